Source: an optimization exercise on an open RTL-to-GDS flow (aim: small area and few clock cycles per item). Production flows keep margins and buffers that such runs may drop.
Only simulation tests tie the RTL to the original design; equivalence was not proved.
The runs stand in the order in which they began. Some may have run side by side, so a run need not build on the results above it, and the first need not be the original design.
Not every run is shown, and edits may drop behaviour that the tests do not exercise.

[flow/config.mk]
export PLATFORM = sky130hd
export DESIGN_NAME = air_quality_index_daily_summary
export DESIGN_NICKNAME = air_quality_index_daily_summary
export VERILOG_FILES = /design/flow/design.v
export SDC_FILE = /design/flow/constraint.sdc
export NUM_CORES = 4
export LEC_CHECK = 0
export CAP_MARGIN = 20
export CORE_MARGIN = 2
export CORE_UTILIZATION = 40
export SLEW_MARGIN = 20
[flow/constraint.sdc]
create_clock -name core_clock -period 11.0 [get_ports {clk}]
set_input_delay 2.2000 -clock core_clock [delete_from_list [all_inputs] [get_ports {clk}]]
set_output_delay 2.2000 -clock core_clock [all_outputs]
set_load 0.01 [all_outputs]
[flow/design.v]
package aqids_pkg;
  typedef enum logic [2:0] {
    SEG_GOOD,
    SEG_MODERATE,
    SEG_SENSITIVE,
    SEG_UNHEALTHY,
    SEG_VERY_UNHEALTHY,
    SEG_HAZARDOUS
  } aqi_seg_t;
  localparam int SEG_N = 6;
  function automatic logic [13:0] aqi_clo(input logic [2:0] s);
    case (s)
      3'd0: aqi_clo = 14'd0;
      3'd1: aqi_clo = 14'd121;
      3'd2: aqi_clo = 14'd355;
      3'd3: aqi_clo = 14'd555;
      3'd4: aqi_clo = 14'd1505;
      default: aqi_clo = 14'd2505;
    endcase
  endfunction
  function automatic logic [7:0] aqi_k(input logic [2:0] s);
    case (s)
      3'd0: aqi_k = 8'd50;
      3'd1: aqi_k = 8'd49;
      3'd2: aqi_k = 8'd49;
      3'd3: aqi_k = 8'd49;
      3'd4: aqi_k = 8'd99;
      default: aqi_k = 8'd199;
    endcase
  endfunction
  function automatic logic [8:0] aqi_ilo(input logic [2:0] s);
    case (s)
      3'd0: aqi_ilo = 9'd0;
      3'd1: aqi_ilo = 9'd51;
      3'd2: aqi_ilo = 9'd101;
      3'd3: aqi_ilo = 9'd151;
      3'd4: aqi_ilo = 9'd201;
      default: aqi_ilo = 9'd301;
    endcase
  endfunction
  function automatic logic [4:0] aqi_sh(input logic [2:0] s);
    case (s)
      3'd0: aqi_sh = 5'd20;
      3'd1: aqi_sh = 5'd22;
      3'd2: aqi_sh = 5'd22;
      3'd3: aqi_sh = 5'd26;
      3'd4: aqi_sh = 5'd27;
      default: aqi_sh = 5'd31;
    endcase
  endfunction
  function automatic logic [19:0] aqi_m(input logic [2:0] s);
    case (s)
      3'd0: aqi_m = 20'(((64'd1 << 20) + 64'd119) / 64'd120);
      3'd1: aqi_m = 20'(((64'd1 << 22) + 64'd232) / 64'd233);
      3'd2: aqi_m = 20'(((64'd1 << 22) + 64'd198) / 64'd199);
      3'd3: aqi_m = 20'(((64'd1 << 26) + 64'd948) / 64'd949);
      3'd4: aqi_m = 20'(((64'd1 << 27) + 64'd998) / 64'd999);
      default: aqi_m = 20'(((64'd1 << 31) + 64'd2494) / 64'd2495);
    endcase
  endfunction
  localparam logic [11:0] AQI_X_MAX = 12'd2600;
  localparam logic [8:0]  AQI_MAX   = 9'd500;
  localparam int AQI_NUM_W = 19;
  localparam int THI_NUM_W = 19;
  localparam logic signed [11:0] THI_T_OFS  = 12'sd144;
  localparam logic signed [21:0] THI_T_GAIN = 22'sd800;
  localparam logic signed [23:0] THI_BIAS   = 24'sd464000;
  localparam logic signed [23:0] THI_X_MIN  = -24'sd400000;
  localparam logic signed [23:0] THI_X_MAX  = 24'sd1850999;
  localparam logic signed [23:0] THI_X_OFS  = 24'sd400000;
  localparam int                 THI_SH     = 26;
  localparam logic [19:0]        THI_M      = 20'(((64'd1 << 26) + 64'd124) / 64'd125);
  localparam logic [11:0]        THI_Q_OFS  = 12'd400;
  localparam logic signed [11:0] THI_MIN    = -12'sd400;
  localparam logic signed [11:0] THI_MAX    = 12'sd1850;
  localparam logic signed [11:0] THI_LIM_1  = 12'sd270;
  localparam logic signed [11:0] THI_LIM_2  = 12'sd290;
  localparam logic signed [11:0] THI_LIM_3  = 12'sd320;
  localparam logic signed [11:0] THI_LIM_4  = 12'sd350;
  localparam logic [8:0] AQI_LIM_GOOD      = 9'd50;
  localparam logic [8:0] AQI_LIM_MODERATE  = 9'd100;
  localparam logic [8:0] AQI_LIM_SENSITIVE = 9'd150;
  localparam logic [8:0] AQI_LIM_UNHEALTHY = 9'd200;
  localparam logic [2:0] AQI_LVL_GOOD           = 3'd0;
  localparam logic [2:0] AQI_LVL_MODERATE       = 3'd1;
  localparam logic [2:0] AQI_LVL_SENSITIVE      = 3'd2;
  localparam logic [2:0] AQI_LVL_UNHEALTHY      = 3'd3;
  localparam logic [2:0] AQI_LVL_VERY_UNHEALTHY = 3'd4;
  localparam logic [1:0] CO2_LVL_GOOD     = 2'd0;
  localparam logic [1:0] CO2_LVL_MODERATE = 2'd1;
  localparam logic [1:0] CO2_LVL_POOR     = 2'd2;
  localparam logic [1:0] CO2_LVL_SEVERE   = 2'd3;
  localparam logic [1:0] THI_LVL_0 = 2'd0;
  localparam logic [1:0] THI_LVL_1 = 2'd1;
  localparam logic [1:0] THI_LVL_2 = 2'd2;
  localparam logic [1:0] THI_LVL_3 = 2'd3;
  localparam logic [2:0] REC_THI_LVL_0 = 3'd0;
  localparam logic [2:0] REC_THI_LVL_1 = 3'd1;
  localparam logic [2:0] REC_THI_LVL_2 = 3'd2;
  localparam logic [2:0] REC_THI_LVL_3 = 3'd3;
  localparam logic [2:0] REC_THI_LVL_4 = 3'd4;
  localparam int         CFG_IDX_W        = 2;
  localparam logic [1:0] CFG_CO2_GOOD     = 2'd0;
  localparam logic [1:0] CFG_CO2_MODERATE = 2'd1;
  localparam logic [1:0] CFG_CO2_HIGH     = 2'd2;
  localparam logic [13:0] CO2_GOOD_RST     = 14'd800;
  localparam logic [13:0] CO2_MODERATE_RST = 14'd1200;
  localparam logic [13:0] CO2_HIGH_RST     = 14'd2000;
  localparam int FIFO_DEPTH = 2;
  typedef struct packed {
    logic [13:0] co2_good;
    logic [13:0] co2_moderate;
    logic [13:0] co2_high;
  } cfg_t;
  typedef struct packed {
    aqi_seg_t               seg;
    logic [AQI_NUM_W-1:0]   aqi_num;
    logic [THI_NUM_W-1:0]   thi_num;
    logic [13:0]            co2;
    logic [1:0]             co2_lvl;
  } item_t;
  typedef struct packed {
    logic [8:0]         aqi_index;
    logic [2:0]         aqi_level;
    logic [1:0]         co2_level;
    logic signed [11:0] thi_tenths;
    logic [1:0]         thi_level;
    logic               day_done;
    logic [8:0]         avg_aqi;
    logic [13:0]        avg_co2;
    logic signed [11:0] avg_thi_tenths;
    logic [2:0]         rec_aqi_level;
    logic [1:0]         rec_co2_level;
    logic [2:0]         rec_thi_level;
  } result_t;
  function automatic logic [2:0] aqi_category(input logic [8:0] a);
    logic [2:0] lvl;
    if (a <= AQI_LIM_GOOD) lvl = AQI_LVL_GOOD;
    else if (a <= AQI_LIM_MODERATE) lvl = AQI_LVL_MODERATE;
    else if (a <= AQI_LIM_SENSITIVE) lvl = AQI_LVL_SENSITIVE;
    else if (a <= AQI_LIM_UNHEALTHY) lvl = AQI_LVL_UNHEALTHY;
    else lvl = AQI_LVL_VERY_UNHEALTHY;
    aqi_category = lvl;
  endfunction
endpackage
module aqids_front (
  input  logic                      in_valid,
  output logic                      in_ready,
  input  logic [13:0]               in_pm25_tenths,
  input  logic [13:0]               in_co2_ppm,
  input  logic signed [10:0]        in_temperature_tenths,
  input  logic [9:0]                in_humidity_tenths,
  input  aqids_pkg::cfg_t           cfg,
  input  logic                      fifo_full,
  output logic                      fifo_push,
  output aqids_pkg::item_t          fifo_wdata
);
  aqids_pkg::aqi_seg_t seg;
  logic [13:0]         pm_off;
  logic [11:0]         pm_x;
  logic [19:0]         aqi_prod;
  logic signed [11:0]  t_off;
  logic signed [10:0]  h_s;
  logic signed [22:0]  h_prod;
  logic signed [21:0]  t_gain;
  logic signed [23:0]  thi_x;
  logic signed [23:0]  thi_c;
  logic signed [23:0]  thi_y;
  logic [1:0]          co2_lvl;
  assign in_ready  = !fifo_full;
  assign fifo_push = in_valid && !fifo_full;
  always_comb begin
    if (in_pm25_tenths < aqids_pkg::aqi_clo(aqids_pkg::SEG_MODERATE)) begin
      seg = aqids_pkg::SEG_GOOD;
    end else if (in_pm25_tenths < aqids_pkg::aqi_clo(aqids_pkg::SEG_SENSITIVE)) begin
      seg = aqids_pkg::SEG_MODERATE;
    end else if (in_pm25_tenths < aqids_pkg::aqi_clo(aqids_pkg::SEG_UNHEALTHY)) begin
      seg = aqids_pkg::SEG_SENSITIVE;
    end else if (in_pm25_tenths < aqids_pkg::aqi_clo(aqids_pkg::SEG_VERY_UNHEALTHY)) begin
      seg = aqids_pkg::SEG_UNHEALTHY;
    end else if (in_pm25_tenths < aqids_pkg::aqi_clo(aqids_pkg::SEG_HAZARDOUS)) begin
      seg = aqids_pkg::SEG_VERY_UNHEALTHY;
    end else begin
      seg = aqids_pkg::SEG_HAZARDOUS;
    end
  end
  assign pm_off   = in_pm25_tenths - aqids_pkg::aqi_clo(seg);
  assign pm_x     = (pm_off > 14'(aqids_pkg::AQI_X_MAX)) ? aqids_pkg::AQI_X_MAX : pm_off[11:0];
  assign aqi_prod = 20'(pm_x) * 20'(aqids_pkg::aqi_k(seg));
  assign t_off  = 12'(in_temperature_tenths) - aqids_pkg::THI_T_OFS;
  assign h_s    = $signed({1'b0, in_humidity_tenths});
  assign h_prod = h_s * t_off;
  assign t_gain = in_temperature_tenths * aqids_pkg::THI_T_GAIN;
  assign thi_x  = 24'(t_gain) + 24'(h_prod) + aqids_pkg::THI_BIAS;
  always_comb begin
    if (thi_x < aqids_pkg::THI_X_MIN) begin
      thi_c = aqids_pkg::THI_X_MIN;
    end else if (thi_x > aqids_pkg::THI_X_MAX) begin
      thi_c = aqids_pkg::THI_X_MAX;
    end else begin
      thi_c = thi_x;
    end
  end
  assign thi_y = thi_c + aqids_pkg::THI_X_OFS;
  always_comb begin
    if (in_co2_ppm <= cfg.co2_good) begin
      co2_lvl = aqids_pkg::CO2_LVL_GOOD;
    end else if (in_co2_ppm <= cfg.co2_moderate) begin
      co2_lvl = aqids_pkg::CO2_LVL_MODERATE;
    end else begin
      co2_lvl = aqids_pkg::CO2_LVL_POOR;
    end
  end
  always_comb begin
    fifo_wdata.seg     = seg;
    fifo_wdata.aqi_num = aqi_prod[aqids_pkg::AQI_NUM_W-1:0];
    fifo_wdata.thi_num = thi_y[aqids_pkg::THI_NUM_W+2:3];
    fifo_wdata.co2     = in_co2_ppm;
    fifo_wdata.co2_lvl = co2_lvl;
  end
endmodule
module aqids_fifo (
  input  logic             clk,
  input  logic             rst_n,
  input  logic             push,
  input  aqids_pkg::item_t wdata,
  output logic             full,
  input  logic             pop,
  output aqids_pkg::item_t rdata,
  output logic             empty
);
  localparam int PTR_W = (aqids_pkg::FIFO_DEPTH > 1) ? $clog2(aqids_pkg::FIFO_DEPTH) : 1;
  localparam int CNT_W = $clog2(aqids_pkg::FIFO_DEPTH + 1);
  localparam int DW    = 3 + aqids_pkg::AQI_NUM_W + aqids_pkg::THI_NUM_W + 14 + 2;
  logic [aqids_pkg::FIFO_DEPTH-1:0][DW-1:0] mem_r;
  logic [PTR_W-1:0] wr_ptr_r;
  logic [PTR_W-1:0] rd_ptr_r;
  logic [CNT_W-1:0] count_r;
  logic [PTR_W-1:0] wr_ptr_nxt;
  logic [PTR_W-1:0] rd_ptr_nxt;
  logic [CNT_W-1:0] count_nxt;
  assign full  = (count_r == CNT_W'(aqids_pkg::FIFO_DEPTH));
  assign empty = (count_r == '0);
  assign rdata = aqids_pkg::item_t'(mem_r[rd_ptr_r]);
  always_comb begin
    wr_ptr_nxt = wr_ptr_r;
    rd_ptr_nxt = rd_ptr_r;
    count_nxt  = count_r;
    if (push) begin
      wr_ptr_nxt = (wr_ptr_r == PTR_W'(aqids_pkg::FIFO_DEPTH - 1)) ? '0 : wr_ptr_r + 1'b1;
    end
    if (pop) begin
      rd_ptr_nxt = (rd_ptr_r == PTR_W'(aqids_pkg::FIFO_DEPTH - 1)) ? '0 : rd_ptr_r + 1'b1;
    end
    if (push && !pop) begin
      count_nxt = count_r + 1'b1;
    end else if (pop && !push) begin
      count_nxt = count_r - 1'b1;
    end
  end
  always_ff @(posedge clk) begin
    if (!rst_n) begin
      wr_ptr_r <= '0;
      rd_ptr_r <= '0;
      count_r  <= '0;
    end else begin
      wr_ptr_r <= wr_ptr_nxt;
      rd_ptr_r <= rd_ptr_nxt;
      count_r  <= count_nxt;
    end
  end
  always_ff @(posedge clk) begin
    if (push) begin
      mem_r[wr_ptr_r] <= wdata;
    end
  end
endmodule
module aqids_back #(
  parameter int PERIODS_PER_DAY = 6
) (
  input  logic               clk,
  input  logic               rst_n,
  input  aqids_pkg::cfg_t    cfg,
  input  logic               fifo_empty,
  input  aqids_pkg::item_t   fifo_rdata,
  output logic               fifo_pop,
  output logic               out_valid,
  input  logic               out_ready,
  output aqids_pkg::result_t out_res
);
  localparam int CNT_W   = $clog2(PERIODS_PER_DAY + 1);
  localparam int AVG_SH  = $clog2(PERIODS_PER_DAY);
  localparam int AVG_A_S = 12 + AVG_SH;
  localparam int AVG_C_S = 16 + AVG_SH;
  localparam int AVG_T_S = 18 + AVG_SH;
  localparam logic [12:0] AVG_A_M =
    13'(((64'd1 << AVG_A_S) + PERIODS_PER_DAY - 1) / PERIODS_PER_DAY);
  localparam logic [16:0] AVG_C_M =
    17'(((64'd1 << AVG_C_S) + PERIODS_PER_DAY - 1) / PERIODS_PER_DAY);
  localparam logic [18:0] AVG_T_M =
    19'(((64'd1 << AVG_T_S) + PERIODS_PER_DAY - 1) / PERIODS_PER_DAY);
  localparam logic [18:0] AVG_T_OFS  = 19'(PERIODS_PER_DAY * 16384);
  localparam logic [17:0] AVG_T_BIAS = 18'd16384;
  localparam logic [11:0]        AQI_SUM_MAX = 12'hFFF;
  localparam logic [15:0]        CO2_SUM_MAX = 16'hFFFF;
  localparam logic signed [15:0] THI_SUM_MAX = 16'sd16383;
  localparam logic signed [15:0] THI_SUM_MIN = -16'sd16384;
  localparam logic [13:0]        CO2_AVG_MAX = 14'h3FFF;
  function automatic logic [1:0] thi_category(input logic signed [11:0] v);
    logic [1:0] lvl;
    if (v < aqids_pkg::THI_LIM_1) lvl = aqids_pkg::THI_LVL_0;
    else if (v < aqids_pkg::THI_LIM_2) lvl = aqids_pkg::THI_LVL_1;
    else if (v < aqids_pkg::THI_LIM_3) lvl = aqids_pkg::THI_LVL_2;
    else lvl = aqids_pkg::THI_LVL_3;
    thi_category = lvl;
  endfunction
  function automatic logic [2:0] rec_thi_category(input logic signed [11:0] v);
    logic [2:0] lvl;
    if (v < aqids_pkg::THI_LIM_1) lvl = aqids_pkg::REC_THI_LVL_0;
    else if (v < aqids_pkg::THI_LIM_2) lvl = aqids_pkg::REC_THI_LVL_1;
    else if (v < aqids_pkg::THI_LIM_3) lvl = aqids_pkg::REC_THI_LVL_2;
    else if (v < aqids_pkg::THI_LIM_4) lvl = aqids_pkg::REC_THI_LVL_3;
    else lvl = aqids_pkg::REC_THI_LVL_4;
    rec_thi_category = lvl;
  endfunction
  logic adv;
  logic [38:0]         aqi_prod;
  logic [38:0]         thi_prod;
  logic                s1_valid_r;
  aqids_pkg::aqi_seg_t s1_seg_r;
  logic [8:0]          s1_aqi_q_r;
  logic [11:0]         s1_thi_q_r;
  logic [13:0]         s1_co2_r;
  logic [1:0]          s1_co2_lvl_r;
  logic [9:0]          aqi_raw;
  logic [8:0]          aqi_v;
  logic signed [11:0]  thi_v;
  logic [12:0]         aqi_add;
  logic [16:0]         co2_add;
  logic signed [15:0]  thi_add;
  logic [11:0]         aqi_sum_nxt;
  logic [15:0]         co2_sum_nxt;
  logic signed [14:0]  thi_sum_nxt;
  logic [CNT_W-1:0]    cnt_inc;
  logic                day_end;
  logic [CNT_W-1:0]    cnt_r;
  logic [11:0]         aqi_sum_r;
  logic [15:0]         co2_sum_r;
  logic signed [14:0]  thi_sum_r;
  logic                s2_valid_r;
  logic [8:0]          s2_aqi_r;
  logic [2:0]          s2_aqi_lvl_r;
  logic [1:0]          s2_co2_lvl_r;
  logic signed [11:0]  s2_thi_r;
  logic [1:0]          s2_thi_lvl_r;
  logic                s2_day_r;
  logic [11:0]         s2_aqi_tot_r;
  logic [15:0]         s2_co2_tot_r;
  logic signed [14:0]  s2_thi_tot_r;
  logic [24:0]         avg_a_prod;
  logic [32:0]         avg_c_prod;
  logic [18:0]         thi_u;
  logic [36:0]         avg_t_prod;
  logic [17:0]         avg_t_uq;
  logic                s3_valid_r;
  logic [8:0]          s3_aqi_r;
  logic [2:0]          s3_aqi_lvl_r;
  logic [1:0]          s3_co2_lvl_r;
  logic signed [11:0]  s3_thi_r;
  logic [1:0]          s3_thi_lvl_r;
  logic                s3_day_r;
  logic [11:0]         s3_avg_a_r;
  logic [15:0]         s3_avg_c_r;
  logic signed [15:0]  s3_avg_t_r;
  logic [8:0]          avg_a_c;
  logic [13:0]         avg_c_c;
  logic signed [11:0]  avg_t_c;
  logic [1:0]          rec_co2;
  aqids_pkg::result_t  res_nxt;
  aqids_pkg::result_t  out_res_r;
  logic                out_valid_r;
  assign adv       = !out_valid_r || out_ready;
  assign fifo_pop  = adv && !fifo_empty;
  assign out_valid = out_valid_r;
  assign out_res   = out_res_r;
  assign aqi_prod = 39'(fifo_rdata.aqi_num) * 39'(aqids_pkg::aqi_m(fifo_rdata.seg));
  assign thi_prod = 39'(fifo_rdata.thi_num) * 39'(aqids_pkg::THI_M);
  always_ff @(posedge clk) begin
    if (!rst_n) begin
      s1_valid_r <= 1'b0;
    end else if (adv) begin
      s1_valid_r <= !fifo_empty;
    end
  end
  always_ff @(posedge clk) begin
    if (fifo_pop) begin
      s1_seg_r     <= fifo_rdata.seg;
      s1_aqi_q_r   <= 9'(aqi_prod >> aqids_pkg::aqi_sh(fifo_rdata.seg));
      s1_thi_q_r   <= 12'(thi_prod >> aqids_pkg::THI_SH);
      s1_co2_r     <= fifo_rdata.co2;
      s1_co2_lvl_r <= fifo_rdata.co2_lvl;
    end
  end
  assign aqi_raw = 10'(aqids_pkg::aqi_ilo(s1_seg_r)) + 10'(s1_aqi_q_r);
  assign aqi_v   = (aqi_raw > 10'(aqids_pkg::AQI_MAX)) ? aqids_pkg::AQI_MAX : aqi_raw[8:0];
  assign thi_v   = $signed(s1_thi_q_r - aqids_pkg::THI_Q_OFS);
  assign aqi_add = 13'(aqi_sum_r) + 13'(aqi_v);
  assign co2_add = 17'(co2_sum_r) + 17'(s1_co2_r);
  assign thi_add = 16'(thi_sum_r) + 16'(thi_v);
  assign aqi_sum_nxt = (aqi_add > 13'(AQI_SUM_MAX)) ? AQI_SUM_MAX : aqi_add[11:0];
  assign co2_sum_nxt = (co2_add > 17'(CO2_SUM_MAX)) ? CO2_SUM_MAX : co2_add[15:0];
  always_comb begin
    if (thi_add > THI_SUM_MAX) begin
      thi_sum_nxt = 15'(THI_SUM_MAX);
    end else if (thi_add < THI_SUM_MIN) begin
      thi_sum_nxt = 15'(THI_SUM_MIN);
    end else begin
      thi_sum_nxt = thi_add[14:0];
    end
  end
  assign cnt_inc = cnt_r + 1'b1;
  assign day_end = (cnt_inc >= CNT_W'(PERIODS_PER_DAY));
  always_ff @(posedge clk) begin
    if (!rst_n) begin
      s2_valid_r <= 1'b0;
      cnt_r      <= '0;
      aqi_sum_r  <= '0;
      co2_sum_r  <= '0;
      thi_sum_r  <= '0;
    end else if (adv) begin
      s2_valid_r <= s1_valid_r;
      if (s1_valid_r) begin
        if (day_end) begin
          cnt_r     <= '0;
          aqi_sum_r <= '0;
          co2_sum_r <= '0;
          thi_sum_r <= '0;
        end else begin
          cnt_r     <= cnt_inc;
          aqi_sum_r <= aqi_sum_nxt;
          co2_sum_r <= co2_sum_nxt;
          thi_sum_r <= thi_sum_nxt;
        end
      end
    end
  end
  always_ff @(posedge clk) begin
    if (adv && s1_valid_r) begin
      s2_aqi_r     <= aqi_v;
      s2_aqi_lvl_r <= aqids_pkg::aqi_category(aqi_v);
      s2_co2_lvl_r <= s1_co2_lvl_r;
      s2_thi_r     <= thi_v;
      s2_thi_lvl_r <= thi_category(thi_v);
      s2_day_r     <= day_end;
      s2_aqi_tot_r <= aqi_sum_nxt;
      s2_co2_tot_r <= co2_sum_nxt;
      s2_thi_tot_r <= thi_sum_nxt;
    end
  end
  assign avg_a_prod = 25'(s2_aqi_tot_r) * 25'(AVG_A_M);
  assign avg_c_prod = 33'(s2_co2_tot_r) * 33'(AVG_C_M);
  assign thi_u      = 19'(s2_thi_tot_r) + AVG_T_OFS;
  assign avg_t_prod = 37'(thi_u[17:0]) * 37'(AVG_T_M);
  assign avg_t_uq   = 18'(avg_t_prod >> AVG_T_S);
  always_ff @(posedge clk) begin
    if (!rst_n) begin
      s3_valid_r <= 1'b0;
    end else if (adv) begin
      s3_valid_r <= s2_valid_r;
    end
  end
  always_ff @(posedge clk) begin
    if (adv && s2_valid_r) begin
      s3_aqi_r     <= s2_aqi_r;
      s3_aqi_lvl_r <= s2_aqi_lvl_r;
      s3_co2_lvl_r <= s2_co2_lvl_r;
      s3_thi_r     <= s2_thi_r;
      s3_thi_lvl_r <= s2_thi_lvl_r;
      s3_day_r     <= s2_day_r;
      s3_avg_a_r   <= 12'(avg_a_prod >> AVG_A_S);
      s3_avg_c_r   <= 16'(avg_c_prod >> AVG_C_S);
      s3_avg_t_r   <= $signed(16'(avg_t_uq - AVG_T_BIAS));
    end
  end
  assign avg_a_c = (s3_avg_a_r > 12'(aqids_pkg::AQI_MAX)) ? aqids_pkg::AQI_MAX : s3_avg_a_r[8:0];
  assign avg_c_c = (s3_avg_c_r > 16'(CO2_AVG_MAX)) ? CO2_AVG_MAX : s3_avg_c_r[13:0];
  always_comb begin
    if (s3_avg_t_r < 16'(aqids_pkg::THI_MIN)) begin
      avg_t_c = aqids_pkg::THI_MIN;
    end else if (s3_avg_t_r > 16'(aqids_pkg::THI_MAX)) begin
      avg_t_c = aqids_pkg::THI_MAX;
    end else begin
      avg_t_c = s3_avg_t_r[11:0];
    end
  end
  always_comb begin
    if (avg_c_c <= cfg.co2_good) begin
      rec_co2 = aqids_pkg::CO2_LVL_GOOD;
    end else if (avg_c_c <= cfg.co2_moderate) begin
      rec_co2 = aqids_pkg::CO2_LVL_MODERATE;
    end else if (avg_c_c <= cfg.co2_high) begin
      rec_co2 = aqids_pkg::CO2_LVL_POOR;
    end else begin
      rec_co2 = aqids_pkg::CO2_LVL_SEVERE;
    end
  end
  always_comb begin
    res_nxt                = '0;
    res_nxt.aqi_index      = s3_aqi_r;
    res_nxt.aqi_level      = s3_aqi_lvl_r;
    res_nxt.co2_level      = s3_co2_lvl_r;
    res_nxt.thi_tenths     = s3_thi_r;
    res_nxt.thi_level      = s3_thi_lvl_r;
    res_nxt.day_done       = s3_day_r;
    if (s3_day_r) begin
      res_nxt.avg_aqi        = avg_a_c;
      res_nxt.avg_co2        = avg_c_c;
      res_nxt.avg_thi_tenths = avg_t_c;
      res_nxt.rec_aqi_level  = aqids_pkg::aqi_category(avg_a_c);
      res_nxt.rec_co2_level  = rec_co2;
      res_nxt.rec_thi_level  = rec_thi_category(avg_t_c);
    end
  end
  always_ff @(posedge clk) begin
    if (!rst_n) begin
      out_valid_r <= 1'b0;
    end else if (adv) begin
      out_valid_r <= s3_valid_r;
    end
  end
  always_ff @(posedge clk) begin
    if (adv && s3_valid_r) begin
      out_res_r <= res_nxt;
    end
  end
endmodule
module air_quality_index_daily_summary #(
  parameter int PERIODS_PER_DAY = 6
) (
  input  logic                                clk,
  input  logic                                rst_n,
  input  logic                                cfg_we,
  input  logic [aqids_pkg::CFG_IDX_W-1:0]     cfg_index,
  input  logic [13:0]                         cfg_wdata,
  input  logic                                in_valid,
  output logic                                in_ready,
  input  logic [13:0]                         in_pm25_tenths,
  input  logic [13:0]                         in_co2_ppm,
  input  logic signed [10:0]                  in_temperature_tenths,
  input  logic [9:0]                          in_humidity_tenths,
  output logic                                out_valid,
  input  logic                                out_ready,
  output logic [8:0]                          out_aqi_index,
  output logic [2:0]                          out_aqi_level,
  output logic [1:0]                          out_co2_level,
  output logic signed [11:0]                  out_thi_tenths,
  output logic [1:0]                          out_thi_level,
  output logic                                out_day_done,
  output logic [8:0]                          out_avg_aqi,
  output logic [13:0]                         out_avg_co2,
  output logic signed [11:0]                  out_avg_thi_tenths,
  output logic [2:0]                          out_rec_aqi_level,
  output logic [1:0]                          out_rec_co2_level,
  output logic [2:0]                          out_rec_thi_level
);
  aqids_pkg::cfg_t    cfg_r;
  aqids_pkg::item_t   fifo_wdata;
  aqids_pkg::item_t   fifo_rdata;
  aqids_pkg::result_t res;
  logic               fifo_push;
  logic               fifo_pop;
  logic               fifo_full;
  logic               fifo_empty;
  always_ff @(posedge clk) begin
    if (!rst_n) begin
      cfg_r.co2_good     <= aqids_pkg::CO2_GOOD_RST;
      cfg_r.co2_moderate <= aqids_pkg::CO2_MODERATE_RST;
      cfg_r.co2_high     <= aqids_pkg::CO2_HIGH_RST;
    end else if (cfg_we) begin
      unique case (cfg_index)
        aqids_pkg::CFG_CO2_GOOD:     cfg_r.co2_good     <= cfg_wdata;
        aqids_pkg::CFG_CO2_MODERATE: cfg_r.co2_moderate <= cfg_wdata;
        aqids_pkg::CFG_CO2_HIGH:     cfg_r.co2_high     <= cfg_wdata;
        default: ;
      endcase
    end
  end
  aqids_front u_front (
    .in_valid              (in_valid),
    .in_ready              (in_ready),
    .in_pm25_tenths        (in_pm25_tenths),
    .in_co2_ppm            (in_co2_ppm),
    .in_temperature_tenths (in_temperature_tenths),
    .in_humidity_tenths    (in_humidity_tenths),
    .cfg                   (cfg_r),
    .fifo_full             (fifo_full),
    .fifo_push             (fifo_push),
    .fifo_wdata            (fifo_wdata)
  );
  aqids_fifo u_fifo (
    .clk   (clk),
    .rst_n (rst_n),
    .push  (fifo_push),
    .wdata (fifo_wdata),
    .full  (fifo_full),
    .pop   (fifo_pop),
    .rdata (fifo_rdata),
    .empty (fifo_empty)
  );
  aqids_back #(
    .PERIODS_PER_DAY (PERIODS_PER_DAY)
  ) u_back (
    .clk        (clk),
    .rst_n      (rst_n),
    .cfg        (cfg_r),
    .fifo_empty (fifo_empty),
    .fifo_rdata (fifo_rdata),
    .fifo_pop   (fifo_pop),
    .out_valid  (out_valid),
    .out_ready  (out_ready),
    .out_res    (res)
  );
  assign out_aqi_index      = res.aqi_index;
  assign out_aqi_level      = res.aqi_level;
  assign out_co2_level      = res.co2_level;
  assign out_thi_tenths     = res.thi_tenths;
  assign out_thi_level      = res.thi_level;
  assign out_day_done       = res.day_done;
  assign out_avg_aqi        = res.avg_aqi;
  assign out_avg_co2        = res.avg_co2;
  assign out_avg_thi_tenths = res.avg_thi_tenths;
  assign out_rec_aqi_level  = res.rec_aqi_level;
  assign out_rec_co2_level  = res.rec_co2_level;
  assign out_rec_thi_level  = res.rec_thi_level;
endmodule
[flow/run.sh]
#!/bin/bash
# synth_recipe.tcl (not shown) runs the flow's synth.tcl, then flattens the netlist and writes it again
# the make line also repeats each setting of config.mk as NAME=value (left out here)
make -C /OpenROAD-flow-scripts/flow DESIGN_CONFIG=/design/flow/config.mk WORK_HOME=/design/flow/orfs CLKGATE_MAP_FILE= SYNTH_SCRIPT=/design/flow/synth_recipe.tcl finish
==> impl_results.md, run 1 <==
* Outcome: complete, no violations
* Slew @ Worst Pin at 1.11 ns
* Fmax at 0.0946 GHz
* Routed Antenna Nets at 0
* FF-to-FF End: u_back.s1_aqi_q_r[8]$_DFFE_PP_
* Reg2Reg Depth at 28
* Slowest cell delay on critical path at 0.54 ns
* Hold Buf Count CTS at 0
* Hold WC Path Type: flop to flop
* Vias per cell at 4.99
* Gr usage total at 0.182
* Worst-path fanout max at 7
* Clock sink count at 463
* Logic depth of the worst setup path including buffers at 42
* Initial DRT Pass Iterations at 5
* Register area share after synthesis at 0.219
* Crit path from: in_temperature_tenths[3]
* Post-route minimum period at 10.57 ns
* Inst Count DP at 7,982
* Warnings from Yosys at 4
* Worst setup SP type: input port
* DIE AREA at 0.151 mm2
* Via Count at 40,300
* CP max stage cell: fa_1
* Crit path kind: input port to flop
* Crit path DAT at 10.92 ns
* GP Congestion at 0.927
* Initial detailed-routing violation count at 1,963
* Final Hold Vio Count at 0
* FF+latch count, synth at 463
* Most common cell after layout, fill and taps aside: inv_1
* CP most frequent cell: inv_1
* H-tree Lvls at 2
* Finished Layout Cells at 8,082
* Max_slew headroom at 0.238
* DRC at 0
* Buf/Inv on CP at 10
* Yosys cell types at 96
* Nets@finish at 7,931
* Vias in the first global route at 42,400
* Share of post-route cells with drive strength above 1 at 0.0667
* Total inserted antenna cells at 0
* CP top delay family: adder cells
* RR Startpoint: u_fifo.rd_ptr_r$_SDFFE_PN0P_
* Post-synth ARST share at 0
* Synth Flop Type: edfxtp_1
* Worst path required time at 11.35 ns
* Layout area overhead at 11.5%
* Top-area cell type share of the netlist area at 0.259
* Wire per inst at 16.7 um
* Core area at 0.146 mm2
* Cell taking the most area after synthesis: fa_1
* Most frequent cells in the layout: inv_1 (1,328), ha_1 (972), fa_1 (764)
* Clock Tree Root: clkbuf_16
* First-pass GRT wire length at 222 mm
* Grt met2 use at 0.313
* WL final at 135 mm
* Reg clk slew, reported paths at 0.06 ns
* Die extent in y at 388 um
* Port buffer count at 143
* GR Layer Usage met3 at 0.0191
* Num ports at 144
* Worst-Skew Late Latency at 0.64 ns
* Initial antenna violation count at 0
* Reg2reg setup slack at 1.07 ns
* Synthesized cell area at 0.0590 mm2
* Core Rows at 140
* Grt ovf at 0
* Post-Syn Instances at 5,852
* Setup violators final at 0
* Grt met1 use at 0.248
* HPWL Detailed at 113 mm
* Crit. End Element: flop
* CTS max path bufs at 3
* Starting density of the core at 0.404
* Slew Viols, Final at 0
* Cts bufs inserted at 52
* Pin count of the biggest net entering global routing at 73
* Synthesized area per cell at 10.1 um2
* Main area contributors after synthesis: fa_1 (26%), ha_1 (21%), edfxtp_1 (19%)
* Worst Hold Launch: u_back.s3_co2_lvl_r[0]$_DFFE_PP_
* Clock Skews at 0.0551 ns
* Grt peak-use layer: met2
* EDFF count, synth at 367
* CTS tree: done
* Max Cap Viol at 0
* Die width at 388 um
* Post-route clock period utilization at 0.961
## cell type report
class / count / area [um2]
sequential: 463 / 12900
inverter: 1333 / 5000
clock inverter: 29 / 377
timing repair buffer: 332 / 2860
fill: 13900 / 80300
multi-input combinational: 3940 / 40800
clock buffer: 68 / 1400
tap: 1917 / 2400
## cell usage after synthesis (all sizes together) (28+ instances only)
cell type	n
a21o	67
a21oi	214
and2	98
clkbuf	108
dfxtp	96
edfxtp	367
fa	764
ha	975
inv	1332
mux2	43
mux2i	39
nand2	343
nand2b	45
nand3	58
nand4	28
nor2	360
nor2b	50
nor3	86
o211ai	33
o21a	48
o21ai	122
o21bai	28
or2	32
or3	31
xnor2	115
xor2	58
## per-stage QoR
step / util / hold slack, ns / setup TNS, ns / cell area [um2] / setup slack, ns
2_1_floorplan: - / 0.400 / 0 / 59000 / 0.270
3_3_place_gp: 0.437 / 0.400 / -3.11 / 63900 / -0.374
3_5_place_dp: 0.437 / 0.405 / -4.17 / 63900 / -0.480
4_1_cts: 0.449 / 0.396 / 0 / 65600 / 0.167
5_1_grt: 0.450 / 0.407 / -0.0351 / 65800 / -0.0176
6_report: 0.450 / 0.390 / 0 / 65800 / 0.431
## routing by layer
metal,vias to the layer above,part of all wire
li1,19600,-
met1,19800,0.46
met2,758,0.48
met3,167,0.039
met4,0,0.021
met5,-,0
## cell families after synthesis
family	share of synthesized area
buffers and inverters	0.0922
AOI/OAI and AO/OA	0.0852
DFF	0.219
adders and majority gates	0.466
and+or+nand+nor	0.0970
muxes	0.0148
xor gates and xnor gates	0.0257
## worst register-to-register path: cells and delay by family (launching register included)
family / cells / cell delay (ns)
adder cells (fa/ha/maj): 7 / 3.22
AND/OR/NAND/NOR: 8 / 2.78
AO/OA/AOI/OAI: 8 / 2.10
buffers and inverters: 5 / 0.96
flip-flops: 1 / 0.58
## worst min-delay path by stage
stage                                           to  slack (ns)  cells after the start
floorplan           u_back.out_res_r[44]$_DFFE_PP_        0.40                      0
detailed placement  u_back.out_res_r[59]$_DFFE_PP_        0.41                      0
finish              u_back.out_res_r[58]$_DFFE_PP_        0.39                      0
global placement    u_back.out_res_r[57]$_DFFE_PP_        0.40                      0
CTS                 u_back.out_res_r[58]$_DFFE_PP_        0.40                      0
global route          u_back.s3_thi_r[4]$_DFFE_PP_        0.41                      0
## repair_timing
| item | in CTS | in global routing |
|---|---|---|
| setup buffers | 0 | 3 |
| gates resized for setup | 0 | 30 |
| endpoints found under the setup margin | 0 | 16 |
| endpoints found under the hold margin | 0 | 0 |
Testbench counts, summed over its fixed seeds: cycles 24,040, items 24,000.
Power of run 1 is left out: the tool's default activity adds up to more than one toggle a clock period on the data nets, which glitch-free logic cannot reach.
==> inputs of run 2 (changes only) <==
==> flow/design.v (replaced) <==
package aqids_pkg;
  localparam logic [13:0] CO2_GOOD_RST     = 14'd800;
  localparam logic [13:0] CO2_MODERATE_RST = 14'd1200;
  localparam logic [13:0] CO2_HIGH_RST     = 14'd2000;
endpackage
module aqids_front (
  input  logic [13:0]        pm,
  input  logic [13:0]        co2,
  input  logic signed [10:0] t,
  input  logic [9:0]         h,
  input  logic [13:0]        co2_good,
  input  logic [13:0]        co2_moderate,
  output logic [8:0]         aqi,
  output logic [1:0]         co2_lvl,
  output logic [11:0]        thi_u
);
  logic ge1, ge2, ge3, ge4, ge5, ge6;
  logic [16:0] c; logic [27:0] b;
  assign ge1 = (pm >= 14'd121);
  assign ge2 = (pm >= 14'd355);
  assign ge3 = (pm >= 14'd555);
  assign ge4 = (pm >= 14'd1505);
  assign ge5 = (pm >= 14'd2505);
  assign ge6 = (pm >= 14'd5000);
  always_comb begin
    if (ge5) begin c = 17'd20908; b = 28'd26531336; end
    else if (ge4) begin c = 17'd25976; b = 28'd13599296; end
    else if (ge3) begin c = 17'd13535; b = 28'd32072160; end
    else if (ge2) begin c = 17'd64544; b = 28'd3564224; end
    else if (ge1) begin c = 17'd55168; b = 28'd6694016; end
    else  begin c = 17'd109056; b = 28'd20480; end
  end
  logic [27:0] p;
  assign p = 28'(pm[12:0]) * 28'(c) + b;
  assign aqi = ge6 ? 9'd500 : 9'(p >> 18);
  always_comb begin
    if (co2 <= co2_good) co2_lvl = 2'd0;
    else if (co2 <= co2_moderate) co2_lvl = 2'd1;
    else co2_lvl = 2'd2;
  end
  logic signed [11:0] t_off;
  logic signed [11:0] h_ofs;
  logic signed [23:0] y;
  logic [18:0]        z;
  logic [36:0]        zp;
  assign t_off = 12'(t) - 12'sd144;
  assign h_ofs = $signed({2'b00, h}) + 12'sd800;
  assign y     = 24'(t_off * h_ofs) + 24'sd979200;
  always_comb begin
    if (y < 24'sd0) z = 19'd0;
    else if (y > 24'sd2250999) z = 19'd281374;
    else z = y[21:3];
  end
  assign zp    = 37'(z) * 37'd67109;
  assign thi_u = 12'(zp >> 23);
endmodule
module aqids_div3 #(
  parameter int W = 16
) (
  input  logic [W-1:0] a,
  output logic [W-1:0] q
);
  logic [1:0] r [W:0];
  logic [2:0] t [W-1:0];
  assign r[W] = 2'd0;
  for (genvar i = W - 1; i >= 0; i--) begin : g_step
    assign t[i]    = {r[i+1], a[i]};
    assign q[i]    = (t[i] >= 3'd3);
    assign r[i]    = q[i] ? 2'(t[i] - 3'd3) : t[i][1:0];
  end
endmodule
module aqids_back (
  input  logic [11:0]        sum_aqi,
  input  logic [15:0]        sum_co2,
  input  logic [13:0]        sum_thi,
  input  logic [13:0]        co2_good,
  input  logic [13:0]        co2_moderate,
  input  logic [13:0]        co2_high,
  output logic [8:0]         avg_aqi,
  output logic [13:0]        avg_co2,
  output logic signed [11:0] avg_thi,
  output logic [2:0]         rec_aqi,
  output logic [1:0]         rec_co2,
  output logic [2:0]         rec_thi
);
  logic [10:0] qa;
  logic [14:0] qc;
  logic [12:0] qt;
  aqids_div3 #(.W(11)) u_da (.a(sum_aqi[11:1]), .q(qa));
  aqids_div3 #(.W(15)) u_dc (.a(sum_co2[15:1]), .q(qc));
  aqids_div3 #(.W(13)) u_dt (.a(sum_thi[13:1]), .q(qt));
  assign avg_aqi = qa[8:0];
  assign avg_co2 = qc[13:0];
  assign avg_thi = $signed(qt[11:0] - 12'd400);
  always_comb begin
    if (avg_aqi <= 9'd50) rec_aqi = 3'd0;
    else if (avg_aqi <= 9'd100) rec_aqi = 3'd1;
    else if (avg_aqi <= 9'd150) rec_aqi = 3'd2;
    else if (avg_aqi <= 9'd200) rec_aqi = 3'd3;
    else rec_aqi = 3'd4;
  end
  always_comb begin
    if (avg_co2 <= co2_good) rec_co2 = 2'd0;
    else if (avg_co2 <= co2_moderate) rec_co2 = 2'd1;
    else if (avg_co2 <= co2_high) rec_co2 = 2'd2;
    else rec_co2 = 2'd3;
  end
  always_comb begin
    if (qt[11:0] < 12'd670) rec_thi = 3'd0;
    else if (qt[11:0] < 12'd690) rec_thi = 3'd1;
    else if (qt[11:0] < 12'd720) rec_thi = 3'd2;
    else if (qt[11:0] < 12'd750) rec_thi = 3'd3;
    else rec_thi = 3'd4;
  end
endmodule
module air_quality_index_daily_summary #(
  parameter int PERIODS_PER_DAY = 6
) (
  input  logic                clk,
  input  logic                rst_n,
  input  logic                cfg_we,
  input  logic [1:0]          cfg_index,
  input  logic [13:0]         cfg_wdata,
  input  logic                in_valid,
  output logic                in_ready,
  input  logic [13:0]         in_pm25_tenths,
  input  logic [13:0]         in_co2_ppm,
  input  logic signed [10:0]  in_temperature_tenths,
  input  logic [9:0]          in_humidity_tenths,
  output logic                out_valid,
  input  logic                out_ready,
  output logic [8:0]          out_aqi_index,
  output logic [2:0]          out_aqi_level,
  output logic [1:0]          out_co2_level,
  output logic signed [11:0]  out_thi_tenths,
  output logic [1:0]          out_thi_level,
  output logic                out_day_done,
  output logic [8:0]          out_avg_aqi,
  output logic [13:0]         out_avg_co2,
  output logic signed [11:0]  out_avg_thi_tenths,
  output logic [2:0]          out_rec_aqi_level,
  output logic [1:0]          out_rec_co2_level,
  output logic [2:0]          out_rec_thi_level
);
  localparam int CNT_W = $clog2(PERIODS_PER_DAY);
  logic [13:0]      co2_good_r;
  logic [13:0]      co2_moderate_r;
  logic [13:0]      co2_high_r;
  logic             take;
  logic [8:0]       aqi_c;
  logic [1:0]       co2_lvl_c;
  logic [11:0]      thi_c;
  logic             valid_r;
  logic [8:0]       aqi_r;
  logic [1:0]       co2_lvl_r;
  logic [11:0]      thi_r;
  logic [CNT_W-1:0] cnt_r;
  logic             day_r;    
  logic [11:0]      sum_aqi_r;
  logic [15:0]      sum_co2_r;
  logic [13:0]      sum_thi_r;
  logic [11:0]      base_aqi;
  logic [15:0]      base_co2;
  logic [13:0]      base_thi;
  logic [16:0]      co2_add;
  logic [8:0]       avg_aqi;
  logic [13:0]      avg_co2;
  logic [11:0]      avg_thi;
  logic [2:0]       rec_aqi;
  logic [1:0]       rec_co2;
  logic [2:0]       rec_thi;
  always_ff @(posedge clk) begin
    if (!rst_n) begin
      co2_good_r     <= aqids_pkg::CO2_GOOD_RST;
      co2_moderate_r <= aqids_pkg::CO2_MODERATE_RST;
      co2_high_r     <= aqids_pkg::CO2_HIGH_RST;
    end else if (cfg_we) begin
      case (cfg_index)
        2'd0: co2_good_r     <= cfg_wdata;
        2'd1: co2_moderate_r <= cfg_wdata;
        2'd2: co2_high_r     <= cfg_wdata;
        default: ;
      endcase
    end
  end
  assign day_r    = (cnt_r == CNT_W'(PERIODS_PER_DAY - 1));
  assign in_ready = !valid_r || out_ready;
  assign take     = in_valid && in_ready;
  aqids_front u_front (
    .pm           (in_pm25_tenths),
    .co2          (in_co2_ppm),
    .t            (in_temperature_tenths),
    .h            (in_humidity_tenths),
    .co2_good     (co2_good_r),
    .co2_moderate (co2_moderate_r),
    .aqi          (aqi_c),
    .co2_lvl      (co2_lvl_c),
    .thi_u        (thi_c)
  );
  assign base_aqi = day_r ? 12'd0 : sum_aqi_r;
  assign base_co2 = day_r ? 16'd0 : sum_co2_r;
  assign base_thi = day_r ? 14'd0 : sum_thi_r;
  assign co2_add  = 17'(base_co2) + 17'(in_co2_ppm);
  always_ff @(posedge clk) begin
    if (!rst_n) begin
      valid_r <= 1'b0;
      cnt_r   <= CNT_W'(PERIODS_PER_DAY - 1);
    end else begin
      if (take) begin
        valid_r <= 1'b1;
        cnt_r   <= day_r ? '0 : cnt_r + 1'b1;
      end else if (out_ready) begin
        valid_r <= 1'b0;
      end
    end
  end
  always_ff @(posedge clk) begin
    if (take) begin
      aqi_r     <= aqi_c;
      co2_lvl_r <= co2_lvl_c;
      thi_r     <= thi_c;
      sum_aqi_r <= base_aqi + 12'(aqi_c);
      sum_co2_r <= co2_add[16] ? 16'hFFFF : co2_add[15:0];
      sum_thi_r <= base_thi + 14'(thi_c);
    end
  end
  aqids_back u_back (
    .sum_aqi      (sum_aqi_r),
    .sum_co2      (sum_co2_r),
    .sum_thi      (sum_thi_r),
    .co2_good     (co2_good_r),
    .co2_moderate (co2_moderate_r),
    .co2_high     (co2_high_r),
    .avg_aqi      (avg_aqi),
    .avg_co2      (avg_co2),
    .avg_thi      (avg_thi),
    .rec_aqi      (rec_aqi),
    .rec_co2      (rec_co2),
    .rec_thi      (rec_thi)
  );
  assign out_valid     = valid_r;
  assign out_aqi_index = aqi_r;
  assign out_co2_level = co2_lvl_r;
  assign out_thi_tenths = $signed(thi_r - 12'd400);
  assign out_day_done  = day_r;
  always_comb begin
    if (aqi_r <= 9'd50) out_aqi_level = 3'd0;
    else if (aqi_r <= 9'd100) out_aqi_level = 3'd1;
    else if (aqi_r <= 9'd150) out_aqi_level = 3'd2;
    else if (aqi_r <= 9'd200) out_aqi_level = 3'd3;
    else out_aqi_level = 3'd4;
  end
  always_comb begin
    if (thi_r < 12'd670) out_thi_level = 2'd0;
    else if (thi_r < 12'd690) out_thi_level = 2'd1;
    else if (thi_r < 12'd720) out_thi_level = 2'd2;
    else out_thi_level = 2'd3;
  end
  assign out_avg_aqi        = day_r ? avg_aqi : 9'd0;
  assign out_avg_co2        = day_r ? avg_co2 : 14'd0;
  assign out_avg_thi_tenths = day_r ? $signed(avg_thi) : 12'sd0;
  assign out_rec_aqi_level  = day_r ? rec_aqi : 3'd0;
  assign out_rec_co2_level  = day_r ? rec_co2 : 2'd0;
  assign out_rec_thi_level  = day_r ? rec_thi : 3'd0;
endmodule
==> run 2 against run 1 <==
- now fails the layout checks on setup timing
- register-to-register slack improved by 4.2 ns
- non-clock buffer count grew 534
- wire length is 45% lower
- design area is 43% lower
- clock-buffer cell count shrank 59
- fmax is 26% lower
- synthesized area shrank 54%
- worst setup slack worse by 3.7 ns
- via count fell by 40%
- core utilization rose by 11 points
- critical path depth grew 20
==> impl_results.md, run 2 <==
* Slew Viols, Final at 0 (unchanged)
* Vias in the first global route at 24,300 (was 42,400)
* Max reg flops at 16
* Port buffer count at 143 (unchanged)
* Core area at 0.0672 mm2 (was 0.146 mm2)
* Gr usage total at 0.215 (was 0.182)
* RSZ-0062 raised after global routing: yes
* Die width at 264 um (was 388 um)
* Routed Antenna Nets at 0 (unchanged)
* Clock sink count at 111 (was 463)
* Hold Buf Count CTS at 0 (unchanged)
* CP most frequent cell: fa_1 (was inv_1)
* GP Congestion at 0.871 (was 0.927)
* Largest register by flop count: sum_co2_r
* Core Rows at 95 (was 140)
* Clock Tree Root: clkbuf_16 (unchanged)
* Via Count at 24,000 (was 40,300)
* Reg clk slew, reported paths at 0.09 ns (was 0.06 ns)
* Cts bufs inserted at 9 (was 52)
* Post-route minimum period at 14.29 ns (was 10.57 ns)
* EDFF count, synth at 65 (was 367)
* Top cells by count, synth: inv_1 (639), ha_1 (411), fa_1 (371) (was inv_1 (1,330), ha_1 (975), fa_1 (764))
* H-tree Lvls at 3 (was 2)
* Register area share after synthesis at 0.106 (was 0.219)
* Max_slew headroom at 0.225 (was 0.238)
* Initial detailed-routing violation count at 1,178 (was 1,963)
* Top-area cell type share of the netlist area at 0.274 (was 0.259)
* Post-Syn Instances at 3,160 (was 5,852)
* Pre-CTS WS at -4.33 ns (was -0.480 ns)
* Fin worst setup slack at -3.29 ns (was 0.431 ns)
* HPWL Detailed at 60.3 mm (was 113 mm)
* Crit. End Element: flop (unchanged)
* Yosys cell types at 99 (was 96)
* Layout check failures: setup timing
* Most common cell after layout, fill and taps aside: buf_4 (was inv_1)
* CTS tree: done (unchanged)
* Most frequent cells in the layout: buf_4 (665), inv_1 (611), fa_1 (353) (was inv_1 (1,328), ha_1 (972), fa_1 (764))
* Cell taking the most area after synthesis: fa_1 (unchanged)
* Pin count of the biggest net entering global routing at 68 (was 73)
* Nets@finish at 4,824 (was 7,931)
* Synth Flop Type: edfxtp_1 (unchanged)
* Worst-Skew Late Latency at 0.40 ns (was 0.64 ns)
* Wire per inst at 15.4 um (was 16.7 um)
* Share of post-route cells with drive strength above 1 at 0.292 (was 0.0667)
* WL final at 74.9 mm (was 135 mm)
* Grt ovf at 0 (unchanged)
* Max Cap Viol at 0 (unchanged)
* Warnings from Yosys at 12 (was 4)
* Initial antenna violation count at 1 (was 0)
* Die extent in y at 264 um (was 388 um)
* Post-route clock period utilization at 1.30 (was 0.961)
* DRC at 0 (unchanged)
* Synthesized cell area at 0.0271 mm2 (was 0.0590 mm2)
* Fmax at 0.0700 GHz (was 0.0946 GHz)
* Worst setup SP type: input port (unchanged)
* Outcome: complete, but fails checks (was complete, no violations)
* Hold WC Path Type: flop to flop (unchanged)
* CTS max path bufs at 2 (was 3)
* Crit path kind: input port to flop (unchanged)
* Final Hold Vio Count at 0 (unchanged)
* Vias per cell at 4.95 (was 4.99)
* Slew @ Worst Pin at 1.16 ns (was 1.11 ns)
* Crit path DAT at 14.43 ns (was 10.92 ns)
* Synthesized area per cell at 8.57 um2 (was 10.1 um2)
* Slowest cell delay on critical path at 0.54 ns (about the same)
* Initial DRT Pass Iterations at 5 (unchanged)
* Post-synth ARST share at 0 (unchanged)
* Most numerous cell in the Yosys netlist: inv_1 (unchanged)
* Setup violators final at 38 (was 0)
* Layout area overhead at 39.3% (was 11.5%)
* DIE AREA at 0.0698 mm2 (was 0.151 mm2)
* Clock Skews at 0.0227 ns (was 0.0551 ns)
* Num ports at 144 (unchanged)
* Starting density of the core at 0.403 (was 0.404)
* Worst-path fanout max at 7 (unchanged)
* Main area contributors after synthesis: fa_1 (27%), ha_1 (19%), inv_1 (8.9%) (was fa_1 (26%), ha_1 (21%), edfxtp_1 (19%))
* CP max stage cell: fa_1 (unchanged)
* FF+latch count, synth at 111 (was 463)
* Worst path required time at 11.14 ns (was 11.35 ns)
* First-pass GRT wire length at 122 mm (was 222 mm)
-- run 2: cell types whose count changed in the layout (fill, tap and decap cells not counted), moves of 58 or more --
cell | before | now
xnor2_1 | 114 | 44
buf_4 | 188 | 665
nor3_1 | 83 | 25
inv_1 | 1328 | 611
ha_1 | 972 | 327
a21oi_1 | 209 | 82
nor2_1 | 357 | 170
buf_6 | 1 | 62
ha_4 | 2 | 61
fa_1 | 764 | 353
edfxtp_1 | 367 | 65
-- run 2: worst max-delay path: cells and delay by family --
family / cells / cell delay, ns
xor gates and xnor gates: 2 / 0.20
buffers and inverters: 13 / 1.21
AOI/OAI and AO/OA: 23 / 3.74
adders and majority gates: 14 / 5.14
and+or+nand+nor: 10 / 1.92
-- run 2: through the flow --
stage	util	cells	hold WS [ns]	area, um2	setup TNS [ns]
final	0.562	4851	0.469	37700	-73.17
after global routing	0.562	4851	0.491	37700	-92.39
after CTS	0.543	4803	0.471	36400	-70.31
after detailed placement	0.507	4649	0.457	34100	-101.40
after global placement	0.507	4649	0.451	34100	-97.78
after floorplan	-	3177	0.443	27800	-57.62
-- run 2: path summary, 6_finish.rpt --
kind	start	slack, ns	to	cells after the start
min reg2reg	co2_good_r[11]$_SDFFE_PN0P_	0.47	co2_good_r[11]$_SDFFE_PN0P_	2
max	in_temperature_tenths[4]	-3.29	sum_thi_r[12]$_DFFE_PP_	62
min	co2_good_r[11]$_SDFFE_PN0P_	0.47	co2_good_r[11]$_SDFFE_PN0P_	2
max reg2reg	cnt_r[1]$_SDFFE_PN0P_	5.26	sum_co2_r[15]$_SDFFCE_PP1P_	22
-- run 2: area by class of cell --
cell class                 instances  area, um2
clock inverter                     7       93.8
tap                              873       1090
inverter                         641       2420
timing repair buffer             866       7120
fill                            5969      29400
antenna                            1       2.50
sequential                       111       2870
multi-input combinational       2343      23900
clock buffer                       9        225
-- run 2: logic make-up (layout without fill, tap and decap cells) --
kind of cell               after synthesis  count (layout)  share of synthesized area
and+or+nand+nor                        924             924                      0.163
other                                    2              20                   0.000277
muxes                                   28              28                     0.0112
xor gates and xnor gates                88              88                     0.0284
DFF                                    111             111                      0.106
adders and majority gates              782             782                      0.464
buffers and inverters                  723            1523                      0.101
AOI/OAI and AO/OA                      502             502                      0.126
-- run 2: what timing repair did --
item | in CTS | in global routing
setup buffers | 155 | 61
resized for setup | 278 | 215
pin swaps | 188 | 135
endpoints found under the setup margin | 44 | 52
cloned | 0 | 0
-- run 2: routing by layer --
metal | GRT usage | share of wire
met1 | 0.282 | 0.45
met2 | 0.382 | 0.50
met3 | 0.0150 | 0.028
met4 | 0.0554 | 0.023
met5 | 0 | 0
Testbench counts for the RTL of run 2, summed over its fixed seeds: cycles 24,008, items 24,000.
Power of run 2 is left out for the same reason.
## Run 3: large edit since run 2, in outline
flow/design.v: 265 -> 3901 lines; modules unchanged: 0
  aqids_fa: new, 10 lines
  aqids_ha: new, 9 lines
  air_quality_index_daily_summary: edited, 150 -> 3877 lines, shown in part
  removed: aqids_front, aqids_div3, aqids_back
==> module aqids_fa as of run 3 <==
module aqids_fa (
  input  logic a,
  input  logic b,
  input  logic c,
  output logic s,
  output logic co
);
  assign s  = a ^ b ^ c;
  assign co = (a & b) | (a & c) | (b & c);
endmodule
==> module aqids_ha as of run 3 <==
module aqids_ha (
  input  logic a,
  input  logic b,
  output logic s,
  output logic co
);
  assign s  = a ^ b;
  assign co = a & b;
endmodule
==> module air_quality_index_daily_summary, changes in run 3, first 57 of 3921 lines <==
@@ -29,30 +29,38 @@
 );
   localparam int CNT_W = $clog2(PERIODS_PER_DAY);
-  logic [13:0]      co2_good_r;
-  logic [13:0]      co2_moderate_r;
-  logic [13:0]      co2_high_r;
-  logic             take;
-  logic [8:0]       aqi_c;
-  logic [1:0]       co2_lvl_c;
-  logic [11:0]      thi_c;
-  logic             valid_r;
-  logic [8:0]       aqi_r;
-  logic [1:0]       co2_lvl_r;
-  logic [11:0]      thi_r;
-  logic [CNT_W-1:0] cnt_r;
-  logic             day_r;    
-  logic [11:0]      sum_aqi_r;
-  logic [15:0]      sum_co2_r;
-  logic [13:0]      sum_thi_r;
-  logic [11:0]      base_aqi;
-  logic [15:0]      base_co2;
-  logic [13:0]      base_thi;
-  logic [16:0]      co2_add;
-  logic [8:0]       avg_aqi;
-  logic [13:0]      avg_co2;
-  logic [11:0]      avg_thi;
-  logic [2:0]       rec_aqi;
-  logic [1:0]       rec_co2;
-  logic [2:0]       rec_thi;
+  logic [13:0]        co2_good_r;
+  logic [13:0]        co2_moderate_r;
+  logic [13:0]        co2_high_r;
+  logic               adv;
+  logic [18:0]        thi_z;
+  logic               thi_neg;
+  logic               s1_valid_r;
+  logic [13:0]        s1_pm_r;
+  logic [13:0]        s1_co2_r;
+  logic [18:0]        s1_thi_z_r;
+  logic               s1_thi_neg_r;
+  logic [8:0]         aqi_c;
+  logic [11:0]        thi_q;
+  logic [11:0]        thi_u;
+  logic [1:0]         co2_lvl_c;
+  logic               day_r;
+  logic [11:0]        base_aqi;
+  logic [15:0]        base_co2;
+  logic [13:0]        base_thi;
+  logic [16:0]        co2_add;
+  logic               s2_valid_r;
+  logic [8:0]         s2_aqi_r;
+  logic [1:0]         s2_co2_lvl_r;
+  logic signed [11:0] s2_thi_r;
+  logic [CNT_W-1:0]   cnt_r;
+  logic [11:0]        sum_aqi_r;
+  logic [15:0]        sum_co2_r;
+  logic [13:0]        sum_thi_r;
--- a/flow/config.mk
+++ b/flow/config.mk
@@ -6,4 +6,5 @@
 export NUM_CORES = 4
 export LEC_CHECK = 0
+export ABC_AREA = 1
 export CAP_MARGIN = 20
 export CORE_MARGIN = 2
==> run 3 against run 2 <==
- the run now finishes clean
- non-clock buffer count decreased by 667
- sequential cell count increased by 49
- clock-buffer cell count increased by 11
==> impl_results.md, run 3 <==
* Outcome: complete, no violations (was complete, but fails checks)
* Die width at 239 um (was 264 um)
* Initial DRT Pass Iterations at 8 (was 5)
* Inst Count DP at 3,499 (was 4,649)
* RR Startpoint: s1_thi_z_r[14]$_DFFE_PN_ (was cnt_r[1]$_SDFFE_PN0P_)
* Post-route clock period utilization at 0.951 (was 1.30)
* DIE AREA at 0.0573 mm2 (was 0.0698 mm2)
* Num ports at 144 (unchanged)
* Crit path DAT at 10.69 ns (was 14.43 ns)
* Most common cell after layout, fill and taps aside: inv_1 (was buf_4)
* Port buffer count at 143 (unchanged)
* HPWL Detailed at 49.6 mm (was 60.3 mm)
* Clock Skews at 0.0133 ns (was 0.0227 ns)
* DRC at 0 (unchanged)
* EDFF count, synth at 113 (was 65)
* Top-area cell type share of the netlist area at 0.302 (was 0.274)
* Pin count of the biggest net entering global routing at 47 (was 68)
* Cell taking the most area after synthesis: fa_1 (unchanged)
* Share of post-route cells with drive strength above 1 at 0.0770 (was 0.292)
* Hold Buf Count CTS at 0 (unchanged)
* WL final at 59.1 mm (was 74.9 mm)
* Slew @ Worst Pin at 1.07 ns (was 1.16 ns)
* Largest register by flop count: s1_thi_z_r (was sum_co2_r)
* Clock Tree Root: clkbuf_16 (unchanged)
* Worst Hold Launch: co2_high_r[3]$_SDFFE_PN0P_ (was co2_good_r[11]$_SDFFE_PN0P_)
* Most numerous cell in the Yosys netlist: inv_1 (unchanged)
* Hold WC Path Type: flop to flop (unchanged)
* Top cells by count, synth: inv_1 (690), nand2_1 (375), fa_1 (335) (was inv_1 (639), ha_1 (411), fa_1 (371))
* Layout area overhead at 14.4% (was 39.3%)
* Max_slew headroom at 0.267 (was 0.225)
* Pre-CTS WS at 0.249 ns (was -4.33 ns)
* Total inserted antenna cells at 0 (was 1)
* Routed Antenna Nets at 0 (unchanged)
* Reg clk slew, reported paths at 0.07 ns (was 0.09 ns)
* Crit. End Element: flop (unchanged)
* Post-route minimum period at 10.46 ns (was 14.29 ns)
* Post-layout util at 0.461 (was 0.562)
* Initial antenna violation count at 0 (was 1)
* Via Count at 17,000 (was 24,000)
* Worst-path fanout max at 6 (was 7)
* Vias in the first global route at 18,000 (was 24,300)
* Finished Layout Cells at 3,542 (was 4,851)
* Vias per cell at 4.79 (was 4.95)
* Die extent in y at 239 um (was 264 um)
* Warnings from Yosys at 1 (was 12)
* Gr usage total at 0.215 (about the same)
* Starting density of the core at 0.403 (about the same)
* Synthesized cell area at 0.0222 mm2 (was 0.0271 mm2)
* Register area share after synthesis at 0.195 (was 0.106)
* Main area contributors after synthesis: fa_1 (30%), edfxtp_1 (15%), ha_1 (13%) (was fa_1 (27%), ha_1 (19%), inv_1 (8.9%))
* Core area at 0.0550 mm2 (was 0.0672 mm2)
* Post-synth ARST share at 0 (unchanged)
* Grt ovf at 0 (unchanged)
* Fmax at 0.0956 GHz (was 0.0700 GHz)
* Largest regs: s1_thi_z_r: 19 flops, sum_co2_r: 16 flops
* Max reg flops at 19 (was 16)
* Nets@finish at 3,416 (was 4,824)
* Fin worst setup slack at 0.538 ns (was -3.29 ns)
* Post-Syn Instances at 2,622 (was 3,160)
* Worst setup SP type: flop (was input port)
* Initial detailed-routing violation count at 989 (was 1,178)
* Crit path from: s1_thi_z_r[14]$_DFFE_PN_ (was in_temperature_tenths[4])
* FF+latch count, synth at 160 (was 111)
* Setup violators final at 0 (was 38)
* Yosys cell types at 55 (was 99)
* CTS max path bufs at 2 (unchanged)
* RSZ-0062 raised after global routing: no (was yes)
* Max Cap Viol at 0 (unchanged)
* Slowest cell delay on critical path at 0.54 ns (about the same)
* Synthesized area per cell at 8.46 um2 (was 8.57 um2)
* CP most frequent cell: fa_1 (unchanged)
* # fillers at 5,296 (was 5,969)
* Most frequent cells in the layout: inv_1 (686), nand2_1 (374), fa_1 (335) (was buf_4 (665), inv_1 (611), fa_1 (353))
* CP max stage cell: fa_1 (unchanged)
* Worst path required time at 11.23 ns (was 11.14 ns)
* Synth Flop Type: edfxtp_1 (unchanged)
* Worst-Skew Late Latency at 0.49 ns (was 0.40 ns)
* CTS tree: done (unchanged)
* H-tree Lvls at 4 (was 3)
* Wire per inst at 16.7 um (was 15.4 um)
* Crit path kind: flop to flop (was input port to flop)
* Clock sink count at 160 (was 111)
* First-pass GRT wire length at 94.8 mm (was 122 mm)
* Slew Viols, Final at 0 (unchanged)
* Core Rows at 86 (was 95)
* Cts bufs inserted at 17 (was 9)
* Final Hold Vio Count at 0 (unchanged)
* Setup TNS at 0 ns (was -73.17 ns)
* GP Congestion at 0.898 (was 0.871)
* Reg2reg setup slack at 0.54 ns (was 5.26 ns)
[run 3: changes by cell type after synthesis, moves of 33 or more]
cell and change:
a21boi_0 -45, and2_1 -87, edfxtp_1 +48, fa_1 -36, ha_1 -181, inv_1 +51
nand2_2 +46, nand2b_1 -56, nand3_1 +33, nor2_1 +67, nor2b_1 -48, o21ai_0 -37
xnor2_1 -44
[run 3: repair_timing]
item,in CTS,in global routing
endpoints found under the setup margin,0,6
gates resized for setup,0,11
setup buffers,0,11
[run 3: critical path: cells and delay by family, from the launching register on]
| kind | cells | cell delay [ns] |
|---|---|---|
| fa+ha+maj | 18 | 6.93 |
| buf+inv | 6 | 0.48 |
| flops | 1 | 0.43 |
| simple gates | 10 | 0.72 |
| compound gates | 8 | 1.11 |
| xor+xnor | 3 | 0.52 |
[run 3: area by class of cell]
type / count / area (um2) / share of cell area
Inverter: 720 / 2710 / 0.107
Timing Repair Buffer: 199 / 1850 / 0.0730
Tap cell: 748 / 936 / 0.0369
Sequential cell: 160 / 4330 / 0.171
Multi-Input combinational cell: 1683 / 14900 / 0.589
Clock inverter: 12 / 110 / 0.00434
Clock buffer: 20 / 489 / 0.0193
[run 3: layer usage]
layer | up-vias | GRT usage | routed length [um]
met1 | 8207 | 0.289 | 27000
met5 | - | 0 | 0
li1 | 8280 | - | -
met2 | 401 | 0.361 | 28200
met3 | 73 | 0.0372 | 2810
met4 | 0 | 0.0525 | 1110
[run 3: worst paths after layout]
kind,end,cells past startpoint
worst min-delay path,co2_high_r[3]$_SDFFE_PN0P_,2
worst max-delay path,sum_thi_r[13]$_DFFE_PP_,45
worst min register to register,co2_high_r[3]$_SDFFE_PN0P_,2
worst max register to register,sum_thi_r[13]$_DFFE_PP_,45
[run 3: logic make-up after synthesis]
family	synth area share
xor+xnor	0.0103
flops	0.195
fa+ha+maj	0.432
buf+inv	0.132
simple gates	0.158
compound gates	0.0718
[run 3: per-stage QoR]
step                hold slack [ns]  cell area, um2
floorplan                     0.435           22200
global placement              0.445           24700
detailed placement            0.460           24700
CTS                           0.469           25300
global route                  0.486           25400
finish                        0.468           25400
Testbench counts for the RTL of run 3, summed over its fixed seeds: cycles 24,016, items 24,000.
Power of run 3 is not shown: the default activity estimate is doubtful for this run.
## Run 4: large edit since run 3, in outline
flow/design.v: 3901 -> 3145 lines; modules unchanged: 2
  air_quality_index_daily_summary: edited, 3877 -> 3121 lines, shown in part
==> module air_quality_index_daily_summary, changes in run 4, first 95 of 2388 lines <==
@@ -86,6 +86,5 @@
   logic tm_4;
   logic tm_5;
-  logic tm_6;
-  logic tm_7;
+  logic tm_6, tm_7;
   logic tm_8;
   logic tm_9;
@@ -98,8 +97,6 @@
   logic tm_16;
   logic tm_17;
-  logic tm_18;
-  logic tm_19;
-  logic tm_20;
-  logic tm_21;
+  logic tm_18, tm_19;
+  logic tm_20, tm_21;
   logic tm_22;
   logic tm_23;
@@ -238,226 +235,124 @@
   logic tm_156;
   logic tm_157;
-  logic tm_158;
-  logic tm_159;
-  logic tm_160;
-  logic tm_161;
-  logic tm_162;
-  logic tm_163;
-  logic tm_164;
-  logic tm_165;
-  logic tm_166;
-  logic tm_167;
-  logic tm_168;
-  logic tm_169;
-  logic tm_170;
-  logic tm_171;
-  logic tm_172;
-  logic tm_173;
-  logic tm_174;
-  logic tm_175;
-  logic tm_176;
-  logic tm_177;
-  logic tm_178;
-  logic tm_179;
-  logic tm_180;
-  logic tm_181;
-  logic tm_182;
-  logic tm_183;
-  logic tm_184;
-  logic tm_185;
-  logic tm_186;
-  logic tm_187;
-  logic tm_188;
-  logic tm_189;
-  logic tm_190;
-  logic tm_191;
-  logic tm_192;
-  logic tm_193;
+  logic tm_158, tm_159;
+  logic tm_160, tm_161;
+  logic tm_162, tm_163;
+  logic tm_164, tm_165;
+  logic tm_166, tm_167;
+  logic tm_168, tm_169;
+  logic tm_170, tm_171;
+  logic tm_172, tm_173;
+  logic tm_174, tm_175;
+  logic tm_176, tm_177;
+  logic tm_178, tm_179;
+  logic tm_180, tm_181;
+  logic tm_182, tm_183;
+  logic tm_184, tm_185;
+  logic tm_186, tm_187;
+  logic tm_188, tm_189;
+  logic tm_190, tm_191;
+  logic tm_192, tm_193;
   logic tm_194;
   logic tm_195;
-  logic tm_196;
-  logic tm_197;
-  logic tm_198;
-  logic tm_199;
-  logic tm_200;
-  logic tm_201;
-  logic tm_202;
-  logic tm_203;
-  logic tm_204;
-  logic tm_205;
-  logic tm_206;
-  logic tm_207;
-  logic tm_208;
-  logic tm_209;
+  logic tm_196, tm_197;
+  logic tm_198, tm_199;
+  logic tm_200, tm_201;
--- a/flow/config.mk
+++ b/flow/config.mk
@@ -11,2 +11,4 @@
 export CORE_UTILIZATION = 40
 export SLEW_MARGIN = 20
+export SYNTH_HIERARCHICAL = 1
+export SYNTH_MINIMUM_KEEP_SIZE = 0
==> run 4 against run 3 <==
- wire length decreased by 9.4%
- die area fell by 5.4%
- design area fell by 6.2%
- register-to-register slack lost 0.08 ns
- global-route usage is 0.74 points lower
==> impl_results.md, run 4 <==
* Post-CTS Setup Inserts at 0 (unchanged)
* Worst setup SP type: flop (unchanged)
* Die width at 233 um (was 239 um)
* Crit. End Element: flop (unchanged)
* Grt ovf at 0 (unchanged)
* Worst Hold Launch: co2_high_r[2]$_SDFFE_PN0P_ (was co2_high_r[3]$_SDFFE_PN0P_)
* Num ports at 144 (unchanged)
* Synthesized area per cell at 9.09 um2 (was 8.46 um2)
* Clock Skews at 0.0143 ns (was 0.0133 ns)
* Register area share after synthesis at 0.207 (was 0.195)
* Hold Path End: co2_high_r[2]$_SDFFE_PN0P_ (was co2_high_r[3]$_SDFFE_PN0P_)
* Gr usage total at 0.208 (was 0.215)
* Yosys cell types at 52 (was 55)
* HPWL Detailed at 44.4 mm (was 49.6 mm)
* Nets@finish at 3,071 (was 3,416)
* Final Hold Vio Count at 0 (unchanged)
* Largest register by flop count: s1_thi_z_r (unchanged)
* Most common cell after layout, fill and taps aside: inv_1 (unchanged)
* Pin count of the biggest net entering global routing at 48 (was 47)
* Via Count at 15,900 (was 17,000)
* Starting density of the core at 0.406 (was 0.403)
* Worst-Skew Late Latency at 0.48 ns (was 0.49 ns)
* Die extent in y at 233 um (was 239 um)
* Crit path kind: flop to flop (unchanged)
* RSZ-0062 raised after global routing: yes (was no)
* Post-Syn Instances at 2,307 (was 2,622)
* Fmax at 0.0948 GHz (was 0.0956 GHz)
* CTS max path bufs at 2 (unchanged)
* DRC at 0 (unchanged)
* Synth Flop Type: edfxtp_1 (unchanged)
* H-tree Lvls at 4 (unchanged)
* Most numerous cell in the Yosys netlist: nor2_1 (was inv_1)
* Slew Viols, Final at 0 (unchanged)
* Worst path required time at 11.23 ns (about the same)
* Crit path DAT at 10.77 ns (was 10.69 ns)
* Worst-path fanout max at 8 (was 6)
* Initial detailed-routing violation count at 852 (was 989)
* Max Cap Viol at 0 (unchanged)
* Vias in the first global route at 16,500 (was 18,000)
* Initial DRT Pass Iterations at 6 (was 8)
* Largest regs: s1_thi_z_r: 19 flops, sum_co2_r: 16 flops (unchanged)
* FF-to-FF End: sum_aqi_r[11]$_DFFE_PP_ (was sum_thi_r[13]$_DFFE_PP_)
* FF+latch count, synth at 160 (unchanged)
* Port buffer count at 143 (unchanged)
* Core Rows at 83 (was 86)
* Warnings from Yosys at 7 (was 1)
* Slew @ Worst Pin at 0.854 ns (was 1.07 ns)
* EDFF count, synth at 113 (unchanged)
* Initial antenna violation count at 0 (unchanged)
* CP most frequent cell: fa_1 (unchanged)
* Total inserted antenna cells at 0 (unchanged)
* Synthesized cell area at 0.0210 mm2 (was 0.0222 mm2)
* Hold WC Path Type: flop to flop (unchanged)
* Post-synth ARST share at 0 (unchanged)
* Setup violators final at 0 (unchanged)
* WHS Path Cells at 2 (unchanged)
* Clock sink count at 160 (unchanged)
* Most frequent cells in the layout: inv_1 (361), nor2_1 (358), fa_1 (335) (was inv_1 (686), nand2_1 (374), fa_1 (335))
* CP max stage cell: fa_1 (unchanged)
* Clock Tree Root: clkbuf_16 (unchanged)
* Reg clk slew, reported paths at 0.07 ns (about the same)
* Core area at 0.0516 mm2 (was 0.0550 mm2)
* First-pass GRT wire length at 87.6 mm (was 94.8 mm)
* Max reg flops at 19 (unchanged)
* Vias per cell at 5.08 (was 4.79)
* # fillers at 4,942 (was 5,296)
* WL final at 53.6 mm (was 59.1 mm)
* Cts bufs inserted at 17 (unchanged)
* Post-route clock period utilization at 0.959 (was 0.951)
* Main area contributors after synthesis: fa_1 (32%), edfxtp_1 (16%), ha_1 (14%) (was fa_1 (30%), edfxtp_1 (15%), ha_1 (13%))
* Routed Antenna Nets at 0 (unchanged)
* Max_slew headroom at 0.429 (was 0.267)
* Top cells by count, synth: nor2_1 (363), inv_1 (362), fa_1 (335) (was inv_1 (690), nand2_1 (375), fa_1 (335))
* Pre-CTS WS at 0.385 ns (was 0.249 ns)
* Post-layout util at 0.461 (about the same)
* CTS tree: done (unchanged)
* Design Area, Final at 0.0238 mm2 (was 0.0254 mm2)
* DIE AREA at 0.0543 mm2 (was 0.0573 mm2)
* GP Congestion at 0.907 (was 0.898)
* Share of post-route cells with drive strength above 1 at 0.0605 (was 0.0770)
* Slowest cell delay on critical path at 0.57 ns (was 0.54 ns)
* Top-area cell type share of the netlist area at 0.320 (was 0.302)
* Placed instance area at 0.0232 mm2 (was 0.0247 mm2)
* Layout area overhead at 13.5% (was 14.4%)
* Final Hold Slack at 0.459 ns (was 0.468 ns)
* Wire per inst at 17.1 um (was 16.7 um)
* RR Startpoint: s1_pm_r[4]$_DFFE_PN_ (was s1_thi_z_r[14]$_DFFE_PN_)
* Cell taking the most area after synthesis: fa_1 (unchanged)
* Outcome: complete, no violations (unchanged)
* Post-route minimum period at 10.55 ns (was 10.46 ns)
* Reg2Reg Depth at 32 (was 45)
* Fin worst setup slack at 0.455 ns (was 0.538 ns)
* Reg2reg setup slack at 0.45 ns (was 0.54 ns)
## run 4: how the worst max path moves through the flow
stage / slack (ns) / depth (start not counted) / start / endpoint
6_report: 0.45 / 32 / s1_pm_r[4]$_DFFE_PN_ / sum_aqi_r[11]$_DFFE_PP_
5_1_grt: -0.15 / 32 / s1_pm_r[4]$_DFFE_PN_ / sum_aqi_r[11]$_DFFE_PP_
4_1_cts: 0.35 / 33 / s1_thi_z_r[14]$_DFFE_PN_ / sum_thi_r[13]$_DFFE_PP_
3_5_place_dp: 0.39 / 33 / s1_thi_z_r[14]$_DFFE_PN_ / sum_thi_r[13]$_DFFE_PP_
3_3_place_gp: 0.48 / 33 / s1_thi_z_r[14]$_DFFE_PN_ / sum_thi_r[13]$_DFFE_PP_
2_1_floorplan: 0.58 / 35 / s1_pm_r[12]$_DFFE_PN_ / sum_aqi_r[11]$_DFFE_PP_
## run 4: cell families (layout without fill, tap and decap cells)
logic type      count (synthesis)  after routing  share of synthesized area
flops                         160            160                      0.207
simple gates                  843            843                      0.170
xor+xnor                       25             25                     0.0104
compound gates                260            260                     0.0729
fa+ha+maj                     569            569                      0.460
buf+inv                       450            588                     0.0806
## run 4: metrics by stage
stage / TNS (ns) / instances
floorplan: 0 / 2307
global placement: 0 / 3093
detailed placement: 0 / 3093
CTS: 0 / 3125
global route: -0.151 / 3125
finish: 0 / 3125
## run 4: worst max-delay path, delay by kind of cell (launching register included)
family	cells	cell delay, ns
compound gates	4	0.85
fa+ha+maj	20	7.71
buf+inv	2	0.47
flops	1	0.44
simple gates	6	0.83
## run 4: repair_timing
item | 4_1_cts | 5_1_grt
endpoints found under the setup margin | 0 | 4
hold buffers | 0 | 0
gates resized for setup | 0 | 4
## run 4: cell type report
type	instances	area (um2)	area share
multi-input cells	1697	15000	0.629
flip-flops and latches	160	4330	0.182
repair buffers	176	1680	0.0705
inverters	380	1430	0.0600
well taps	680	851	0.0357
clock buffers	21	460	0.0193
clock inverters	11	82.6	0.00347
## run 4: per-module statistics from Yosys (local to each module, per instance)
module                           cell area [um2]  flops+latches  cells
aqids_fa                                    20.0              0      1
aqids_ha                                    12.5              0      1
air_quality_index_daily_summary            13900            160   1929
## run 4: metal layers
metal,global-route usage,routed length (um),vias up
li1,-,-,7627
met3,0.0338,2770,64
met2,0.340,25100,424
met4,0.0627,1100,0
met1,0.283,24600,7761
met5,0,0,-
Testbench counts for the RTL of run 4, summed over its fixed seeds: cycles 24,016, items 24,000.
Power of run 4 is not shown: the default activity estimate is doubtful for this run.
==> inputs of run 5 (changes only) <==
--- a/flow/config.mk
+++ b/flow/config.mk
@@ -9,5 +9,5 @@
 export CAP_MARGIN = 20
 export CORE_MARGIN = 2
-export CORE_UTILIZATION = 40
+export CORE_UTILIZATION = 65
 export SLEW_MARGIN = 20
 export SYNTH_HIERARCHICAL = 1
==> run 5 against run 4 <==
- die area shrank 38%
- cell count decreased by 8.5%
- clock skew rose by 0.00069 ns
- global-route usage is 12 points higher
- first-iteration DRC count grew 58%
- fmax decreased by 1.1%
- wire length shrank 3.3%
- sequential cell count stayed put
- design area fell by 0.58%
- critical path type unchanged
- critical endpoint unchanged
- largest cell class unchanged
- highest routed layer unchanged
==> impl_results.md, run 5 <==
* Synthesized cell area at 0.0210 mm2 (unchanged)
* Worst-path fanout max at 16 (was 8)
* Crit. End Element: flop (unchanged)
* Via Count at 16,500 (was 15,900)
* Core Rows at 65 (was 83)
* Post-route clock period utilization at 0.969 (was 0.959)
* Gr usage total at 0.323 (was 0.208)
* WL final at 51.8 mm (was 53.6 mm)
* Crit path DAT at 10.84 ns (was 10.77 ns)
* Buf/Inv on CP at 3 (was 2)
* Worst path required time at 11.18 ns (was 11.23 ns)
* Worst-Skew Late Latency at 0.44 ns (was 0.48 ns)
* RR Startpoint: s1_pm_r[6]$_DFFE_PN_ (was s1_pm_r[4]$_DFFE_PN_)
* Synthesized area per cell at 9.09 um2 (unchanged)
* DIE AREA at 0.0337 mm2 (was 0.0543 mm2)
* Fmax at 0.0938 GHz (was 0.0948 GHz)
* Layout area overhead at 12.9% (was 13.5%)
* Register area at 0.00433 mm2 (unchanged)
* Post-synth ARST share at 0 (unchanged)
* GP Congestion at 0.940 (was 0.907)
* Setup TNS at 0 ns (unchanged)
* Main area contributors after synthesis: fa_1 (32%), edfxtp_1 (16%), ha_1 (14%) (unchanged)
* Register area share after synthesis at 0.207 (unchanged)
* Pin count of the biggest net entering global routing at 72 (was 48)
* Yosys cell types at 52 (unchanged)
* Routed Antenna Nets at 0 (unchanged)
* Slowest cell delay on critical path at 0.59 ns (was 0.57 ns)
* Die extent in y at 184 um (was 233 um)
* Num ports at 144 (unchanged)
* Synth Flop Type: edfxtp_1 (unchanged)
* Crit path from: s1_pm_r[6]$_DFFE_PN_ (was s1_pm_r[4]$_DFFE_PN_)
* Worst Hold Launch: co2_high_r[13]$_SDFFE_PN0P_ (was co2_high_r[2]$_SDFFE_PN0P_)
* Most frequent cells in the layout: inv_1 (359), nor2_1 (354), fa_1 (335) (was inv_1 (361), nor2_1 (358), fa_1 (335))
* Wire per inst at 18.1 um (was 17.1 um)
* Initial antenna violation count at 0 (unchanged)
* Inst Count DP at 2,815 (was 3,093)
* H-tree Lvls at 4 (unchanged)
* CTS max path bufs at 2 (unchanged)
* Share of post-route cells with drive strength above 1 at 0.0729 (was 0.0605)
* Top cells by count, synth: nor2_1 (363), inv_1 (362), fa_1 (335) (unchanged)
* Most numerous cell in the Yosys netlist: nor2_1 (unchanged)
* Post-route minimum period at 10.66 ns (was 10.55 ns)
* Hold WC Path Type: flop to flop (unchanged)
* Multi-input gate area at 0.0151 mm2 (was 0.0150 mm2)
* Clock Tree Root: clkbuf_16 (unchanged)
* Grt ovf at 0 (unchanged)
* Initial detailed-routing violation count at 1,342 (was 852)
* Clock Skews at 0.0150 ns (was 0.0143 ns)
* Starting density of the core at 0.663 (was 0.406)
* Total inserted antenna cells at 0 (unchanged)
* Post-Syn Instances at 2,307 (unchanged)
* Most common cell after layout, fill and taps aside: inv_1 (unchanged)
* Crit path kind: flop to flop (unchanged)
* CTS tree: done (unchanged)
* First-pass GRT wire length at 85.3 mm (was 87.6 mm)
* HPWL Detailed at 41.9 mm (was 44.4 mm)
* Setup violators final at 0 (unchanged)
* Outcome: complete, no violations (unchanged)
* Reg2reg setup slack at 0.34 ns (was 0.45 ns)
* Slew @ Worst Pin at 0.988 ns (was 0.854 ns)
* DRC at 0 (unchanged)
* Die width at 184 um (was 233 um)
* Warnings from Yosys at 7 (unchanged)
* Vias in the first global route at 17,000 (was 16,500)
* CP max stage cell: fa_1 (unchanged)
* Largest register by flop count: s1_thi_z_r (unchanged)
* Cts bufs inserted at 17 (unchanged)
* Max reg flops at 19 (unchanged)
* # fillers at 2,347 (was 4,942)
* Worst setup SP type: flop (unchanged)
* Max Cap Viol at 0 (unchanged)
* Port buffer count at 143 (unchanged)
* Initial DRT Pass Iterations at 6 (unchanged)
* Hold Buf Count CTS at 0 (unchanged)
* CP top delay family: adder cells (unchanged)
* Vias per cell at 5.78 (was 5.08)
* Finished Layout Cells at 2,858 (was 3,125)
* Cell taking the most area after synthesis: fa_1 (unchanged)
* FF+latch count, synth at 160 (unchanged)
* Nets@finish at 3,082 (was 3,071)
* Top-area cell type share of the netlist area at 0.320 (unchanged)
* Final Hold Vio Count at 0 (unchanged)
* Reg clk slew, reported paths at 0.08 ns (was 0.07 ns)
* EDFF count, synth at 113 (unchanged)
* Core area at 0.0316 mm2 (was 0.0516 mm2)
* Largest regs: s1_thi_z_r: 19 flops, sum_co2_r: 16 flops (unchanged)
* Slew Viols, Final at 0 (unchanged)
* CP most frequent cell: fa_1 (unchanged)
* Max_slew headroom at 0.341 (was 0.429)
* Clock sink count at 160 (unchanged)
==> run 5: cell counts after synthesis <==
No cell type changed its count.
==> run 5: cells by family (layout without fill, tap and decap cells) <==
family / Yosys count / after routing / synth area share
adders and majority gates: 569 / 569 / 0.460
AOI/OAI and AO/OA: 260 / 260 / 0.0729
buffers and inverters: 450 / 599 / 0.0806
DFF: 160 / 160 / 0.207
and+or+nand+nor: 843 / 843 / 0.170
xor gates and xnor gates: 25 / 25 / 0.0104
==> run 5: final timing paths <==
check,to,cells after the start
worst max-delay path,sum_aqi_r[11]$_DFFE_PP_,35
worst min-delay path,co2_high_r[13]$_SDFFE_PN0P_,2
worst max register to register,sum_aqi_r[11]$_DFFE_PP_,35
worst min register to register,co2_high_r[13]$_SDFFE_PN0P_,2
==> run 5: tightest hold or removal path, cell delays in order (launching register included) <==
cell and delay (ns):
dfxtp_1 0.30, inv_1 0.07, a21oi_1 0.06
==> run 5: what timing repair did <==
| item | CTS | global route |
|---|---|---|
| gates resized for setup | 2 | 28 |
| hold endpoints to repair | 0 | 0 |
| pin swaps | 0 | 6 |
| endpoints found under the setup margin | 2 | 6 |
| gates cloned | 0 | 0 |
| setup buffers | 0 | 11 |
==> run 5: modules after synthesis, one instance, submodules excluded <==
module	cells inside	copies in the design
aqids_fa	1	316
aqids_ha	1	62
air_quality_index_daily_summary	1929	1
==> run 5: cell type report <==
| class | count | share of cell area |
|---|---|---|
| Clock buffer | 18 | 0.0183 |
| Clock inverter | 14 | 0.00508 |
| Inverter | 380 | 0.0603 |
| Multi-Input combinational cell | 1697 | 0.637 |
| Sequential cell | 160 | 0.183 |
| Tap cell | 402 | 0.0213 |
| Timing Repair Buffer | 187 | 0.0744 |
==> run 5: through the flow <==
step           area (um2)   util  hold slack [ns]  worst slack (ns)
2_1_floorplan       21000      -            0.435             0.585
5_1_grt             23700  0.748            0.494           -0.0752
6_report            23700  0.748            0.469             0.341
3_3_place_gp        22900  0.724            0.445             0.275
3_5_place_dp        22900  0.724            0.460          -0.00276
4_1_cts             23500  0.742            0.471            0.0653
==> run 5: routing by layer <==
metal	vias to the layer above	part of all wire	track usage
met3	104	0.072	0.0442
li1	7648	-	-
met1	8030	0.42	0.440
met4	0	0.026	0.0947
met2	746	0.48	0.547
met5	-	0	0
Power of run 5 is not shown: the default activity estimate is doubtful for this run.
==> inputs of run 6 (changes only) <==
--- a/flow/config.mk
+++ b/flow/config.mk
@@ -9,5 +9,6 @@
 export CAP_MARGIN = 20
 export CORE_MARGIN = 2
-export CORE_UTILIZATION = 65
+export CORE_UTILIZATION = 40
+export CTS_BUF_LIST = sky130_fd_sc_hd__clkbuf_8
 export SLEW_MARGIN = 20
 export SYNTH_HIERARCHICAL = 1
==> run 6 against run 5 <==
- still clean
- wire length grew 3.4%
- die area is 61% higher
- fmax rose by 1.1%
- sequential cell count did not move
- sequential share of layout area is essentially flat
- synthesized cell count did not move
- critical path type unchanged
- critical endpoint unchanged
- highest routed layer unchanged
==> impl_results.md, run 6 <==
* Die extent in y at 233 um (was 184 um)
* Nets@finish at 3,071 (was 3,082)
* Placed instance area at 0.0232 mm2 (was 0.0229 mm2)
* Slew @ Worst Pin at 0.854 ns (was 0.988 ns)
* Num ports at 144 (unchanged)
* RSZ-0062 raised after global routing: yes
* Grt ovf at 0 (unchanged)
* Layout area overhead at 12.6% (was 12.9%)
* Yosys cell types at 52 (unchanged)
* Reg2Reg Depth at 32 (was 35)
* CTS max path bufs at 2 (unchanged)
* Pin count of the biggest net entering global routing at 48 (was 72)
* Post-route minimum period at 10.55 ns (was 10.66 ns)
* DRC at 0 (unchanged)
* Wire per inst at 17.1 um (was 18.1 um)
* Starting density of the core at 0.406 (was 0.663)
* Crit. End Element: flop (unchanged)
* Synthesized area per cell at 9.09 um2 (unchanged)
* Slowest cell delay on critical path at 0.57 ns (was 0.59 ns)
* Gr usage total at 0.208 (was 0.323)
* Crit path DAT at 10.84 ns (about the same)
* Initial detailed-routing violation count at 897 (was 1,342)
* Routed Antenna Nets at 0 (unchanged)
* CP most frequent cell: fa_1 (unchanged)
* Top cells by count, synth: nor2_1 (363), inv_1 (362), fa_1 (335) (unchanged)
* Vias per cell at 5.05 (was 5.78)
* Worst-path fanout max at 8 (was 16)
* Worst path required time at 11.29 ns (was 11.18 ns)
* Initial antenna violation count at 0 (unchanged)
* Register area at 0.00433 mm2 (unchanged)
* Most frequent cells in the layout: inv_1 (363), nor2_1 (358), fa_1 (335) (was inv_1 (359), nor2_1 (354), fa_1 (335))
* CTS tree: done (unchanged)
* Clock Skews at 0.0195 ns (was 0.0150 ns)
* Post-CTS Setup Inserts at 0 (unchanged)
* Die width at 233 um (was 184 um)
* EDFF count, synth at 113 (unchanged)
* Post-Syn Instances at 2,307 (unchanged)
* Port buffer count at 143 (unchanged)
* Cts bufs inserted at 17 (unchanged)
* WHS Path Cells at 2 (unchanged)
* HPWL Detailed at 44.4 mm (was 41.9 mm)
* Reg2reg setup slack at 0.45 ns (was 0.34 ns)
* Multi-input gate area at 0.0150 mm2 (was 0.0151 mm2)
* Core Rows at 83 (was 65)
* Max Cap Viol at 0 (unchanged)
* Initial DRT Pass Iterations at 6 (unchanged)
* Crit path kind: flop to flop (unchanged)
* Top-area cell type share of the netlist area at 0.320 (unchanged)
* FF-to-FF End: sum_aqi_r[11]$_DFFE_PP_ (unchanged)
* Register area share after synthesis at 0.207 (unchanged)
* RR Startpoint: s1_pm_r[4]$_DFFE_PN_ (was s1_pm_r[6]$_DFFE_PN_)
* WL final at 53.6 mm (was 51.8 mm)
* Vias in the first global route at 16,400 (was 17,000)
* Reg clk slew, reported paths at 0.09 ns (was 0.08 ns)
* Most common cell after layout, fill and taps aside: inv_1 (unchanged)
* Warnings from Yosys at 7 (unchanged)
* Pre-CTS WS at 0.385 ns (was -0.00276 ns)
* Main area contributors after synthesis: fa_1 (32%), edfxtp_1 (16%), ha_1 (14%) (unchanged)
* Via Count at 15,800 (was 16,500)
* Design Area, Final at 0.0236 mm2 (was 0.0237 mm2)
* Worst setup SP type: flop (unchanged)
* # fillers at 4,969 (was 2,347)
* Total inserted antenna cells at 0 (unchanged)
* Largest regs: s1_thi_z_r: 19 flops, sum_co2_r: 16 flops (unchanged)
* Hold WC Path Type: flop to flop (unchanged)
* Clock sink count at 160 (unchanged)
* Largest register by flop count: s1_thi_z_r (unchanged)
* Synth Flop Type: edfxtp_1 (unchanged)
* GP Congestion at 0.907 (was 0.940)
* Worst Hold Launch: co2_high_r[2]$_SDFFE_PN0P_ (was co2_high_r[13]$_SDFFE_PN0P_)
* Worst-Skew Late Latency at 0.54 ns (was 0.44 ns)
* Hold Path End: co2_high_r[2]$_SDFFE_PN0P_ (was co2_high_r[13]$_SDFFE_PN0P_)
* DIE AREA at 0.0543 mm2 (was 0.0337 mm2)
* Cell taking the most area after synthesis: fa_1 (unchanged)
* CP max stage cell: fa_1 (unchanged)
* Core area at 0.0516 mm2 (was 0.0316 mm2)
* Outcome: complete, no violations (unchanged)
* Share of post-route cells with drive strength above 1 at 0.0605 (was 0.0729)
* Max reg flops at 19 (unchanged)
* Fmax at 0.0948 GHz (was 0.0938 GHz)
* FF+latch count, synth at 160 (unchanged)
* Synthesized cell area at 0.0210 mm2 (unchanged)
* Hold Buf Count CTS at 0 (unchanged)
* Final Hold Vio Count at 0 (unchanged)
* Most numerous cell in the Yosys netlist: nor2_1 (unchanged)
* Setup violators final at 0 (unchanged)
* Fin worst setup slack at 0.452 ns (was 0.341 ns)
* Post-route clock period utilization at 0.959 (was 0.969)
* Max_slew headroom at 0.429 (was 0.341)
* Post-layout util at 0.457 (was 0.748)
* Post-synth ARST share at 0 (unchanged)
* First-pass GRT wire length at 87.3 mm (was 85.3 mm)
* H-tree Lvls at 4 (unchanged)
* Slew Viols, Final at 0 (unchanged)
* Clock Tree Root: clkbuf_8 (was clkbuf_16)
run 6: cell counts after synthesis:
Identical to the previous run, type by type.
run 6: worst max-delay path by stage:
stage / startpoint / depth (start not counted) / to
6_report: s1_pm_r[4]$_DFFE_PN_ / 32 / sum_aqi_r[11]$_DFFE_PP_
5_1_grt: s1_pm_r[4]$_DFFE_PN_ / 32 / sum_aqi_r[11]$_DFFE_PP_
4_1_cts: s1_thi_z_r[14]$_DFFE_PN_ / 33 / sum_thi_r[13]$_DFFE_PP_
3_5_place_dp: s1_thi_z_r[14]$_DFFE_PN_ / 33 / sum_thi_r[13]$_DFFE_PP_
3_3_place_gp: s1_thi_z_r[14]$_DFFE_PN_ / 33 / sum_thi_r[13]$_DFFE_PP_
2_1_floorplan: s1_pm_r[12]$_DFFE_PN_ / 35 / sum_aqi_r[11]$_DFFE_PP_
run 6: cells by family after synthesis:
logic type | count (synthesis) | share of synthesized area
buffers and inverters | 450 | 0.0806
AO/OA/AOI/OAI | 260 | 0.0729
XOR/XNOR | 25 | 0.0104
AND/OR/NAND/NOR | 843 | 0.170
flip-flops | 160 | 0.207
adder cells (fa/ha/maj) | 569 | 0.460
run 6: worst max-delay path, delay by kind of cell (launching register included):
| family | cells | cell delay, ns |
|---|---|---|
| adders and majority gates | 20 | 7.70 |
| AOI/OAI and AO/OA | 4 | 0.85 |
| and+or+nand+nor | 6 | 0.82 |
| buffers and inverters | 2 | 0.47 |
| DFF | 1 | 0.45 |
run 6: metrics by stage:
step           hold slack (ns)  instances  setup TNS [ns]
6_report                 0.463       3125               0
5_1_grt                  0.494       3125          -0.163
4_1_cts                  0.468       3125               0
3_5_place_dp             0.453       3093               0
3_3_place_gp             0.443       3093               0
2_1_floorplan            0.435       2307               0
run 6: modules after synthesis (local to each module, per instance):
| module | area [um2] | copies in the design |
|---|---|---|
| aqids_fa | 20.0 | 316 |
| air_quality_index_daily_summary | 13900 | 1 |
| aqids_ha | 12.5 | 62 |
run 6: area by class of cell:
type,count,area share
multi-input combinational,1697,0.634
clock buffer,19,0.0111
sequential,160,0.184
timing repair buffer,176,0.0711
clock inverter,13,0.00382
tap,680,0.0360
inverter,380,0.0605
run 6: metal layers:
layer | vias up | track usage | wire length (um)
li1 | 7621 | - | -
met1 | 7679 | 0.281 | 24400
met2 | 401 | 0.339 | 25100
met3 | 66 | 0.0382 | 2960
met4 | 0 | 0.0607 | 1090
met5 | - | 0 | 0
run 6: repair_timing:
| action | CTS | global route |
|---|---|---|
| setup endpoints to repair | 0 | 4 |
| gates resized for setup | 0 | 4 |
| endpoints found under the hold margin | 0 | 0 |
Power of run 6 is not shown: the default activity estimate is doubtful for this run.
==> inputs of run 7 (changes only) <==
==> flow/flow/run.sh (new file) <==
#!/bin/bash
# Layout flow: the standard flow, with the port buffers made of the smallest
# buffer cell (buf_1) instead of the resizer's default choice.
set -e
export BUFFER_PORTS_ARGS="-buffer_cell sky130_fd_sc_hd__buf_1"
bash standard.sh > standard.log 2>&1
==> flow/standard.sh (new file) <==
#!/bin/bash
# synth_recipe.tcl (not shown) runs the flow's synth.tcl, then flattens the netlist and writes it again
# the make line also repeats each setting of config.mk as NAME=value (left out here)
make -C /OpenROAD-flow-scripts/flow DESIGN_CONFIG=/design/flow/config.mk WORK_HOME=/design/flow/orfs CLKGATE_MAP_FILE= SYNTH_SCRIPT=/design/flow/synth_recipe.tcl "${@:-finish}"
--- a/flow/config.mk
+++ b/flow/config.mk
@@ -10,5 +10,4 @@
 export CORE_MARGIN = 2
 export CORE_UTILIZATION = 40
-export CTS_BUF_LIST = sky130_fd_sc_hd__clkbuf_8
 export SLEW_MARGIN = 20
 export SYNTH_HIERARCHICAL = 1
removed: flow/run.sh
==> run 7 against run 6 <==
- synthesized cell count unchanged
- via count up 0.46%
- clock skew decreased by 0.0088 ns
- critical path type unchanged
- first-iteration DRC count fell by 17%
- largest cell class unchanged
- highest routed layer unchanged
==> impl_results.md, run 7 <==
* Cell taking the most area after synthesis: fa_1 (unchanged)
* Met3 wire length at 2.61 mm (was 2.96 mm)
* Synthesized area per cell at 9.09 um2 (unchanged)
* Yosys cell types at 52 (unchanged)
* Proportion of synthesized area in mux cells at 0 (unchanged)
* Post-route clock period utilization at 0.965 (was 0.959)
* XOR/XNOR Fraction of Synth Area at 0.0104 (unchanged)
* Via Count at 15,800 (about the same)
* Register area share after synthesis at 0.207 (unchanged)
* First-pass GRT wire length at 85.9 mm (was 87.3 mm)
* Wire per inst at 16.8 um (was 17.1 um)
* Max Cap Viol at 0 (unchanged)
* Inst Count DP at 3,093 (unchanged)
* Worst Hold Launch: co2_high_r[13]$_SDFFE_PN0P_ (was co2_high_r[2]$_SDFFE_PN0P_)
* Hold Buf Count CTS at 0 (unchanged)
* Worst setup SP type: flop (unchanged)
* CTS tree: done (unchanged)
* Worst-path fanout max at 11 (was 8)
* Crit. End Element: flop (unchanged)
* Most frequent cells in the layout: inv_1 (360), nor2_1 (359), fa_1 (335) (was inv_1 (363), nor2_1 (358), fa_1 (335))
* Setup violators final at 0 (unchanged)
* Crit path DAT at 10.82 ns (was 10.84 ns)
* Final Hold Vio Count at 0 (unchanged)
* Starting density of the core at 0.406 (unchanged)
* EDFF count, synth at 113 (unchanged)
* Top-area cell type share of the netlist area at 0.320 (unchanged)
* Slew @ Worst Pin at 1.03 ns (was 0.854 ns)
* H-tree Lvls at 4 (unchanged)
* Hold WC Path Type: flop to flop (unchanged)
* Post-Syn Instances at 2,307 (unchanged)
* Die extent in y at 233 um (unchanged)
* HPWL Detailed at 43.5 mm (was 44.4 mm)
* RSZ-0062 raised after global routing: yes (unchanged)
* Post-synthesis compound-gate area fraction at 0.0729 (unchanged)
* Total inserted antenna cells at 0 (unchanged)
* Warnings from Yosys at 7 (unchanged)
* Synthesized cell area at 0.0210 mm2 (unchanged)
* WL final at 52.5 mm (was 53.6 mm)
* DIE AREA at 0.0543 mm2 (unchanged)
* Port buffer count at 143 (unchanged)
* Met1 Routed Length at 24.4 mm (about the same)
* DRC at 0 (unchanged)
* # fillers at 5,015 (was 4,969)
* Vias per cell at 5.06 (was 5.05)
* Clock Tree Root: clkbuf_16 (was clkbuf_8)
* Fmax at 0.0943 GHz (was 0.0948 GHz)
* Initial antenna violation count at 0 (unchanged)
* Setup TNS at 0 ns (unchanged)
* Max reg flops at 19 (unchanged)
* Clock Skews at 0.0108 ns (was 0.0195 ns)
* Max_slew headroom at 0.311 (was 0.429)
* Num ports at 144 (unchanged)
* Outcome: complete, no violations (unchanged)
* Share of post-route cells with drive strength above 1 at 0.0621 (was 0.0605)
* Nets@finish at 3,075 (was 3,071)
* Crit path kind: flop to flop (unchanged)
* Crit path from: s1_pm_r[10]$_DFFE_PN_ (was s1_pm_r[4]$_DFFE_PN_)
* Largest family of logic cells by synthesized area: adder cells (unchanged)
* Routed Antenna Nets at 0 (unchanged)
* CP max stage cell: fa_1 (unchanged)
* Pin count of the biggest net entering global routing at 73 (was 48)
* Grt ovf at 0 (unchanged)
* Simple-Gate Fraction of Synth Area at 0.170 (unchanged)
* Cts bufs inserted at 17 (unchanged)
* Adder-Cell Fraction of Synth Area at 0.460 (unchanged)
* Worst-Skew Late Latency at 0.46 ns (was 0.54 ns)
* Initial DRT Pass Iterations at 7 (was 6)
* Top cells by count, synth: nor2_1 (363), inv_1 (362), fa_1 (335) (unchanged)
* RR Startpoint: s1_pm_r[10]$_DFFE_PN_ (was s1_pm_r[4]$_DFFE_PN_)
* Synth Flop Type: edfxtp_1 (unchanged)
* Layout area overhead at 9.73% (was 12.6%)
* Most numerous cell in the Yosys netlist: nor2_1 (unchanged)
* WL met2 at 24.8 mm (was 25.1 mm)
* Top Layer Used: met4 (unchanged)
* CTS max path bufs at 2 (unchanged)
* FF+latch count, synth at 160 (unchanged)
* Largest register by flop count: s1_thi_z_r (unchanged)
* Core area at 0.0516 mm2 (unchanged)
* Post-synth ARST share at 0 (unchanged)
* Initial detailed-routing violation count at 744 (was 897)
* Clock sink count at 160 (unchanged)
* Finished Layout Cells at 3,129 (was 3,125)
* Worst path required time at 11.21 ns (was 11.29 ns)
* Post-route minimum period at 10.61 ns (was 10.55 ns)
* CP most frequent cell: fa_1 (unchanged)
* Reg clk slew, reported paths at 0.07 ns (was 0.09 ns)
* Largest regs: s1_thi_z_r: 19 flops, sum_co2_r: 16 flops (unchanged)
* Main area contributors after synthesis: fa_1 (32%), edfxtp_1 (16%), ha_1 (14%) (unchanged)
* Slew Viols, Final at 0 (unchanged)
* GP Congestion at 0.897 (was 0.907)
* Vias in the first global route at 16,500 (was 16,400)
* Core Rows at 83 (unchanged)
* Gr usage total at 0.203 (was 0.208)
* Most common cell after layout, fill and taps aside: inv_1 (unchanged)
* Die width at 233 um (unchanged)
* Slowest cell delay on critical path at 0.58 ns (was 0.57 ns)
-- run 7: cell counts after synthesis --
Identical to the previous run, type by type.
-- run 7: layer usage --
| metal | up-vias | GRT usage |
|---|---|---|
| li1 | 7611 | - |
| met5 | - | 0 |
| met3 | 56 | 0.0352 |
| met2 | 416 | 0.335 |
| met1 | 7756 | 0.277 |
| met4 | 0 | 0.0480 |
-- run 7: layout make-up --
class / instances / area, um2 / share of cell area
well taps: 680 / 851 / 0.0370
clock buffers: 19 / 433 / 0.0188
flip-flops and latches: 160 / 4330 / 0.188
clock inverters: 13 / 161 / 0.00702
inverters: 380 / 1430 / 0.0622
repair buffers: 180 / 815 / 0.0354
multi-input cells: 1697 / 15000 / 0.651
-- run 7: worst paths after layout --
path | to | slack, ns | cells after the start
setup / recovery | sum_aqi_r[11]$_DFFE_PP_ | 0.39 | 38
setup reg to reg | sum_aqi_r[11]$_DFFE_PP_ | 0.39 | 38
hold reg to reg | co2_high_r[13]$_SDFFE_PN0P_ | 0.47 | 2
hold / removal | co2_high_r[13]$_SDFFE_PN0P_ | 0.47 | 2
-- run 7: modules after synthesis, one instance, submodules excluded --
module,flops+latches,copies in the design
air_quality_index_daily_summary,160,1
aqids_fa,0,316
aqids_ha,0,62
-- run 7: critical path: cells and delay by family, from the launching register on --
kind	cells	cell delay (ns)
compound gates	4	0.54
flops	1	0.55
fa+ha+maj	19	7.33
simple gates	11	1.19
buf+inv	4	0.74
-- run 7: cell families after synthesis --
logic type / after synthesis
adder cells (fa/ha/maj): 569
flip-flops: 160
XOR/XNOR: 25
AND/OR/NAND/NOR: 843
AO/OA/AOI/OAI: 260
buffers and inverters: 450
-- run 7: metrics by stage --
stage | setup slack [ns] | cell area [um2] | hold slack, ns | util
CTS | 0.241 | 22900 | 0.467 | 0.445
finish | 0.390 | 23000 | 0.468 | 0.446
detailed placement | 0.264 | 22400 | 0.458 | 0.433
floorplan | 0.585 | 21000 | 0.435 | -
global placement | 0.403 | 22400 | 0.444 | 0.433
global route | -0.0806 | 23000 | 0.488 | 0.446
-- run 7: repair_timing --
| action | CTS | global route |
|---|---|---|
| gates resized for setup | 0 | 7 |
| setup buffers | 0 | 4 |
| setup endpoints to repair | 0 | 4 |
Power of run 7 is not shown: the default activity estimate is doubtful for this run.
==> run 8: too many edits to list; what changed since run 7 <==
flow/design.v: 3145 -> 3135 lines; modules unchanged: 2
  air_quality_index_daily_summary: edited, 3121 -> 3111 lines, shown in part
==> module air_quality_index_daily_summary, changes in run 8, first 60 of 1441 lines <==
@@ -36,5 +36,5 @@
   logic               thi_neg;
   logic               s1_valid_r;
-  logic [13:0]        s1_pm_r;
+  logic [8:0]         s1_aqi_r;
   logic [13:0]        s1_co2_r;
   logic [18:0]        s1_thi_z_r;
@@ -979,28 +979,13 @@
   assign thi_z   = tm_y[18:0];
   assign thi_neg = tm_y[19];
-  always_ff @(posedge clk) begin
-    if (!rst_n) begin
-      s1_valid_r <= 1'b0;
-    end else if (adv) begin
-      s1_valid_r <= in_valid;
-    end
-  end
-  always_ff @(posedge clk) begin
-    if (adv) begin
-      s1_pm_r      <= in_pm25_tenths;
-      s1_co2_r     <= in_co2_ppm;
-      s1_thi_z_r   <= thi_z;
-      s1_thi_neg_r <= thi_neg;
-    end
-  end
   logic [5:0] aqi_sel;
   logic       aqi_ge1, aqi_ge2, aqi_ge3, aqi_ge4, aqi_ge5, aqi_ge6;
   logic [8:0] aqi_q;
-  assign aqi_ge1 = (s1_pm_r >= 14'd121);
-  assign aqi_ge2 = (s1_pm_r >= 14'd355);
-  assign aqi_ge3 = (s1_pm_r >= 14'd555);
-  assign aqi_ge4 = (s1_pm_r >= 14'd1505);
-  assign aqi_ge5 = (s1_pm_r >= 14'd2505);
-  assign aqi_ge6 = (s1_pm_r >= 14'd5000);
+  assign aqi_ge1 = (in_pm25_tenths >= 14'd121);
+  assign aqi_ge2 = (in_pm25_tenths >= 14'd355);
+  assign aqi_ge3 = (in_pm25_tenths >= 14'd555);
+  assign aqi_ge4 = (in_pm25_tenths >= 14'd1505);
+  assign aqi_ge5 = (in_pm25_tenths >= 14'd2505);
+  assign aqi_ge6 = (in_pm25_tenths >= 14'd5000);
   assign aqi_sel = {aqi_ge5, aqi_ge4 & ~aqi_ge5, aqi_ge3 & ~aqi_ge4, aqi_ge2 & ~aqi_ge3,
                     aqi_ge1 & ~aqi_ge2, ~aqi_ge1};
@@ -1218,22 +1203,13 @@
   logic aq_211;
   logic aq_212;
-  logic aq_213;
-  logic aq_214;
-  logic aq_215;
-  logic aq_216;
-  logic aq_217;
-  logic aq_218;
-  logic aq_219;
-  logic aq_220;
-  logic aq_221;
-  logic aq_222;
-  logic aq_223;
-  logic aq_224;
-  logic aq_225;
-  logic aq_226;
-  logic aq_227;
==> flow/flow/run.sh (replaced) <==
#!/bin/bash
# Layout flow: the standard flow (standard.sh), with the port buffers made of
# the smallest buffer cell (buf_1) instead of the resizer's default choice.
set -e
export BUFFER_PORTS_ARGS="-buffer_cell sky130_fd_sc_hd__buf_1"
bash standard.sh > standard.log 2>&1
--- a/flow/config.mk
+++ b/flow/config.mk
@@ -10,4 +10,5 @@
 export CORE_MARGIN = 2
 export CORE_UTILIZATION = 40
+export CTS_BUF_LIST = sky130_fd_sc_hd__clkbuf_8
 export SLEW_MARGIN = 20
 export SYNTH_HIERARCHICAL = 1
==> run 8 against run 7 <==
- fmax is 2.2% higher
- non-clock buffer count is 9 lower
- clock-buffer cell count stayed put
- worst setup slack better by 0.23 ns
- via count is 0.52% higher
- first-iteration DRC count is 28% higher
- design area is 1.5% lower
- register-to-register slack better by 0.23 ns
- worst hold slack worse by 0.0038 ns
- global-route usage is 0.16 points higher
- synthesized cell count is 1.9% higher
==> impl_results.md, run 8 <==
* Outcome: complete, no violations (unchanged)
* Core Rows at 83 (unchanged)
* Buf/Inv on CP at 2 (was 4)
* Synth Flop Type: edfxtp_1 (unchanged)
* Clock Skews at 0.0148 ns (was 0.0108 ns)
* XOR/XNOR Fraction of Synth Area at 0.0101 (was 0.0104)
* Share of post-route cells with drive strength above 1 at 0.0505 (was 0.0621)
* Vias in the first global route at 16,800 (was 16,500)
* Proportion of synthesized area in mux cells at 0 (unchanged)
* Synthesized area per cell at 8.86 um2 (was 9.09 um2)
* Largest register by flop count: s1_thi_z_r (unchanged)
* HPWL Detailed at 43.9 mm (was 43.5 mm)
* Gr usage total at 0.204 (was 0.203)
* Die width at 232 um (was 233 um)
* Hold Buf Count CTS at 0 (unchanged)
* Setup TNS at 0 ns (unchanged)
* Top cells by count, synth: inv_1 (443), nand2_1 (380), fa_1 (322) (was nor2_1 (363), inv_1 (362), fa_1 (335))
* Clock sink count at 155 (was 160)
* H-tree Lvls at 4 (unchanged)
* Via Count at 15,900 (was 15,800)
* Yosys cell types at 52 (unchanged)
* Crit path DAT at 10.62 ns (was 10.82 ns)
* First-pass GRT wire length at 86.7 mm (was 85.9 mm)
* Warnings from Yosys at 7 (unchanged)
* Core area at 0.0514 mm2 (was 0.0516 mm2)
* Cts bufs inserted at 17 (unchanged)
* Most numerous cell in the Yosys netlist: inv_1 (was nor2_1)
* CP top delay family: adder cells (unchanged)
* Post-Syn Instances at 2,350 (was 2,307)
* WHS Path Cells at 0 (was 2)
* Max_slew headroom at 0.388 (was 0.311)
* Top-area cell type share of the netlist area at 0.310 (was 0.320)
* DIE AREA at 0.0539 mm2 (was 0.0543 mm2)
* Slowest cell delay on critical path at 0.60 ns (was 0.58 ns)
* Largest regs: s1_thi_z_r: 19 flops, sum_co2_r: 16 flops (unchanged)
* WL final at 52.9 mm (was 52.5 mm)
* Inst Count DP at 3,139 (was 3,093)
* Worst-Skew Late Latency at 0.49 ns (was 0.46 ns)
* Reg2Reg Depth at 40 (was 38)
* Cell taking the most area after synthesis: fa_1 (unchanged)
* Initial detailed-routing violation count at 952 (was 744)
* Nets@finish at 3,117 (was 3,075)
* Routed Antenna Nets at 0 (unchanged)
* Pin count of the biggest net entering global routing at 77 (was 73)
* Worst setup SP type: flop (unchanged)
* CTS max path bufs at 2 (unchanged)
* Max reg flops at 19 (unchanged)
* Simple-Gate Fraction of Synth Area at 0.167 (was 0.170)
* Adder-Cell Fraction of Synth Area at 0.454 (was 0.460)
* DRC at 0 (unchanged)
* Setup violators final at 0 (unchanged)
* CP most frequent cell: fa_1 (unchanged)
* Crit. End Element: flop (unchanged)
* Design Area, Final at 0.0227 mm2 (was 0.0230 mm2)
* Post-route minimum period at 10.38 ns (was 10.61 ns)
* Most frequent cells in the layout: inv_1 (441), nand2_1 (380), fa_1 (322) (was inv_1 (360), nor2_1 (359), fa_1 (335))
* Layout area overhead at 8.85% (was 9.73%)
* Most common cell after layout, fill and taps aside: inv_1 (unchanged)
* Main area contributors after synthesis: fa_1 (31%), edfxtp_1 (16%), ha_1 (14%) (was fa_1 (32%), edfxtp_1 (16%), ha_1 (14%))
* Hold WC Path Type: flop to flop (unchanged)
* Initial antenna violation count at 1 (was 0)
* Clock Tree Root: clkbuf_8 (was clkbuf_16)
* Synthesized cell area at 0.0208 mm2 (was 0.0210 mm2)
* Starting density of the core at 0.405 (was 0.406)
* Slew Viols, Final at 0 (unchanged)
* Worst-path fanout max at 7 (was 11)
* Port buffer count at 143 (unchanged)
* Post-synthesis compound-gate area fraction at 0.0731 (was 0.0729)
* Slew @ Worst Pin at 0.911 ns (was 1.03 ns)
* Initial DRT Pass Iterations at 5 (was 7)
* EDFF count, synth at 108 (was 113)
* FF+latch count, synth at 155 (was 160)
* Placed instance area at 0.0222 mm2 (was 0.0224 mm2)
* Fmax at 0.0963 GHz (was 0.0943 GHz)
* Max Cap Viol at 0 (unchanged)
* Largest family of logic cells by synthesized area: adder cells (unchanged)
* # fillers at 5,083 (was 5,015)
* Num ports at 144 (unchanged)
* Wire per inst at 16.6 um (was 16.8 um)
* Register area share after synthesis at 0.201 (was 0.207)
* Final Hold Vio Count at 0 (unchanged)
* Finished Layout Cells at 3,178 (was 3,129)
* Crit path kind: flop to flop (unchanged)
* CP max stage cell: fa_1 (unchanged)
* Worst path required time at 11.23 ns (was 11.21 ns)
* Reg clk slew, reported paths at 0.08 ns (was 0.07 ns)
* Grt ovf at 0 (unchanged)
* GP Congestion at 0.917 (was 0.897)
* Post-route clock period utilization at 0.944 (was 0.965)
* CTS tree: done (unchanged)
* Die extent in y at 232 um (was 233 um)
* Logic depth of the worst setup path including buffers at 40 (was 38)
* Vias per cell at 5.01 (was 5.06)
* Post-synth ARST share at 0 (unchanged)
==> run 8: cell types whose count changed after synthesis, sizes merged, moves of 4 or more <==
cell | before | now
ha | 234 | 241
edfxtp | 113 | 108
a21oi | 110 | 114
nor2 | 365 | 270
o211ai | 19 | 27
fa | 335 | 322
nand4 | 25 | 32
clkbuf | 64 | 53
nand2 | 326 | 397
o21ai | 76 | 72
clkinv | 3 | 16
o31ai | 7 | 0
inv | 377 | 451
==> run 8: repair_timing <==
action                                 in CTS  in global routing
resized for setup                           0                  5
setup buffers                               0                  6
setup endpoints to repair                   0                  3
endpoints found under the hold margin       0                  0
==> run 8: stage by stage <==
stage	hold WS (ns)	util	setup slack [ns]
4_1_cts	0.469	0.440	0.167
5_1_grt	0.491	0.441	-0.000755
3_3_place_gp	0.447	0.431	0.415
3_5_place_dp	0.457	0.431	0.197
2_1_floorplan	0.431	-	1.01
6_report	0.464	0.441	0.615
==> run 8: path summary, 6_finish.rpt <==
kind,from,end,slack [ns]
worst max register to register,s1_thi_z_r[14]$_DFFE_PN_,sum_thi_r[13]$_DFFE_PP_,0.62
worst min register to register,s1_aqi_r[0]$_SDFFCE_PP0N_,s2_aqi_r[0]$_DFFE_PN_,0.46
worst min-delay path,s1_aqi_r[0]$_SDFFCE_PP0N_,s2_aqi_r[0]$_DFFE_PN_,0.46
worst max-delay path,s1_thi_z_r[14]$_DFFE_PN_,sum_thi_r[13]$_DFFE_PP_,0.62
==> run 8: routing by layer <==
layer,wire length (um),GRT usage
met5,0,0
met4,1140,0.0589
met3,2850,0.0295
met2,24900,0.338
met1,24000,0.278
==> run 8: modules after synthesis (local to each module, per instance) <==
module	area, um2	cells inside	copies in the design	flops+latches
air_quality_index_daily_summary	14000	1990	1	155
aqids_ha	12.5	1	57	0
aqids_fa	20.0	1	303	0
==> run 8: final cells by class <==
| class | instances | area [um2] | area share |
|---|---|---|---|
| Multi-Input combinational cell | 1672 | 14700 | 0.648 |
| Sequential cell | 155 | 4180 | 0.185 |
| Inverter | 467 | 1750 | 0.0774 |
| Tap cell | 680 | 851 | 0.0375 |
| Timing Repair Buffer | 171 | 747 | 0.0330 |
| Clock buffer | 19 | 262 | 0.0115 |
| Clock inverter | 13 | 171 | 0.00756 |
| Antenna cell | 1 | 2.50 | 0.000110 |
==> run 8: logic make-up (layout without fill, tap and decap cells) <==
logic type,Yosys count,after routing
and+or+nand+nor,824,824
adders and majority gates,563,563
AOI/OAI and AO/OA,261,261
xor gates and xnor gates,24,24
buffers and inverters,523,670
other,0,1
DFF,155,155
Testbench counts for the RTL of run 8, summed over its fixed seeds: cycles 24,016, items 24,000.
Power of run 8 is not shown: the default activity estimate is doubtful for this run.
==> inputs of run 9 (changes only) <==
==> flow/flow/run.sh (replaced) <==
#!/bin/bash
# Layout flow: the standard flow (standard.sh), with
#  - the port buffers made of the smallest buffer cell (buf_1) instead of the
#    resizer's default choice (a delay buffer), and
#  - clock tree synthesis with clkbuf_8 buffers and without dummy loads.
set -e
export BUFFER_PORTS_ARGS="-buffer_cell sky130_fd_sc_hd__buf_1"
export CTS_ARGS="-sink_clustering_enable -repair_clock_nets -buf_list sky130_fd_sc_hd__clkbuf_8 -dont_use_dummy_load"
bash standard.sh > standard.log 2>&1
--- a/flow/config.mk
+++ b/flow/config.mk
@@ -10,5 +10,4 @@
 export CORE_MARGIN = 2
 export CORE_UTILIZATION = 40
-export CTS_BUF_LIST = sky130_fd_sc_hd__clkbuf_8
 export SLEW_MARGIN = 20
 export SYNTH_HIERARCHICAL = 1
==> run 9 against run 8 <==
- cell count fell by 0.47%
- wire length fell by 0.11%
- worst setup slack improved by 0.030 ns
- highest routed layer unchanged
- sequential cell count did not move
- sequential share of layout area rose by 0.16 points
- clock-buffer cell count fell by 2
- core utilization fell by 0.39 points
- non-clock buffer count did not move
- register-to-register slack improved by 0.03 ns
- still clean on timing, DRC and antenna
- synthesized cell count did not move
- die area did not move
- fmax rose by 0.29%
==> impl_results.md, run 9 <==
* Crit. End Element: flop (unchanged)
* Grt ovf at 0 (unchanged)
* Simple-Gate Fraction of Synth Area at 0.167 (unchanged)
* Initial antenna violation count at 1 (unchanged)
* Worst-Skew Late Latency at 0.48 ns (was 0.49 ns)
* Buf/Inv on CP at 2 (unchanged)
* Largest regs: s1_thi_z_r: 19 flops, sum_co2_r: 16 flops (unchanged)
* Hold Path End: s2_aqi_r[0]$_DFFE_PN_ (unchanged)
* EDFF count, synth at 108 (unchanged)
* Reg2reg setup slack at 0.65 ns (was 0.62 ns)
* FF-to-FF End: sum_thi_r[13]$_DFFE_PP_ (unchanged)
* Core area at 0.0514 mm2 (unchanged)
* Post-synth ARST share at 0 (unchanged)
* DIE AREA at 0.0539 mm2 (unchanged)
* Starting density of the core at 0.405 (unchanged)
* Clock Tree Root: clkbuf_8 (unchanged)
* WL final at 52.8 mm (was 52.9 mm)
* Hold Buf Count CTS at 0 (unchanged)
* Adder-Cell Fraction of Synth Area at 0.454 (unchanged)
* WHS Path Cells at 0 (unchanged)
* Most common cell after layout, fill and taps aside: inv_1 (unchanged)
* Max reg flops at 19 (unchanged)
* Post-route minimum period at 10.35 ns (was 10.38 ns)
* Share of post-route cells with drive strength above 1 at 0.0447 (was 0.0505)
* RSZ-0062 raised after global routing: no
* Die width at 232 um (unchanged)
* CP most frequent cell: fa_1 (unchanged)
* Max_slew headroom at 0.383 (was 0.388)
* Synth Flop Type: edfxtp_1 (unchanged)
* Reg clk slew, reported paths at 0.06 ns (was 0.08 ns)
* CTS tree: done (unchanged)
* Die extent in y at 232 um (unchanged)
* Worst setup SP type: flop (unchanged)
* Slew @ Worst Pin at 0.918 ns (was 0.911 ns)
* Register area at 0.00418 mm2 (unchanged)
* CP top delay family: adder cells (unchanged)
* Port buffer count at 143 (unchanged)
* Proportion of synthesized area in mux cells at 0 (unchanged)
* Multi-input gate area at 0.0147 mm2 (unchanged)
* HPWL Detailed at 43.9 mm (unchanged)
* Initial detailed-routing violation count at 898 (was 952)
* Worst-path fanout max at 7 (unchanged)
* Fmax at 0.0966 GHz (was 0.0963 GHz)
* Via Count at 15,900 (about the same)
* Worst path required time at 11.20 ns (was 11.23 ns)
* Pin count of the biggest net entering global routing at 77 (unchanged)
* Nets@finish at 3,117 (unchanged)
* Slowest cell delay on critical path at 0.60 ns (about the same)
* Core Rows at 83 (unchanged)
* Largest register by flop count: s1_thi_z_r (unchanged)
* Wire per inst at 16.7 um (was 16.6 um)
* Setup violators final at 0 (unchanged)
* Top cells by count, synth: inv_1 (443), nand2_1 (380), fa_1 (322) (unchanged)
* Final Hold Vio Count at 0 (unchanged)
* Most numerous cell in the Yosys netlist: inv_1 (unchanged)
* Most frequent cells in the layout: inv_1 (441), nand2_1 (380), fa_1 (322) (unchanged)
* Post-synthesis compound-gate area fraction at 0.0731 (unchanged)
* Outcome: complete, no violations (unchanged)
* Warnings from Yosys at 7 (unchanged)
* FF+latch count, synth at 155 (unchanged)
* Synthesized area per cell at 8.86 um2 (unchanged)
* Yosys cell types at 52 (unchanged)
* Top-area cell type share of the netlist area at 0.310 (unchanged)
* Worst Hold Launch: s1_aqi_r[0]$_SDFFCE_PP0N_ (unchanged)
* Synthesized cell area at 0.0208 mm2 (unchanged)
* XOR/XNOR Fraction of Synth Area at 0.0101 (unchanged)
* Max Cap Viol at 0 (unchanged)
* Reg2Reg Depth at 40 (unchanged)
* Cts bufs inserted at 17 (unchanged)
* Slew Viols, Final at 0 (unchanged)
* Clock sink count at 155 (unchanged)
* Post-Syn Instances at 2,350 (unchanged)
* GP Congestion at 0.917 (unchanged)
* CTS max path bufs at 2 (unchanged)
* Setup TNS at 0 ns (unchanged)
* Crit path kind: flop to flop (unchanged)
* Layout area overhead at 7.90% (was 8.85%)
* H-tree Lvls at 4 (unchanged)
* Register area share after synthesis at 0.201 (unchanged)
* Routed Antenna Nets at 0 (unchanged)
* Crit path DAT at 10.55 ns (was 10.62 ns)
* CP max stage cell: fa_1 (unchanged)
* Clock Skews at 0.0309 ns (was 0.0148 ns)
* DRC at 0 (unchanged)
* Vias per cell at 5.04 (was 5.01)
* Main area contributors after synthesis: fa_1 (31%), edfxtp_1 (16%), ha_1 (14%) (unchanged)
* Cell taking the most area after synthesis: fa_1 (unchanged)
* Post-route clock period utilization at 0.941 (was 0.944)
* Hold WC Path Type: flop to flop (unchanged)
* Num ports at 144 (unchanged)
* Largest family of logic cells by synthesized area: adder cells (unchanged)
* Gr usage total at 0.204 (about the same)
* Initial DRT Pass Iterations at 6 (was 5)
* First-pass GRT wire length at 86.6 mm (was 86.7 mm)
* Vias in the first global route at 16,800 (about the same)
* # fillers at 5,096 (was 5,083)
* RR Startpoint: s1_thi_z_r[14]$_DFFE_PN_ (unchanged)
run 9: cell types whose count changed in the layout (fill, tap and decap cells not counted), sizes merged:
cell,change
inv,-9
bufinv,-3
clkbuf,-2
clkinv,-1
run 9: cell type report:
type,count,area share
inverters,467,0.0781
well taps,680,0.0379
diodes,1,0.000111
clock buffers,17,0.0104
multi-input cells,1672,0.654
repair buffers,171,0.0333
flip-flops and latches,155,0.186
run 9: repair_timing:
action                                 in CTS  in global routing
gates resized for setup                     0                  6
setup buffers                               0                  6
setup endpoints to repair                   0                  3
endpoints found under the hold margin       0                  0
run 9: worst max-delay path by stage:
stage / depth (start not counted) / slack [ns] / endpoint / startpoint
floorplan: 40 / 1.01 / sum_thi_r[13]$_DFFE_PP_ / s1_thi_z_r[14]$_DFFE_PN_
global placement: 40 / 0.41 / sum_thi_r[13]$_DFFE_PP_ / s1_thi_z_r[14]$_DFFE_PN_
detailed placement: 40 / 0.20 / sum_thi_r[13]$_DFFE_PP_ / s1_thi_z_r[14]$_DFFE_PN_
CTS: 40 / 0.16 / sum_thi_r[13]$_DFFE_PP_ / s1_thi_z_r[14]$_DFFE_PN_
global route: 40 / 0.04 / sum_thi_r[13]$_DFFE_PP_ / s1_thi_z_r[9]$_DFFE_PN_
finish: 40 / 0.65 / sum_thi_r[13]$_DFFE_PP_ / s1_thi_z_r[14]$_DFFE_PN_
run 9: logic make-up (layout without fill, tap and decap cells):
family	after synthesis	count (layout)
flip-flops	155	155
AND/OR/NAND/NOR	824	824
other	0	1
adder cells (fa/ha/maj)	563	563
AO/OA/AOI/OAI	261	261
XOR/XNOR	24	24
buffers and inverters	523	655
run 9: per-layer routing:
metal  GRT usage  vias up  routed length (um)
met2       0.338      425               24800
met1       0.276     7728               23900
met4      0.0589        0                1220
met3      0.0318       81                2920
met5           0        -                   0
li1            -     7692                   -
run 9: worst reg2reg max path: cells and delay by family (launching register included):
| kind | cells | cell delay (ns) |
|---|---|---|
| buf+inv | 2 | 0.18 |
| simple gates | 8 | 0.56 |
| flops | 1 | 0.46 |
| compound gates | 11 | 1.74 |
| fa+ha+maj | 19 | 7.16 |
run 9: modules after synthesis, one instance, submodules excluded:
| module | cells inside | flops+latches | times used |
|---|---|---|---|
| air_quality_index_daily_summary | 1990 | 155 | 1 |
| aqids_fa | 1 | 0 | 303 |
| aqids_ha | 1 | 0 | 57 |
run 9: per-stage QoR:
| step | instances | utilization | hold slack, ns | setup slack [ns] | cell area (um2) |
|---|---|---|---|---|---|
| 5_1_grt | 3163 | 0.437 | 0.486 | 0.0420 | 22500 |
| 3_3_place_gp | 3139 | 0.431 | 0.447 | 0.415 | 22200 |
| 2_1_floorplan | 2350 | - | 0.431 | 1.01 | 20800 |
| 6_report | 3163 | 0.437 | 0.457 | 0.646 | 22500 |
| 3_5_place_dp | 3139 | 0.431 | 0.457 | 0.197 | 22200 |
| 4_1_cts | 3156 | 0.436 | 0.463 | 0.159 | 22400 |
Power of run 9 is not shown: the default activity estimate is doubtful for this run.
==> inputs of run 10 (changes only) <==
--- a/flow/design.v
+++ b/flow/design.v
@@ -2687,7 +2687,66 @@
   assign thi_q = {td_275, td_274, td_273, td_272, td_271, td_270, td_269, td_268, td_267, td_266, td_265, td_264};
   assign thi_u = s1_thi_neg_r ? 12'd0 : ((thi_q > 12'd2250) ? 12'd2250 : thi_q);
+  logic co2_le_good, co2_le_moderate;
+  logic cl_0;
+  logic cl_1;
+  logic cl_2;
+  logic cl_3;
+  logic cl_4;
+  logic cl_5;
+  logic cl_6;
+  logic cl_7;
+  logic cl_8;
+  logic cl_9;
+  logic cl_10;
+  logic cl_11;
+  logic cl_12;
+  logic cl_13;
+  logic cl_14;
+  logic cl_15;
+  logic cl_16;
+  logic cl_17;
+  logic cl_18;
+  logic cl_19;
+  logic cl_20;
+  logic cl_21;
+  logic cl_22;
+  logic cl_23;
+  logic cl_24;
+  logic cl_25;
+  logic cl_26;
+  logic cl_27;
+  assign cl_0 = ~s1_co2_r[0] | co2_good_r[0];
+  assign cl_1 = (~s1_co2_r[1] & co2_good_r[1]) | (~s1_co2_r[1] & cl_0) | (co2_good_r[1] & cl_0);
+  assign cl_2 = (~s1_co2_r[2] & co2_good_r[2]) | (~s1_co2_r[2] & cl_1) | (co2_good_r[2] & cl_1);
+  assign cl_3 = (~s1_co2_r[3] & co2_good_r[3]) | (~s1_co2_r[3] & cl_2) | (co2_good_r[3] & cl_2);
+  assign cl_4 = (~s1_co2_r[4] & co2_good_r[4]) | (~s1_co2_r[4] & cl_3) | (co2_good_r[4] & cl_3);
+  assign cl_5 = (~s1_co2_r[5] & co2_good_r[5]) | (~s1_co2_r[5] & cl_4) | (co2_good_r[5] & cl_4);
+  assign cl_6 = (~s1_co2_r[6] & co2_good_r[6]) | (~s1_co2_r[6] & cl_5) | (co2_good_r[6] & cl_5);
+  assign cl_7 = (~s1_co2_r[7] & co2_good_r[7]) | (~s1_co2_r[7] & cl_6) | (co2_good_r[7] & cl_6);
+  assign cl_8 = (~s1_co2_r[8] & co2_good_r[8]) | (~s1_co2_r[8] & cl_7) | (co2_good_r[8] & cl_7);
+  assign cl_9 = (~s1_co2_r[9] & co2_good_r[9]) | (~s1_co2_r[9] & cl_8) | (co2_good_r[9] & cl_8);
+  assign cl_10 = (~s1_co2_r[10] & co2_good_r[10]) | (~s1_co2_r[10] & cl_9) | (co2_good_r[10] & cl_9);
+  assign cl_11 = (~s1_co2_r[11] & co2_good_r[11]) | (~s1_co2_r[11] & cl_10) | (co2_good_r[11] & cl_10);
+  assign cl_12 = (~s1_co2_r[12] & co2_good_r[12]) | (~s1_co2_r[12] & cl_11) | (co2_good_r[12] & cl_11);
+  assign cl_13 = (~s1_co2_r[13] & co2_good_r[13]) | (~s1_co2_r[13] & cl_12) | (co2_good_r[13] & cl_12);
+  assign cl_14 = ~s1_co2_r[0] | co2_moderate_r[0];
+  assign cl_15 = (~s1_co2_r[1] & co2_moderate_r[1]) | (~s1_co2_r[1] & cl_14) | (co2_moderate_r[1] & cl_14);
+  assign cl_16 = (~s1_co2_r[2] & co2_moderate_r[2]) | (~s1_co2_r[2] & cl_15) | (co2_moderate_r[2] & cl_15);
+  assign cl_17 = (~s1_co2_r[3] & co2_moderate_r[3]) | (~s1_co2_r[3] & cl_16) | (co2_moderate_r[3] & cl_16);
+  assign cl_18 = (~s1_co2_r[4] & co2_moderate_r[4]) | (~s1_co2_r[4] & cl_17) | (co2_moderate_r[4] & cl_17);
+  assign cl_19 = (~s1_co2_r[5] & co2_moderate_r[5]) | (~s1_co2_r[5] & cl_18) | (co2_moderate_r[5] & cl_18);
+  assign cl_20 = (~s1_co2_r[6] & co2_moderate_r[6]) | (~s1_co2_r[6] & cl_19) | (co2_moderate_r[6] & cl_19);
+  assign cl_21 = (~s1_co2_r[7] & co2_moderate_r[7]) | (~s1_co2_r[7] & cl_20) | (co2_moderate_r[7] & cl_20);
+  assign cl_22 = (~s1_co2_r[8] & co2_moderate_r[8]) | (~s1_co2_r[8] & cl_21) | (co2_moderate_r[8] & cl_21);
+  assign cl_23 = (~s1_co2_r[9] & co2_moderate_r[9]) | (~s1_co2_r[9] & cl_22) | (co2_moderate_r[9] & cl_22);
+  assign cl_24 = (~s1_co2_r[10] & co2_moderate_r[10]) | (~s1_co2_r[10] & cl_23) | (co2_moderate_r[10] & cl_23);
+  assign cl_25 = (~s1_co2_r[11] & co2_moderate_r[11]) | (~s1_co2_r[11] & cl_24) | (co2_moderate_r[11] & cl_24);
+  assign cl_26 = (~s1_co2_r[12] & co2_moderate_r[12]) | (~s1_co2_r[12] & cl_25) | (co2_moderate_r[12] & cl_25);
+  assign cl_27 = (~s1_co2_r[13] & co2_moderate_r[13]) | (~s1_co2_r[13] & cl_26) | (co2_moderate_r[13] & cl_26);
+  assign co2_le_good     = cl_13;
+  assign co2_le_moderate = cl_27;
   always_comb begin
-    if (s1_co2_r <= co2_good_r) co2_lvl_c = 2'd0;
-    else if (s1_co2_r <= co2_moderate_r) co2_lvl_c = 2'd1;
+    if (co2_le_good) co2_lvl_c = 2'd0;
+    else if (co2_le_moderate) co2_lvl_c = 2'd1;
     else co2_lvl_c = 2'd2;
   end
@@ -2841,4 +2900,5 @@
   end
   logic [11:0] avg_thi_u;
+  logic        avg_le_good, avg_le_moderate, avg_le_high;
   logic av_0;
   logic av_1;
@@ -2963,4 +3023,46 @@
   logic av_122;
   logic av_123;
+  logic av_124;
+  logic av_125;
+  logic av_126;
+  logic av_127;
+  logic av_128;
+  logic av_129;
+  logic av_130;
+  logic av_131;
+  logic av_132;
+  logic av_133;
+  logic av_134;
+  logic av_135;
+  logic av_136;
+  logic av_137;
+  logic av_138;
+  logic av_139;
+  logic av_140;
+  logic av_141;
+  logic av_142;
+  logic av_143;
+  logic av_144;
+  logic av_145;
+  logic av_146;
+  logic av_147;
+  logic av_148;
+  logic av_149;
+  logic av_150;
+  logic av_151;
+  logic av_152;
+  logic av_153;
+  logic av_154;
+  logic av_155;
+  logic av_156;
+  logic av_157;
+  logic av_158;
+  logic av_159;
+  logic av_160;
+  logic av_161;
+  logic av_162;
+  logic av_163;
+  logic av_164;
+  logic av_165;
   assign av_0 = 1'b0 | (sum_aqi_r[11] & sum_aqi_r[10]);
   assign av_1 = (sum_aqi_r[11] & ~sum_aqi_r[10]) | (1'b0 & sum_aqi_r[10]);
@@ -3085,8 +3187,53 @@
   assign av_122 = av_72 ^ 1'b1 ^ av_121;
   assign av_123 = (av_72 & 1'b1) | (av_72 & av_121) | (1'b1 & av_121);
+  assign av_124 = ~av_69 | co2_good_r[0];
+  assign av_125 = (~av_66 & co2_good_r[1]) | (~av_66 & av_124) | (co2_good_r[1] & av_124);
+  assign av_126 = (~av_63 & co2_good_r[2]) | (~av_63 & av_125) | (co2_good_r[2] & av_125);
+  assign av_127 = (~av_60 & co2_good_r[3]) | (~av_60 & av_126) | (co2_good_r[3] & av_126);
+  assign av_128 = (~av_57 & co2_good_r[4]) | (~av_57 & av_127) | (co2_good_r[4] & av_127);
+  assign av_129 = (~av_54 & co2_good_r[5]) | (~av_54 & av_128) | (co2_good_r[5] & av_128);
+  assign av_130 = (~av_51 & co2_good_r[6]) | (~av_51 & av_129) | (co2_good_r[6] & av_129);
+  assign av_131 = (~av_48 & co2_good_r[7]) | (~av_48 & av_130) | (co2_good_r[7] & av_130);
+  assign av_132 = (~av_45 & co2_good_r[8]) | (~av_45 & av_131) | (co2_good_r[8] & av_131);
+  assign av_133 = (~av_42 & co2_good_r[9]) | (~av_42 & av_132) | (co2_good_r[9] & av_132);
+  assign av_134 = (~av_39 & co2_good_r[10]) | (~av_39 & av_133) | (co2_good_r[10] & av_133);
+  assign av_135 = (~av_36 & co2_good_r[11]) | (~av_36 & av_134) | (co2_good_r[11] & av_134);
+  assign av_136 = (~av_33 & co2_good_r[12]) | (~av_33 & av_135) | (co2_good_r[12] & av_135);
+  assign av_137 = (~av_30 & co2_good_r[13]) | (~av_30 & av_136) | (co2_good_r[13] & av_136);
+  assign av_138 = ~av_69 | co2_moderate_r[0];
+  assign av_139 = (~av_66 & co2_moderate_r[1]) | (~av_66 & av_138) | (co2_moderate_r[1] & av_138);
+  assign av_140 = (~av_63 & co2_moderate_r[2]) | (~av_63 & av_139) | (co2_moderate_r[2] & av_139);
+  assign av_141 = (~av_60 & co2_moderate_r[3]) | (~av_60 & av_140) | (co2_moderate_r[3] & av_140);
+  assign av_142 = (~av_57 & co2_moderate_r[4]) | (~av_57 & av_141) | (co2_moderate_r[4] & av_141);
+  assign av_143 = (~av_54 & co2_moderate_r[5]) | (~av_54 & av_142) | (co2_moderate_r[5] & av_142);
+  assign av_144 = (~av_51 & co2_moderate_r[6]) | (~av_51 & av_143) | (co2_moderate_r[6] & av_143);
+  assign av_145 = (~av_48 & co2_moderate_r[7]) | (~av_48 & av_144) | (co2_moderate_r[7] & av_144);
+  assign av_146 = (~av_45 & co2_moderate_r[8]) | (~av_45 & av_145) | (co2_moderate_r[8] & av_145);
+  assign av_147 = (~av_42 & co2_moderate_r[9]) | (~av_42 & av_146) | (co2_moderate_r[9] & av_146);
+  assign av_148 = (~av_39 & co2_moderate_r[10]) | (~av_39 & av_147) | (co2_moderate_r[10] & av_147);
+  assign av_149 = (~av_36 & co2_moderate_r[11]) | (~av_36 & av_148) | (co2_moderate_r[11] & av_148);
+  assign av_150 = (~av_33 & co2_moderate_r[12]) | (~av_33 & av_149) | (co2_moderate_r[12] & av_149);
+  assign av_151 = (~av_30 & co2_moderate_r[13]) | (~av_30 & av_150) | (co2_moderate_r[13] & av_150);
+  assign av_152 = ~av_69 | co2_high_r[0];
+  assign av_153 = (~av_66 & co2_high_r[1]) | (~av_66 & av_152) | (co2_high_r[1] & av_152);
+  assign av_154 = (~av_63 & co2_high_r[2]) | (~av_63 & av_153) | (co2_high_r[2] & av_153);
+  assign av_155 = (~av_60 & co2_high_r[3]) | (~av_60 & av_154) | (co2_high_r[3] & av_154);
+  assign av_156 = (~av_57 & co2_high_r[4]) | (~av_57 & av_155) | (co2_high_r[4] & av_155);
+  assign av_157 = (~av_54 & co2_high_r[5]) | (~av_54 & av_156) | (co2_high_r[5] & av_156);
+  assign av_158 = (~av_51 & co2_high_r[6]) | (~av_51 & av_157) | (co2_high_r[6] & av_157);
+  assign av_159 = (~av_48 & co2_high_r[7]) | (~av_48 & av_158) | (co2_high_r[7] & av_158);
+  assign av_160 = (~av_45 & co2_high_r[8]) | (~av_45 & av_159) | (co2_high_r[8] & av_159);
+  assign av_161 = (~av_42 & co2_high_r[9]) | (~av_42 & av_160) | (co2_high_r[9] & av_160);
+  assign av_162 = (~av_39 & co2_high_r[10]) | (~av_39 & av_161) | (co2_high_r[10] & av_161);
+  assign av_163 = (~av_36 & co2_high_r[11]) | (~av_36 & av_162) | (co2_high_r[11] & av_162);
+  assign av_164 = (~av_33 & co2_high_r[12]) | (~av_33 & av_163) | (co2_high_r[12] & av_163);
+  assign av_165 = (~av_30 & co2_high_r[13]) | (~av_30 & av_164) | (co2_high_r[13] & av_164);
   assign avg_aqi   = {av_3, av_6, av_9, av_12, av_15, av_18, av_21, av_24, av_27};
   assign avg_co2   = {av_30, av_33, av_36, av_39, av_42, av_45, av_48, av_51, av_54, av_57, av_60, av_63, av_66, av_69};
   assign avg_thi_u = {av_72, av_75, av_78, av_81, av_84, av_87, av_90, av_93, av_96, av_99, av_102, av_105};
   assign avg_thi   = $signed({av_122, av_120, av_118, av_116, av_114, av_112, av_110, av_108, av_96, av_99, av_102, av_105});
+  assign avg_le_good     = av_137;
+  assign avg_le_moderate = av_151;
+  assign avg_le_high     = av_165;
   always_comb begin
     if (avg_aqi <= 9'd50) rec_aqi = 3'd0;
@@ -3097,7 +3244,7 @@
   end
   always_comb begin
-    if (avg_co2 <= co2_good_r) rec_co2 = 2'd0;
-    else if (avg_co2 <= co2_moderate_r) rec_co2 = 2'd1;
-    else if (avg_co2 <= co2_high_r) rec_co2 = 2'd2;
+    if (avg_le_good) rec_co2 = 2'd0;
+    else if (avg_le_moderate) rec_co2 = 2'd1;
+    else if (avg_le_high) rec_co2 = 2'd2;
     else rec_co2 = 2'd3;
   end
==> run 10 against run 9 <==
- worst hold slack improved by 0.0053 ns
- global-route usage decreased by 1.1 points
- synthesized area decreased by 4.1%
- design area decreased by 3.6%
- critical path type unchanged
- critical endpoint unchanged
==> impl_results.md, run 10 <==
* RR Startpoint: s1_thi_z_r[14]$_DFFE_PN_ (unchanged)
* Final Hold Slack at 0.463 ns (was 0.457 ns)
* Layout area overhead at 8.38% (was 7.90%)
* Outcome: complete, no violations (unchanged)
* Synth Flop Type: edfxtp_1 (unchanged)
* Gr usage total at 0.193 (was 0.204)
* Starting density of the core at 0.406 (was 0.405)
* H-tree Lvls at 4 (unchanged)
* Post-synth ARST share at 0 (unchanged)
* CP most frequent cell: fa_1 (unchanged)
* DIE AREA at 0.0517 mm2 (was 0.0539 mm2)
* Grt ovf at 0 (unchanged)
* Top cells by count, synth: inv_1 (461), nand2_1 (345), fa_1 (322) (was inv_1 (443), nand2_1 (380), fa_1 (322))
* Worst-Skew Late Latency at 0.47 ns (was 0.48 ns)
* Clock Skews at 0.0288 ns (was 0.0309 ns)
* Top-area cell type share of the netlist area at 0.323 (was 0.310)
* Slew Viols, Final at 0 (unchanged)
* Crit path from: s1_thi_z_r[14]$_DFFE_PN_ (unchanged)
* Crit. End Element: flop (unchanged)
* Reg clk slew, reported paths at 0.09 ns (was 0.06 ns)
* CP max stage cell: fa_1 (unchanged)
* Core area at 0.0492 mm2 (was 0.0514 mm2)
* Die extent in y at 227 um (was 232 um)
* Synthesized cell area at 0.0200 mm2 (was 0.0208 mm2)
* First-pass GRT wire length at 78.8 mm (was 86.6 mm)
* Setup violators final at 0 (unchanged)
* Port buffer count at 143 (unchanged)
* Largest register by flop count: s1_thi_z_r (unchanged)
* Worst path required time at 11.21 ns (was 11.20 ns)
* Worst Hold Launch: co2_high_r[0]$_SDFFE_PN0P_ (was s1_aqi_r[0]$_SDFFCE_PP0N_)
* Crit path kind: flop to flop (unchanged)
* Nets@finish at 2,979 (was 3,117)
* Post-route minimum period at 10.49 ns (was 10.35 ns)
* Post-route clock period utilization at 0.954 (was 0.941)
* Vias in the first global route at 15,800 (was 16,800)
* WL final at 48.5 mm (was 52.8 mm)
* Setup TNS at 0 ns (unchanged)
* Register area share after synthesis at 0.210 (was 0.201)
* Largest regs: s1_thi_z_r: 19 flops, sum_co2_r: 16 flops (unchanged)
* Yosys cell types at 53 (was 52)
* Worst-path fanout max at 2 (was 7)
* Hold WC Path Type: flop to flop (unchanged)
* GP Congestion at 0.926 (was 0.917)
* Initial antenna violation count at 0 (was 1)
* FF+latch count, synth at 155 (unchanged)
* Die width at 227 um (was 232 um)
* Most numerous cell in the Yosys netlist: inv_1 (unchanged)
* Slowest cell delay on critical path at 0.59 ns (was 0.60 ns)
* Share of post-route cells with drive strength above 1 at 0.0481 (was 0.0447)
* Vias per cell at 4.96 (was 5.04)
* Finished Layout Cells at 3,078 (was 3,163)
* Via Count at 15,300 (was 15,900)
* Post-Syn Instances at 2,280 (was 2,350)
* Warnings from Yosys at 7 (unchanged)
* Core Rows at 81 (was 83)
* Fmax at 0.0953 GHz (was 0.0966 GHz)
* Pin count of the biggest net entering global routing at 67 (was 77)
* Inst Count DP at 3,059 (was 3,139)
* Max_slew headroom at 0.369 (was 0.383)
* Clock sink count at 155 (unchanged)
* Most common cell after layout, fill and taps aside: inv_1 (unchanged)
* Most frequent cells in the layout: inv_1 (460), nand2_1 (345), fa_1 (321) (was inv_1 (441), nand2_1 (380), fa_1 (322))
* Initial DRT Pass Iterations at 7 (was 6)
* Worst setup SP type: flop (unchanged)
* Max Cap Viol at 0 (unchanged)
* CTS tree: done (unchanged)
* HPWL Detailed at 40.0 mm (was 43.9 mm)
* Num ports at 144 (unchanged)
* Cell taking the most area after synthesis: fa_1 (unchanged)
* Clock Tree Root: clkbuf_8 (unchanged)
* Cts bufs inserted at 17 (unchanged)
* DRC at 0 (unchanged)
* Slew @ Worst Pin at 0.947 ns (was 0.918 ns)
* Post-layout util at 0.440 (was 0.437)
* Main area contributors after synthesis: fa_1 (32%), edfxtp_1 (16%), ha_1 (11%) (was fa_1 (31%), edfxtp_1 (16%), ha_1 (14%))
* Initial detailed-routing violation count at 980 (was 898)
* CTS max path bufs at 2 (unchanged)
* Final Hold Vio Count at 0 (unchanged)
* Crit path DAT at 10.71 ns (was 10.55 ns)
* Max reg flops at 19 (unchanged)
* Routed Antenna Nets at 0 (unchanged)
* Synthesized area per cell at 8.76 um2 (was 8.86 um2)
* Wire per inst at 15.7 um (was 16.7 um)
* EDFF count, synth at 108 (unchanged)
[run 10: cell count changes after synthesis, moves of 18 or more]
cell / change
a21oi_1: -31
ha_1: -69
inv_1: +18
nand2_1: -35
nand4_1: -21
nor2_1: +45
o221ai_1: +18
o22ai_1: +18
[run 10: through the flow]
stage | setup slack [ns] | area, um2
after CTS | 0.218 | 21600
after detailed placement | 0.201 | 21400
after floorplan | 0.873 | 20000
final | 0.508 | 21600
after global placement | 0.317 | 21400
after global routing | -0.0448 | 21600
[run 10: worst max-delay path, delay by kind of cell, from the launching register on]
kind                       cells  cell delay [ns]
xor gates and xnor gates       2             0.33
AOI/OAI and AO/OA             11             1.96
adders and majority gates     19             7.11
and+or+nand+nor                6             0.40
DFF                            1             0.42
buffers and inverters          1             0.07
[run 10: path summary, 6_finish.rpt]
path	end	slack, ns	cells past startpoint
worst max-delay path	sum_thi_r[13]$_DFFE_PP_	0.51	39
worst min-delay path	co2_high_r[0]$_SDFFE_PN0P_	0.46	2
worst max register to register	sum_thi_r[13]$_DFFE_PP_	0.51	39
worst min register to register	co2_high_r[0]$_SDFFE_PN0P_	0.46	2
[run 10: cell type report]
| class | instances | area [um2] |
|---|---|---|
| sequential | 155 | 4180 |
| multi-input combinational | 1595 | 13900 |
| fill | 4841 | 27500 |
| tap | 664 | 831 |
| inverter | 474 | 1780 |
| timing repair buffer | 172 | 754 |
| antenna | 1 | 2.50 |
| clock buffer | 17 | 234 |
[run 10: cells by family after synthesis]
family / Yosys count / share of synthesized area
buffers and inverters: 530 / 0.0996
and+or+nand+nor: 806 / 0.167
AOI/OAI and AO/OA: 269 / 0.0818
adders and majority gates: 494 / 0.431
xor gates and xnor gates: 26 / 0.0114
DFF: 155 / 0.210
[run 10: Yosys stat by module, one instance, submodules excluded]
module / copies in the design / cells
aqids_fa: 303 / 1
aqids_ha: 57 / 1
air_quality_index_daily_summary: 1 / 1920
[run 10: layer usage]
layer / share of wire / track usage / vias to the layer above / wire length [um]
li1: - / - / 7390 / -
met1: 0.46 / 0.264 / 7431 / 22200
met2: 0.48 / 0.325 / 397 / 23200
met3: 0.045 / 0.0261 / 54 / 2200
met4: 0.018 / 0.0493 / 0 / 876
met5: 0 / 0 / - / 0
[run 10: timing repair]
action | 4_1_cts | 5_1_grt
setup buffers | 0 | 1
endpoints found under the setup margin | 0 | 3
gates resized for setup | 0 | 11
hold buffers | 0 | 0
hold endpoints to repair | 0 | 0
Testbench counts for the RTL of run 10, summed over its fixed seeds: cycles 24,016, items 24,000.
Power of run 10 is not shown: the default activity estimate is doubtful for this run.
==> inputs of run 11 (changes only) <==
--- a/flow/design.v
+++ b/flow/design.v
@@ -381,26 +381,15 @@
   logic tm_380;
   logic tm_381;
-  logic tm_382;
-  logic tm_383;
-  logic tm_384;
-  logic tm_385;
-  logic tm_386;
-  logic tm_387;
-  logic tm_388;
-  logic tm_389;
-  logic tm_390;
-  logic tm_391;
-  logic tm_392;
-  logic tm_393;
-  logic tm_394;
-  logic tm_395;
-  logic tm_396;
-  logic tm_397;
-  logic tm_398;
-  logic tm_399;
-  logic tm_400;
-  logic tm_401;
-  logic tm_402;
-  logic tm_403;
+  logic tm_382, tm_383;
+  logic tm_384, tm_385;
+  logic tm_386, tm_387;
+  logic tm_388, tm_389;
+  logic tm_390, tm_391;
+  logic tm_392, tm_393;
+  logic tm_394, tm_395;
+  logic tm_396, tm_397;
+  logic tm_398, tm_399;
+  logic tm_400, tm_401;
+  logic tm_402, tm_403;
   logic tm_404;
   logic tm_405;
@@ -463,93 +452,4 @@
   logic tm_462;
   logic tm_463;
-  logic tm_464;
-  logic tm_465;
-  logic tm_466;
-  logic tm_467;
-  logic tm_468;
-  logic tm_469;
-  logic tm_470;
-  logic tm_471;
-  logic tm_472;
-  logic tm_473;
-  logic tm_474;
-  logic tm_475;
-  logic tm_476;
-  logic tm_477;
-  logic tm_478;
-  logic tm_479;
-  logic tm_480;
-  logic tm_481;
-  logic tm_482;
-  logic tm_483;
-  logic tm_484;
-  logic tm_485;
-  logic tm_486;
-  logic tm_487;
-  logic tm_488;
-  logic tm_489;
-  logic tm_490;
-  logic tm_491;
-  logic tm_492;
-  logic tm_493;
-  logic tm_494;
-  logic tm_495;
-  logic tm_496;
-  logic tm_497;
-  logic tm_498;
-  logic tm_499;
-  logic tm_500;
-  logic tm_501;
-  logic tm_502;
-  logic tm_503;
-  logic tm_504;
-  logic tm_505;
-  logic tm_506;
-  logic tm_507;
-  logic tm_508;
-  logic tm_509;
-  logic tm_510;
-  logic tm_511;
-  logic tm_512;
-  logic tm_513;
-  logic tm_514;
-  logic tm_515;
-  logic tm_516;
-  logic tm_517;
-  logic tm_518;
-  logic tm_519;
-  logic tm_520;
-  logic tm_521;
-  logic tm_522;
-  logic tm_523;
-  logic tm_524;
-  logic tm_525;
-  logic tm_526;
-  logic tm_527;
-  logic tm_528;
-  logic tm_529;
-  logic tm_530;
-  logic tm_531;
-  logic tm_532;
-  logic tm_533;
-  logic tm_534;
-  logic tm_535;
-  logic tm_536;
-  logic tm_537;
-  logic tm_538;
-  logic tm_539;
-  logic tm_540;
-  logic tm_541;
-  logic tm_542;
-  logic tm_543;
-  logic tm_544;
-  logic tm_545;
-  logic tm_546;
-  logic tm_547;
-  logic tm_548;
-  logic tm_549;
-  logic tm_550;
-  logic tm_551;
-  logic tm_552;
   assign tm_0 = in_temperature_tenths[4] ^ 1'b1;
   assign tm_1 = in_temperature_tenths[4] & 1'b1;
@@ -827,178 +727,78 @@
   aqids_fa u_tm_376 (.a(tm_303), .b(tm_338), .c(tm_337), .s(tm_376), .co(tm_377));
   aqids_ha u_tm_378 (.a(~tm_157), .b(tm_339), .s(tm_378), .co(tm_379));
-  assign tm_380 = tm_27 ^ tm_38;
-  assign tm_381 = tm_27 & tm_38;
-  assign tm_382 = tm_50 ^ tm_340;
-  assign tm_383 = tm_50 & tm_340;
-  assign tm_384 = tm_342 ^ tm_341;
-  assign tm_385 = tm_342 & tm_341;
-  assign tm_386 = tm_344 ^ tm_343;
-  assign tm_387 = tm_344 & tm_343;
-  assign tm_388 = tm_346 ^ tm_345;
-  assign tm_389 = tm_346 & tm_345;
-  assign tm_390 = tm_348 ^ tm_347;
-  assign tm_391 = tm_348 & tm_347;
-  assign tm_392 = tm_350 ^ tm_349;
-  assign tm_393 = tm_350 & tm_349;
-  assign tm_394 = tm_352 ^ tm_351;
-  assign tm_395 = tm_352 & tm_351;
-  assign tm_396 = tm_354 ^ tm_353;
-  assign tm_397 = tm_354 & tm_353;
-  assign tm_398 = tm_356 ^ tm_355;
-  assign tm_399 = tm_356 & tm_355;
-  assign tm_400 = tm_358 ^ tm_357;
-  assign tm_401 = tm_358 & tm_357;
-  assign tm_402 = tm_360 ^ tm_359;
-  assign tm_403 = tm_360 & tm_359;
-  assign tm_404 = tm_362 ^ tm_361;
-  assign tm_405 = tm_362 & tm_361;
-  assign tm_406 = tm_364 ^ tm_363;
-  assign tm_407 = tm_364 & tm_363;
-  assign tm_408 = tm_366 ^ tm_365;
-  assign tm_409 = tm_366 & tm_365;
-  assign tm_410 = tm_368 ^ tm_367;
-  assign tm_411 = tm_368 & tm_367;
-  assign tm_412 = tm_370 ^ tm_369;
-  assign tm_413 = tm_370 & tm_369;
-  assign tm_414 = tm_372 ^ tm_371;
-  assign tm_415 = tm_372 & tm_371;
-  assign tm_416 = tm_374 ^ tm_373;
-  assign tm_417 = tm_374 & tm_373;
-  assign tm_418 = tm_376 ^ tm_375;
-  assign tm_419 = tm_376 & tm_375;
-  assign tm_420 = tm_378 ^ tm_377;
-  assign tm_421 = tm_378 & tm_377;
-  assign tm_422 = 1'b1 ^ tm_379;
-  assign tm_423 = 1'b1 & tm_379;
-  assign tm_424 = tm_380 & tm_26;
-  assign tm_425 = tm_384 & tm_383;
-  assign tm_426 = tm_385 | tm_425;
-  assign tm_427 = tm_384 & tm_382;
-  assign tm_428 = tm_388 & tm_387;
-  assign tm_429 = tm_389 | tm_428;
-  assign tm_430 = tm_388 & tm_386;
-  assign tm_431 = tm_392 & tm_391;
-  assign tm_432 = tm_393 | tm_431;
-  assign tm_433 = tm_392 & tm_390;
-  assign tm_434 = tm_396 & tm_395;
-  assign tm_435 = tm_397 | tm_434;
-  assign tm_436 = tm_396 & tm_394;
-  assign tm_437 = tm_400 & tm_399;
-  assign tm_438 = tm_401 | tm_437;
-  assign tm_439 = tm_400 & tm_398;
-  assign tm_440 = tm_404 & tm_403;
-  assign tm_441 = tm_405 | tm_440;
-  assign tm_442 = tm_404 & tm_402;
-  assign tm_443 = tm_408 & tm_407;
-  assign tm_444 = tm_409 | tm_443;
-  assign tm_445 = tm_408 & tm_406;
-  assign tm_446 = tm_412 & tm_411;
-  assign tm_447 = tm_413 | tm_446;
-  assign tm_448 = tm_412 & tm_410;
-  assign tm_449 = tm_416 & tm_415;
-  assign tm_450 = tm_417 | tm_449;
-  assign tm_451 = tm_416 & tm_414;
-  assign tm_452 = tm_420 & tm_419;
-  assign tm_453 = tm_421 | tm_452;
-  assign tm_454 = tm_420 & tm_418;
-  assign tm_455 = tm_427 & tm_381;
-  assign tm_456 = tm_426 | tm_455;
-  assign tm_457 = tm_427 & tm_424;
-  assign tm_458 = tm_433 & tm_429;
-  assign tm_459 = tm_432 | tm_458;
-  assign tm_460 = tm_433 & tm_430;
-  assign tm_461 = tm_439 & tm_435;
-  assign tm_462 = tm_438 | tm_461;
-  assign tm_463 = tm_439 & tm_436;
-  assign tm_464 = tm_445 & tm_441;
-  assign tm_465 = tm_444 | tm_464;
-  assign tm_466 = tm_445 & tm_442;
-  assign tm_467 = tm_451 & tm_447;
-  assign tm_468 = tm_450 | tm_467;
-  assign tm_469 = tm_451 & tm_448;
-  assign tm_470 = tm_460 & tm_456;
-  assign tm_471 = tm_459 | tm_470;
-  assign tm_472 = tm_460 & tm_457;
-  assign tm_473 = tm_466 & tm_462;
-  assign tm_474 = tm_465 | tm_473;
-  assign tm_475 = tm_466 & tm_463;
-  assign tm_476 = tm_475 & tm_471;
-  assign tm_477 = tm_474 | tm_476;
-  assign tm_478 = tm_475 & tm_472;
-  assign tm_479 = tm_463 & tm_471;
-  assign tm_480 = tm_462 | tm_479;
-  assign tm_481 = tm_463 & tm_472;
-  assign tm_482 = tm_469 & tm_477;
-  assign tm_483 = tm_468 | tm_482;
-  assign tm_484 = tm_469 & tm_478;
-  assign tm_485 = tm_430 & tm_456;
-  assign tm_486 = tm_429 | tm_485;
-  assign tm_487 = tm_430 & tm_457;
-  assign tm_488 = tm_436 & tm_471;
-  assign tm_489 = tm_435 | tm_488;
-  assign tm_490 = tm_436 & tm_472;
-  assign tm_491 = tm_442 & tm_480;
-  assign tm_492 = tm_441 | tm_491;
-  assign tm_493 = tm_442 & tm_481;
-  assign tm_494 = tm_448 & tm_477;
-  assign tm_495 = tm_447 | tm_494;
-  assign tm_496 = tm_448 & tm_478;
-  assign tm_497 = tm_454 & tm_483;
-  assign tm_498 = tm_453 | tm_497;
-  assign tm_499 = tm_454 & tm_484;
-  assign tm_500 = tm_382 & tm_381;
-  assign tm_501 = tm_383 | tm_500;
-  assign tm_502 = tm_382 & tm_424;
-  assign tm_503 = tm_386 & tm_456;
-  assign tm_504 = tm_387 | tm_503;
-  assign tm_505 = tm_386 & tm_457;
-  assign tm_506 = tm_390 & tm_486;
-  assign tm_507 = tm_391 | tm_506;
-  assign tm_508 = tm_390 & tm_487;
-  assign tm_509 = tm_394 & tm_471;
-  assign tm_510 = tm_395 | tm_509;
-  assign tm_511 = tm_394 & tm_472;
-  assign tm_512 = tm_398 & tm_489;
-  assign tm_513 = tm_399 | tm_512;
-  assign tm_514 = tm_398 & tm_490;
-  assign tm_515 = tm_402 & tm_480;
-  assign tm_516 = tm_403 | tm_515;
-  assign tm_517 = tm_402 & tm_481;
-  assign tm_518 = tm_406 & tm_492;
-  assign tm_519 = tm_407 | tm_518;
-  assign tm_520 = tm_406 & tm_493;
-  assign tm_521 = tm_410 & tm_477;
-  assign tm_522 = tm_411 | tm_521;
-  assign tm_523 = tm_410 & tm_478;
-  assign tm_524 = tm_414 & tm_495;
-  assign tm_525 = tm_415 | tm_524;
-  assign tm_526 = tm_414 & tm_496;
-  assign tm_527 = tm_418 & tm_483;
-  assign tm_528 = tm_419 | tm_527;
-  assign tm_529 = tm_418 & tm_484;
-  assign tm_530 = tm_422 & tm_498;
-  assign tm_531 = tm_423 | tm_530;
-  assign tm_532 = tm_422 & tm_499;
-  assign tm_533 = tm_384 ^ tm_501;
-  assign tm_534 = tm_386 ^ tm_456;
-  assign tm_535 = tm_388 ^ tm_504;
-  assign tm_536 = tm_390 ^ tm_486;
-  assign tm_537 = tm_392 ^ tm_507;
-  assign tm_538 = tm_394 ^ tm_471;
-  assign tm_539 = tm_396 ^ tm_510;
-  assign tm_540 = tm_398 ^ tm_489;
-  assign tm_541 = tm_400 ^ tm_513;
-  assign tm_542 = tm_402 ^ tm_480;
-  assign tm_543 = tm_404 ^ tm_516;
-  assign tm_544 = tm_406 ^ tm_492;
-  assign tm_545 = tm_408 ^ tm_519;
-  assign tm_546 = tm_410 ^ tm_477;
-  assign tm_547 = tm_412 ^ tm_522;
-  assign tm_548 = tm_414 ^ tm_495;
-  assign tm_549 = tm_416 ^ tm_525;
-  assign tm_550 = tm_418 ^ tm_483;
-  assign tm_551 = tm_420 ^ tm_528;
-  assign tm_552 = tm_422 ^ tm_498;
-  assign tm_y    = {tm_552, tm_551, tm_550, tm_549, tm_548, tm_547, tm_546, tm_545, tm_544, tm_543, tm_542, tm_541, tm_540, tm_539, tm_538, tm_537, tm_536, tm_535, tm_534, tm_533};
+  assign tm_380 = tm_27 & tm_38;
+  assign tm_381 = (tm_50 & tm_340) | (tm_50 & tm_380) | (tm_340 & tm_380);
+  aqids_fa u_tm_382 (.a(tm_342), .b(tm_341), .c(tm_381), .s(tm_382), .co(tm_383));
+  aqids_fa u_tm_384 (.a(tm_344), .b(tm_343), .c(tm_383), .s(tm_384), .co(tm_385));
+  aqids_fa u_tm_386 (.a(tm_346), .b(tm_345), .c(tm_385), .s(tm_386), .co(tm_387));
+  aqids_fa u_tm_388 (.a(tm_348), .b(tm_347), .c(tm_387), .s(tm_388), .co(tm_389));
+  aqids_fa u_tm_390 (.a(tm_350), .b(tm_349), .c(tm_389), .s(tm_390), .co(tm_391));
+  aqids_fa u_tm_392 (.a(tm_352), .b(tm_351), .c(tm_391), .s(tm_392), .co(tm_393));
+  aqids_fa u_tm_394 (.a(tm_354), .b(tm_353), .c(tm_393), .s(tm_394), .co(tm_395));
+  aqids_fa u_tm_396 (.a(tm_356), .b(tm_355), .c(tm_395), .s(tm_396), .co(tm_397));
+  aqids_fa u_tm_398 (.a(tm_358), .b(tm_357), .c(tm_397), .s(tm_398), .co(tm_399));
+  aqids_fa u_tm_400 (.a(tm_360), .b(tm_359), .c(tm_399), .s(tm_400), .co(tm_401));
+  aqids_fa u_tm_402 (.a(tm_362), .b(tm_361), .c(tm_401), .s(tm_402), .co(tm_403));
+  assign tm_404 = tm_364 ^ tm_363;
+  assign tm_405 = tm_364 & tm_363;
+  assign tm_406 = tm_366 ^ tm_365;
+  assign tm_407 = tm_366 & tm_365;
+  assign tm_408 = tm_368 ^ tm_367;
+  assign tm_409 = tm_368 & tm_367;
+  assign tm_410 = tm_370 ^ tm_369;
+  assign tm_411 = tm_370 & tm_369;
+  assign tm_412 = tm_372 ^ tm_371;
+  assign tm_413 = tm_372 & tm_371;
+  assign tm_414 = tm_374 ^ tm_373;
+  assign tm_415 = tm_374 & tm_373;
+  assign tm_416 = tm_376 ^ tm_375;
+  assign tm_417 = tm_376 & tm_375;
+  assign tm_418 = tm_378 ^ tm_377;
+  assign tm_419 = tm_378 & tm_377;
+  assign tm_420 = 1'b1 ^ tm_379;
+  assign tm_421 = 1'b1 & tm_379;
+  assign tm_422 = tm_404 & tm_403;
+  assign tm_423 = tm_405 | tm_422;
+  assign tm_424 = tm_408 & tm_407;
+  assign tm_425 = tm_409 | tm_424;
+  assign tm_426 = tm_408 & tm_406;
+  assign tm_427 = tm_412 & tm_411;
+  assign tm_428 = tm_413 | tm_427;
+  assign tm_429 = tm_412 & tm_410;
+  assign tm_430 = tm_416 & tm_415;
+  assign tm_431 = tm_417 | tm_430;
+  assign tm_432 = tm_416 & tm_414;
+  assign tm_433 = tm_420 & tm_419;
+  assign tm_434 = tm_421 | tm_433;
+  assign tm_435 = tm_420 & tm_418;
+  assign tm_436 = tm_426 & tm_423;
+  assign tm_437 = tm_425 | tm_436;
+  assign tm_438 = tm_432 & tm_428;
+  assign tm_439 = tm_431 | tm_438;
+  assign tm_440 = tm_432 & tm_429;
+  assign tm_441 = tm_440 & tm_437;
+  assign tm_442 = tm_439 | tm_441;
+  assign tm_443 = tm_429 & tm_437;
+  assign tm_444 = tm_428 | tm_443;
+  assign tm_445 = tm_435 & tm_442;
+  assign tm_446 = tm_434 | tm_445;
+  assign tm_447 = tm_406 & tm_423;
+  assign tm_448 = tm_407 | tm_447;
+  assign tm_449 = tm_410 & tm_437;
+  assign tm_450 = tm_411 | tm_449;
+  assign tm_451 = tm_414 & tm_444;
+  assign tm_452 = tm_415 | tm_451;
+  assign tm_453 = tm_418 & tm_442;
+  assign tm_454 = tm_419 | tm_453;
+  assign tm_455 = tm_404 ^ tm_403;
+  assign tm_456 = tm_406 ^ tm_423;
+  assign tm_457 = tm_408 ^ tm_448;
+  assign tm_458 = tm_410 ^ tm_437;
+  assign tm_459 = tm_412 ^ tm_450;
+  assign tm_460 = tm_414 ^ tm_444;
+  assign tm_461 = tm_416 ^ tm_452;
+  assign tm_462 = tm_418 ^ tm_442;
+  assign tm_463 = tm_420 ^ tm_454;
+  assign tm_y    = {tm_463, tm_462, tm_461, tm_460, tm_459, tm_458, tm_457, tm_456, tm_455, tm_402, tm_400, tm_398, tm_396, tm_394, tm_392, tm_390, tm_388, tm_386, tm_384, tm_382};
   assign thi_z   = tm_y[18:0];
   assign thi_neg = tm_y[19];
@@ -1006,10 +806,10 @@
   logic       aqi_ge1, aqi_ge2, aqi_ge3, aqi_ge4, aqi_ge5, aqi_ge6;
   logic [8:0] aqi_q;
-  assign aqi_ge1 = (in_pm25_tenths >= 14'd121);
-  assign aqi_ge2 = (in_pm25_tenths >= 14'd355);
-  assign aqi_ge3 = (in_pm25_tenths >= 14'd555);
-  assign aqi_ge4 = (in_pm25_tenths >= 14'd1505);
-  assign aqi_ge5 = (in_pm25_tenths >= 14'd2505);
-  assign aqi_ge6 = (in_pm25_tenths >= 14'd5000);
+  assign aqi_ge1 = (in_pm25_tenths[13] | (in_pm25_tenths[12] | (in_pm25_tenths[11] | (in_pm25_tenths[10] | (in_pm25_tenths[9] | (in_pm25_tenths[8] | (in_pm25_tenths[7] | (in_pm25_tenths[6] & (in_pm25_tenths[5] & (in_pm25_tenths[4] & (in_pm25_tenths[3] & (in_pm25_tenths[2] | (in_pm25_tenths[1] | in_pm25_tenths[0])))))))))))));
+  assign aqi_ge2 = (in_pm25_tenths[13] | (in_pm25_tenths[12] | (in_pm25_tenths[11] | (in_pm25_tenths[10] | (in_pm25_tenths[9] | (in_pm25_tenths[8] & (in_pm25_tenths[7] | (in_pm25_tenths[6] & (in_pm25_tenths[5] & (in_pm25_tenths[4] | (in_pm25_tenths[3] | (in_pm25_tenths[2] | (in_pm25_tenths[1] & in_pm25_tenths[0])))))))))))));
+  assign aqi_ge3 = (in_pm25_tenths[13] | (in_pm25_tenths[12] | (in_pm25_tenths[11] | (in_pm25_tenths[10] | (in_pm25_tenths[9] & (in_pm25_tenths[8] | (in_pm25_tenths[7] | (in_pm25_tenths[6] | (in_pm25_tenths[5] & (in_pm25_tenths[4] | (in_pm25_tenths[3] & (in_pm25_tenths[2] | (in_pm25_tenths[1] & in_pm25_tenths[0])))))))))))));
+  assign aqi_ge4 = (in_pm25_tenths[13] | (in_pm25_tenths[12] | (in_pm25_tenths[11] | (in_pm25_tenths[10] & (in_pm25_tenths[9] | (in_pm25_tenths[8] & (in_pm25_tenths[7] & (in_pm25_tenths[6] & (in_pm25_tenths[5] & (in_pm25_tenths[4] | (in_pm25_tenths[3] | (in_pm25_tenths[2] | (in_pm25_tenths[1] | in_pm25_tenths[0])))))))))))));
+  assign aqi_ge5 = (in_pm25_tenths[13] | (in_pm25_tenths[12] | (in_pm25_tenths[11] & (in_pm25_tenths[10] | (in_pm25_tenths[9] | (in_pm25_tenths[8] & (in_pm25_tenths[7] & (in_pm25_tenths[6] & (in_pm25_tenths[5] | (in_pm25_tenths[4] | (in_pm25_tenths[3] & (in_pm25_tenths[2] | (in_pm25_tenths[1] | in_pm25_tenths[0])))))))))))));
+  assign aqi_ge6 = (in_pm25_tenths[13] | (in_pm25_tenths[12] & (in_pm25_tenths[11] | (in_pm25_tenths[10] | (in_pm25_tenths[9] & (in_pm25_tenths[8] & (in_pm25_tenths[7] & (in_pm25_tenths[6] | (in_pm25_tenths[5] | (in_pm25_tenths[4] | in_pm25_tenths[3]))))))))));
   assign aqi_sel = {aqi_ge5, aqi_ge4 & ~aqi_ge5, aqi_ge3 & ~aqi_ge4, aqi_ge2 & ~aqi_ge3,
                     aqi_ge1 & ~aqi_ge2, ~aqi_ge1};
@@ -1496,121 +1296,4 @@
   logic aq_641;
   logic aq_642;
-  logic aq_643;
-  logic aq_644;
-  logic aq_645;
-  logic aq_646;
-  logic aq_647;
-  logic aq_648;
-  logic aq_649;
-  logic aq_650;
-  logic aq_651;
-  logic aq_652;
-  logic aq_653;
-  logic aq_654;
-  logic aq_655;
-  logic aq_656;
-  logic aq_657;
-  logic aq_658;
-  logic aq_659;
-  logic aq_660;
-  logic aq_661;
-  logic aq_662;
-  logic aq_663;
-  logic aq_664;
-  logic aq_665;
-  logic aq_666;
-  logic aq_667;
-  logic aq_668;
-  logic aq_669;
-  logic aq_670;
-  logic aq_671;
-  logic aq_672;
-  logic aq_673;
-  logic aq_674;
-  logic aq_675;
-  logic aq_676;
-  logic aq_677;
-  logic aq_678;
-  logic aq_679;
-  logic aq_680;
-  logic aq_681;
-  logic aq_682;
-  logic aq_683;
-  logic aq_684;
-  logic aq_685;
-  logic aq_686;
-  logic aq_687;
-  logic aq_688;
-  logic aq_689;
-  logic aq_690;
-  logic aq_691;
-  logic aq_692;
-  logic aq_693;
-  logic aq_694;
-  logic aq_695;
-  logic aq_696;
-  logic aq_697;
-  logic aq_698;
-  logic aq_699;
-  logic aq_700;
-  logic aq_701;
-  logic aq_702;
-  logic aq_703;
-  logic aq_704;
-  logic aq_705;
-  logic aq_706;
-  logic aq_707;
-  logic aq_708;
-  logic aq_709;
-  logic aq_710;
-  logic aq_711;
-  logic aq_712;
-  logic aq_713;
-  logic aq_714;
-  logic aq_715;
-  logic aq_716;
-  logic aq_717;
-  logic aq_718;
-  logic aq_719;
-  logic aq_720;
-  logic aq_721;
-  logic aq_722;
-  logic aq_723;
-  logic aq_724;
-  logic aq_725;
-  logic aq_726;
-  logic aq_727;
-  logic aq_728;
-  logic aq_729;
-  logic aq_730;
-  logic aq_731;
-  logic aq_732;
-  logic aq_733;
-  logic aq_734;
-  logic aq_735;
-  logic aq_736;
-  logic aq_737;
-  logic aq_738;
-  logic aq_739;
-  logic aq_740;
-  logic aq_741;
-  logic aq_742;
-  logic aq_743;
-  logic aq_744;
-  logic aq_745;
-  logic aq_746;
-  logic aq_747;
-  logic aq_748;
-  logic aq_749;
-  logic aq_750;
-  logic aq_751;
-  logic aq_752;
-  logic aq_753;
-  logic aq_754;
-  logic aq_755;
-  logic aq_756;
-  logic aq_757;
-  logic aq_758;
-  logic aq_759;
   assign aq_0 = aqi_sel[3];
   assign aq_1 = in_pm25_tenths[0] & aq_0;
@@ -2017,200 +1700,83 @@
   aqids_fa u_aq_561 (.a(aq_468), .b(aq_511), .c(aq_510), .s(aq_561), .co(aq_562));
   aqids_fa u_aq_563 (.a(aq_470), .b(aq_513), .c(aq_512), .s(aq_563), .co(aq_564));
-  assign aq_565 = ~aq_1 ^ 1'b1;
-  assign aq_566 = ~aq_1 & 1'b1;
-  assign aq_567 = 1'b1 ^ aq_515;
-  assign aq_568 = 1'b1 & aq_515;
-  assign aq_569 = aq_517 ^ aq_516;
-  assign aq_570 = aq_517 & aq_516;
-  assign aq_571 = aq_519 ^ aq_518;
-  assign aq_572 = aq_519 & aq_518;
-  assign aq_573 = aq_521 ^ aq_520;
-  assign aq_574 = aq_521 & aq_520;
-  assign aq_575 = aq_523 ^ aq_522;
-  assign aq_576 = aq_523 & aq_522;
-  assign aq_577 = aq_525 ^ aq_524;
-  assign aq_578 = aq_525 & aq_524;
-  assign aq_579 = aq_527 ^ aq_526;
-  assign aq_580 = aq_527 & aq_526;
-  assign aq_581 = aq_529 ^ aq_528;
-  assign aq_582 = aq_529 & aq_528;
-  assign aq_583 = aq_531 ^ aq_530;
-  assign aq_584 = aq_531 & aq_530;
-  assign aq_585 = aq_533 ^ aq_532;
-  assign aq_586 = aq_533 & aq_532;
-  assign aq_587 = aq_535 ^ aq_534;
-  assign aq_588 = aq_535 & aq_534;
-  assign aq_589 = aq_537 ^ aq_536;
-  assign aq_590 = aq_537 & aq_536;
-  assign aq_591 = aq_539 ^ aq_538;
-  assign aq_592 = aq_539 & aq_538;
-  assign aq_593 = aq_541 ^ aq_540;
-  assign aq_594 = aq_541 & aq_540;
-  assign aq_595 = aq_543 ^ aq_542;
-  assign aq_596 = aq_543 & aq_542;
-  assign aq_597 = aq_545 ^ aq_544;
-  assign aq_598 = aq_545 & aq_544;
-  assign aq_599 = aq_547 ^ aq_546;
-  assign aq_600 = aq_547 & aq_546;
-  assign aq_601 = aq_549 ^ aq_548;
-  assign aq_602 = aq_549 & aq_548;
-  assign aq_603 = aq_551 ^ aq_550;
-  assign aq_604 = aq_551 & aq_550;
-  assign aq_605 = aq_553 ^ aq_552;
-  assign aq_606 = aq_553 & aq_552;
-  assign aq_607 = aq_555 ^ aq_554;
-  assign aq_608 = aq_555 & aq_554;
-  assign aq_609 = aq_557 ^ aq_556;
-  assign aq_610 = aq_557 & aq_556;
-  assign aq_611 = aq_559 ^ aq_558;
-  assign aq_612 = aq_559 & aq_558;
-  assign aq_613 = aq_561 ^ aq_560;
-  assign aq_614 = aq_561 & aq_560;
-  assign aq_615 = aq_563 ^ aq_562;
-  assign aq_616 = aq_563 & aq_562;
-  assign aq_617 = ~aq_2 & aq_566;
-  assign aq_618 = ~aq_2 & aq_565;
-  assign aq_619 = aq_569 & aq_568;
-  assign aq_620 = aq_570 | aq_619;
-  assign aq_621 = aq_569 & aq_567;
-  assign aq_622 = aq_573 & aq_572;
-  assign aq_623 = aq_574 | aq_622;
-  assign aq_624 = aq_573 & aq_571;
-  assign aq_625 = aq_577 & aq_576;
-  assign aq_626 = aq_578 | aq_625;
-  assign aq_627 = aq_577 & aq_575;
-  assign aq_628 = aq_581 & aq_580;
-  assign aq_629 = aq_582 | aq_628;
-  assign aq_630 = aq_581 & aq_579;
-  assign aq_631 = aq_585 & aq_584;
-  assign aq_632 = aq_586 | aq_631;
-  assign aq_633 = aq_585 & aq_583;
-  assign aq_634 = aq_589 & aq_588;
-  assign aq_635 = aq_590 | aq_634;
-  assign aq_636 = aq_589 & aq_587;
-  assign aq_637 = aq_593 & aq_592;
-  assign aq_638 = aq_594 | aq_637;
-  assign aq_639 = aq_593 & aq_591;
-  assign aq_640 = aq_597 & aq_596;
-  assign aq_641 = aq_598 | aq_640;
-  assign aq_642 = aq_597 & aq_595;
-  assign aq_643 = aq_601 & aq_600;
-  assign aq_644 = aq_602 | aq_643;
-  assign aq_645 = aq_601 & aq_599;
-  assign aq_646 = aq_605 & aq_604;
-  assign aq_647 = aq_606 | aq_646;
-  assign aq_648 = aq_605 & aq_603;
-  assign aq_649 = aq_609 & aq_608;
-  assign aq_650 = aq_610 | aq_649;
-  assign aq_651 = aq_609 & aq_607;
-  assign aq_652 = aq_613 & aq_612;
-  assign aq_653 = aq_614 | aq_652;
-  assign aq_654 = aq_613 & aq_611;
-  assign aq_655 = aq_621 & aq_617;
-  assign aq_656 = aq_620 | aq_655;
-  assign aq_657 = aq_621 & aq_618;
-  assign aq_658 = aq_627 & aq_623;
-  assign aq_659 = aq_626 | aq_658;
-  assign aq_660 = aq_627 & aq_624;
-  assign aq_661 = aq_633 & aq_629;
-  assign aq_662 = aq_632 | aq_661;
-  assign aq_663 = aq_633 & aq_630;
-  assign aq_664 = aq_639 & aq_635;
-  assign aq_665 = aq_638 | aq_664;
-  assign aq_666 = aq_639 & aq_636;
-  assign aq_667 = aq_645 & aq_641;
-  assign aq_668 = aq_644 | aq_667;
-  assign aq_669 = aq_645 & aq_642;
-  assign aq_670 = aq_651 & aq_647;
-  assign aq_671 = aq_650 | aq_670;
-  assign aq_672 = aq_651 & aq_648;
-  assign aq_673 = aq_660 & aq_656;
-  assign aq_674 = aq_659 | aq_673;
-  assign aq_675 = aq_660 & aq_657;
-  assign aq_676 = aq_666 & aq_662;
-  assign aq_677 = aq_665 | aq_676;
-  assign aq_678 = aq_666 & aq_663;
-  assign aq_679 = aq_672 & aq_668;
-  assign aq_680 = aq_671 | aq_679;
-  assign aq_681 = aq_672 & aq_669;
-  assign aq_682 = aq_678 & aq_674;
-  assign aq_683 = aq_677 | aq_682;
-  assign aq_684 = aq_678 & aq_675;
-  assign aq_685 = aq_681 & aq_683;
-  assign aq_686 = aq_680 | aq_685;
-  assign aq_687 = aq_681 & aq_684;
-  assign aq_688 = aq_663 & aq_674;
-  assign aq_689 = aq_662 | aq_688;
-  assign aq_690 = aq_663 & aq_675;
-  assign aq_691 = aq_669 & aq_683;
-  assign aq_692 = aq_668 | aq_691;
-  assign aq_693 = aq_669 & aq_684;
-  assign aq_694 = aq_624 & aq_656;
-  assign aq_695 = aq_623 | aq_694;
-  assign aq_696 = aq_624 & aq_657;
-  assign aq_697 = aq_630 & aq_674;
-  assign aq_698 = aq_629 | aq_697;
-  assign aq_699 = aq_630 & aq_675;
-  assign aq_700 = aq_636 & aq_689;
-  assign aq_701 = aq_635 | aq_700;
-  assign aq_702 = aq_636 & aq_690;
-  assign aq_703 = aq_642 & aq_683;
-  assign aq_704 = aq_641 | aq_703;
-  assign aq_705 = aq_642 & aq_684;
-  assign aq_706 = aq_648 & aq_692;
-  assign aq_707 = aq_647 | aq_706;
-  assign aq_708 = aq_648 & aq_693;
-  assign aq_709 = aq_654 & aq_686;
-  assign aq_710 = aq_653 | aq_709;
-  assign aq_711 = aq_654 & aq_687;
-  assign aq_712 = aq_567 & aq_617;
-  assign aq_713 = aq_568 | aq_712;
-  assign aq_714 = aq_567 & aq_618;
-  assign aq_715 = aq_571 & aq_656;
-  assign aq_716 = aq_572 | aq_715;
-  assign aq_717 = aq_571 & aq_657;
-  assign aq_718 = aq_575 & aq_695;
-  assign aq_719 = aq_576 | aq_718;
-  assign aq_720 = aq_575 & aq_696;
-  assign aq_721 = aq_579 & aq_674;
-  assign aq_722 = aq_580 | aq_721;
-  assign aq_723 = aq_579 & aq_675;
-  assign aq_724 = aq_583 & aq_698;
-  assign aq_725 = aq_584 | aq_724;
-  assign aq_726 = aq_583 & aq_699;
-  assign aq_727 = aq_587 & aq_689;
-  assign aq_728 = aq_588 | aq_727;
-  assign aq_729 = aq_587 & aq_690;
-  assign aq_730 = aq_591 & aq_701;
-  assign aq_731 = aq_592 | aq_730;
-  assign aq_732 = aq_591 & aq_702;
-  assign aq_733 = aq_595 & aq_683;
-  assign aq_734 = aq_596 | aq_733;
-  assign aq_735 = aq_595 & aq_684;
-  assign aq_736 = aq_599 & aq_704;
-  assign aq_737 = aq_600 | aq_736;
-  assign aq_738 = aq_599 & aq_705;
-  assign aq_739 = aq_603 & aq_692;
-  assign aq_740 = aq_604 | aq_739;
-  assign aq_741 = aq_603 & aq_693;
-  assign aq_742 = aq_607 & aq_707;
-  assign aq_743 = aq_608 | aq_742;
-  assign aq_744 = aq_607 & aq_708;
-  assign aq_745 = aq_611 & aq_686;
-  assign aq_746 = aq_612 | aq_745;
-  assign aq_747 = aq_611 & aq_687;
-  assign aq_748 = aq_615 & aq_710;
-  assign aq_749 = aq_616 | aq_748;
-  assign aq_750 = aq_615 & aq_711;
-  assign aq_751 = aq_599 ^ aq_704;
-  assign aq_752 = aq_601 ^ aq_737;
-  assign aq_753 = aq_603 ^ aq_692;
-  assign aq_754 = aq_605 ^ aq_740;
-  assign aq_755 = aq_607 ^ aq_707;
-  assign aq_756 = aq_609 ^ aq_743;
-  assign aq_757 = aq_611 ^ aq_686;
-  assign aq_758 = aq_613 ^ aq_746;
-  assign aq_759 = aq_615 ^ aq_710;
-  assign aqi_q = {aq_759, aq_758, aq_757, aq_756, aq_755, aq_754, aq_753, aq_752, aq_751};
+  assign aq_565 = ~aq_1 & 1'b1;
+  assign aq_566 = ~aq_2 & aq_565;
+  assign aq_567 = (1'b1 & aq_515) | (1'b1 & aq_566) | (aq_515 & aq_566);
+  assign aq_568 = (aq_517 & aq_516) | (aq_517 & aq_567) | (aq_516 & aq_567);
+  assign aq_569 = (aq_519 & aq_518) | (aq_519 & aq_568) | (aq_518 & aq_568);
+  assign aq_570 = (aq_521 & aq_520) | (aq_521 & aq_569) | (aq_520 & aq_569);
+  assign aq_571 = (aq_523 & aq_522) | (aq_523 & aq_570) | (aq_522 & aq_570);
+  assign aq_572 = (aq_525 & aq_524) | (aq_525 & aq_571) | (aq_524 & aq_571);
+  assign aq_573 = (aq_527 & aq_526) | (aq_527 & aq_572) | (aq_526 & aq_572);
+  assign aq_574 = (aq_529 & aq_528) | (aq_529 & aq_573) | (aq_528 & aq_573);
+  assign aq_575 = (aq_531 & aq_530) | (aq_531 & aq_574) | (aq_530 & aq_574);
+  assign aq_576 = (aq_533 & aq_532) | (aq_533 & aq_575) | (aq_532 & aq_575);
+  assign aq_577 = (aq_535 & aq_534) | (aq_535 & aq_576) | (aq_534 & aq_576);
+  assign aq_578 = (aq_537 & aq_536) | (aq_537 & aq_577) | (aq_536 & aq_577);
+  assign aq_579 = (aq_539 & aq_538) | (aq_539 & aq_578) | (aq_538 & aq_578);
+  assign aq_580 = (aq_541 & aq_540) | (aq_541 & aq_579) | (aq_540 & aq_579);
+  assign aq_581 = (aq_543 & aq_542) | (aq_543 & aq_580) | (aq_542 & aq_580);
+  assign aq_582 = (aq_545 & aq_544) | (aq_545 & aq_581) | (aq_544 & aq_581);
+  assign aq_583 = aq_547 ^ aq_546;
+  assign aq_584 = aq_547 & aq_546;
+  assign aq_585 = aq_549 ^ aq_548;
+  assign aq_586 = aq_549 & aq_548;
+  assign aq_587 = aq_551 ^ aq_550;
+  assign aq_588 = aq_551 & aq_550;
+  assign aq_589 = aq_553 ^ aq_552;
+  assign aq_590 = aq_553 & aq_552;
+  assign aq_591 = aq_555 ^ aq_554;
+  assign aq_592 = aq_555 & aq_554;
+  assign aq_593 = aq_557 ^ aq_556;
+  assign aq_594 = aq_557 & aq_556;
+  assign aq_595 = aq_559 ^ aq_558;
+  assign aq_596 = aq_559 & aq_558;
+  assign aq_597 = aq_561 ^ aq_560;
+  assign aq_598 = aq_561 & aq_560;
+  assign aq_599 = aq_563 ^ aq_562;
+  assign aq_600 = aq_563 & aq_562;
+  assign aq_601 = aq_583 & aq_582;
+  assign aq_602 = aq_584 | aq_601;
+  assign aq_603 = aq_587 & aq_586;
+  assign aq_604 = aq_588 | aq_603;
+  assign aq_605 = aq_587 & aq_585;
+  assign aq_606 = aq_591 & aq_590;
+  assign aq_607 = aq_592 | aq_606;
+  assign aq_608 = aq_591 & aq_589;
+  assign aq_609 = aq_595 & aq_594;
+  assign aq_610 = aq_596 | aq_609;
+  assign aq_611 = aq_595 & aq_593;
+  assign aq_612 = aq_599 & aq_598;
+  assign aq_613 = aq_600 | aq_612;
+  assign aq_614 = aq_599 & aq_597;
+  assign aq_615 = aq_605 & aq_602;
+  assign aq_616 = aq_604 | aq_615;
+  assign aq_617 = aq_611 & aq_607;
+  assign aq_618 = aq_610 | aq_617;
+  assign aq_619 = aq_611 & aq_608;
+  assign aq_620 = aq_619 & aq_616;
+  assign aq_621 = aq_618 | aq_620;
+  assign aq_622 = aq_608 & aq_616;
+  assign aq_623 = aq_607 | aq_622;
+  assign aq_624 = aq_614 & aq_621;
+  assign aq_625 = aq_613 | aq_624;
+  assign aq_626 = aq_585 & aq_602;
+  assign aq_627 = aq_586 | aq_626;
+  assign aq_628 = aq_589 & aq_616;
+  assign aq_629 = aq_590 | aq_628;
+  assign aq_630 = aq_593 & aq_623;
+  assign aq_631 = aq_594 | aq_630;
+  assign aq_632 = aq_597 & aq_621;
+  assign aq_633 = aq_598 | aq_632;
+  assign aq_634 = aq_583 ^ aq_582;
+  assign aq_635 = aq_585 ^ aq_602;
+  assign aq_636 = aq_587 ^ aq_627;
+  assign aq_637 = aq_589 ^ aq_616;
+  assign aq_638 = aq_591 ^ aq_629;
+  assign aq_639 = aq_593 ^ aq_623;
+  assign aq_640 = aq_595 ^ aq_631;
+  assign aq_641 = aq_597 ^ aq_621;
+  assign aq_642 = aq_599 ^ aq_633;
+  assign aqi_q = {aq_642, aq_641, aq_640, aq_639, aq_638, aq_637, aq_636, aq_635, aq_634};
   assign aqi_c = aqi_ge6 ? 9'd500 : aqi_q;
   always_ff @(posedge clk) begin
@@ -2686,5 +2252,5 @@
   assign td_275 = td_154 ^ td_262;
   assign thi_q = {td_275, td_274, td_273, td_272, td_271, td_270, td_269, td_268, td_267, td_266, td_265, td_264};
-  assign thi_u = s1_thi_neg_r ? 12'd0 : ((thi_q > 12'd2250) ? 12'd2250 : thi_q);
+  assign thi_u = s1_thi_neg_r ? 12'd0 : ((thi_q[11] & (thi_q[10] | (thi_q[9] | (thi_q[8] | (thi_q[7] & (thi_q[6] & (thi_q[5] | (thi_q[4] | (thi_q[3] & (thi_q[2] | (thi_q[1] & thi_q[0]))))))))))) ? 12'd2250 : thi_q);
   logic co2_le_good, co2_le_moderate;
   logic cl_0;
@@ -3237,8 +2803,8 @@
   assign avg_le_high     = av_165;
   always_comb begin
-    if (avg_aqi <= 9'd50) rec_aqi = 3'd0;
-    else if (avg_aqi <= 9'd100) rec_aqi = 3'd1;
-    else if (avg_aqi <= 9'd150) rec_aqi = 3'd2;
-    else if (avg_aqi <= 9'd200) rec_aqi = 3'd3;
+    if (!(avg_aqi[8] | (avg_aqi[7] | (avg_aqi[6] | (avg_aqi[5] & (avg_aqi[4] & (avg_aqi[3] | (avg_aqi[2] | (avg_aqi[1] & avg_aqi[0]))))))))) rec_aqi = 3'd0;
+    else if (!(avg_aqi[8] | (avg_aqi[7] | (avg_aqi[6] & (avg_aqi[5] & (avg_aqi[4] | (avg_aqi[3] | (avg_aqi[2] & (avg_aqi[1] | avg_aqi[0]))))))))) rec_aqi = 3'd1;
+    else if (!(avg_aqi[8] | (avg_aqi[7] & (avg_aqi[6] | (avg_aqi[5] | (avg_aqi[4] & (avg_aqi[3] | (avg_aqi[2] & (avg_aqi[1] & avg_aqi[0]))))))))) rec_aqi = 3'd2;
+    else if (!(avg_aqi[8] | (avg_aqi[7] & (avg_aqi[6] & (avg_aqi[5] | (avg_aqi[4] | (avg_aqi[3] & (avg_aqi[2] | (avg_aqi[1] | avg_aqi[0]))))))))) rec_aqi = 3'd3;
     else rec_aqi = 3'd4;
   end
@@ -3250,8 +2816,8 @@
   end
   always_comb begin
-    if (avg_thi_u < 12'd670) rec_thi = 3'd0;
-    else if (avg_thi_u < 12'd690) rec_thi = 3'd1;
-    else if (avg_thi_u < 12'd720) rec_thi = 3'd2;
-    else if (avg_thi_u < 12'd750) rec_thi = 3'd3;
+    if (!(avg_thi_u[11] | (avg_thi_u[10] | (avg_thi_u[9] & (avg_thi_u[8] | (avg_thi_u[7] & (avg_thi_u[6] | (avg_thi_u[5] | (avg_thi_u[4] & (avg_thi_u[3] & (avg_thi_u[2] & avg_thi_u[1]))))))))))) rec_thi = 3'd0;
+    else if (!(avg_thi_u[11] | (avg_thi_u[10] | (avg_thi_u[9] & (avg_thi_u[8] | (avg_thi_u[7] & (avg_thi_u[6] | (avg_thi_u[5] & (avg_thi_u[4] & (avg_thi_u[3] | (avg_thi_u[2] | avg_thi_u[1]))))))))))) rec_thi = 3'd1;
+    else if (!(avg_thi_u[11] | (avg_thi_u[10] | (avg_thi_u[9] & (avg_thi_u[8] | (avg_thi_u[7] & (avg_thi_u[6] & (avg_thi_u[5] | avg_thi_u[4])))))))) rec_thi = 3'd2;
+    else if (!(avg_thi_u[11] | (avg_thi_u[10] | (avg_thi_u[9] & (avg_thi_u[8] | (avg_thi_u[7] & (avg_thi_u[6] & (avg_thi_u[5] & (avg_thi_u[4] | (avg_thi_u[3] & (avg_thi_u[2] & avg_thi_u[1]))))))))))) rec_thi = 3'd3;
     else rec_thi = 3'd4;
   end
@@ -3262,14 +2828,14 @@
   assign out_day_done   = day_r;
   always_comb begin
-    if (s2_aqi_r <= 9'd50) out_aqi_level = 3'd0;
-    else if (s2_aqi_r <= 9'd100) out_aqi_level = 3'd1;
-    else if (s2_aqi_r <= 9'd150) out_aqi_level = 3'd2;
-    else if (s2_aqi_r <= 9'd200) out_aqi_level = 3'd3;
+    if (!(s2_aqi_r[8] | (s2_aqi_r[7] | (s2_aqi_r[6] | (s2_aqi_r[5] & (s2_aqi_r[4] & (s2_aqi_r[3] | (s2_aqi_r[2] | (s2_aqi_r[1] & s2_aqi_r[0]))))))))) out_aqi_level = 3'd0;
+    else if (!(s2_aqi_r[8] | (s2_aqi_r[7] | (s2_aqi_r[6] & (s2_aqi_r[5] & (s2_aqi_r[4] | (s2_aqi_r[3] | (s2_aqi_r[2] & (s2_aqi_r[1] | s2_aqi_r[0]))))))))) out_aqi_level = 3'd1;
+    else if (!(s2_aqi_r[8] | (s2_aqi_r[7] & (s2_aqi_r[6] | (s2_aqi_r[5] | (s2_aqi_r[4] & (s2_aqi_r[3] | (s2_aqi_r[2] & (s2_aqi_r[1] & s2_aqi_r[0]))))))))) out_aqi_level = 3'd2;
+    else if (!(s2_aqi_r[8] | (s2_aqi_r[7] & (s2_aqi_r[6] & (s2_aqi_r[5] | (s2_aqi_r[4] | (s2_aqi_r[3] & (s2_aqi_r[2] | (s2_aqi_r[1] | s2_aqi_r[0]))))))))) out_aqi_level = 3'd3;
     else out_aqi_level = 3'd4;
   end
   always_comb begin
-    if (s2_thi_r < 12'sd270) out_thi_level = 2'd0;
-    else if (s2_thi_r < 12'sd290) out_thi_level = 2'd1;
-    else if (s2_thi_r < 12'sd320) out_thi_level = 2'd2;
+    if (s2_thi_r[11] || !(s2_thi_r[10] | (s2_thi_r[9] | (s2_thi_r[8] & (s2_thi_r[7] | (s2_thi_r[6] | (s2_thi_r[5] | (s2_thi_r[4] | (s2_thi_r[3] & (s2_thi_r[2] & s2_thi_r[1])))))))))) out_thi_level = 2'd0;
+    else if (!(s2_thi_r[10] | (s2_thi_r[9] | (s2_thi_r[8] & (s2_thi_r[7] | (s2_thi_r[6] | (s2_thi_r[5] & (s2_thi_r[4] | (s2_thi_r[3] | (s2_thi_r[2] | s2_thi_r[1])))))))))) out_thi_level = 2'd1;
+    else if (!(s2_thi_r[10] | (s2_thi_r[9] | (s2_thi_r[8] & (s2_thi_r[7] | s2_thi_r[6]))))) out_thi_level = 2'd2;
     else out_thi_level = 2'd3;
   end
==> run 11 against run 10 <==
- wire length shrank 2.7%
- global-route usage is essentially flat
- die area shrank 2.8%
- via count shrank 3.8%
- cell count shrank 5.0%
- worst setup slack gained 0.039 ns
- design area shrank 2.8%
- synthesized cell count shrank 5.0%
- critical endpoint unchanged
- largest cell class unchanged
==> impl_results.md, run 11 <==
* Outcome: complete, no violations (unchanged)
* GP Congestion at 0.919 (was 0.926)
* FF+latch count, synth at 155 (unchanged)
* Initial DRT Pass Iterations at 7 (unchanged)
* CP most frequent cell: fa_1 (unchanged)
* Slew Viols, Final at 0 (unchanged)
* Starting density of the core at 0.405 (was 0.406)
* Fmax at 0.0957 GHz (was 0.0953 GHz)
* Clock sink count at 155 (unchanged)
* Pin count of the biggest net entering global routing at 68 (was 67)
* Post-Syn Instances at 2,167 (was 2,280)
* Grt ovf at 0 (unchanged)
* Vias in the first global route at 15,200 (was 15,800)
* Worst setup SP type: flop (unchanged)
* Die width at 224 um (was 227 um)
* Crit path DAT at 10.66 ns (was 10.71 ns)
* Top cells by count, synth: inv_1 (434), fa_1 (330), nand2_1 (313) (was inv_1 (461), nand2_1 (345), fa_1 (322))
* Final Hold Slack at 0.468 ns (was 0.463 ns)
* Most frequent cells in the layout: inv_1 (433), fa_1 (329), nand2_1 (313) (was inv_1 (460), nand2_1 (345), fa_1 (321))
* Reg clk slew, reported paths at 0.09 ns (about the same)
* Initial antenna violation count at 1 (was 0)
* Layout area overhead at 8.50% (was 8.38%)
* Most common cell after layout, fill and taps aside: inv_1 (unchanged)
* CTS max path bufs at 2 (unchanged)
* Wire per inst at 16.1 um (was 15.7 um)
* Synth Flop Type: edfxtp_1 (unchanged)
* Vias per cell at 5.03 (was 4.96)
* Clock Skews at 0.0264 ns (was 0.0288 ns)
* Largest regs: s1_thi_z_r: 19 flops, sum_co2_r: 16 flops (unchanged)
* Routed Antenna Nets at 0 (unchanged)
* Port buffer count at 143 (unchanged)
* Core area at 0.0478 mm2 (was 0.0492 mm2)
* Warnings from Yosys at 7 (unchanged)
* Synthesized cell area at 0.0194 mm2 (was 0.0200 mm2)
* CP max stage cell: fa_1 (unchanged)
* Nets@finish at 2,847 (was 2,979)
* Post-route minimum period at 10.45 ns (was 10.49 ns)
* Crit. End Element: flop (unchanged)
* Main area contributors after synthesis: fa_1 (34%), edfxtp_1 (17%), ha_1 (8.8%) (was fa_1 (32%), edfxtp_1 (16%), ha_1 (11%))
* Clock Tree Root: clkbuf_8 (unchanged)
* Slew @ Worst Pin at 0.956 ns (was 0.947 ns)
* Via Count at 14,700 (was 15,300)
* Post-layout util at 0.440 (about the same)
* DIE AREA at 0.0503 mm2 (was 0.0517 mm2)
* Gr usage total at 0.194 (was 0.193)
* First-pass GRT wire length at 77.2 mm (was 78.8 mm)
* Setup violators final at 0 (unchanged)
* Cts bufs inserted at 17 (unchanged)
* Synthesized area per cell at 8.95 um2 (was 8.76 um2)
* Cell taking the most area after synthesis: fa_1 (unchanged)
* Share of post-route cells with drive strength above 1 at 0.0598 (was 0.0481)
* # fillers at 4,774 (was 4,841)
* WL final at 47.1 mm (was 48.5 mm)
* Top-area cell type share of the netlist area at 0.341 (was 0.323)
* Die extent in y at 224 um (was 227 um)
* HPWL Detailed at 39.3 mm (was 40.0 mm)
* Crit path kind: flop to flop (unchanged)
* Num ports at 144 (unchanged)
* Hold WC Path Type: flop to flop (unchanged)
* Yosys cell types at 49 (was 53)
* Core Rows at 80 (was 81)
* EDFF count, synth at 108 (unchanged)
* Worst-path fanout max at 3 (was 2)
* Most numerous cell in the Yosys netlist: inv_1 (unchanged)
* Worst path required time at 11.20 ns (was 11.21 ns)
* Post-route clock period utilization at 0.950 (was 0.954)
* H-tree Lvls at 4 (unchanged)
* DRC at 0 (unchanged)
* Final Hold Vio Count at 0 (unchanged)
* Worst-Skew Late Latency at 0.47 ns (about the same)
* Largest register by flop count: s1_thi_z_r (unchanged)
* Register area share after synthesis at 0.216 (was 0.210)
* Max_slew headroom at 0.363 (was 0.369)
* Initial detailed-routing violation count at 887 (was 980)
* Post-synth ARST share at 0 (unchanged)
* Max Cap Viol at 0 (unchanged)
* CTS tree: done (unchanged)
* Slowest cell delay on critical path at 0.59 ns (about the same)
* Max reg flops at 19 (unchanged)
[run 11: cell count changes after synthesis, moves of 7 or more]
| cell | before | now |
|---|---|---|
| ha_1 | 172 | 137 |
| fa_1 | 322 | 330 |
| inv_1 | 461 | 434 |
| a21oi_1 | 83 | 76 |
| nand2_1 | 345 | 313 |
| nor2_1 | 314 | 305 |
| nand2_4 | 1 | 8 |
[run 11: final timing paths]
kind | startpoint | end | slack (ns) | depth (start not counted)
min | co2_high_r[0]$_SDFFE_PN0P_ | co2_high_r[0]$_SDFFE_PN0P_ | 0.47 | 2
max | s1_thi_z_r[12]$_DFFE_PN_ | sum_thi_r[13]$_DFFE_PP_ | 0.55 | 41
max reg2reg | s1_thi_z_r[12]$_DFFE_PN_ | sum_thi_r[13]$_DFFE_PP_ | 0.55 | 41
min reg2reg | co2_high_r[0]$_SDFFE_PN0P_ | co2_high_r[0]$_SDFFE_PN0P_ | 0.47 | 2
[run 11: repair_timing]
item                       in CTS  in global routing
gates resized for setup         0                  9
setup buffers                   0                  5
setup endpoints to repair       0                  3
hold buffers                    0                  0
[run 11: per-stage QoR]
step                area, um2  worst slack, ns  TNS [ns]  std cells
floorplan               19400            0.710         0       2167
global placement        20700            0.286         0       2901
detailed placement      20700            0.160         0       2901
CTS                     21000            0.135         0       2918
global route            21000          -0.0697   -0.0697       2924
finish                  21000            0.547         0       2924
[run 11: Yosys stat by module, one instance, submodules excluded]
module | cells inside | area (um2) | times used | flops+latches
air_quality_index_daily_summary | 1796 | 12400 | 1 | 155
aqids_fa | 1 | 20.0 | 314 | 0
aqids_ha | 1 | 12.5 | 57 | 0
[run 11: worst max-delay path, delay by kind of cell (launching register included)]
family,cells,cell delay [ns]
DFF,1,0.42
AOI/OAI and AO/OA,10,1.58
and+or+nand+nor,8,0.69
xor gates and xnor gates,2,0.35
adders and majority gates,19,7.00
buffers and inverters,2,0.18
[run 11: kinds of logic after synthesis]
| family | Yosys count | synth area share |
|---|---|---|
| muxes | 2 | 0.00103 |
| DFF | 155 | 0.216 |
| buffers and inverters | 504 | 0.0975 |
| adders and majority gates | 467 | 0.429 |
| and+or+nand+nor | 769 | 0.169 |
| AOI/OAI and AO/OA | 252 | 0.0799 |
| xor gates and xnor gates | 18 | 0.00813 |
[run 11: layer usage]
metal | track usage | routed length [um] | vias to the layer above
li1 | - | - | 7046
met1 | 0.268 | 21700 | 7221
met2 | 0.324 | 22300 | 381
met3 | 0.0228 | 2340 | 46
met4 | 0.0487 | 752 | 0
met5 | 0 | 0 | -
[run 11: layout make-up]
type | count | area [um2] | share of cell area
multi-input cells | 1508 | 13400 | 0.635
clock buffers | 17 | 234 | 0.0111
repair buffers | 178 | 800 | 0.0380
well taps | 615 | 769 | 0.0366
flip-flops and latches | 155 | 4180 | 0.199
inverters | 450 | 1690 | 0.0803
diodes | 1 | 2.50 | 0.000119
Testbench counts for the RTL of run 11, summed over its fixed seeds: cycles 24,016, items 24,000.
Power of run 11 is not shown: the default activity estimate is doubtful for this run.
## Run 12: large edit since run 11, in outline
flow/design.v: 2848 -> 2506 lines; modules unchanged: 2
  air_quality_index_daily_summary: edited, 2824 -> 2482 lines, shown in part
==> module air_quality_index_daily_summary, changes in run 12, first 83 of 1552 lines <==
@@ -35,12 +35,12 @@
   logic [18:0]        thi_z;
   logic               thi_neg;
+  logic               thi_ovf;
+  logic [18:0]        thi_zc;
   logic               s1_valid_r;
   logic [8:0]         s1_aqi_r;
   logic [13:0]        s1_co2_r;
   logic [18:0]        s1_thi_z_r;
-  logic               s1_thi_neg_r;
   logic [8:0]         aqi_c;
   logic [11:0]        thi_q;
-  logic [11:0]        thi_u;
   logic [1:0]         co2_lvl_c;
   logic               day_r;
@@ -193,44 +193,27 @@
   logic tm_114;
   logic tm_115;
-  logic tm_116;
-  logic tm_117;
-  logic tm_118;
-  logic tm_119;
-  logic tm_120;
-  logic tm_121;
-  logic tm_122;
-  logic tm_123;
+  logic tm_116, tm_117;
+  logic tm_118, tm_119;
+  logic tm_120, tm_121;
+  logic tm_122, tm_123;
   logic tm_124;
   logic tm_125;
-  logic tm_126;
-  logic tm_127;
-  logic tm_128;
-  logic tm_129;
-  logic tm_130;
-  logic tm_131;
-  logic tm_132;
-  logic tm_133;
-  logic tm_134;
-  logic tm_135;
-  logic tm_136;
-  logic tm_137;
-  logic tm_138;
-  logic tm_139;
-  logic tm_140;
-  logic tm_141;
-  logic tm_142;
-  logic tm_143;
+  logic tm_126, tm_127;
+  logic tm_128, tm_129;
+  logic tm_130, tm_131;
+  logic tm_132, tm_133;
+  logic tm_134, tm_135;
+  logic tm_136, tm_137;
+  logic tm_138, tm_139;
+  logic tm_140, tm_141;
+  logic tm_142, tm_143;
   logic tm_144;
   logic tm_145;
-  logic tm_146;
-  logic tm_147;
-  logic tm_148;
-  logic tm_149;
-  logic tm_150;
-  logic tm_151;
+  logic tm_146, tm_147;
+  logic tm_148, tm_149;
+  logic tm_150, tm_151;
   logic tm_152;
   logic tm_153;
-  logic tm_154;
-  logic tm_155;
+  logic tm_154, tm_155;
   logic tm_156;
   logic tm_157;
@@ -253,6 +236,5 @@
   logic tm_190, tm_191;
   logic tm_192, tm_193;
-  logic tm_194;
-  logic tm_195;
+  logic tm_194, tm_195;
==> run 12 against run 11 <==
- via count is 0.63% lower
- worst setup slack improved by 0.55 ns
- wire length up 1.7%
- sequential share of layout area up 0.68 points
- core utilization fell by 0.39 points
- critical path type is now input port to flop
==> impl_results.md, run 12 <==
* Worst setup SP type: input port (was flop)
* Main area contributors after synthesis: fa_1 (30%), edfxtp_1 (17%), ha_1 (8.0%) (was fa_1 (34%), edfxtp_1 (17%), ha_1 (8.8%))
* Top cells by count, synth: inv_1 (382), nand2_1 (297), fa_1 (282) (was inv_1 (434), fa_1 (330), nand2_1 (313))
* Vias per cell at 5.10 (was 5.03)
* DRC at 0 (unchanged)
* Synthesized cell area at 0.0187 mm2 (was 0.0194 mm2)
* Largest register by flop count: s1_thi_z_r (unchanged)
* GP Congestion at 0.901 (was 0.919)
* Total inserted antenna cells at 0 (was 1)
* HPWL Detailed at 39.4 mm (was 39.3 mm)
* Worst path required time at 11.23 ns (was 11.20 ns)
* Hold Buf Count CTS at 0 (unchanged)
* Outcome: complete, no violations (unchanged)
* Nets@finish at 2,727 (was 2,847)
* Fin worst setup slack at 1.10 ns (was 0.547 ns)
* Num ports at 144 (unchanged)
* Slowest cell delay on critical path at 0.57 ns (was 0.59 ns)
* Core area at 0.0464 mm2 (was 0.0478 mm2)
* Clock sink count at 154 (was 155)
* Crit. End Element: flop (unchanged)
* Gr usage total at 0.203 (was 0.194)
* Cell taking the most area after synthesis: fa_1 (unchanged)
* Vias in the first global route at 14,700 (was 15,200)
* First-pass GRT wire length at 76.6 mm (was 77.2 mm)
* Most numerous cell in the Yosys netlist: inv_1 (unchanged)
* Post_cts resized at 0 (unchanged)
* DIE AREA at 0.0485 mm2 (was 0.0503 mm2)
* Clock Tree Root: clkbuf_8 (unchanged)
* Crit path kind: input port to flop (was flop to flop)
* Post-route minimum period at 9.90 ns (was 10.45 ns)
* Die width at 220 um (was 224 um)
* Layout area overhead at 8.06% (was 8.50%)
* EDFF count, synth at 107 (was 108)
* CTS tree: done (unchanged)
* Post-Syn Instances at 2,130 (was 2,167)
* Pin count of the biggest net entering global routing at 67 (was 68)
* Port buffer count at 143 (unchanged)
* Post-CTS Setup Inserts at 0 (unchanged)
* Reg clk slew, reported paths at 0.10 ns (was 0.09 ns)
* CTS max path bufs at 2 (unchanged)
* Synth Flop Type: edfxtp_1 (unchanged)
* CP max stage cell: fa_1 (unchanged)
* Post-route clock period utilization at 0.900 (was 0.950)
* Top-area cell type share of the netlist area at 0.302 (was 0.341)
* Setup TNS at 0 ns (unchanged)
* Share of post-route cells with drive strength above 1 at 0.0506 (was 0.0598)
* Post-synth ARST share at 0 (unchanged)
* Via Count at 14,600 (was 14,700)
* RSZ-0062 raised after global routing: no
* Initial antenna violation count at 0 (was 1)
* Warnings from Yosys at 7 (unchanged)
* Register area share after synthesis at 0.222 (was 0.216)
* Die extent in y at 220 um (was 224 um)
* Fmax at 0.101 GHz (was 0.0957 GHz)
* Core Rows at 79 (was 80)
* Most common cell after layout, fill and taps aside: inv_1 (unchanged)
* Yosys cell types at 48 (was 49)
* CP most frequent cell: fa_1 (unchanged)
* Max Cap Viol at 0 (unchanged)
* Worst-Skew Late Latency at 0.49 ns (was 0.47 ns)
* Clock Skews at 0.0400 ns (was 0.0264 ns)
* Cts bufs inserted at 17 (unchanged)
* Starting density of the core at 0.403 (was 0.405)
* FF+latch count, synth at 154 (was 155)
* Setup violators final at 0 (unchanged)
* Slew Viols, Final at 0 (unchanged)
* Hold WC Path Type: flop to flop (unchanged)
* Max reg flops at 19 (unchanged)
* Pre-CTS WS at 0.645 ns (was 0.160 ns)
* Final Hold Vio Count at 0 (unchanged)
* Largest regs: s1_thi_z_r: 19 flops, sum_co2_r: 16 flops (unchanged)
* H-tree Lvls at 4 (unchanged)
* Synthesized area per cell at 8.78 um2 (was 8.95 um2)
* Initial detailed-routing violation count at 1,040 (was 887)
* WL final at 47.9 mm (was 47.1 mm)
* Grt ovf at 0 (unchanged)
* Most frequent cells in the layout: inv_1 (381), nand2_1 (297), fa_1 (282) (was inv_1 (433), fa_1 (329), nand2_1 (313))
* Routed Antenna Nets at 0 (unchanged)
* Crit path DAT at 10.13 ns (was 10.66 ns)
* Initial DRT Pass Iterations at 6 (was 7)
* Worst-path fanout max at 9 (was 3)
* Max_slew headroom at 0.365 (was 0.363)
* Slew @ Worst Pin at 0.945 ns (was 0.956 ns)
* Wire per inst at 16.7 um (was 16.1 um)
## run 12: changes by cell type after synthesis, sizes merged, moves of 8 or more
cell / previous run / this run
o21ai: 68 / 83
o22ai: 20 / 75
ha: 137 / 119
inv: 437 / 385
nor2: 306 / 256
xor2: 13 / 67
fa: 330 / 282
nand2: 348 / 327
nand3: 63 / 71
## run 12: final timing paths
kind | startpoint | end | slack [ns] | cells after the start
max | in_pm25_tenths[2] | s1_aqi_r[8]$_SDFFCE_PP1N_ | 1.10 | 36
min | co2_high_r[0]$_SDFFE_PN0P_ | co2_high_r[0]$_SDFFE_PN0P_ | 0.46 | 2
max reg2reg | s1_thi_z_r[14]$_SDFFCE_PP0N_ | sum_thi_r[13]$_DFFE_PP_ | 1.61 | 28
min reg2reg | co2_high_r[0]$_SDFFE_PN0P_ | co2_high_r[0]$_SDFFE_PN0P_ | 0.46 | 2
## run 12: critical path, delay by kind of cell
| family | cells | cell delay (ns) |
|---|---|---|
| simple gates | 10 | 1.22 |
| compound gates | 11 | 1.79 |
| buf+inv | 6 | 1.25 |
| xor+xnor | 2 | 0.36 |
| fa+ha+maj | 7 | 3.29 |
## run 12: routing by layer
metal,vias up,part of all wire,GRT usage
met5,-,0,0
met4,0,0.0091,0.0400
met3,22,0.057,0.0285
met2,386,0.46,0.333
met1,7126,0.47,0.286
li1,7068,-,-
## run 12: kinds of logic after synthesis
| family | Yosys count | synth area share |
|---|---|---|
| AND/OR/NAND/NOR | 701 | 0.157 |
| multiplexers | 3 | 0.00161 |
| flip-flops | 154 | 0.222 |
| adder cells (fa/ha/maj) | 402 | 0.382 |
| XOR/XNOR | 76 | 0.0356 |
| buffers and inverters | 463 | 0.0930 |
| AO/OA/AOI/OAI | 331 | 0.108 |
## run 12: cell type report
| class | count | area (um2) |
|---|---|---|
| fill | 4550 | 26200 |
| multi-input combinational | 1513 | 12800 |
| sequential | 154 | 4150 |
| inverter | 401 | 1510 |
| tap | 607 | 759 |
| timing repair buffer | 169 | 732 |
| clock buffer | 17 | 234 |
## run 12: stage by stage
step                utilization  std cells  cell area (um2)  hold WS (ns)
floorplan                     -       2130            18700         0.430
global placement          0.431       2844            20000         0.445
detailed placement        0.431       2844            20000         0.452
CTS                       0.436       2861            20200         0.467
global route              0.436       2861            20200         0.491
finish                    0.436       2861            20200         0.463
## run 12: per-module statistics from Yosys (local to each module, per instance)
module,copies in the design,flops+latches
air_quality_index_daily_summary,1,154
aqids_fa,266,0
aqids_ha,53,0
Testbench counts for the RTL of run 12, summed over its fixed seeds: cycles 24,016, items 24,000.
Power of run 12 is not shown: the default activity estimate is doubtful for this run.
==> inputs of run 13 (changes only) <==
==> flow/flow/run.sh (replaced) <==
#!/bin/bash
set -e
export BUFFER_PORTS_ARGS="-buffer_cell sky130_fd_sc_hd__buf_1"
export CTS_ARGS="-sink_clustering_enable -repair_clock_nets -buf_list {sky130_fd_sc_hd__clkbuf_4 sky130_fd_sc_hd__clkbuf_8} -dont_use_dummy_load"
bash standard.sh > standard.log 2>&1
==> run 13 against run 12 <==
- cell count did not move
- critical endpoint unchanged
- highest routed layer unchanged
- via count did not move
- global-route usage did not move
- wire length did not move
- critical path depth did not move
- clock-buffer cell count did not move
- worst setup slack did not move
- largest cell class unchanged
- synthesized area did not move
- sequential cell count did not move
- synthesized cell count did not move
- non-clock buffer count did not move
- sequential share of layout area did not move
==> impl_results.md, run 13 <==
* Outcome: complete, no violations (unchanged)
* Via Count at 14,600 (unchanged)
* Crit path kind: input port to flop (unchanged)
* Die extent in y at 220 um (unchanged)
* Core area at 0.0464 mm2 (unchanged)
* Hold Path End: co2_high_r[0]$_SDFFE_PN0P_ (unchanged)
* Main area contributors after synthesis: fa_1 (30%), edfxtp_1 (17%), ha_1 (8.0%) (unchanged)
* Most common cell after layout, fill and taps aside: inv_1 (unchanged)
* Worst path required time at 11.23 ns (about the same)
* CTS max path bufs at 2 (unchanged)
* Top-area cell type share of the netlist area at 0.302 (unchanged)
* Starting density of the core at 0.403 (unchanged)
* Most frequent cells in the layout: inv_1 (381), nand2_1 (297), fa_1 (282) (unchanged)
* Largest regs: s1_thi_z_r: 19 flops, sum_co2_r: 16 flops (unchanged)
* Hold Buf Count CTS at 0 (unchanged)
* Worst-Skew Late Latency at 0.49 ns (about the same)
* Cell taking the most area after synthesis: fa_1 (unchanged)
* Most numerous cell in the Yosys netlist: inv_1 (unchanged)
* Hold WC Path Type: flop to flop (unchanged)
* Slew @ Worst Pin at 0.945 ns (unchanged)
* Worst Hold Launch: co2_high_r[0]$_SDFFE_PN0P_ (unchanged)
* Vias in the first global route at 14,700 (unchanged)
* GP Congestion at 0.901 (unchanged)
* Post-synth ARST share at 0 (unchanged)
* RR Startpoint: s1_thi_z_r[14]$_SDFFCE_PP0N_ (unchanged)
* CP max stage cell: fa_1 (unchanged)
* Grt ovf at 0 (unchanged)
* Slew Viols, Final at 0 (unchanged)
* Max reg flops at 19 (unchanged)
* Clock sink count at 154 (unchanged)
* Routed Antenna Nets at 0 (unchanged)
* Clock Skews at 0.0400 ns (unchanged)
* Synthesized area per cell at 8.78 um2 (unchanged)
* Initial detailed-routing violation count at 1,040 (unchanged)
* Post-route minimum period at 9.90 ns (unchanged)
* Slowest cell delay on critical path at 0.57 ns (about the same)
* Port buffer count at 143 (unchanged)
* Share of post-route cells with drive strength above 1 at 0.0506 (unchanged)
* Top cells by count, synth: inv_1 (382), nand2_1 (297), fa_1 (282) (unchanged)
* WL final at 47.9 mm (unchanged)
* Setup violators final at 0 (unchanged)
* Post-CTS Setup Inserts at 0 (unchanged)
* Register area at 0.00415 mm2 (unchanged)
* EDFF count, synth at 107 (unchanged)
* Reg2Reg Depth at 28 (unchanged)
* # fillers at 4,550 (unchanged)
* Gr usage total at 0.203 (unchanged)
* Clock Tree Root: clkbuf_8 (unchanged)
* H-tree Lvls at 4 (unchanged)
* Worst-path fanout max at 9 (unchanged)
* Vias per cell at 5.10 (unchanged)
* CP most frequent cell: fa_1 (unchanged)
* CTS tree: done (unchanged)
* Fmax at 0.101 GHz (unchanged)
* Synth Flop Type: edfxtp_1 (unchanged)
* Largest register by flop count: s1_thi_z_r (unchanged)
* Post_cts resized at 0 (unchanged)
* Initial antenna violation count at 0 (unchanged)
* RSZ-0062 raised after global routing: no (unchanged)
* Crit. End Element: flop (unchanged)
* Setup TNS at 0 ns (unchanged)
* DIE AREA at 0.0485 mm2 (unchanged)
* Nets@finish at 2,727 (unchanged)
* Multi-input gate area at 0.0128 mm2 (unchanged)
* Core Rows at 79 (unchanged)
* HPWL Detailed at 39.4 mm (unchanged)
* Max_slew headroom at 0.365 (unchanged)
* Post-route clock period utilization at 0.900 (unchanged)
* Yosys cell types at 48 (unchanged)
* Pin count of the biggest net entering global routing at 67 (unchanged)
* Total inserted antenna cells at 0 (unchanged)
* Worst setup SP type: input port (unchanged)
* DRC at 0 (unchanged)
* FF-to-FF End: sum_thi_r[13]$_DFFE_PP_ (unchanged)
* Max Cap Viol at 0 (unchanged)
* Initial DRT Pass Iterations at 6 (unchanged)
* Die width at 220 um (unchanged)
* Post-Syn Instances at 2,130 (unchanged)
* Final Hold Vio Count at 0 (unchanged)
* Reg clk slew, reported paths at 0.10 ns (about the same)
* Layout area overhead at 8.06% (unchanged)
* Num ports at 144 (unchanged)
* Crit path DAT at 10.13 ns (about the same)
* WHS Path Cells at 2 (unchanged)
* First-pass GRT wire length at 76.6 mm (unchanged)
* Reg2reg setup slack at 1.61 ns (about the same)
* Register area share after synthesis at 0.222 (unchanged)
* FF+latch count, synth at 154 (unchanged)
* Wire per inst at 16.7 um (unchanged)
* Synthesized cell area at 0.0187 mm2 (unchanged)
* Warnings from Yosys at 7 (unchanged)
* Cts bufs inserted at 17 (unchanged)
run 13: metrics by stage:
stage | area [um2] | setup slack, ns | utilization | hold slack [ns] | std cells
floorplan | 18700 | 1.63 | - | 0.430 | 2130
global placement | 20000 | 0.786 | 0.431 | 0.445 | 2844
detailed placement | 20000 | 0.645 | 0.431 | 0.452 | 2844
CTS | 20200 | 1.16 | 0.436 | 0.467 | 2861
global route | 20200 | 0.609 | 0.436 | 0.491 | 2861
finish | 20200 | 1.10 | 0.436 | 0.463 | 2861
run 13: layout make-up:
class                           count  area share
Multi-Input combinational cell   1513       0.635
Sequential cell                   154       0.206
Inverter                          401      0.0745
Tap cell                          607      0.0376
Timing Repair Buffer              169      0.0362
Clock buffer                       17      0.0116
run 13: critical path, delay by kind of cell:
| kind | cells | cell delay, ns |
|---|---|---|
| adder cells (fa/ha/maj) | 7 | 3.29 |
| AO/OA/AOI/OAI | 11 | 1.79 |
| buffers and inverters | 6 | 1.25 |
| AND/OR/NAND/NOR | 10 | 1.22 |
| XOR/XNOR | 2 | 0.36 |
run 13: worst max-delay path by stage:
stage | start | end | slack, ns
4_1_cts | in_pm25_tenths[2] | s1_aqi_r[8]$_SDFFCE_PP1N_ | 1.16
3_5_place_dp | in_pm25_tenths[2] | s1_aqi_r[8]$_SDFFCE_PP1N_ | 0.65
2_1_floorplan | in_pm25_tenths[2] | s1_aqi_r[8]$_SDFFCE_PP1N_ | 1.63
3_3_place_gp | in_pm25_tenths[2] | s1_aqi_r[8]$_SDFFCE_PP1N_ | 0.79
6_report | in_pm25_tenths[2] | s1_aqi_r[8]$_SDFFCE_PP1N_ | 1.10
5_1_grt | in_pm25_tenths[2] | s1_aqi_r[8]$_SDFFCE_PP1N_ | 0.61
run 13: logic make-up (layout without fill, tap and decap cells):
group / Yosys count / count (layout) / share of synthesized area
flops: 154 / 154 / 0.222
simple gates: 701 / 701 / 0.157
mux: 3 / 3 / 0.00161
xor+xnor: 76 / 76 / 0.0356
compound gates: 331 / 331 / 0.108
fa+ha+maj: 402 / 402 / 0.382
buf+inv: 463 / 587 / 0.0930
run 13: Yosys stat by module (local to each module, per instance):
module / times used / area (um2) / flops+latches
air_quality_index_daily_summary: 1 / 12700 / 154
aqids_fa: 266 / 20.0 / 0
aqids_ha: 53 / 12.5 / 0
run 13: layer usage:
layer,share of wire,track usage,up-vias
met5,0,0,-
met4,0.0091,0.0400,0
met3,0.057,0.0285,22
met2,0.46,0.333,386
met1,0.47,0.286,7126
li1,-,-,7068
Power of run 13 is not shown: the default activity estimate is doubtful for this run.
==> inputs of run 14 (changes only) <==
--- a/flow/design.v
+++ b/flow/design.v
@@ -889,195 +889,196 @@
   logic aq_211;
   logic aq_212;
-  logic aq_213, aq_214;
-  logic aq_215, aq_216;
-  logic aq_217, aq_218;
-  logic aq_219, aq_220;
-  logic aq_221, aq_222;
-  logic aq_223, aq_224;
-  logic aq_225, aq_226;
-  logic aq_227, aq_228;
-  logic aq_229, aq_230;
-  logic aq_231, aq_232;
-  logic aq_233, aq_234;
-  logic aq_235, aq_236;
-  logic aq_237, aq_238;
-  logic aq_239, aq_240;
-  logic aq_241, aq_242;
-  logic aq_243, aq_244;
-  logic aq_245, aq_246;
-  logic aq_247, aq_248;
-  logic aq_249, aq_250;
-  logic aq_251, aq_252;
-  logic aq_253, aq_254;
-  logic aq_255, aq_256;
-  logic aq_257, aq_258;
-  logic aq_259, aq_260;
-  logic aq_261, aq_262;
-  logic aq_263, aq_264;
-  logic aq_265;
-  logic aq_266;
-  logic aq_267, aq_268;
-  logic aq_269, aq_270;
-  logic aq_271, aq_272;
-  logic aq_273;
-  logic aq_274;
-  logic aq_275, aq_276;
-  logic aq_277, aq_278;
-  logic aq_279, aq_280;
-  logic aq_281, aq_282;
-  logic aq_283, aq_284;
-  logic aq_285, aq_286;
-  logic aq_287, aq_288;
-  logic aq_289, aq_290;
-  logic aq_291, aq_292;
-  logic aq_293, aq_294;
-  logic aq_295, aq_296;
-  logic aq_297, aq_298;
-  logic aq_299, aq_300;
-  logic aq_301, aq_302;
-  logic aq_303, aq_304;
-  logic aq_305, aq_306;
-  logic aq_307, aq_308;
-  logic aq_309, aq_310;
-  logic aq_311;
-  logic aq_312;
-  logic aq_313, aq_314;
-  logic aq_315, aq_316;
-  logic aq_317;
-  logic aq_318;
-  logic aq_319, aq_320;
-  logic aq_321;
-  logic aq_322;
-  logic aq_323, aq_324;
-  logic aq_325, aq_326;
-  logic aq_327;
-  logic aq_328;
-  logic aq_329, aq_330;
-  logic aq_331;
-  logic aq_332;
-  logic aq_333, aq_334;
-  logic aq_335, aq_336;
-  logic aq_337, aq_338;
-  logic aq_339, aq_340;
-  logic aq_341, aq_342;
-  logic aq_343, aq_344;
-  logic aq_345, aq_346;
-  logic aq_347, aq_348;
-  logic aq_349, aq_350;
-  logic aq_351, aq_352;
-  logic aq_353, aq_354;
-  logic aq_355, aq_356;
-  logic aq_357, aq_358;
-  logic aq_359, aq_360;
-  logic aq_361;
-  logic aq_362;
-  logic aq_363, aq_364;
-  logic aq_365, aq_366;
-  logic aq_367, aq_368;
-  logic aq_369, aq_370;
-  logic aq_371, aq_372;
-  logic aq_373, aq_374;
-  logic aq_375;
-  logic aq_376;
-  logic aq_377, aq_378;
-  logic aq_379, aq_380;
-  logic aq_381, aq_382;
-  logic aq_383, aq_384;
-  logic aq_385, aq_386;
-  logic aq_387, aq_388;
-  logic aq_389, aq_390;
-  logic aq_391, aq_392;
-  logic aq_393, aq_394;
-  logic aq_395, aq_396;
-  logic aq_397;
-  logic aq_398;
-  logic aq_399, aq_400;
-  logic aq_401, aq_402;
-  logic aq_403, aq_404;
-  logic aq_405, aq_406;
-  logic aq_407, aq_408;
-  logic aq_409, aq_410;
-  logic aq_411, aq_412;
-  logic aq_413, aq_414;
-  logic aq_415, aq_416;
-  logic aq_417, aq_418;
-  logic aq_419, aq_420;
-  logic aq_421, aq_422;
-  logic aq_423, aq_424;
-  logic aq_425, aq_426;
-  logic aq_427, aq_428;
-  logic aq_429, aq_430;
-  logic aq_431, aq_432;
-  logic aq_433, aq_434;
-  logic aq_435, aq_436;
-  logic aq_437, aq_438;
-  logic aq_439, aq_440;
-  logic aq_441, aq_442;
-  logic aq_443, aq_444;
-  logic aq_445, aq_446;
-  logic aq_447, aq_448;
-  logic aq_449, aq_450;
-  logic aq_451, aq_452;
-  logic aq_453, aq_454;
-  logic aq_455, aq_456;
-  logic aq_457, aq_458;
-  logic aq_459, aq_460;
-  logic aq_461;
-  logic aq_462;
-  logic aq_463, aq_464;
-  logic aq_465;
-  logic aq_466;
-  logic aq_467, aq_468;
-  logic aq_469;
-  logic aq_470;
-  logic aq_471;
-  logic aq_472;
-  logic aq_473, aq_474;
-  logic aq_475, aq_476;
-  logic aq_477, aq_478;
-  logic aq_479, aq_480;
-  logic aq_481, aq_482;
-  logic aq_483, aq_484;
-  logic aq_485, aq_486;
-  logic aq_487, aq_488;
-  logic aq_489, aq_490;
-  logic aq_491, aq_492;
-  logic aq_493, aq_494;
-  logic aq_495, aq_496;
-  logic aq_497, aq_498;
-  logic aq_499, aq_500;
-  logic aq_501, aq_502;
-  logic aq_503, aq_504;
-  logic aq_505, aq_506;
-  logic aq_507, aq_508;
-  logic aq_509, aq_510;
-  logic aq_511, aq_512;
-  logic aq_513;
-  logic aq_514;
-  logic aq_515, aq_516;
-  logic aq_517, aq_518;
-  logic aq_519, aq_520;
-  logic aq_521, aq_522;
-  logic aq_523, aq_524;
-  logic aq_525, aq_526;
-  logic aq_527, aq_528;
-  logic aq_529, aq_530;
-  logic aq_531, aq_532;
-  logic aq_533, aq_534;
-  logic aq_535, aq_536;
-  logic aq_537, aq_538;
-  logic aq_539, aq_540;
-  logic aq_541, aq_542;
-  logic aq_543, aq_544;
-  logic aq_545, aq_546;
-  logic aq_547, aq_548;
-  logic aq_549, aq_550;
-  logic aq_551, aq_552;
-  logic aq_553, aq_554;
-  logic aq_555, aq_556;
-  logic aq_557, aq_558;
-  logic aq_559, aq_560;
-  logic aq_561, aq_562;
-  logic aq_563, aq_564;
+  logic aq_213;
+  logic aq_214, aq_215;
+  logic aq_216, aq_217;
+  logic aq_218, aq_219;
+  logic aq_220, aq_221;
+  logic aq_222, aq_223;
+  logic aq_224, aq_225;
+  logic aq_226, aq_227;
+  logic aq_228, aq_229;
+  logic aq_230, aq_231;
+  logic aq_232, aq_233;
+  logic aq_234, aq_235;
+  logic aq_236, aq_237;
+  logic aq_238, aq_239;
+  logic aq_240, aq_241;
+  logic aq_242, aq_243;
+  logic aq_244, aq_245;
+  logic aq_246, aq_247;
+  logic aq_248, aq_249;
+  logic aq_250, aq_251;
+  logic aq_252, aq_253;
+  logic aq_254, aq_255;
+  logic aq_256, aq_257;
+  logic aq_258, aq_259;
+  logic aq_260, aq_261;
+  logic aq_262, aq_263;
+  logic aq_264, aq_265;
+  logic aq_266, aq_267;
+  logic aq_268, aq_269;
+  logic aq_270, aq_271;
+  logic aq_272, aq_273;
+  logic aq_274, aq_275;
+  logic aq_276, aq_277;
+  logic aq_278, aq_279;
+  logic aq_280, aq_281;
+  logic aq_282, aq_283;
+  logic aq_284, aq_285;
+  logic aq_286, aq_287;
+  logic aq_288, aq_289;
+  logic aq_290, aq_291;
+  logic aq_292, aq_293;
+  logic aq_294, aq_295;
+  logic aq_296, aq_297;
+  logic aq_298, aq_299;
+  logic aq_300, aq_301;
+  logic aq_302, aq_303;
+  logic aq_304, aq_305;
+  logic aq_306, aq_307;
+  logic aq_308, aq_309;
+  logic aq_310, aq_311;
+  logic aq_312, aq_313;
+  logic aq_314, aq_315;
+  logic aq_316, aq_317;
+  logic aq_318, aq_319;
+  logic aq_320, aq_321;
+  logic aq_322, aq_323;
+  logic aq_324, aq_325;
+  logic aq_326, aq_327;
+  logic aq_328, aq_329;
+  logic aq_330, aq_331;
+  logic aq_332, aq_333;
+  logic aq_334, aq_335;
+  logic aq_336, aq_337;
+  logic aq_338, aq_339;
+  logic aq_340, aq_341;
+  logic aq_342, aq_343;
+  logic aq_344, aq_345;
+  logic aq_346, aq_347;
+  logic aq_348, aq_349;
+  logic aq_350, aq_351;
+  logic aq_352, aq_353;
+  logic aq_354, aq_355;
+  logic aq_356, aq_357;
+  logic aq_358, aq_359;
+  logic aq_360, aq_361;
+  logic aq_362, aq_363;
+  logic aq_364, aq_365;
+  logic aq_366, aq_367;
+  logic aq_368, aq_369;
+  logic aq_370, aq_371;
+  logic aq_372, aq_373;
+  logic aq_374, aq_375;
+  logic aq_376, aq_377;
+  logic aq_378, aq_379;
+  logic aq_380, aq_381;
+  logic aq_382, aq_383;
+  logic aq_384, aq_385;
+  logic aq_386, aq_387;
+  logic aq_388, aq_389;
+  logic aq_390, aq_391;
+  logic aq_392, aq_393;
+  logic aq_394, aq_395;
+  logic aq_396, aq_397;
+  logic aq_398, aq_399;
+  logic aq_400, aq_401;
+  logic aq_402, aq_403;
+  logic aq_404, aq_405;
+  logic aq_406, aq_407;
+  logic aq_408, aq_409;
+  logic aq_410, aq_411;
+  logic aq_412, aq_413;
+  logic aq_414, aq_415;
+  logic aq_416, aq_417;
+  logic aq_418, aq_419;
+  logic aq_420, aq_421;
+  logic aq_422, aq_423;
+  logic aq_424, aq_425;
+  logic aq_426, aq_427;
+  logic aq_428, aq_429;
+  logic aq_430, aq_431;
+  logic aq_432, aq_433;
+  logic aq_434, aq_435;
+  logic aq_436, aq_437;
+  logic aq_438, aq_439;
+  logic aq_440, aq_441;
+  logic aq_442, aq_443;
+  logic aq_444, aq_445;
+  logic aq_446, aq_447;
+  logic aq_448, aq_449;
+  logic aq_450, aq_451;
+  logic aq_452, aq_453;
+  logic aq_454, aq_455;
+  logic aq_456, aq_457;
+  logic aq_458, aq_459;
+  logic aq_460, aq_461;
+  logic aq_462, aq_463;
+  logic aq_464, aq_465;
+  logic aq_466, aq_467;
+  logic aq_468, aq_469;
+  logic aq_470, aq_471;
+  logic aq_472, aq_473;
+  logic aq_474, aq_475;
+  logic aq_476, aq_477;
+  logic aq_478, aq_479;
+  logic aq_480, aq_481;
+  logic aq_482, aq_483;
+  logic aq_484, aq_485;
+  logic aq_486, aq_487;
+  logic aq_488, aq_489;
+  logic aq_490, aq_491;
+  logic aq_492, aq_493;
+  logic aq_494, aq_495;
+  logic aq_496, aq_497;
+  logic aq_498, aq_499;
+  logic aq_500, aq_501;
+  logic aq_502, aq_503;
+  logic aq_504, aq_505;
+  logic aq_506, aq_507;
+  logic aq_508, aq_509;
+  logic aq_510, aq_511;
+  logic aq_512, aq_513;
+  logic aq_514, aq_515;
+  logic aq_516, aq_517;
+  logic aq_518, aq_519;
+  logic aq_520, aq_521;
+  logic aq_522, aq_523;
+  logic aq_524, aq_525;
+  logic aq_526, aq_527;
+  logic aq_528, aq_529;
+  logic aq_530, aq_531;
+  logic aq_532, aq_533;
+  logic aq_534;
+  logic aq_535;
+  logic aq_536;
+  logic aq_537;
+  logic aq_538;
+  logic aq_539;
+  logic aq_540;
+  logic aq_541;
+  logic aq_542;
+  logic aq_543;
+  logic aq_544;
+  logic aq_545;
+  logic aq_546;
+  logic aq_547;
+  logic aq_548;
+  logic aq_549;
+  logic aq_550;
+  logic aq_551;
+  logic aq_552;
+  logic aq_553;
+  logic aq_554;
+  logic aq_555;
+  logic aq_556;
+  logic aq_557;
+  logic aq_558;
+  logic aq_559;
+  logic aq_560;
+  logic aq_561;
+  logic aq_562;
+  logic aq_563;
+  logic aq_564;
   logic aq_565;
   logic aq_566;
@@ -1125,37 +1126,4 @@
   logic aq_608;
   logic aq_609;
-  logic aq_610;
-  logic aq_611;
-  logic aq_612;
-  logic aq_613;
-  logic aq_614;
-  logic aq_615;
-  logic aq_616;
-  logic aq_617;
-  logic aq_618;
-  logic aq_619;
-  logic aq_620;
-  logic aq_621;
-  logic aq_622;
-  logic aq_623;
-  logic aq_624;
-  logic aq_625;
-  logic aq_626;
-  logic aq_627;
-  logic aq_628;
-  logic aq_629;
-  logic aq_630;
-  logic aq_631;
-  logic aq_632;
-  logic aq_633;
-  logic aq_634;
-  logic aq_635;
-  logic aq_636;
-  logic aq_637;
-  logic aq_638;
-  logic aq_639;
-  logic aq_640;
-  logic aq_641;
-  logic aq_642;
   assign aq_0 = aqi_sel[3];
   assign aq_1 = in_pm25_tenths[0] & aq_0;
@@ -1353,292 +1321,260 @@
   assign aq_193 = in_pm25_tenths[9] & aq_183;
   assign aq_194 = aqi_sel[2];
-  assign aq_195 = aqi_sel[2];
-  assign aq_196 = aqi_sel[5];
-  assign aq_197 = aqi_sel[1] | aqi_sel[2];
-  assign aq_198 = aqi_sel[3] | aqi_sel[5];
-  assign aq_199 = aqi_sel[1] | aqi_sel[2] | aqi_sel[4] | aqi_sel[5];
-  assign aq_200 = aqi_sel[5];
-  assign aq_201 = aqi_sel[1] | aqi_sel[3] | aqi_sel[4];
-  assign aq_202 = aqi_sel[0] | aqi_sel[3] | aqi_sel[4] | aqi_sel[5];
-  assign aq_203 = aqi_sel[2] | aqi_sel[5];
-  assign aq_204 = aqi_sel[3] | aqi_sel[4];
-  assign aq_205 = aqi_sel[1] | aqi_sel[2] | aqi_sel[4];
-  assign aq_206 = aqi_sel[1] | aqi_sel[2] | aqi_sel[4] | aqi_sel[5];
-  assign aq_207 = aqi_sel[3] | aqi_sel[4];
-  assign aq_208 = aqi_sel[2] | aqi_sel[5];
-  assign aq_209 = aqi_sel[1] | aqi_sel[2] | aqi_sel[3];
-  assign aq_210 = aqi_sel[1] | aqi_sel[3] | aqi_sel[4];
-  assign aq_211 = aqi_sel[3] | aqi_sel[4] | aqi_sel[5];
-  assign aq_212 = aqi_sel[3] | aqi_sel[5];
-  aqids_ha u_aq_213 (.a(~aq_25), .b(aq_37), .s(aq_213), .co(aq_214));
-  aqids_ha u_aq_215 (.a(aq_38), .b(~aq_51), .s(aq_215), .co(aq_216));
-  aqids_ha u_aq_217 (.a(aq_39), .b(aq_64), .s(aq_217), .co(aq_218));
-  aqids_ha u_aq_219 (.a(aq_65), .b(~aq_77), .s(aq_219), .co(aq_220));
-  aqids_fa u_aq_221 (.a(~aq_11), .b(~aq_21), .c(aq_33), .s(aq_221), .co(aq_222));
-  aqids_fa u_aq_223 (.a(~aq_22), .b(aq_34), .c(~aq_47), .s(aq_223), .co(aq_224));
-  aqids_fa u_aq_225 (.a(~aq_23), .b(aq_35), .c(~aq_48), .s(aq_225), .co(aq_226));
-  aqids_fa u_aq_227 (.a(aq_60), .b(~aq_72), .c(aq_85), .s(aq_227), .co(aq_228));
-  aqids_fa u_aq_229 (.a(~aq_24), .b(aq_36), .c(~aq_49), .s(aq_229), .co(aq_230));
-  aqids_fa u_aq_231 (.a(aq_61), .b(~aq_73), .c(aq_86), .s(aq_231), .co(aq_232));
-  aqids_fa u_aq_233 (.a(aq_97), .b(~aq_110), .c(aq_122), .s(aq_233), .co(aq_234));
-  aqids_fa u_aq_235 (.a(~aq_50), .b(aq_62), .c(~aq_74), .s(aq_235), .co(aq_236));
-  aqids_fa u_aq_237 (.a(aq_87), .b(aq_98), .c(~aq_111), .s(aq_237), .co(aq_238));
-  aqids_fa u_aq_239 (.a(aq_123), .b(aq_135), .c(aq_148), .s(aq_239), .co(aq_240));
-  aqids_ha u_aq_241 (.a(aq_160), .b(aq_202), .s(aq_241), .co(aq_242));
-  aqids_fa u_aq_243 (.a(aq_63), .b(~aq_75), .c(aq_88), .s(aq_243), .co(aq_244));
-  aqids_fa u_aq_245 (.a(aq_99), .b(~aq_112), .c(aq_124), .s(aq_245), .co(aq_246));
-  aqids_fa u_aq_247 (.a(aq_136), .b(aq_149), .c(aq_161), .s(aq_247), .co(aq_248));
-  aqids_fa u_aq_249 (.a(aq_174), .b(aq_203), .c(aq_215), .s(aq_249), .co(aq_250));
-  aqids_fa u_aq_251 (.a(~aq_76), .b(aq_89), .c(aq_100), .s(aq_251), .co(aq_252));
-  aqids_fa u_aq_253 (.a(~aq_113), .b(aq_125), .c(aq_137), .s(aq_253), .co(aq_254));
-  aqids_fa u_aq_255 (.a(aq_150), .b(aq_162), .c(aq_175), .s(aq_255), .co(aq_256));
-  aqids_fa u_aq_257 (.a(aq_184), .b(aq_204), .c(aq_217), .s(aq_257), .co(aq_258));
-  aqids_fa u_aq_259 (.a(aq_90), .b(aq_101), .c(~aq_114), .s(aq_259), .co(aq_260));
-  aqids_fa u_aq_261 (.a(aq_126), .b(aq_138), .c(aq_151), .s(aq_261), .co(aq_262));
-  aqids_fa u_aq_263 (.a(aq_163), .b(aq_176), .c(aq_185), .s(aq_263), .co(aq_264));
-  assign aq_265 = aq_205 ^ 1'b1 ^ aq_219;
-  assign aq_266 = (aq_205 & 1'b1) | (aq_205 & aq_219) | (1'b1 & aq_219);
-  aqids_fa u_aq_267 (.a(~aq_78), .b(aq_91), .c(aq_102), .s(aq_267), .co(aq_268));
-  aqids_fa u_aq_269 (.a(~aq_115), .b(aq_127), .c(aq_139), .s(aq_269), .co(aq_270));
-  aqids_fa u_aq_271 (.a(aq_152), .b(aq_164), .c(aq_177), .s(aq_271), .co(aq_272));
-  assign aq_273 = aq_186 ^ aq_206 ^ 1'b1;
-  assign aq_274 = (aq_186 & aq_206) | (aq_186 & 1'b1) | (aq_206 & 1'b1);
-  aqids_fa u_aq_275 (.a(~aq_79), .b(aq_103), .c(~aq_116), .s(aq_275), .co(aq_276));
-  aqids_fa u_aq_277 (.a(aq_128), .b(aq_140), .c(aq_153), .s(aq_277), .co(aq_278));
-  aqids_fa u_aq_279 (.a(aq_165), .b(aq_178), .c(aq_187), .s(aq_279), .co(aq_280));
-  aqids_fa u_aq_281 (.a(aq_104), .b(~aq_117), .c(aq_129), .s(aq_281), .co(aq_282));
-  aqids_ha u_aq_283 (.a(aq_141), .b(aq_154), .s(aq_283), .co(aq_284));
-  aqids_fa u_aq_285 (.a(aq_105), .b(~aq_118), .c(aq_130), .s(aq_285), .co(aq_286));
-  aqids_ha u_aq_287 (.a(aq_142), .b(aq_155), .s(aq_287), .co(aq_288));
-  aqids_ha u_aq_289 (.a(~aq_6), .b(~aq_16), .s(aq_289), .co(aq_290));
-  aqids_ha u_aq_291 (.a(~aq_7), .b(~aq_17), .s(aq_291), .co(aq_292));
-  aqids_fa u_aq_293 (.a(~aq_8), .b(~aq_18), .c(aq_30), .s(aq_293), .co(aq_294));
-  aqids_ha u_aq_295 (.a(~aq_43), .b(aq_55), .s(aq_295), .co(aq_296));
-  aqids_fa u_aq_297 (.a(~aq_9), .b(~aq_19), .c(aq_31), .s(aq_297), .co(aq_298));
-  aqids_fa u_aq_299 (.a(~aq_44), .b(aq_56), .c(~aq_68), .s(aq_299), .co(aq_300));
-  aqids_fa u_aq_301 (.a(~aq_10), .b(~aq_20), .c(aq_32), .s(aq_301), .co(aq_302));
-  aqids_fa u_aq_303 (.a(~aq_45), .b(aq_57), .c(~aq_69), .s(aq_303), .co(aq_304));
-  aqids_ha u_aq_305 (.a(aq_82), .b(aq_93), .s(aq_305), .co(aq_306));
-  aqids_fa u_aq_307 (.a(~aq_46), .b(aq_58), .c(~aq_70), .s(aq_307), .co(aq_308));
-  aqids_fa u_aq_309 (.a(aq_83), .b(aq_94), .c(~aq_107), .s(aq_309), .co(aq_310));
-  assign aq_311 = aq_199 ^ 1'b1 ^ aq_221;
-  assign aq_312 = (aq_199 & 1'b1) | (aq_199 & aq_221) | (1'b1 & aq_221);
-  aqids_fa u_aq_313 (.a(aq_59), .b(~aq_71), .c(aq_84), .s(aq_313), .co(aq_314));
-  aqids_fa u_aq_315 (.a(aq_95), .b(~aq_108), .c(aq_120), .s(aq_315), .co(aq_316));
-  assign aq_317 = 1'b1 ^ aq_223 ^ aq_222;
-  assign aq_318 = (1'b1 & aq_223) | (1'b1 & aq_222) | (aq_223 & aq_222);
-  aqids_fa u_aq_319 (.a(aq_96), .b(~aq_109), .c(aq_121), .s(aq_319), .co(aq_320));
-  assign aq_321 = aq_133 ^ aq_200 ^ 1'b1;
-  assign aq_322 = (aq_133 & aq_200) | (aq_133 & 1'b1) | (aq_200 & 1'b1);
-  aqids_fa u_aq_323 (.a(aq_225), .b(aq_227), .c(aq_224), .s(aq_323), .co(aq_324));
-  aqids_fa u_aq_325 (.a(aq_134), .b(aq_147), .c(aq_201), .s(aq_325), .co(aq_326));
-  assign aq_327 = 1'b1 ^ aq_229 ^ aq_231;
-  assign aq_328 = (1'b1 & aq_229) | (1'b1 & aq_231) | (aq_229 & aq_231);
-  aqids_fa u_aq_329 (.a(aq_233), .b(aq_226), .c(aq_228), .s(aq_329), .co(aq_330));
-  assign aq_331 = 1'b1 ^ aq_213 ^ aq_235;
-  assign aq_332 = (1'b1 & aq_213) | (1'b1 & aq_235) | (aq_213 & aq_235);
-  aqids_fa u_aq_333 (.a(aq_237), .b(aq_239), .c(aq_241), .s(aq_333), .co(aq_334));
-  aqids_fa u_aq_335 (.a(aq_230), .b(aq_232), .c(aq_234), .s(aq_335), .co(aq_336));
-  aqids_fa u_aq_337 (.a(aq_214), .b(aq_243), .c(aq_245), .s(aq_337), .co(aq_338));
-  aqids_fa u_aq_339 (.a(aq_247), .b(aq_249), .c(aq_236), .s(aq_339), .co(aq_340));
-  aqids_fa u_aq_341 (.a(aq_238), .b(aq_240), .c(aq_242), .s(aq_341), .co(aq_342));
-  aqids_fa u_aq_343 (.a(aq_216), .b(aq_251), .c(aq_253), .s(aq_343), .co(aq_344));
-  aqids_fa u_aq_345 (.a(aq_255), .b(aq_257), .c(aq_244), .s(aq_345), .co(aq_346));
-  aqids_fa u_aq_347 (.a(aq_246), .b(aq_248), .c(aq_250), .s(aq_347), .co(aq_348));
-  aqids_fa u_aq_349 (.a(aq_218), .b(aq_259), .c(aq_261), .s(aq_349), .co(aq_350));
-  aqids_fa u_aq_351 (.a(aq_263), .b(aq_265), .c(aq_252), .s(aq_351), .co(aq_352));
-  aqids_fa u_aq_353 (.a(aq_254), .b(aq_256), .c(aq_258), .s(aq_353), .co(aq_354));
-  aqids_fa u_aq_355 (.a(aq_220), .b(aq_267), .c(aq_269), .s(aq_355), .co(aq_356));
-  aqids_fa u_aq_357 (.a(aq_271), .b(aq_273), .c(aq_260), .s(aq_357), .co(aq_358));
-  aqids_fa u_aq_359 (.a(aq_262), .b(aq_264), .c(aq_266), .s(aq_359), .co(aq_360));
-  assign aq_361 = aq_207 ^ 1'b1 ^ aq_275;
-  assign aq_362 = (aq_207 & 1'b1) | (aq_207 & aq_275) | (1'b1 & aq_275);
-  aqids_fa u_aq_363 (.a(aq_277), .b(aq_279), .c(aq_268), .s(aq_363), .co(aq_364));
-  aqids_fa u_aq_365 (.a(aq_270), .b(aq_272), .c(aq_274), .s(aq_365), .co(aq_366));
-  aqids_fa u_aq_367 (.a(aq_166), .b(aq_179), .c(aq_188), .s(aq_367), .co(aq_368));
-  aqids_fa u_aq_369 (.a(aq_208), .b(aq_281), .c(aq_283), .s(aq_369), .co(aq_370));
-  aqids_fa u_aq_371 (.a(aq_276), .b(aq_278), .c(aq_280), .s(aq_371), .co(aq_372));
-  aqids_fa u_aq_373 (.a(aq_167), .b(aq_180), .c(aq_189), .s(aq_373), .co(aq_374));
-  assign aq_375 = aq_209 ^ 1'b1 ^ aq_285;
-  assign aq_376 = (aq_209 & 1'b1) | (aq_209 & aq_285) | (1'b1 & aq_285);
-  aqids_fa u_aq_377 (.a(aq_287), .b(aq_282), .c(aq_284), .s(aq_377), .co(aq_378));
-  aqids_fa u_aq_379 (.a(aq_131), .b(aq_143), .c(aq_156), .s(aq_379), .co(aq_380));
-  aqids_fa u_aq_381 (.a(aq_168), .b(aq_181), .c(aq_190), .s(aq_381), .co(aq_382));
-  aqids_fa u_aq_383 (.a(aq_210), .b(aq_286), .c(aq_288), .s(aq_383), .co(aq_384));
-  aqids_fa u_aq_385 (.a(aq_144), .b(aq_157), .c(aq_169), .s(aq_385), .co(aq_386));
-  aqids_fa u_aq_387 (.a(aq_182), .b(aq_191), .c(aq_211), .s(aq_387), .co(aq_388));
-  aqids_fa u_aq_389 (.a(aq_145), .b(aq_158), .c(aq_170), .s(aq_389), .co(aq_390));
-  aqids_fa u_aq_391 (.a(aq_28), .b(~aq_41), .c(aq_53), .s(aq_391), .co(aq_392));
-  aqids_fa u_aq_393 (.a(aq_29), .b(~aq_42), .c(aq_54), .s(aq_393), .co(aq_394));
-  aqids_ha u_aq_395 (.a(aq_195), .b(aq_291), .s(aq_395), .co(aq_396));
-  assign aq_397 = ~aq_67 ^ aq_196 ^ 1'b1;
-  assign aq_398 = (~aq_67 & aq_196) | (~aq_67 & 1'b1) | (aq_196 & 1'b1);
-  aqids_fa u_aq_399 (.a(aq_293), .b(aq_295), .c(aq_292), .s(aq_399), .co(aq_400));
-  aqids_fa u_aq_401 (.a(aq_81), .b(aq_197), .c(aq_297), .s(aq_401), .co(aq_402));
-  aqids_fa u_aq_403 (.a(aq_299), .b(aq_294), .c(aq_296), .s(aq_403), .co(aq_404));
-  aqids_fa u_aq_405 (.a(aq_198), .b(aq_301), .c(aq_303), .s(aq_405), .co(aq_406));
-  aqids_fa u_aq_407 (.a(aq_305), .b(aq_298), .c(aq_300), .s(aq_407), .co(aq_408));
-  aqids_fa u_aq_409 (.a(aq_307), .b(aq_309), .c(aq_311), .s(aq_409), .co(aq_410));
-  aqids_fa u_aq_411 (.a(aq_302), .b(aq_304), .c(aq_306), .s(aq_411), .co(aq_412));
-  aqids_fa u_aq_413 (.a(aq_313), .b(aq_315), .c(aq_317), .s(aq_413), .co(aq_414));
-  aqids_fa u_aq_415 (.a(aq_308), .b(aq_310), .c(aq_312), .s(aq_415), .co(aq_416));
-  aqids_fa u_aq_417 (.a(aq_319), .b(aq_321), .c(aq_323), .s(aq_417), .co(aq_418));
-  aqids_fa u_aq_419 (.a(aq_314), .b(aq_316), .c(aq_318), .s(aq_419), .co(aq_420));
-  aqids_fa u_aq_421 (.a(aq_325), .b(aq_327), .c(aq_329), .s(aq_421), .co(aq_422));
-  aqids_fa u_aq_423 (.a(aq_320), .b(aq_322), .c(aq_324), .s(aq_423), .co(aq_424));
-  aqids_fa u_aq_425 (.a(aq_331), .b(aq_333), .c(aq_335), .s(aq_425), .co(aq_426));
-  aqids_fa u_aq_427 (.a(aq_326), .b(aq_328), .c(aq_330), .s(aq_427), .co(aq_428));
-  aqids_fa u_aq_429 (.a(aq_337), .b(aq_339), .c(aq_341), .s(aq_429), .co(aq_430));
-  aqids_fa u_aq_431 (.a(aq_332), .b(aq_334), .c(aq_336), .s(aq_431), .co(aq_432));
-  aqids_fa u_aq_433 (.a(aq_343), .b(aq_345), .c(aq_347), .s(aq_433), .co(aq_434));
-  aqids_fa u_aq_435 (.a(aq_338), .b(aq_340), .c(aq_342), .s(aq_435), .co(aq_436));
-  aqids_fa u_aq_437 (.a(aq_349), .b(aq_351), .c(aq_353), .s(aq_437), .co(aq_438));
-  aqids_fa u_aq_439 (.a(aq_344), .b(aq_346), .c(aq_348), .s(aq_439), .co(aq_440));
-  aqids_fa u_aq_441 (.a(aq_355), .b(aq_357), .c(aq_359), .s(aq_441), .co(aq_442));
-  aqids_fa u_aq_443 (.a(aq_350), .b(aq_352), .c(aq_354), .s(aq_443), .co(aq_444));
-  aqids_fa u_aq_445 (.a(aq_361), .b(aq_363), .c(aq_365), .s(aq_445), .co(aq_446));
-  aqids_fa u_aq_447 (.a(aq_356), .b(aq_358), .c(aq_360), .s(aq_447), .co(aq_448));
-  aqids_fa u_aq_449 (.a(aq_367), .b(aq_369), .c(aq_371), .s(aq_449), .co(aq_450));
-  aqids_fa u_aq_451 (.a(aq_362), .b(aq_364), .c(aq_366), .s(aq_451), .co(aq_452));
-  aqids_fa u_aq_453 (.a(aq_373), .b(aq_375), .c(aq_377), .s(aq_453), .co(aq_454));
-  aqids_fa u_aq_455 (.a(aq_368), .b(aq_370), .c(aq_372), .s(aq_455), .co(aq_456));
-  aqids_fa u_aq_457 (.a(aq_379), .b(aq_381), .c(aq_383), .s(aq_457), .co(aq_458));
-  aqids_fa u_aq_459 (.a(aq_374), .b(aq_376), .c(aq_378), .s(aq_459), .co(aq_460));
-  assign aq_461 = 1'b1 ^ aq_385 ^ aq_387;
-  assign aq_462 = (1'b1 & aq_385) | (1'b1 & aq_387) | (aq_385 & aq_387);
-  aqids_fa u_aq_463 (.a(aq_380), .b(aq_382), .c(aq_384), .s(aq_463), .co(aq_464));
-  assign aq_465 = aq_192 ^ aq_212 ^ 1'b1;
-  assign aq_466 = (aq_192 & aq_212) | (aq_192 & 1'b1) | (aq_212 & 1'b1);
-  aqids_fa u_aq_467 (.a(aq_389), .b(aq_386), .c(aq_388), .s(aq_467), .co(aq_468));
-  assign aq_469 = aq_171 ^ aq_193 ^ 1'b1;
-  assign aq_470 = (aq_171 & aq_193) | (aq_171 & 1'b1) | (aq_193 & 1'b1);
-  assign aq_471 = aq_194 ^ 1'b1;
-  assign aq_472 = aq_194 & 1'b1;
-  aqids_fa u_aq_473 (.a(aq_290), .b(aq_393), .c(aq_395), .s(aq_473), .co(aq_474));
-  aqids_fa u_aq_475 (.a(aq_397), .b(aq_399), .c(aq_394), .s(aq_475), .co(aq_476));
-  aqids_fa u_aq_477 (.a(aq_401), .b(aq_403), .c(aq_398), .s(aq_477), .co(aq_478));
-  aqids_fa u_aq_479 (.a(aq_405), .b(aq_407), .c(aq_402), .s(aq_479), .co(aq_480));
-  aqids_fa u_aq_481 (.a(aq_409), .b(aq_411), .c(aq_406), .s(aq_481), .co(aq_482));
-  aqids_fa u_aq_483 (.a(aq_413), .b(aq_415), .c(aq_410), .s(aq_483), .co(aq_484));
-  aqids_fa u_aq_485 (.a(aq_417), .b(aq_419), .c(aq_414), .s(aq_485), .co(aq_486));
-  aqids_fa u_aq_487 (.a(aq_421), .b(aq_423), .c(aq_418), .s(aq_487), .co(aq_488));
-  aqids_fa u_aq_489 (.a(aq_425), .b(aq_427), .c(aq_422), .s(aq_489), .co(aq_490));
-  aqids_fa u_aq_491 (.a(aq_429), .b(aq_431), .c(aq_426), .s(aq_491), .co(aq_492));
-  aqids_fa u_aq_493 (.a(aq_433), .b(aq_435), .c(aq_430), .s(aq_493), .co(aq_494));
-  aqids_fa u_aq_495 (.a(aq_437), .b(aq_439), .c(aq_434), .s(aq_495), .co(aq_496));
-  aqids_fa u_aq_497 (.a(aq_441), .b(aq_443), .c(aq_438), .s(aq_497), .co(aq_498));
-  aqids_fa u_aq_499 (.a(aq_445), .b(aq_447), .c(aq_442), .s(aq_499), .co(aq_500));
-  aqids_fa u_aq_501 (.a(aq_449), .b(aq_451), .c(aq_446), .s(aq_501), .co(aq_502));
-  aqids_fa u_aq_503 (.a(aq_453), .b(aq_455), .c(aq_450), .s(aq_503), .co(aq_504));
-  aqids_fa u_aq_505 (.a(aq_457), .b(aq_459), .c(aq_454), .s(aq_505), .co(aq_506));
-  aqids_fa u_aq_507 (.a(aq_461), .b(aq_463), .c(aq_458), .s(aq_507), .co(aq_508));
-  aqids_fa u_aq_509 (.a(aq_465), .b(aq_467), .c(aq_462), .s(aq_509), .co(aq_510));
-  aqids_fa u_aq_511 (.a(aq_390), .b(aq_469), .c(aq_466), .s(aq_511), .co(aq_512));
-  assign aq_513 = aq_172 ^ 1'b1;
-  assign aq_514 = aq_172 & 1'b1;
-  aqids_ha u_aq_515 (.a(~aq_3), .b(~aq_13), .s(aq_515), .co(aq_516));
-  aqids_ha u_aq_517 (.a(~aq_4), .b(~aq_14), .s(aq_517), .co(aq_518));
-  aqids_fa u_aq_519 (.a(~aq_5), .b(~aq_15), .c(aq_27), .s(aq_519), .co(aq_520));
-  aqids_fa u_aq_521 (.a(aq_289), .b(aq_391), .c(aq_471), .s(aq_521), .co(aq_522));
-  aqids_fa u_aq_523 (.a(aq_392), .b(aq_473), .c(aq_472), .s(aq_523), .co(aq_524));
-  aqids_fa u_aq_525 (.a(aq_396), .b(aq_475), .c(aq_474), .s(aq_525), .co(aq_526));
-  aqids_fa u_aq_527 (.a(aq_400), .b(aq_477), .c(aq_476), .s(aq_527), .co(aq_528));
-  aqids_fa u_aq_529 (.a(aq_404), .b(aq_479), .c(aq_478), .s(aq_529), .co(aq_530));
-  aqids_fa u_aq_531 (.a(aq_408), .b(aq_481), .c(aq_480), .s(aq_531), .co(aq_532));
-  aqids_fa u_aq_533 (.a(aq_412), .b(aq_483), .c(aq_482), .s(aq_533), .co(aq_534));
-  aqids_fa u_aq_535 (.a(aq_416), .b(aq_485), .c(aq_484), .s(aq_535), .co(aq_536));
-  aqids_fa u_aq_537 (.a(aq_420), .b(aq_487), .c(aq_486), .s(aq_537), .co(aq_538));
-  aqids_fa u_aq_539 (.a(aq_424), .b(aq_489), .c(aq_488), .s(aq_539), .co(aq_540));
-  aqids_fa u_aq_541 (.a(aq_428), .b(aq_491), .c(aq_490), .s(aq_541), .co(aq_542));
-  aqids_fa u_aq_543 (.a(aq_432), .b(aq_493), .c(aq_492), .s(aq_543), .co(aq_544));
-  aqids_fa u_aq_545 (.a(aq_436), .b(aq_495), .c(aq_494), .s(aq_545), .co(aq_546));
-  aqids_fa u_aq_547 (.a(aq_440), .b(aq_497), .c(aq_496), .s(aq_547), .co(aq_548));
-  aqids_fa u_aq_549 (.a(aq_444), .b(aq_499), .c(aq_498), .s(aq_549), .co(aq_550));
-  aqids_fa u_aq_551 (.a(aq_448), .b(aq_501), .c(aq_500), .s(aq_551), .co(aq_552));
-  aqids_fa u_aq_553 (.a(aq_452), .b(aq_503), .c(aq_502), .s(aq_553), .co(aq_554));
-  aqids_fa u_aq_555 (.a(aq_456), .b(aq_505), .c(aq_504), .s(aq_555), .co(aq_556));
-  aqids_fa u_aq_557 (.a(aq_460), .b(aq_507), .c(aq_506), .s(aq_557), .co(aq_558));
-  aqids_fa u_aq_559 (.a(aq_464), .b(aq_509), .c(aq_508), .s(aq_559), .co(aq_560));
-  aqids_fa u_aq_561 (.a(aq_468), .b(aq_511), .c(aq_510), .s(aq_561), .co(aq_562));
-  aqids_fa u_aq_563 (.a(aq_470), .b(aq_513), .c(aq_512), .s(aq_563), .co(aq_564));
-  assign aq_565 = ~aq_1 & 1'b1;
-  assign aq_566 = ~aq_2 & aq_565;
-  assign aq_567 = (1'b1 & aq_515) | (1'b1 & aq_566) | (aq_515 & aq_566);
-  assign aq_568 = (aq_517 & aq_516) | (aq_517 & aq_567) | (aq_516 & aq_567);
-  assign aq_569 = (aq_519 & aq_518) | (aq_519 & aq_568) | (aq_518 & aq_568);
-  assign aq_570 = (aq_521 & aq_520) | (aq_521 & aq_569) | (aq_520 & aq_569);
-  assign aq_571 = (aq_523 & aq_522) | (aq_523 & aq_570) | (aq_522 & aq_570);
-  assign aq_572 = (aq_525 & aq_524) | (aq_525 & aq_571) | (aq_524 & aq_571);
-  assign aq_573 = (aq_527 & aq_526) | (aq_527 & aq_572) | (aq_526 & aq_572);
-  assign aq_574 = (aq_529 & aq_528) | (aq_529 & aq_573) | (aq_528 & aq_573);
-  assign aq_575 = (aq_531 & aq_530) | (aq_531 & aq_574) | (aq_530 & aq_574);
-  assign aq_576 = (aq_533 & aq_532) | (aq_533 & aq_575) | (aq_532 & aq_575);
-  assign aq_577 = (aq_535 & aq_534) | (aq_535 & aq_576) | (aq_534 & aq_576);
-  assign aq_578 = (aq_537 & aq_536) | (aq_537 & aq_577) | (aq_536 & aq_577);
-  assign aq_579 = (aq_539 & aq_538) | (aq_539 & aq_578) | (aq_538 & aq_578);
-  assign aq_580 = (aq_541 & aq_540) | (aq_541 & aq_579) | (aq_540 & aq_579);
-  assign aq_581 = (aq_543 & aq_542) | (aq_543 & aq_580) | (aq_542 & aq_580);
-  assign aq_582 = (aq_545 & aq_544) | (aq_545 & aq_581) | (aq_544 & aq_581);
-  assign aq_583 = aq_547 ^ aq_546;
-  assign aq_584 = aq_547 & aq_546;
-  assign aq_585 = aq_549 ^ aq_548;
-  assign aq_586 = aq_549 & aq_548;
-  assign aq_587 = aq_551 ^ aq_550;
-  assign aq_588 = aq_551 & aq_550;
-  assign aq_589 = aq_553 ^ aq_552;
-  assign aq_590 = aq_553 & aq_552;
-  assign aq_591 = aq_555 ^ aq_554;
-  assign aq_592 = aq_555 & aq_554;
-  assign aq_593 = aq_557 ^ aq_556;
-  assign aq_594 = aq_557 & aq_556;
-  assign aq_595 = aq_559 ^ aq_558;
-  assign aq_596 = aq_559 & aq_558;
-  assign aq_597 = aq_561 ^ aq_560;
-  assign aq_598 = aq_561 & aq_560;
-  assign aq_599 = aq_563 ^ aq_562;
-  assign aq_600 = aq_563 & aq_562;
-  assign aq_601 = aq_583 & aq_582;
-  assign aq_602 = aq_584 | aq_601;
-  assign aq_603 = aq_587 & aq_586;
-  assign aq_604 = aq_588 | aq_603;
-  assign aq_605 = aq_587 & aq_585;
-  assign aq_606 = aq_591 & aq_590;
-  assign aq_607 = aq_592 | aq_606;
-  assign aq_608 = aq_591 & aq_589;
-  assign aq_609 = aq_595 & aq_594;
-  assign aq_610 = aq_596 | aq_609;
-  assign aq_611 = aq_595 & aq_593;
-  assign aq_612 = aq_599 & aq_598;
-  assign aq_613 = aq_600 | aq_612;
-  assign aq_614 = aq_599 & aq_597;
-  assign aq_615 = aq_605 & aq_602;
-  assign aq_616 = aq_604 | aq_615;
-  assign aq_617 = aq_611 & aq_607;
-  assign aq_618 = aq_610 | aq_617;
-  assign aq_619 = aq_611 & aq_608;
-  assign aq_620 = aq_619 & aq_616;
-  assign aq_621 = aq_618 | aq_620;
-  assign aq_622 = aq_608 & aq_616;
-  assign aq_623 = aq_607 | aq_622;
-  assign aq_624 = aq_614 & aq_621;
-  assign aq_625 = aq_613 | aq_624;
-  assign aq_626 = aq_585 & aq_602;
-  assign aq_627 = aq_586 | aq_626;
-  assign aq_628 = aq_589 & aq_616;
-  assign aq_629 = aq_590 | aq_628;
-  assign aq_630 = aq_593 & aq_623;
-  assign aq_631 = aq_594 | aq_630;
-  assign aq_632 = aq_597 & aq_621;
-  assign aq_633 = aq_598 | aq_632;
-  assign aq_634 = aq_583 ^ aq_582;
-  assign aq_635 = aq_585 ^ aq_602;
-  assign aq_636 = aq_587 ^ aq_627;
-  assign aq_637 = aq_589 ^ aq_616;
-  assign aq_638 = aq_591 ^ aq_629;
-  assign aq_639 = aq_593 ^ aq_623;
-  assign aq_640 = aq_595 ^ aq_631;
-  assign aq_641 = aq_597 ^ aq_621;
-  assign aq_642 = aq_599 ^ aq_633;
-  assign aqi_q = {aq_642, aq_641, aq_640, aq_639, aq_638, aq_637, aq_636, aq_635, aq_634};
+  assign aq_195 = aqi_sel[3] | aqi_sel[5];
+  assign aq_196 = aqi_sel[1] | aqi_sel[2] | aqi_sel[3] | aqi_sel[5];
+  assign aq_197 = aqi_sel[3];
+  assign aq_198 = aqi_sel[3];
+  assign aq_199 = aqi_sel[3] | aqi_sel[5];
+  assign aq_200 = aqi_sel[1] | aqi_sel[4];
+  assign aq_201 = aqi_sel[0] | aqi_sel[3] | aqi_sel[4] | aqi_sel[5];
+  assign aq_202 = aqi_sel[0] | aqi_sel[1] | aqi_sel[3] | aqi_sel[4];
+  assign aq_203 = aqi_sel[2] | aqi_sel[3] | aqi_sel[4] | aqi_sel[5];
+  assign aq_204 = aqi_sel[0] | aqi_sel[3] | aqi_sel[5];
+  assign aq_205 = aqi_sel[0] | aqi_sel[1] | aqi_sel[2] | aqi_sel[3] | aqi_sel[4];
+  assign aq_206 = aqi_sel[0] | aqi_sel[4];
+  assign aq_207 = aqi_sel[1] | aqi_sel[3] | aqi_sel[4];
+  assign aq_208 = aqi_sel[0] | aqi_sel[2] | aqi_sel[4];
+  assign aq_209 = aqi_sel[2] | aqi_sel[4] | aqi_sel[5];
+  assign aq_210 = aqi_sel[0] | aqi_sel[2] | aqi_sel[3];
+  assign aq_211 = aqi_sel[0] | aqi_sel[2] | aqi_sel[3] | aqi_sel[5];
+  assign aq_212 = aqi_sel[0] | aqi_sel[2];
+  assign aq_213 = aqi_sel[0] | aqi_sel[2];
+  aqids_ha u_aq_214 (.a(~aq_11), .b(~aq_21), .s(aq_214), .co(aq_215));
+  aqids_fa u_aq_216 (.a(~aq_22), .b(aq_34), .c(~aq_47), .s(aq_216), .co(aq_217));
+  aqids_fa u_aq_218 (.a(~aq_23), .b(aq_35), .c(~aq_48), .s(aq_218), .co(aq_219));
+  aqids_ha u_aq_220 (.a(aq_60), .b(~aq_72), .s(aq_220), .co(aq_221));
+  aqids_fa u_aq_222 (.a(~aq_24), .b(aq_36), .c(~aq_49), .s(aq_222), .co(aq_223));
+  aqids_fa u_aq_224 (.a(aq_61), .b(~aq_73), .c(aq_86), .s(aq_224), .co(aq_225));
+  aqids_ha u_aq_226 (.a(aq_97), .b(~aq_110), .s(aq_226), .co(aq_227));
+  aqids_fa u_aq_228 (.a(~aq_25), .b(aq_37), .c(~aq_50), .s(aq_228), .co(aq_229));
+  aqids_fa u_aq_230 (.a(aq_62), .b(~aq_74), .c(aq_87), .s(aq_230), .co(aq_231));
+  aqids_fa u_aq_232 (.a(aq_98), .b(~aq_111), .c(aq_123), .s(aq_232), .co(aq_233));
+  aqids_ha u_aq_234 (.a(aq_135), .b(aq_148), .s(aq_234), .co(aq_235));
+  aqids_fa u_aq_236 (.a(aq_38), .b(~aq_51), .c(aq_63), .s(aq_236), .co(aq_237));
+  aqids_fa u_aq_238 (.a(~aq_75), .b(aq_88), .c(aq_99), .s(aq_238), .co(aq_239));
+  aqids_fa u_aq_240 (.a(~aq_112), .b(aq_124), .c(aq_136), .s(aq_240), .co(aq_241));
+  aqids_fa u_aq_242 (.a(aq_149), .b(aq_161), .c(aq_174), .s(aq_242), .co(aq_243));
+  aqids_fa u_aq_244 (.a(aq_39), .b(aq_64), .c(~aq_76), .s(aq_244), .co(aq_245));
+  aqids_fa u_aq_246 (.a(aq_89), .b(aq_100), .c(~aq_113), .s(aq_246), .co(aq_247));
+  aqids_fa u_aq_248 (.a(aq_125), .b(aq_137), .c(aq_150), .s(aq_248), .co(aq_249));
+  aqids_fa u_aq_250 (.a(aq_162), .b(aq_175), .c(aq_184), .s(aq_250), .co(aq_251));
+  aqids_fa u_aq_252 (.a(aq_65), .b(~aq_77), .c(aq_90), .s(aq_252), .co(aq_253));
+  aqids_fa u_aq_254 (.a(aq_101), .b(~aq_114), .c(aq_126), .s(aq_254), .co(aq_255));
+  aqids_fa u_aq_256 (.a(aq_138), .b(aq_151), .c(aq_163), .s(aq_256), .co(aq_257));
+  aqids_ha u_aq_258 (.a(aq_176), .b(aq_185), .s(aq_258), .co(aq_259));
+  aqids_fa u_aq_260 (.a(~aq_78), .b(aq_91), .c(aq_102), .s(aq_260), .co(aq_261));
+  aqids_fa u_aq_262 (.a(~aq_115), .b(aq_127), .c(aq_139), .s(aq_262), .co(aq_263));
+  aqids_fa u_aq_264 (.a(aq_152), .b(aq_164), .c(aq_177), .s(aq_264), .co(aq_265));
+  aqids_fa u_aq_266 (.a(~aq_79), .b(aq_103), .c(~aq_116), .s(aq_266), .co(aq_267));
+  aqids_fa u_aq_268 (.a(aq_128), .b(aq_140), .c(aq_153), .s(aq_268), .co(aq_269));
+  aqids_fa u_aq_270 (.a(aq_104), .b(~aq_117), .c(aq_129), .s(aq_270), .co(aq_271));
+  aqids_ha u_aq_272 (.a(aq_105), .b(~aq_118), .s(aq_272), .co(aq_273));
+  aqids_fa u_aq_274 (.a(~aq_9), .b(~aq_19), .c(aq_31), .s(aq_274), .co(aq_275));
+  aqids_fa u_aq_276 (.a(~aq_10), .b(~aq_20), .c(aq_32), .s(aq_276), .co(aq_277));
+  aqids_fa u_aq_278 (.a(~aq_45), .b(aq_57), .c(~aq_69), .s(aq_278), .co(aq_279));
+  aqids_fa u_aq_280 (.a(aq_33), .b(~aq_46), .c(aq_58), .s(aq_280), .co(aq_281));
+  aqids_fa u_aq_282 (.a(~aq_70), .b(aq_83), .c(aq_94), .s(aq_282), .co(aq_283));
+  aqids_ha u_aq_284 (.a(~aq_107), .b(aq_197), .s(aq_284), .co(aq_285));
+  aqids_fa u_aq_286 (.a(aq_59), .b(~aq_71), .c(aq_84), .s(aq_286), .co(aq_287));
+  aqids_fa u_aq_288 (.a(aq_95), .b(~aq_108), .c(aq_120), .s(aq_288), .co(aq_289));
+  aqids_fa u_aq_290 (.a(aq_198), .b(aq_216), .c(aq_215), .s(aq_290), .co(aq_291));
+  aqids_fa u_aq_292 (.a(aq_85), .b(aq_96), .c(~aq_109), .s(aq_292), .co(aq_293));
+  aqids_fa u_aq_294 (.a(aq_121), .b(aq_133), .c(aq_199), .s(aq_294), .co(aq_295));
+  aqids_fa u_aq_296 (.a(aq_218), .b(aq_220), .c(aq_217), .s(aq_296), .co(aq_297));
+  aqids_fa u_aq_298 (.a(aq_122), .b(aq_134), .c(aq_147), .s(aq_298), .co(aq_299));
+  aqids_fa u_aq_300 (.a(aq_200), .b(aq_222), .c(aq_224), .s(aq_300), .co(aq_301));
+  aqids_fa u_aq_302 (.a(aq_226), .b(aq_219), .c(aq_221), .s(aq_302), .co(aq_303));
+  aqids_fa u_aq_304 (.a(aq_160), .b(aq_201), .c(aq_228), .s(aq_304), .co(aq_305));
+  aqids_fa u_aq_306 (.a(aq_230), .b(aq_232), .c(aq_234), .s(aq_306), .co(aq_307));
+  aqids_fa u_aq_308 (.a(aq_223), .b(aq_225), .c(aq_227), .s(aq_308), .co(aq_309));
+  aqids_fa u_aq_310 (.a(aq_202), .b(aq_236), .c(aq_238), .s(aq_310), .co(aq_311));
+  aqids_fa u_aq_312 (.a(aq_240), .b(aq_242), .c(aq_229), .s(aq_312), .co(aq_313));
+  aqids_fa u_aq_314 (.a(aq_231), .b(aq_233), .c(aq_235), .s(aq_314), .co(aq_315));
+  aqids_fa u_aq_316 (.a(aq_203), .b(aq_244), .c(aq_246), .s(aq_316), .co(aq_317));
+  aqids_fa u_aq_318 (.a(aq_248), .b(aq_250), .c(aq_237), .s(aq_318), .co(aq_319));
+  aqids_fa u_aq_320 (.a(aq_239), .b(aq_241), .c(aq_243), .s(aq_320), .co(aq_321));
+  aqids_fa u_aq_322 (.a(aq_204), .b(aq_252), .c(aq_254), .s(aq_322), .co(aq_323));
+  aqids_fa u_aq_324 (.a(aq_256), .b(aq_258), .c(aq_245), .s(aq_324), .co(aq_325));
+  aqids_fa u_aq_326 (.a(aq_247), .b(aq_249), .c(aq_251), .s(aq_326), .co(aq_327));
+  aqids_fa u_aq_328 (.a(aq_186), .b(aq_205), .c(aq_260), .s(aq_328), .co(aq_329));
+  aqids_fa u_aq_330 (.a(aq_262), .b(aq_264), .c(aq_253), .s(aq_330), .co(aq_331));
+  aqids_fa u_aq_332 (.a(aq_255), .b(aq_257), .c(aq_259), .s(aq_332), .co(aq_333));
+  aqids_fa u_aq_334 (.a(aq_165), .b(aq_178), .c(aq_187), .s(aq_334), .co(aq_335));
+  aqids_fa u_aq_336 (.a(aq_206), .b(aq_266), .c(aq_268), .s(aq_336), .co(aq_337));
+  aqids_fa u_aq_338 (.a(aq_261), .b(aq_263), .c(aq_265), .s(aq_338), .co(aq_339));
+  aqids_fa u_aq_340 (.a(aq_141), .b(aq_154), .c(aq_166), .s(aq_340), .co(aq_341));
+  aqids_fa u_aq_342 (.a(aq_179), .b(aq_188), .c(aq_207), .s(aq_342), .co(aq_343));
+  aqids_fa u_aq_344 (.a(aq_270), .b(aq_267), .c(aq_269), .s(aq_344), .co(aq_345));
+  aqids_fa u_aq_346 (.a(aq_130), .b(aq_142), .c(aq_155), .s(aq_346), .co(aq_347));
+  aqids_fa u_aq_348 (.a(aq_167), .b(aq_180), .c(aq_189), .s(aq_348), .co(aq_349));
+  aqids_fa u_aq_350 (.a(aq_208), .b(aq_272), .c(aq_271), .s(aq_350), .co(aq_351));
+  aqids_fa u_aq_352 (.a(aq_131), .b(aq_143), .c(aq_156), .s(aq_352), .co(aq_353));
+  aqids_fa u_aq_354 (.a(aq_168), .b(aq_181), .c(aq_190), .s(aq_354), .co(aq_355));
+  aqids_ha u_aq_356 (.a(aq_209), .b(aq_273), .s(aq_356), .co(aq_357));
+  aqids_fa u_aq_358 (.a(aq_144), .b(aq_157), .c(aq_169), .s(aq_358), .co(aq_359));
+  aqids_ha u_aq_360 (.a(aq_182), .b(aq_191), .s(aq_360), .co(aq_361));
+  aqids_ha u_aq_362 (.a(aq_145), .b(aq_158), .s(aq_362), .co(aq_363));
+  aqids_ha u_aq_364 (.a(~aq_6), .b(~aq_16), .s(aq_364), .co(aq_365));
+  aqids_fa u_aq_366 (.a(~aq_7), .b(~aq_17), .c(aq_29), .s(aq_366), .co(aq_367));
+  aqids_fa u_aq_368 (.a(~aq_8), .b(~aq_18), .c(aq_30), .s(aq_368), .co(aq_369));
+  aqids_ha u_aq_370 (.a(~aq_43), .b(aq_55), .s(aq_370), .co(aq_371));
+  aqids_fa u_aq_372 (.a(~aq_44), .b(aq_56), .c(~aq_68), .s(aq_372), .co(aq_373));
+  aqids_fa u_aq_374 (.a(aq_81), .b(aq_195), .c(aq_274), .s(aq_374), .co(aq_375));
+  aqids_fa u_aq_376 (.a(aq_82), .b(aq_93), .c(aq_196), .s(aq_376), .co(aq_377));
+  aqids_fa u_aq_378 (.a(aq_276), .b(aq_278), .c(aq_275), .s(aq_378), .co(aq_379));
+  aqids_fa u_aq_380 (.a(aq_214), .b(aq_280), .c(aq_282), .s(aq_380), .co(aq_381));
+  aqids_fa u_aq_382 (.a(aq_284), .b(aq_277), .c(aq_279), .s(aq_382), .co(aq_383));
+  aqids_fa u_aq_384 (.a(aq_286), .b(aq_288), .c(aq_290), .s(aq_384), .co(aq_385));
+  aqids_fa u_aq_386 (.a(aq_281), .b(aq_283), .c(aq_285), .s(aq_386), .co(aq_387));
+  aqids_fa u_aq_388 (.a(aq_292), .b(aq_294), .c(aq_296), .s(aq_388), .co(aq_389));
+  aqids_fa u_aq_390 (.a(aq_287), .b(aq_289), .c(aq_291), .s(aq_390), .co(aq_391));
+  aqids_fa u_aq_392 (.a(aq_298), .b(aq_300), .c(aq_302), .s(aq_392), .co(aq_393));
+  aqids_fa u_aq_394 (.a(aq_293), .b(aq_295), .c(aq_297), .s(aq_394), .co(aq_395));
+  aqids_fa u_aq_396 (.a(aq_304), .b(aq_306), .c(aq_308), .s(aq_396), .co(aq_397));
+  aqids_fa u_aq_398 (.a(aq_299), .b(aq_301), .c(aq_303), .s(aq_398), .co(aq_399));
+  aqids_fa u_aq_400 (.a(aq_310), .b(aq_312), .c(aq_314), .s(aq_400), .co(aq_401));
+  aqids_fa u_aq_402 (.a(aq_305), .b(aq_307), .c(aq_309), .s(aq_402), .co(aq_403));
+  aqids_fa u_aq_404 (.a(aq_316), .b(aq_318), .c(aq_320), .s(aq_404), .co(aq_405));
+  aqids_fa u_aq_406 (.a(aq_311), .b(aq_313), .c(aq_315), .s(aq_406), .co(aq_407));
+  aqids_fa u_aq_408 (.a(aq_322), .b(aq_324), .c(aq_326), .s(aq_408), .co(aq_409));
+  aqids_fa u_aq_410 (.a(aq_317), .b(aq_319), .c(aq_321), .s(aq_410), .co(aq_411));
+  aqids_fa u_aq_412 (.a(aq_328), .b(aq_330), .c(aq_332), .s(aq_412), .co(aq_413));
+  aqids_fa u_aq_414 (.a(aq_323), .b(aq_325), .c(aq_327), .s(aq_414), .co(aq_415));
+  aqids_fa u_aq_416 (.a(aq_334), .b(aq_336), .c(aq_338), .s(aq_416), .co(aq_417));
+  aqids_fa u_aq_418 (.a(aq_329), .b(aq_331), .c(aq_333), .s(aq_418), .co(aq_419));
+  aqids_fa u_aq_420 (.a(aq_340), .b(aq_342), .c(aq_344), .s(aq_420), .co(aq_421));
+  aqids_fa u_aq_422 (.a(aq_335), .b(aq_337), .c(aq_339), .s(aq_422), .co(aq_423));
+  aqids_fa u_aq_424 (.a(aq_346), .b(aq_348), .c(aq_350), .s(aq_424), .co(aq_425));
+  aqids_fa u_aq_426 (.a(aq_341), .b(aq_343), .c(aq_345), .s(aq_426), .co(aq_427));
+  aqids_fa u_aq_428 (.a(aq_352), .b(aq_354), .c(aq_356), .s(aq_428), .co(aq_429));
+  aqids_fa u_aq_430 (.a(aq_347), .b(aq_349), .c(aq_351), .s(aq_430), .co(aq_431));
+  aqids_fa u_aq_432 (.a(aq_210), .b(aq_358), .c(aq_360), .s(aq_432), .co(aq_433));
+  aqids_fa u_aq_434 (.a(aq_353), .b(aq_355), .c(aq_357), .s(aq_434), .co(aq_435));
+  aqids_fa u_aq_436 (.a(aq_170), .b(aq_192), .c(aq_211), .s(aq_436), .co(aq_437));
+  aqids_fa u_aq_438 (.a(aq_362), .b(aq_359), .c(aq_361), .s(aq_438), .co(aq_439));
+  aqids_fa u_aq_440 (.a(aq_171), .b(aq_193), .c(aq_212), .s(aq_440), .co(aq_441));
+  aqids_ha u_aq_442 (.a(~aq_5), .b(~aq_15), .s(aq_442), .co(aq_443));
+  aqids_fa u_aq_444 (.a(aq_28), .b(~aq_41), .c(aq_53), .s(aq_444), .co(aq_445));
+  aqids_fa u_aq_446 (.a(~aq_42), .b(aq_54), .c(aq_366), .s(aq_446), .co(aq_447));
+  aqids_fa u_aq_448 (.a(~aq_67), .b(aq_368), .c(aq_370), .s(aq_448), .co(aq_449));
+  aqids_fa u_aq_450 (.a(aq_372), .b(aq_374), .c(aq_369), .s(aq_450), .co(aq_451));
+  aqids_fa u_aq_452 (.a(aq_376), .b(aq_378), .c(aq_373), .s(aq_452), .co(aq_453));
+  aqids_fa u_aq_454 (.a(aq_380), .b(aq_382), .c(aq_377), .s(aq_454), .co(aq_455));
+  aqids_fa u_aq_456 (.a(aq_384), .b(aq_386), .c(aq_381), .s(aq_456), .co(aq_457));
+  aqids_fa u_aq_458 (.a(aq_388), .b(aq_390), .c(aq_385), .s(aq_458), .co(aq_459));
+  aqids_fa u_aq_460 (.a(aq_392), .b(aq_394), .c(aq_389), .s(aq_460), .co(aq_461));
+  aqids_fa u_aq_462 (.a(aq_396), .b(aq_398), .c(aq_393), .s(aq_462), .co(aq_463));
+  aqids_fa u_aq_464 (.a(aq_400), .b(aq_402), .c(aq_397), .s(aq_464), .co(aq_465));
+  aqids_fa u_aq_466 (.a(aq_404), .b(aq_406), .c(aq_401), .s(aq_466), .co(aq_467));
+  aqids_fa u_aq_468 (.a(aq_408), .b(aq_410), .c(aq_405), .s(aq_468), .co(aq_469));
+  aqids_fa u_aq_470 (.a(aq_412), .b(aq_414), .c(aq_409), .s(aq_470), .co(aq_471));
+  aqids_fa u_aq_472 (.a(aq_416), .b(aq_418), .c(aq_413), .s(aq_472), .co(aq_473));
+  aqids_fa u_aq_474 (.a(aq_420), .b(aq_422), .c(aq_417), .s(aq_474), .co(aq_475));
+  aqids_fa u_aq_476 (.a(aq_424), .b(aq_426), .c(aq_421), .s(aq_476), .co(aq_477));
+  aqids_fa u_aq_478 (.a(aq_428), .b(aq_430), .c(aq_425), .s(aq_478), .co(aq_479));
+  aqids_fa u_aq_480 (.a(aq_432), .b(aq_434), .c(aq_429), .s(aq_480), .co(aq_481));
+  aqids_fa u_aq_482 (.a(aq_436), .b(aq_438), .c(aq_433), .s(aq_482), .co(aq_483));
+  aqids_fa u_aq_484 (.a(aq_363), .b(aq_440), .c(aq_437), .s(aq_484), .co(aq_485));
+  aqids_ha u_aq_486 (.a(aq_172), .b(aq_213), .s(aq_486), .co(aq_487));
+  aqids_ha u_aq_488 (.a(aq_27), .b(aq_194), .s(aq_488), .co(aq_489));
+  aqids_fa u_aq_490 (.a(aq_364), .b(aq_444), .c(aq_443), .s(aq_490), .co(aq_491));
+  aqids_fa u_aq_492 (.a(aq_365), .b(aq_446), .c(aq_445), .s(aq_492), .co(aq_493));
+  aqids_fa u_aq_494 (.a(aq_367), .b(aq_448), .c(aq_447), .s(aq_494), .co(aq_495));
+  aqids_fa u_aq_496 (.a(aq_371), .b(aq_450), .c(aq_449), .s(aq_496), .co(aq_497));
+  aqids_fa u_aq_498 (.a(aq_375), .b(aq_452), .c(aq_451), .s(aq_498), .co(aq_499));
+  aqids_fa u_aq_500 (.a(aq_379), .b(aq_454), .c(aq_453), .s(aq_500), .co(aq_501));
+  aqids_fa u_aq_502 (.a(aq_383), .b(aq_456), .c(aq_455), .s(aq_502), .co(aq_503));
+  aqids_fa u_aq_504 (.a(aq_387), .b(aq_458), .c(aq_457), .s(aq_504), .co(aq_505));
+  aqids_fa u_aq_506 (.a(aq_391), .b(aq_460), .c(aq_459), .s(aq_506), .co(aq_507));
+  aqids_fa u_aq_508 (.a(aq_395), .b(aq_462), .c(aq_461), .s(aq_508), .co(aq_509));
+  aqids_fa u_aq_510 (.a(aq_399), .b(aq_464), .c(aq_463), .s(aq_510), .co(aq_511));
+  aqids_fa u_aq_512 (.a(aq_403), .b(aq_466), .c(aq_465), .s(aq_512), .co(aq_513));
+  aqids_fa u_aq_514 (.a(aq_407), .b(aq_468), .c(aq_467), .s(aq_514), .co(aq_515));
+  aqids_fa u_aq_516 (.a(aq_411), .b(aq_470), .c(aq_469), .s(aq_516), .co(aq_517));
+  aqids_fa u_aq_518 (.a(aq_415), .b(aq_472), .c(aq_471), .s(aq_518), .co(aq_519));
+  aqids_fa u_aq_520 (.a(aq_419), .b(aq_474), .c(aq_473), .s(aq_520), .co(aq_521));
+  aqids_fa u_aq_522 (.a(aq_423), .b(aq_476), .c(aq_475), .s(aq_522), .co(aq_523));
+  aqids_fa u_aq_524 (.a(aq_427), .b(aq_478), .c(aq_477), .s(aq_524), .co(aq_525));
+  aqids_fa u_aq_526 (.a(aq_431), .b(aq_480), .c(aq_479), .s(aq_526), .co(aq_527));
+  aqids_fa u_aq_528 (.a(aq_435), .b(aq_482), .c(aq_481), .s(aq_528), .co(aq_529));
+  aqids_fa u_aq_530 (.a(aq_439), .b(aq_484), .c(aq_483), .s(aq_530), .co(aq_531));
+  aqids_fa u_aq_532 (.a(aq_441), .b(aq_486), .c(aq_485), .s(aq_532), .co(aq_533));
+  assign aq_534 = ~aq_3 & ~aq_13;
+  assign aq_535 = (~aq_4 & ~aq_14) | (~aq_4 & aq_534) | (~aq_14 & aq_534);
+  assign aq_536 = (aq_442 & aq_488) | (aq_442 & aq_535) | (aq_488 & aq_535);
+  assign aq_537 = (aq_490 & aq_489) | (aq_490 & aq_536) | (aq_489 & aq_536);
+  assign aq_538 = (aq_492 & aq_491) | (aq_492 & aq_537) | (aq_491 & aq_537);
+  assign aq_539 = (aq_494 & aq_493) | (aq_494 & aq_538) | (aq_493 & aq_538);
+  assign aq_540 = (aq_496 & aq_495) | (aq_496 & aq_539) | (aq_495 & aq_539);
+  assign aq_541 = (aq_498 & aq_497) | (aq_498 & aq_540) | (aq_497 & aq_540);
+  assign aq_542 = (aq_500 & aq_499) | (aq_500 & aq_541) | (aq_499 & aq_541);
+  assign aq_543 = (aq_502 & aq_501) | (aq_502 & aq_542) | (aq_501 & aq_542);
+  assign aq_544 = (aq_504 & aq_503) | (aq_504 & aq_543) | (aq_503 & aq_543);
+  assign aq_545 = (aq_506 & aq_505) | (aq_506 & aq_544) | (aq_505 & aq_544);
+  assign aq_546 = (aq_508 & aq_507) | (aq_508 & aq_545) | (aq_507 & aq_545);
+  assign aq_547 = (aq_510 & aq_509) | (aq_510 & aq_546) | (aq_509 & aq_546);
+  assign aq_548 = (aq_512 & aq_511) | (aq_512 & aq_547) | (aq_511 & aq_547);
+  assign aq_549 = (aq_514 & aq_513) | (aq_514 & aq_548) | (aq_513 & aq_548);
+  assign aq_550 = aq_516 ^ aq_515;
+  assign aq_551 = aq_516 & aq_515;
+  assign aq_552 = aq_518 ^ aq_517;
+  assign aq_553 = aq_518 & aq_517;
+  assign aq_554 = aq_520 ^ aq_519;
+  assign aq_555 = aq_520 & aq_519;
+  assign aq_556 = aq_522 ^ aq_521;
+  assign aq_557 = aq_522 & aq_521;
+  assign aq_558 = aq_524 ^ aq_523;
+  assign aq_559 = aq_524 & aq_523;
+  assign aq_560 = aq_526 ^ aq_525;
+  assign aq_561 = aq_526 & aq_525;
+  assign aq_562 = aq_528 ^ aq_527;
+  assign aq_563 = aq_528 & aq_527;
+  assign aq_564 = aq_530 ^ aq_529;
+  assign aq_565 = aq_530 & aq_529;
+  assign aq_566 = aq_532 ^ aq_531;
+  assign aq_567 = aq_532 & aq_531;
+  assign aq_568 = aq_550 & aq_549;
+  assign aq_569 = aq_551 | aq_568;
+  assign aq_570 = aq_554 & aq_553;
+  assign aq_571 = aq_555 | aq_570;
+  assign aq_572 = aq_554 & aq_552;
+  assign aq_573 = aq_558 & aq_557;
+  assign aq_574 = aq_559 | aq_573;
+  assign aq_575 = aq_558 & aq_556;
+  assign aq_576 = aq_562 & aq_561;
+  assign aq_577 = aq_563 | aq_576;
+  assign aq_578 = aq_562 & aq_560;
+  assign aq_579 = aq_566 & aq_565;
+  assign aq_580 = aq_567 | aq_579;
+  assign aq_581 = aq_566 & aq_564;
+  assign aq_582 = aq_572 & aq_569;
+  assign aq_583 = aq_571 | aq_582;
+  assign aq_584 = aq_578 & aq_574;
+  assign aq_585 = aq_577 | aq_584;
+  assign aq_586 = aq_578 & aq_575;
+  assign aq_587 = aq_586 & aq_583;
+  assign aq_588 = aq_585 | aq_587;
+  assign aq_589 = aq_575 & aq_583;
+  assign aq_590 = aq_574 | aq_589;
+  assign aq_591 = aq_581 & aq_588;
+  assign aq_592 = aq_580 | aq_591;
+  assign aq_593 = aq_552 & aq_569;
+  assign aq_594 = aq_553 | aq_593;
+  assign aq_595 = aq_556 & aq_583;
+  assign aq_596 = aq_557 | aq_595;
+  assign aq_597 = aq_560 & aq_590;
+  assign aq_598 = aq_561 | aq_597;
+  assign aq_599 = aq_564 & aq_588;
+  assign aq_600 = aq_565 | aq_599;
+  assign aq_601 = aq_550 ^ aq_549;
+  assign aq_602 = aq_552 ^ aq_569;
+  assign aq_603 = aq_554 ^ aq_594;
+  assign aq_604 = aq_556 ^ aq_583;
+  assign aq_605 = aq_558 ^ aq_596;
+  assign aq_606 = aq_560 ^ aq_590;
+  assign aq_607 = aq_562 ^ aq_598;
+  assign aq_608 = aq_564 ^ aq_588;
+  assign aq_609 = aq_566 ^ aq_600;
+  assign aqi_q = {aq_609, aq_608, aq_607, aq_606, aq_605, aq_604, aq_603, aq_602, aq_601};
   assign aqi_c = aqi_ge6 ? 9'd500 : aqi_q;
   always_ff @(posedge clk) begin
==> flow/flow/run.sh (replaced) <==
#!/bin/bash
# Layout flow: the standard flow (standard.sh), with
#  - the port buffers made of the smallest buffer cell (buf_1) instead of the
#    resizer's default choice (a delay buffer), and
#  - clock tree synthesis with clkbuf_8 buffers and without dummy loads.
set -e
export BUFFER_PORTS_ARGS="-buffer_cell sky130_fd_sc_hd__buf_1"
export CTS_ARGS="-sink_clustering_enable -repair_clock_nets -buf_list sky130_fd_sc_hd__clkbuf_8 -dont_use_dummy_load"
bash standard.sh > standard.log 2>&1
==> run 14 against run 13 <==
- first-iteration DRC count grew 16%
- synthesized cell count shrank 0.61%
- sequential share of layout area is 0.23 points higher
==> impl_results.md, run 14 <==
* DIE AREA at 0.0480 mm2 (was 0.0485 mm2)
* RR Startpoint: s1_thi_z_r[14]$_SDFFCE_PP0N_ (unchanged)
* Initial antenna violation count at 0 (unchanged)
* EDFF count, synth at 107 (unchanged)
* Register area share after synthesis at 0.225 (was 0.222)
* Gr usage total at 0.209 (was 0.203)
* Reg2reg setup slack at 1.61 ns (about the same)
* Synthesized area per cell at 8.74 um2 (was 8.78 um2)
* Core Rows at 78 (was 79)
* Slowest cell delay on critical path at 0.57 ns (about the same)
* Outcome: complete, no violations (unchanged)
* Main area contributors after synthesis: fa_1 (30%), edfxtp_1 (17%), inv_1 (7.4%) (was fa_1 (30%), edfxtp_1 (17%), ha_1 (8.0%))
* Warnings from Yosys at 7 (unchanged)
* CTS tree: done (unchanged)
* Fmax at 0.0996 GHz (was 0.101 GHz)
* Top cells by count, synth: inv_1 (363), nand2_1 (300), nor2_1 (281) (was inv_1 (382), nand2_1 (297), fa_1 (282))
* Synth Flop Type: edfxtp_1 (unchanged)
* Largest register by flop count: s1_thi_z_r (unchanged)
* RSZ-0062 raised after global routing: no (unchanged)
* FF-to-FF End: sum_thi_r[13]$_DFFE_PP_ (unchanged)
* Share of post-route cells with drive strength above 1 at 0.0492 (was 0.0506)
* Vias per cell at 5.14 (was 5.10)
* Reg clk slew, reported paths at 0.09 ns (was 0.10 ns)
* Layout area overhead at 8.02% (was 8.06%)
* Most frequent cells in the layout: inv_1 (362), nand2_1 (300), nor2_1 (280), fa_1 (280), buf_1 (143) (was inv_1 (381), nand2_1 (297), fa_1 (282))
* Pin count of the biggest net entering global routing at 68 (was 67)
* Post-CTS Setup Inserts at 0 (unchanged)
* Worst setup SP type: input port (unchanged)
* WL final at 48.4 mm (was 47.9 mm)
* Slew Viols, Final at 0 (unchanged)
* Worst-path fanout max at 12 (was 9)
* FF+latch count, synth at 154 (unchanged)
* Largest regs: s1_thi_z_r: 19 flops, sum_co2_r: 16 flops (unchanged)
* DRC at 0 (unchanged)
* Post-route minimum period at 10.04 ns (was 9.90 ns)
* Buf/Inv on CP at 7 (was 6)
* Most common cell after layout, fill and taps aside: inv_1 (unchanged)
* Initial DRT Pass Iterations at 5 (was 6)
* Cell taking the most area after synthesis: fa_1 (unchanged)
* XOR/XNOR Fraction of Synth Area at 0.0327 (was 0.0356)
* Cts bufs inserted at 17 (unchanged)
* # fillers at 4,583 (was 4,550)
* Initial detailed-routing violation count at 1,205 (was 1,040)
* Via Count at 14,600 (about the same)
* Routed Antenna Nets at 0 (unchanged)
* Slew @ Worst Pin at 0.953 ns (was 0.945 ns)
* Post-synthesis compound-gate area fraction at 0.112 (was 0.108)
* Post-route clock period utilization at 0.913 (was 0.900)
* Wire per inst at 17.1 um (was 16.7 um)
* Reg2Reg Depth at 28 (unchanged)
* Hold WC Path Type: flop to flop (unchanged)
* Clock sink count at 154 (unchanged)
* Starting density of the core at 0.407 (was 0.403)
* Top-area cell type share of the netlist area at 0.303 (was 0.302)
* HPWL Detailed at 39.3 mm (was 39.4 mm)
* Port buffer count at 143 (unchanged)
* Clock Skews at 0.0386 ns (was 0.0400 ns)
* Die extent in y at 219 um (was 220 um)
* Crit path DAT at 10.27 ns (was 10.13 ns)
* Crit path kind: input port to flop (unchanged)
* Hold Path End: co2_high_r[0]$_SDFFE_PN0P_ (unchanged)
* Largest family of logic cells by synthesized area: adder cells (unchanged)
* Core area at 0.0455 mm2 (was 0.0464 mm2)
* CP top delay family: adder cells (unchanged)
* Most numerous cell in the Yosys netlist: inv_1 (unchanged)
* Proportion of synthesized area in mux cells at 0.000541 (was 0.00161)
* Hold Buf Count CTS at 0 (unchanged)
* GP Congestion at 0.932 (was 0.901)
* Vias in the first global route at 15,000 (was 14,700)
* Worst path required time at 11.23 ns (about the same)
* Worst-Skew Late Latency at 0.48 ns (was 0.49 ns)
* Num ports at 144 (unchanged)
* Post-synth ARST share at 0 (unchanged)
* Die width at 219 um (was 220 um)
* Max reg flops at 19 (unchanged)
* Grt ovf at 0 (unchanged)
* Clock Tree Root: clkbuf_8 (unchanged)
* Final Hold Vio Count at 0 (unchanged)
* CTS max path bufs at 2 (unchanged)
* WHS Path Cells at 2 (unchanged)
* Post_cts resized at 0 (unchanged)
* Max Cap Viol at 0 (unchanged)
* Crit path from: in_pm25_tenths[12] (was in_pm25_tenths[2])
* Crit. End Element: flop (unchanged)
* H-tree Lvls at 4 (unchanged)
* Setup TNS at 0 ns (unchanged)
* CP most frequent cell: nor2_1 (was fa_1)
* Post-Syn Instances at 2,117 (was 2,130)
* Yosys cell types at 51 (was 48)
* Adder-Cell Fraction of Synth Area at 0.377 (was 0.382)
* Simple-Gate Fraction of Synth Area at 0.162 (was 0.157)
* Worst Hold Launch: co2_high_r[0]$_SDFFE_PN0P_ (unchanged)
* Synthesized cell area at 0.0185 mm2 (was 0.0187 mm2)
* Setup violators final at 0 (unchanged)
* Total inserted antenna cells at 0 (unchanged)
* Nets@finish at 2,697 (was 2,727)
* Max_slew headroom at 0.365 (about the same)
* CP max stage cell: fa_1 (unchanged)
* First-pass GRT wire length at 78.8 mm (was 76.6 mm)
## run 14: final cells by class
class	instances	area, um2	area share
Sequential cell	154	4150	0.208
Multi-Input combinational cell	1513	12700	0.634
Tap cell	600	751	0.0376
Clock buffer	17	234	0.0117
Inverter	385	1450	0.0723
Timing Repair Buffer	168	724	0.0363
## run 14: cells by family (layout without fill, tap and decap cells)
kind of cell	count (synthesis)	count (layout)
AO/OA/AOI/OAI	341	341
XOR/XNOR	69	69
adder cells (fa/ha/maj)	389	389
buffers and inverters	450	570
flip-flops	154	154
multiplexers	1	1
AND/OR/NAND/NOR	713	713
## run 14: per-layer routing
metal,up-vias,part of all wire,track usage
li1,7024,-,-
met3,59,0.054,0.0328
met1,7062,0.46,0.286
met4,0,0.022,0.0617
met5,-,0,0
met2,428,0.47,0.341
## run 14: per-module statistics from Yosys (local to each module, per instance)
module	copies in the design	area, um2	cells	flops+latches
air_quality_index_daily_summary	1	12500	1799	154
aqids_ha	54	12.5	1	0
aqids_fa	264	20.0	1	0
## run 14: worst max path at each step
| stage | slack, ns | endpoint | cells after the start |
|---|---|---|---|
| finish | 0.96 | s1_aqi_r[8]$_SDFFCE_PP1N_ | 38 |
| global route | 0.33 | s1_aqi_r[8]$_SDFFCE_PP1N_ | 38 |
| CTS | 0.96 | s1_aqi_r[8]$_SDFFCE_PP1N_ | 38 |
| detailed placement | 0.45 | s1_aqi_r[8]$_SDFFCE_PP1N_ | 38 |
| global placement | 0.64 | s1_aqi_r[8]$_SDFFCE_PP1N_ | 38 |
| floorplan | 1.73 | s1_thi_z_r[13]$_SDFFCE_PP0N_ | 25 |
## run 14: per-stage QoR
step                std cells   util  hold WS [ns]  area [um2]  setup slack (ns)
floorplan                2117      -         0.430       18500              1.73
global placement         2820  0.434         0.443       19700             0.638
global route             2837  0.439         0.498       20000             0.332
finish                   2837  0.439         0.461       20000             0.960
detailed placement       2820  0.434         0.452       19700             0.453
CTS                      2837  0.439         0.466       20000             0.961
## run 14: worst min-delay path, stage by stage, from the launching register on
cell	delay, ns
dfxtp_1	0.31
inv_1	0.06
a21oi_1	0.06
Testbench counts for the RTL of run 14, summed over its fixed seeds: cycles 24,016, items 24,000.
Power of run 14 is not shown: the default activity estimate is doubtful for this run.
==> inputs of run 15 (changes only) <==
==> flow/design.v: back to that of run 12 <==
==> flow/flow/run.sh (replaced) <==
#!/bin/bash
set -e
export BUFFER_PORTS_ARGS="-buffer_cell sky130_fd_sc_hd__buf_1"
export CTS_ARGS="-sink_clustering_enable -repair_clock_nets -buf_list sky130_fd_sc_hd__clkbuf_16 -sink_clustering_size 30 -sink_clustering_max_diameter 150 -dont_use_dummy_load"
bash standard.sh > standard.log 2>&1
==> run 15 against run 14 <==
- cell count is 0.85% higher
- core utilization is 0.068 points higher
- clock-buffer cell count stayed put
- critical path depth is 2 lower
- wire length is 0.71% lower
- fmax is 0.80% higher
- design area is 2.1% higher
- sequential cell count stayed put
- global-route usage is 0.53 points lower
- worst setup slack better by 0.080 ns
- synthesized area is 1.1% higher
==> impl_results.md, run 15 <==
* Outcome: complete, no violations (unchanged)
* Reg clk slew, reported paths at 0.07 ns (was 0.09 ns)
* Setup violators final at 0 (unchanged)
* Routed Antenna Nets at 0 (unchanged)
* Hold WC Path Type: flop to flop (unchanged)
* Clock sink count at 154 (unchanged)
* DIE AREA at 0.0485 mm2 (was 0.0480 mm2)
* Share of post-route cells with drive strength above 1 at 0.0506 (was 0.0492)
* Most common cell after layout, fill and taps aside: inv_1 (unchanged)
* FF-to-FF End: sum_thi_r[13]$_DFFE_PP_ (unchanged)
* Max reg flops at 19 (unchanged)
* Synthesized cell area at 0.0187 mm2 (was 0.0185 mm2)
* Max Cap Viol at 0 (unchanged)
* Slew Viols, Final at 0 (unchanged)
* Top-area cell type share of the netlist area at 0.302 (was 0.303)
* WHS Path Cells at 2 (unchanged)
* EDFF count, synth at 107 (unchanged)
* Fmax at 0.100 GHz (was 0.0996 GHz)
* CP max stage cell: fa_1 (unchanged)
* Post-CTS Setup Inserts at 0 (unchanged)
* Proportion of synthesized area in mux cells at 0.00161 (was 0.000541)
* Gr usage total at 0.203 (was 0.209)
* RSZ-0062 raised after global routing: no (unchanged)
* Worst setup SP type: input port (unchanged)
* Post-Syn Instances at 2,130 (was 2,117)
* Post-synthesis compound-gate area fraction at 0.108 (was 0.112)
* Layout area overhead at 9.09% (was 8.02%)
* Worst-path fanout max at 9 (was 12)
* Max_slew headroom at 0.364 (was 0.365)
* Slowest cell delay on critical path at 0.57 ns (about the same)
* Post-synth ARST share at 0 (unchanged)
* Port buffer count at 143 (unchanged)
* Pre-CTS WS at 0.645 ns (was 0.453 ns)
* Worst Hold Launch: co2_high_r[0]$_SDFFE_PN0P_ (unchanged)
* Crit. End Element: flop (unchanged)
* Simple-Gate Fraction of Synth Area at 0.157 (was 0.162)
* Register area share after synthesis at 0.222 (was 0.225)
* Warnings from Yosys at 7 (unchanged)
* Slew @ Worst Pin at 0.946 ns (was 0.953 ns)
* Buf/Inv on CP at 6 (was 7)
* Vias per cell at 5.12 (was 5.14)
* Largest family of logic cells by synthesized area: adder cells (unchanged)
* H-tree Lvls at 4 (unchanged)
* Largest register by flop count: s1_thi_z_r (unchanged)
* Reg2reg setup slack at 1.60 ns (was 1.61 ns)
* Top cells by count, synth: inv_1 (382), nand2_1 (297), fa_1 (282) (was inv_1 (363), nand2_1 (300), nor2_1 (281))
* Vias in the first global route at 14,800 (was 15,000)
* Wire per inst at 16.8 um (was 17.1 um)
* Core Rows at 79 (was 78)
* Cts bufs inserted at 17 (unchanged)
* Die width at 220 um (was 219 um)
* CTS tree: done (unchanged)
* XOR/XNOR Fraction of Synth Area at 0.0356 (was 0.0327)
* CP most frequent cell: fa_1 (was nor2_1)
* Most frequent cells in the layout: inv_1 (381), nand2_1 (297), fa_1 (282) (was inv_1 (362), nand2_1 (300), nor2_1 (280), fa_1 (280), buf_1 (143))
* FF+latch count, synth at 154 (unchanged)
* Largest regs: s1_thi_z_r: 19 flops, sum_co2_r: 16 flops (unchanged)
* Clock Skews at 0.0254 ns (was 0.0386 ns)
* Main area contributors after synthesis: fa_1 (30%), edfxtp_1 (17%), ha_1 (8.0%) (was fa_1 (30%), edfxtp_1 (17%), inv_1 (7.4%))
* CP top delay family: adder cells (unchanged)
* Fin worst setup slack at 1.04 ns (was 0.960 ns)
* Synthesized area per cell at 8.78 um2 (was 8.74 um2)
* Most numerous cell in the Yosys netlist: inv_1 (unchanged)
* Hold Path End: co2_high_r[0]$_SDFFE_PN0P_ (unchanged)
* Total inserted antenna cells at 0 (unchanged)
* Finished Layout Cells at 2,861 (was 2,837)
* Design Area, Final at 0.0204 mm2 (was 0.0200 mm2)
* Adder-Cell Fraction of Synth Area at 0.382 (was 0.377)
* Pin count of the biggest net entering global routing at 67 (was 68)
* First-pass GRT wire length at 77.0 mm (was 78.8 mm)
* Initial antenna violation count at 0 (unchanged)
* Initial DRT Pass Iterations at 5 (unchanged)
* Placed instance area at 0.0200 mm2 (was 0.0197 mm2)
* Reg2Reg Depth at 28 (unchanged)
* Post-route minimum period at 9.96 ns (was 10.04 ns)
* Worst path required time at 11.18 ns (was 11.23 ns)
* Die extent in y at 220 um (was 219 um)
* WL final at 48.1 mm (was 48.4 mm)
* Cell taking the most area after synthesis: fa_1 (unchanged)
* Crit path DAT at 10.14 ns (was 10.27 ns)
* Via Count at 14,700 (was 14,600)
* Starting density of the core at 0.403 (was 0.407)
* HPWL Detailed at 39.4 mm (was 39.3 mm)
* Yosys cell types at 48 (was 51)
* Post_cts resized at 0 (unchanged)
* DRC at 0 (unchanged)
* Hold Buf Count CTS at 0 (unchanged)
* Inst Count DP at 2,844 (was 2,820)
* GP Congestion at 0.901 (was 0.932)
* Clock Tree Root: clkbuf_16 (was clkbuf_8)
* Nets@finish at 2,727 (was 2,697)
* Grt ovf at 0 (unchanged)
* CTS max path bufs at 2 (unchanged)
* Initial detailed-routing violation count at 1,013 (was 1,205)
* Setup TNS at 0 ns (unchanged)
* Worst-Skew Late Latency at 0.44 ns (was 0.48 ns)
* RR Startpoint: s1_thi_z_r[14]$_SDFFCE_PP0N_ (unchanged)
* Synth Flop Type: edfxtp_1 (unchanged)
* Crit path kind: input port to flop (unchanged)
* Core area at 0.0464 mm2 (was 0.0455 mm2)
* Num ports at 144 (unchanged)
* Post-route clock period utilization at 0.905 (was 0.913)
* Final Hold Vio Count at 0 (unchanged)
run 15: cell count changes after synthesis, moves of 5 or more:
cell	delta
o21ai_0	-19
nand2_2	+16
ha_1	+11
nand3_2	-9
inv_1	+19
xor2_1	+7
a22oi_1	+5
nand3_1	+11
nor2_1	-25
run 15: kinds of logic (layout without fill, tap and decap cells):
| group | Yosys count | count (layout) |
|---|---|---|
| compound gates | 331 | 331 |
| xor+xnor | 76 | 76 |
| fa+ha+maj | 402 | 402 |
| buf+inv | 463 | 587 |
| flops | 154 | 154 |
| mux | 3 | 3 |
| simple gates | 701 | 701 |
run 15: per-module statistics from Yosys, one instance, submodules excluded:
| module | cell area (um2) | flops+latches | cells |
|---|---|---|---|
| air_quality_index_daily_summary | 12700 | 154 | 1811 |
| aqids_fa | 20.0 | 0 | 1 |
| aqids_ha | 12.5 | 0 | 1 |
run 15: layout make-up:
| class | instances | area, um2 |
|---|---|---|
| clock buffer | 17 | 425 |
| fill | 4535 | 26000 |
| inverter | 401 | 1510 |
| multi-input combinational | 1513 | 12800 |
| sequential | 154 | 4150 |
| tap | 607 | 759 |
| timing repair buffer | 169 | 732 |
run 15: routing by layer:
layer | vias up | GRT usage | routed length, um
met5 | - | 0 | 0
met4 | 0 | 0.0385 | 413
met3 | 23 | 0.0258 | 2480
met2 | 374 | 0.336 | 22600
met1 | 7189 | 0.288 | 22600
li1 | 7067 | - | -
run 15: how the worst max path moves through the flow:
stage	cells after the start	to	from	slack (ns)
final	36	s1_aqi_r[8]$_SDFFCE_PP1N_	in_pm25_tenths[2]	1.04
after global routing	36	s1_aqi_r[8]$_SDFFCE_PP1N_	in_pm25_tenths[2]	0.54
after CTS	36	s1_aqi_r[8]$_SDFFCE_PP1N_	in_pm25_tenths[2]	1.09
after detailed placement	36	s1_aqi_r[8]$_SDFFCE_PP1N_	in_pm25_tenths[2]	0.65
after global placement	34	s1_aqi_r[8]$_SDFFCE_PP1N_	in_pm25_tenths[2]	0.79
after floorplan	32	s1_aqi_r[8]$_SDFFCE_PP1N_	in_pm25_tenths[2]	1.63
run 15: stage by stage:
stage	util	hold WS [ns]
6_report	0.440	0.461
4_1_cts	0.440	0.463
3_5_place_dp	0.431	0.452
3_3_place_gp	0.431	0.445
5_1_grt	0.440	0.486
2_1_floorplan	-	0.430
run 15: tightest hold or removal path, cell delays in order, from the launching register on:
cell	delay, ns
dfxtp_1	0.30
inv_1	0.06
a21oi_1	0.06
Testbench counts for the RTL of run 15, summed over its fixed seeds: cycles 24,016, items 24,000.
Power of run 15 is not shown: the default activity estimate is doubtful for this run.
--- run 16: outline of the changes from run 15 ---
flow/design.v: 2506 -> 2152 lines; modules unchanged: 2
  air_quality_index_daily_summary: edited, 2482 -> 2128 lines, shown in part
==> module air_quality_index_daily_summary, changes in run 16, first 93 of 1272 lines <==
@@ -800,821 +800,467 @@
   logic aq_146;
   logic aq_147;
-  logic aq_148;
-  logic aq_149;
-  logic aq_150;
-  logic aq_151;
-  logic aq_152;
-  logic aq_153;
-  logic aq_154;
-  logic aq_155;
-  logic aq_156;
-  logic aq_157;
-  logic aq_158;
-  logic aq_159;
-  logic aq_160;
-  logic aq_161;
-  logic aq_162;
-  logic aq_163;
-  logic aq_164;
-  logic aq_165;
-  logic aq_166;
-  logic aq_167;
-  logic aq_168;
-  logic aq_169;
-  logic aq_170;
-  logic aq_171;
-  logic aq_172;
-  logic aq_173;
-  logic aq_174;
-  logic aq_175;
-  logic aq_176;
-  logic aq_177;
-  logic aq_178;
-  logic aq_179;
-  logic aq_180;
-  logic aq_181;
-  logic aq_182;
-  logic aq_183;
-  logic aq_184;
-  logic aq_185;
-  logic aq_186;
-  logic aq_187;
-  logic aq_188;
-  logic aq_189;
-  logic aq_190;
-  logic aq_191;
-  logic aq_192;
-  logic aq_193;
-  logic aq_194;
-  logic aq_195;
-  logic aq_196;
-  logic aq_197;
-  logic aq_198;
-  logic aq_199;
-  logic aq_200;
-  logic aq_201;
-  logic aq_202;
-  logic aq_203;
-  logic aq_204;
-  logic aq_205;
-  logic aq_206;
-  logic aq_207;
-  logic aq_208;
-  logic aq_209;
-  logic aq_210;
-  logic aq_211;
-  logic aq_212;
-  logic aq_213, aq_214;
-  logic aq_215, aq_216;
-  logic aq_217, aq_218;
-  logic aq_219, aq_220;
-  logic aq_221, aq_222;
-  logic aq_223, aq_224;
-  logic aq_225, aq_226;
-  logic aq_227, aq_228;
-  logic aq_229, aq_230;
-  logic aq_231, aq_232;
-  logic aq_233, aq_234;
-  logic aq_235, aq_236;
-  logic aq_237, aq_238;
-  logic aq_239, aq_240;
-  logic aq_241, aq_242;
-  logic aq_243, aq_244;
-  logic aq_245, aq_246;
-  logic aq_247, aq_248;
-  logic aq_249, aq_250;
-  logic aq_251, aq_252;
-  logic aq_253, aq_254;
-  logic aq_255, aq_256;
-  logic aq_257, aq_258;
-  logic aq_259, aq_260;
-  logic aq_261, aq_262;
==> flow/flow/run.sh (replaced) <==
#!/bin/bash
# Layout flow: the standard flow (standard.sh), with
#  - the port buffers made of the smallest buffer cell (buf_1) instead of the
#    resizer's default choice (a delay buffer), and
#  - clock tree synthesis with clkbuf_8 buffers and without dummy loads.
set -e
export BUFFER_PORTS_ARGS="-buffer_cell sky130_fd_sc_hd__buf_1"
export CTS_ARGS="-sink_clustering_enable -repair_clock_nets -buf_list sky130_fd_sc_hd__clkbuf_8 -dont_use_dummy_load"
bash standard.sh > standard.log 2>&1
==> run 16 against run 15 <==
- still clean
- sequential share of layout area rose by 1.7 points
- clock skew grew 0.0031 ns
- non-clock buffer count increased by 8
- worst hold slack gained 0.0024 ns
- global-route usage rose by 0.69 points
- design area is 7.6% lower
- fmax down 0.48%
- critical path depth fell by 8
- first-iteration DRC count decreased by 7.6%
- critical path type unchanged
- largest cell class unchanged
==> impl_results.md, run 16 <==
* Worst Hold Launch: co2_high_r[0]$_SDFFE_PN0P_ (unchanged)
* Max Cap Viol at 0 (unchanged)
* Die width at 212 um (was 220 um)
* Clock Skews at 0.0285 ns (was 0.0254 ns)
* Via Count at 14,500 (was 14,700)
* Adder-Cell Fraction of Synth Area at 0.315 (was 0.382)
* Main area contributors after synthesis: fa_1 (24%), edfxtp_1 (19%), ha_1 (7.6%) (was fa_1 (30%), edfxtp_1 (17%), ha_1 (8.0%))
* Num ports at 144 (unchanged)
* Share of post-route cells with drive strength above 1 at 0.0558 (was 0.0506)
* Clock sink count at 154 (unchanged)
* Worst setup SP type: input port (unchanged)
* Yosys cell types at 52 (was 48)
* Port buffer count at 143 (unchanged)
* Gr usage total at 0.210 (was 0.203)
* Synthesized cell area at 0.0173 mm2 (was 0.0187 mm2)
* Largest family of logic cells by synthesized area: adder cells (unchanged)
* # fillers at 4,276 (was 4,535)
* Crit. End Element: flop (unchanged)
* Grt ovf at 0 (unchanged)
* Post-Syn Instances at 2,046 (was 2,130)
* Setup violators final at 0 (unchanged)
* Post_cts resized at 0 (unchanged)
* DIE AREA at 0.0450 mm2 (was 0.0485 mm2)
* Final Hold Vio Count at 0 (unchanged)
* Clock Tree Root: clkbuf_8 (was clkbuf_16)
* Initial antenna violation count at 0 (unchanged)
* Worst-path fanout max at 14 (was 9)
* RSZ-0062 raised after global routing: no (unchanged)
* Post-synthesis compound-gate area fraction at 0.145 (was 0.108)
* Synthesized area per cell at 8.47 um2 (was 8.78 um2)
* Outcome: complete, no violations (unchanged)
* Simple-Gate Fraction of Synth Area at 0.167 (was 0.157)
* Post-synth ARST share at 0 (unchanged)
* Proportion of synthesized area in mux cells at 0.00173 (was 0.00161)
* Most numerous cell in the Yosys netlist: nand2_1 (was inv_1)
* Warnings from Yosys at 7 (unchanged)
* First-pass GRT wire length at 74.7 mm (was 77.0 mm)
* Starting density of the core at 0.404 (was 0.403)
* Routed Antenna Nets at 0 (unchanged)
* CTS max path bufs at 2 (unchanged)
* Pin count of the biggest net entering global routing at 67 (unchanged)
* HPWL Detailed at 37.4 mm (was 39.4 mm)
* Slew @ Worst Pin at 0.940 ns (was 0.946 ns)
* Finished Layout Cells at 2,755 (was 2,861)
* Synth Flop Type: edfxtp_1 (unchanged)
* CP top delay family: adder cells (unchanged)
* Most frequent cells in the layout: nand2_1 (349), inv_1 (332), fa_1 (207) (was inv_1 (381), nand2_1 (297), fa_1 (282))
* Inst Count DP at 2,738 (was 2,844)
* Core area at 0.0429 mm2 (was 0.0464 mm2)
* Layout area overhead at 8.71% (was 9.09%)
* Post-CTS Setup Inserts at 0 (unchanged)
* Core Rows at 76 (was 79)
* Initial detailed-routing violation count at 936 (was 1,013)
* Slowest cell delay on critical path at 0.68 ns (was 0.57 ns)
* Wire per inst at 16.9 um (was 16.8 um)
* XOR/XNOR Fraction of Synth Area at 0.0389 (was 0.0356)
* Buf/Inv on CP at 4 (was 6)
* Largest regs: s1_thi_z_r: 19 flops, sum_co2_r: 16 flops (unchanged)
* Hold Buf Count CTS at 0 (unchanged)
* Crit path kind: input port to flop (unchanged)
* Cell taking the most area after synthesis: fa_1 (unchanged)
* CTS tree: done (unchanged)
* Reg clk slew, reported paths at 0.09 ns (was 0.07 ns)
* Initial DRT Pass Iterations at 5 (unchanged)
* Crit path DAT at 10.35 ns (was 10.14 ns)
* GP Congestion at 0.939 (was 0.901)
* Cts bufs inserted at 17 (unchanged)
* Slew Viols, Final at 0 (unchanged)
* FF+latch count, synth at 154 (unchanged)
* Post-route minimum period at 10.01 ns (was 9.96 ns)
* Post-route clock period utilization at 0.910 (was 0.905)
* Worst-Skew Late Latency at 0.48 ns (was 0.44 ns)
* Top cells by count, synth: nand2_1 (349), inv_1 (333), fa_1 (207) (was inv_1 (382), nand2_1 (297), fa_1 (282))
* Setup TNS at 0 ns (unchanged)
* Worst path required time at 11.34 ns (was 11.18 ns)
* DRC at 0 (unchanged)
* Most common cell after layout, fill and taps aside: nand2_1 (was inv_1)
* Max_slew headroom at 0.373 (was 0.364)
* RR Startpoint: s1_thi_z_r[14]$_SDFFCE_PP0N_ (unchanged)
* H-tree Lvls at 4 (unchanged)
* EDFF count, synth at 107 (unchanged)
* Die extent in y at 212 um (was 220 um)
* Vias in the first global route at 14,100 (was 14,800)
* CP most frequent cell: fa_1 (unchanged)
* Crit path from: in_humidity_tenths[1] (was in_pm25_tenths[2])
* Hold WC Path Type: flop to flop (unchanged)
* Vias per cell at 5.27 (was 5.12)
* Total inserted antenna cells at 0 (unchanged)
* Fmax at 0.0999 GHz (was 0.100 GHz)
* CP max stage cell: a21oi_1 (was fa_1)
* Register area share after synthesis at 0.240 (was 0.222)
* Nets@finish at 2,554 (was 2,727)
* Largest register by flop count: s1_thi_z_r (unchanged)
* WL final at 46.7 mm (was 48.1 mm)
* Max reg flops at 19 (unchanged)
* Top-area cell type share of the netlist area at 0.239 (was 0.302)
-- run 16: changes by cell type in the layout (fill, tap and decap cells not counted), sizes merged, moves of 7 or more --
cell     change
nand3        +7
o211ai      +12
nand2       +46
nor2        -85
inv         -45
o22ai        +7
fa          -75
o21ai       +18
ha          -14
o221ai      +19
o2111ai     +14
buf          +8
-- run 16: final cells by class --
type | count | area [um2] | area share
clock buffers | 17 | 234 | 0.0124
inverters | 356 | 1340 | 0.0709
multi-input cells | 1466 | 11600 | 0.615
flip-flops and latches | 154 | 4150 | 0.220
well taps | 585 | 732 | 0.0388
repair buffers | 177 | 792 | 0.0420
-- run 16: layer usage --
| layer | wire, um | part of all wire | track usage | up-vias |
|---|---|---|---|---|
| li1 | - | - | - | 7019 |
| met1 | 21400 | 0.46 | 0.291 | 6946 |
| met2 | 21600 | 0.46 | 0.345 | 492 |
| met3 | 2970 | 0.064 | 0.0346 | 51 |
| met4 | 765 | 0.016 | 0.0478 | 0 |
| met5 | 0 | 0 | 0 | - |
-- run 16: cell families (layout without fill, tap and decap cells) --
kind of cell    Yosys count  in the layout
compound gates          396            396
xor+xnor                 77             77
fa+ha+maj               313            313
buf+inv                 426            550
flops                   154            154
mux                       3              3
simple gates            677            677
-- run 16: path summary, 6_finish.rpt --
kind	to	slack, ns	cells after the start
setup / recovery	s1_thi_z_r[16]$_SDFFCE_PP0N_	0.99	28
hold / removal	co2_high_r[0]$_SDFFE_PN0P_	0.46	2
setup reg to reg	sum_thi_r[13]$_DFFE_PP_	1.48	28
hold reg to reg	co2_high_r[0]$_SDFFE_PN0P_	0.46	2
-- run 16: metrics by stage --
stage	util	hold slack, ns	area (um2)	setup slack [ns]
2_1_floorplan	-	0.430	17300	1.63
3_3_place_gp	0.434	0.445	18600	0.820
3_5_place_dp	0.434	0.447	18600	0.563
4_1_cts	0.439	0.460	18800	1.05
5_1_grt	0.439	0.479	18800	0.431
6_report	0.439	0.463	18800	0.992
-- run 16: Yosys stat by module (local to each module, per instance) --
module,flops+latches,cell area (um2),copies in the design
air_quality_index_daily_summary,154,12900,1
aqids_fa,0,20.0,191
aqids_ha,0,12.5,50
-- run 16: worst register-to-register path, delay by kind of cell (launching register included) --
kind | cells | cell delay [ns]
adders and majority gates | 18 | 7.46
AOI/OAI and AO/OA | 7 | 1.02
DFF | 1 | 0.60
buffers and inverters | 2 | 0.11
and+or+nand+nor | 1 | 0.06
Testbench counts for the RTL of run 16, summed over its fixed seeds: cycles 24,016, items 24,000.
Power of run 16 is not shown: the default activity estimate is doubtful for this run.
==> inputs of run 17 (changes only) <==
--- a/flow/design.v
+++ b/flow/design.v
@@ -800,30 +800,19 @@
   logic aq_122;
   logic aq_123;
-  logic aq_124;
-  logic aq_125;
-  logic aq_126;
-  logic aq_127;
-  logic aq_128;
-  logic aq_129;
-  logic aq_130;
-  logic aq_131;
-  logic aq_132;
-  logic aq_133;
-  logic aq_134;
-  logic aq_135;
-  logic aq_136;
-  logic aq_137;
-  logic aq_138;
-  logic aq_139;
-  logic aq_140;
-  logic aq_141;
-  logic aq_142;
-  logic aq_143;
-  logic aq_144;
-  logic aq_145;
-  logic aq_146;
-  logic aq_147;
+  logic aq_124, aq_125;
+  logic aq_126, aq_127;
+  logic aq_128, aq_129;
+  logic aq_130, aq_131;
+  logic aq_132, aq_133;
+  logic aq_134, aq_135;
+  logic aq_136, aq_137;
+  logic aq_138, aq_139;
+  logic aq_140, aq_141;
+  logic aq_142, aq_143;
+  logic aq_144, aq_145;
+  logic aq_146, aq_147;
   logic aq_148, aq_149;
-  logic aq_150, aq_151;
+  logic aq_150;
+  logic aq_151;
   logic aq_152, aq_153;
   logic aq_154, aq_155;
@@ -876,35 +865,66 @@
   logic aq_248, aq_249;
   logic aq_250, aq_251;
-  logic aq_252, aq_253;
-  logic aq_254, aq_255;
-  logic aq_256, aq_257;
-  logic aq_258, aq_259;
-  logic aq_260, aq_261;
-  logic aq_262, aq_263;
-  logic aq_264, aq_265;
-  logic aq_266, aq_267;
-  logic aq_268, aq_269;
-  logic aq_270, aq_271;
-  logic aq_272, aq_273;
-  logic aq_274, aq_275;
-  logic aq_276, aq_277;
-  logic aq_278, aq_279;
-  logic aq_280, aq_281;
-  logic aq_282, aq_283;
-  logic aq_284, aq_285;
-  logic aq_286, aq_287;
-  logic aq_288, aq_289;
-  logic aq_290, aq_291;
-  logic aq_292, aq_293;
-  logic aq_294, aq_295;
-  logic aq_296, aq_297;
-  logic aq_298, aq_299;
-  logic aq_300, aq_301;
-  logic aq_302, aq_303;
-  logic aq_304, aq_305;
-  logic aq_306, aq_307;
-  logic aq_308, aq_309;
-  logic aq_310, aq_311;
-  logic aq_312, aq_313;
+  logic aq_252;
+  logic aq_253;
+  logic aq_254;
+  logic aq_255;
+  logic aq_256;
+  logic aq_257;
+  logic aq_258;
+  logic aq_259;
+  logic aq_260;
+  logic aq_261;
+  logic aq_262;
+  logic aq_263;
+  logic aq_264;
+  logic aq_265;
+  logic aq_266;
+  logic aq_267;
+  logic aq_268;
+  logic aq_269;
+  logic aq_270;
+  logic aq_271;
+  logic aq_272;
+  logic aq_273;
+  logic aq_274;
+  logic aq_275;
+  logic aq_276;
+  logic aq_277;
+  logic aq_278;
+  logic aq_279;
+  logic aq_280;
+  logic aq_281;
+  logic aq_282;
+  logic aq_283;
+  logic aq_284;
+  logic aq_285;
+  logic aq_286;
+  logic aq_287;
+  logic aq_288;
+  logic aq_289;
+  logic aq_290;
+  logic aq_291;
+  logic aq_292;
+  logic aq_293;
+  logic aq_294;
+  logic aq_295;
+  logic aq_296;
+  logic aq_297;
+  logic aq_298;
+  logic aq_299;
+  logic aq_300;
+  logic aq_301;
+  logic aq_302;
+  logic aq_303;
+  logic aq_304;
+  logic aq_305;
+  logic aq_306;
+  logic aq_307;
+  logic aq_308;
+  logic aq_309;
+  logic aq_310;
+  logic aq_311;
+  logic aq_312;
+  logic aq_313;
   logic aq_314;
   logic aq_315;
@@ -919,372 +939,268 @@
   logic aq_324;
   logic aq_325;
-  logic aq_326;
-  logic aq_327;
-  logic aq_328;
-  logic aq_329;
-  logic aq_330;
-  logic aq_331;
-  logic aq_332;
-  logic aq_333;
-  logic aq_334;
-  logic aq_335;
-  logic aq_336;
-  logic aq_337;
-  logic aq_338;
-  logic aq_339;
-  logic aq_340;
-  logic aq_341;
-  logic aq_342;
-  logic aq_343;
-  logic aq_344;
-  logic aq_345;
-  logic aq_346;
-  logic aq_347;
-  logic aq_348;
-  logic aq_349;
-  logic aq_350;
-  logic aq_351;
-  logic aq_352;
-  logic aq_353;
-  logic aq_354;
-  logic aq_355;
-  logic aq_356;
-  logic aq_357;
-  logic aq_358;
-  logic aq_359;
-  logic aq_360;
-  logic aq_361;
-  logic aq_362;
-  logic aq_363;
-  logic aq_364;
-  logic aq_365;
-  logic aq_366;
-  logic aq_367;
-  logic aq_368;
-  logic aq_369;
-  logic aq_370;
-  logic aq_371;
-  logic aq_372;
-  logic aq_373;
-  logic aq_374;
-  logic aq_375;
-  logic aq_376;
-  logic aq_377;
-  logic aq_378;
-  logic aq_379;
-  logic aq_380;
-  logic aq_381;
-  logic aq_382;
-  logic aq_383;
-  logic aq_384;
-  logic aq_385;
-  logic aq_386;
-  logic aq_387;
   assign aq_0 = aqi_sel[0] | aqi_sel[2];
-  assign aq_1 = aqi_sel[1];
-  assign aq_2 = aqi_sel[3];
-  assign aq_3 = aqi_sel[4] | aqi_sel[5];
-  assign aq_4 = (aq_2 & in_pm25_tenths[0]);
-  assign aq_5 = (aq_2 & in_pm25_tenths[1]) | (aq_3 & in_pm25_tenths[0]);
-  assign aq_6 = (aq_1 & in_pm25_tenths[0]) | (aq_2 & in_pm25_tenths[2]) | (aq_3 & in_pm25_tenths[1]);
-  assign aq_7 = (aq_0 & in_pm25_tenths[0]) | (aq_1 & in_pm25_tenths[1]) | (aq_2 & in_pm25_tenths[3]) | (aq_3 & in_pm25_tenths[2]);
-  assign aq_8 = (aq_0 & in_pm25_tenths[1]) | (aq_1 & in_pm25_tenths[2]) | (aq_2 & in_pm25_tenths[4]) | (aq_3 & in_pm25_tenths[3]);
-  assign aq_9 = (aq_0 & in_pm25_tenths[2]) | (aq_1 & in_pm25_tenths[3]) | (aq_2 & in_pm25_tenths[5]) | (aq_3 & in_pm25_tenths[4]);
-  assign aq_10 = (aq_0 & in_pm25_tenths[3]) | (aq_1 & in_pm25_tenths[4]) | (aq_2 & in_pm25_tenths[6]) | (aq_3 & in_pm25_tenths[5]);
-  assign aq_11 = (aq_0 & in_pm25_tenths[4]) | (aq_1 & in_pm25_tenths[5]) | (aq_2 & in_pm25_tenths[7]) | (aq_3 & in_pm25_tenths[6]);
-  assign aq_12 = (aq_0 & in_pm25_tenths[5]) | (aq_1 & in_pm25_tenths[6]) | (aq_2 & in_pm25_tenths[8]) | (aq_3 & in_pm25_tenths[7]);
-  assign aq_13 = (aq_0 & in_pm25_tenths[6]) | (aq_1 & in_pm25_tenths[7]) | (aq_2 & in_pm25_tenths[9]) | (aq_3 & in_pm25_tenths[8]);
-  assign aq_14 = (aq_0 & in_pm25_tenths[7]) | (aq_1 & in_pm25_tenths[8]) | (aq_2 & in_pm25_tenths[10]) | (aq_3 & in_pm25_tenths[9]);
-  assign aq_15 = (aq_0 & in_pm25_tenths[8]) | (aq_3 & in_pm25_tenths[10]);
-  assign aq_16 = (aq_0 & in_pm25_tenths[9]) | (aq_3 & in_pm25_tenths[11]);
-  assign aq_17 = (aq_3 & in_pm25_tenths[12]);
-  assign aq_18 = aqi_sel[0];
-  assign aq_19 = aqi_sel[1];
-  assign aq_20 = aqi_sel[3] | aqi_sel[5];
-  assign aq_21 = aqi_sel[4];
-  assign aq_22 = (aq_20 & in_pm25_tenths[0]);
-  assign aq_23 = (aq_20 & in_pm25_tenths[1]) | (aq_21 & in_pm25_tenths[0]);
-  assign aq_24 = (aq_19 & in_pm25_tenths[0]) | (aq_20 & in_pm25_tenths[2]) | (aq_21 & in_pm25_tenths[1]);
-  assign aq_25 = (aq_18 & in_pm25_tenths[0]) | (aq_19 & in_pm25_tenths[1]) | (aq_20 & in_pm25_tenths[3]) | (aq_21 & in_pm25_tenths[2]);
-  assign aq_26 = (aq_18 & in_pm25_tenths[1]) | (aq_19 & in_pm25_tenths[2]) | (aq_20 & in_pm25_tenths[4]) | (aq_21 & in_pm25_tenths[3]);
-  assign aq_27 = (aq_18 & in_pm25_tenths[2]) | (aq_19 & in_pm25_tenths[3]) | (aq_20 & in_pm25_tenths[5]) | (aq_21 & in_pm25_tenths[4]);
-  assign aq_28 = (aq_18 & in_pm25_tenths[3]) | (aq_19 & in_pm25_tenths[4]) | (aq_20 & in_pm25_tenths[6]) | (aq_21 & in_pm25_tenths[5]);
-  assign aq_29 = (aq_18 & in_pm25_tenths[4]) | (aq_19 & in_pm25_tenths[5]) | (aq_20 & in_pm25_tenths[7]) | (aq_21 & in_pm25_tenths[6]);
-  assign aq_30 = (aq_18 & in_pm25_tenths[5]) | (aq_19 & in_pm25_tenths[6]) | (aq_20 & in_pm25_tenths[8]) | (aq_21 & in_pm25_tenths[7]);
-  assign aq_31 = (aq_18 & in_pm25_tenths[6]) | (aq_19 & in_pm25_tenths[7]) | (aq_20 & in_pm25_tenths[9]) | (aq_21 & in_pm25_tenths[8]);
-  assign aq_32 = (aq_19 & in_pm25_tenths[8]) | (aq_20 & in_pm25_tenths[10]) | (aq_21 & in_pm25_tenths[9]);
-  assign aq_33 = (aq_20 & in_pm25_tenths[11]) | (aq_21 & in_pm25_tenths[10]);
-  assign aq_34 = (aq_20 & in_pm25_tenths[12]) | (aq_21 & in_pm25_tenths[11]);
-  assign aq_35 = aqi_sel[0];
-  assign aq_36 = aqi_sel[1];
-  assign aq_37 = aqi_sel[3] | aqi_sel[4];
-  assign aq_38 = aqi_sel[5];
-  assign aq_39 = (aq_38 & in_pm25_tenths[0]);
-  assign aq_40 = (aq_38 & in_pm25_tenths[1]);
-  assign aq_41 = (aq_37 & in_pm25_tenths[0]) | (aq_38 & in_pm25_tenths[2]);
-  assign aq_42 = (aq_36 & in_pm25_tenths[0]) | (aq_37 & in_pm25_tenths[1]) | (aq_38 & in_pm25_tenths[3]);
-  assign aq_43 = (aq_35 & in_pm25_tenths[0]) | (aq_36 & in_pm25_tenths[1]) | (aq_37 & in_pm25_tenths[2]) | (aq_38 & in_pm25_tenths[4]);
-  assign aq_44 = (aq_35 & in_pm25_tenths[1]) | (aq_36 & in_pm25_tenths[2]) | (aq_37 & in_pm25_tenths[3]) | (aq_38 & in_pm25_tenths[5]);
-  assign aq_45 = (aq_35 & in_pm25_tenths[2]) | (aq_36 & in_pm25_tenths[3]) | (aq_37 & in_pm25_tenths[4]) | (aq_38 & in_pm25_tenths[6]);
-  assign aq_46 = (aq_35 & in_pm25_tenths[3]) | (aq_36 & in_pm25_tenths[4]) | (aq_37 & in_pm25_tenths[5]) | (aq_38 & in_pm25_tenths[7]);
-  assign aq_47 = (aq_35 & in_pm25_tenths[4]) | (aq_36 & in_pm25_tenths[5]) | (aq_37 & in_pm25_tenths[6]) | (aq_38 & in_pm25_tenths[8]);
-  assign aq_48 = (aq_35 & in_pm25_tenths[5]) | (aq_36 & in_pm25_tenths[6]) | (aq_37 & in_pm25_tenths[7]) | (aq_38 & in_pm25_tenths[9]);
-  assign aq_49 = (aq_35 & in_pm25_tenths[6]) | (aq_36 & in_pm25_tenths[7]) | (aq_37 & in_pm25_tenths[8]) | (aq_38 & in_pm25_tenths[10]);
-  assign aq_50 = (aq_36 & in_pm25_tenths[8]) | (aq_37 & in_pm25_tenths[9]) | (aq_38 & in_pm25_tenths[11]);
-  assign aq_51 = (aq_37 & in_pm25_tenths[10]) | (aq_38 & in_pm25_tenths[12]);
-  assign aq_52 = (aq_37 & in_pm25_tenths[11]);
-  assign aq_53 = aqi_sel[0] | aqi_sel[1];
-  assign aq_54 = aqi_sel[2] | aqi_sel[3] | aqi_sel[4];
-  assign aq_55 = aqi_sel[5];
-  assign aq_56 = (aq_55 & ~in_pm25_tenths[0]);
-  assign aq_57 = (aq_55 & ~in_pm25_tenths[1]);
-  assign aq_58 = (aq_55 & ~in_pm25_tenths[2]);
-  assign aq_59 = (aq_54 & ~in_pm25_tenths[0]) | (aq_55 & ~in_pm25_tenths[3]);
-  assign aq_60 = (aq_53 & in_pm25_tenths[0]) | (aq_54 & ~in_pm25_tenths[1]) | (aq_55 & ~in_pm25_tenths[4]);
-  assign aq_61 = (aq_53 & in_pm25_tenths[1]) | (aq_54 & ~in_pm25_tenths[2]) | (aq_55 & ~in_pm25_tenths[5]);
-  assign aq_62 = (aq_53 & in_pm25_tenths[2]) | (aq_54 & ~in_pm25_tenths[3]) | (aq_55 & ~in_pm25_tenths[6]);
-  assign aq_63 = (aq_53 & in_pm25_tenths[3]) | (aq_54 & ~in_pm25_tenths[4]) | (aq_55 & ~in_pm25_tenths[7]);
-  assign aq_64 = (aq_53 & in_pm25_tenths[4]) | (aq_54 & ~in_pm25_tenths[5]) | (aq_55 & ~in_pm25_tenths[8]);
-  assign aq_65 = (aq_53 & in_pm25_tenths[5]) | (aq_54 & ~in_pm25_tenths[6]) | (aq_55 & ~in_pm25_tenths[9]);
-  assign aq_66 = (aq_53 & in_pm25_tenths[6]) | (aq_54 & ~in_pm25_tenths[7]) | (aq_55 & ~in_pm25_tenths[10]);
-  assign aq_67 = (aq_53 & in_pm25_tenths[7]) | (aq_54 & ~in_pm25_tenths[8]) | (aq_55 & ~in_pm25_tenths[11]);
-  assign aq_68 = (aq_53 & in_pm25_tenths[8]) | (aq_54 & ~in_pm25_tenths[9]) | (aq_55 & ~in_pm25_tenths[12]);
-  assign aq_69 = (aq_54 & ~in_pm25_tenths[10]);
-  assign aq_70 = (aq_54 & ~in_pm25_tenths[11]);
-  assign aq_71 = aqi_sel[0] | aqi_sel[4];
+  assign aq_1 = aqi_sel[3] | aqi_sel[4] | aqi_sel[5];
+  assign aq_2 = (aq_1 & in_pm25_tenths[0]);
+  assign aq_3 = (aq_1 & in_pm25_tenths[1]);
+  assign aq_4 = (aq_0 & in_pm25_tenths[0]) | (aq_1 & in_pm25_tenths[2]);
+  assign aq_5 = (aq_0 & in_pm25_tenths[1]) | (aq_1 & in_pm25_tenths[3]);
+  assign aq_6 = (aq_0 & in_pm25_tenths[2]) | (aq_1 & in_pm25_tenths[4]);
+  assign aq_7 = (aq_0 & in_pm25_tenths[3]) | (aq_1 & in_pm25_tenths[5]);
+  assign aq_8 = (aq_0 & in_pm25_tenths[4]) | (aq_1 & in_pm25_tenths[6]);
+  assign aq_9 = (aq_0 & in_pm25_tenths[5]) | (aq_1 & in_pm25_tenths[7]);
+  assign aq_10 = (aq_0 & in_pm25_tenths[6]) | (aq_1 & in_pm25_tenths[8]);
+  assign aq_11 = (aq_0 & in_pm25_tenths[7]) | (aq_1 & in_pm25_tenths[9]);
+  assign aq_12 = (aq_0 & in_pm25_tenths[8]) | (aq_1 & in_pm25_tenths[10]);
+  assign aq_13 = (aq_0 & in_pm25_tenths[9]) | (aq_1 & in_pm25_tenths[11]);
+  assign aq_14 = (aq_1 & in_pm25_tenths[12]);
+  assign aq_15 = aqi_sel[0];
+  assign aq_16 = aqi_sel[1];
+  assign aq_17 = aqi_sel[3];
+  assign aq_18 = aqi_sel[4];
+  assign aq_19 = aqi_sel[5];
+  assign aq_20 = (aq_17 & ~in_pm25_tenths[0]) | (aq_19 & in_pm25_tenths[0]);
+  assign aq_21 = (aq_17 & ~in_pm25_tenths[1]) | (aq_18 & in_pm25_tenths[0]) | (aq_19 & in_pm25_tenths[1]);
+  assign aq_22 = (aq_17 & ~in_pm25_tenths[2]) | (aq_18 & in_pm25_tenths[1]) | (aq_19 & in_pm25_tenths[2]);
+  assign aq_23 = (aq_15 & in_pm25_tenths[0]) | (aq_17 & ~in_pm25_tenths[3]) | (aq_18 & in_pm25_tenths[2]) | (aq_19 & in_pm25_tenths[3]);
+  assign aq_24 = (aq_15 & in_pm25_tenths[1]) | (aq_16 & in_pm25_tenths[0]) | (aq_17 & ~in_pm25_tenths[4]) | (aq_18 & in_pm25_tenths[3]) | (aq_19 & in_pm25_tenths[4]);
+  assign aq_25 = (aq_15 & in_pm25_tenths[2]) | (aq_16 & in_pm25_tenths[1]) | (aq_17 & ~in_pm25_tenths[5]) | (aq_18 & in_pm25_tenths[4]) | (aq_19 & in_pm25_tenths[5]);
+  assign aq_26 = (aq_15 & in_pm25_tenths[3]) | (aq_16 & in_pm25_tenths[2]) | (aq_17 & ~in_pm25_tenths[6]) | (aq_18 & in_pm25_tenths[5]) | (aq_19 & in_pm25_tenths[6]);
+  assign aq_27 = (aq_15 & in_pm25_tenths[4]) | (aq_16 & in_pm25_tenths[3]) | (aq_17 & ~in_pm25_tenths[7]) | (aq_18 & in_pm25_tenths[6]) | (aq_19 & in_pm25_tenths[7]);
+  assign aq_28 = (aq_15 & in_pm25_tenths[5]) | (aq_16 & in_pm25_tenths[4]) | (aq_17 & ~in_pm25_tenths[8]) | (aq_18 & in_pm25_tenths[7]) | (aq_19 & in_pm25_tenths[8]);
+  assign aq_29 = (aq_15 & in_pm25_tenths[6]) | (aq_16 & in_pm25_tenths[5]) | (aq_17 & ~in_pm25_tenths[9]) | (aq_18 & in_pm25_tenths[8]) | (aq_19 & in_pm25_tenths[9]);
+  assign aq_30 = (aq_16 & in_pm25_tenths[6]) | (aq_17 & ~in_pm25_tenths[10]) | (aq_18 & in_pm25_tenths[9]) | (aq_19 & in_pm25_tenths[10]);
+  assign aq_31 = (aq_16 & in_pm25_tenths[7]) | (aq_18 & in_pm25_tenths[10]) | (aq_19 & in_pm25_tenths[11]);
+  assign aq_32 = (aq_16 & in_pm25_tenths[8]) | (aq_18 & in_pm25_tenths[11]) | (aq_19 & in_pm25_tenths[12]);
+  assign aq_33 = aqi_sel[0];
+  assign aq_34 = aqi_sel[1];
+  assign aq_35 = aqi_sel[2];
+  assign aq_36 = aqi_sel[3] | aqi_sel[4];
+  assign aq_37 = aqi_sel[5];
+  assign aq_38 = (aq_37 & in_pm25_tenths[0]);
+  assign aq_39 = (aq_35 & ~in_pm25_tenths[0]) | (aq_36 & in_pm25_tenths[0]) | (aq_37 & in_pm25_tenths[1]);
+  assign aq_40 = (aq_35 & ~in_pm25_tenths[1]) | (aq_36 & in_pm25_tenths[1]) | (aq_37 & in_pm25_tenths[2]);
+  assign aq_41 = (aq_35 & ~in_pm25_tenths[2]) | (aq_36 & in_pm25_tenths[2]) | (aq_37 & in_pm25_tenths[3]);
+  assign aq_42 = (aq_33 & in_pm25_tenths[0]) | (aq_34 & ~in_pm25_tenths[0]) | (aq_35 & ~in_pm25_tenths[3]) | (aq_36 & in_pm25_tenths[3]) | (aq_37 & in_pm25_tenths[4]);
+  assign aq_43 = (aq_33 & in_pm25_tenths[1]) | (aq_34 & ~in_pm25_tenths[1]) | (aq_35 & ~in_pm25_tenths[4]) | (aq_36 & in_pm25_tenths[4]) | (aq_37 & in_pm25_tenths[5]);
+  assign aq_44 = (aq_33 & in_pm25_tenths[2]) | (aq_34 & ~in_pm25_tenths[2]) | (aq_35 & ~in_pm25_tenths[5]) | (aq_36 & in_pm25_tenths[5]) | (aq_37 & in_pm25_tenths[6]);
+  assign aq_45 = (aq_33 & in_pm25_tenths[3]) | (aq_34 & ~in_pm25_tenths[3]) | (aq_35 & ~in_pm25_tenths[6]) | (aq_36 & in_pm25_tenths[6]) | (aq_37 & in_pm25_tenths[7]);
+  assign aq_46 = (aq_33 & in_pm25_tenths[4]) | (aq_34 & ~in_pm25_tenths[4]) | (aq_35 & ~in_pm25_tenths[7]) | (aq_36 & in_pm25_tenths[7]) | (aq_37 & in_pm25_tenths[8]);
+  assign aq_47 = (aq_33 & in_pm25_tenths[5]) | (aq_34 & ~in_pm25_tenths[5]) | (aq_35 & ~in_pm25_tenths[8]) | (aq_36 & in_pm25_tenths[8]) | (aq_37 & in_pm25_tenths[9]);
+  assign aq_48 = (aq_33 & in_pm25_tenths[6]) | (aq_34 & ~in_pm25_tenths[6]) | (aq_35 & ~in_pm25_tenths[9]) | (aq_36 & in_pm25_tenths[9]) | (aq_37 & in_pm25_tenths[10]);
+  assign aq_49 = (aq_34 & ~in_pm25_tenths[7]) | (aq_36 & in_pm25_tenths[10]) | (aq_37 & in_pm25_tenths[11]);
+  assign aq_50 = (aq_34 & ~in_pm25_tenths[8]) | (aq_36 & in_pm25_tenths[11]) | (aq_37 & in_pm25_tenths[12]);
+  assign aq_51 = aqi_sel[0];
+  assign aq_52 = aqi_sel[1];
+  assign aq_53 = aqi_sel[3] | aqi_sel[4];
+  assign aq_54 = aqi_sel[5];
+  assign aq_55 = (aq_54 & ~in_pm25_tenths[0]);
+  assign aq_56 = (aq_54 & ~in_pm25_tenths[1]);
+  assign aq_57 = (aq_53 & in_pm25_tenths[0]) | (aq_54 & ~in_pm25_tenths[2]);
+  assign aq_58 = (aq_53 & in_pm25_tenths[1]) | (aq_54 & ~in_pm25_tenths[3]);
+  assign aq_59 = (aq_53 & in_pm25_tenths[2]) | (aq_54 & ~in_pm25_tenths[4]);
+  assign aq_60 = (aq_51 & in_pm25_tenths[0]) | (aq_52 & ~in_pm25_tenths[0]) | (aq_53 & in_pm25_tenths[3]) | (aq_54 & ~in_pm25_tenths[5]);
+  assign aq_61 = (aq_51 & in_pm25_tenths[1]) | (aq_52 & ~in_pm25_tenths[1]) | (aq_53 & in_pm25_tenths[4]) | (aq_54 & ~in_pm25_tenths[6]);
+  assign aq_62 = (aq_51 & in_pm25_tenths[2]) | (aq_52 & ~in_pm25_tenths[2]) | (aq_53 & in_pm25_tenths[5]) | (aq_54 & ~in_pm25_tenths[7]);
+  assign aq_63 = (aq_51 & in_pm25_tenths[3]) | (aq_52 & ~in_pm25_tenths[3]) | (aq_53 & in_pm25_tenths[6]) | (aq_54 & ~in_pm25_tenths[8]);
+  assign aq_64 = (aq_51 & in_pm25_tenths[4]) | (aq_52 & ~in_pm25_tenths[4]) | (aq_53 & in_pm25_tenths[7]) | (aq_54 & ~in_pm25_tenths[9]);
+  assign aq_65 = (aq_51 & in_pm25_tenths[5]) | (aq_52 & ~in_pm25_tenths[5]) | (aq_53 & in_pm25_tenths[8]) | (aq_54 & ~in_pm25_tenths[10]);
+  assign aq_66 = (aq_51 & in_pm25_tenths[6]) | (aq_52 & ~in_pm25_tenths[6]) | (aq_53 & in_pm25_tenths[9]) | (aq_54 & ~in_pm25_tenths[11]);
+  assign aq_67 = (aq_52 & ~in_pm25_tenths[7]) | (aq_53 & in_pm25_tenths[10]) | (aq_54 & ~in_pm25_tenths[12]);
+  assign aq_68 = (aq_52 & ~in_pm25_tenths[8]) | (aq_53 & in_pm25_tenths[11]);
+  assign aq_69 = aqi_sel[0];
+  assign aq_70 = aqi_sel[1];
+  assign aq_71 = aqi_sel[2];
   assign aq_72 = aqi_sel[3];
-  assign aq_73 = aqi_sel[5];
-  assign aq_74 = (aq_73 & in_pm25_tenths[0]);
-  assign aq_75 = (aq_73 & in_pm25_tenths[1]);
-  assign aq_76 = (aq_73 & in_pm25_tenths[2]);
-  assign aq_77 = (aq_72 & in_pm25_tenths[0]) | (aq_73 & in_pm25_tenths[3]);
-  assign aq_78 = (aq_71 & in_pm25_tenths[0]) | (aq_72 & in_pm25_tenths[1]) | (aq_73 & in_pm25_tenths[4]);
-  assign aq_79 = (aq_71 & in_pm25_tenths[1]) | (aq_72 & in_pm25_tenths[2]) | (aq_73 & in_pm25_tenths[5]);
-  assign aq_80 = (aq_71 & in_pm25_tenths[2]) | (aq_72 & in_pm25_tenths[3]) | (aq_73 & in_pm25_tenths[6]);
-  assign aq_81 = (aq_71 & in_pm25_tenths[3]) | (aq_72 & in_pm25_tenths[4]) | (aq_73 & in_pm25_tenths[7]);
-  assign aq_82 = (aq_71 & in_pm25_tenths[4]) | (aq_72 & in_pm25_tenths[5]) | (aq_73 & in_pm25_tenths[8]);
-  assign aq_83 = (aq_71 & in_pm25_tenths[5]) | (aq_72 & in_pm25_tenths[6]) | (aq_73 & in_pm25_tenths[9]);
-  assign aq_84 = (aq_71 & in_pm25_tenths[6]) | (aq_72 & in_pm25_tenths[7]) | (aq_73 & in_pm25_tenths[10]);
-  assign aq_85 = (aq_71 & in_pm25_tenths[7]) | (aq_72 & in_pm25_tenths[8]) | (aq_73 & in_pm25_tenths[11]);
-  assign aq_86 = (aq_71 & in_pm25_tenths[8]) | (aq_72 & in_pm25_tenths[9]) | (aq_73 & in_pm25_tenths[12]);
-  assign aq_87 = (aq_71 & in_pm25_tenths[9]) | (aq_72 & in_pm25_tenths[10]);
-  assign aq_88 = (aq_71 & in_pm25_tenths[10]);
-  assign aq_89 = (aq_71 & in_pm25_tenths[11]);
+  assign aq_73 = aqi_sel[4];
+  assign aq_74 = aqi_sel[5];
+  assign aq_75 = (aq_74 & ~in_pm25_tenths[0]);
+  assign aq_76 = (aq_71 & in_pm25_tenths[0]) | (aq_72 & ~in_pm25_tenths[0]) | (aq_74 & ~in_pm25_tenths[1]);
+  assign aq_77 = (aq_71 & in_pm25_tenths[1]) | (aq_72 & ~in_pm25_tenths[1]) | (aq_74 & ~in_pm25_tenths[2]);
+  assign aq_78 = (aq_70 & ~in_pm25_tenths[0]) | (aq_71 & in_pm25_tenths[2]) | (aq_72 & ~in_pm25_tenths[2]) | (aq_73 & in_pm25_tenths[0]) | (aq_74 & ~in_pm25_tenths[3]);
+  assign aq_79 = (aq_70 & ~in_pm25_tenths[1]) | (aq_71 & in_pm25_tenths[3]) | (aq_72 & ~in_pm25_tenths[3]) | (aq_73 & in_pm25_tenths[1]) | (aq_74 & ~in_pm25_tenths[4]);
+  assign aq_80 = (aq_69 & in_pm25_tenths[0]) | (aq_70 & ~in_pm25_tenths[2]) | (aq_71 & in_pm25_tenths[4]) | (aq_72 & ~in_pm25_tenths[4]) | (aq_73 & in_pm25_tenths[2]) | (aq_74 & ~in_pm25_tenths[5]);
+  assign aq_81 = (aq_69 & in_pm25_tenths[1]) | (aq_70 & ~in_pm25_tenths[3]) | (aq_71 & in_pm25_tenths[5]) | (aq_72 & ~in_pm25_tenths[5]) | (aq_73 & in_pm25_tenths[3]) | (aq_74 & ~in_pm25_tenths[6]);
+  assign aq_82 = (aq_69 & in_pm25_tenths[2]) | (aq_70 & ~in_pm25_tenths[4]) | (aq_71 & in_pm25_tenths[6]) | (aq_72 & ~in_pm25_tenths[6]) | (aq_73 & in_pm25_tenths[4]) | (aq_74 & ~in_pm25_tenths[7]);
+  assign aq_83 = (aq_69 & in_pm25_tenths[3]) | (aq_70 & ~in_pm25_tenths[5]) | (aq_71 & in_pm25_tenths[7]) | (aq_72 & ~in_pm25_tenths[7]) | (aq_73 & in_pm25_tenths[5]) | (aq_74 & ~in_pm25_tenths[8]);
+  assign aq_84 = (aq_69 & in_pm25_tenths[4]) | (aq_70 & ~in_pm25_tenths[6]) | (aq_71 & in_pm25_tenths[8]) | (aq_72 & ~in_pm25_tenths[8]) | (aq_73 & in_pm25_tenths[6]) | (aq_74 & ~in_pm25_tenths[9]);
+  assign aq_85 = (aq_69 & in_pm25_tenths[5]) | (aq_70 & ~in_pm25_tenths[7]) | (aq_71 & in_pm25_tenths[9]) | (aq_72 & ~in_pm25_tenths[9]) | (aq_73 & in_pm25_tenths[7]) | (aq_74 & ~in_pm25_tenths[10]);
+  assign aq_86 = (aq_69 & in_pm25_tenths[6]) | (aq_70 & ~in_pm25_tenths[8]) | (aq_72 & ~in_pm25_tenths[10]) | (aq_73 & in_pm25_tenths[8]) | (aq_74 & ~in_pm25_tenths[11]);
+  assign aq_87 = (aq_73 & in_pm25_tenths[9]) | (aq_74 & ~in_pm25_tenths[12]);
+  assign aq_88 = (aq_73 & in_pm25_tenths[10]);
+  assign aq_89 = (aq_73 & in_pm25_tenths[11]);
   assign aq_90 = aqi_sel[0];
-  assign aq_91 = aqi_sel[1] | aqi_sel[4];
-  assign aq_92 = aqi_sel[2] | aqi_sel[5];
-  assign aq_93 = aqi_sel[3];
-  assign aq_94 = (aq_92 & in_pm25_tenths[0]);
-  assign aq_95 = (aq_92 & in_pm25_tenths[1]) | (aq_93 & ~in_pm25_tenths[0]);
-  assign aq_96 = (aq_92 & in_pm25_tenths[2]) | (aq_93 & ~in_pm25_tenths[1]);
-  assign aq_97 = (aq_91 & ~in_pm25_tenths[0]) | (aq_92 & in_pm25_tenths[3]) | (aq_93 & ~in_pm25_tenths[2]);
-  assign aq_98 = (aq_90 & in_pm25_tenths[0]) | (aq_91 & ~in_pm25_tenths[1]) | (aq_92 & in_pm25_tenths[4]) | (aq_93 & ~in_pm25_tenths[3]);
-  assign aq_99 = (aq_90 & in_pm25_tenths[1]) | (aq_91 & ~in_pm25_tenths[2]) | (aq_92 & in_pm25_tenths[5]) | (aq_93 & ~in_pm25_tenths[4]);
-  assign aq_100 = (aq_90 & in_pm25_tenths[2]) | (aq_91 & ~in_pm25_tenths[3]) | (aq_92 & in_pm25_tenths[6]) | (aq_93 & ~in_pm25_tenths[5]);
-  assign aq_101 = (aq_90 & in_pm25_tenths[3]) | (aq_91 & ~in_pm25_tenths[4]) | (aq_92 & in_pm25_tenths[7]) | (aq_93 & ~in_pm25_tenths[6]);
-  assign aq_102 = (aq_90 & in_pm25_tenths[4]) | (aq_91 & ~in_pm25_tenths[5]) | (aq_92 & in_pm25_tenths[8]) | (aq_93 & ~in_pm25_tenths[7]);
-  assign aq_103 = (aq_90 & in_pm25_tenths[5]) | (aq_91 & ~in_pm25_tenths[6]) | (aq_92 & in_pm25_tenths[9]) | (aq_93 & ~in_pm25_tenths[8]);
-  assign aq_104 = (aq_90 & in_pm25_tenths[6]) | (aq_91 & ~in_pm25_tenths[7]) | (aq_92 & in_pm25_tenths[10]) | (aq_93 & ~in_pm25_tenths[9]);
-  assign aq_105 = (aq_91 & ~in_pm25_tenths[8]) | (aq_92 & in_pm25_tenths[11]) | (aq_93 & ~in_pm25_tenths[10]);
-  assign aq_106 = (aq_91 & ~in_pm25_tenths[9]) | (aq_92 & in_pm25_tenths[12]);
-  assign aq_107 = (aq_91 & ~in_pm25_tenths[10]);
-  assign aq_108 = (aq_91 & ~in_pm25_tenths[11]);
-  assign aq_109 = aqi_sel[0];
-  assign aq_110 = aqi_sel[3];
-  assign aq_111 = aqi_sel[4] | aqi_sel[5];
-  assign aq_112 = (aq_110 & ~in_pm25_tenths[0]);
-  assign aq_113 = (aq_110 & ~in_pm25_tenths[1]);
-  assign aq_114 = (aq_110 & ~in_pm25_tenths[2]) | (aq_111 & ~in_pm25_tenths[0]);
-  assign aq_115 = (aq_110 & ~in_pm25_tenths[3]) | (aq_111 & ~in_pm25_tenths[1]);
-  assign aq_116 = (aq_110 & ~in_pm25_tenths[4]) | (aq_111 & ~in_pm25_tenths[2]);
-  assign aq_117 = (aq_110 & ~in_pm25_tenths[5]) | (aq_111 & ~in_pm25_tenths[3]);
-  assign aq_118 = (aq_110 & ~in_pm25_tenths[6]) | (aq_111 & ~in_pm25_tenths[4]);
-  assign aq_119 = (aq_109 & ~in_pm25_tenths[0]) | (aq_110 & ~in_pm25_tenths[7]) | (aq_111 & ~in_pm25_tenths[5]);
-  assign aq_120 = (aq_109 & ~in_pm25_tenths[1]) | (aq_110 & ~in_pm25_tenths[8]) | (aq_111 & ~in_pm25_tenths[6]);
-  assign aq_121 = (aq_109 & ~in_pm25_tenths[2]) | (aq_110 & ~in_pm25_tenths[9]) | (aq_111 & ~in_pm25_tenths[7]);
-  assign aq_122 = (aq_109 & ~in_pm25_tenths[3]) | (aq_110 & ~in_pm25_tenths[10]) | (aq_111 & ~in_pm25_tenths[8]);
-  assign aq_123 = (aq_109 & ~in_pm25_tenths[4]) | (aq_111 & ~in_pm25_tenths[9]);
-  assign aq_124 = (aq_109 & ~in_pm25_tenths[5]) | (aq_111 & ~in_pm25_tenths[10]);
-  assign aq_125 = (aq_109 & ~in_pm25_tenths[6]) | (aq_111 & ~in_pm25_tenths[11]);
-  assign aq_126 = (aq_111 & ~in_pm25_tenths[12]);
-  assign aq_127 = aqi_sel[2];
-  assign aq_128 = aqi_sel[2];
-  assign aq_129 = aqi_sel[3];
-  assign aq_130 = aqi_sel[2] | aqi_sel[5];
-  assign aq_131 = aqi_sel[1] | aqi_sel[3] | aqi_sel[5];
-  assign aq_132 = aqi_sel[1] | aqi_sel[3] | aqi_sel[5];
-  assign aq_133 = aqi_sel[2] | aqi_sel[3] | aqi_sel[4];
-  assign aq_134 = aqi_sel[3] | aqi_sel[5];
-  assign aq_135 = aqi_sel[1] | aqi_sel[4];
-  assign aq_136 = aqi_sel[3] | aqi_sel[4] | aqi_sel[5];
-  assign aq_137 = aqi_sel[2] | aqi_sel[4];
-  assign aq_138 = aqi_sel[1] | aqi_sel[2] | aqi_sel[4];
-  assign aq_139 = aqi_sel[1] | aqi_sel[2] | aqi_sel[4] | aqi_sel[5];
-  assign aq_140 = aqi_sel[1] | aqi_sel[3];
-  assign aq_141 = aqi_sel[1] | aqi_sel[2];
-  assign aq_142 = aqi_sel[2] | aqi_sel[3];
-  assign aq_143 = aqi_sel[1] | aqi_sel[2];
-  assign aq_144 = aqi_sel[2] | aqi_sel[3] | aqi_sel[4] | aqi_sel[5];
-  assign aq_145 = aqi_sel[2] | aqi_sel[3] | aqi_sel[5];
-  assign aq_146 = aqi_sel[2];
-  assign aq_147 = aqi_sel[2];
-  aqids_ha u_aq_148 (.a(aq_22), .b(aq_42), .s(aq_148), .co(aq_149));
-  aqids_fa u_aq_150 (.a(aq_4), .b(aq_23), .c(aq_43), .s(aq_150), .co(aq_151));
-  aqids_ha u_aq_152 (.a(aq_62), .b(aq_82), .s(aq_152), .co(aq_153));
-  aqids_fa u_aq_154 (.a(aq_5), .b(aq_24), .c(aq_44), .s(aq_154), .co(aq_155));
-  aqids_fa u_aq_156 (.a(aq_63), .b(aq_83), .c(aq_104), .s(aq_156), .co(aq_157));
-  aqids_fa u_aq_158 (.a(aq_6), .b(aq_25), .c(aq_45), .s(aq_158), .co(aq_159));
-  aqids_ha u_aq_160 (.a(aq_64), .b(aq_84), .s(aq_160), .co(aq_161));
-  aqids_fa u_aq_162 (.a(aq_7), .b(aq_26), .c(aq_46), .s(aq_162), .co(aq_163));
-  aqids_fa u_aq_164 (.a(aq_8), .b(aq_27), .c(aq_47), .s(aq_164), .co(aq_165));
-  aqids_fa u_aq_166 (.a(aq_9), .b(aq_28), .c(aq_48), .s(aq_166), .co(aq_167));
-  aqids_ha u_aq_168 (.a(aq_10), .b(aq_29), .s(aq_168), .co(aq_169));
-  aqids_ha u_aq_170 (.a(aq_11), .b(aq_30), .s(aq_170), .co(aq_171));
-  aqids_ha u_aq_172 (.a(aq_56), .b(aq_76), .s(aq_172), .co(aq_173));
-  aqids_fa u_aq_174 (.a(aq_57), .b(aq_77), .c(aq_98), .s(aq_174), .co(aq_175));
-  aqids_fa u_aq_176 (.a(aq_39), .b(aq_58), .c(aq_78), .s(aq_176), .co(aq_177));
-  aqids_ha u_aq_178 (.a(aq_99), .b(aq_121), .s(aq_178), .co(aq_179));
-  aqids_fa u_aq_180 (.a(aq_40), .b(aq_59), .c(aq_79), .s(aq_180), .co(aq_181));
-  aqids_fa u_aq_182 (.a(aq_100), .b(aq_122), .c(aq_132), .s(aq_182), .co(aq_183));
-  aqids_fa u_aq_184 (.a(aq_41), .b(aq_60), .c(aq_80), .s(aq_184), .co(aq_185));
-  aqids_fa u_aq_186 (.a(aq_101), .b(aq_123), .c(aq_133), .s(aq_186), .co(aq_187));
-  aqids_fa u_aq_188 (.a(aq_61), .b(aq_81), .c(aq_102), .s(aq_188), .co(aq_189));
-  aqids_fa u_aq_190 (.a(aq_124), .b(aq_134), .c(aq_148), .s(aq_190), .co(aq_191));
-  aqids_fa u_aq_192 (.a(aq_103), .b(aq_125), .c(aq_135), .s(aq_192), .co(aq_193));
-  aqids_fa u_aq_194 (.a(aq_150), .b(aq_152), .c(aq_149), .s(aq_194), .co(aq_195));
-  aqids_fa u_aq_196 (.a(aq_126), .b(aq_136), .c(aq_154), .s(aq_196), .co(aq_197));
-  aqids_fa u_aq_198 (.a(aq_156), .b(aq_151), .c(aq_153), .s(aq_198), .co(aq_199));
-  aqids_fa u_aq_200 (.a(aq_105), .b(aq_137), .c(aq_158), .s(aq_200), .co(aq_201));
-  aqids_fa u_aq_202 (.a(aq_160), .b(aq_155), .c(aq_157), .s(aq_202), .co(aq_203));
-  aqids_fa u_aq_204 (.a(aq_65), .b(aq_85), .c(aq_106), .s(aq_204), .co(aq_205));
-  aqids_fa u_aq_206 (.a(aq_162), .b(aq_159), .c(aq_161), .s(aq_206), .co(aq_207));
-  aqids_fa u_aq_208 (.a(aq_66), .b(aq_86), .c(aq_107), .s(aq_208), .co(aq_209));
-  aqids_fa u_aq_210 (.a(aq_138), .b(aq_164), .c(aq_163), .s(aq_210), .co(aq_211));
-  aqids_fa u_aq_212 (.a(aq_67), .b(aq_87), .c(aq_108), .s(aq_212), .co(aq_213));
-  aqids_fa u_aq_214 (.a(aq_139), .b(aq_166), .c(aq_165), .s(aq_214), .co(aq_215));
-  aqids_fa u_aq_216 (.a(aq_49), .b(aq_68), .c(aq_88), .s(aq_216), .co(aq_217));
-  aqids_fa u_aq_218 (.a(aq_140), .b(aq_168), .c(aq_167), .s(aq_218), .co(aq_219));
-  aqids_fa u_aq_220 (.a(aq_50), .b(aq_69), .c(aq_89), .s(aq_220), .co(aq_221));
-  aqids_fa u_aq_222 (.a(aq_141), .b(aq_170), .c(aq_169), .s(aq_222), .co(aq_223));
-  aqids_fa u_aq_224 (.a(aq_12), .b(aq_31), .c(aq_51), .s(aq_224), .co(aq_225));
-  aqids_fa u_aq_226 (.a(aq_70), .b(aq_142), .c(aq_171), .s(aq_226), .co(aq_227));
-  aqids_fa u_aq_228 (.a(aq_13), .b(aq_32), .c(aq_52), .s(aq_228), .co(aq_229));
-  aqids_ha u_aq_230 (.a(aq_74), .b(aq_95), .s(aq_230), .co(aq_231));
-  aqids_fa u_aq_232 (.a(aq_75), .b(aq_96), .c(aq_118), .s(aq_232), .co(aq_233));
-  aqids_fa u_aq_234 (.a(aq_97), .b(aq_119), .c(aq_129), .s(aq_234), .co(aq_235));
-  aqids_fa u_aq_236 (.a(aq_120), .b(aq_130), .c(aq_174), .s(aq_236), .co(aq_237));
-  aqids_fa u_aq_238 (.a(aq_131), .b(aq_176), .c(aq_178), .s(aq_238), .co(aq_239));
-  aqids_fa u_aq_240 (.a(aq_180), .b(aq_182), .c(aq_177), .s(aq_240), .co(aq_241));
-  aqids_fa u_aq_242 (.a(aq_184), .b(aq_186), .c(aq_181), .s(aq_242), .co(aq_243));
-  aqids_fa u_aq_244 (.a(aq_188), .b(aq_190), .c(aq_185), .s(aq_244), .co(aq_245));
-  aqids_fa u_aq_246 (.a(aq_192), .b(aq_194), .c(aq_189), .s(aq_246), .co(aq_247));
-  aqids_fa u_aq_248 (.a(aq_196), .b(aq_198), .c(aq_193), .s(aq_248), .co(aq_249));
-  aqids_fa u_aq_250 (.a(aq_200), .b(aq_202), .c(aq_197), .s(aq_250), .co(aq_251));
-  aqids_fa u_aq_252 (.a(aq_204), .b(aq_206), .c(aq_201), .s(aq_252), .co(aq_253));
-  aqids_fa u_aq_254 (.a(aq_208), .b(aq_210), .c(aq_205), .s(aq_254), .co(aq_255));
-  aqids_fa u_aq_256 (.a(aq_212), .b(aq_214), .c(aq_209), .s(aq_256), .co(aq_257));
-  aqids_fa u_aq_258 (.a(aq_216), .b(aq_218), .c(aq_213), .s(aq_258), .co(aq_259));
-  aqids_fa u_aq_260 (.a(aq_220), .b(aq_222), .c(aq_217), .s(aq_260), .co(aq_261));
-  aqids_fa u_aq_262 (.a(aq_224), .b(aq_226), .c(aq_221), .s(aq_262), .co(aq_263));
-  aqids_fa u_aq_264 (.a(aq_143), .b(aq_228), .c(aq_225), .s(aq_264), .co(aq_265));
-  aqids_fa u_aq_266 (.a(aq_14), .b(aq_33), .c(aq_144), .s(aq_266), .co(aq_267));
-  aqids_ha u_aq_268 (.a(aq_15), .b(aq_34), .s(aq_268), .co(aq_269));
-  aqids_ha u_aq_270 (.a(aq_117), .b(aq_127), .s(aq_270), .co(aq_271));
-  aqids_fa u_aq_272 (.a(aq_128), .b(aq_232), .c(aq_231), .s(aq_272), .co(aq_273));
-  aqids_fa u_aq_274 (.a(aq_172), .b(aq_234), .c(aq_233), .s(aq_274), .co(aq_275));
-  aqids_fa u_aq_276 (.a(aq_173), .b(aq_236), .c(aq_235), .s(aq_276), .co(aq_277));
-  aqids_fa u_aq_278 (.a(aq_175), .b(aq_238), .c(aq_237), .s(aq_278), .co(aq_279));
-  aqids_fa u_aq_280 (.a(aq_179), .b(aq_240), .c(aq_239), .s(aq_280), .co(aq_281));
-  aqids_fa u_aq_282 (.a(aq_183), .b(aq_242), .c(aq_241), .s(aq_282), .co(aq_283));
-  aqids_fa u_aq_284 (.a(aq_187), .b(aq_244), .c(aq_243), .s(aq_284), .co(aq_285));
-  aqids_fa u_aq_286 (.a(aq_191), .b(aq_246), .c(aq_245), .s(aq_286), .co(aq_287));
-  aqids_fa u_aq_288 (.a(aq_195), .b(aq_248), .c(aq_247), .s(aq_288), .co(aq_289));
-  aqids_fa u_aq_290 (.a(aq_199), .b(aq_250), .c(aq_249), .s(aq_290), .co(aq_291));
-  aqids_fa u_aq_292 (.a(aq_203), .b(aq_252), .c(aq_251), .s(aq_292), .co(aq_293));
-  aqids_fa u_aq_294 (.a(aq_207), .b(aq_254), .c(aq_253), .s(aq_294), .co(aq_295));
-  aqids_fa u_aq_296 (.a(aq_211), .b(aq_256), .c(aq_255), .s(aq_296), .co(aq_297));
-  aqids_fa u_aq_298 (.a(aq_215), .b(aq_258), .c(aq_257), .s(aq_298), .co(aq_299));
-  aqids_fa u_aq_300 (.a(aq_219), .b(aq_260), .c(aq_259), .s(aq_300), .co(aq_301));
-  aqids_fa u_aq_302 (.a(aq_223), .b(aq_262), .c(aq_261), .s(aq_302), .co(aq_303));
-  aqids_fa u_aq_304 (.a(aq_227), .b(aq_264), .c(aq_263), .s(aq_304), .co(aq_305));
-  aqids_fa u_aq_306 (.a(aq_229), .b(aq_266), .c(aq_265), .s(aq_306), .co(aq_307));
-  aqids_fa u_aq_308 (.a(aq_145), .b(aq_268), .c(aq_267), .s(aq_308), .co(aq_309));
-  aqids_fa u_aq_310 (.a(aq_16), .b(aq_146), .c(aq_269), .s(aq_310), .co(aq_311));
-  aqids_ha u_aq_312 (.a(aq_17), .b(aq_147), .s(aq_312), .co(aq_313));
-  assign aq_314 = aq_94 & aq_116;
-  assign aq_315 = (aq_230 & aq_270) | (aq_230 & aq_314) | (aq_270 & aq_314);
-  assign aq_316 = (aq_272 & aq_271) | (aq_272 & aq_315) | (aq_271 & aq_315);
-  assign aq_317 = (aq_274 & aq_273) | (aq_274 & aq_316) | (aq_273 & aq_316);
-  assign aq_318 = (aq_276 & aq_275) | (aq_276 & aq_317) | (aq_275 & aq_317);
-  assign aq_319 = (aq_278 & aq_277) | (aq_278 & aq_318) | (aq_277 & aq_318);
-  assign aq_320 = (aq_280 & aq_279) | (aq_280 & aq_319) | (aq_279 & aq_319);
-  assign aq_321 = (aq_282 & aq_281) | (aq_282 & aq_320) | (aq_281 & aq_320);
-  assign aq_322 = (aq_284 & aq_283) | (aq_284 & aq_321) | (aq_283 & aq_321);
-  assign aq_323 = (aq_286 & aq_285) | (aq_286 & aq_322) | (aq_285 & aq_322);
-  assign aq_324 = (aq_288 & aq_287) | (aq_288 & aq_323) | (aq_287 & aq_323);
-  assign aq_325 = (aq_290 & aq_289) | (aq_290 & aq_324) | (aq_289 & aq_324);
-  assign aq_326 = (aq_292 & aq_291) | (aq_292 & aq_325) | (aq_291 & aq_325);
-  assign aq_327 = (aq_294 & aq_293) | (aq_294 & aq_326) | (aq_293 & aq_326);
-  assign aq_328 = aq_296 ^ aq_295;
-  assign aq_329 = aq_296 & aq_295;
-  assign aq_330 = aq_298 ^ aq_297;
-  assign aq_331 = aq_298 & aq_297;
-  assign aq_332 = aq_300 ^ aq_299;
-  assign aq_333 = aq_300 & aq_299;
-  assign aq_334 = aq_302 ^ aq_301;
-  assign aq_335 = aq_302 & aq_301;
-  assign aq_336 = aq_304 ^ aq_303;
-  assign aq_337 = aq_304 & aq_303;
-  assign aq_338 = aq_306 ^ aq_305;
-  assign aq_339 = aq_306 & aq_305;
-  assign aq_340 = aq_308 ^ aq_307;
-  assign aq_341 = aq_308 & aq_307;
-  assign aq_342 = aq_310 ^ aq_309;
-  assign aq_343 = aq_310 & aq_309;
-  assign aq_344 = aq_312 ^ aq_311;
-  assign aq_345 = aq_312 & aq_311;
-  assign aq_346 = aq_328 & aq_327;
-  assign aq_347 = aq_329 | aq_346;
-  assign aq_348 = aq_332 & aq_331;
-  assign aq_349 = aq_333 | aq_348;
-  assign aq_350 = aq_332 & aq_330;
-  assign aq_351 = aq_336 & aq_335;
-  assign aq_352 = aq_337 | aq_351;
-  assign aq_353 = aq_336 & aq_334;
-  assign aq_354 = aq_340 & aq_339;
-  assign aq_355 = aq_341 | aq_354;
-  assign aq_356 = aq_340 & aq_338;
-  assign aq_357 = aq_344 & aq_343;
-  assign aq_358 = aq_345 | aq_357;
-  assign aq_359 = aq_344 & aq_342;
-  assign aq_360 = aq_350 & aq_347;
-  assign aq_361 = aq_349 | aq_360;
-  assign aq_362 = aq_356 & aq_352;
-  assign aq_363 = aq_355 | aq_362;
-  assign aq_364 = aq_356 & aq_353;
-  assign aq_365 = aq_364 & aq_361;
-  assign aq_366 = aq_363 | aq_365;
-  assign aq_367 = aq_353 & aq_361;
-  assign aq_368 = aq_352 | aq_367;
-  assign aq_369 = aq_359 & aq_366;
-  assign aq_370 = aq_358 | aq_369;
-  assign aq_371 = aq_330 & aq_347;
-  assign aq_372 = aq_331 | aq_371;
-  assign aq_373 = aq_334 & aq_361;
-  assign aq_374 = aq_335 | aq_373;
-  assign aq_375 = aq_338 & aq_368;
-  assign aq_376 = aq_339 | aq_375;
-  assign aq_377 = aq_342 & aq_366;
-  assign aq_378 = aq_343 | aq_377;
-  assign aq_379 = aq_328 ^ aq_327;
-  assign aq_380 = aq_330 ^ aq_347;
-  assign aq_381 = aq_332 ^ aq_372;
-  assign aq_382 = aq_334 ^ aq_361;
-  assign aq_383 = aq_336 ^ aq_374;
-  assign aq_384 = aq_338 ^ aq_368;
-  assign aq_385 = aq_340 ^ aq_376;
-  assign aq_386 = aq_342 ^ aq_366;
-  assign aq_387 = aq_344 ^ aq_378;
-  assign aqi_q = {aq_387, aq_386, aq_385, aq_384, aq_383, aq_382, aq_381, aq_380, aq_379};
+  assign aq_91 = aqi_sel[3];
+  assign aq_92 = aqi_sel[4] | aqi_sel[5];
+  assign aq_93 = (aq_91 & ~in_pm25_tenths[0]);
+  assign aq_94 = (aq_91 & ~in_pm25_tenths[1]);
+  assign aq_95 = (aq_91 & ~in_pm25_tenths[2]) | (aq_92 & ~in_pm25_tenths[0]);
+  assign aq_96 = (aq_91 & ~in_pm25_tenths[3]) | (aq_92 & ~in_pm25_tenths[1]);
+  assign aq_97 = (aq_91 & ~in_pm25_tenths[4]) | (aq_92 & ~in_pm25_tenths[2]);
+  assign aq_98 = (aq_91 & ~in_pm25_tenths[5]) | (aq_92 & ~in_pm25_tenths[3]);
+  assign aq_99 = (aq_91 & ~in_pm25_tenths[6]) | (aq_92 & ~in_pm25_tenths[4]);
+  assign aq_100 = (aq_90 & in_pm25_tenths[0]) | (aq_91 & ~in_pm25_tenths[7]) | (aq_92 & ~in_pm25_tenths[5]);
+  assign aq_101 = (aq_90 & in_pm25_tenths[1]) | (aq_91 & ~in_pm25_tenths[8]) | (aq_92 & ~in_pm25_tenths[6]);
+  assign aq_102 = (aq_90 & in_pm25_tenths[2]) | (aq_91 & ~in_pm25_tenths[9]) | (aq_92 & ~in_pm25_tenths[7]);
+  assign aq_103 = (aq_90 & in_pm25_tenths[3]) | (aq_91 & ~in_pm25_tenths[10]) | (aq_92 & ~in_pm25_tenths[8]);
+  assign aq_104 = (aq_90 & in_pm25_tenths[4]) | (aq_92 & ~in_pm25_tenths[9]);
+  assign aq_105 = (aq_90 & in_pm25_tenths[5]) | (aq_92 & ~in_pm25_tenths[10]);
+  assign aq_106 = (aq_90 & in_pm25_tenths[6]) | (aq_92 & ~in_pm25_tenths[11]);
+  assign aq_107 = (aq_92 & ~in_pm25_tenths[12]);
+  assign aq_108 = aqi_sel[3] | aqi_sel[5];
+  assign aq_109 = aqi_sel[1] | aqi_sel[3] | aqi_sel[5];
+  assign aq_110 = aqi_sel[1] | aqi_sel[4] | aqi_sel[5];
+  assign aq_111 = aqi_sel[1] | aqi_sel[2] | aqi_sel[3];
+  assign aq_112 = aqi_sel[5];
+  assign aq_113 = aqi_sel[2] | aqi_sel[3] | aqi_sel[4];
+  assign aq_114 = aqi_sel[4];
+  assign aq_115 = aqi_sel[1];
+  assign aq_116 = aqi_sel[2] | aqi_sel[4] | aqi_sel[5];
+  assign aq_117 = aqi_sel[1] | aqi_sel[2] | aqi_sel[4];
+  assign aq_118 = aqi_sel[3] | aqi_sel[4] | aqi_sel[5];
+  assign aq_119 = aqi_sel[1];
+  assign aq_120 = aqi_sel[2] | aqi_sel[3];
+  assign aq_121 = aqi_sel[3] | aqi_sel[4];
+  assign aq_122 = aqi_sel[4] | aqi_sel[5];
+  assign aq_123 = aqi_sel[3] | aqi_sel[5];
+  aqids_ha u_aq_124 (.a(aq_2), .b(aq_22), .s(aq_124), .co(aq_125));
+  aqids_ha u_aq_126 (.a(aq_3), .b(aq_23), .s(aq_126), .co(aq_127));
+  aqids_ha u_aq_128 (.a(aq_4), .b(aq_24), .s(aq_128), .co(aq_129));
+  aqids_ha u_aq_130 (.a(aq_5), .b(aq_25), .s(aq_130), .co(aq_131));
+  aqids_ha u_aq_132 (.a(aq_6), .b(aq_26), .s(aq_132), .co(aq_133));
+  aqids_ha u_aq_134 (.a(aq_38), .b(aq_58), .s(aq_134), .co(aq_135));
+  aqids_fa u_aq_136 (.a(aq_39), .b(aq_59), .c(aq_81), .s(aq_136), .co(aq_137));
+  aqids_fa u_aq_138 (.a(aq_40), .b(aq_60), .c(aq_82), .s(aq_138), .co(aq_139));
+  aqids_fa u_aq_140 (.a(aq_20), .b(aq_41), .c(aq_61), .s(aq_140), .co(aq_141));
+  aqids_ha u_aq_142 (.a(aq_83), .b(aq_105), .s(aq_142), .co(aq_143));
+  aqids_fa u_aq_144 (.a(aq_21), .b(aq_42), .c(aq_62), .s(aq_144), .co(aq_145));
+  aqids_fa u_aq_146 (.a(aq_84), .b(aq_106), .c(aq_113), .s(aq_146), .co(aq_147));
+  aqids_fa u_aq_148 (.a(aq_43), .b(aq_63), .c(aq_85), .s(aq_148), .co(aq_149));
+  assign aq_150 = aq_107 ^ 1'b1 ^ aq_124;
+  assign aq_151 = (aq_107 & 1'b1) | (aq_107 & aq_124) | (1'b1 & aq_124);
+  aqids_fa u_aq_152 (.a(aq_44), .b(aq_64), .c(aq_86), .s(aq_152), .co(aq_153));
+  aqids_fa u_aq_154 (.a(aq_114), .b(aq_126), .c(aq_125), .s(aq_154), .co(aq_155));
+  aqids_fa u_aq_156 (.a(aq_45), .b(aq_65), .c(aq_87), .s(aq_156), .co(aq_157));
+  aqids_fa u_aq_158 (.a(aq_115), .b(aq_128), .c(aq_127), .s(aq_158), .co(aq_159));
+  aqids_fa u_aq_160 (.a(aq_46), .b(aq_66), .c(aq_88), .s(aq_160), .co(aq_161));
+  aqids_fa u_aq_162 (.a(aq_116), .b(aq_130), .c(aq_129), .s(aq_162), .co(aq_163));
+  aqids_fa u_aq_164 (.a(aq_47), .b(aq_67), .c(aq_89), .s(aq_164), .co(aq_165));
+  aqids_fa u_aq_166 (.a(aq_117), .b(aq_132), .c(aq_131), .s(aq_166), .co(aq_167));
+  aqids_fa u_aq_168 (.a(aq_7), .b(aq_27), .c(aq_48), .s(aq_168), .co(aq_169));
+  aqids_fa u_aq_170 (.a(aq_68), .b(aq_118), .c(aq_133), .s(aq_170), .co(aq_171));
+  aqids_fa u_aq_172 (.a(aq_8), .b(aq_28), .c(aq_49), .s(aq_172), .co(aq_173));
+  aqids_ha u_aq_174 (.a(aq_9), .b(aq_29), .s(aq_174), .co(aq_175));
+  aqids_ha u_aq_176 (.a(aq_56), .b(aq_78), .s(aq_176), .co(aq_177));
+  aqids_ha u_aq_178 (.a(aq_57), .b(aq_79), .s(aq_178), .co(aq_179));
+  aqids_fa u_aq_180 (.a(aq_80), .b(aq_102), .c(aq_109), .s(aq_180), .co(aq_181));
+  aqids_fa u_aq_182 (.a(aq_103), .b(aq_110), .c(aq_136), .s(aq_182), .co(aq_183));
+  aqids_fa u_aq_184 (.a(aq_104), .b(aq_111), .c(aq_138), .s(aq_184), .co(aq_185));
+  aqids_fa u_aq_186 (.a(aq_112), .b(aq_140), .c(aq_142), .s(aq_186), .co(aq_187));
+  aqids_fa u_aq_188 (.a(aq_144), .b(aq_146), .c(aq_141), .s(aq_188), .co(aq_189));
+  aqids_fa u_aq_190 (.a(aq_148), .b(aq_150), .c(aq_145), .s(aq_190), .co(aq_191));
+  aqids_fa u_aq_192 (.a(aq_152), .b(aq_154), .c(aq_149), .s(aq_192), .co(aq_193));
+  aqids_fa u_aq_194 (.a(aq_156), .b(aq_158), .c(aq_153), .s(aq_194), .co(aq_195));
+  aqids_fa u_aq_196 (.a(aq_160), .b(aq_162), .c(aq_157), .s(aq_196), .co(aq_197));
+  aqids_fa u_aq_198 (.a(aq_164), .b(aq_166), .c(aq_161), .s(aq_198), .co(aq_199));
+  aqids_fa u_aq_200 (.a(aq_168), .b(aq_170), .c(aq_165), .s(aq_200), .co(aq_201));
+  aqids_fa u_aq_202 (.a(aq_119), .b(aq_172), .c(aq_169), .s(aq_202), .co(aq_203));
+  aqids_fa u_aq_204 (.a(aq_50), .b(aq_120), .c(aq_174), .s(aq_204), .co(aq_205));
+  aqids_fa u_aq_206 (.a(aq_10), .b(aq_30), .c(aq_121), .s(aq_206), .co(aq_207));
+  aqids_ha u_aq_208 (.a(aq_11), .b(aq_31), .s(aq_208), .co(aq_209));
+  aqids_ha u_aq_210 (.a(aq_12), .b(aq_32), .s(aq_210), .co(aq_211));
+  aqids_ha u_aq_212 (.a(aq_55), .b(aq_77), .s(aq_212), .co(aq_213));
+  aqids_fa u_aq_214 (.a(aq_100), .b(aq_108), .c(aq_176), .s(aq_214), .co(aq_215));
+  aqids_fa u_aq_216 (.a(aq_101), .b(aq_178), .c(aq_177), .s(aq_216), .co(aq_217));
+  aqids_fa u_aq_218 (.a(aq_134), .b(aq_180), .c(aq_179), .s(aq_218), .co(aq_219));
+  aqids_fa u_aq_220 (.a(aq_135), .b(aq_182), .c(aq_181), .s(aq_220), .co(aq_221));
+  aqids_fa u_aq_222 (.a(aq_137), .b(aq_184), .c(aq_183), .s(aq_222), .co(aq_223));
+  aqids_fa u_aq_224 (.a(aq_139), .b(aq_186), .c(aq_185), .s(aq_224), .co(aq_225));
+  aqids_fa u_aq_226 (.a(aq_143), .b(aq_188), .c(aq_187), .s(aq_226), .co(aq_227));
+  aqids_fa u_aq_228 (.a(aq_147), .b(aq_190), .c(aq_189), .s(aq_228), .co(aq_229));
+  aqids_fa u_aq_230 (.a(aq_151), .b(aq_192), .c(aq_191), .s(aq_230), .co(aq_231));
+  aqids_fa u_aq_232 (.a(aq_155), .b(aq_194), .c(aq_193), .s(aq_232), .co(aq_233));
+  aqids_fa u_aq_234 (.a(aq_159), .b(aq_196), .c(aq_195), .s(aq_234), .co(aq_235));
+  aqids_fa u_aq_236 (.a(aq_163), .b(aq_198), .c(aq_197), .s(aq_236), .co(aq_237));
+  aqids_fa u_aq_238 (.a(aq_167), .b(aq_200), .c(aq_199), .s(aq_238), .co(aq_239));
+  aqids_fa u_aq_240 (.a(aq_171), .b(aq_202), .c(aq_201), .s(aq_240), .co(aq_241));
+  aqids_fa u_aq_242 (.a(aq_173), .b(aq_204), .c(aq_203), .s(aq_242), .co(aq_243));
+  aqids_fa u_aq_244 (.a(aq_175), .b(aq_206), .c(aq_205), .s(aq_244), .co(aq_245));
+  aqids_fa u_aq_246 (.a(aq_122), .b(aq_208), .c(aq_207), .s(aq_246), .co(aq_247));
+  aqids_fa u_aq_248 (.a(aq_123), .b(aq_210), .c(aq_209), .s(aq_248), .co(aq_249));
+  aqids_ha u_aq_250 (.a(aq_13), .b(aq_211), .s(aq_250), .co(aq_251));
+  assign aq_252 = aq_75 & aq_97;
+  assign aq_253 = (aq_76 & aq_98) | (aq_76 & aq_252) | (aq_98 & aq_252);
+  assign aq_254 = (aq_99 & aq_212) | (aq_99 & aq_253) | (aq_212 & aq_253);
+  assign aq_255 = (aq_214 & aq_213) | (aq_214 & aq_254) | (aq_213 & aq_254);
+  assign aq_256 = (aq_216 & aq_215) | (aq_216 & aq_255) | (aq_215 & aq_255);
+  assign aq_257 = (aq_218 & aq_217) | (aq_218 & aq_256) | (aq_217 & aq_256);
+  assign aq_258 = (aq_220 & aq_219) | (aq_220 & aq_257) | (aq_219 & aq_257);
+  assign aq_259 = (aq_222 & aq_221) | (aq_222 & aq_258) | (aq_221 & aq_258);
+  assign aq_260 = (aq_224 & aq_223) | (aq_224 & aq_259) | (aq_223 & aq_259);
+  assign aq_261 = (aq_226 & aq_225) | (aq_226 & aq_260) | (aq_225 & aq_260);
+  assign aq_262 = (aq_228 & aq_227) | (aq_228 & aq_261) | (aq_227 & aq_261);
+  assign aq_263 = (aq_230 & aq_229) | (aq_230 & aq_262) | (aq_229 & aq_262);
+  assign aq_264 = (aq_232 & aq_231) | (aq_232 & aq_263) | (aq_231 & aq_263);
+  assign aq_265 = (aq_234 & aq_233) | (aq_234 & aq_264) | (aq_233 & aq_264);
+  assign aq_266 = aq_236 ^ aq_235;
+  assign aq_267 = aq_236 & aq_235;
+  assign aq_268 = aq_238 ^ aq_237;
+  assign aq_269 = aq_238 & aq_237;
+  assign aq_270 = aq_240 ^ aq_239;
+  assign aq_271 = aq_240 & aq_239;
+  assign aq_272 = aq_242 ^ aq_241;
+  assign aq_273 = aq_242 & aq_241;
+  assign aq_274 = aq_244 ^ aq_243;
+  assign aq_275 = aq_244 & aq_243;
+  assign aq_276 = aq_246 ^ aq_245;
+  assign aq_277 = aq_246 & aq_245;
+  assign aq_278 = aq_248 ^ aq_247;
+  assign aq_279 = aq_248 & aq_247;
+  assign aq_280 = aq_250 ^ aq_249;
+  assign aq_281 = aq_250 & aq_249;
+  assign aq_282 = aq_14 ^ aq_251;
+  assign aq_283 = aq_14 & aq_251;
+  assign aq_284 = aq_266 & aq_265;
+  assign aq_285 = aq_267 | aq_284;
+  assign aq_286 = aq_270 & aq_269;
+  assign aq_287 = aq_271 | aq_286;
+  assign aq_288 = aq_270 & aq_268;
+  assign aq_289 = aq_274 & aq_273;
+  assign aq_290 = aq_275 | aq_289;
+  assign aq_291 = aq_274 & aq_272;
+  assign aq_292 = aq_278 & aq_277;
+  assign aq_293 = aq_279 | aq_292;
+  assign aq_294 = aq_278 & aq_276;
+  assign aq_295 = aq_282 & aq_281;
+  assign aq_296 = aq_283 | aq_295;
+  assign aq_297 = aq_282 & aq_280;
+  assign aq_298 = aq_288 & aq_285;
+  assign aq_299 = aq_287 | aq_298;
+  assign aq_300 = aq_294 & aq_290;
+  assign aq_301 = aq_293 | aq_300;
+  assign aq_302 = aq_294 & aq_291;
+  assign aq_303 = aq_302 & aq_299;
+  assign aq_304 = aq_301 | aq_303;
+  assign aq_305 = aq_291 & aq_299;
+  assign aq_306 = aq_290 | aq_305;
+  assign aq_307 = aq_297 & aq_304;
+  assign aq_308 = aq_296 | aq_307;
+  assign aq_309 = aq_268 & aq_285;
+  assign aq_310 = aq_269 | aq_309;
+  assign aq_311 = aq_272 & aq_299;
+  assign aq_312 = aq_273 | aq_311;
+  assign aq_313 = aq_276 & aq_306;
+  assign aq_314 = aq_277 | aq_313;
+  assign aq_315 = aq_280 & aq_304;
+  assign aq_316 = aq_281 | aq_315;
+  assign aq_317 = aq_266 ^ aq_265;
+  assign aq_318 = aq_268 ^ aq_285;
+  assign aq_319 = aq_270 ^ aq_310;
+  assign aq_320 = aq_272 ^ aq_299;
+  assign aq_321 = aq_274 ^ aq_312;
+  assign aq_322 = aq_276 ^ aq_306;
+  assign aq_323 = aq_278 ^ aq_314;
+  assign aq_324 = aq_280 ^ aq_304;
+  assign aq_325 = aq_282 ^ aq_316;
+  assign aqi_q = {aq_325, aq_324, aq_323, aq_322, aq_321, aq_320, aq_319, aq_318, aq_317};
   assign aqi_c = aqi_ge6 ? 9'd500 : aqi_q;
   always_ff @(posedge clk) begin
==> run 17 against run 16 <==
- largest cell class unchanged
- via count fell by 2.6%
- worst setup slack improved by 0.25 ns
- design area fell by 3.1%
- die area fell by 2.7%
- still clean on timing, DRC and antenna
- cell count fell by 2.0%
- fmax rose by 2.5%
- highest routed layer unchanged
- sequential cell count did not move
- clock skew fell by 0.0062 ns
- worst hold slack improved by 0.0021 ns
- synthesized cell count fell by 0.24%
- clock-buffer cell count did not move
==> impl_results.md, run 17 <==
* Max_slew headroom at 0.397 (was 0.373)
* Worst-path fanout max at 14 (unchanged)
* Core area at 0.0418 mm2 (was 0.0429 mm2)
* Reg clk slew, reported paths at 0.07 ns (was 0.09 ns)
* Yosys cell types at 49 (was 52)
* Worst-Skew Late Latency at 0.48 ns (about the same)
* GP Congestion at 0.948 (was 0.939)
* FF+latch count, synth at 154 (unchanged)
* CTS max path bufs at 2 (unchanged)
* Layout area overhead at 8.27% (was 8.71%)
* Max Cap Viol at 0 (unchanged)
* Largest regs: s1_thi_z_r: 19 flops, sum_co2_r: 16 flops (unchanged)
* Post-route minimum period at 9.76 ns (was 10.01 ns)
* Initial antenna violation count at 0 (unchanged)
* Starting density of the core at 0.404 (about the same)
* Pin count of the biggest net entering global routing at 69 (was 67)
* CP top delay family: adder cells (unchanged)
* Crit. End Element: flop (unchanged)
* Synthesized cell area at 0.0169 mm2 (was 0.0173 mm2)
* Crit path from: in_humidity_tenths[1] (unchanged)
* Cts bufs inserted at 17 (unchanged)
* Inst Count DP at 2,683 (was 2,738)
* Cell taking the most area after synthesis: fa_1 (unchanged)
* Die width at 209 um (was 212 um)
* Port buffer count at 143 (unchanged)
* Initial detailed-routing violation count at 960 (was 936)
* RSZ-0062 raised after global routing: no (unchanged)
* Num ports at 144 (unchanged)
* Worst path required time at 11.32 ns (was 11.34 ns)
* Synth Flop Type: edfxtp_1 (unchanged)
* Post-CTS Setup Inserts at 0 (unchanged)
* Most common cell after layout, fill and taps aside: nand2_1 (unchanged)
* Grt ovf at 0 (unchanged)
* Post_cts resized at 0 (unchanged)
* Hold WC Path Type: flop to flop (unchanged)
* Nets@finish at 2,526 (was 2,554)
* Warnings from Yosys at 7 (unchanged)
* Vias per cell at 5.23 (was 5.27)
* Clock Skews at 0.0223 ns (was 0.0285 ns)
* H-tree Lvls at 4 (unchanged)
* RR Startpoint: s1_thi_z_r[14]$_SDFFCE_PP0N_ (unchanged)
* Finished Layout Cells at 2,701 (was 2,755)
* Hold Buf Count CTS at 0 (unchanged)
* Routed Antenna Nets at 0 (unchanged)
* Outcome: complete, no violations (unchanged)
* Post-route clock period utilization at 0.887 (was 0.910)
* Gr usage total at 0.204 (was 0.210)
* Reg2reg setup slack at 1.55 ns (was 1.48 ns)
* Fmax at 0.102 GHz (was 0.0999 GHz)
* Main area contributors after synthesis: fa_1 (22%), edfxtp_1 (19%), ha_1 (8.1%) (was fa_1 (24%), edfxtp_1 (19%), ha_1 (7.6%))
* Post-synth ARST share at 0 (unchanged)
* HPWL Detailed at 35.2 mm (was 37.4 mm)
* Largest register by flop count: s1_thi_z_r (unchanged)
* Buf/Inv on CP at 3 (was 4)
* CTS tree: done (unchanged)
* Pre-CTS WS at 0.781 ns (was 0.563 ns)
* Slowest cell delay on critical path at 0.63 ns (was 0.68 ns)
* Crit path DAT at 10.08 ns (was 10.35 ns)
* CP most frequent cell: fa_1 (unchanged)
* Share of post-route cells with drive strength above 1 at 0.0486 (was 0.0558)
* Top-area cell type share of the netlist area at 0.218 (was 0.239)
* Most frequent cells in the layout: nand2_1 (362), inv_1 (359), fa_1 (184) (was nand2_1 (349), inv_1 (332), fa_1 (207))
* Fin worst setup slack at 1.24 ns (was 0.992 ns)
* Design Area, Final at 0.0183 mm2 (was 0.0188 mm2)
* Slew @ Worst Pin at 0.905 ns (was 0.940 ns)
* Core Rows at 75 (was 76)
* EDFF count, synth at 107 (unchanged)
* Top cells by count, synth: nand2_1 (362), inv_1 (361), fa_1 (184) (was nand2_1 (349), inv_1 (333), fa_1 (207))
* CP max stage cell: a21oi_1 (unchanged)
* Logic depth of the worst setup path including buffers at 27 (was 28)
* Clock Tree Root: clkbuf_8 (unchanged)
* Slew Viols, Final at 0 (unchanged)
* Most numerous cell in the Yosys netlist: nand2_1 (unchanged)
* Worst setup SP type: input port (unchanged)
* Reg2Reg Depth at 29 (was 28)
* Vias in the first global route at 13,900 (was 14,100)
* Setup violators final at 0 (unchanged)
* Crit path to: s1_thi_z_r[16]$_SDFFCE_PP0N_ (unchanged)
* Post-Syn Instances at 2,041 (was 2,046)
* Initial DRT Pass Iterations at 6 (was 5)
* First-pass GRT wire length at 71.3 mm (was 74.7 mm)
* Wire per inst at 16.1 um (was 16.9 um)
* Placed instance area at 0.0180 mm2 (was 0.0186 mm2)
* FF-to-FF End: sum_thi_r[13]$_DFFE_PP_ (unchanged)
* DRC at 0 (unchanged)
* DIE AREA at 0.0438 mm2 (was 0.0450 mm2)
* Clock sink count at 154 (unchanged)
* Via Count at 14,100 (was 14,500)
* Crit path kind: input port to flop (unchanged)
* Die extent in y at 209 um (was 212 um)
* Synthesized area per cell at 8.26 um2 (was 8.47 um2)
* WL final at 43.6 mm (was 46.7 mm)
* Final Hold Vio Count at 0 (unchanged)
* Register area share after synthesis at 0.246 (was 0.240)
* Setup TNS at 0 ns (unchanged)
* Max reg flops at 19 (unchanged)
==> run 17: cell types whose count changed in the layout (fill, tap and decap cells not counted), sizes merged, moves of 7 or more <==
cell / delta
o2111ai: -13
a21oi: +19
nand2: +10
nand3: +7
nor2: -19
o21ai: +7
inv: +24
fa: -23
o211ai: +7
o221ai: -16
nand4: +7
clkinv: -7
buf: -10
==> run 17: stage by stage <==
stage | utilization | hold slack (ns)
5_1_grt | 0.437 | 0.484
6_report | 0.437 | 0.465
3_5_place_dp | 0.432 | 0.454
4_1_cts | 0.437 | 0.465
3_3_place_gp | 0.432 | 0.443
2_1_floorplan | - | 0.430
==> run 17: layer usage <==
layer  part of all wire  global-route usage  wire, um
met5                  0                   0         0
met4              0.016              0.0542       688
met3              0.052              0.0283      2280
met2               0.46               0.333     20300
met1               0.47               0.286     20400
==> run 17: logic make-up after synthesis <==
group,Yosys count,share of synthesized area
buf+inv,437,0.0973
flops,154,0.246
compound gates,397,0.144
fa+ha+maj,294,0.300
simple gates,682,0.172
xor+xnor,76,0.0395
mux,1,0.000594
==> run 17: modules after synthesis, one instance, submodules excluded <==
module,cell area (um2),times used
air_quality_index_daily_summary,12800,1
aqids_fa,20.0,168
aqids_ha,12.5,53
==> run 17: worst min-delay path by stage <==
stage / from / to / slack [ns] / depth (start not counted)
floorplan: co2_high_r[0]$_SDFFE_PN0P_ / co2_high_r[0]$_SDFFE_PN0P_ / 0.43 / 2
global placement: co2_high_r[0]$_SDFFE_PN0P_ / co2_high_r[0]$_SDFFE_PN0P_ / 0.44 / 2
detailed placement: s1_aqi_r[0]$_SDFFCE_PP0N_ / s2_aqi_r[0]$_DFFE_PN_ / 0.45 / 0
CTS: s1_aqi_r[0]$_SDFFCE_PP0N_ / s2_aqi_r[0]$_DFFE_PN_ / 0.46 / 0
global route: s1_aqi_r[0]$_SDFFCE_PP0N_ / s2_aqi_r[0]$_DFFE_PN_ / 0.48 / 0
finish: s1_aqi_r[0]$_SDFFCE_PP0N_ / s2_aqi_r[0]$_DFFE_PN_ / 0.47 / 0
==> run 17: area by class of cell <==
type                    instances  area (um2)
multi-input cells            1450       11100
flip-flops and latches        154        4150
well taps                     539         674
diodes                          1        2.50
inverters                     373        1400
repair buffers                167         717
fillers                      4197       23500
clock buffers                  17         234
Testbench counts for the RTL of run 17, summed over its fixed seeds: cycles 24,016, items 24,000.
Power of run 17 is not shown: the default activity estimate is doubtful for this run.
==> inputs of run 18 (changes only) <==
--- a/flow/config.mk
+++ b/flow/config.mk
@@ -9,5 +9,5 @@
 export CAP_MARGIN = 20
 export CORE_MARGIN = 2
-export CORE_UTILIZATION = 40
+export CORE_UTILIZATION = 55
 export SLEW_MARGIN = 20
 export SYNTH_HIERARCHICAL = 1
==> run 18 against run 17 <==
- core utilization grew 16 points
- register-to-register slack improved by 0.12 ns
- first-iteration DRC count grew 4.9%
- sequential share of layout area increased by 0.20 points
- design area shrank 0.87%
- synthesized area did not move
==> impl_results.md, run 18 <==
* Slew Viols, Final at 0 (unchanged)
* Synth Flop Type: edfxtp_1 (unchanged)
* Wire per inst at 16.8 um (was 16.1 um)
* Synthesized cell area at 0.0169 mm2 (unchanged)
* Crit. End Element: flop (unchanged)
* Most common cell after layout, fill and taps aside: nand2_1 (unchanged)
* Clock sink count at 154 (unchanged)
* Synthesized area per cell at 8.26 um2 (unchanged)
* Post-synth ARST share at 0 (unchanged)
* Worst-path fanout max at 14 (unchanged)
* Multi-input gate area at 0.0111 mm2 (unchanged)
* EDFF count, synth at 107 (unchanged)
* Clock Skews at 0.0320 ns (was 0.0223 ns)
* Layout area overhead at 7.33% (was 8.27%)
* Hold WC Path Type: flop to flop (unchanged)
* WHS Path Cells at 2 (was 0)
* Num ports at 144 (unchanged)
* Routed Antenna Nets at 0 (unchanged)
* Total inserted antenna cells at 0 (was 1)
* Register area at 0.00415 mm2 (unchanged)
* Core Rows at 64 (was 75)
* Yosys cell types at 49 (unchanged)
* Grt ovf at 0 (unchanged)
* Max reg flops at 19 (unchanged)
* Largest regs: s1_thi_z_r: 19 flops, sum_co2_r: 16 flops (unchanged)
* Die width at 179 um (was 209 um)
* Cell taking the most area after synthesis: fa_1 (unchanged)
* Top-area cell type share of the netlist area at 0.218 (unchanged)
* Most frequent cells in the layout: nand2_1 (362), inv_1 (359), fa_1 (184) (unchanged)
* # fillers at 2,804 (was 4,197)
* Worst setup SP type: input port (unchanged)
* Gr usage total at 0.272 (was 0.204)
* DRC at 0 (unchanged)
* Core area at 0.0304 mm2 (was 0.0418 mm2)
* Via Count at 14,300 (was 14,100)
* Cts bufs inserted at 17 (unchanged)
* FF+latch count, synth at 154 (unchanged)
* Nets@finish at 2,529 (was 2,526)
* Main area contributors after synthesis: fa_1 (22%), edfxtp_1 (19%), ha_1 (8.1%) (unchanged)
* Max Cap Viol at 0 (unchanged)
* Initial DRT Pass Iterations at 7 (was 6)
* HPWL Detailed at 33.9 mm (was 35.2 mm)
* Vias in the first global route at 14,000 (was 13,900)
* WL final at 42.9 mm (was 43.6 mm)
* Reg2Reg Depth at 29 (unchanged)
* Slew @ Worst Pin at 0.924 ns (was 0.905 ns)
* Worst-Skew Late Latency at 0.49 ns (was 0.48 ns)
* Hold Buf Count CTS at 0 (unchanged)
* Top cells by count, synth: nand2_1 (362), inv_1 (361), fa_1 (184) (unchanged)
* Pin count of the biggest net entering global routing at 67 (was 69)
* Setup TNS at 0 ns (unchanged)
* First-pass GRT wire length at 68.8 mm (was 71.3 mm)
* Clock Tree Root: clkbuf_8 (unchanged)
* H-tree Lvls at 4 (unchanged)
* Final Hold Vio Count at 0 (unchanged)
* Register area share after synthesis at 0.246 (unchanged)
* Setup violators final at 0 (unchanged)
* Initial antenna violation count at 0 (unchanged)
* Port buffer count at 143 (unchanged)
* Reg clk slew, reported paths at 0.07 ns (about the same)
* GP Congestion at 0.930 (was 0.948)
* Warnings from Yosys at 7 (unchanged)
* RSZ-0062 raised after global routing: no (unchanged)
* CTS tree: done (unchanged)
* Worst path required time at 11.32 ns (about the same)
* Most numerous cell in the Yosys netlist: nand2_1 (unchanged)
* Post-CTS Setup Inserts at 0 (unchanged)
* Post-route clock period utilization at 0.891 (was 0.887)
* Post-Syn Instances at 2,041 (unchanged)
* Die extent in y at 179 um (was 209 um)
* CTS max path bufs at 2 (unchanged)
* Crit path kind: input port to flop (unchanged)
* Vias per cell at 5.60 (was 5.23)
* Fmax at 0.102 GHz (about the same)
* Largest register by flop count: s1_thi_z_r (unchanged)
* Post-route minimum period at 9.80 ns (was 9.76 ns)
* Max_slew headroom at 0.384 (was 0.397)
* Post_cts resized at 0 (unchanged)
* Initial detailed-routing violation count at 1,007 (was 960)
* Starting density of the core at 0.554 (was 0.404)
* Share of post-route cells with drive strength above 1 at 0.0499 (was 0.0486)
* Crit path DAT at 10.12 ns (was 10.08 ns)
* Outcome: complete, no violations (unchanged)
* DIE AREA at 0.0321 mm2 (was 0.0438 mm2)
run 18: cell counts after synthesis:
Identical to the previous run, type by type.
run 18: kinds of logic (layout without fill, tap and decap cells):
family,after synthesis,after routing,synth area share
xor+xnor,76,76,0.0395
flops,154,154,0.246
buf+inv,437,560,0.0973
fa+ha+maj,294,294,0.300
mux,1,1,0.000594
simple gates,682,682,0.172
compound gates,397,397,0.144
run 18: area by class of cell:
cell class | instances | area share
multi-input combinational | 1450 | 0.612
sequential | 154 | 0.229
inverter | 373 | 0.0773
timing repair buffer | 170 | 0.0409
tap | 396 | 0.0274
clock buffer | 17 | 0.0129
run 18: path summary, 6_finish.rpt:
kind                                                   start  slack [ns]                     endpoint
worst max-delay path                   in_humidity_tenths[1]        1.20  s1_thi_z_r[7]$_SDFFCE_PP0N_
worst min-delay path              co2_high_r[0]$_SDFFE_PN0P_        0.45   co2_high_r[0]$_SDFFE_PN0P_
worst max register to register  s1_thi_z_r[14]$_SDFFCE_PP0N_        1.67      sum_thi_r[13]$_DFFE_PP_
worst min register to register    co2_high_r[0]$_SDFFE_PN0P_        0.45   co2_high_r[0]$_SDFFE_PN0P_
run 18: layer usage:
metal | wire [um] | vias to the layer above | track usage | part of all wire
li1 | - | 6956 | - | -
met1 | 18500 | 6830 | 0.354 | 0.43
met2 | 21200 | 474 | 0.473 | 0.49
met3 | 2070 | 85 | 0.0314 | 0.048
met4 | 1160 | 0 | 0.0914 | 0.027
met5 | 0 | - | 0 | 0
run 18: worst max-delay path, cell delays in order:
cell and delay, ns:
buf_1 0.56, nor2_1 0.17, a21oi_1 0.68, o22ai_1 0.17, xor2_1 0.19, ha_1 0.29
fa_1 0.46, fa_1 0.46, fa_1 0.39, fa_1 0.39, fa_1 0.39, fa_1 0.38
fa_1 0.39, fa_1 0.40, a31oi_1 0.23, o31ai_1 0.14, a21o_1 0.17, a21oi_1 0.19
nor2_1 0.06, a211oi_1 0.33, o21ai_0 0.17, fa_1 0.39, xor2_1 0.16, buf_4 0.18
nor2_1 0.14, clkinv_1 0.22, nor2_1 0.17
run 18: modules after synthesis, one instance, submodules excluded:
module / area [um2] / times used / flip-flops and latches
air_quality_index_daily_summary: 12800 / 1 / 154
aqids_fa: 20.0 / 168 / 0
aqids_ha: 12.5 / 53 / 0
run 18: stage by stage:
stage	setup WS (ns)	hold WS, ns	utilization	cell area (um2)	std cells
after global placement	1.00	0.445	0.587	17900	2543
after CTS	1.27	0.459	0.595	18100	2560
final	1.20	0.454	0.595	18100	2560
after detailed placement	0.770	0.443	0.587	17900	2543
after floorplan	1.71	0.430	-	16900	2041
after global routing	0.569	0.478	0.595	18100	2560
Power of run 18 is not shown: the default activity estimate is doubtful for this run.
==> inputs of run 19 (changes only) <==
--- a/flow/design.v
+++ b/flow/design.v
@@ -293,8 +293,6 @@
   logic tm_247, tm_248;
   logic tm_249, tm_250;
-  logic tm_251;
-  logic tm_252;
-  logic tm_253;
-  logic tm_254;
+  logic tm_251, tm_252;
+  logic tm_253, tm_254;
   logic tm_255;
   logic tm_256;
@@ -373,13 +371,4 @@
   logic tm_329;
   logic tm_330;
-  logic tm_331;
-  logic tm_332;
-  logic tm_333;
-  logic tm_334;
-  logic tm_335;
-  logic tm_336;
-  logic tm_337;
-  logic tm_338;
-  logic tm_339;
   assign tm_0 = in_temperature_tenths[4] ^ 1'b1;
   assign tm_1 = in_temperature_tenths[4] & 1'b1;
@@ -571,8 +560,6 @@
   aqids_fa u_tm_247 (.a(tm_206), .b(tm_205), .c(tm_246), .s(tm_247), .co(tm_248));
   aqids_fa u_tm_249 (.a(tm_208), .b(tm_207), .c(tm_248), .s(tm_249), .co(tm_250));
-  assign tm_251 = tm_210 ^ tm_209;
-  assign tm_252 = tm_210 & tm_209;
-  assign tm_253 = tm_212 ^ tm_211;
-  assign tm_254 = tm_212 & tm_211;
+  aqids_fa u_tm_251 (.a(tm_210), .b(tm_209), .c(tm_250), .s(tm_251), .co(tm_252));
+  aqids_fa u_tm_253 (.a(tm_212), .b(tm_211), .c(tm_252), .s(tm_253), .co(tm_254));
   assign tm_255 = tm_214 ^ tm_213;
   assign tm_256 = tm_214 & tm_213;
@@ -597,68 +584,59 @@
   assign tm_275 = ~tm_115 ^ tm_233;
   assign tm_276 = ~tm_115 & tm_233;
-  assign tm_277 = tm_251 & tm_250;
-  assign tm_278 = tm_252 | tm_277;
-  assign tm_279 = tm_255 & tm_254;
-  assign tm_280 = tm_256 | tm_279;
-  assign tm_281 = tm_255 & tm_253;
-  assign tm_282 = tm_259 & tm_258;
-  assign tm_283 = tm_260 | tm_282;
-  assign tm_284 = tm_259 & tm_257;
-  assign tm_285 = tm_263 & tm_262;
-  assign tm_286 = tm_264 | tm_285;
-  assign tm_287 = tm_263 & tm_261;
-  assign tm_288 = tm_267 & tm_266;
-  assign tm_289 = tm_268 | tm_288;
-  assign tm_290 = tm_267 & tm_265;
-  assign tm_291 = tm_271 & tm_270;
-  assign tm_292 = tm_272 | tm_291;
-  assign tm_293 = tm_271 & tm_269;
-  assign tm_294 = tm_275 & tm_274;
-  assign tm_295 = tm_276 | tm_294;
-  assign tm_296 = tm_275 & tm_273;
-  assign tm_297 = tm_281 & tm_278;
-  assign tm_298 = tm_280 | tm_297;
-  assign tm_299 = tm_287 & tm_283;
-  assign tm_300 = tm_286 | tm_299;
-  assign tm_301 = tm_287 & tm_284;
-  assign tm_302 = tm_293 & tm_289;
-  assign tm_303 = tm_292 | tm_302;
-  assign tm_304 = tm_293 & tm_290;
-  assign tm_305 = tm_301 & tm_298;
-  assign tm_306 = tm_300 | tm_305;
-  assign tm_307 = tm_304 & tm_306;
-  assign tm_308 = tm_303 | tm_307;
-  assign tm_309 = tm_284 & tm_298;
-  assign tm_310 = tm_283 | tm_309;
-  assign tm_311 = tm_290 & tm_306;
-  assign tm_312 = tm_289 | tm_311;
-  assign tm_313 = tm_296 & tm_308;
-  assign tm_314 = tm_295 | tm_313;
-  assign tm_315 = tm_253 & tm_278;
-  assign tm_316 = tm_254 | tm_315;
-  assign tm_317 = tm_257 & tm_298;
-  assign tm_318 = tm_258 | tm_317;
-  assign tm_319 = tm_261 & tm_310;
-  assign tm_320 = tm_262 | tm_319;
-  assign tm_321 = tm_265 & tm_306;
-  assign tm_322 = tm_266 | tm_321;
-  assign tm_323 = tm_269 & tm_312;
-  assign tm_324 = tm_270 | tm_323;
-  assign tm_325 = tm_273 & tm_308;
-  assign tm_326 = tm_274 | tm_325;
-  assign tm_327 = tm_251 ^ tm_250;
-  assign tm_328 = tm_253 ^ tm_278;
-  assign tm_329 = tm_255 ^ tm_316;
-  assign tm_330 = tm_257 ^ tm_298;
-  assign tm_331 = tm_259 ^ tm_318;
-  assign tm_332 = tm_261 ^ tm_310;
-  assign tm_333 = tm_263 ^ tm_320;
-  assign tm_334 = tm_265 ^ tm_306;
-  assign tm_335 = tm_267 ^ tm_322;
-  assign tm_336 = tm_269 ^ tm_312;
-  assign tm_337 = tm_271 ^ tm_324;
-  assign tm_338 = tm_273 ^ tm_308;
-  assign tm_339 = tm_275 ^ tm_326;
-  assign tm_y    = {tm_339, tm_338, tm_337, tm_336, tm_335, tm_334, tm_333, tm_332, tm_331, tm_330, tm_329, tm_328, tm_327, tm_249, tm_247, tm_245, tm_243, tm_241, tm_239, tm_237};
+  assign tm_277 = tm_255 & tm_254;
+  assign tm_278 = tm_256 | tm_277;
+  assign tm_279 = tm_259 & tm_258;
+  assign tm_280 = tm_260 | tm_279;
+  assign tm_281 = tm_259 & tm_257;
+  assign tm_282 = tm_263 & tm_262;
+  assign tm_283 = tm_264 | tm_282;
+  assign tm_284 = tm_263 & tm_261;
+  assign tm_285 = tm_267 & tm_266;
+  assign tm_286 = tm_268 | tm_285;
+  assign tm_287 = tm_267 & tm_265;
+  assign tm_288 = tm_271 & tm_270;
+  assign tm_289 = tm_272 | tm_288;
+  assign tm_290 = tm_271 & tm_269;
+  assign tm_291 = tm_275 & tm_274;
+  assign tm_292 = tm_276 | tm_291;
+  assign tm_293 = tm_275 & tm_273;
+  assign tm_294 = tm_281 & tm_278;
+  assign tm_295 = tm_280 | tm_294;
+  assign tm_296 = tm_287 & tm_283;
+  assign tm_297 = tm_286 | tm_296;
+  assign tm_298 = tm_287 & tm_284;
+  assign tm_299 = tm_293 & tm_289;
+  assign tm_300 = tm_292 | tm_299;
+  assign tm_301 = tm_293 & tm_290;
+  assign tm_302 = tm_298 & tm_295;
+  assign tm_303 = tm_297 | tm_302;
+  assign tm_304 = tm_301 & tm_303;
+  assign tm_305 = tm_300 | tm_304;
+  assign tm_306 = tm_284 & tm_295;
+  assign tm_307 = tm_283 | tm_306;
+  assign tm_308 = tm_290 & tm_303;
+  assign tm_309 = tm_289 | tm_308;
+  assign tm_310 = tm_257 & tm_278;
+  assign tm_311 = tm_258 | tm_310;
+  assign tm_312 = tm_261 & tm_295;
+  assign tm_313 = tm_262 | tm_312;
+  assign tm_314 = tm_265 & tm_307;
+  assign tm_315 = tm_266 | tm_314;
+  assign tm_316 = tm_269 & tm_303;
+  assign tm_317 = tm_270 | tm_316;
+  assign tm_318 = tm_273 & tm_309;
+  assign tm_319 = tm_274 | tm_318;
+  assign tm_320 = tm_255 ^ tm_254;
+  assign tm_321 = tm_257 ^ tm_278;
+  assign tm_322 = tm_259 ^ tm_311;
+  assign tm_323 = tm_261 ^ tm_295;
+  assign tm_324 = tm_263 ^ tm_313;
+  assign tm_325 = tm_265 ^ tm_307;
+  assign tm_326 = tm_267 ^ tm_315;
+  assign tm_327 = tm_269 ^ tm_303;
+  assign tm_328 = tm_271 ^ tm_317;
+  assign tm_329 = tm_273 ^ tm_309;
+  assign tm_330 = tm_275 ^ tm_319;
+  assign tm_y    = {tm_330, tm_329, tm_328, tm_327, tm_326, tm_325, tm_324, tm_323, tm_322, tm_321, tm_320, tm_253, tm_251, tm_249, tm_247, tm_245, tm_243, tm_241, tm_239, tm_237};
   assign thi_z   = tm_y[18:0];
   assign thi_neg = tm_y[19];
@@ -879,12 +857,8 @@
   logic aq_264;
   logic aq_265;
-  logic aq_266;
-  logic aq_267;
-  logic aq_268;
-  logic aq_269;
-  logic aq_270;
-  logic aq_271;
-  logic aq_272;
-  logic aq_273;
+  logic aq_266, aq_267;
+  logic aq_268, aq_269;
+  logic aq_270, aq_271;
+  logic aq_272, aq_273;
   logic aq_274;
   logic aq_275;
@@ -918,25 +892,4 @@
   logic aq_303;
   logic aq_304;
-  logic aq_305;
-  logic aq_306;
-  logic aq_307;
-  logic aq_308;
-  logic aq_309;
-  logic aq_310;
-  logic aq_311;
-  logic aq_312;
-  logic aq_313;
-  logic aq_314;
-  logic aq_315;
-  logic aq_316;
-  logic aq_317;
-  logic aq_318;
-  logic aq_319;
-  logic aq_320;
-  logic aq_321;
-  logic aq_322;
-  logic aq_323;
-  logic aq_324;
-  logic aq_325;
   assign aq_0 = aqi_sel[0] | aqi_sel[2];
   assign aq_1 = aqi_sel[3] | aqi_sel[4] | aqi_sel[5];
@@ -1142,12 +1095,8 @@
   assign aq_264 = (aq_232 & aq_231) | (aq_232 & aq_263) | (aq_231 & aq_263);
   assign aq_265 = (aq_234 & aq_233) | (aq_234 & aq_264) | (aq_233 & aq_264);
-  assign aq_266 = aq_236 ^ aq_235;
-  assign aq_267 = aq_236 & aq_235;
-  assign aq_268 = aq_238 ^ aq_237;
-  assign aq_269 = aq_238 & aq_237;
-  assign aq_270 = aq_240 ^ aq_239;
-  assign aq_271 = aq_240 & aq_239;
-  assign aq_272 = aq_242 ^ aq_241;
-  assign aq_273 = aq_242 & aq_241;
+  aqids_fa u_aq_266 (.a(aq_236), .b(aq_235), .c(aq_265), .s(aq_266), .co(aq_267));
+  aqids_fa u_aq_268 (.a(aq_238), .b(aq_237), .c(aq_267), .s(aq_268), .co(aq_269));
+  aqids_fa u_aq_270 (.a(aq_240), .b(aq_239), .c(aq_269), .s(aq_270), .co(aq_271));
+  aqids_fa u_aq_272 (.a(aq_242), .b(aq_241), .c(aq_271), .s(aq_272), .co(aq_273));
   assign aq_274 = aq_244 ^ aq_243;
   assign aq_275 = aq_244 & aq_243;
@@ -1160,47 +1109,26 @@
   assign aq_282 = aq_14 ^ aq_251;
   assign aq_283 = aq_14 & aq_251;
-  assign aq_284 = aq_266 & aq_265;
-  assign aq_285 = aq_267 | aq_284;
-  assign aq_286 = aq_270 & aq_269;
-  assign aq_287 = aq_271 | aq_286;
-  assign aq_288 = aq_270 & aq_268;
-  assign aq_289 = aq_274 & aq_273;
-  assign aq_290 = aq_275 | aq_289;
-  assign aq_291 = aq_274 & aq_272;
-  assign aq_292 = aq_278 & aq_277;
-  assign aq_293 = aq_279 | aq_292;
-  assign aq_294 = aq_278 & aq_276;
-  assign aq_295 = aq_282 & aq_281;
-  assign aq_296 = aq_283 | aq_295;
-  assign aq_297 = aq_282 & aq_280;
-  assign aq_298 = aq_288 & aq_285;
-  assign aq_299 = aq_287 | aq_298;
-  assign aq_300 = aq_294 & aq_290;
-  assign aq_301 = aq_293 | aq_300;
-  assign aq_302 = aq_294 & aq_291;
-  assign aq_303 = aq_302 & aq_299;
-  assign aq_304 = aq_301 | aq_303;
-  assign aq_305 = aq_291 & aq_299;
-  assign aq_306 = aq_290 | aq_305;
-  assign aq_307 = aq_297 & aq_304;
-  assign aq_308 = aq_296 | aq_307;
-  assign aq_309 = aq_268 & aq_285;
-  assign aq_310 = aq_269 | aq_309;
-  assign aq_311 = aq_272 & aq_299;
-  assign aq_312 = aq_273 | aq_311;
-  assign aq_313 = aq_276 & aq_306;
-  assign aq_314 = aq_277 | aq_313;
-  assign aq_315 = aq_280 & aq_304;
-  assign aq_316 = aq_281 | aq_315;
-  assign aq_317 = aq_266 ^ aq_265;
-  assign aq_318 = aq_268 ^ aq_285;
-  assign aq_319 = aq_270 ^ aq_310;
-  assign aq_320 = aq_272 ^ aq_299;
-  assign aq_321 = aq_274 ^ aq_312;
-  assign aq_322 = aq_276 ^ aq_306;
-  assign aq_323 = aq_278 ^ aq_314;
-  assign aq_324 = aq_280 ^ aq_304;
-  assign aq_325 = aq_282 ^ aq_316;
-  assign aqi_q = {aq_325, aq_324, aq_323, aq_322, aq_321, aq_320, aq_319, aq_318, aq_317};
+  assign aq_284 = aq_274 & aq_273;
+  assign aq_285 = aq_275 | aq_284;
+  assign aq_286 = aq_278 & aq_277;
+  assign aq_287 = aq_279 | aq_286;
+  assign aq_288 = aq_278 & aq_276;
+  assign aq_289 = aq_282 & aq_281;
+  assign aq_290 = aq_283 | aq_289;
+  assign aq_291 = aq_282 & aq_280;
+  assign aq_292 = aq_288 & aq_285;
+  assign aq_293 = aq_287 | aq_292;
+  assign aq_294 = aq_291 & aq_293;
+  assign aq_295 = aq_290 | aq_294;
+  assign aq_296 = aq_276 & aq_285;
+  assign aq_297 = aq_277 | aq_296;
+  assign aq_298 = aq_280 & aq_293;
+  assign aq_299 = aq_281 | aq_298;
+  assign aq_300 = aq_274 ^ aq_273;
+  assign aq_301 = aq_276 ^ aq_285;
+  assign aq_302 = aq_278 ^ aq_297;
+  assign aq_303 = aq_280 ^ aq_293;
+  assign aq_304 = aq_282 ^ aq_299;
+  assign aqi_q = {aq_304, aq_303, aq_302, aq_301, aq_300, aq_272, aq_270, aq_268, aq_266};
   assign aqi_c = aqi_ge6 ? 9'd500 : aqi_q;
   always_ff @(posedge clk) begin
@@ -1282,12 +1210,8 @@
   logic td_108, td_109;
   logic td_110, td_111;
-  logic td_112;
-  logic td_113;
-  logic td_114;
-  logic td_115;
-  logic td_116;
-  logic td_117;
-  logic td_118;
-  logic td_119;
+  logic td_112, td_113;
+  logic td_114, td_115;
+  logic td_116, td_117;
+  logic td_118, td_119;
   logic td_120;
   logic td_121;
@@ -1323,25 +1247,4 @@
   logic td_151;
   logic td_152;
-  logic td_153;
-  logic td_154;
-  logic td_155;
-  logic td_156;
-  logic td_157;
-  logic td_158;
-  logic td_159;
-  logic td_160;
-  logic td_161;
-  logic td_162;
-  logic td_163;
-  logic td_164;
-  logic td_165;
-  logic td_166;
-  logic td_167;
-  logic td_168;
-  logic td_169;
-  logic td_170;
-  logic td_171;
-  logic td_172;
-  logic td_173;
   aqids_ha u_td_0 (.a(s1_thi_z_r[13]), .b(s1_thi_z_r[11]), .s(td_0), .co(td_1));
   aqids_fa u_td_2 (.a(s1_thi_z_r[14]), .b(s1_thi_z_r[12]), .c(s1_thi_z_r[9]), .s(td_2), .co(td_3));
@@ -1408,12 +1311,8 @@
   aqids_fa u_td_108 (.a(td_84), .b(td_83), .c(td_107), .s(td_108), .co(td_109));
   aqids_fa u_td_110 (.a(td_86), .b(td_85), .c(td_109), .s(td_110), .co(td_111));
-  assign td_112 = td_88 ^ td_87;
-  assign td_113 = td_88 & td_87;
-  assign td_114 = td_90 ^ td_89;
-  assign td_115 = td_90 & td_89;
-  assign td_116 = td_92 ^ td_91;
-  assign td_117 = td_92 & td_91;
-  assign td_118 = td_94 ^ td_93;
-  assign td_119 = td_94 & td_93;
+  aqids_fa u_td_112 (.a(td_88), .b(td_87), .c(td_111), .s(td_112), .co(td_113));
+  aqids_fa u_td_114 (.a(td_90), .b(td_89), .c(td_113), .s(td_114), .co(td_115));
+  aqids_fa u_td_116 (.a(td_92), .b(td_91), .c(td_115), .s(td_116), .co(td_117));
+  aqids_fa u_td_118 (.a(td_94), .b(td_93), .c(td_117), .s(td_118), .co(td_119));
   assign td_120 = td_96 ^ td_95;
   assign td_121 = td_96 & td_95;
@@ -1426,49 +1325,28 @@
   assign td_128 = s1_thi_z_r[18] ^ 1'b1;
   assign td_129 = s1_thi_z_r[18] & 1'b1;
-  assign td_130 = td_112 & td_111;
-  assign td_131 = td_113 | td_130;
-  assign td_132 = td_116 & td_115;
-  assign td_133 = td_117 | td_132;
-  assign td_134 = td_116 & td_114;
-  assign td_135 = td_120 & td_119;
-  assign td_136 = td_121 | td_135;
-  assign td_137 = td_120 & td_118;
-  assign td_138 = s1_thi_z_r[15] & td_123;
-  assign td_139 = s1_thi_z_r[15] & td_122;
-  assign td_140 = td_126 & td_125;
-  assign td_141 = td_127 | td_140;
-  assign td_142 = td_126 & td_124;
-  assign td_143 = td_134 & td_131;
-  assign td_144 = td_133 | td_143;
-  assign td_145 = td_139 & td_136;
-  assign td_146 = td_138 | td_145;
-  assign td_147 = td_139 & td_137;
-  assign td_148 = td_147 & td_144;
-  assign td_149 = td_146 | td_148;
-  assign td_150 = td_137 & td_144;
-  assign td_151 = td_136 | td_150;
-  assign td_152 = td_142 & td_149;
-  assign td_153 = td_141 | td_152;
-  assign td_154 = td_114 & td_131;
-  assign td_155 = td_115 | td_154;
-  assign td_156 = td_118 & td_144;
-  assign td_157 = td_119 | td_156;
-  assign td_158 = td_122 & td_151;
-  assign td_159 = td_123 | td_158;
-  assign td_160 = td_124 & td_149;
-  assign td_161 = td_125 | td_160;
-  assign td_162 = td_128 & td_153;
-  assign td_163 = td_129 | td_162;
-  assign td_164 = td_112 ^ td_111;
-  assign td_165 = td_114 ^ td_131;
-  assign td_166 = td_116 ^ td_155;
-  assign td_167 = td_118 ^ td_144;
-  assign td_168 = td_120 ^ td_157;
-  assign td_169 = td_122 ^ td_151;
-  assign td_170 = s1_thi_z_r[15] ^ td_159;
-  assign td_171 = td_124 ^ td_149;
-  assign td_172 = td_126 ^ td_161;
-  assign td_173 = td_128 ^ td_153;
-  assign thi_q = {td_173, td_172, td_171, td_170, td_169, td_168, td_167, td_166, td_165, td_164, td_110, td_108};
+  assign td_130 = td_120 & td_119;
+  assign td_131 = td_121 | td_130;
+  assign td_132 = s1_thi_z_r[15] & td_123;
+  assign td_133 = s1_thi_z_r[15] & td_122;
+  assign td_134 = td_126 & td_125;
+  assign td_135 = td_127 | td_134;
+  assign td_136 = td_126 & td_124;
+  assign td_137 = td_133 & td_131;
+  assign td_138 = td_132 | td_137;
+  assign td_139 = td_136 & td_138;
+  assign td_140 = td_135 | td_139;
+  assign td_141 = td_122 & td_131;
+  assign td_142 = td_123 | td_141;
+  assign td_143 = td_124 & td_138;
+  assign td_144 = td_125 | td_143;
+  assign td_145 = td_128 & td_140;
+  assign td_146 = td_129 | td_145;
+  assign td_147 = td_120 ^ td_119;
+  assign td_148 = td_122 ^ td_131;
+  assign td_149 = s1_thi_z_r[15] ^ td_142;
+  assign td_150 = td_124 ^ td_138;
+  assign td_151 = td_126 ^ td_144;
+  assign td_152 = td_128 ^ td_140;
+  assign thi_q = {td_152, td_151, td_150, td_149, td_148, td_147, td_118, td_116, td_114, td_112, td_110, td_108};
   logic co2_le_good, co2_le_moderate;
   logic cl_0;
--- a/flow/config.mk
+++ b/flow/config.mk
@@ -9,5 +9,5 @@
 export CAP_MARGIN = 20
 export CORE_MARGIN = 2
-export CORE_UTILIZATION = 55
+export CORE_UTILIZATION = 40
 export SLEW_MARGIN = 20
 export SYNTH_HIERARCHICAL = 1
==> run 19 against run 18 <==
- global-route usage decreased by 5.8 points
- core utilization shrank 15 points
- non-clock buffer count grew 6
- register-to-register slack got worse by 0.58 ns
- worst hold slack better by 0.0028 ns
- design area increased by 0.59%
- via count down 0.20%
==> impl_results.md, run 19 <==
* GP Congestion at 0.964 (was 0.930)
* FF+latch count, synth at 154 (unchanged)
* Via Count at 14,300 (about the same)
* Worst-path fanout max at 11 (was 14)
* Layout area overhead at 8.64% (was 7.33%)
* Initial DRT Pass Iterations at 6 (was 7)
* Main area contributors after synthesis: fa_1 (23%), edfxtp_1 (19%), inv_1 (8.2%) (was fa_1 (22%), edfxtp_1 (19%), ha_1 (8.1%))
* CTS tree: done (unchanged)
* Cts bufs inserted at 17 (unchanged)
* Cell taking the most area after synthesis: fa_1 (unchanged)
* CP top delay family: adder cells (unchanged)
* Core Rows at 74 (was 64)
* RSZ-0062 raised after global routing: no (unchanged)
* Synth Flop Type: edfxtp_1 (unchanged)
* Worst path required time at 11.31 ns (was 11.32 ns)
* Grt peak-use layer: met2 (unchanged)
* Max reg flops at 19 (unchanged)
* DIE AREA at 0.0436 mm2 (was 0.0321 mm2)
* Vias per cell at 5.35 (was 5.60)
* Clock sink count at 154 (unchanged)
* Fmax at 0.100 GHz (was 0.102 GHz)
* Gr usage total at 0.214 (was 0.272)
* Hold Buf Count CTS at 0 (unchanged)
* Most common cell after layout, fill and taps aside: inv_1 (was nand2_1)
* Clock Tree Root: clkbuf_8 (unchanged)
* Max Cap Viol at 0 (unchanged)
* Hold WC Path Type: flop to flop (unchanged)
* Worst-Skew Late Latency at 0.45 ns (was 0.49 ns)
* Pin count of the biggest net entering global routing at 72 (was 67)
* Grt ovf at 0 (unchanged)
* Buf/Inv on CP at 5 (was 3)
* Wire per inst at 17.2 um (was 16.8 um)
* Crit path kind: input port to flop (unchanged)
* Grt met1 use at 0.317 (was 0.354)
* Crit. End Element: flop (unchanged)
* EDFF count, synth at 107 (unchanged)
* Post-synth ARST share at 0 (unchanged)
* Most numerous cell in the Yosys netlist: inv_1 (was nand2_1)
* Total inserted antenna cells at 0 (unchanged)
* Most frequent cells in the layout: inv_1 (366), nand2_1 (339), fa_1 (189) (was nand2_1 (362), inv_1 (359), fa_1 (184))
* Top cells by count, synth: inv_1 (367), nand2_1 (339), fa_1 (189) (was nand2_1 (362), inv_1 (361), fa_1 (184))
* Setup violators final at 0 (unchanged)
* Largest register by flop count: s1_thi_z_r (unchanged)
* Outcome: complete, no violations (unchanged)
* Worst setup SP type: input port (unchanged)
* WL final at 46.2 mm (was 42.9 mm)
* Slew Viols, Final at 0 (unchanged)
* Core area at 0.0411 mm2 (was 0.0304 mm2)
* CTS max path bufs at 2 (unchanged)
* Grt met2 use at 0.331 (was 0.473)
* Post-Syn Instances at 2,018 (was 2,041)
* Share of post-route cells with drive strength above 1 at 0.0545 (was 0.0499)
* Clock Skews at 0.0281 ns (was 0.0320 ns)
* Slowest cell delay on critical path at 0.62 ns (was 0.68 ns)
* Synthesized area per cell at 8.31 um2 (was 8.26 um2)
* CP max stage cell: a21oi_1 (unchanged)
* Post-route minimum period at 9.98 ns (was 9.80 ns)
* Final Hold Vio Count at 0 (unchanged)
* Vias in the first global route at 14,000 (about the same)
* Starting density of the core at 0.408 (was 0.554)
* Synthesized cell area at 0.0168 mm2 (was 0.0169 mm2)
* Top-area cell type share of the netlist area at 0.226 (was 0.218)
* Crit path DAT at 10.29 ns (was 10.12 ns)
* GR Layer Usage met3 at 0.0275 (was 0.0314)
* Port buffer count at 143 (unchanged)
* Post_cts resized at 0 (unchanged)
* Nets@finish at 2,505 (was 2,529)
* HPWL Detailed at 36.7 mm (was 33.9 mm)
* Num ports at 144 (unchanged)
* Warnings from Yosys at 7 (unchanged)
* Die width at 209 um (was 179 um)
* CP most frequent cell: fa_1 (unchanged)
* Post-CTS Setup Inserts at 0 (unchanged)
* Max_slew headroom at 0.387 (was 0.384)
* Post-route clock period utilization at 0.907 (was 0.891)
* Initial antenna violation count at 0 (unchanged)
* Reg clk slew, reported paths at 0.08 ns (was 0.07 ns)
* First-pass GRT wire length at 74.8 mm (was 68.8 mm)
* Routed Antenna Nets at 0 (unchanged)
* Largest regs: s1_thi_z_r: 19 flops, sum_co2_r: 16 flops (unchanged)
* DRC at 0 (unchanged)
* Slew @ Worst Pin at 0.917 ns (was 0.924 ns)
* Register area share after synthesis at 0.248 (was 0.246)
* Yosys cell types at 50 (was 49)
* Die extent in y at 209 um (was 179 um)
* H-tree Lvls at 4 (unchanged)
* Initial detailed-routing violation count at 1,271 (was 1,007)
* Setup TNS at 0 ns (unchanged)
## run 19: cell types whose count changed after synthesis, sizes merged, moves of 5 or more
cell | before | now
xor2 | 67 | 57
o2111ai | 2 | 8
a211oi | 5 | 14
a21oi | 95 | 90
nor2 | 152 | 164
o211ai | 34 | 24
o221ai | 28 | 33
nand2 | 383 | 360
fa | 184 | 189
ha | 109 | 99
nand4 | 18 | 13
inv | 364 | 371
## run 19: final timing paths
check,slack [ns],end,depth (start not counted),start
min,0.46,co2_high_r[0]$_SDFFE_PN0P_,2,co2_high_r[0]$_SDFFE_PN0P_
max reg2reg,1.09,sum_thi_r[13]$_DFFE_PP_,29,s1_thi_z_r[14]$_SDFFCE_PP0N_
min reg2reg,0.46,co2_high_r[0]$_SDFFE_PN0P_,2,co2_high_r[0]$_SDFFE_PN0P_
max,1.02,s1_thi_z_r[17]$_SDFFCE_PP0N_,30,in_humidity_tenths[1]
## run 19: cells by family after synthesis
| family | after synthesis | synth area share |
|---|---|---|
| and+or+nand+nor | 665 | 0.170 |
| buffers and inverters | 446 | 0.0999 |
| AOI/OAI and AO/OA | 400 | 0.148 |
| adders and majority gates | 289 | 0.300 |
| DFF | 154 | 0.248 |
| xor gates and xnor gates | 64 | 0.0334 |
## run 19: routing by layer
| metal | wire, um | vias up |
|---|---|---|
| met5 | 0 | - |
| met1 | 22500 | 6837 |
| li1 | - | 6893 |
| met2 | 20300 | 525 |
| met3 | 2610 | 61 |
| met4 | 813 | 0 |
## run 19: per-module statistics from Yosys (local to each module, per instance)
| module | area (um2) | times used |
|---|---|---|
| aqids_fa | 20.0 | 178 |
| air_quality_index_daily_summary | 12500 | 1 |
| aqids_ha | 12.5 | 53 |
## run 19: metrics by stage
stage | area (um2) | hold WS (ns) | cells | worst slack [ns] | util
after detailed placement | 18000 | 0.445 | 2660 | 0.562 | 0.437
after floorplan | 16800 | 0.430 | 2018 | 1.24 | -
final | 18200 | 0.456 | 2677 | 1.02 | 0.443
after CTS | 18200 | 0.459 | 2677 | 1.05 | 0.443
after global placement | 18000 | 0.445 | 2660 | 0.789 | 0.437
after global routing | 18200 | 0.497 | 2677 | 0.517 | 0.443
## run 19: cell type report
cell class	count	area (um2)
Timing Repair Buffer	176	785
Inverter	380	1430
Multi-Input combinational cell	1418	10900
Clock buffer	17	234
Sequential cell	154	4150
Fill cell	4171	22900
Tap cell	532	666
## run 19: tightest hold or removal path: cells and delay by family (launching register included)
family | cells | cell delay (ns)
flip-flops | 1 | 0.30
buffers and inverters | 1 | 0.06
AO/OA/AOI/OAI | 1 | 0.05
Testbench counts for the RTL of run 19, summed over its fixed seeds: cycles 24,016, items 24,000.
Power of run 19 is not shown: the default activity estimate is doubtful for this run.

[afterwards: timing with drivers on the ports]
In the flow no input, the clock included, has a driving cell. The finished layouts below were timed again as built, in two steps.
Step 1 assumes that a clkbuf_16 drives the clock port and a buf_2 every other input.
Step 2 times the ports against the registers' clock, not the clock port: input delays grow and output delays shrink by t, the midpoint of the rising clock arrivals with the driver on.
Three values: ideal, step 1, step 2; two values: the first two.
run	t (ns)	setup WS [ns]	clock arrival spread, ns
run 1	0.691	0.431 / 0.485 / -0.205	0.057 / 0.057
run 2	0.444	-3.288 / -3.323 / -3.721	0.026 / 0.026
run 3	0.542	0.538 / 0.538 / 0.538	0.014 / 0.013
run 4	0.528	0.455 / 0.455 / 0.455	0.014 / 0.015
run 5	0.490	0.341 / 0.341 / 0.341	0.016 / 0.016
run 6	0.582	0.452 / 0.452 / 0.452	0.022 / 0.022
run 7	0.512	0.390 / 0.390 / 0.390	0.011 / 0.010
run 8	0.534	0.615 / 0.615 / 0.615	0.024 / 0.023
run 9	0.520	0.646 / 0.646 / 0.646	0.048 / 0.047
run 10	0.516	0.508 / 0.508 / 0.508	0.041 / 0.041
run 11	0.510	0.547 / 0.547 / 0.547	0.038 / 0.038
run 12	0.517	1.099 / 1.118 / 0.601	0.040 / 0.040
run 13	0.517	1.099 / 1.118 / 0.601	0.040 / 0.040
run 14	0.504	0.960 / 0.983 / 0.478	0.039 / 0.039
run 15	0.476	1.040 / 1.063 / 0.587	0.026 / 0.026
run 16	0.516	0.992 / 1.018 / 0.501	0.029 / 0.029
run 17	0.522	1.241 / 1.267 / 0.745	0.024 / 0.024
run 18	0.517	1.203 / 1.218 / 0.701	0.036 / 0.036
run 19	0.487	1.025 / 1.047 / 0.561	0.038 / 0.039
Met with ideal ports but missed after step 2: setup timing in run 1. For run 1, which loses most, drivers alone change the setup slack by +0.054 ns; drivers and shift together by -0.636 ns.
